This design comes from an exercise in tuning for small area, a short achievable clock period and few clock cycles per item on the open sky130 flow, not from production work.
RTL that was checked went through simulation tests only; none was proved equivalent to the original.
Order is by start time. A run may have started before the one above it ended, and the first run may already hold edits.
Not every run is shown, and edits may drop behaviour that the tests do not exercise.
Function not checked in run 2: the RTL went through the layout flow alone.

--- design/flow/design.v ---
module vn_sqrt_cell #(
	parameter int G = 0
) (
	input  logic [25:0] r_i,
	input  logic [1:0]  n2_i,
	input  logic [23:0] q_i,
	output logic [25:0] r_o,
	output logic [23:0] q_o
);
	localparam int W = G + 3;
	logic [W-1:0] work, trial, diff;
	logic         borrow, take;
	always_comb begin
		work  = {r_i[G:0], n2_i};
		trial = '0;
		trial[1:0] = 2'b01;
		for (int i = 0; i < G; i++) trial[i+2] = q_i[i];
		{borrow, diff} = {1'b0, work} - {1'b0, trial};
		take = !borrow;
		r_o = '0;
		q_o = '0;
		for (int i = 0; i < G + 2; i++) r_o[i] = take ? diff[i] : work[i];
		q_o[0] = take;
		for (int i = 0; i < G; i++) q_o[i+1] = q_i[i];
	end
endmodule
module vn_sumsq (
	input  logic        clk,
	input  logic        en,
	input  logic [23:0] x,
	input  logic [23:0] y,
	input  logic [23:0] z,
	output logic [47:0] sum
);
	logic p1;
	logic p2;
	logic p3;
	logic p4;
	logic p5;
	logic p6;
	logic p7;
	logic p8;
	logic p9;
	logic p10;
	logic p11;
	logic p12;
	logic p13;
	logic p14;
	logic p15;
	logic p16;
	logic p17;
	logic p18;
	logic p19;
	logic p20;
	logic p21;
	logic p22;
	logic p23;
	logic p24;
	logic p25;
	logic p26;
	logic p27;
	logic p28;
	logic p29;
	logic p30;
	logic p31;
	logic p32;
	logic p33;
	logic p34;
	logic p35;
	logic p36;
	logic p37;
	logic p38;
	logic p39;
	logic p40;
	logic p41;
	logic p42;
	logic p43;
	logic p44;
	logic p45;
	logic p46;
	logic p47;
	logic p48;
	logic p49;
	logic p50;
	logic p51;
	logic p52;
	logic p53;
	logic p54;
	logic p55;
	logic p56;
	logic p57;
	logic p58;
	logic p59;
	logic p60;
	logic p61;
	logic p62;
	logic p63;
	logic p64;
	logic p65;
	logic p66;
	logic p67;
	logic p68;
	logic p69;
	logic p70;
	logic p71;
	logic p72;
	logic p73;
	logic p74;
	logic p75;
	logic p76;
	logic p77;
	logic p78;
	logic p79;
	logic p80;
	logic p81;
	logic p82;
	logic p83;
	logic p84;
	logic p85;
	logic p86;
	logic p87;
	logic p88;
	logic p89;
	logic p90;
	logic p91;
	logic p92;
	logic p93;
	logic p94;
	logic p95;
	logic p96;
	logic p97;
	logic p98;
	logic p99;
	logic p100;
	logic p101;
	logic p102;
	logic p103;
	logic p104;
	logic p105;
	logic p106;
	logic p107;
	logic p108;
	logic p109;
	logic p110;
	logic p111;
	logic p112;
	logic p113;
	logic p114;
	logic p115;
	logic p116;
	logic p117;
	logic p118;
	logic p119;
	logic p120;
	logic p121;
	logic p122;
	logic p123;
	logic p124;
	logic p125;
	logic p126;
	logic p127;
	logic p128;
	logic p129;
	logic p130;
	logic p131;
	logic p132;
	logic p133;
	logic p134;
	logic p135;
	logic p136;
	logic p137;
	logic p138;
	logic p139;
	logic p140;
	logic p141;
	logic p142;
	logic p143;
	logic p144;
	logic p145;
	logic p146;
	logic p147;
	logic p148;
	logic p149;
	logic p150;
	logic p151;
	logic p152;
	logic p153;
	logic p154;
	logic p155;
	logic p156;
	logic p157;
	logic p158;
	logic p159;
	logic p160;
	logic p161;
	logic p162;
	logic p163;
	logic p164;
	logic p165;
	logic p166;
	logic p167;
	logic p168;
	logic p169;
	logic p170;
	logic p171;
	logic p172;
	logic p173;
	logic p174;
	logic p175;
	logic p176;
	logic p177;
	logic p178;
	logic p179;
	logic p180;
	logic p181;
	logic p182;
	logic p183;
	logic p184;
	logic p185;
	logic p186;
	logic p187;
	logic p188;
	logic p189;
	logic p190;
	logic p191;
	logic p192;
	logic p193;
	logic p194;
	logic p195;
	logic p196;
	logic p197;
	logic p198;
	logic p199;
	logic p200;
	logic p201;
	logic p202;
	logic p203;
	logic p204;
	logic p205;
	logic p206;
	logic p207;
	logic p208;
	logic p209;
	logic p210;
	logic p211;
	logic p212;
	logic p213;
	logic p214;
	logic p215;
	logic p216;
	logic p217;
	logic p218;
	logic p219;
	logic p220;
	logic p221;
	logic p222;
	logic p223;
	logic p224;
	logic p225;
	logic p226;
	logic p227;
	logic p228;
	logic p229;
	logic p230;
	logic p231;
	logic p232;
	logic p233;
	logic p234;
	logic p235;
	logic p236;
	logic p237;
	logic p238;
	logic p239;
	logic p240;
	logic p241;
	logic p242;
	logic p243;
	logic p244;
	logic p245;
	logic p246;
	logic p247;
	logic p248;
	logic p249;
	logic p250;
	logic p251;
	logic p252;
	logic p253;
	logic p254;
	logic p255;
	logic p256;
	logic p257;
	logic p258;
	logic p259;
	logic p260;
	logic p261;
	logic p262;
	logic p263;
	logic p264;
	logic p265;
	logic p266;
	logic p267;
	logic p268;
	logic p269;
	logic p270;
	logic p271;
	logic p272;
	logic p273;
	logic p274;
	logic p275;
	logic p276;
	logic p277;
	logic p278;
	logic p279;
	logic p280;
	logic p281;
	logic p282;
	logic p283;
	logic p284;
	logic p285;
	logic p286;
	logic p287;
	logic p288;
	logic p289;
	logic p290;
	logic p291;
	logic p292;
	logic p293;
	logic p294;
	logic p295;
	logic p296;
	logic p297;
	logic p298;
	logic p299;
	logic p300;
	logic p301;
	logic p302;
	logic p303;
	logic p304;
	logic p305;
	logic p306;
	logic p307;
	logic p308;
	logic p309;
	logic p310;
	logic p311;
	logic p312;
	logic p313;
	logic p314;
	logic p315;
	logic p316;
	logic p317;
	logic p318;
	logic p319;
	logic p320;
	logic p321;
	logic p322;
	logic p323;
	logic p324;
	logic p325;
	logic p326;
	logic p327;
	logic p328;
	logic p329;
	logic p330;
	logic p331;
	logic p332;
	logic p333;
	logic p334;
	logic p335;
	logic p336;
	logic p337;
	logic p338;
	logic p339;
	logic p340;
	logic p341;
	logic p342;
	logic p343;
	logic p344;
	logic p345;
	logic p346;
	logic p347;
	logic p348;
	logic p349;
	logic p350;
	logic p351;
	logic p352;
	logic p353;
	logic p354;
	logic p355;
	logic p356;
	logic p357;
	logic p358;
	logic p359;
	logic p360;
	logic p361;
	logic p362;
	logic p363;
	logic p364;
	logic p365;
	logic p366;
	logic p367;
	logic p368;
	logic p369;
	logic p370;
	logic p371;
	logic p372;
	logic p373;
	logic p374;
	logic p375;
	logic p376;
	logic p377;
	logic p378;
	logic p379;
	logic p380;
	logic p381;
	logic p382;
	logic p383;
	logic p384;
	logic p385;
	logic p386;
	logic p387;
	logic p388;
	logic p389;
	logic p390;
	logic p391;
	logic p392;
	logic p393;
	logic p394;
	logic p395;
	logic p396;
	logic p397;
	logic p398;
	logic p399;
	logic p400;
	logic p401;
	logic p402;
	logic p403;
	logic p404;
	logic p405;
	logic p406;
	logic p407;
	logic p408;
	logic p409;
	logic p410;
	logic p411;
	logic p412;
	logic p413;
	logic p414;
	logic p415;
	logic p416;
	logic p417;
	logic p418;
	logic p419;
	logic p420;
	logic p421;
	logic p422;
	logic p423;
	logic p424;
	logic p425;
	logic p426;
	logic p427;
	logic p428;
	logic p429;
	logic p430;
	logic p431;
	logic p432;
	logic p433;
	logic p434;
	logic p435;
	logic p436;
	logic p437;
	logic p438;
	logic p439;
	logic p440;
	logic p441;
	logic p442;
	logic p443;
	logic p444;
	logic p445;
	logic p446;
	logic p447;
	logic p448;
	logic p449;
	logic p450;
	logic p451;
	logic p452;
	logic p453;
	logic p454;
	logic p455;
	logic p456;
	logic p457;
	logic p458;
	logic p459;
	logic p460;
	logic p461;
	logic p462;
	logic p463;
	logic p464;
	logic p465;
	logic p466;
	logic p467;
	logic p468;
	logic p469;
	logic p470;
	logic p471;
	logic p472;
	logic p473;
	logic p474;
	logic p475;
	logic p476;
	logic p477;
	logic p478;
	logic p479;
	logic p480;
	logic p481;
	logic p482;
	logic p483;
	logic p484;
	logic p485;
	logic p486;
	logic p487;
	logic p488;
	logic p489;
	logic p490;
	logic p491;
	logic p492;
	logic p493;
	logic p494;
	logic p495;
	logic p496;
	logic p497;
	logic p498;
	logic p499;
	logic p500;
	logic p501;
	logic p502;
	logic p503;
	logic p504;
	logic p505;
	logic p506;
	logic p507;
	logic p508;
	logic p509;
	logic p510;
	logic p511;
	logic p512;
	logic p513;
	logic p514;
	logic p515;
	logic p516;
	logic p517;
	logic p518;
	logic p519;
	logic p520;
	logic p521;
	logic p522;
	logic p523;
	logic p524;
	logic p525;
	logic p526;
	logic p527;
	logic p528;
	logic p529;
	logic p530;
	logic p531;
	logic p532;
	logic p533;
	logic p534;
	logic p535;
	logic p536;
	logic p537;
	logic p538;
	logic p539;
	logic p540;
	logic p541;
	logic p542;
	logic p543;
	logic p544;
	logic p545;
	logic p546;
	logic p547;
	logic p548;
	logic p549;
	logic p550;
	logic p551;
	logic p552;
	logic p553;
	logic p554;
	logic p555;
	logic p556;
	logic p557;
	logic p558;
	logic p559;
	logic p560;
	logic p561;
	logic p562;
	logic p563;
	logic p564;
	logic p565;
	logic p566;
	logic p567;
	logic p568;
	logic p569;
	logic p570;
	logic p571;
	logic p572;
	logic p573;
	logic p574;
	logic p575;
	logic p576;
	logic p577;
	logic p578;
	logic p579;
	logic p580;
	logic p581;
	logic p582;
	logic p583;
	logic p584;
	logic p585;
	logic p586;
	logic p587;
	logic p588;
	logic p589;
	logic p590;
	logic p591;
	logic p592;
	logic p593;
	logic p594;
	logic p595;
	logic p596;
	logic p597;
	logic p598;
	logic p599;
	logic p600;
	logic p601;
	logic p602;
	logic p603;
	logic p604;
	logic p605;
	logic p606;
	logic p607;
	logic p608;
	logic p609;
	logic p610;
	logic p611;
	logic p612;
	logic p613;
	logic p614;
	logic p615;
	logic p616;
	logic p617;
	logic p618;
	logic p619;
	logic p620;
	logic p621;
	logic p622;
	logic p623;
	logic p624;
	logic p625;
	logic p626;
	logic p627;
	logic p628;
	logic p629;
	logic p630;
	logic p631;
	logic p632;
	logic p633;
	logic p634;
	logic p635;
	logic p636;
	logic p637;
	logic p638;
	logic p639;
	logic p640;
	logic p641;
	logic p642;
	logic p643;
	logic p644;
	logic p645;
	logic p646;
	logic p647;
	logic p648;
	logic p649;
	logic p650;
	logic p651;
	logic p652;
	logic p653;
	logic p654;
	logic p655;
	logic p656;
	logic p657;
	logic p658;
	logic p659;
	logic p660;
	logic p661;
	logic p662;
	logic p663;
	logic p664;
	logic p665;
	logic p666;
	logic p667;
	logic p668;
	logic p669;
	logic p670;
	logic p671;
	logic p672;
	logic p673;
	logic p674;
	logic p675;
	logic p676;
	logic p677;
	logic p678;
	logic p679;
	logic p680;
	logic p681;
	logic p682;
	logic p683;
	logic p684;
	logic p685;
	logic p686;
	logic p687;
	logic p688;
	logic p689;
	logic p690;
	logic p691;
	logic p692;
	logic p693;
	logic p694;
	logic p695;
	logic p696;
	logic p697;
	logic p698;
	logic p699;
	logic p700;
	logic p701;
	logic p702;
	logic p703;
	logic p704;
	logic p705;
	logic p706;
	logic p707;
	logic p708;
	logic p709;
	logic p710;
	logic p711;
	logic p712;
	logic p713;
	logic p714;
	logic p715;
	logic p716;
	logic p717;
	logic p718;
	logic p719;
	logic p720;
	logic p721;
	logic p722;
	logic p723;
	logic p724;
	logic p725;
	logic p726;
	logic p727;
	logic p728;
	logic p729;
	logic p730;
	logic p731;
	logic p732;
	logic p733;
	logic p734;
	logic p735;
	logic p736;
	logic p737;
	logic p738;
	logic p739;
	logic p740;
	logic p741;
	logic p742;
	logic p743;
	logic p744;
	logic p745;
	logic p746;
	logic p747;
	logic p748;
	logic p749;
	logic p750;
	logic p751;
	logic p752;
	logic p753;
	logic p754;
	logic p755;
	logic p756;
	logic p757;
	logic p758;
	logic p759;
	logic p760;
	logic p761;
	logic p762;
	logic p763;
	logic p764;
	logic p765;
	logic p766;
	logic p767;
	logic p768;
	logic p769;
	logic p770;
	logic p771;
	logic p772;
	logic p773;
	logic p774;
	logic p775;
	logic p776;
	logic p777;
	logic p778;
	logic p779;
	logic p780;
	logic p781;
	logic p782;
	logic p783;
	logic p784;
	logic p785;
	logic p786;
	logic p787;
	logic p788;
	logic p789;
	logic p790;
	logic p791;
	logic p792;
	logic p793;
	logic p794;
	logic p795;
	logic p796;
	logic p797;
	logic p798;
	logic p799;
	logic p800;
	logic p801;
	logic p802;
	logic p803;
	logic p804;
	logic p805;
	logic p806;
	logic p807;
	logic p808;
	logic p809;
	logic p810;
	logic p811;
	logic p812;
	logic p813;
	logic p814;
	logic p815;
	logic p816;
	logic p817;
	logic p818;
	logic p819;
	logic p820;
	logic p821;
	logic p822;
	logic p823;
	logic p824;
	logic p825;
	logic p826;
	logic p827;
	logic p828;
	logic s830;
	logic c829;
	logic s832;
	logic c831;
	logic s834;
	logic c833;
	logic s836;
	logic c835;
	logic s838;
	logic c837;
	logic s840;
	logic c839;
	logic s842;
	logic c841;
	logic s844;
	logic c843;
	logic s846;
	logic c845;
	logic s848;
	logic c847;
	logic s850;
	logic c849;
	logic s852;
	logic c851;
	logic s854;
	logic c853;
	logic s856;
	logic c855;
	logic s858;
	logic c857;
	logic s860;
	logic c859;
	logic s862;
	logic c861;
	logic s864;
	logic c863;
	logic s866;
	logic c865;
	logic s868;
	logic c867;
	logic s870;
	logic c869;
	logic s872;
	logic c871;
	logic s874;
	logic c873;
	logic s876;
	logic c875;
	logic s878;
	logic c877;
	logic s880;
	logic c879;
	logic s882;
	logic c881;
	logic s884;
	logic c883;
	logic s886;
	logic c885;
	logic s888;
	logic c887;
	logic s890;
	logic c889;
	logic s892;
	logic c891;
	logic s894;
	logic c893;
	logic s896;
	logic c895;
	logic s898;
	logic c897;
	logic s900;
	logic c899;
	logic s902;
	logic c901;
	logic s904;
	logic c903;
	logic s906;
	logic c905;
	logic s908;
	logic c907;
	logic s910;
	logic c909;
	logic s912;
	logic c911;
	logic s914;
	logic c913;
	logic s916;
	logic c915;
	logic s918;
	logic c917;
	logic s920;
	logic c919;
	logic s922;
	logic c921;
	logic s924;
	logic c923;
	logic s926;
	logic c925;
	logic s928;
	logic c927;
	logic s930;
	logic c929;
	logic s932;
	logic c931;
	logic s934;
	logic c933;
	logic s936;
	logic c935;
	logic s938;
	logic c937;
	logic s940;
	logic c939;
	logic s942;
	logic c941;
	logic s944;
	logic c943;
	logic s946;
	logic c945;
	logic s948;
	logic c947;
	logic s950;
	logic c949;
	logic s952;
	logic c951;
	logic s954;
	logic c953;
	logic s956;
	logic c955;
	logic s958;
	logic c957;
	logic s960;
	logic c959;
	logic s962;
	logic c961;
	logic s964;
	logic c963;
	logic s966;
	logic c965;
	logic s968;
	logic c967;
	logic s970;
	logic c969;
	logic s972;
	logic c971;
	logic s974;
	logic c973;
	logic s976;
	logic c975;
	logic s978;
	logic c977;
	logic s980;
	logic c979;
	logic s982;
	logic c981;
	logic s984;
	logic c983;
	logic s986;
	logic c985;
	logic s988;
	logic c987;
	logic s990;
	logic c989;
	logic s992;
	logic c991;
	logic s994;
	logic c993;
	logic s996;
	logic c995;
	logic s998;
	logic c997;
	logic s1000;
	logic c999;
	logic s1002;
	logic c1001;
	logic s1004;
	logic c1003;
	logic s1006;
	logic c1005;
	logic s1008;
	logic c1007;
	logic s1010;
	logic c1009;
	logic s1012;
	logic c1011;
	logic s1014;
	logic c1013;
	logic s1016;
	logic c1015;
	logic s1018;
	logic c1017;
	logic s1020;
	logic c1019;
	logic s1022;
	logic c1021;
	logic s1024;
	logic c1023;
	logic s1026;
	logic c1025;
	logic s1028;
	logic c1027;
	logic s1030;
	logic c1029;
	logic s1032;
	logic c1031;
	logic s1034;
	logic c1033;
	logic s1036;
	logic c1035;
	logic s1038;
	logic c1037;
	logic s1040;
	logic c1039;
	logic s1042;
	logic c1041;
	logic s1044;
	logic c1043;
	logic s1046;
	logic c1045;
	logic s1048;
	logic c1047;
	logic s1050;
	logic c1049;
	logic s1052;
	logic c1051;
	logic s1054;
	logic c1053;
	logic s1056;
	logic c1055;
	logic s1058;
	logic c1057;
	logic s1060;
	logic c1059;
	logic s1062;
	logic c1061;
	logic s1064;
	logic c1063;
	logic s1066;
	logic c1065;
	logic s1068;
	logic c1067;
	logic s1070;
	logic c1069;
	logic s1072;
	logic c1071;
	logic s1074;
	logic c1073;
	logic s1076;
	logic c1075;
	logic s1078;
	logic c1077;
	logic s1080;
	logic c1079;
	logic s1082;
	logic c1081;
	logic s1084;
	logic c1083;
	logic s1086;
	logic c1085;
	logic s1088;
	logic c1087;
	logic s1090;
	logic c1089;
	logic s1092;
	logic c1091;
	logic s1094;
	logic c1093;
	logic s1096;
	logic c1095;
	logic s1098;
	logic c1097;
	logic s1100;
	logic c1099;
	logic s1102;
	logic c1101;
	logic s1104;
	logic c1103;
	logic s1106;
	logic c1105;
	logic s1108;
	logic c1107;
	logic s1110;
	logic c1109;
	logic s1112;
	logic c1111;
	logic s1114;
	logic c1113;
	logic s1116;
	logic c1115;
	logic s1118;
	logic c1117;
	logic s1120;
	logic c1119;
	logic s1122;
	logic c1121;
	logic s1124;
	logic c1123;
	logic s1126;
	logic c1125;
	logic s1128;
	logic c1127;
	logic s1130;
	logic c1129;
	logic s1132;
	logic c1131;
	logic s1134;
	logic c1133;
	logic s1136;
	logic c1135;
	logic s1138;
	logic c1137;
	logic s1140;
	logic c1139;
	logic s1142;
	logic c1141;
	logic s1144;
	logic c1143;
	logic s1146;
	logic c1145;
	logic s1148;
	logic c1147;
	logic s1150;
	logic c1149;
	logic s1152;
	logic c1151;
	logic s1154;
	logic c1153;
	logic s1156;
	logic c1155;
	logic s1158;
	logic c1157;
	logic s1160;
	logic c1159;
	logic s1162;
	logic c1161;
	logic s1164;
	logic c1163;
	logic s1166;
	logic c1165;
	logic s1168;
	logic c1167;
	logic s1170;
	logic c1169;
	logic s1172;
	logic c1171;
	logic s1174;
	logic c1173;
	logic s1176;
	logic c1175;
	logic s1178;
	logic c1177;
	logic s1180;
	logic c1179;
	logic s1182;
	logic c1181;
	logic s1184;
	logic c1183;
	logic s1186;
	logic c1185;
	logic s1188;
	logic c1187;
	logic s1190;
	logic c1189;
	logic s1192;
	logic c1191;
	logic s1194;
	logic c1193;
	logic s1196;
	logic c1195;
	logic s1198;
	logic c1197;
	logic s1200;
	logic c1199;
	logic s1202;
	logic c1201;
	logic s1204;
	logic c1203;
	logic s1206;
	logic c1205;
	logic s1208;
	logic c1207;
	logic s1210;
	logic c1209;
	logic s1212;
	logic c1211;
	logic s1214;
	logic c1213;
	logic s1216;
	logic c1215;
	logic s1218;
	logic c1217;
	logic s1220;
	logic c1219;
	logic s1222;
	logic c1221;
	logic s1224;
	logic c1223;
	logic s1226;
	logic c1225;
	logic s1228;
	logic c1227;
	logic s1230;
	logic c1229;
	logic s1232;
	logic c1231;
	logic s1234;
	logic c1233;
	logic s1236;
	logic c1235;
	logic s1238;
	logic c1237;
	logic s1240;
	logic c1239;
	logic s1242;
	logic c1241;
	logic s1244;
	logic c1243;
	logic s1246;
	logic c1245;
	logic s1248;
	logic c1247;
	logic s1250;
	logic c1249;
	logic s1252;
	logic c1251;
	logic s1254;
	logic c1253;
	logic s1256;
	logic c1255;
	logic s1258;
	logic c1257;
	logic s1260;
	logic c1259;
	logic s1262;
	logic c1261;
	logic s1264;
	logic c1263;
	logic s1266;
	logic c1265;
	logic s1268;
	logic c1267;
	logic s1270;
	logic c1269;
	logic s1272;
	logic c1271;
	logic s1274;
	logic c1273;
	logic s1276;
	logic c1275;
	logic s1278;
	logic c1277;
	logic s1280;
	logic c1279;
	logic s1282;
	logic c1281;
	logic s1284;
	logic c1283;
	logic s1286;
	logic c1285;
	logic s1288;
	logic c1287;
	logic s1290;
	logic c1289;
	logic s1292;
	logic c1291;
	logic s1294;
	logic c1293;
	logic s1296;
	logic c1295;
	logic s1298;
	logic c1297;
	logic s1300;
	logic c1299;
	logic s1302;
	logic c1301;
	logic s1304;
	logic c1303;
	logic s1306;
	logic c1305;
	logic s1308;
	logic c1307;
	logic s1310;
	logic c1309;
	logic s1312;
	logic c1311;
	logic s1314;
	logic c1313;
	logic s1316;
	logic c1315;
	logic s1318;
	logic c1317;
	logic s1320;
	logic c1319;
	logic s1322;
	logic c1321;
	logic s1324;
	logic c1323;
	logic s1326;
	logic c1325;
	logic s1328;
	logic c1327;
	logic s1330;
	logic c1329;
	logic s1332;
	logic c1331;
	logic s1334;
	logic c1333;
	logic s1336;
	logic c1335;
	logic s1338;
	logic c1337;
	logic s1340;
	logic c1339;
	logic s1342;
	logic c1341;
	logic s1344;
	logic c1343;
	logic s1346;
	logic c1345;
	logic s1348;
	logic c1347;
	logic s1350;
	logic c1349;
	logic s1352;
	logic c1351;
	logic s1354;
	logic c1353;
	logic s1356;
	logic c1355;
	logic s1358;
	logic c1357;
	logic s1360;
	logic c1359;
	logic s1362;
	logic c1361;
	logic s1364;
	logic c1363;
	logic s1366;
	logic c1365;
	logic s1368;
	logic c1367;
	logic s1370;
	logic c1369;
	logic s1372;
	logic c1371;
	logic s1374;
	logic c1373;
	logic s1376;
	logic c1375;
	logic s1378;
	logic c1377;
	logic s1380;
	logic c1379;
	logic s1382;
	logic c1381;
	logic s1384;
	logic c1383;
	logic s1386;
	logic c1385;
	logic s1388;
	logic c1387;
	logic s1390;
	logic c1389;
	logic s1392;
	logic c1391;
	logic s1394;
	logic c1393;
	logic s1396;
	logic c1395;
	logic s1398;
	logic c1397;
	logic s1400;
	logic c1399;
	logic s1402;
	logic c1401;
	logic s1404;
	logic c1403;
	logic s1406;
	logic c1405;
	logic s1408;
	logic c1407;
	logic s1410;
	logic c1409;
	logic s1412;
	logic c1411;
	logic s1414;
	logic c1413;
	logic s1416;
	logic c1415;
	logic s1418;
	logic c1417;
	logic s1420;
	logic c1419;
	logic s1422;
	logic c1421;
	logic s1424;
	logic c1423;
	logic s1426;
	logic c1425;
	logic s1428;
	logic c1427;
	logic s1430;
	logic c1429;
	logic s1432;
	logic c1431;
	logic s1434;
	logic c1433;
	logic s1436;
	logic c1435;
	logic s1438;
	logic c1437;
	logic s1440;
	logic c1439;
	logic s1442;
	logic c1441;
	logic s1444;
	logic c1443;
	logic s1446;
	logic c1445;
	logic s1448;
	logic c1447;
	logic s1450;
	logic c1449;
	logic s1452;
	logic c1451;
	logic s1454;
	logic c1453;
	logic s1456;
	logic c1455;
	logic s1458;
	logic c1457;
	logic s1460;
	logic c1459;
	logic s1462;
	logic c1461;
	logic s1464;
	logic c1463;
	logic s1466;
	logic c1465;
	logic s1468;
	logic c1467;
	logic s1470;
	logic c1469;
	logic s1472;
	logic c1471;
	logic s1474;
	logic c1473;
	logic s1476;
	logic c1475;
	logic s1478;
	logic c1477;
	logic s1480;
	logic c1479;
	logic s1482;
	logic c1481;
	logic s1484;
	logic c1483;
	logic s1486;
	logic c1485;
	logic s1488;
	logic c1487;
	logic s1490;
	logic c1489;
	logic s1492;
	logic c1491;
	logic s1494;
	logic c1493;
	logic s1496;
	logic c1495;
	logic s1498;
	logic c1497;
	logic s1500;
	logic c1499;
	logic s1502;
	logic c1501;
	logic s1504;
	logic c1503;
	logic s1506;
	logic c1505;
	logic s1508;
	logic c1507;
	logic s1510;
	logic c1509;
	logic s1512;
	logic c1511;
	logic s1514;
	logic c1513;
	logic s1516;
	logic c1515;
	logic s1518;
	logic c1517;
	logic s1520;
	logic c1519;
	logic s1522;
	logic c1521;
	logic s1524;
	logic c1523;
	logic s1526;
	logic c1525;
	logic s1528;
	logic c1527;
	logic s1530;
	logic c1529;
	logic s1532;
	logic c1531;
	logic s1534;
	logic c1533;
	logic s1536;
	logic c1535;
	logic s1538;
	logic c1537;
	logic s1540;
	logic c1539;
	logic s1542;
	logic c1541;
	logic s1544;
	logic c1543;
	logic s1546;
	logic c1545;
	logic s1548;
	logic c1547;
	logic s1550;
	logic c1549;
	logic s1552;
	logic c1551;
	logic s1554;
	logic c1553;
	logic s1556;
	logic c1555;
	logic s1558;
	logic c1557;
	logic s1560;
	logic c1559;
	logic s1562;
	logic c1561;
	logic s1564;
	logic c1563;
	logic s1566;
	logic c1565;
	logic s1568;
	logic c1567;
	logic s1570;
	logic c1569;
	logic s1572;
	logic c1571;
	logic s1574;
	logic c1573;
	logic s1576;
	logic c1575;
	logic s1578;
	logic c1577;
	logic s1580;
	logic c1579;
	logic s1582;
	logic c1581;
	logic s1584;
	logic c1583;
	logic s1586;
	logic c1585;
	logic s1588;
	logic c1587;
	logic s1590;
	logic c1589;
	logic s1592;
	logic c1591;
	logic s1594;
	logic c1593;
	logic s1596;
	logic c1595;
	logic s1598;
	logic c1597;
	logic s1600;
	logic c1599;
	logic s1602;
	logic c1601;
	logic s1604;
	logic c1603;
	logic s1606;
	logic c1605;
	logic s1608;
	logic c1607;
	logic s1610;
	logic c1609;
	logic s1612;
	logic c1611;
	logic s1614;
	logic c1613;
	logic s1616;
	logic c1615;
	logic s1618;
	logic c1617;
	logic s1620;
	logic c1619;
	logic s1622;
	logic c1621;
	logic s1624;
	logic c1623;
	logic s1626;
	logic c1625;
	logic s1628;
	logic c1627;
	logic s1630;
	logic c1629;
	logic s1632;
	logic c1631;
	logic s1634;
	logic c1633;
	logic s1636;
	logic c1635;
	logic s1638;
	logic c1637;
	logic s1640;
	logic c1639;
	logic s1642;
	logic c1641;
	logic s1644;
	logic c1643;
	logic s1646;
	logic c1645;
	logic s1648;
	logic c1647;
	logic s1650;
	logic c1649;
	logic s1652;
	logic c1651;
	logic s1654;
	logic c1653;
	logic s1656;
	logic c1655;
	logic s1658;
	logic c1657;
	logic s1660;
	logic c1659;
	logic s1662;
	logic c1661;
	logic s1664;
	logic c1663;
	logic s1666;
	logic c1665;
	logic s1668;
	logic c1667;
	logic s1670;
	logic c1669;
	logic s1672;
	logic c1671;
	logic s1674;
	logic c1673;
	logic s1676;
	logic c1675;
	logic s1678;
	logic c1677;
	logic s1680;
	logic c1679;
	logic s1682;
	logic c1681;
	logic s1684;
	logic c1683;
	logic s1686;
	logic c1685;
	logic s1688;
	logic c1687;
	logic s1690;
	logic c1689;
	logic s1692;
	logic c1691;
	logic s1694;
	logic c1693;
	logic s1696;
	logic c1695;
	logic s1698;
	logic c1697;
	logic s1700;
	logic c1699;
	logic s1702;
	logic c1701;
	logic s1704;
	logic c1703;
	logic s1706;
	logic c1705;
	logic s1708;
	logic c1707;
	logic s1710;
	logic c1709;
	logic s1712;
	logic c1711;
	logic s1714;
	logic c1713;
	logic s1716;
	logic c1715;
	logic s1718;
	logic c1717;
	logic s1720;
	logic c1719;
	logic s1722;
	logic c1721;
	logic s1724;
	logic c1723;
	logic s1726;
	logic c1725;
	logic s1728;
	logic c1727;
	logic s1730;
	logic c1729;
	logic s1732;
	logic c1731;
	logic s1734;
	logic c1733;
	logic s1736;
	logic c1735;
	logic s1738;
	logic c1737;
	logic s1740;
	logic c1739;
	logic s1742;
	logic c1741;
	logic s1744;
	logic c1743;
	logic s1746;
	logic c1745;
	logic s1748;
	logic c1747;
	logic s1750;
	logic c1749;
	logic s1752;
	logic c1751;
	logic s1754;
	logic c1753;
	logic s1756;
	logic c1755;
	logic s1758;
	logic c1757;
	logic s1760;
	logic c1759;
	logic s1762;
	logic c1761;
	logic s1764;
	logic c1763;
	logic s1766;
	logic c1765;
	logic s1768;
	logic c1767;
	logic s1770;
	logic c1769;
	logic s1772;
	logic c1771;
	logic s1774;
	logic c1773;
	logic s1776;
	logic c1775;
	logic s1778;
	logic c1777;
	logic s1780;
	logic c1779;
	logic s1782;
	logic c1781;
	logic s1784;
	logic c1783;
	logic s1786;
	logic c1785;
	logic s1788;
	logic c1787;
	logic s1790;
	logic c1789;
	logic s1792;
	logic c1791;
	logic s1794;
	logic c1793;
	logic s1796;
	logic c1795;
	logic s1798;
	logic c1797;
	logic s1800;
	logic c1799;
	logic s1802;
	logic c1801;
	logic s1804;
	logic c1803;
	logic s1806;
	logic c1805;
	logic s1808;
	logic c1807;
	logic s1810;
	logic c1809;
	logic s1812;
	logic c1811;
	logic s1814;
	logic c1813;
	logic s1816;
	logic c1815;
	logic s1818;
	logic c1817;
	logic s1820;
	logic c1819;
	logic s1822;
	logic c1821;
	logic s1824;
	logic c1823;
	logic s1826;
	logic c1825;
	logic s1828;
	logic c1827;
	logic s1830;
	logic c1829;
	logic s1832;
	logic c1831;
	logic s1834;
	logic c1833;
	logic s1836;
	logic c1835;
	logic s1838;
	logic c1837;
	logic s1840;
	logic c1839;
	logic s1842;
	logic c1841;
	logic s1844;
	logic c1843;
	logic s1846;
	logic c1845;
	logic s1848;
	logic c1847;
	logic s1850;
	logic c1849;
	logic s1852;
	logic c1851;
	logic s1854;
	logic c1853;
	logic s1856;
	logic c1855;
	logic s1858;
	logic c1857;
	logic s1860;
	logic c1859;
	logic s1862;
	logic c1861;
	logic s1864;
	logic c1863;
	logic s1866;
	logic c1865;
	logic s1868;
	logic c1867;
	logic s1870;
	logic c1869;
	logic s1872;
	logic c1871;
	logic s1874;
	logic c1873;
	logic s1876;
	logic c1875;
	logic s1878;
	logic c1877;
	logic s1880;
	logic c1879;
	logic s1882;
	logic c1881;
	logic s1884;
	logic c1883;
	logic s1886;
	logic c1885;
	logic s1888;
	logic c1887;
	logic s1890;
	logic c1889;
	logic s1892;
	logic c1891;
	logic s1894;
	logic c1893;
	logic s2283;
	logic c2282;
	logic s2285;
	logic c2284;
	logic s2287;
	logic c2286;
	logic s2289;
	logic c2288;
	logic s2291;
	logic c2290;
	logic s2293;
	logic c2292;
	logic s2295;
	logic c2294;
	logic s2297;
	logic c2296;
	logic s2299;
	logic c2298;
	logic s2301;
	logic c2300;
	logic s2303;
	logic c2302;
	logic s2305;
	logic c2304;
	logic s2307;
	logic c2306;
	logic s2309;
	logic c2308;
	logic s2311;
	logic c2310;
	logic s2313;
	logic c2312;
	logic s2315;
	logic c2314;
	logic s2317;
	logic c2316;
	logic s2319;
	logic c2318;
	logic s2321;
	logic c2320;
	logic s2323;
	logic c2322;
	logic s2325;
	logic c2324;
	logic s2327;
	logic c2326;
	logic s2329;
	logic c2328;
	logic s2331;
	logic c2330;
	logic s2333;
	logic c2332;
	logic s2335;
	logic c2334;
	logic s2337;
	logic c2336;
	logic s2339;
	logic c2338;
	logic s2341;
	logic c2340;
	logic s2343;
	logic c2342;
	logic s2345;
	logic c2344;
	logic s2347;
	logic c2346;
	logic s2349;
	logic c2348;
	logic s2351;
	logic c2350;
	logic s2353;
	logic c2352;
	logic s2355;
	logic c2354;
	logic s2357;
	logic c2356;
	logic s2359;
	logic c2358;
	logic s2361;
	logic c2360;
	logic s2363;
	logic c2362;
	logic s2365;
	logic c2364;
	logic s2367;
	logic c2366;
	logic s2369;
	logic c2368;
	logic s2371;
	logic c2370;
	logic s2373;
	logic c2372;
	logic s2375;
	logic c2374;
	logic s2377;
	logic c2376;
	logic s2379;
	logic c2378;
	logic s2381;
	logic c2380;
	logic s2383;
	logic c2382;
	logic s2385;
	logic c2384;
	logic s2387;
	logic c2386;
	logic s2389;
	logic c2388;
	logic s2391;
	logic c2390;
	logic s2393;
	logic c2392;
	logic s2395;
	logic c2394;
	logic s2397;
	logic c2396;
	logic s2399;
	logic c2398;
	logic s2401;
	logic c2400;
	logic s2403;
	logic c2402;
	logic s2405;
	logic c2404;
	logic s2407;
	logic c2406;
	logic s2409;
	logic c2408;
	logic s2411;
	logic c2410;
	logic s2413;
	logic c2412;
	logic s2415;
	logic c2414;
	logic s2417;
	logic c2416;
	logic s2419;
	logic c2418;
	logic s2421;
	logic c2420;
	logic s2423;
	logic c2422;
	logic s2425;
	logic c2424;
	logic s2427;
	logic c2426;
	logic s2429;
	logic c2428;
	logic s2431;
	logic c2430;
	logic s2433;
	logic c2432;
	logic s2435;
	logic c2434;
	logic s2437;
	logic c2436;
	logic s2439;
	logic c2438;
	logic s2441;
	logic c2440;
	logic s2443;
	logic c2442;
	logic s2445;
	logic c2444;
	logic s2447;
	logic c2446;
	logic s2449;
	logic c2448;
	logic s2451;
	logic c2450;
	logic s2453;
	logic c2452;
	logic s2455;
	logic c2454;
	logic s2457;
	logic c2456;
	logic s2459;
	logic c2458;
	logic s2461;
	logic c2460;
	logic s2463;
	logic c2462;
	logic s2465;
	logic c2464;
	logic s2467;
	logic c2466;
	logic s2469;
	logic c2468;
	logic s2471;
	logic c2470;
	logic s2473;
	logic c2472;
	logic s2475;
	logic c2474;
	logic s2477;
	logic c2476;
	logic s2479;
	logic c2478;
	logic s2481;
	logic c2480;
	logic s2483;
	logic c2482;
	logic s2485;
	logic c2484;
	logic s2487;
	logic c2486;
	logic s2489;
	logic c2488;
	logic s2491;
	logic c2490;
	logic s2493;
	logic c2492;
	logic s2495;
	logic c2494;
	logic s2497;
	logic c2496;
	logic s2499;
	logic c2498;
	logic s2501;
	logic c2500;
	logic s2503;
	logic c2502;
	logic s2505;
	logic c2504;
	logic s2507;
	logic c2506;
	logic s2509;
	logic c2508;
	logic s2511;
	logic c2510;
	logic s2513;
	logic c2512;
	logic s2515;
	logic c2514;
	logic s2517;
	logic c2516;
	logic s2519;
	logic c2518;
	logic s2521;
	logic c2520;
	logic s2523;
	logic c2522;
	logic s2525;
	logic c2524;
	logic s2527;
	logic c2526;
	logic s2529;
	logic c2528;
	logic s2531;
	logic c2530;
	logic s2533;
	logic c2532;
	logic s2535;
	logic c2534;
	logic s2537;
	logic c2536;
	logic s2539;
	logic c2538;
	logic s2541;
	logic c2540;
	logic s2543;
	logic c2542;
	logic s2545;
	logic c2544;
	logic s2547;
	logic c2546;
	logic s2549;
	logic c2548;
	logic s2551;
	logic c2550;
	logic s2553;
	logic c2552;
	logic s2555;
	logic c2554;
	logic s2557;
	logic c2556;
	logic s2559;
	logic c2558;
	logic s2561;
	logic c2560;
	logic s2563;
	logic c2562;
	logic s2565;
	logic c2564;
	logic s2567;
	logic c2566;
	logic s2569;
	logic c2568;
	logic s2571;
	logic c2570;
	logic s2573;
	logic c2572;
	logic s2575;
	logic c2574;
	logic s2577;
	logic c2576;
	logic s2579;
	logic c2578;
	logic s2581;
	logic c2580;
	logic s2583;
	logic c2582;
	logic s2585;
	logic c2584;
	logic s2587;
	logic c2586;
	logic s2589;
	logic c2588;
	logic s2591;
	logic c2590;
	logic s2593;
	logic c2592;
	logic s2595;
	logic c2594;
	logic s2597;
	logic c2596;
	logic s2599;
	logic c2598;
	logic s2601;
	logic c2600;
	logic s2603;
	logic c2602;
	logic s2605;
	logic c2604;
	logic s2607;
	logic c2606;
	logic s2609;
	logic c2608;
	logic s2611;
	logic c2610;
	logic s2613;
	logic c2612;
	logic s2615;
	logic c2614;
	logic s2617;
	logic c2616;
	logic s2619;
	logic c2618;
	logic s2621;
	logic c2620;
	logic s2623;
	logic c2622;
	logic s2625;
	logic c2624;
	logic s2627;
	logic c2626;
	logic s2629;
	logic c2628;
	logic s2631;
	logic c2630;
	logic s2633;
	logic c2632;
	logic s2635;
	logic c2634;
	logic s2637;
	logic c2636;
	logic s2639;
	logic c2638;
	logic s2641;
	logic c2640;
	logic s2643;
	logic c2642;
	logic s2645;
	logic c2644;
	logic s2647;
	logic c2646;
	logic s2649;
	logic c2648;
	logic s2651;
	logic c2650;
	logic s2653;
	logic c2652;
	logic s2655;
	logic c2654;
	logic s2657;
	logic c2656;
	logic s2659;
	logic c2658;
	logic s2661;
	logic c2660;
	logic s2663;
	logic c2662;
	logic s2665;
	logic c2664;
	logic s2667;
	logic c2666;
	logic s2669;
	logic c2668;
	logic s2671;
	logic c2670;
	logic s2673;
	logic c2672;
	logic s2675;
	logic c2674;
	logic s2677;
	logic c2676;
	logic s2679;
	logic c2678;
	logic s2681;
	logic c2680;
	logic s2683;
	logic c2682;
	logic s2685;
	logic c2684;
	logic s2687;
	logic c2686;
	logic s2689;
	logic c2688;
	logic s2691;
	logic c2690;
	logic s2693;
	logic c2692;
	logic s2695;
	logic c2694;
	logic s2697;
	logic c2696;
	logic s2699;
	logic c2698;
	logic s2701;
	logic c2700;
	logic s2703;
	logic c2702;
	logic s2705;
	logic c2704;
	logic s2707;
	logic c2706;
	logic s2709;
	logic c2708;
	logic s2711;
	logic c2710;
	logic s2713;
	logic c2712;
	logic s2715;
	logic c2714;
	logic s2717;
	logic c2716;
	logic s2719;
	logic c2718;
	logic s2721;
	logic c2720;
	logic s2723;
	logic c2722;
	logic s2725;
	logic c2724;
	logic s2727;
	logic c2726;
	logic s2729;
	logic c2728;
	logic s2731;
	logic c2730;
	logic s2733;
	logic c2732;
	logic s2735;
	logic c2734;
	logic s2737;
	logic c2736;
	logic s2739;
	logic c2738;
	logic s2741;
	logic c2740;
	logic s2743;
	logic c2742;
	logic s2745;
	logic c2744;
	logic s2747;
	logic c2746;
	logic s2749;
	logic c2748;
	logic s2751;
	logic c2750;
	logic s2753;
	logic c2752;
	logic s2755;
	logic c2754;
	logic s2757;
	logic c2756;
	logic s2759;
	logic c2758;
	logic s2761;
	logic c2760;
	logic s2763;
	logic c2762;
	logic s2765;
	logic c2764;
	logic s2767;
	logic c2766;
	logic s2769;
	logic c2768;
	logic s2771;
	logic c2770;
	logic s2773;
	logic c2772;
	logic s2775;
	logic c2774;
	logic s2777;
	logic c2776;
	logic s2779;
	logic c2778;
	logic s2781;
	logic c2780;
	logic s2783;
	logic c2782;
	logic s2785;
	logic c2784;
	logic s2787;
	logic c2786;
	logic s2789;
	logic c2788;
	logic s2791;
	logic c2790;
	logic s2793;
	logic c2792;
	logic s2795;
	logic c2794;
	logic s2797;
	logic c2796;
	logic s2799;
	logic c2798;
	logic s2801;
	logic c2800;
	logic s2803;
	logic c2802;
	logic s2805;
	logic c2804;
	logic s2807;
	logic c2806;
	logic s2809;
	logic c2808;
	logic s2811;
	logic c2810;
	logic s2813;
	logic c2812;
	logic s2815;
	logic c2814;
	logic s2817;
	logic c2816;
	logic s2819;
	logic c2818;
	logic s2821;
	logic c2820;
	logic s2823;
	logic c2822;
	logic s2825;
	logic c2824;
	logic s2827;
	logic c2826;
	logic s2829;
	logic c2828;
	logic s2831;
	logic c2830;
	logic s2833;
	logic c2832;
	logic s2835;
	logic c2834;
	logic s2837;
	logic c2836;
	logic s2839;
	logic c2838;
	logic s2841;
	logic c2840;
	logic s2843;
	logic c2842;
	logic s2845;
	logic c2844;
	logic s2847;
	logic c2846;
	logic s2849;
	logic c2848;
	logic s2851;
	logic c2850;
	logic s2853;
	logic c2852;
	logic s2855;
	logic c2854;
	logic s2857;
	logic c2856;
	logic s2859;
	logic c2858;
	logic s2861;
	logic c2860;
	logic s2863;
	logic c2862;
	logic s2865;
	logic c2864;
	logic s2867;
	logic c2866;
	logic s2869;
	logic c2868;
	logic s2871;
	logic c2870;
	logic s2873;
	logic c2872;
	logic s2875;
	logic c2874;
	logic s2877;
	logic c2876;
	logic r1895;
	logic r1896;
	logic r1897;
	logic r1898;
	logic r1899;
	logic r1900;
	logic r1901;
	logic r1902;
	logic r1903;
	logic r1904;
	logic r1905;
	logic r1906;
	logic r1907;
	logic r1908;
	logic r1909;
	logic r1910;
	logic r1911;
	logic r1912;
	logic r1913;
	logic r1914;
	logic r1915;
	logic r1916;
	logic r1917;
	logic r1918;
	logic r1919;
	logic r1920;
	logic r1921;
	logic r1922;
	logic r1923;
	logic r1924;
	logic r1925;
	logic r1926;
	logic r1927;
	logic r1928;
	logic r1929;
	logic r1930;
	logic r1931;
	logic r1932;
	logic r1933;
	logic r1934;
	logic r1935;
	logic r1936;
	logic r1937;
	logic r1938;
	logic r1939;
	logic r1940;
	logic r1941;
	logic r1942;
	logic r1943;
	logic r1944;
	logic r1945;
	logic r1946;
	logic r1947;
	logic r1948;
	logic r1949;
	logic r1950;
	logic r1951;
	logic r1952;
	logic r1953;
	logic r1954;
	logic r1955;
	logic r1956;
	logic r1957;
	logic r1958;
	logic r1959;
	logic r1960;
	logic r1961;
	logic r1962;
	logic r1963;
	logic r1964;
	logic r1965;
	logic r1966;
	logic r1967;
	logic r1968;
	logic r1969;
	logic r1970;
	logic r1971;
	logic r1972;
	logic r1973;
	logic r1974;
	logic r1975;
	logic r1976;
	logic r1977;
	logic r1978;
	logic r1979;
	logic r1980;
	logic r1981;
	logic r1982;
	logic r1983;
	logic r1984;
	logic r1985;
	logic r1986;
	logic r1987;
	logic r1988;
	logic r1989;
	logic r1990;
	logic r1991;
	logic r1992;
	logic r1993;
	logic r1994;
	logic r1995;
	logic r1996;
	logic r1997;
	logic r1998;
	logic r1999;
	logic r2000;
	logic r2001;
	logic r2002;
	logic r2003;
	logic r2004;
	logic r2005;
	logic r2006;
	logic r2007;
	logic r2008;
	logic r2009;
	logic r2010;
	logic r2011;
	logic r2012;
	logic r2013;
	logic r2014;
	logic r2015;
	logic r2016;
	logic r2017;
	logic r2018;
	logic r2019;
	logic r2020;
	logic r2021;
	logic r2022;
	logic r2023;
	logic r2024;
	logic r2025;
	logic r2026;
	logic r2027;
	logic r2028;
	logic r2029;
	logic r2030;
	logic r2031;
	logic r2032;
	logic r2033;
	logic r2034;
	logic r2035;
	logic r2036;
	logic r2037;
	logic r2038;
	logic r2039;
	logic r2040;
	logic r2041;
	logic r2042;
	logic r2043;
	logic r2044;
	logic r2045;
	logic r2046;
	logic r2047;
	logic r2048;
	logic r2049;
	logic r2050;
	logic r2051;
	logic r2052;
	logic r2053;
	logic r2054;
	logic r2055;
	logic r2056;
	logic r2057;
	logic r2058;
	logic r2059;
	logic r2060;
	logic r2061;
	logic r2062;
	logic r2063;
	logic r2064;
	logic r2065;
	logic r2066;
	logic r2067;
	logic r2068;
	logic r2069;
	logic r2070;
	logic r2071;
	logic r2072;
	logic r2073;
	logic r2074;
	logic r2075;
	logic r2076;
	logic r2077;
	logic r2078;
	logic r2079;
	logic r2080;
	logic r2081;
	logic r2082;
	logic r2083;
	logic r2084;
	logic r2085;
	logic r2086;
	logic r2087;
	logic r2088;
	logic r2089;
	logic r2090;
	logic r2091;
	logic r2092;
	logic r2093;
	logic r2094;
	logic r2095;
	logic r2096;
	logic r2097;
	logic r2098;
	logic r2099;
	logic r2100;
	logic r2101;
	logic r2102;
	logic r2103;
	logic r2104;
	logic r2105;
	logic r2106;
	logic r2107;
	logic r2108;
	logic r2109;
	logic r2110;
	logic r2111;
	logic r2112;
	logic r2113;
	logic r2114;
	logic r2115;
	logic r2116;
	logic r2117;
	logic r2118;
	logic r2119;
	logic r2120;
	logic r2121;
	logic r2122;
	logic r2123;
	logic r2124;
	logic r2125;
	logic r2126;
	logic r2127;
	logic r2128;
	logic r2129;
	logic r2130;
	logic r2131;
	logic r2132;
	logic r2133;
	logic r2134;
	logic r2135;
	logic r2136;
	logic r2137;
	logic r2138;
	logic r2139;
	logic r2140;
	logic r2141;
	logic r2142;
	logic r2143;
	logic r2144;
	logic r2145;
	logic r2146;
	logic r2147;
	logic r2148;
	logic r2149;
	logic r2150;
	logic r2151;
	logic r2152;
	logic r2153;
	logic r2154;
	logic r2155;
	logic r2156;
	logic r2157;
	logic r2158;
	logic r2159;
	logic r2160;
	logic r2161;
	logic r2162;
	logic r2163;
	logic r2164;
	logic r2165;
	logic r2166;
	logic r2167;
	logic r2168;
	logic r2169;
	logic r2170;
	logic r2171;
	logic r2172;
	logic r2173;
	logic r2174;
	logic r2175;
	logic r2176;
	logic r2177;
	logic r2178;
	logic r2179;
	logic r2180;
	logic r2181;
	logic r2182;
	logic r2183;
	logic r2184;
	logic r2185;
	logic r2186;
	logic r2187;
	logic r2188;
	logic r2189;
	logic r2190;
	logic r2191;
	logic r2192;
	logic r2193;
	logic r2194;
	logic r2195;
	logic r2196;
	logic r2197;
	logic r2198;
	logic r2199;
	logic r2200;
	logic r2201;
	logic r2202;
	logic r2203;
	logic r2204;
	logic r2205;
	logic r2206;
	logic r2207;
	logic r2208;
	logic r2209;
	logic r2210;
	logic r2211;
	logic r2212;
	logic r2213;
	logic r2214;
	logic r2215;
	logic r2216;
	logic r2217;
	logic r2218;
	logic r2219;
	logic r2220;
	logic r2221;
	logic r2222;
	logic r2223;
	logic r2224;
	logic r2225;
	logic r2226;
	logic r2227;
	logic r2228;
	logic r2229;
	logic r2230;
	logic r2231;
	logic r2232;
	logic r2233;
	logic r2234;
	logic r2235;
	logic r2236;
	logic r2237;
	logic r2238;
	logic r2239;
	logic r2240;
	logic r2241;
	logic r2242;
	logic r2243;
	logic r2244;
	logic r2245;
	logic r2246;
	logic r2247;
	logic r2248;
	logic r2249;
	logic r2250;
	logic r2251;
	logic r2252;
	logic r2253;
	logic r2254;
	logic r2255;
	logic r2256;
	logic r2257;
	logic r2258;
	logic r2259;
	logic r2260;
	logic r2261;
	logic r2262;
	logic r2263;
	logic r2264;
	logic r2265;
	logic r2266;
	logic r2267;
	logic r2268;
	logic r2269;
	logic r2270;
	logic r2271;
	logic r2272;
	logic r2273;
	logic r2274;
	logic r2275;
	logic r2276;
	logic r2277;
	logic r2278;
	logic r2279;
	logic r2280;
	logic r2281;
	logic r2878;
	logic r2879;
	logic r2880;
	logic r2881;
	logic r2882;
	logic r2883;
	logic r2884;
	logic r2885;
	logic r2886;
	logic r2887;
	logic r2888;
	logic r2889;
	logic r2890;
	logic r2891;
	logic r2892;
	logic r2893;
	logic r2894;
	logic r2895;
	logic r2896;
	logic r2897;
	logic r2898;
	logic r2899;
	logic r2900;
	logic r2901;
	logic r2902;
	logic r2903;
	logic r2904;
	logic r2905;
	logic r2906;
	logic r2907;
	logic r2908;
	logic r2909;
	logic r2910;
	logic r2911;
	logic r2912;
	logic r2913;
	logic r2914;
	logic r2915;
	logic r2916;
	logic r2917;
	logic r2918;
	logic r2919;
	logic r2920;
	logic r2921;
	logic r2922;
	logic r2923;
	logic r2924;
	logic r2925;
	logic r2926;
	logic r2927;
	logic r2928;
	logic r2929;
	logic r2930;
	logic r2931;
	logic r2932;
	logic r2933;
	logic r2934;
	logic r2935;
	logic r2936;
	logic r2937;
	logic r2938;
	logic r2939;
	logic r2940;
	logic r2941;
	logic r2942;
	logic r2943;
	logic r2944;
	logic r2945;
	logic r2946;
	logic r2947;
	logic r2948;
	logic r2949;
	logic r2950;
	logic r2951;
	logic r2952;
	logic r2953;
	logic r2954;
	logic r2955;
	logic r2956;
	logic r2957;
	logic r2958;
	logic r2959;
	logic r2960;
	logic r2961;
	logic r2962;
	logic r2963;
	logic r2964;
	logic r2965;
	logic r2966;
	logic r2967;
	logic r2968;
	logic r2969;
	logic r2970;
	logic r2971;
	logic r2972;
	assign p1 = x[0] & x[1];
	assign p2 = x[0] & x[2];
	assign p3 = x[0] & x[3];
	assign p4 = x[0] & x[4];
	assign p5 = x[0] & x[5];
	assign p6 = x[0] & x[6];
	assign p7 = x[0] & x[7];
	assign p8 = x[0] & x[8];
	assign p9 = x[0] & x[9];
	assign p10 = x[0] & x[10];
	assign p11 = x[0] & x[11];
	assign p12 = x[0] & x[12];
	assign p13 = x[0] & x[13];
	assign p14 = x[0] & x[14];
	assign p15 = x[0] & x[15];
	assign p16 = x[0] & x[16];
	assign p17 = x[0] & x[17];
	assign p18 = x[0] & x[18];
	assign p19 = x[0] & x[19];
	assign p20 = x[0] & x[20];
	assign p21 = x[0] & x[21];
	assign p22 = x[0] & x[22];
	assign p23 = x[1] & x[2];
	assign p24 = x[1] & x[3];
	assign p25 = x[1] & x[4];
	assign p26 = x[1] & x[5];
	assign p27 = x[1] & x[6];
	assign p28 = x[1] & x[7];
	assign p29 = x[1] & x[8];
	assign p30 = x[1] & x[9];
	assign p31 = x[1] & x[10];
	assign p32 = x[1] & x[11];
	assign p33 = x[1] & x[12];
	assign p34 = x[1] & x[13];
	assign p35 = x[1] & x[14];
	assign p36 = x[1] & x[15];
	assign p37 = x[1] & x[16];
	assign p38 = x[1] & x[17];
	assign p39 = x[1] & x[18];
	assign p40 = x[1] & x[19];
	assign p41 = x[1] & x[20];
	assign p42 = x[1] & x[21];
	assign p43 = x[1] & x[22];
	assign p44 = x[2] & x[3];
	assign p45 = x[2] & x[4];
	assign p46 = x[2] & x[5];
	assign p47 = x[2] & x[6];
	assign p48 = x[2] & x[7];
	assign p49 = x[2] & x[8];
	assign p50 = x[2] & x[9];
	assign p51 = x[2] & x[10];
	assign p52 = x[2] & x[11];
	assign p53 = x[2] & x[12];
	assign p54 = x[2] & x[13];
	assign p55 = x[2] & x[14];
	assign p56 = x[2] & x[15];
	assign p57 = x[2] & x[16];
	assign p58 = x[2] & x[17];
	assign p59 = x[2] & x[18];
	assign p60 = x[2] & x[19];
	assign p61 = x[2] & x[20];
	assign p62 = x[2] & x[21];
	assign p63 = x[2] & x[22];
	assign p64 = x[3] & x[4];
	assign p65 = x[3] & x[5];
	assign p66 = x[3] & x[6];
	assign p67 = x[3] & x[7];
	assign p68 = x[3] & x[8];
	assign p69 = x[3] & x[9];
	assign p70 = x[3] & x[10];
	assign p71 = x[3] & x[11];
	assign p72 = x[3] & x[12];
	assign p73 = x[3] & x[13];
	assign p74 = x[3] & x[14];
	assign p75 = x[3] & x[15];
	assign p76 = x[3] & x[16];
	assign p77 = x[3] & x[17];
	assign p78 = x[3] & x[18];
	assign p79 = x[3] & x[19];
	assign p80 = x[3] & x[20];
	assign p81 = x[3] & x[21];
	assign p82 = x[3] & x[22];
	assign p83 = x[4] & x[5];
	assign p84 = x[4] & x[6];
	assign p85 = x[4] & x[7];
	assign p86 = x[4] & x[8];
	assign p87 = x[4] & x[9];
	assign p88 = x[4] & x[10];
	assign p89 = x[4] & x[11];
	assign p90 = x[4] & x[12];
	assign p91 = x[4] & x[13];
	assign p92 = x[4] & x[14];
	assign p93 = x[4] & x[15];
	assign p94 = x[4] & x[16];
	assign p95 = x[4] & x[17];
	assign p96 = x[4] & x[18];
	assign p97 = x[4] & x[19];
	assign p98 = x[4] & x[20];
	assign p99 = x[4] & x[21];
	assign p100 = x[4] & x[22];
	assign p101 = x[5] & x[6];
	assign p102 = x[5] & x[7];
	assign p103 = x[5] & x[8];
	assign p104 = x[5] & x[9];
	assign p105 = x[5] & x[10];
	assign p106 = x[5] & x[11];
	assign p107 = x[5] & x[12];
	assign p108 = x[5] & x[13];
	assign p109 = x[5] & x[14];
	assign p110 = x[5] & x[15];
	assign p111 = x[5] & x[16];
	assign p112 = x[5] & x[17];
	assign p113 = x[5] & x[18];
	assign p114 = x[5] & x[19];
	assign p115 = x[5] & x[20];
	assign p116 = x[5] & x[21];
	assign p117 = x[5] & x[22];
	assign p118 = x[6] & x[7];
	assign p119 = x[6] & x[8];
	assign p120 = x[6] & x[9];
	assign p121 = x[6] & x[10];
	assign p122 = x[6] & x[11];
	assign p123 = x[6] & x[12];
	assign p124 = x[6] & x[13];
	assign p125 = x[6] & x[14];
	assign p126 = x[6] & x[15];
	assign p127 = x[6] & x[16];
	assign p128 = x[6] & x[17];
	assign p129 = x[6] & x[18];
	assign p130 = x[6] & x[19];
	assign p131 = x[6] & x[20];
	assign p132 = x[6] & x[21];
	assign p133 = x[6] & x[22];
	assign p134 = x[7] & x[8];
	assign p135 = x[7] & x[9];
	assign p136 = x[7] & x[10];
	assign p137 = x[7] & x[11];
	assign p138 = x[7] & x[12];
	assign p139 = x[7] & x[13];
	assign p140 = x[7] & x[14];
	assign p141 = x[7] & x[15];
	assign p142 = x[7] & x[16];
	assign p143 = x[7] & x[17];
	assign p144 = x[7] & x[18];
	assign p145 = x[7] & x[19];
	assign p146 = x[7] & x[20];
	assign p147 = x[7] & x[21];
	assign p148 = x[7] & x[22];
	assign p149 = x[8] & x[9];
	assign p150 = x[8] & x[10];
	assign p151 = x[8] & x[11];
	assign p152 = x[8] & x[12];
	assign p153 = x[8] & x[13];
	assign p154 = x[8] & x[14];
	assign p155 = x[8] & x[15];
	assign p156 = x[8] & x[16];
	assign p157 = x[8] & x[17];
	assign p158 = x[8] & x[18];
	assign p159 = x[8] & x[19];
	assign p160 = x[8] & x[20];
	assign p161 = x[8] & x[21];
	assign p162 = x[8] & x[22];
	assign p163 = x[9] & x[10];
	assign p164 = x[9] & x[11];
	assign p165 = x[9] & x[12];
	assign p166 = x[9] & x[13];
	assign p167 = x[9] & x[14];
	assign p168 = x[9] & x[15];
	assign p169 = x[9] & x[16];
	assign p170 = x[9] & x[17];
	assign p171 = x[9] & x[18];
	assign p172 = x[9] & x[19];
	assign p173 = x[9] & x[20];
	assign p174 = x[9] & x[21];
	assign p175 = x[9] & x[22];
	assign p176 = x[10] & x[11];
	assign p177 = x[10] & x[12];
	assign p178 = x[10] & x[13];
	assign p179 = x[10] & x[14];
	assign p180 = x[10] & x[15];
	assign p181 = x[10] & x[16];
	assign p182 = x[10] & x[17];
	assign p183 = x[10] & x[18];
	assign p184 = x[10] & x[19];
	assign p185 = x[10] & x[20];
	assign p186 = x[10] & x[21];
	assign p187 = x[10] & x[22];
	assign p188 = x[11] & x[12];
	assign p189 = x[11] & x[13];
	assign p190 = x[11] & x[14];
	assign p191 = x[11] & x[15];
	assign p192 = x[11] & x[16];
	assign p193 = x[11] & x[17];
	assign p194 = x[11] & x[18];
	assign p195 = x[11] & x[19];
	assign p196 = x[11] & x[20];
	assign p197 = x[11] & x[21];
	assign p198 = x[11] & x[22];
	assign p199 = x[12] & x[13];
	assign p200 = x[12] & x[14];
	assign p201 = x[12] & x[15];
	assign p202 = x[12] & x[16];
	assign p203 = x[12] & x[17];
	assign p204 = x[12] & x[18];
	assign p205 = x[12] & x[19];
	assign p206 = x[12] & x[20];
	assign p207 = x[12] & x[21];
	assign p208 = x[12] & x[22];
	assign p209 = x[13] & x[14];
	assign p210 = x[13] & x[15];
	assign p211 = x[13] & x[16];
	assign p212 = x[13] & x[17];
	assign p213 = x[13] & x[18];
	assign p214 = x[13] & x[19];
	assign p215 = x[13] & x[20];
	assign p216 = x[13] & x[21];
	assign p217 = x[13] & x[22];
	assign p218 = x[14] & x[15];
	assign p219 = x[14] & x[16];
	assign p220 = x[14] & x[17];
	assign p221 = x[14] & x[18];
	assign p222 = x[14] & x[19];
	assign p223 = x[14] & x[20];
	assign p224 = x[14] & x[21];
	assign p225 = x[14] & x[22];
	assign p226 = x[15] & x[16];
	assign p227 = x[15] & x[17];
	assign p228 = x[15] & x[18];
	assign p229 = x[15] & x[19];
	assign p230 = x[15] & x[20];
	assign p231 = x[15] & x[21];
	assign p232 = x[15] & x[22];
	assign p233 = x[16] & x[17];
	assign p234 = x[16] & x[18];
	assign p235 = x[16] & x[19];
	assign p236 = x[16] & x[20];
	assign p237 = x[16] & x[21];
	assign p238 = x[16] & x[22];
	assign p239 = x[17] & x[18];
	assign p240 = x[17] & x[19];
	assign p241 = x[17] & x[20];
	assign p242 = x[17] & x[21];
	assign p243 = x[17] & x[22];
	assign p244 = x[18] & x[19];
	assign p245 = x[18] & x[20];
	assign p246 = x[18] & x[21];
	assign p247 = x[18] & x[22];
	assign p248 = x[19] & x[20];
	assign p249 = x[19] & x[21];
	assign p250 = x[19] & x[22];
	assign p251 = x[20] & x[21];
	assign p252 = x[20] & x[22];
	assign p253 = x[21] & x[22];
	assign p254 = ~(x[23] & x[0]);
	assign p255 = ~(x[23] & x[1]);
	assign p256 = ~(x[23] & x[2]);
	assign p257 = ~(x[23] & x[3]);
	assign p258 = ~(x[23] & x[4]);
	assign p259 = ~(x[23] & x[5]);
	assign p260 = ~(x[23] & x[6]);
	assign p261 = ~(x[23] & x[7]);
	assign p262 = ~(x[23] & x[8]);
	assign p263 = ~(x[23] & x[9]);
	assign p264 = ~(x[23] & x[10]);
	assign p265 = ~(x[23] & x[11]);
	assign p266 = ~(x[23] & x[12]);
	assign p267 = ~(x[23] & x[13]);
	assign p268 = ~(x[23] & x[14]);
	assign p269 = ~(x[23] & x[15]);
	assign p270 = ~(x[23] & x[16]);
	assign p271 = ~(x[23] & x[17]);
	assign p272 = ~(x[23] & x[18]);
	assign p273 = ~(x[23] & x[19]);
	assign p274 = ~(x[23] & x[20]);
	assign p275 = ~(x[23] & x[21]);
	assign p276 = ~(x[23] & x[22]);
	assign p277 = y[0] & y[1];
	assign p278 = y[0] & y[2];
	assign p279 = y[0] & y[3];
	assign p280 = y[0] & y[4];
	assign p281 = y[0] & y[5];
	assign p282 = y[0] & y[6];
	assign p283 = y[0] & y[7];
	assign p284 = y[0] & y[8];
	assign p285 = y[0] & y[9];
	assign p286 = y[0] & y[10];
	assign p287 = y[0] & y[11];
	assign p288 = y[0] & y[12];
	assign p289 = y[0] & y[13];
	assign p290 = y[0] & y[14];
	assign p291 = y[0] & y[15];
	assign p292 = y[0] & y[16];
	assign p293 = y[0] & y[17];
	assign p294 = y[0] & y[18];
	assign p295 = y[0] & y[19];
	assign p296 = y[0] & y[20];
	assign p297 = y[0] & y[21];
	assign p298 = y[0] & y[22];
	assign p299 = y[1] & y[2];
	assign p300 = y[1] & y[3];
	assign p301 = y[1] & y[4];
	assign p302 = y[1] & y[5];
	assign p303 = y[1] & y[6];
	assign p304 = y[1] & y[7];
	assign p305 = y[1] & y[8];
	assign p306 = y[1] & y[9];
	assign p307 = y[1] & y[10];
	assign p308 = y[1] & y[11];
	assign p309 = y[1] & y[12];
	assign p310 = y[1] & y[13];
	assign p311 = y[1] & y[14];
	assign p312 = y[1] & y[15];
	assign p313 = y[1] & y[16];
	assign p314 = y[1] & y[17];
	assign p315 = y[1] & y[18];
	assign p316 = y[1] & y[19];
	assign p317 = y[1] & y[20];
	assign p318 = y[1] & y[21];
	assign p319 = y[1] & y[22];
	assign p320 = y[2] & y[3];
	assign p321 = y[2] & y[4];
	assign p322 = y[2] & y[5];
	assign p323 = y[2] & y[6];
	assign p324 = y[2] & y[7];
	assign p325 = y[2] & y[8];
	assign p326 = y[2] & y[9];
	assign p327 = y[2] & y[10];
	assign p328 = y[2] & y[11];
	assign p329 = y[2] & y[12];
	assign p330 = y[2] & y[13];
	assign p331 = y[2] & y[14];
	assign p332 = y[2] & y[15];
	assign p333 = y[2] & y[16];
	assign p334 = y[2] & y[17];
	assign p335 = y[2] & y[18];
	assign p336 = y[2] & y[19];
	assign p337 = y[2] & y[20];
	assign p338 = y[2] & y[21];
	assign p339 = y[2] & y[22];
	assign p340 = y[3] & y[4];
	assign p341 = y[3] & y[5];
	assign p342 = y[3] & y[6];
	assign p343 = y[3] & y[7];
	assign p344 = y[3] & y[8];
	assign p345 = y[3] & y[9];
	assign p346 = y[3] & y[10];
	assign p347 = y[3] & y[11];
	assign p348 = y[3] & y[12];
	assign p349 = y[3] & y[13];
	assign p350 = y[3] & y[14];
	assign p351 = y[3] & y[15];
	assign p352 = y[3] & y[16];
	assign p353 = y[3] & y[17];
	assign p354 = y[3] & y[18];
	assign p355 = y[3] & y[19];
	assign p356 = y[3] & y[20];
	assign p357 = y[3] & y[21];
	assign p358 = y[3] & y[22];
	assign p359 = y[4] & y[5];
	assign p360 = y[4] & y[6];
	assign p361 = y[4] & y[7];
	assign p362 = y[4] & y[8];
	assign p363 = y[4] & y[9];
	assign p364 = y[4] & y[10];
	assign p365 = y[4] & y[11];
	assign p366 = y[4] & y[12];
	assign p367 = y[4] & y[13];
	assign p368 = y[4] & y[14];
	assign p369 = y[4] & y[15];
	assign p370 = y[4] & y[16];
	assign p371 = y[4] & y[17];
	assign p372 = y[4] & y[18];
	assign p373 = y[4] & y[19];
	assign p374 = y[4] & y[20];
	assign p375 = y[4] & y[21];
	assign p376 = y[4] & y[22];
	assign p377 = y[5] & y[6];
	assign p378 = y[5] & y[7];
	assign p379 = y[5] & y[8];
	assign p380 = y[5] & y[9];
	assign p381 = y[5] & y[10];
	assign p382 = y[5] & y[11];
	assign p383 = y[5] & y[12];
	assign p384 = y[5] & y[13];
	assign p385 = y[5] & y[14];
	assign p386 = y[5] & y[15];
	assign p387 = y[5] & y[16];
	assign p388 = y[5] & y[17];
	assign p389 = y[5] & y[18];
	assign p390 = y[5] & y[19];
	assign p391 = y[5] & y[20];
	assign p392 = y[5] & y[21];
	assign p393 = y[5] & y[22];
	assign p394 = y[6] & y[7];
	assign p395 = y[6] & y[8];
	assign p396 = y[6] & y[9];
	assign p397 = y[6] & y[10];
	assign p398 = y[6] & y[11];
	assign p399 = y[6] & y[12];
	assign p400 = y[6] & y[13];
	assign p401 = y[6] & y[14];
	assign p402 = y[6] & y[15];
	assign p403 = y[6] & y[16];
	assign p404 = y[6] & y[17];
	assign p405 = y[6] & y[18];
	assign p406 = y[6] & y[19];
	assign p407 = y[6] & y[20];
	assign p408 = y[6] & y[21];
	assign p409 = y[6] & y[22];
	assign p410 = y[7] & y[8];
	assign p411 = y[7] & y[9];
	assign p412 = y[7] & y[10];
	assign p413 = y[7] & y[11];
	assign p414 = y[7] & y[12];
	assign p415 = y[7] & y[13];
	assign p416 = y[7] & y[14];
	assign p417 = y[7] & y[15];
	assign p418 = y[7] & y[16];
	assign p419 = y[7] & y[17];
	assign p420 = y[7] & y[18];
	assign p421 = y[7] & y[19];
	assign p422 = y[7] & y[20];
	assign p423 = y[7] & y[21];
	assign p424 = y[7] & y[22];
	assign p425 = y[8] & y[9];
	assign p426 = y[8] & y[10];
	assign p427 = y[8] & y[11];
	assign p428 = y[8] & y[12];
	assign p429 = y[8] & y[13];
	assign p430 = y[8] & y[14];
	assign p431 = y[8] & y[15];
	assign p432 = y[8] & y[16];
	assign p433 = y[8] & y[17];
	assign p434 = y[8] & y[18];
	assign p435 = y[8] & y[19];
	assign p436 = y[8] & y[20];
	assign p437 = y[8] & y[21];
	assign p438 = y[8] & y[22];
	assign p439 = y[9] & y[10];
	assign p440 = y[9] & y[11];
	assign p441 = y[9] & y[12];
	assign p442 = y[9] & y[13];
	assign p443 = y[9] & y[14];
	assign p444 = y[9] & y[15];
	assign p445 = y[9] & y[16];
	assign p446 = y[9] & y[17];
	assign p447 = y[9] & y[18];
	assign p448 = y[9] & y[19];
	assign p449 = y[9] & y[20];
	assign p450 = y[9] & y[21];
	assign p451 = y[9] & y[22];
	assign p452 = y[10] & y[11];
	assign p453 = y[10] & y[12];
	assign p454 = y[10] & y[13];
	assign p455 = y[10] & y[14];
	assign p456 = y[10] & y[15];
	assign p457 = y[10] & y[16];
	assign p458 = y[10] & y[17];
	assign p459 = y[10] & y[18];
	assign p460 = y[10] & y[19];
	assign p461 = y[10] & y[20];
	assign p462 = y[10] & y[21];
	assign p463 = y[10] & y[22];
	assign p464 = y[11] & y[12];
	assign p465 = y[11] & y[13];
	assign p466 = y[11] & y[14];
	assign p467 = y[11] & y[15];
	assign p468 = y[11] & y[16];
	assign p469 = y[11] & y[17];
	assign p470 = y[11] & y[18];
	assign p471 = y[11] & y[19];
	assign p472 = y[11] & y[20];
	assign p473 = y[11] & y[21];
	assign p474 = y[11] & y[22];
	assign p475 = y[12] & y[13];
	assign p476 = y[12] & y[14];
	assign p477 = y[12] & y[15];
	assign p478 = y[12] & y[16];
	assign p479 = y[12] & y[17];
	assign p480 = y[12] & y[18];
	assign p481 = y[12] & y[19];
	assign p482 = y[12] & y[20];
	assign p483 = y[12] & y[21];
	assign p484 = y[12] & y[22];
	assign p485 = y[13] & y[14];
	assign p486 = y[13] & y[15];
	assign p487 = y[13] & y[16];
	assign p488 = y[13] & y[17];
	assign p489 = y[13] & y[18];
	assign p490 = y[13] & y[19];
	assign p491 = y[13] & y[20];
	assign p492 = y[13] & y[21];
	assign p493 = y[13] & y[22];
	assign p494 = y[14] & y[15];
	assign p495 = y[14] & y[16];
	assign p496 = y[14] & y[17];
	assign p497 = y[14] & y[18];
	assign p498 = y[14] & y[19];
	assign p499 = y[14] & y[20];
	assign p500 = y[14] & y[21];
	assign p501 = y[14] & y[22];
	assign p502 = y[15] & y[16];
	assign p503 = y[15] & y[17];
	assign p504 = y[15] & y[18];
	assign p505 = y[15] & y[19];
	assign p506 = y[15] & y[20];
	assign p507 = y[15] & y[21];
	assign p508 = y[15] & y[22];
	assign p509 = y[16] & y[17];
	assign p510 = y[16] & y[18];
	assign p511 = y[16] & y[19];
	assign p512 = y[16] & y[20];
	assign p513 = y[16] & y[21];
	assign p514 = y[16] & y[22];
	assign p515 = y[17] & y[18];
	assign p516 = y[17] & y[19];
	assign p517 = y[17] & y[20];
	assign p518 = y[17] & y[21];
	assign p519 = y[17] & y[22];
	assign p520 = y[18] & y[19];
	assign p521 = y[18] & y[20];
	assign p522 = y[18] & y[21];
	assign p523 = y[18] & y[22];
	assign p524 = y[19] & y[20];
	assign p525 = y[19] & y[21];
	assign p526 = y[19] & y[22];
	assign p527 = y[20] & y[21];
	assign p528 = y[20] & y[22];
	assign p529 = y[21] & y[22];
	assign p530 = ~(y[23] & y[0]);
	assign p531 = ~(y[23] & y[1]);
	assign p532 = ~(y[23] & y[2]);
	assign p533 = ~(y[23] & y[3]);
	assign p534 = ~(y[23] & y[4]);
	assign p535 = ~(y[23] & y[5]);
	assign p536 = ~(y[23] & y[6]);
	assign p537 = ~(y[23] & y[7]);
	assign p538 = ~(y[23] & y[8]);
	assign p539 = ~(y[23] & y[9]);
	assign p540 = ~(y[23] & y[10]);
	assign p541 = ~(y[23] & y[11]);
	assign p542 = ~(y[23] & y[12]);
	assign p543 = ~(y[23] & y[13]);
	assign p544 = ~(y[23] & y[14]);
	assign p545 = ~(y[23] & y[15]);
	assign p546 = ~(y[23] & y[16]);
	assign p547 = ~(y[23] & y[17]);
	assign p548 = ~(y[23] & y[18]);
	assign p549 = ~(y[23] & y[19]);
	assign p550 = ~(y[23] & y[20]);
	assign p551 = ~(y[23] & y[21]);
	assign p552 = ~(y[23] & y[22]);
	assign p553 = z[0] & z[1];
	assign p554 = z[0] & z[2];
	assign p555 = z[0] & z[3];
	assign p556 = z[0] & z[4];
	assign p557 = z[0] & z[5];
	assign p558 = z[0] & z[6];
	assign p559 = z[0] & z[7];
	assign p560 = z[0] & z[8];
	assign p561 = z[0] & z[9];
	assign p562 = z[0] & z[10];
	assign p563 = z[0] & z[11];
	assign p564 = z[0] & z[12];
	assign p565 = z[0] & z[13];
	assign p566 = z[0] & z[14];
	assign p567 = z[0] & z[15];
	assign p568 = z[0] & z[16];
	assign p569 = z[0] & z[17];
	assign p570 = z[0] & z[18];
	assign p571 = z[0] & z[19];
	assign p572 = z[0] & z[20];
	assign p573 = z[0] & z[21];
	assign p574 = z[0] & z[22];
	assign p575 = z[1] & z[2];
	assign p576 = z[1] & z[3];
	assign p577 = z[1] & z[4];
	assign p578 = z[1] & z[5];
	assign p579 = z[1] & z[6];
	assign p580 = z[1] & z[7];
	assign p581 = z[1] & z[8];
	assign p582 = z[1] & z[9];
	assign p583 = z[1] & z[10];
	assign p584 = z[1] & z[11];
	assign p585 = z[1] & z[12];
	assign p586 = z[1] & z[13];
	assign p587 = z[1] & z[14];
	assign p588 = z[1] & z[15];
	assign p589 = z[1] & z[16];
	assign p590 = z[1] & z[17];
	assign p591 = z[1] & z[18];
	assign p592 = z[1] & z[19];
	assign p593 = z[1] & z[20];
	assign p594 = z[1] & z[21];
	assign p595 = z[1] & z[22];
	assign p596 = z[2] & z[3];
	assign p597 = z[2] & z[4];
	assign p598 = z[2] & z[5];
	assign p599 = z[2] & z[6];
	assign p600 = z[2] & z[7];
	assign p601 = z[2] & z[8];
	assign p602 = z[2] & z[9];
	assign p603 = z[2] & z[10];
	assign p604 = z[2] & z[11];
	assign p605 = z[2] & z[12];
	assign p606 = z[2] & z[13];
	assign p607 = z[2] & z[14];
	assign p608 = z[2] & z[15];
	assign p609 = z[2] & z[16];
	assign p610 = z[2] & z[17];
	assign p611 = z[2] & z[18];
	assign p612 = z[2] & z[19];
	assign p613 = z[2] & z[20];
	assign p614 = z[2] & z[21];
	assign p615 = z[2] & z[22];
	assign p616 = z[3] & z[4];
	assign p617 = z[3] & z[5];
	assign p618 = z[3] & z[6];
	assign p619 = z[3] & z[7];
	assign p620 = z[3] & z[8];
	assign p621 = z[3] & z[9];
	assign p622 = z[3] & z[10];
	assign p623 = z[3] & z[11];
	assign p624 = z[3] & z[12];
	assign p625 = z[3] & z[13];
	assign p626 = z[3] & z[14];
	assign p627 = z[3] & z[15];
	assign p628 = z[3] & z[16];
	assign p629 = z[3] & z[17];
	assign p630 = z[3] & z[18];
	assign p631 = z[3] & z[19];
	assign p632 = z[3] & z[20];
	assign p633 = z[3] & z[21];
	assign p634 = z[3] & z[22];
	assign p635 = z[4] & z[5];
	assign p636 = z[4] & z[6];
	assign p637 = z[4] & z[7];
	assign p638 = z[4] & z[8];
	assign p639 = z[4] & z[9];
	assign p640 = z[4] & z[10];
	assign p641 = z[4] & z[11];
	assign p642 = z[4] & z[12];
	assign p643 = z[4] & z[13];
	assign p644 = z[4] & z[14];
	assign p645 = z[4] & z[15];
	assign p646 = z[4] & z[16];
	assign p647 = z[4] & z[17];
	assign p648 = z[4] & z[18];
	assign p649 = z[4] & z[19];
	assign p650 = z[4] & z[20];
	assign p651 = z[4] & z[21];
	assign p652 = z[4] & z[22];
	assign p653 = z[5] & z[6];
	assign p654 = z[5] & z[7];
	assign p655 = z[5] & z[8];
	assign p656 = z[5] & z[9];
	assign p657 = z[5] & z[10];
	assign p658 = z[5] & z[11];
	assign p659 = z[5] & z[12];
	assign p660 = z[5] & z[13];
	assign p661 = z[5] & z[14];
	assign p662 = z[5] & z[15];
	assign p663 = z[5] & z[16];
	assign p664 = z[5] & z[17];
	assign p665 = z[5] & z[18];
	assign p666 = z[5] & z[19];
	assign p667 = z[5] & z[20];
	assign p668 = z[5] & z[21];
	assign p669 = z[5] & z[22];
	assign p670 = z[6] & z[7];
	assign p671 = z[6] & z[8];
	assign p672 = z[6] & z[9];
	assign p673 = z[6] & z[10];
	assign p674 = z[6] & z[11];
	assign p675 = z[6] & z[12];
	assign p676 = z[6] & z[13];
	assign p677 = z[6] & z[14];
	assign p678 = z[6] & z[15];
	assign p679 = z[6] & z[16];
	assign p680 = z[6] & z[17];
	assign p681 = z[6] & z[18];
	assign p682 = z[6] & z[19];
	assign p683 = z[6] & z[20];
	assign p684 = z[6] & z[21];
	assign p685 = z[6] & z[22];
	assign p686 = z[7] & z[8];
	assign p687 = z[7] & z[9];
	assign p688 = z[7] & z[10];
	assign p689 = z[7] & z[11];
	assign p690 = z[7] & z[12];
	assign p691 = z[7] & z[13];
	assign p692 = z[7] & z[14];
	assign p693 = z[7] & z[15];
	assign p694 = z[7] & z[16];
	assign p695 = z[7] & z[17];
	assign p696 = z[7] & z[18];
	assign p697 = z[7] & z[19];
	assign p698 = z[7] & z[20];
	assign p699 = z[7] & z[21];
	assign p700 = z[7] & z[22];
	assign p701 = z[8] & z[9];
	assign p702 = z[8] & z[10];
	assign p703 = z[8] & z[11];
	assign p704 = z[8] & z[12];
	assign p705 = z[8] & z[13];
	assign p706 = z[8] & z[14];
	assign p707 = z[8] & z[15];
	assign p708 = z[8] & z[16];
	assign p709 = z[8] & z[17];
	assign p710 = z[8] & z[18];
	assign p711 = z[8] & z[19];
	assign p712 = z[8] & z[20];
	assign p713 = z[8] & z[21];
	assign p714 = z[8] & z[22];
	assign p715 = z[9] & z[10];
	assign p716 = z[9] & z[11];
	assign p717 = z[9] & z[12];
	assign p718 = z[9] & z[13];
	assign p719 = z[9] & z[14];
	assign p720 = z[9] & z[15];
	assign p721 = z[9] & z[16];
	assign p722 = z[9] & z[17];
	assign p723 = z[9] & z[18];
	assign p724 = z[9] & z[19];
	assign p725 = z[9] & z[20];
	assign p726 = z[9] & z[21];
	assign p727 = z[9] & z[22];
	assign p728 = z[10] & z[11];
	assign p729 = z[10] & z[12];
	assign p730 = z[10] & z[13];
	assign p731 = z[10] & z[14];
	assign p732 = z[10] & z[15];
	assign p733 = z[10] & z[16];
	assign p734 = z[10] & z[17];
	assign p735 = z[10] & z[18];
	assign p736 = z[10] & z[19];
	assign p737 = z[10] & z[20];
	assign p738 = z[10] & z[21];
	assign p739 = z[10] & z[22];
	assign p740 = z[11] & z[12];
	assign p741 = z[11] & z[13];
	assign p742 = z[11] & z[14];
	assign p743 = z[11] & z[15];
	assign p744 = z[11] & z[16];
	assign p745 = z[11] & z[17];
	assign p746 = z[11] & z[18];
	assign p747 = z[11] & z[19];
	assign p748 = z[11] & z[20];
	assign p749 = z[11] & z[21];
	assign p750 = z[11] & z[22];
	assign p751 = z[12] & z[13];
	assign p752 = z[12] & z[14];
	assign p753 = z[12] & z[15];
	assign p754 = z[12] & z[16];
	assign p755 = z[12] & z[17];
	assign p756 = z[12] & z[18];
	assign p757 = z[12] & z[19];
	assign p758 = z[12] & z[20];
	assign p759 = z[12] & z[21];
	assign p760 = z[12] & z[22];
	assign p761 = z[13] & z[14];
	assign p762 = z[13] & z[15];
	assign p763 = z[13] & z[16];
	assign p764 = z[13] & z[17];
	assign p765 = z[13] & z[18];
	assign p766 = z[13] & z[19];
	assign p767 = z[13] & z[20];
	assign p768 = z[13] & z[21];
	assign p769 = z[13] & z[22];
	assign p770 = z[14] & z[15];
	assign p771 = z[14] & z[16];
	assign p772 = z[14] & z[17];
	assign p773 = z[14] & z[18];
	assign p774 = z[14] & z[19];
	assign p775 = z[14] & z[20];
	assign p776 = z[14] & z[21];
	assign p777 = z[14] & z[22];
	assign p778 = z[15] & z[16];
	assign p779 = z[15] & z[17];
	assign p780 = z[15] & z[18];
	assign p781 = z[15] & z[19];
	assign p782 = z[15] & z[20];
	assign p783 = z[15] & z[21];
	assign p784 = z[15] & z[22];
	assign p785 = z[16] & z[17];
	assign p786 = z[16] & z[18];
	assign p787 = z[16] & z[19];
	assign p788 = z[16] & z[20];
	assign p789 = z[16] & z[21];
	assign p790 = z[16] & z[22];
	assign p791 = z[17] & z[18];
	assign p792 = z[17] & z[19];
	assign p793 = z[17] & z[20];
	assign p794 = z[17] & z[21];
	assign p795 = z[17] & z[22];
	assign p796 = z[18] & z[19];
	assign p797 = z[18] & z[20];
	assign p798 = z[18] & z[21];
	assign p799 = z[18] & z[22];
	assign p800 = z[19] & z[20];
	assign p801 = z[19] & z[21];
	assign p802 = z[19] & z[22];
	assign p803 = z[20] & z[21];
	assign p804 = z[20] & z[22];
	assign p805 = z[21] & z[22];
	assign p806 = ~(z[23] & z[0]);
	assign p807 = ~(z[23] & z[1]);
	assign p808 = ~(z[23] & z[2]);
	assign p809 = ~(z[23] & z[3]);
	assign p810 = ~(z[23] & z[4]);
	assign p811 = ~(z[23] & z[5]);
	assign p812 = ~(z[23] & z[6]);
	assign p813 = ~(z[23] & z[7]);
	assign p814 = ~(z[23] & z[8]);
	assign p815 = ~(z[23] & z[9]);
	assign p816 = ~(z[23] & z[10]);
	assign p817 = ~(z[23] & z[11]);
	assign p818 = ~(z[23] & z[12]);
	assign p819 = ~(z[23] & z[13]);
	assign p820 = ~(z[23] & z[14]);
	assign p821 = ~(z[23] & z[15]);
	assign p822 = ~(z[23] & z[16]);
	assign p823 = ~(z[23] & z[17]);
	assign p824 = ~(z[23] & z[18]);
	assign p825 = ~(z[23] & z[19]);
	assign p826 = ~(z[23] & z[20]);
	assign p827 = ~(z[23] & z[21]);
	assign p828 = ~(z[23] & z[22]);
	assign s830 = x[9] ^ p17 ^ p37;
	assign c829 = (x[9] & p17) | (x[9] & p37) | (p17 & p37);
	assign s832 = x[10] ^ p19 ^ p39;
	assign c831 = (x[10] & p19) | (x[10] & p39) | (p19 & p39);
	assign s834 = p58 ^ p76 ^ p93;
	assign c833 = (p58 & p76) | (p58 & p93) | (p76 & p93);
	assign s836 = p109 ^ p124;
	assign c835 = p109 & p124;
	assign s838 = p20 ^ p40 ^ p59;
	assign c837 = (p20 & p40) | (p20 & p59) | (p40 & p59);
	assign s840 = p77 ^ p94 ^ p110;
	assign c839 = (p77 & p94) | (p77 & p110) | (p94 & p110);
	assign s842 = p125 ^ p139;
	assign c841 = p125 & p139;
	assign s844 = x[11] ^ p21 ^ p41;
	assign c843 = (x[11] & p21) | (x[11] & p41) | (p21 & p41);
	assign s846 = p60 ^ p78 ^ p95;
	assign c845 = (p60 & p78) | (p60 & p95) | (p78 & p95);
	assign s848 = p111 ^ p126 ^ p140;
	assign c847 = (p111 & p126) | (p111 & p140) | (p126 & p140);
	assign s850 = p153 ^ p165 ^ p176;
	assign c849 = (p153 & p165) | (p153 & p176) | (p165 & p176);
	assign s852 = y[11] ^ p297 ^ p317;
	assign c851 = (y[11] & p297) | (y[11] & p317) | (p297 & p317);
	assign s854 = p336 ^ p354;
	assign c853 = p336 & p354;
	assign s856 = p22 ^ p42 ^ p61;
	assign c855 = (p22 & p42) | (p22 & p61) | (p42 & p61);
	assign s858 = p79 ^ p96 ^ p112;
	assign c857 = (p79 & p96) | (p79 & p112) | (p96 & p112);
	assign s860 = p127 ^ p141 ^ p154;
	assign c859 = (p127 & p141) | (p127 & p154) | (p141 & p154);
	assign s862 = p166 ^ p177 ^ p298;
	assign c861 = (p166 & p177) | (p166 & p298) | (p177 & p298);
	assign s864 = p318 ^ p337 ^ p355;
	assign c863 = (p318 & p337) | (p318 & p355) | (p337 & p355);
	assign s866 = p372 ^ p388;
	assign c865 = p372 & p388;
	assign s868 = x[12] ^ p43 ^ p62;
	assign c867 = (x[12] & p43) | (x[12] & p62) | (p43 & p62);
	assign s870 = p80 ^ p97 ^ p113;
	assign c869 = (p80 & p97) | (p80 & p113) | (p97 & p113);
	assign s872 = p128 ^ p142 ^ p155;
	assign c871 = (p128 & p142) | (p128 & p155) | (p142 & p155);
	assign s874 = p167 ^ p178 ^ p188;
	assign c873 = (p167 & p178) | (p167 & p188) | (p178 & p188);
	assign s876 = p254 ^ y[12] ^ p319;
	assign c875 = (p254 & y[12]) | (p254 & p319) | (y[12] & p319);
	assign s878 = p338 ^ p356 ^ p373;
	assign c877 = (p338 & p356) | (p338 & p373) | (p356 & p373);
	assign s880 = p389 ^ p404 ^ p418;
	assign c879 = (p389 & p404) | (p389 & p418) | (p404 & p418);
	assign s882 = p431 ^ p443 ^ p454;
	assign c881 = (p431 & p443) | (p431 & p454) | (p443 & p454);
	assign s884 = p464 ^ p530 ^ z[12];
	assign c883 = (p464 & p530) | (p464 & z[12]) | (p530 & z[12]);
	assign s886 = p63 ^ p81 ^ p98;
	assign c885 = (p63 & p81) | (p63 & p98) | (p81 & p98);
	assign s888 = p114 ^ p129 ^ p143;
	assign c887 = (p114 & p129) | (p114 & p143) | (p129 & p143);
	assign s890 = p156 ^ p168 ^ p179;
	assign c889 = (p156 & p168) | (p156 & p179) | (p168 & p179);
	assign s892 = p189 ^ p255 ^ p339;
	assign c891 = (p189 & p255) | (p189 & p339) | (p255 & p339);
	assign s894 = p357 ^ p374 ^ p390;
	assign c893 = (p357 & p374) | (p357 & p390) | (p374 & p390);
	assign s896 = p405 ^ p419 ^ p432;
	assign c895 = (p405 & p419) | (p405 & p432) | (p419 & p432);
	assign s898 = p444 ^ p455 ^ p465;
	assign c897 = (p444 & p455) | (p444 & p465) | (p455 & p465);
	assign s900 = p531 ^ p615;
	assign c899 = p531 & p615;
	assign s902 = x[13] ^ p82 ^ p99;
	assign c901 = (x[13] & p82) | (x[13] & p99) | (p82 & p99);
	assign s904 = p115 ^ p130 ^ p144;
	assign c903 = (p115 & p130) | (p115 & p144) | (p130 & p144);
	assign s906 = p157 ^ p169 ^ p180;
	assign c905 = (p157 & p169) | (p157 & p180) | (p169 & p180);
	assign s908 = p190 ^ p199 ^ p256;
	assign c907 = (p190 & p199) | (p190 & p256) | (p199 & p256);
	assign s910 = y[13] ^ p358 ^ p375;
	assign c909 = (y[13] & p358) | (y[13] & p375) | (p358 & p375);
	assign s912 = p391 ^ p406 ^ p420;
	assign c911 = (p391 & p406) | (p391 & p420) | (p406 & p420);
	assign s914 = p433 ^ p445 ^ p456;
	assign c913 = (p433 & p445) | (p433 & p456) | (p445 & p456);
	assign s916 = p466 ^ p475 ^ p532;
	assign c915 = (p466 & p475) | (p466 & p532) | (p475 & p532);
	assign s918 = p100 ^ p116 ^ p131;
	assign c917 = (p100 & p116) | (p100 & p131) | (p116 & p131);
	assign s920 = p145 ^ p158 ^ p170;
	assign c919 = (p145 & p158) | (p145 & p170) | (p158 & p170);
	assign s922 = p181 ^ p191 ^ p200;
	assign c921 = (p181 & p191) | (p181 & p200) | (p191 & p200);
	assign s924 = p257 ^ p376 ^ p392;
	assign c923 = (p257 & p376) | (p257 & p392) | (p376 & p392);
	assign s926 = p407 ^ p421 ^ p434;
	assign c925 = (p407 & p421) | (p407 & p434) | (p421 & p434);
	assign s928 = x[14] ^ p117 ^ p132;
	assign c927 = (x[14] & p117) | (x[14] & p132) | (p117 & p132);
	assign s930 = p146 ^ p159 ^ p171;
	assign c929 = (p146 & p159) | (p146 & p171) | (p159 & p171);
	assign s932 = p182 ^ p192 ^ p201;
	assign c931 = (p182 & p192) | (p182 & p201) | (p192 & p201);
	assign s934 = p209 ^ p258 ^ y[14];
	assign c933 = (p209 & p258) | (p209 & y[14]) | (p258 & y[14]);
	assign s936 = p393 ^ p408 ^ p422;
	assign c935 = (p393 & p408) | (p393 & p422) | (p408 & p422);
	assign s938 = p133 ^ p147 ^ p160;
	assign c937 = (p133 & p147) | (p133 & p160) | (p147 & p160);
	assign s940 = p172 ^ p183 ^ p193;
	assign c939 = (p172 & p183) | (p172 & p193) | (p183 & p193);
	assign s942 = x[15] ^ p148 ^ p161;
	assign c941 = (x[15] & p148) | (x[15] & p161) | (p148 & p161);
	assign s944 = p173 ^ p184 ^ p194;
	assign c943 = (p173 & p184) | (p173 & p194) | (p184 & p194);
	assign s946 = x[6] ^ p11 ^ p31;
	assign c945 = (x[6] & p11) | (x[6] & p31) | (p11 & p31);
	assign s948 = x[7] ^ p13 ^ p33;
	assign c947 = (x[7] & p13) | (x[7] & p33) | (p13 & p33);
	assign s950 = p52 ^ p70 ^ p87;
	assign c949 = (p52 & p70) | (p52 & p87) | (p70 & p87);
	assign s952 = p103 ^ p118;
	assign c951 = p103 & p118;
	assign s954 = p14 ^ p34 ^ p53;
	assign c953 = (p14 & p34) | (p14 & p53) | (p34 & p53);
	assign s956 = p71 ^ p88 ^ p104;
	assign c955 = (p71 & p88) | (p71 & p104) | (p88 & p104);
	assign s958 = p119 ^ p290;
	assign c957 = p119 & p290;
	assign s960 = x[8] ^ p15 ^ p35;
	assign c959 = (x[8] & p15) | (x[8] & p35) | (p15 & p35);
	assign s962 = p54 ^ p72 ^ p89;
	assign c961 = (p54 & p72) | (p54 & p89) | (p72 & p89);
	assign s964 = p105 ^ p120 ^ p134;
	assign c963 = (p105 & p120) | (p105 & p134) | (p120 & p134);
	assign s966 = y[8] ^ p291 ^ p311;
	assign c965 = (y[8] & p291) | (y[8] & p311) | (p291 & p311);
	assign s968 = p330 ^ p348 ^ p365;
	assign c967 = (p330 & p348) | (p330 & p365) | (p348 & p365);
	assign s970 = p381 ^ p396;
	assign c969 = p381 & p396;
	assign s972 = p16 ^ p36 ^ p55;
	assign c971 = (p16 & p36) | (p16 & p55) | (p36 & p55);
	assign s974 = p73 ^ p90 ^ p106;
	assign c973 = (p73 & p90) | (p73 & p106) | (p90 & p106);
	assign s976 = p121 ^ p135 ^ p292;
	assign c975 = (p121 & p135) | (p121 & p292) | (p135 & p292);
	assign s978 = p312 ^ p331 ^ p349;
	assign c977 = (p312 & p331) | (p312 & p349) | (p331 & p349);
	assign s980 = p366 ^ p382 ^ p397;
	assign c979 = (p366 & p382) | (p366 & p397) | (p382 & p397);
	assign s982 = p411 ^ p568;
	assign c981 = p411 & p568;
	assign s984 = s830 ^ p56 ^ p74;
	assign c983 = (s830 & p56) | (s830 & p74) | (p56 & p74);
	assign s986 = p91 ^ p107 ^ p122;
	assign c985 = (p91 & p107) | (p91 & p122) | (p107 & p122);
	assign s988 = p136 ^ p149 ^ y[9];
	assign c987 = (p136 & p149) | (p136 & y[9]) | (p149 & y[9]);
	assign s990 = p293 ^ p313 ^ p332;
	assign c989 = (p293 & p313) | (p293 & p332) | (p313 & p332);
	assign s992 = p350 ^ p367 ^ p383;
	assign c991 = (p350 & p367) | (p350 & p383) | (p367 & p383);
	assign s994 = p398 ^ p412 ^ p425;
	assign c993 = (p398 & p412) | (p398 & p425) | (p412 & p425);
	assign s996 = z[9] ^ p569 ^ p589;
	assign c995 = (z[9] & p569) | (z[9] & p589) | (p569 & p589);
	assign s998 = p608 ^ p626;
	assign c997 = p608 & p626;
	assign s1000 = p18 ^ p38 ^ p57;
	assign c999 = (p18 & p38) | (p18 & p57) | (p38 & p57);
	assign s1002 = p75 ^ p92 ^ p108;
	assign c1001 = (p75 & p92) | (p75 & p108) | (p92 & p108);
	assign s1004 = p123 ^ p137 ^ p150;
	assign c1003 = (p123 & p137) | (p123 & p150) | (p137 & p150);
	assign s1006 = p294 ^ p314 ^ p333;
	assign c1005 = (p294 & p314) | (p294 & p333) | (p314 & p333);
	assign s1008 = p351 ^ p368 ^ p384;
	assign c1007 = (p351 & p368) | (p351 & p384) | (p368 & p384);
	assign s1010 = p399 ^ p413 ^ p426;
	assign c1009 = (p399 & p413) | (p399 & p426) | (p413 & p426);
	assign s1012 = p570 ^ p590 ^ p609;
	assign c1011 = (p570 & p590) | (p570 & p609) | (p590 & p609);
	assign s1014 = p627 ^ p644 ^ p660;
	assign c1013 = (p627 & p644) | (p627 & p660) | (p644 & p660);
	assign s1016 = p675 ^ p689;
	assign c1015 = p675 & p689;
	assign s1018 = s832 ^ s834 ^ s836;
	assign c1017 = (s832 & s834) | (s832 & s836) | (s834 & s836);
	assign s1020 = p138 ^ p151 ^ p163;
	assign c1019 = (p138 & p151) | (p138 & p163) | (p151 & p163);
	assign s1022 = y[10] ^ p295 ^ p315;
	assign c1021 = (y[10] & p295) | (y[10] & p315) | (p295 & p315);
	assign s1024 = p334 ^ p352 ^ p369;
	assign c1023 = (p334 & p352) | (p334 & p369) | (p352 & p369);
	assign s1026 = p385 ^ p400 ^ p414;
	assign c1025 = (p385 & p400) | (p385 & p414) | (p400 & p414);
	assign s1028 = p427 ^ p439 ^ z[10];
	assign c1027 = (p427 & p439) | (p427 & z[10]) | (p439 & z[10]);
	assign s1030 = p571 ^ p591 ^ p610;
	assign c1029 = (p571 & p591) | (p571 & p610) | (p591 & p610);
	assign s1032 = p628 ^ p645 ^ p661;
	assign c1031 = (p628 & p645) | (p628 & p661) | (p645 & p661);
	assign s1034 = p676 ^ p690 ^ p703;
	assign c1033 = (p676 & p690) | (p676 & p703) | (p690 & p703);
	assign s1036 = s838 ^ s840 ^ s842;
	assign c1035 = (s838 & s840) | (s838 & s842) | (s840 & s842);
	assign s1038 = p152 ^ p164 ^ p296;
	assign c1037 = (p152 & p164) | (p152 & p296) | (p164 & p296);
	assign s1040 = p316 ^ p335 ^ p353;
	assign c1039 = (p316 & p335) | (p316 & p353) | (p335 & p353);
	assign s1042 = p370 ^ p386 ^ p401;
	assign c1041 = (p370 & p386) | (p370 & p401) | (p386 & p401);
	assign s1044 = p415 ^ p428 ^ p440;
	assign c1043 = (p415 & p428) | (p415 & p440) | (p428 & p440);
	assign s1046 = p572 ^ p592 ^ p611;
	assign c1045 = (p572 & p592) | (p572 & p611) | (p592 & p611);
	assign s1048 = p629 ^ p646 ^ p662;
	assign c1047 = (p629 & p646) | (p629 & p662) | (p646 & p662);
	assign s1050 = p677 ^ p691 ^ p704;
	assign c1049 = (p677 & p691) | (p677 & p704) | (p691 & p704);
	assign s1052 = p716 ^ c831 ^ c833;
	assign c1051 = (p716 & c831) | (p716 & c833) | (c831 & c833);
	assign s1054 = s844 ^ s846 ^ s848;
	assign c1053 = (s844 & s846) | (s844 & s848) | (s846 & s848);
	assign s1056 = s850 ^ s852 ^ s854;
	assign c1055 = (s850 & s852) | (s850 & s854) | (s852 & s854);
	assign s1058 = p371 ^ p387 ^ p402;
	assign c1057 = (p371 & p387) | (p371 & p402) | (p387 & p402);
	assign s1060 = p416 ^ p429 ^ p441;
	assign c1059 = (p416 & p429) | (p416 & p441) | (p429 & p441);
	assign s1062 = p452 ^ z[11] ^ p573;
	assign c1061 = (p452 & z[11]) | (p452 & p573) | (z[11] & p573);
	assign s1064 = p593 ^ p612 ^ p630;
	assign c1063 = (p593 & p612) | (p593 & p630) | (p612 & p630);
	assign s1066 = p647 ^ p663 ^ p678;
	assign c1065 = (p647 & p663) | (p647 & p678) | (p663 & p678);
	assign s1068 = p692 ^ p705 ^ p717;
	assign c1067 = (p692 & p705) | (p692 & p717) | (p705 & p717);
	assign s1070 = p728 ^ c837 ^ c839;
	assign c1069 = (p728 & c837) | (p728 & c839) | (c837 & c839);
	assign s1072 = s856 ^ s858 ^ s860;
	assign c1071 = (s856 & s858) | (s856 & s860) | (s858 & s860);
	assign s1074 = s862 ^ s864 ^ s866;
	assign c1073 = (s862 & s864) | (s862 & s866) | (s864 & s866);
	assign s1076 = p403 ^ p417 ^ p430;
	assign c1075 = (p403 & p417) | (p403 & p430) | (p417 & p430);
	assign s1078 = p442 ^ p453 ^ p574;
	assign c1077 = (p442 & p453) | (p442 & p574) | (p453 & p574);
	assign s1080 = p594 ^ p613 ^ p631;
	assign c1079 = (p594 & p613) | (p594 & p631) | (p613 & p631);
	assign s1082 = p648 ^ p664 ^ p679;
	assign c1081 = (p648 & p664) | (p648 & p679) | (p664 & p679);
	assign s1084 = p693 ^ p706 ^ p718;
	assign c1083 = (p693 & p706) | (p693 & p718) | (p706 & p718);
	assign s1086 = p729 ^ c843 ^ c845;
	assign c1085 = (p729 & c843) | (p729 & c845) | (c843 & c845);
	assign s1088 = c847 ^ c849 ^ c851;
	assign c1087 = (c847 & c849) | (c847 & c851) | (c849 & c851);
	assign s1090 = s868 ^ s870 ^ s872;
	assign c1089 = (s868 & s870) | (s868 & s872) | (s870 & s872);
	assign s1092 = s874 ^ s876 ^ s878;
	assign c1091 = (s874 & s876) | (s874 & s878) | (s876 & s878);
	assign s1094 = s880 ^ s882 ^ s884;
	assign c1093 = (s880 & s882) | (s880 & s884) | (s882 & s884);
	assign s1096 = p595 ^ p614 ^ p632;
	assign c1095 = (p595 & p614) | (p595 & p632) | (p614 & p632);
	assign s1098 = p649 ^ p665 ^ p680;
	assign c1097 = (p649 & p665) | (p649 & p680) | (p665 & p680);
	assign s1100 = p694 ^ p707 ^ p719;
	assign c1099 = (p694 & p707) | (p694 & p719) | (p707 & p719);
	assign s1102 = p730 ^ p740 ^ p806;
	assign c1101 = (p730 & p740) | (p730 & p806) | (p740 & p806);
	assign s1104 = 1'b1 ^ c855 ^ c857;
	assign c1103 = (1'b1 & c855) | (1'b1 & c857) | (c855 & c857);
	assign s1106 = c859 ^ c861 ^ c863;
	assign c1105 = (c859 & c861) | (c859 & c863) | (c861 & c863);
	assign s1108 = s886 ^ s888 ^ s890;
	assign c1107 = (s886 & s888) | (s886 & s890) | (s888 & s890);
	assign s1110 = s892 ^ s894 ^ s896;
	assign c1109 = (s892 & s894) | (s892 & s896) | (s894 & s896);
	assign s1112 = s898 ^ s900 ^ p633;
	assign c1111 = (s898 & s900) | (s898 & p633) | (s900 & p633);
	assign s1114 = p650 ^ p666 ^ p681;
	assign c1113 = (p650 & p666) | (p650 & p681) | (p666 & p681);
	assign s1116 = p695 ^ p708 ^ p720;
	assign c1115 = (p695 & p708) | (p695 & p720) | (p708 & p720);
	assign s1118 = p731 ^ p741 ^ p807;
	assign c1117 = (p731 & p741) | (p731 & p807) | (p741 & p807);
	assign s1120 = 1'b1 ^ c867 ^ c869;
	assign c1119 = (1'b1 & c867) | (1'b1 & c869) | (c867 & c869);
	assign s1122 = c871 ^ c873 ^ c875;
	assign c1121 = (c871 & c873) | (c871 & c875) | (c873 & c875);
	assign s1124 = c877 ^ c879 ^ c881;
	assign c1123 = (c877 & c879) | (c877 & c881) | (c879 & c881);
	assign s1126 = s902 ^ s904 ^ s906;
	assign c1125 = (s902 & s904) | (s902 & s906) | (s904 & s906);
	assign s1128 = s908 ^ s910 ^ s912;
	assign c1127 = (s908 & s910) | (s908 & s912) | (s910 & s912);
	assign s1130 = s914 ^ s916 ^ z[13];
	assign c1129 = (s914 & s916) | (s914 & z[13]) | (s916 & z[13]);
	assign s1132 = p634 ^ p651 ^ p667;
	assign c1131 = (p634 & p651) | (p634 & p667) | (p651 & p667);
	assign s1134 = p682 ^ p696 ^ p709;
	assign c1133 = (p682 & p696) | (p682 & p709) | (p696 & p709);
	assign s1136 = p721 ^ p732 ^ p742;
	assign c1135 = (p721 & p732) | (p721 & p742) | (p732 & p742);
	assign s1138 = p751 ^ p808 ^ c885;
	assign c1137 = (p751 & p808) | (p751 & c885) | (p808 & c885);
	assign s1140 = c887 ^ c889 ^ c891;
	assign c1139 = (c887 & c889) | (c887 & c891) | (c889 & c891);
	assign s1142 = c893 ^ c895 ^ c897;
	assign c1141 = (c893 & c895) | (c893 & c897) | (c895 & c897);
	assign s1144 = s918 ^ s920 ^ s922;
	assign c1143 = (s918 & s920) | (s918 & s922) | (s920 & s922);
	assign s1146 = s924 ^ s926 ^ p446;
	assign c1145 = (s924 & s926) | (s924 & p446) | (s926 & p446);
	assign s1148 = p457 ^ p467 ^ p476;
	assign c1147 = (p457 & p467) | (p457 & p476) | (p467 & p476);
	assign s1150 = p533 ^ p652 ^ p668;
	assign c1149 = (p533 & p652) | (p533 & p668) | (p652 & p668);
	assign s1152 = p683 ^ p697 ^ p710;
	assign c1151 = (p683 & p697) | (p683 & p710) | (p697 & p710);
	assign s1154 = p722 ^ p733 ^ p743;
	assign c1153 = (p722 & p733) | (p722 & p743) | (p733 & p743);
	assign s1156 = p752 ^ p809 ^ c901;
	assign c1155 = (p752 & p809) | (p752 & c901) | (p809 & c901);
	assign s1158 = c903 ^ c905 ^ c907;
	assign c1157 = (c903 & c905) | (c903 & c907) | (c905 & c907);
	assign s1160 = c909 ^ c911 ^ c913;
	assign c1159 = (c909 & c911) | (c909 & c913) | (c911 & c913);
	assign s1162 = s928 ^ s930 ^ s932;
	assign c1161 = (s928 & s930) | (s928 & s932) | (s930 & s932);
	assign s1164 = s934 ^ s936 ^ p435;
	assign c1163 = (s934 & s936) | (s934 & p435) | (s936 & p435);
	assign s1166 = p447 ^ p458 ^ p468;
	assign c1165 = (p447 & p458) | (p447 & p468) | (p458 & p468);
	assign s1168 = p477 ^ p485 ^ p534;
	assign c1167 = (p477 & p485) | (p477 & p534) | (p485 & p534);
	assign s1170 = z[14] ^ p669 ^ p684;
	assign c1169 = (z[14] & p669) | (z[14] & p684) | (p669 & p684);
	assign s1172 = p698 ^ p711 ^ p723;
	assign c1171 = (p698 & p711) | (p698 & p723) | (p711 & p723);
	assign s1174 = p734 ^ p744 ^ p753;
	assign c1173 = (p734 & p744) | (p734 & p753) | (p744 & p753);
	assign s1176 = p761 ^ p810 ^ c917;
	assign c1175 = (p761 & p810) | (p761 & c917) | (p810 & c917);
	assign s1178 = c919 ^ c921 ^ c923;
	assign c1177 = (c919 & c921) | (c919 & c923) | (c921 & c923);
	assign s1180 = s938 ^ s940 ^ p202;
	assign c1179 = (s938 & s940) | (s938 & p202) | (s940 & p202);
	assign s1182 = p210 ^ p259 ^ p409;
	assign c1181 = (p210 & p259) | (p210 & p409) | (p259 & p409);
	assign s1184 = p423 ^ p436 ^ p448;
	assign c1183 = (p423 & p436) | (p423 & p448) | (p436 & p448);
	assign s1186 = p459 ^ p469 ^ p478;
	assign c1185 = (p459 & p469) | (p459 & p478) | (p469 & p478);
	assign s1188 = p486 ^ p535 ^ p685;
	assign c1187 = (p486 & p535) | (p486 & p685) | (p535 & p685);
	assign s1190 = p699 ^ p712 ^ p724;
	assign c1189 = (p699 & p712) | (p699 & p724) | (p712 & p724);
	assign s1192 = p735 ^ p745 ^ p754;
	assign c1191 = (p735 & p745) | (p735 & p754) | (p745 & p754);
	assign s1194 = p762 ^ p811 ^ c927;
	assign c1193 = (p762 & p811) | (p762 & c927) | (p811 & c927);
	assign s1196 = c929 ^ c931 ^ c933;
	assign c1195 = (c929 & c931) | (c929 & c933) | (c931 & c933);
	assign s1198 = s942 ^ s944 ^ p203;
	assign c1197 = (s942 & s944) | (s942 & p203) | (s944 & p203);
	assign s1200 = p211 ^ p218 ^ p260;
	assign c1199 = (p211 & p218) | (p211 & p260) | (p218 & p260);
	assign s1202 = y[15] ^ p424 ^ p437;
	assign c1201 = (y[15] & p424) | (y[15] & p437) | (p424 & p437);
	assign s1204 = p449 ^ p460 ^ p470;
	assign c1203 = (p449 & p460) | (p449 & p470) | (p460 & p470);
	assign s1206 = p479 ^ p487 ^ p494;
	assign c1205 = (p479 & p487) | (p479 & p494) | (p487 & p494);
	assign s1208 = p536 ^ z[15] ^ p700;
	assign c1207 = (p536 & z[15]) | (p536 & p700) | (z[15] & p700);
	assign s1210 = p713 ^ p725 ^ p736;
	assign c1209 = (p713 & p725) | (p713 & p736) | (p725 & p736);
	assign s1212 = p746 ^ p755 ^ p763;
	assign c1211 = (p746 & p755) | (p746 & p763) | (p755 & p763);
	assign s1214 = p770 ^ p812 ^ c937;
	assign c1213 = (p770 & p812) | (p770 & c937) | (p812 & c937);
	assign s1216 = p162 ^ p174 ^ p185;
	assign c1215 = (p162 & p174) | (p162 & p185) | (p174 & p185);
	assign s1218 = p195 ^ p204 ^ p212;
	assign c1217 = (p195 & p204) | (p195 & p212) | (p204 & p212);
	assign s1220 = p219 ^ p261 ^ p438;
	assign c1219 = (p219 & p261) | (p219 & p438) | (p261 & p438);
	assign s1222 = p450 ^ p461 ^ p471;
	assign c1221 = (p450 & p461) | (p450 & p471) | (p461 & p471);
	assign s1224 = p480 ^ p488 ^ p495;
	assign c1223 = (p480 & p488) | (p480 & p495) | (p488 & p495);
	assign s1226 = p537 ^ p714 ^ p726;
	assign c1225 = (p537 & p714) | (p537 & p726) | (p714 & p726);
	assign s1228 = p737 ^ p747 ^ p756;
	assign c1227 = (p737 & p747) | (p737 & p756) | (p747 & p756);
	assign s1230 = p764 ^ p771 ^ p813;
	assign c1229 = (p764 & p771) | (p764 & p813) | (p771 & p813);
	assign s1232 = x[16] ^ p175 ^ p186;
	assign c1231 = (x[16] & p175) | (x[16] & p186) | (p175 & p186);
	assign s1234 = p196 ^ p205 ^ p213;
	assign c1233 = (p196 & p205) | (p196 & p213) | (p205 & p213);
	assign s1236 = p220 ^ p226 ^ p262;
	assign c1235 = (p220 & p226) | (p220 & p262) | (p226 & p262);
	assign s1238 = y[16] ^ p451 ^ p462;
	assign c1237 = (y[16] & p451) | (y[16] & p462) | (p451 & p462);
	assign s1240 = p472 ^ p481 ^ p489;
	assign c1239 = (p472 & p481) | (p472 & p489) | (p481 & p489);
	assign s1242 = p496 ^ p502 ^ p538;
	assign c1241 = (p496 & p502) | (p496 & p538) | (p502 & p538);
	assign s1244 = z[16] ^ p727 ^ p738;
	assign c1243 = (z[16] & p727) | (z[16] & p738) | (p727 & p738);
	assign s1246 = p748 ^ p757 ^ p765;
	assign c1245 = (p748 & p757) | (p748 & p765) | (p757 & p765);
	assign s1248 = p187 ^ p197 ^ p206;
	assign c1247 = (p187 & p197) | (p187 & p206) | (p197 & p206);
	assign s1250 = p214 ^ p221 ^ p227;
	assign c1249 = (p214 & p221) | (p214 & p227) | (p221 & p227);
	assign s1252 = p263 ^ p463 ^ p473;
	assign c1251 = (p263 & p463) | (p263 & p473) | (p463 & p473);
	assign s1254 = p482 ^ p490 ^ p497;
	assign c1253 = (p482 & p490) | (p482 & p497) | (p490 & p497);
	assign s1256 = p503 ^ p539 ^ p739;
	assign c1255 = (p503 & p539) | (p503 & p739) | (p539 & p739);
	assign s1258 = x[17] ^ p198 ^ p207;
	assign c1257 = (x[17] & p198) | (x[17] & p207) | (p198 & p207);
	assign s1260 = p215 ^ p222 ^ p228;
	assign c1259 = (p215 & p222) | (p215 & p228) | (p222 & p228);
	assign s1262 = p233 ^ p264 ^ y[17];
	assign c1261 = (p233 & p264) | (p233 & y[17]) | (p264 & y[17]);
	assign s1264 = p474 ^ p483 ^ p491;
	assign c1263 = (p474 & p483) | (p474 & p491) | (p483 & p491);
	assign s1266 = p498 ^ p504 ^ p509;
	assign c1265 = (p498 & p504) | (p498 & p509) | (p504 & p509);
	assign s1268 = p208 ^ p216 ^ p223;
	assign c1267 = (p208 & p216) | (p208 & p223) | (p216 & p223);
	assign s1270 = p229 ^ p234 ^ p265;
	assign c1269 = (p229 & p234) | (p229 & p265) | (p234 & p265);
	assign s1272 = x[18] ^ p217 ^ p224;
	assign c1271 = (x[18] & p217) | (x[18] & p224) | (p217 & p224);
	assign s1274 = p230 ^ p235 ^ p239;
	assign c1273 = (p230 & p235) | (p230 & p239) | (p235 & p239);
	assign s1276 = x[4] ^ p7 ^ p27;
	assign c1275 = (x[4] & p7) | (x[4] & p27) | (p7 & p27);
	assign s1278 = x[5] ^ p9 ^ p29;
	assign c1277 = (x[5] & p9) | (x[5] & p29) | (p9 & p29);
	assign s1280 = p48 ^ p66 ^ p83;
	assign c1279 = (p48 & p66) | (p48 & p83) | (p66 & p83);
	assign s1282 = y[5] ^ p285;
	assign c1281 = y[5] & p285;
	assign s1284 = p10 ^ p30 ^ p49;
	assign c1283 = (p10 & p30) | (p10 & p49) | (p30 & p49);
	assign s1286 = p67 ^ p84 ^ p286;
	assign c1285 = (p67 & p84) | (p67 & p286) | (p84 & p286);
	assign s1288 = p306 ^ p325;
	assign c1287 = p306 & p325;
	assign s1290 = s946 ^ p50 ^ p68;
	assign c1289 = (s946 & p50) | (s946 & p68) | (p50 & p68);
	assign s1292 = p85 ^ p101 ^ y[6];
	assign c1291 = (p85 & p101) | (p85 & y[6]) | (p101 & y[6]);
	assign s1294 = p287 ^ p307 ^ p326;
	assign c1293 = (p287 & p307) | (p287 & p326) | (p307 & p326);
	assign s1296 = p344 ^ p361 ^ p377;
	assign c1295 = (p344 & p361) | (p344 & p377) | (p361 & p377);
	assign s1298 = z[6] ^ p563;
	assign c1297 = z[6] & p563;
	assign s1300 = p12 ^ p32 ^ p51;
	assign c1299 = (p12 & p32) | (p12 & p51) | (p32 & p51);
	assign s1302 = p69 ^ p86 ^ p102;
	assign c1301 = (p69 & p86) | (p69 & p102) | (p86 & p102);
	assign s1304 = p288 ^ p308 ^ p327;
	assign c1303 = (p288 & p308) | (p288 & p327) | (p308 & p327);
	assign s1306 = p345 ^ p362 ^ p378;
	assign c1305 = (p345 & p362) | (p345 & p378) | (p362 & p378);
	assign s1308 = p564 ^ p584 ^ p603;
	assign c1307 = (p564 & p584) | (p564 & p603) | (p584 & p603);
	assign s1310 = p621 ^ p638;
	assign c1309 = p621 & p638;
	assign s1312 = s948 ^ s950 ^ s952;
	assign c1311 = (s948 & s950) | (s948 & s952) | (s950 & s952);
	assign s1314 = y[7] ^ p289 ^ p309;
	assign c1313 = (y[7] & p289) | (y[7] & p309) | (p289 & p309);
	assign s1316 = p328 ^ p346 ^ p363;
	assign c1315 = (p328 & p346) | (p328 & p363) | (p346 & p363);
	assign s1318 = p379 ^ p394 ^ z[7];
	assign c1317 = (p379 & p394) | (p379 & z[7]) | (p394 & z[7]);
	assign s1320 = p565 ^ p585 ^ p604;
	assign c1319 = (p565 & p585) | (p565 & p604) | (p585 & p604);
	assign s1322 = p622 ^ p639 ^ p655;
	assign c1321 = (p622 & p639) | (p622 & p655) | (p639 & p655);
	assign s1324 = s954 ^ s956 ^ s958;
	assign c1323 = (s954 & s956) | (s954 & s958) | (s956 & s958);
	assign s1326 = p310 ^ p329 ^ p347;
	assign c1325 = (p310 & p329) | (p310 & p347) | (p329 & p347);
	assign s1328 = p364 ^ p380 ^ p395;
	assign c1327 = (p364 & p380) | (p364 & p395) | (p380 & p395);
	assign s1330 = p566 ^ p586 ^ p605;
	assign c1329 = (p566 & p586) | (p566 & p605) | (p586 & p605);
	assign s1332 = p623 ^ p640 ^ p656;
	assign c1331 = (p623 & p640) | (p623 & p656) | (p640 & p656);
	assign s1334 = p671 ^ c947 ^ c949;
	assign c1333 = (p671 & c947) | (p671 & c949) | (c947 & c949);
	assign s1336 = s960 ^ s962 ^ s964;
	assign c1335 = (s960 & s962) | (s960 & s964) | (s962 & s964);
	assign s1338 = s966 ^ s968 ^ s970;
	assign c1337 = (s966 & s968) | (s966 & s970) | (s968 & s970);
	assign s1340 = p410 ^ z[8] ^ p567;
	assign c1339 = (p410 & z[8]) | (p410 & p567) | (z[8] & p567);
	assign s1342 = p587 ^ p606 ^ p624;
	assign c1341 = (p587 & p606) | (p587 & p624) | (p606 & p624);
	assign s1344 = p641 ^ p657 ^ p672;
	assign c1343 = (p641 & p657) | (p641 & p672) | (p657 & p672);
	assign s1346 = p686 ^ c953 ^ c955;
	assign c1345 = (p686 & c953) | (p686 & c955) | (c953 & c955);
	assign s1348 = s972 ^ s974 ^ s976;
	assign c1347 = (s972 & s974) | (s972 & s976) | (s974 & s976);
	assign s1350 = s978 ^ s980 ^ s982;
	assign c1349 = (s978 & s980) | (s978 & s982) | (s980 & s982);
	assign s1352 = p588 ^ p607 ^ p625;
	assign c1351 = (p588 & p607) | (p588 & p625) | (p607 & p625);
	assign s1354 = p642 ^ p658 ^ p673;
	assign c1353 = (p642 & p658) | (p642 & p673) | (p658 & p673);
	assign s1356 = p687 ^ c959 ^ c961;
	assign c1355 = (p687 & c959) | (p687 & c961) | (c959 & c961);
	assign s1358 = c963 ^ c965 ^ c967;
	assign c1357 = (c963 & c965) | (c963 & c967) | (c965 & c967);
	assign s1360 = s984 ^ s986 ^ s988;
	assign c1359 = (s984 & s986) | (s984 & s988) | (s986 & s988);
	assign s1362 = s990 ^ s992 ^ s994;
	assign c1361 = (s990 & s992) | (s990 & s994) | (s992 & s994);
	assign s1364 = s996 ^ s998 ^ p643;
	assign c1363 = (s996 & s998) | (s996 & p643) | (s998 & p643);
	assign s1366 = p659 ^ p674 ^ p688;
	assign c1365 = (p659 & p674) | (p659 & p688) | (p674 & p688);
	assign s1368 = p701 ^ c971 ^ c973;
	assign c1367 = (p701 & c971) | (p701 & c973) | (c971 & c973);
	assign s1370 = c975 ^ c977 ^ c979;
	assign c1369 = (c975 & c977) | (c975 & c979) | (c977 & c979);
	assign s1372 = s1000 ^ s1002 ^ s1004;
	assign c1371 = (s1000 & s1002) | (s1000 & s1004) | (s1002 & s1004);
	assign s1374 = s1006 ^ s1008 ^ s1010;
	assign c1373 = (s1006 & s1008) | (s1006 & s1010) | (s1008 & s1010);
	assign s1376 = s1012 ^ s1014 ^ s1016;
	assign c1375 = (s1012 & s1014) | (s1012 & s1016) | (s1014 & s1016);
	assign s1378 = p702 ^ c829 ^ c983;
	assign c1377 = (p702 & c829) | (p702 & c983) | (c829 & c983);
	assign s1380 = c985 ^ c987 ^ c989;
	assign c1379 = (c985 & c987) | (c985 & c989) | (c987 & c989);
	assign s1382 = c991 ^ c993 ^ c995;
	assign c1381 = (c991 & c993) | (c991 & c995) | (c993 & c995);
	assign s1384 = s1018 ^ s1020 ^ s1022;
	assign c1383 = (s1018 & s1020) | (s1018 & s1022) | (s1020 & s1022);
	assign s1386 = s1024 ^ s1026 ^ s1028;
	assign c1385 = (s1024 & s1026) | (s1024 & s1028) | (s1026 & s1028);
	assign s1388 = s1030 ^ s1032 ^ s1034;
	assign c1387 = (s1030 & s1032) | (s1030 & s1034) | (s1032 & s1034);
	assign s1390 = p715 ^ c999 ^ c1001;
	assign c1389 = (p715 & c999) | (p715 & c1001) | (c999 & c1001);
	assign s1392 = c1003 ^ c1005 ^ c1007;
	assign c1391 = (c1003 & c1005) | (c1003 & c1007) | (c1005 & c1007);
	assign s1394 = c1009 ^ c1011 ^ c1013;
	assign c1393 = (c1009 & c1011) | (c1009 & c1013) | (c1011 & c1013);
	assign s1396 = s1036 ^ s1038 ^ s1040;
	assign c1395 = (s1036 & s1038) | (s1036 & s1040) | (s1038 & s1040);
	assign s1398 = s1042 ^ s1044 ^ s1046;
	assign c1397 = (s1042 & s1044) | (s1042 & s1046) | (s1044 & s1046);
	assign s1400 = s1048 ^ s1050 ^ s1052;
	assign c1399 = (s1048 & s1050) | (s1048 & s1052) | (s1050 & s1052);
	assign s1402 = c835 ^ c1017 ^ c1019;
	assign c1401 = (c835 & c1017) | (c835 & c1019) | (c1017 & c1019);
	assign s1404 = c1021 ^ c1023 ^ c1025;
	assign c1403 = (c1021 & c1023) | (c1021 & c1025) | (c1023 & c1025);
	assign s1406 = c1027 ^ c1029 ^ c1031;
	assign c1405 = (c1027 & c1029) | (c1027 & c1031) | (c1029 & c1031);
	assign s1408 = s1054 ^ s1056 ^ s1058;
	assign c1407 = (s1054 & s1056) | (s1054 & s1058) | (s1056 & s1058);
	assign s1410 = s1060 ^ s1062 ^ s1064;
	assign c1409 = (s1060 & s1062) | (s1060 & s1064) | (s1062 & s1064);
	assign s1412 = s1066 ^ s1068 ^ s1070;
	assign c1411 = (s1066 & s1068) | (s1066 & s1070) | (s1068 & s1070);
	assign s1414 = c841 ^ c1035 ^ c1037;
	assign c1413 = (c841 & c1035) | (c841 & c1037) | (c1035 & c1037);
	assign s1416 = c1039 ^ c1041 ^ c1043;
	assign c1415 = (c1039 & c1041) | (c1039 & c1043) | (c1041 & c1043);
	assign s1418 = c1045 ^ c1047 ^ c1049;
	assign c1417 = (c1045 & c1047) | (c1045 & c1049) | (c1047 & c1049);
	assign s1420 = s1072 ^ s1074 ^ s1076;
	assign c1419 = (s1072 & s1074) | (s1072 & s1076) | (s1074 & s1076);
	assign s1422 = s1078 ^ s1080 ^ s1082;
	assign c1421 = (s1078 & s1080) | (s1078 & s1082) | (s1080 & s1082);
	assign s1424 = s1084 ^ s1086 ^ s1088;
	assign c1423 = (s1084 & s1086) | (s1084 & s1088) | (s1086 & s1088);
	assign s1426 = c853 ^ c1053 ^ c1055;
	assign c1425 = (c853 & c1053) | (c853 & c1055) | (c1053 & c1055);
	assign s1428 = c1057 ^ c1059 ^ c1061;
	assign c1427 = (c1057 & c1059) | (c1057 & c1061) | (c1059 & c1061);
	assign s1430 = c1063 ^ c1065 ^ c1067;
	assign c1429 = (c1063 & c1065) | (c1063 & c1067) | (c1065 & c1067);
	assign s1432 = s1090 ^ s1092 ^ s1094;
	assign c1431 = (s1090 & s1092) | (s1090 & s1094) | (s1092 & s1094);
	assign s1434 = s1096 ^ s1098 ^ s1100;
	assign c1433 = (s1096 & s1098) | (s1096 & s1100) | (s1098 & s1100);
	assign s1436 = s1102 ^ s1104 ^ s1106;
	assign c1435 = (s1102 & s1104) | (s1102 & s1106) | (s1104 & s1106);
	assign s1438 = c865 ^ c1071 ^ c1073;
	assign c1437 = (c865 & c1071) | (c865 & c1073) | (c1071 & c1073);
	assign s1440 = c1075 ^ c1077 ^ c1079;
	assign c1439 = (c1075 & c1077) | (c1075 & c1079) | (c1077 & c1079);
	assign s1442 = c1081 ^ c1083 ^ c1085;
	assign c1441 = (c1081 & c1083) | (c1081 & c1085) | (c1083 & c1085);
	assign s1444 = s1108 ^ s1110 ^ s1112;
	assign c1443 = (s1108 & s1110) | (s1108 & s1112) | (s1110 & s1112);
	assign s1446 = s1114 ^ s1116 ^ s1118;
	assign c1445 = (s1114 & s1116) | (s1114 & s1118) | (s1116 & s1118);
	assign s1448 = s1120 ^ s1122 ^ s1124;
	assign c1447 = (s1120 & s1122) | (s1120 & s1124) | (s1122 & s1124);
	assign s1450 = c883 ^ c1089 ^ c1091;
	assign c1449 = (c883 & c1089) | (c883 & c1091) | (c1089 & c1091);
	assign s1452 = c1093 ^ c1095 ^ c1097;
	assign c1451 = (c1093 & c1095) | (c1093 & c1097) | (c1095 & c1097);
	assign s1454 = c1099 ^ c1101 ^ c1103;
	assign c1453 = (c1099 & c1101) | (c1099 & c1103) | (c1101 & c1103);
	assign s1456 = s1126 ^ s1128 ^ s1130;
	assign c1455 = (s1126 & s1128) | (s1126 & s1130) | (s1128 & s1130);
	assign s1458 = s1132 ^ s1134 ^ s1136;
	assign c1457 = (s1132 & s1134) | (s1132 & s1136) | (s1134 & s1136);
	assign s1460 = s1138 ^ s1140 ^ s1142;
	assign c1459 = (s1138 & s1140) | (s1138 & s1142) | (s1140 & s1142);
	assign s1462 = c899 ^ c1107 ^ c1109;
	assign c1461 = (c899 & c1107) | (c899 & c1109) | (c1107 & c1109);
	assign s1464 = c1111 ^ c1113 ^ c1115;
	assign c1463 = (c1111 & c1113) | (c1111 & c1115) | (c1113 & c1115);
	assign s1466 = c1117 ^ c1119 ^ c1121;
	assign c1465 = (c1117 & c1119) | (c1117 & c1121) | (c1119 & c1121);
	assign s1468 = s1144 ^ s1146 ^ s1148;
	assign c1467 = (s1144 & s1146) | (s1144 & s1148) | (s1146 & s1148);
	assign s1470 = s1150 ^ s1152 ^ s1154;
	assign c1469 = (s1150 & s1152) | (s1150 & s1154) | (s1152 & s1154);
	assign s1472 = s1156 ^ s1158 ^ s1160;
	assign c1471 = (s1156 & s1158) | (s1156 & s1160) | (s1158 & s1160);
	assign s1474 = c915 ^ c1125 ^ c1127;
	assign c1473 = (c915 & c1125) | (c915 & c1127) | (c1125 & c1127);
	assign s1476 = c1129 ^ c1131 ^ c1133;
	assign c1475 = (c1129 & c1131) | (c1129 & c1133) | (c1131 & c1133);
	assign s1478 = c1135 ^ c1137 ^ c1139;
	assign c1477 = (c1135 & c1137) | (c1135 & c1139) | (c1137 & c1139);
	assign s1480 = s1162 ^ s1164 ^ s1166;
	assign c1479 = (s1162 & s1164) | (s1162 & s1166) | (s1164 & s1166);
	assign s1482 = s1168 ^ s1170 ^ s1172;
	assign c1481 = (s1168 & s1170) | (s1168 & s1172) | (s1170 & s1172);
	assign s1484 = s1174 ^ s1176 ^ s1178;
	assign c1483 = (s1174 & s1176) | (s1174 & s1178) | (s1176 & s1178);
	assign s1486 = c925 ^ c1143 ^ c1145;
	assign c1485 = (c925 & c1143) | (c925 & c1145) | (c1143 & c1145);
	assign s1488 = c1147 ^ c1149 ^ c1151;
	assign c1487 = (c1147 & c1149) | (c1147 & c1151) | (c1149 & c1151);
	assign s1490 = c1153 ^ c1155 ^ c1157;
	assign c1489 = (c1153 & c1155) | (c1153 & c1157) | (c1155 & c1157);
	assign s1492 = s1180 ^ s1182 ^ s1184;
	assign c1491 = (s1180 & s1182) | (s1180 & s1184) | (s1182 & s1184);
	assign s1494 = s1186 ^ s1188 ^ s1190;
	assign c1493 = (s1186 & s1188) | (s1186 & s1190) | (s1188 & s1190);
	assign s1496 = s1192 ^ s1194 ^ s1196;
	assign c1495 = (s1192 & s1194) | (s1192 & s1196) | (s1194 & s1196);
	assign s1498 = c935 ^ c1161 ^ c1163;
	assign c1497 = (c935 & c1161) | (c935 & c1163) | (c1161 & c1163);
	assign s1500 = c1165 ^ c1167 ^ c1169;
	assign c1499 = (c1165 & c1167) | (c1165 & c1169) | (c1167 & c1169);
	assign s1502 = c1171 ^ c1173 ^ c1175;
	assign c1501 = (c1171 & c1173) | (c1171 & c1175) | (c1173 & c1175);
	assign s1504 = s1198 ^ s1200 ^ s1202;
	assign c1503 = (s1198 & s1200) | (s1198 & s1202) | (s1200 & s1202);
	assign s1506 = s1204 ^ s1206 ^ s1208;
	assign c1505 = (s1204 & s1206) | (s1204 & s1208) | (s1206 & s1208);
	assign s1508 = s1210 ^ s1212 ^ s1214;
	assign c1507 = (s1210 & s1212) | (s1210 & s1214) | (s1212 & s1214);
	assign s1510 = c939 ^ c1179 ^ c1181;
	assign c1509 = (c939 & c1179) | (c939 & c1181) | (c1179 & c1181);
	assign s1512 = c1183 ^ c1185 ^ c1187;
	assign c1511 = (c1183 & c1185) | (c1183 & c1187) | (c1185 & c1187);
	assign s1514 = c1189 ^ c1191 ^ c1193;
	assign c1513 = (c1189 & c1191) | (c1189 & c1193) | (c1191 & c1193);
	assign s1516 = s1216 ^ s1218 ^ s1220;
	assign c1515 = (s1216 & s1218) | (s1216 & s1220) | (s1218 & s1220);
	assign s1518 = s1222 ^ s1224 ^ s1226;
	assign c1517 = (s1222 & s1224) | (s1222 & s1226) | (s1224 & s1226);
	assign s1520 = s1228 ^ s1230 ^ c941;
	assign c1519 = (s1228 & s1230) | (s1228 & c941) | (s1230 & c941);
	assign s1522 = c943 ^ c1197 ^ c1199;
	assign c1521 = (c943 & c1197) | (c943 & c1199) | (c1197 & c1199);
	assign s1524 = c1201 ^ c1203 ^ c1205;
	assign c1523 = (c1201 & c1203) | (c1201 & c1205) | (c1203 & c1205);
	assign s1526 = c1207 ^ c1209 ^ c1211;
	assign c1525 = (c1207 & c1209) | (c1207 & c1211) | (c1209 & c1211);
	assign s1528 = s1232 ^ s1234 ^ s1236;
	assign c1527 = (s1232 & s1234) | (s1232 & s1236) | (s1234 & s1236);
	assign s1530 = s1238 ^ s1240 ^ s1242;
	assign c1529 = (s1238 & s1240) | (s1238 & s1242) | (s1240 & s1242);
	assign s1532 = s1244 ^ s1246 ^ p772;
	assign c1531 = (s1244 & s1246) | (s1244 & p772) | (s1246 & p772);
	assign s1534 = p778 ^ p814 ^ c1215;
	assign c1533 = (p778 & p814) | (p778 & c1215) | (p814 & c1215);
	assign s1536 = c1217 ^ c1219 ^ c1221;
	assign c1535 = (c1217 & c1219) | (c1217 & c1221) | (c1219 & c1221);
	assign s1538 = c1223 ^ c1225 ^ c1227;
	assign c1537 = (c1223 & c1225) | (c1223 & c1227) | (c1225 & c1227);
	assign s1540 = s1248 ^ s1250 ^ s1252;
	assign c1539 = (s1248 & s1250) | (s1248 & s1252) | (s1250 & s1252);
	assign s1542 = s1254 ^ s1256 ^ p749;
	assign c1541 = (s1254 & s1256) | (s1254 & p749) | (s1256 & p749);
	assign s1544 = p758 ^ p766 ^ p773;
	assign c1543 = (p758 & p766) | (p758 & p773) | (p766 & p773);
	assign s1546 = p779 ^ p815 ^ c1231;
	assign c1545 = (p779 & p815) | (p779 & c1231) | (p815 & c1231);
	assign s1548 = c1233 ^ c1235 ^ c1237;
	assign c1547 = (c1233 & c1235) | (c1233 & c1237) | (c1235 & c1237);
	assign s1550 = c1239 ^ c1241 ^ c1243;
	assign c1549 = (c1239 & c1241) | (c1239 & c1243) | (c1241 & c1243);
	assign s1552 = s1258 ^ s1260 ^ s1262;
	assign c1551 = (s1258 & s1260) | (s1258 & s1262) | (s1260 & s1262);
	assign s1554 = s1264 ^ s1266 ^ p540;
	assign c1553 = (s1264 & s1266) | (s1264 & p540) | (s1266 & p540);
	assign s1556 = z[17] ^ p750 ^ p759;
	assign c1555 = (z[17] & p750) | (z[17] & p759) | (p750 & p759);
	assign s1558 = p767 ^ p774 ^ p780;
	assign c1557 = (p767 & p774) | (p767 & p780) | (p774 & p780);
	assign s1560 = p785 ^ p816 ^ c1247;
	assign c1559 = (p785 & p816) | (p785 & c1247) | (p816 & c1247);
	assign s1562 = c1249 ^ c1251 ^ c1253;
	assign c1561 = (c1249 & c1251) | (c1249 & c1253) | (c1251 & c1253);
	assign s1564 = s1268 ^ s1270 ^ p484;
	assign c1563 = (s1268 & s1270) | (s1268 & p484) | (s1270 & p484);
	assign s1566 = p492 ^ p499 ^ p505;
	assign c1565 = (p492 & p499) | (p492 & p505) | (p499 & p505);
	assign s1568 = p510 ^ p541 ^ p760;
	assign c1567 = (p510 & p541) | (p510 & p760) | (p541 & p760);
	assign s1570 = p768 ^ p775 ^ p781;
	assign c1569 = (p768 & p775) | (p768 & p781) | (p775 & p781);
	assign s1572 = p786 ^ p817 ^ c1257;
	assign c1571 = (p786 & p817) | (p786 & c1257) | (p817 & c1257);
	assign s1574 = c1259 ^ c1261 ^ c1263;
	assign c1573 = (c1259 & c1261) | (c1259 & c1263) | (c1261 & c1263);
	assign s1576 = s1272 ^ s1274 ^ p266;
	assign c1575 = (s1272 & s1274) | (s1272 & p266) | (s1274 & p266);
	assign s1578 = y[18] ^ p493 ^ p500;
	assign c1577 = (y[18] & p493) | (y[18] & p500) | (p493 & p500);
	assign s1580 = p506 ^ p511 ^ p515;
	assign c1579 = (p506 & p511) | (p506 & p515) | (p511 & p515);
	assign s1582 = p542 ^ z[18] ^ p769;
	assign c1581 = (p542 & z[18]) | (p542 & p769) | (z[18] & p769);
	assign s1584 = p776 ^ p782 ^ p787;
	assign c1583 = (p776 & p782) | (p776 & p787) | (p782 & p787);
	assign s1586 = p791 ^ p818 ^ c1267;
	assign c1585 = (p791 & p818) | (p791 & c1267) | (p818 & c1267);
	assign s1588 = p225 ^ p231 ^ p236;
	assign c1587 = (p225 & p231) | (p225 & p236) | (p231 & p236);
	assign s1590 = p240 ^ p267 ^ p501;
	assign c1589 = (p240 & p267) | (p240 & p501) | (p267 & p501);
	assign s1592 = p507 ^ p512 ^ p516;
	assign c1591 = (p507 & p512) | (p507 & p516) | (p512 & p516);
	assign s1594 = p543 ^ p777 ^ p783;
	assign c1593 = (p543 & p777) | (p543 & p783) | (p777 & p783);
	assign s1596 = p788 ^ p792 ^ p819;
	assign c1595 = (p788 & p792) | (p788 & p819) | (p792 & p819);
	assign s1598 = x[19] ^ p232 ^ p237;
	assign c1597 = (x[19] & p232) | (x[19] & p237) | (p232 & p237);
	assign s1600 = p241 ^ p244 ^ p268;
	assign c1599 = (p241 & p244) | (p241 & p268) | (p244 & p268);
	assign s1602 = y[19] ^ p508 ^ p513;
	assign c1601 = (y[19] & p508) | (y[19] & p513) | (p508 & p513);
	assign s1604 = p517 ^ p520 ^ p544;
	assign c1603 = (p517 & p520) | (p517 & p544) | (p520 & p544);
	assign s1606 = z[19] ^ p784 ^ p789;
	assign c1605 = (z[19] & p784) | (z[19] & p789) | (p784 & p789);
	assign s1608 = p238 ^ p242 ^ p245;
	assign c1607 = (p238 & p242) | (p238 & p245) | (p242 & p245);
	assign s1610 = p269 ^ p514 ^ p518;
	assign c1609 = (p269 & p514) | (p269 & p518) | (p514 & p518);
	assign s1612 = x[20] ^ p243 ^ p246;
	assign c1611 = (x[20] & p243) | (x[20] & p246) | (p243 & p246);
	assign s1614 = p248 ^ p270 ^ y[20];
	assign c1613 = (p248 & p270) | (p248 & y[20]) | (p270 & y[20]);
	assign s1616 = x[3] ^ p5 ^ p25;
	assign c1615 = (x[3] & p5) | (x[3] & p25) | (p5 & p25);
	assign s1618 = p44 ^ y[3];
	assign c1617 = p44 & y[3];
	assign s1620 = p6 ^ p26 ^ p45;
	assign c1619 = (p6 & p26) | (p6 & p45) | (p26 & p45);
	assign s1622 = s1276 ^ p46 ^ p64;
	assign c1621 = (s1276 & p46) | (s1276 & p64) | (p46 & p64);
	assign s1624 = y[4] ^ p283 ^ p303;
	assign c1623 = (y[4] & p283) | (y[4] & p303) | (p283 & p303);
	assign s1626 = p322 ^ p340;
	assign c1625 = p322 & p340;
	assign s1628 = p8 ^ p28 ^ p47;
	assign c1627 = (p8 & p28) | (p8 & p47) | (p28 & p47);
	assign s1630 = p65 ^ p284 ^ p304;
	assign c1629 = (p65 & p284) | (p65 & p304) | (p284 & p304);
	assign s1632 = p323 ^ p341 ^ p560;
	assign c1631 = (p323 & p341) | (p323 & p560) | (p341 & p560);
	assign s1634 = p580 ^ p599;
	assign c1633 = p580 & p599;
	assign s1636 = s1278 ^ s1280 ^ s1282;
	assign c1635 = (s1278 & s1280) | (s1278 & s1282) | (s1280 & s1282);
	assign s1638 = p305 ^ p324 ^ p342;
	assign c1637 = (p305 & p324) | (p305 & p342) | (p324 & p342);
	assign s1640 = p359 ^ z[5] ^ p561;
	assign c1639 = (p359 & z[5]) | (p359 & p561) | (z[5] & p561);
	assign s1642 = p581 ^ p600 ^ p618;
	assign c1641 = (p581 & p600) | (p581 & p618) | (p600 & p618);
	assign s1644 = s1284 ^ s1286 ^ s1288;
	assign c1643 = (s1284 & s1286) | (s1284 & s1288) | (s1286 & s1288);
	assign s1646 = p343 ^ p360 ^ p562;
	assign c1645 = (p343 & p360) | (p343 & p562) | (p360 & p562);
	assign s1648 = p582 ^ p601 ^ p619;
	assign c1647 = (p582 & p601) | (p582 & p619) | (p601 & p619);
	assign s1650 = p636 ^ c1277 ^ c1279;
	assign c1649 = (p636 & c1277) | (p636 & c1279) | (c1277 & c1279);
	assign s1652 = s1290 ^ s1292 ^ s1294;
	assign c1651 = (s1290 & s1292) | (s1290 & s1294) | (s1292 & s1294);
	assign s1654 = s1296 ^ s1298 ^ p583;
	assign c1653 = (s1296 & s1298) | (s1296 & p583) | (s1298 & p583);
	assign s1656 = p602 ^ p620 ^ p637;
	assign c1655 = (p602 & p620) | (p602 & p637) | (p620 & p637);
	assign s1658 = p653 ^ c1283 ^ c1285;
	assign c1657 = (p653 & c1283) | (p653 & c1285) | (c1283 & c1285);
	assign s1660 = s1300 ^ s1302 ^ s1304;
	assign c1659 = (s1300 & s1302) | (s1300 & s1304) | (s1302 & s1304);
	assign s1662 = s1306 ^ s1308 ^ s1310;
	assign c1661 = (s1306 & s1308) | (s1306 & s1310) | (s1308 & s1310);
	assign s1664 = p654 ^ c945 ^ c1289;
	assign c1663 = (p654 & c945) | (p654 & c1289) | (c945 & c1289);
	assign s1666 = c1291 ^ c1293 ^ c1295;
	assign c1665 = (c1291 & c1293) | (c1291 & c1295) | (c1293 & c1295);
	assign s1668 = s1312 ^ s1314 ^ s1316;
	assign c1667 = (s1312 & s1314) | (s1312 & s1316) | (s1314 & s1316);
	assign s1670 = s1318 ^ s1320 ^ s1322;
	assign c1669 = (s1318 & s1320) | (s1318 & s1322) | (s1320 & s1322);
	assign s1672 = p670 ^ c1299 ^ c1301;
	assign c1671 = (p670 & c1299) | (p670 & c1301) | (c1299 & c1301);
	assign s1674 = c1303 ^ c1305 ^ c1307;
	assign c1673 = (c1303 & c1305) | (c1303 & c1307) | (c1305 & c1307);
	assign s1676 = s1324 ^ s1326 ^ s1328;
	assign c1675 = (s1324 & s1326) | (s1324 & s1328) | (s1326 & s1328);
	assign s1678 = s1330 ^ s1332 ^ s1334;
	assign c1677 = (s1330 & s1332) | (s1330 & s1334) | (s1332 & s1334);
	assign s1680 = c951 ^ c1311 ^ c1313;
	assign c1679 = (c951 & c1311) | (c951 & c1313) | (c1311 & c1313);
	assign s1682 = c1315 ^ c1317 ^ c1319;
	assign c1681 = (c1315 & c1317) | (c1315 & c1319) | (c1317 & c1319);
	assign s1684 = s1336 ^ s1338 ^ s1340;
	assign c1683 = (s1336 & s1338) | (s1336 & s1340) | (s1338 & s1340);
	assign s1686 = s1342 ^ s1344 ^ s1346;
	assign c1685 = (s1342 & s1344) | (s1342 & s1346) | (s1344 & s1346);
	assign s1688 = c957 ^ c1323 ^ c1325;
	assign c1687 = (c957 & c1323) | (c957 & c1325) | (c1323 & c1325);
	assign s1690 = c1327 ^ c1329 ^ c1331;
	assign c1689 = (c1327 & c1329) | (c1327 & c1331) | (c1329 & c1331);
	assign s1692 = s1348 ^ s1350 ^ s1352;
	assign c1691 = (s1348 & s1350) | (s1348 & s1352) | (s1350 & s1352);
	assign s1694 = s1354 ^ s1356 ^ s1358;
	assign c1693 = (s1354 & s1356) | (s1354 & s1358) | (s1356 & s1358);
	assign s1696 = c969 ^ c1335 ^ c1337;
	assign c1695 = (c969 & c1335) | (c969 & c1337) | (c1335 & c1337);
	assign s1698 = c1339 ^ c1341 ^ c1343;
	assign c1697 = (c1339 & c1341) | (c1339 & c1343) | (c1341 & c1343);
	assign s1700 = s1360 ^ s1362 ^ s1364;
	assign c1699 = (s1360 & s1362) | (s1360 & s1364) | (s1362 & s1364);
	assign s1702 = s1366 ^ s1368 ^ s1370;
	assign c1701 = (s1366 & s1368) | (s1366 & s1370) | (s1368 & s1370);
	assign s1704 = c981 ^ c1347 ^ c1349;
	assign c1703 = (c981 & c1347) | (c981 & c1349) | (c1347 & c1349);
	assign s1706 = c1351 ^ c1353 ^ c1355;
	assign c1705 = (c1351 & c1353) | (c1351 & c1355) | (c1353 & c1355);
	assign s1708 = s1372 ^ s1374 ^ s1376;
	assign c1707 = (s1372 & s1374) | (s1372 & s1376) | (s1374 & s1376);
	assign s1710 = s1378 ^ s1380 ^ s1382;
	assign c1709 = (s1378 & s1380) | (s1378 & s1382) | (s1380 & s1382);
	assign s1712 = c997 ^ c1359 ^ c1361;
	assign c1711 = (c997 & c1359) | (c997 & c1361) | (c1359 & c1361);
	assign s1714 = c1363 ^ c1365 ^ c1367;
	assign c1713 = (c1363 & c1365) | (c1363 & c1367) | (c1365 & c1367);
	assign s1716 = s1384 ^ s1386 ^ s1388;
	assign c1715 = (s1384 & s1386) | (s1384 & s1388) | (s1386 & s1388);
	assign s1718 = s1390 ^ s1392 ^ s1394;
	assign c1717 = (s1390 & s1392) | (s1390 & s1394) | (s1392 & s1394);
	assign s1720 = c1015 ^ c1371 ^ c1373;
	assign c1719 = (c1015 & c1371) | (c1015 & c1373) | (c1371 & c1373);
	assign s1722 = c1375 ^ c1377 ^ c1379;
	assign c1721 = (c1375 & c1377) | (c1375 & c1379) | (c1377 & c1379);
	assign s1724 = s1396 ^ s1398 ^ s1400;
	assign c1723 = (s1396 & s1398) | (s1396 & s1400) | (s1398 & s1400);
	assign s1726 = s1402 ^ s1404 ^ s1406;
	assign c1725 = (s1402 & s1404) | (s1402 & s1406) | (s1404 & s1406);
	assign s1728 = c1033 ^ c1383 ^ c1385;
	assign c1727 = (c1033 & c1383) | (c1033 & c1385) | (c1383 & c1385);
	assign s1730 = c1387 ^ c1389 ^ c1391;
	assign c1729 = (c1387 & c1389) | (c1387 & c1391) | (c1389 & c1391);
	assign s1732 = s1408 ^ s1410 ^ s1412;
	assign c1731 = (s1408 & s1410) | (s1408 & s1412) | (s1410 & s1412);
	assign s1734 = s1414 ^ s1416 ^ s1418;
	assign c1733 = (s1414 & s1416) | (s1414 & s1418) | (s1416 & s1418);
	assign s1736 = c1051 ^ c1395 ^ c1397;
	assign c1735 = (c1051 & c1395) | (c1051 & c1397) | (c1395 & c1397);
	assign s1738 = c1399 ^ c1401 ^ c1403;
	assign c1737 = (c1399 & c1401) | (c1399 & c1403) | (c1401 & c1403);
	assign s1740 = s1420 ^ s1422 ^ s1424;
	assign c1739 = (s1420 & s1422) | (s1420 & s1424) | (s1422 & s1424);
	assign s1742 = s1426 ^ s1428 ^ s1430;
	assign c1741 = (s1426 & s1428) | (s1426 & s1430) | (s1428 & s1430);
	assign s1744 = c1069 ^ c1407 ^ c1409;
	assign c1743 = (c1069 & c1407) | (c1069 & c1409) | (c1407 & c1409);
	assign s1746 = c1411 ^ c1413 ^ c1415;
	assign c1745 = (c1411 & c1413) | (c1411 & c1415) | (c1413 & c1415);
	assign s1748 = s1432 ^ s1434 ^ s1436;
	assign c1747 = (s1432 & s1434) | (s1432 & s1436) | (s1434 & s1436);
	assign s1750 = s1438 ^ s1440 ^ s1442;
	assign c1749 = (s1438 & s1440) | (s1438 & s1442) | (s1440 & s1442);
	assign s1752 = c1087 ^ c1419 ^ c1421;
	assign c1751 = (c1087 & c1419) | (c1087 & c1421) | (c1419 & c1421);
	assign s1754 = c1423 ^ c1425 ^ c1427;
	assign c1753 = (c1423 & c1425) | (c1423 & c1427) | (c1425 & c1427);
	assign s1756 = s1444 ^ s1446 ^ s1448;
	assign c1755 = (s1444 & s1446) | (s1444 & s1448) | (s1446 & s1448);
	assign s1758 = s1450 ^ s1452 ^ s1454;
	assign c1757 = (s1450 & s1452) | (s1450 & s1454) | (s1452 & s1454);
	assign s1760 = c1105 ^ c1431 ^ c1433;
	assign c1759 = (c1105 & c1431) | (c1105 & c1433) | (c1431 & c1433);
	assign s1762 = c1435 ^ c1437 ^ c1439;
	assign c1761 = (c1435 & c1437) | (c1435 & c1439) | (c1437 & c1439);
	assign s1764 = s1456 ^ s1458 ^ s1460;
	assign c1763 = (s1456 & s1458) | (s1456 & s1460) | (s1458 & s1460);
	assign s1766 = s1462 ^ s1464 ^ s1466;
	assign c1765 = (s1462 & s1464) | (s1462 & s1466) | (s1464 & s1466);
	assign s1768 = c1123 ^ c1443 ^ c1445;
	assign c1767 = (c1123 & c1443) | (c1123 & c1445) | (c1443 & c1445);
	assign s1770 = c1447 ^ c1449 ^ c1451;
	assign c1769 = (c1447 & c1449) | (c1447 & c1451) | (c1449 & c1451);
	assign s1772 = s1468 ^ s1470 ^ s1472;
	assign c1771 = (s1468 & s1470) | (s1468 & s1472) | (s1470 & s1472);
	assign s1774 = s1474 ^ s1476 ^ s1478;
	assign c1773 = (s1474 & s1476) | (s1474 & s1478) | (s1476 & s1478);
	assign s1776 = c1141 ^ c1455 ^ c1457;
	assign c1775 = (c1141 & c1455) | (c1141 & c1457) | (c1455 & c1457);
	assign s1778 = c1459 ^ c1461 ^ c1463;
	assign c1777 = (c1459 & c1461) | (c1459 & c1463) | (c1461 & c1463);
	assign s1780 = s1480 ^ s1482 ^ s1484;
	assign c1779 = (s1480 & s1482) | (s1480 & s1484) | (s1482 & s1484);
	assign s1782 = s1486 ^ s1488 ^ s1490;
	assign c1781 = (s1486 & s1488) | (s1486 & s1490) | (s1488 & s1490);
	assign s1784 = c1159 ^ c1467 ^ c1469;
	assign c1783 = (c1159 & c1467) | (c1159 & c1469) | (c1467 & c1469);
	assign s1786 = c1471 ^ c1473 ^ c1475;
	assign c1785 = (c1471 & c1473) | (c1471 & c1475) | (c1473 & c1475);
	assign s1788 = s1492 ^ s1494 ^ s1496;
	assign c1787 = (s1492 & s1494) | (s1492 & s1496) | (s1494 & s1496);
	assign s1790 = s1498 ^ s1500 ^ s1502;
	assign c1789 = (s1498 & s1500) | (s1498 & s1502) | (s1500 & s1502);
	assign s1792 = c1177 ^ c1479 ^ c1481;
	assign c1791 = (c1177 & c1479) | (c1177 & c1481) | (c1479 & c1481);
	assign s1794 = c1483 ^ c1485 ^ c1487;
	assign c1793 = (c1483 & c1485) | (c1483 & c1487) | (c1485 & c1487);
	assign s1796 = s1504 ^ s1506 ^ s1508;
	assign c1795 = (s1504 & s1506) | (s1504 & s1508) | (s1506 & s1508);
	assign s1798 = s1510 ^ s1512 ^ s1514;
	assign c1797 = (s1510 & s1512) | (s1510 & s1514) | (s1512 & s1514);
	assign s1800 = c1195 ^ c1491 ^ c1493;
	assign c1799 = (c1195 & c1491) | (c1195 & c1493) | (c1491 & c1493);
	assign s1802 = c1495 ^ c1497 ^ c1499;
	assign c1801 = (c1495 & c1497) | (c1495 & c1499) | (c1497 & c1499);
	assign s1804 = s1516 ^ s1518 ^ s1520;
	assign c1803 = (s1516 & s1518) | (s1516 & s1520) | (s1518 & s1520);
	assign s1806 = s1522 ^ s1524 ^ s1526;
	assign c1805 = (s1522 & s1524) | (s1522 & s1526) | (s1524 & s1526);
	assign s1808 = c1213 ^ c1503 ^ c1505;
	assign c1807 = (c1213 & c1503) | (c1213 & c1505) | (c1503 & c1505);
	assign s1810 = c1507 ^ c1509 ^ c1511;
	assign c1809 = (c1507 & c1509) | (c1507 & c1511) | (c1509 & c1511);
	assign s1812 = s1528 ^ s1530 ^ s1532;
	assign c1811 = (s1528 & s1530) | (s1528 & s1532) | (s1530 & s1532);
	assign s1814 = s1534 ^ s1536 ^ s1538;
	assign c1813 = (s1534 & s1536) | (s1534 & s1538) | (s1536 & s1538);
	assign s1816 = c1229 ^ c1515 ^ c1517;
	assign c1815 = (c1229 & c1515) | (c1229 & c1517) | (c1515 & c1517);
	assign s1818 = c1519 ^ c1521 ^ c1523;
	assign c1817 = (c1519 & c1521) | (c1519 & c1523) | (c1521 & c1523);
	assign s1820 = s1540 ^ s1542 ^ s1544;
	assign c1819 = (s1540 & s1542) | (s1540 & s1544) | (s1542 & s1544);
	assign s1822 = s1546 ^ s1548 ^ s1550;
	assign c1821 = (s1546 & s1548) | (s1546 & s1550) | (s1548 & s1550);
	assign s1824 = c1245 ^ c1527 ^ c1529;
	assign c1823 = (c1245 & c1527) | (c1245 & c1529) | (c1527 & c1529);
	assign s1826 = c1531 ^ c1533 ^ c1535;
	assign c1825 = (c1531 & c1533) | (c1531 & c1535) | (c1533 & c1535);
	assign s1828 = s1552 ^ s1554 ^ s1556;
	assign c1827 = (s1552 & s1554) | (s1552 & s1556) | (s1554 & s1556);
	assign s1830 = s1558 ^ s1560 ^ s1562;
	assign c1829 = (s1558 & s1560) | (s1558 & s1562) | (s1560 & s1562);
	assign s1832 = c1255 ^ c1539 ^ c1541;
	assign c1831 = (c1255 & c1539) | (c1255 & c1541) | (c1539 & c1541);
	assign s1834 = c1543 ^ c1545 ^ c1547;
	assign c1833 = (c1543 & c1545) | (c1543 & c1547) | (c1545 & c1547);
	assign s1836 = s1564 ^ s1566 ^ s1568;
	assign c1835 = (s1564 & s1566) | (s1564 & s1568) | (s1566 & s1568);
	assign s1838 = s1570 ^ s1572 ^ s1574;
	assign c1837 = (s1570 & s1572) | (s1570 & s1574) | (s1572 & s1574);
	assign s1840 = c1265 ^ c1551 ^ c1553;
	assign c1839 = (c1265 & c1551) | (c1265 & c1553) | (c1551 & c1553);
	assign s1842 = c1555 ^ c1557 ^ c1559;
	assign c1841 = (c1555 & c1557) | (c1555 & c1559) | (c1557 & c1559);
	assign s1844 = s1576 ^ s1578 ^ s1580;
	assign c1843 = (s1576 & s1578) | (s1576 & s1580) | (s1578 & s1580);
	assign s1846 = s1582 ^ s1584 ^ s1586;
	assign c1845 = (s1582 & s1584) | (s1582 & s1586) | (s1584 & s1586);
	assign s1848 = c1269 ^ c1563 ^ c1565;
	assign c1847 = (c1269 & c1563) | (c1269 & c1565) | (c1563 & c1565);
	assign s1850 = c1567 ^ c1569 ^ c1571;
	assign c1849 = (c1567 & c1569) | (c1567 & c1571) | (c1569 & c1571);
	assign s1852 = s1588 ^ s1590 ^ s1592;
	assign c1851 = (s1588 & s1590) | (s1588 & s1592) | (s1590 & s1592);
	assign s1854 = s1594 ^ s1596 ^ c1271;
	assign c1853 = (s1594 & s1596) | (s1594 & c1271) | (s1596 & c1271);
	assign s1856 = c1273 ^ c1575 ^ c1577;
	assign c1855 = (c1273 & c1575) | (c1273 & c1577) | (c1575 & c1577);
	assign s1858 = c1579 ^ c1581 ^ c1583;
	assign c1857 = (c1579 & c1581) | (c1579 & c1583) | (c1581 & c1583);
	assign s1860 = s1598 ^ s1600 ^ s1602;
	assign c1859 = (s1598 & s1600) | (s1598 & s1602) | (s1600 & s1602);
	assign s1862 = s1604 ^ s1606 ^ p793;
	assign c1861 = (s1604 & s1606) | (s1604 & p793) | (s1606 & p793);
	assign s1864 = p796 ^ p820 ^ c1587;
	assign c1863 = (p796 & p820) | (p796 & c1587) | (p820 & c1587);
	assign s1866 = c1589 ^ c1591 ^ c1593;
	assign c1865 = (c1589 & c1591) | (c1589 & c1593) | (c1591 & c1593);
	assign s1868 = s1608 ^ s1610 ^ p521;
	assign c1867 = (s1608 & s1610) | (s1608 & p521) | (s1610 & p521);
	assign s1870 = p545 ^ p790 ^ p794;
	assign c1869 = (p545 & p790) | (p545 & p794) | (p790 & p794);
	assign s1872 = p797 ^ p821 ^ c1597;
	assign c1871 = (p797 & p821) | (p797 & c1597) | (p821 & c1597);
	assign s1874 = c1599 ^ c1601 ^ c1603;
	assign c1873 = (c1599 & c1601) | (c1599 & c1603) | (c1601 & c1603);
	assign s1876 = s1612 ^ s1614 ^ p519;
	assign c1875 = (s1612 & s1614) | (s1612 & p519) | (s1614 & p519);
	assign s1878 = p522 ^ p524 ^ p546;
	assign c1877 = (p522 & p524) | (p522 & p546) | (p524 & p546);
	assign s1880 = z[20] ^ p795 ^ p798;
	assign c1879 = (z[20] & p795) | (z[20] & p798) | (p795 & p798);
	assign s1882 = p800 ^ p822 ^ c1607;
	assign c1881 = (p800 & p822) | (p800 & c1607) | (p822 & c1607);
	assign s1884 = p247 ^ p249 ^ p271;
	assign c1883 = (p247 & p249) | (p247 & p271) | (p249 & p271);
	assign s1886 = p523 ^ p525 ^ p547;
	assign c1885 = (p523 & p525) | (p523 & p547) | (p525 & p547);
	assign s1888 = p799 ^ p801 ^ p823;
	assign c1887 = (p799 & p801) | (p799 & p823) | (p801 & p823);
	assign s1890 = x[21] ^ p250 ^ p251;
	assign c1889 = (x[21] & p250) | (x[21] & p251) | (p250 & p251);
	assign s1892 = p272 ^ y[21] ^ p526;
	assign c1891 = (p272 & y[21]) | (p272 & p526) | (y[21] & p526);
	assign s1894 = p527 ^ p548 ^ z[21];
	assign c1893 = (p527 & p548) | (p527 & z[21]) | (p548 & z[21]);
	assign s2283 = r1907 ^ r1908 ^ r1909;
	assign c2282 = (r1907 & r1908) | (r1907 & r1909) | (r1908 & r1909);
	assign s2285 = r1910 ^ r1911;
	assign c2284 = r1910 & r1911;
	assign s2287 = r1916 ^ r1917 ^ r1918;
	assign c2286 = (r1916 & r1917) | (r1916 & r1918) | (r1917 & r1918);
	assign s2289 = r1922 ^ r1923 ^ r1924;
	assign c2288 = (r1922 & r1923) | (r1922 & r1924) | (r1923 & r1924);
	assign s2291 = r1925 ^ r1926 ^ r1927;
	assign c2290 = (r1925 & r1926) | (r1925 & r1927) | (r1926 & r1927);
	assign s2293 = r1931 ^ r1932 ^ r1933;
	assign c2292 = (r1931 & r1932) | (r1931 & r1933) | (r1932 & r1933);
	assign s2295 = r1934 ^ r1935 ^ r1936;
	assign c2294 = (r1934 & r1935) | (r1934 & r1936) | (r1935 & r1936);
	assign s2297 = r1937 ^ r1938;
	assign c2296 = r1937 & r1938;
	assign s2299 = r1940 ^ r1941 ^ r1942;
	assign c2298 = (r1940 & r1941) | (r1940 & r1942) | (r1941 & r1942);
	assign s2301 = r1943 ^ r1944 ^ r1945;
	assign c2300 = (r1943 & r1944) | (r1943 & r1945) | (r1944 & r1945);
	assign s2303 = r1946 ^ r1947 ^ r1948;
	assign c2302 = (r1946 & r1947) | (r1946 & r1948) | (r1947 & r1948);
	assign s2305 = r1949 ^ r1950 ^ r1951;
	assign c2304 = (r1949 & r1950) | (r1949 & r1951) | (r1950 & r1951);
	assign s2307 = r1952 ^ r1953 ^ r1954;
	assign c2306 = (r1952 & r1953) | (r1952 & r1954) | (r1953 & r1954);
	assign s2309 = r1955 ^ r1956 ^ r1957;
	assign c2308 = (r1955 & r1956) | (r1955 & r1957) | (r1956 & r1957);
	assign s2311 = r1958 ^ r1959 ^ r1960;
	assign c2310 = (r1958 & r1959) | (r1958 & r1960) | (r1959 & r1960);
	assign s2313 = r1961 ^ r1962 ^ r1963;
	assign c2312 = (r1961 & r1962) | (r1961 & r1963) | (r1962 & r1963);
	assign s2315 = r1964 ^ r1965 ^ r1966;
	assign c2314 = (r1964 & r1965) | (r1964 & r1966) | (r1965 & r1966);
	assign s2317 = r1967 ^ r1968 ^ r1969;
	assign c2316 = (r1967 & r1968) | (r1967 & r1969) | (r1968 & r1969);
	assign s2319 = r1970 ^ r1971 ^ r1972;
	assign c2318 = (r1970 & r1971) | (r1970 & r1972) | (r1971 & r1972);
	assign s2321 = r1973 ^ r1974 ^ r1975;
	assign c2320 = (r1973 & r1974) | (r1973 & r1975) | (r1974 & r1975);
	assign s2323 = r1976 ^ r1977 ^ r1978;
	assign c2322 = (r1976 & r1977) | (r1976 & r1978) | (r1977 & r1978);
	assign s2325 = r1979 ^ r1980 ^ r1981;
	assign c2324 = (r1979 & r1980) | (r1979 & r1981) | (r1980 & r1981);
	assign s2327 = r1982 ^ r1983 ^ r1984;
	assign c2326 = (r1982 & r1983) | (r1982 & r1984) | (r1983 & r1984);
	assign s2329 = r1985 ^ r1986 ^ r1987;
	assign c2328 = (r1985 & r1986) | (r1985 & r1987) | (r1986 & r1987);
	assign s2331 = r1988 ^ r1989 ^ r1990;
	assign c2330 = (r1988 & r1989) | (r1988 & r1990) | (r1989 & r1990);
	assign s2333 = r1991 ^ r1992 ^ r1993;
	assign c2332 = (r1991 & r1992) | (r1991 & r1993) | (r1992 & r1993);
	assign s2335 = r1994 ^ r1995 ^ r1996;
	assign c2334 = (r1994 & r1995) | (r1994 & r1996) | (r1995 & r1996);
	assign s2337 = r1997 ^ r1998 ^ r1999;
	assign c2336 = (r1997 & r1998) | (r1997 & r1999) | (r1998 & r1999);
	assign s2339 = r2000 ^ r2001 ^ r2002;
	assign c2338 = (r2000 & r2001) | (r2000 & r2002) | (r2001 & r2002);
	assign s2341 = r2003 ^ r2004 ^ r2005;
	assign c2340 = (r2003 & r2004) | (r2003 & r2005) | (r2004 & r2005);
	assign s2343 = r2006 ^ r2007 ^ r2008;
	assign c2342 = (r2006 & r2007) | (r2006 & r2008) | (r2007 & r2008);
	assign s2345 = r2009 ^ r2010 ^ r2011;
	assign c2344 = (r2009 & r2010) | (r2009 & r2011) | (r2010 & r2011);
	assign s2347 = r2012 ^ r2013 ^ r2014;
	assign c2346 = (r2012 & r2013) | (r2012 & r2014) | (r2013 & r2014);
	assign s2349 = r2015 ^ r2016 ^ r2017;
	assign c2348 = (r2015 & r2016) | (r2015 & r2017) | (r2016 & r2017);
	assign s2351 = r2018 ^ r2019 ^ r2020;
	assign c2350 = (r2018 & r2019) | (r2018 & r2020) | (r2019 & r2020);
	assign s2353 = r2021 ^ r2022 ^ r2023;
	assign c2352 = (r2021 & r2022) | (r2021 & r2023) | (r2022 & r2023);
	assign s2355 = r2024 ^ r2025 ^ r2026;
	assign c2354 = (r2024 & r2025) | (r2024 & r2026) | (r2025 & r2026);
	assign s2357 = r2027 ^ r2028 ^ r2029;
	assign c2356 = (r2027 & r2028) | (r2027 & r2029) | (r2028 & r2029);
	assign s2359 = r2030 ^ r2031 ^ r2032;
	assign c2358 = (r2030 & r2031) | (r2030 & r2032) | (r2031 & r2032);
	assign s2361 = r2033 ^ r2034 ^ r2035;
	assign c2360 = (r2033 & r2034) | (r2033 & r2035) | (r2034 & r2035);
	assign s2363 = r2036 ^ r2037 ^ r2038;
	assign c2362 = (r2036 & r2037) | (r2036 & r2038) | (r2037 & r2038);
	assign s2365 = r2039 ^ r2040 ^ r2041;
	assign c2364 = (r2039 & r2040) | (r2039 & r2041) | (r2040 & r2041);
	assign s2367 = r2042 ^ r2043 ^ r2044;
	assign c2366 = (r2042 & r2043) | (r2042 & r2044) | (r2043 & r2044);
	assign s2369 = r2045 ^ r2046 ^ r2047;
	assign c2368 = (r2045 & r2046) | (r2045 & r2047) | (r2046 & r2047);
	assign s2371 = r2048 ^ r2049 ^ r2050;
	assign c2370 = (r2048 & r2049) | (r2048 & r2050) | (r2049 & r2050);
	assign s2373 = r2051 ^ r2052 ^ r2053;
	assign c2372 = (r2051 & r2052) | (r2051 & r2053) | (r2052 & r2053);
	assign s2375 = r2054 ^ r2055 ^ r2056;
	assign c2374 = (r2054 & r2055) | (r2054 & r2056) | (r2055 & r2056);
	assign s2377 = r2057 ^ r2058 ^ r2059;
	assign c2376 = (r2057 & r2058) | (r2057 & r2059) | (r2058 & r2059);
	assign s2379 = r2060 ^ r2061 ^ r2062;
	assign c2378 = (r2060 & r2061) | (r2060 & r2062) | (r2061 & r2062);
	assign s2381 = r2063 ^ r2064 ^ r2065;
	assign c2380 = (r2063 & r2064) | (r2063 & r2065) | (r2064 & r2065);
	assign s2383 = r2066 ^ r2067 ^ r2068;
	assign c2382 = (r2066 & r2067) | (r2066 & r2068) | (r2067 & r2068);
	assign s2385 = r2069 ^ r2070 ^ r2071;
	assign c2384 = (r2069 & r2070) | (r2069 & r2071) | (r2070 & r2071);
	assign s2387 = r2072 ^ r2073 ^ r2074;
	assign c2386 = (r2072 & r2073) | (r2072 & r2074) | (r2073 & r2074);
	assign s2389 = r2075 ^ r2076 ^ r2077;
	assign c2388 = (r2075 & r2076) | (r2075 & r2077) | (r2076 & r2077);
	assign s2391 = r2078 ^ r2079 ^ r2080;
	assign c2390 = (r2078 & r2079) | (r2078 & r2080) | (r2079 & r2080);
	assign s2393 = r2081 ^ r2082 ^ r2083;
	assign c2392 = (r2081 & r2082) | (r2081 & r2083) | (r2082 & r2083);
	assign s2395 = r2084 ^ r2085 ^ r2086;
	assign c2394 = (r2084 & r2085) | (r2084 & r2086) | (r2085 & r2086);
	assign s2397 = r2087 ^ r2088 ^ r2089;
	assign c2396 = (r2087 & r2088) | (r2087 & r2089) | (r2088 & r2089);
	assign s2399 = r2090 ^ r2091 ^ r2092;
	assign c2398 = (r2090 & r2091) | (r2090 & r2092) | (r2091 & r2092);
	assign s2401 = r2093 ^ r2094 ^ r2095;
	assign c2400 = (r2093 & r2094) | (r2093 & r2095) | (r2094 & r2095);
	assign s2403 = r2096 ^ r2097 ^ r2098;
	assign c2402 = (r2096 & r2097) | (r2096 & r2098) | (r2097 & r2098);
	assign s2405 = r2099 ^ r2100 ^ r2101;
	assign c2404 = (r2099 & r2100) | (r2099 & r2101) | (r2100 & r2101);
	assign s2407 = r2102 ^ r2103 ^ r2104;
	assign c2406 = (r2102 & r2103) | (r2102 & r2104) | (r2103 & r2104);
	assign s2409 = r2105 ^ r2106 ^ r2107;
	assign c2408 = (r2105 & r2106) | (r2105 & r2107) | (r2106 & r2107);
	assign s2411 = r2108 ^ r2109 ^ r2110;
	assign c2410 = (r2108 & r2109) | (r2108 & r2110) | (r2109 & r2110);
	assign s2413 = r2111 ^ r2112 ^ r2113;
	assign c2412 = (r2111 & r2112) | (r2111 & r2113) | (r2112 & r2113);
	assign s2415 = r2114 ^ r2115 ^ r2116;
	assign c2414 = (r2114 & r2115) | (r2114 & r2116) | (r2115 & r2116);
	assign s2417 = r2117 ^ r2118 ^ r2119;
	assign c2416 = (r2117 & r2118) | (r2117 & r2119) | (r2118 & r2119);
	assign s2419 = r2120 ^ r2121 ^ r2122;
	assign c2418 = (r2120 & r2121) | (r2120 & r2122) | (r2121 & r2122);
	assign s2421 = r2123 ^ r2124 ^ r2125;
	assign c2420 = (r2123 & r2124) | (r2123 & r2125) | (r2124 & r2125);
	assign s2423 = r2126 ^ r2127 ^ r2128;
	assign c2422 = (r2126 & r2127) | (r2126 & r2128) | (r2127 & r2128);
	assign s2425 = r2129 ^ r2130 ^ r2131;
	assign c2424 = (r2129 & r2130) | (r2129 & r2131) | (r2130 & r2131);
	assign s2427 = r2132 ^ r2133 ^ r2134;
	assign c2426 = (r2132 & r2133) | (r2132 & r2134) | (r2133 & r2134);
	assign s2429 = r2135 ^ r2136 ^ r2137;
	assign c2428 = (r2135 & r2136) | (r2135 & r2137) | (r2136 & r2137);
	assign s2431 = r2138 ^ r2139 ^ r2140;
	assign c2430 = (r2138 & r2139) | (r2138 & r2140) | (r2139 & r2140);
	assign s2433 = r2141 ^ r2142 ^ r2143;
	assign c2432 = (r2141 & r2142) | (r2141 & r2143) | (r2142 & r2143);
	assign s2435 = r2144 ^ r2145 ^ r2146;
	assign c2434 = (r2144 & r2145) | (r2144 & r2146) | (r2145 & r2146);
	assign s2437 = r2147 ^ r2148 ^ r2149;
	assign c2436 = (r2147 & r2148) | (r2147 & r2149) | (r2148 & r2149);
	assign s2439 = r2150 ^ r2151 ^ r2152;
	assign c2438 = (r2150 & r2151) | (r2150 & r2152) | (r2151 & r2152);
	assign s2441 = r2153 ^ r2154 ^ r2155;
	assign c2440 = (r2153 & r2154) | (r2153 & r2155) | (r2154 & r2155);
	assign s2443 = r2156 ^ r2157 ^ r2158;
	assign c2442 = (r2156 & r2157) | (r2156 & r2158) | (r2157 & r2158);
	assign s2445 = r2159 ^ r2160 ^ r2161;
	assign c2444 = (r2159 & r2160) | (r2159 & r2161) | (r2160 & r2161);
	assign s2447 = r2162 ^ r2163 ^ r2164;
	assign c2446 = (r2162 & r2163) | (r2162 & r2164) | (r2163 & r2164);
	assign s2449 = r2165 ^ r2166 ^ r2167;
	assign c2448 = (r2165 & r2166) | (r2165 & r2167) | (r2166 & r2167);
	assign s2451 = r2168 ^ r2169 ^ r2170;
	assign c2450 = (r2168 & r2169) | (r2168 & r2170) | (r2169 & r2170);
	assign s2453 = r2171 ^ r2172 ^ r2173;
	assign c2452 = (r2171 & r2172) | (r2171 & r2173) | (r2172 & r2173);
	assign s2455 = r2174 ^ r2175 ^ r2176;
	assign c2454 = (r2174 & r2175) | (r2174 & r2176) | (r2175 & r2176);
	assign s2457 = r2177 ^ r2178 ^ r2179;
	assign c2456 = (r2177 & r2178) | (r2177 & r2179) | (r2178 & r2179);
	assign s2459 = r2180 ^ r2181 ^ r2182;
	assign c2458 = (r2180 & r2181) | (r2180 & r2182) | (r2181 & r2182);
	assign s2461 = r2183 ^ r2184 ^ r2185;
	assign c2460 = (r2183 & r2184) | (r2183 & r2185) | (r2184 & r2185);
	assign s2463 = r2186 ^ r2187 ^ r2188;
	assign c2462 = (r2186 & r2187) | (r2186 & r2188) | (r2187 & r2188);
	assign s2465 = r2189 ^ r2190 ^ r2191;
	assign c2464 = (r2189 & r2190) | (r2189 & r2191) | (r2190 & r2191);
	assign s2467 = r2192 ^ r2193 ^ r2194;
	assign c2466 = (r2192 & r2193) | (r2192 & r2194) | (r2193 & r2194);
	assign s2469 = r2195 ^ r2196 ^ r2197;
	assign c2468 = (r2195 & r2196) | (r2195 & r2197) | (r2196 & r2197);
	assign s2471 = r2198 ^ r2199 ^ r2200;
	assign c2470 = (r2198 & r2199) | (r2198 & r2200) | (r2199 & r2200);
	assign s2473 = r2201 ^ r2202 ^ r2203;
	assign c2472 = (r2201 & r2202) | (r2201 & r2203) | (r2202 & r2203);
	assign s2475 = r2204 ^ r2205 ^ r2206;
	assign c2474 = (r2204 & r2205) | (r2204 & r2206) | (r2205 & r2206);
	assign s2477 = r2207 ^ r2208 ^ r2209;
	assign c2476 = (r2207 & r2208) | (r2207 & r2209) | (r2208 & r2209);
	assign s2479 = r2210 ^ r2211 ^ r2212;
	assign c2478 = (r2210 & r2211) | (r2210 & r2212) | (r2211 & r2212);
	assign s2481 = r2213 ^ r2214 ^ r2215;
	assign c2480 = (r2213 & r2214) | (r2213 & r2215) | (r2214 & r2215);
	assign s2483 = r2216 ^ r2217 ^ r2218;
	assign c2482 = (r2216 & r2217) | (r2216 & r2218) | (r2217 & r2218);
	assign s2485 = r2219 ^ r2220 ^ r2221;
	assign c2484 = (r2219 & r2220) | (r2219 & r2221) | (r2220 & r2221);
	assign s2487 = r2222 ^ r2223 ^ r2224;
	assign c2486 = (r2222 & r2223) | (r2222 & r2224) | (r2223 & r2224);
	assign s2489 = r2225 ^ r2226 ^ r2227;
	assign c2488 = (r2225 & r2226) | (r2225 & r2227) | (r2226 & r2227);
	assign s2491 = r2228 ^ r2229 ^ r2230;
	assign c2490 = (r2228 & r2229) | (r2228 & r2230) | (r2229 & r2230);
	assign s2493 = r2231 ^ r2232 ^ r2233;
	assign c2492 = (r2231 & r2232) | (r2231 & r2233) | (r2232 & r2233);
	assign s2495 = r2234 ^ r2235 ^ r2236;
	assign c2494 = (r2234 & r2235) | (r2234 & r2236) | (r2235 & r2236);
	assign s2497 = r2237 ^ r2238 ^ r2239;
	assign c2496 = (r2237 & r2238) | (r2237 & r2239) | (r2238 & r2239);
	assign s2499 = r2240 ^ r2241 ^ r2242;
	assign c2498 = (r2240 & r2241) | (r2240 & r2242) | (r2241 & r2242);
	assign s2501 = r2243 ^ r2244 ^ r2245;
	assign c2500 = (r2243 & r2244) | (r2243 & r2245) | (r2244 & r2245);
	assign s2503 = r2246 ^ r2247 ^ r2248;
	assign c2502 = (r2246 & r2247) | (r2246 & r2248) | (r2247 & r2248);
	assign s2505 = r2249 ^ r2250 ^ r2251;
	assign c2504 = (r2249 & r2250) | (r2249 & r2251) | (r2250 & r2251);
	assign s2507 = r2252 ^ r2253 ^ r2254;
	assign c2506 = (r2252 & r2253) | (r2252 & r2254) | (r2253 & r2254);
	assign s2509 = r2255 ^ r2256 ^ r2257;
	assign c2508 = (r2255 & r2256) | (r2255 & r2257) | (r2256 & r2257);
	assign s2511 = r2258 ^ r2259 ^ r2260;
	assign c2510 = (r2258 & r2259) | (r2258 & r2260) | (r2259 & r2260);
	assign s2513 = r2261 ^ r2262 ^ r2263;
	assign c2512 = (r2261 & r2262) | (r2261 & r2263) | (r2262 & r2263);
	assign s2515 = r2264 ^ r2265 ^ r2266;
	assign c2514 = (r2264 & r2265) | (r2264 & r2266) | (r2265 & r2266);
	assign s2517 = r2267 ^ r2268 ^ r2269;
	assign c2516 = (r2267 & r2268) | (r2267 & r2269) | (r2268 & r2269);
	assign s2519 = r2270 ^ r2271 ^ r2272;
	assign c2518 = (r2270 & r2271) | (r2270 & r2272) | (r2271 & r2272);
	assign s2521 = r1898 ^ r1899 ^ r1900;
	assign c2520 = (r1898 & r1899) | (r1898 & r1900) | (r1899 & r1900);
	assign s2523 = s2283 ^ s2285 ^ r1912;
	assign c2522 = (s2283 & s2285) | (s2283 & r1912) | (s2285 & r1912);
	assign s2525 = s2287 ^ r1919 ^ r1920;
	assign c2524 = (s2287 & r1919) | (s2287 & r1920) | (r1919 & r1920);
	assign s2527 = r1921 ^ c2282;
	assign c2526 = r1921 & c2282;
	assign s2529 = s2289 ^ s2291 ^ r1928;
	assign c2528 = (s2289 & s2291) | (s2289 & r1928) | (s2291 & r1928);
	assign s2531 = r1929 ^ r1930 ^ c2286;
	assign c2530 = (r1929 & r1930) | (r1929 & c2286) | (r1930 & c2286);
	assign s2533 = s2293 ^ s2295 ^ s2297;
	assign c2532 = (s2293 & s2295) | (s2293 & s2297) | (s2295 & s2297);
	assign s2535 = r1939 ^ c2288 ^ c2290;
	assign c2534 = (r1939 & c2288) | (r1939 & c2290) | (c2288 & c2290);
	assign s2537 = s2299 ^ s2301 ^ s2303;
	assign c2536 = (s2299 & s2301) | (s2299 & s2303) | (s2301 & s2303);
	assign s2539 = c2292 ^ c2294 ^ c2296;
	assign c2538 = (c2292 & c2294) | (c2292 & c2296) | (c2294 & c2296);
	assign s2541 = s2305 ^ s2307 ^ s2309;
	assign c2540 = (s2305 & s2307) | (s2305 & s2309) | (s2307 & s2309);
	assign s2543 = c2298 ^ c2300 ^ c2302;
	assign c2542 = (c2298 & c2300) | (c2298 & c2302) | (c2300 & c2302);
	assign s2545 = s2311 ^ s2313 ^ s2315;
	assign c2544 = (s2311 & s2313) | (s2311 & s2315) | (s2313 & s2315);
	assign s2547 = c2304 ^ c2306 ^ c2308;
	assign c2546 = (c2304 & c2306) | (c2304 & c2308) | (c2306 & c2308);
	assign s2549 = s2317 ^ s2319 ^ s2321;
	assign c2548 = (s2317 & s2319) | (s2317 & s2321) | (s2319 & s2321);
	assign s2551 = c2310 ^ c2312 ^ c2314;
	assign c2550 = (c2310 & c2312) | (c2310 & c2314) | (c2312 & c2314);
	assign s2553 = s2323 ^ s2325 ^ s2327;
	assign c2552 = (s2323 & s2325) | (s2323 & s2327) | (s2325 & s2327);
	assign s2555 = c2316 ^ c2318 ^ c2320;
	assign c2554 = (c2316 & c2318) | (c2316 & c2320) | (c2318 & c2320);
	assign s2557 = s2329 ^ s2331 ^ s2333;
	assign c2556 = (s2329 & s2331) | (s2329 & s2333) | (s2331 & s2333);
	assign s2559 = c2322 ^ c2324 ^ c2326;
	assign c2558 = (c2322 & c2324) | (c2322 & c2326) | (c2324 & c2326);
	assign s2561 = s2335 ^ s2337 ^ s2339;
	assign c2560 = (s2335 & s2337) | (s2335 & s2339) | (s2337 & s2339);
	assign s2563 = c2328 ^ c2330 ^ c2332;
	assign c2562 = (c2328 & c2330) | (c2328 & c2332) | (c2330 & c2332);
	assign s2565 = s2341 ^ s2343 ^ s2345;
	assign c2564 = (s2341 & s2343) | (s2341 & s2345) | (s2343 & s2345);
	assign s2567 = c2334 ^ c2336 ^ c2338;
	assign c2566 = (c2334 & c2336) | (c2334 & c2338) | (c2336 & c2338);
	assign s2569 = s2347 ^ s2349 ^ s2351;
	assign c2568 = (s2347 & s2349) | (s2347 & s2351) | (s2349 & s2351);
	assign s2571 = c2340 ^ c2342 ^ c2344;
	assign c2570 = (c2340 & c2342) | (c2340 & c2344) | (c2342 & c2344);
	assign s2573 = s2353 ^ s2355 ^ s2357;
	assign c2572 = (s2353 & s2355) | (s2353 & s2357) | (s2355 & s2357);
	assign s2575 = c2346 ^ c2348 ^ c2350;
	assign c2574 = (c2346 & c2348) | (c2346 & c2350) | (c2348 & c2350);
	assign s2577 = s2359 ^ s2361 ^ s2363;
	assign c2576 = (s2359 & s2361) | (s2359 & s2363) | (s2361 & s2363);
	assign s2579 = c2352 ^ c2354 ^ c2356;
	assign c2578 = (c2352 & c2354) | (c2352 & c2356) | (c2354 & c2356);
	assign s2581 = s2365 ^ s2367 ^ s2369;
	assign c2580 = (s2365 & s2367) | (s2365 & s2369) | (s2367 & s2369);
	assign s2583 = c2358 ^ c2360 ^ c2362;
	assign c2582 = (c2358 & c2360) | (c2358 & c2362) | (c2360 & c2362);
	assign s2585 = s2371 ^ s2373 ^ s2375;
	assign c2584 = (s2371 & s2373) | (s2371 & s2375) | (s2373 & s2375);
	assign s2587 = c2364 ^ c2366 ^ c2368;
	assign c2586 = (c2364 & c2366) | (c2364 & c2368) | (c2366 & c2368);
	assign s2589 = s2377 ^ s2379 ^ s2381;
	assign c2588 = (s2377 & s2379) | (s2377 & s2381) | (s2379 & s2381);
	assign s2591 = c2370 ^ c2372 ^ c2374;
	assign c2590 = (c2370 & c2372) | (c2370 & c2374) | (c2372 & c2374);
	assign s2593 = s2383 ^ s2385 ^ s2387;
	assign c2592 = (s2383 & s2385) | (s2383 & s2387) | (s2385 & s2387);
	assign s2595 = c2376 ^ c2378 ^ c2380;
	assign c2594 = (c2376 & c2378) | (c2376 & c2380) | (c2378 & c2380);
	assign s2597 = s2389 ^ s2391 ^ s2393;
	assign c2596 = (s2389 & s2391) | (s2389 & s2393) | (s2391 & s2393);
	assign s2599 = c2382 ^ c2384 ^ c2386;
	assign c2598 = (c2382 & c2384) | (c2382 & c2386) | (c2384 & c2386);
	assign s2601 = s2395 ^ s2397 ^ s2399;
	assign c2600 = (s2395 & s2397) | (s2395 & s2399) | (s2397 & s2399);
	assign s2603 = c2388 ^ c2390 ^ c2392;
	assign c2602 = (c2388 & c2390) | (c2388 & c2392) | (c2390 & c2392);
	assign s2605 = s2401 ^ s2403 ^ s2405;
	assign c2604 = (s2401 & s2403) | (s2401 & s2405) | (s2403 & s2405);
	assign s2607 = c2394 ^ c2396 ^ c2398;
	assign c2606 = (c2394 & c2396) | (c2394 & c2398) | (c2396 & c2398);
	assign s2609 = s2407 ^ s2409 ^ s2411;
	assign c2608 = (s2407 & s2409) | (s2407 & s2411) | (s2409 & s2411);
	assign s2611 = c2400 ^ c2402 ^ c2404;
	assign c2610 = (c2400 & c2402) | (c2400 & c2404) | (c2402 & c2404);
	assign s2613 = s2413 ^ s2415 ^ s2417;
	assign c2612 = (s2413 & s2415) | (s2413 & s2417) | (s2415 & s2417);
	assign s2615 = c2406 ^ c2408 ^ c2410;
	assign c2614 = (c2406 & c2408) | (c2406 & c2410) | (c2408 & c2410);
	assign s2617 = s2419 ^ s2421 ^ s2423;
	assign c2616 = (s2419 & s2421) | (s2419 & s2423) | (s2421 & s2423);
	assign s2619 = c2412 ^ c2414 ^ c2416;
	assign c2618 = (c2412 & c2414) | (c2412 & c2416) | (c2414 & c2416);
	assign s2621 = s2425 ^ s2427 ^ s2429;
	assign c2620 = (s2425 & s2427) | (s2425 & s2429) | (s2427 & s2429);
	assign s2623 = c2418 ^ c2420 ^ c2422;
	assign c2622 = (c2418 & c2420) | (c2418 & c2422) | (c2420 & c2422);
	assign s2625 = s2431 ^ s2433 ^ s2435;
	assign c2624 = (s2431 & s2433) | (s2431 & s2435) | (s2433 & s2435);
	assign s2627 = c2424 ^ c2426 ^ c2428;
	assign c2626 = (c2424 & c2426) | (c2424 & c2428) | (c2426 & c2428);
	assign s2629 = s2437 ^ s2439 ^ s2441;
	assign c2628 = (s2437 & s2439) | (s2437 & s2441) | (s2439 & s2441);
	assign s2631 = c2430 ^ c2432 ^ c2434;
	assign c2630 = (c2430 & c2432) | (c2430 & c2434) | (c2432 & c2434);
	assign s2633 = s2443 ^ s2445 ^ s2447;
	assign c2632 = (s2443 & s2445) | (s2443 & s2447) | (s2445 & s2447);
	assign s2635 = c2436 ^ c2438 ^ c2440;
	assign c2634 = (c2436 & c2438) | (c2436 & c2440) | (c2438 & c2440);
	assign s2637 = s2449 ^ s2451 ^ s2453;
	assign c2636 = (s2449 & s2451) | (s2449 & s2453) | (s2451 & s2453);
	assign s2639 = c2442 ^ c2444 ^ c2446;
	assign c2638 = (c2442 & c2444) | (c2442 & c2446) | (c2444 & c2446);
	assign s2641 = s2455 ^ s2457 ^ s2459;
	assign c2640 = (s2455 & s2457) | (s2455 & s2459) | (s2457 & s2459);
	assign s2643 = c2448 ^ c2450 ^ c2452;
	assign c2642 = (c2448 & c2450) | (c2448 & c2452) | (c2450 & c2452);
	assign s2645 = s2461 ^ s2463 ^ s2465;
	assign c2644 = (s2461 & s2463) | (s2461 & s2465) | (s2463 & s2465);
	assign s2647 = c2454 ^ c2456 ^ c2458;
	assign c2646 = (c2454 & c2456) | (c2454 & c2458) | (c2456 & c2458);
	assign s2649 = s2467 ^ s2469 ^ s2471;
	assign c2648 = (s2467 & s2469) | (s2467 & s2471) | (s2469 & s2471);
	assign s2651 = c2460 ^ c2462 ^ c2464;
	assign c2650 = (c2460 & c2462) | (c2460 & c2464) | (c2462 & c2464);
	assign s2653 = s2473 ^ s2475 ^ s2477;
	assign c2652 = (s2473 & s2475) | (s2473 & s2477) | (s2475 & s2477);
	assign s2655 = c2466 ^ c2468 ^ c2470;
	assign c2654 = (c2466 & c2468) | (c2466 & c2470) | (c2468 & c2470);
	assign s2657 = s2479 ^ s2481 ^ s2483;
	assign c2656 = (s2479 & s2481) | (s2479 & s2483) | (s2481 & s2483);
	assign s2659 = c2472 ^ c2474 ^ c2476;
	assign c2658 = (c2472 & c2474) | (c2472 & c2476) | (c2474 & c2476);
	assign s2661 = s2485 ^ s2487 ^ s2489;
	assign c2660 = (s2485 & s2487) | (s2485 & s2489) | (s2487 & s2489);
	assign s2663 = c2478 ^ c2480 ^ c2482;
	assign c2662 = (c2478 & c2480) | (c2478 & c2482) | (c2480 & c2482);
	assign s2665 = s2491 ^ s2493 ^ s2495;
	assign c2664 = (s2491 & s2493) | (s2491 & s2495) | (s2493 & s2495);
	assign s2667 = c2484 ^ c2486 ^ c2488;
	assign c2666 = (c2484 & c2486) | (c2484 & c2488) | (c2486 & c2488);
	assign s2669 = s2497 ^ s2499 ^ s2501;
	assign c2668 = (s2497 & s2499) | (s2497 & s2501) | (s2499 & s2501);
	assign s2671 = c2490 ^ c2492 ^ c2494;
	assign c2670 = (c2490 & c2492) | (c2490 & c2494) | (c2492 & c2494);
	assign s2673 = s2503 ^ s2505 ^ s2507;
	assign c2672 = (s2503 & s2505) | (s2503 & s2507) | (s2505 & s2507);
	assign s2675 = c2496 ^ c2498 ^ c2500;
	assign c2674 = (c2496 & c2498) | (c2496 & c2500) | (c2498 & c2500);
	assign s2677 = s2509 ^ s2511 ^ s2513;
	assign c2676 = (s2509 & s2511) | (s2509 & s2513) | (s2511 & s2513);
	assign s2679 = c2502 ^ c2504 ^ c2506;
	assign c2678 = (c2502 & c2504) | (c2502 & c2506) | (c2504 & c2506);
	assign s2681 = s2515 ^ s2517 ^ s2519;
	assign c2680 = (s2515 & s2517) | (s2515 & s2519) | (s2517 & s2519);
	assign s2683 = c2508 ^ c2510 ^ c2512;
	assign c2682 = (c2508 & c2510) | (c2508 & c2512) | (c2510 & c2512);
	assign s2685 = r2273 ^ r2274 ^ r2275;
	assign c2684 = (r2273 & r2274) | (r2273 & r2275) | (r2274 & r2275);
	assign s2687 = c2514 ^ c2516 ^ c2518;
	assign c2686 = (c2514 & c2516) | (c2514 & c2518) | (c2516 & c2518);
	assign s2689 = r2276 ^ r2277 ^ r2278;
	assign c2688 = (r2276 & r2277) | (r2276 & r2278) | (r2277 & r2278);
	assign s2691 = r2279 ^ r2280 ^ r2281;
	assign c2690 = (r2279 & r2280) | (r2279 & r2281) | (r2280 & r2281);
	assign s2693 = s2521 ^ r1901;
	assign c2692 = s2521 & r1901;
	assign s2695 = r1904 ^ r1905 ^ r1906;
	assign c2694 = (r1904 & r1905) | (r1904 & r1906) | (r1905 & r1906);
	assign s2697 = s2523 ^ r1913 ^ r1914;
	assign c2696 = (s2523 & r1913) | (s2523 & r1914) | (r1913 & r1914);
	assign s2699 = s2525 ^ s2527 ^ c2284;
	assign c2698 = (s2525 & s2527) | (s2525 & c2284) | (s2527 & c2284);
	assign s2701 = s2529 ^ s2531 ^ c2524;
	assign c2700 = (s2529 & s2531) | (s2529 & c2524) | (s2531 & c2524);
	assign s2703 = s2533 ^ s2535 ^ c2528;
	assign c2702 = (s2533 & s2535) | (s2533 & c2528) | (s2535 & c2528);
	assign s2705 = s2537 ^ s2539 ^ c2532;
	assign c2704 = (s2537 & s2539) | (s2537 & c2532) | (s2539 & c2532);
	assign s2707 = s2541 ^ s2543 ^ c2536;
	assign c2706 = (s2541 & s2543) | (s2541 & c2536) | (s2543 & c2536);
	assign s2709 = s2545 ^ s2547 ^ c2540;
	assign c2708 = (s2545 & s2547) | (s2545 & c2540) | (s2547 & c2540);
	assign s2711 = s2549 ^ s2551 ^ c2544;
	assign c2710 = (s2549 & s2551) | (s2549 & c2544) | (s2551 & c2544);
	assign s2713 = s2553 ^ s2555 ^ c2548;
	assign c2712 = (s2553 & s2555) | (s2553 & c2548) | (s2555 & c2548);
	assign s2715 = s2557 ^ s2559 ^ c2552;
	assign c2714 = (s2557 & s2559) | (s2557 & c2552) | (s2559 & c2552);
	assign s2717 = s2561 ^ s2563 ^ c2556;
	assign c2716 = (s2561 & s2563) | (s2561 & c2556) | (s2563 & c2556);
	assign s2719 = s2565 ^ s2567 ^ c2560;
	assign c2718 = (s2565 & s2567) | (s2565 & c2560) | (s2567 & c2560);
	assign s2721 = s2569 ^ s2571 ^ c2564;
	assign c2720 = (s2569 & s2571) | (s2569 & c2564) | (s2571 & c2564);
	assign s2723 = s2573 ^ s2575 ^ c2568;
	assign c2722 = (s2573 & s2575) | (s2573 & c2568) | (s2575 & c2568);
	assign s2725 = s2577 ^ s2579 ^ c2572;
	assign c2724 = (s2577 & s2579) | (s2577 & c2572) | (s2579 & c2572);
	assign s2727 = s2581 ^ s2583 ^ c2576;
	assign c2726 = (s2581 & s2583) | (s2581 & c2576) | (s2583 & c2576);
	assign s2729 = s2585 ^ s2587 ^ c2580;
	assign c2728 = (s2585 & s2587) | (s2585 & c2580) | (s2587 & c2580);
	assign s2731 = s2589 ^ s2591 ^ c2584;
	assign c2730 = (s2589 & s2591) | (s2589 & c2584) | (s2591 & c2584);
	assign s2733 = s2593 ^ s2595 ^ c2588;
	assign c2732 = (s2593 & s2595) | (s2593 & c2588) | (s2595 & c2588);
	assign s2735 = s2597 ^ s2599 ^ c2592;
	assign c2734 = (s2597 & s2599) | (s2597 & c2592) | (s2599 & c2592);
	assign s2737 = s2601 ^ s2603 ^ c2596;
	assign c2736 = (s2601 & s2603) | (s2601 & c2596) | (s2603 & c2596);
	assign s2739 = s2605 ^ s2607 ^ c2600;
	assign c2738 = (s2605 & s2607) | (s2605 & c2600) | (s2607 & c2600);
	assign s2741 = s2609 ^ s2611 ^ c2604;
	assign c2740 = (s2609 & s2611) | (s2609 & c2604) | (s2611 & c2604);
	assign s2743 = s2613 ^ s2615 ^ c2608;
	assign c2742 = (s2613 & s2615) | (s2613 & c2608) | (s2615 & c2608);
	assign s2745 = s2617 ^ s2619 ^ c2612;
	assign c2744 = (s2617 & s2619) | (s2617 & c2612) | (s2619 & c2612);
	assign s2747 = s2621 ^ s2623 ^ c2616;
	assign c2746 = (s2621 & s2623) | (s2621 & c2616) | (s2623 & c2616);
	assign s2749 = s2625 ^ s2627 ^ c2620;
	assign c2748 = (s2625 & s2627) | (s2625 & c2620) | (s2627 & c2620);
	assign s2751 = s2629 ^ s2631 ^ c2624;
	assign c2750 = (s2629 & s2631) | (s2629 & c2624) | (s2631 & c2624);
	assign s2753 = s2633 ^ s2635 ^ c2628;
	assign c2752 = (s2633 & s2635) | (s2633 & c2628) | (s2635 & c2628);
	assign s2755 = s2637 ^ s2639 ^ c2632;
	assign c2754 = (s2637 & s2639) | (s2637 & c2632) | (s2639 & c2632);
	assign s2757 = s2641 ^ s2643 ^ c2636;
	assign c2756 = (s2641 & s2643) | (s2641 & c2636) | (s2643 & c2636);
	assign s2759 = s2645 ^ s2647 ^ c2640;
	assign c2758 = (s2645 & s2647) | (s2645 & c2640) | (s2647 & c2640);
	assign s2761 = s2649 ^ s2651 ^ c2644;
	assign c2760 = (s2649 & s2651) | (s2649 & c2644) | (s2651 & c2644);
	assign s2763 = s2653 ^ s2655 ^ c2648;
	assign c2762 = (s2653 & s2655) | (s2653 & c2648) | (s2655 & c2648);
	assign s2765 = s2657 ^ s2659 ^ c2652;
	assign c2764 = (s2657 & s2659) | (s2657 & c2652) | (s2659 & c2652);
	assign s2767 = s2661 ^ s2663 ^ c2656;
	assign c2766 = (s2661 & s2663) | (s2661 & c2656) | (s2663 & c2656);
	assign s2769 = s2665 ^ s2667 ^ c2660;
	assign c2768 = (s2665 & s2667) | (s2665 & c2660) | (s2667 & c2660);
	assign s2771 = s2669 ^ s2671 ^ c2664;
	assign c2770 = (s2669 & s2671) | (s2669 & c2664) | (s2671 & c2664);
	assign s2773 = s2673 ^ s2675 ^ c2668;
	assign c2772 = (s2673 & s2675) | (s2673 & c2668) | (s2675 & c2668);
	assign s2775 = s2677 ^ s2679 ^ c2672;
	assign c2774 = (s2677 & s2679) | (s2677 & c2672) | (s2679 & c2672);
	assign s2777 = s2681 ^ s2683 ^ c2676;
	assign c2776 = (s2681 & s2683) | (s2681 & c2676) | (s2683 & c2676);
	assign s2779 = s2685 ^ s2687 ^ c2680;
	assign c2778 = (s2685 & s2687) | (s2685 & c2680) | (s2687 & c2680);
	assign s2781 = s2689 ^ s2691 ^ c2684;
	assign c2780 = (s2689 & s2691) | (s2689 & c2684) | (s2691 & c2684);
	assign s2783 = 1'b1 ^ c2688;
	assign c2782 = 1'b1 & c2688;
	assign s2785 = r1895 ^ r1896;
	assign c2784 = r1895 & r1896;
	assign s2787 = s2693 ^ r1902;
	assign c2786 = s2693 & r1902;
	assign s2789 = s2695 ^ c2520 ^ c2692;
	assign c2788 = (s2695 & c2520) | (s2695 & c2692) | (c2520 & c2692);
	assign s2791 = s2697 ^ r1915 ^ c2694;
	assign c2790 = (s2697 & r1915) | (s2697 & c2694) | (r1915 & c2694);
	assign s2793 = s2699 ^ c2522 ^ c2696;
	assign c2792 = (s2699 & c2522) | (s2699 & c2696) | (c2522 & c2696);
	assign s2795 = s2701 ^ c2526 ^ c2698;
	assign c2794 = (s2701 & c2526) | (s2701 & c2698) | (c2526 & c2698);
	assign s2797 = s2703 ^ c2530 ^ c2700;
	assign c2796 = (s2703 & c2530) | (s2703 & c2700) | (c2530 & c2700);
	assign s2799 = s2705 ^ c2534 ^ c2702;
	assign c2798 = (s2705 & c2534) | (s2705 & c2702) | (c2534 & c2702);
	assign s2801 = s2707 ^ c2538 ^ c2704;
	assign c2800 = (s2707 & c2538) | (s2707 & c2704) | (c2538 & c2704);
	assign s2803 = s2709 ^ c2542 ^ c2706;
	assign c2802 = (s2709 & c2542) | (s2709 & c2706) | (c2542 & c2706);
	assign s2805 = s2711 ^ c2546 ^ c2708;
	assign c2804 = (s2711 & c2546) | (s2711 & c2708) | (c2546 & c2708);
	assign s2807 = s2713 ^ c2550 ^ c2710;
	assign c2806 = (s2713 & c2550) | (s2713 & c2710) | (c2550 & c2710);
	assign s2809 = s2715 ^ c2554 ^ c2712;
	assign c2808 = (s2715 & c2554) | (s2715 & c2712) | (c2554 & c2712);
	assign s2811 = s2717 ^ c2558 ^ c2714;
	assign c2810 = (s2717 & c2558) | (s2717 & c2714) | (c2558 & c2714);
	assign s2813 = s2719 ^ c2562 ^ c2716;
	assign c2812 = (s2719 & c2562) | (s2719 & c2716) | (c2562 & c2716);
	assign s2815 = s2721 ^ c2566 ^ c2718;
	assign c2814 = (s2721 & c2566) | (s2721 & c2718) | (c2566 & c2718);
	assign s2817 = s2723 ^ c2570 ^ c2720;
	assign c2816 = (s2723 & c2570) | (s2723 & c2720) | (c2570 & c2720);
	assign s2819 = s2725 ^ c2574 ^ c2722;
	assign c2818 = (s2725 & c2574) | (s2725 & c2722) | (c2574 & c2722);
	assign s2821 = s2727 ^ c2578 ^ c2724;
	assign c2820 = (s2727 & c2578) | (s2727 & c2724) | (c2578 & c2724);
	assign s2823 = s2729 ^ c2582 ^ c2726;
	assign c2822 = (s2729 & c2582) | (s2729 & c2726) | (c2582 & c2726);
	assign s2825 = s2731 ^ c2586 ^ c2728;
	assign c2824 = (s2731 & c2586) | (s2731 & c2728) | (c2586 & c2728);
	assign s2827 = s2733 ^ c2590 ^ c2730;
	assign c2826 = (s2733 & c2590) | (s2733 & c2730) | (c2590 & c2730);
	assign s2829 = s2735 ^ c2594 ^ c2732;
	assign c2828 = (s2735 & c2594) | (s2735 & c2732) | (c2594 & c2732);
	assign s2831 = s2737 ^ c2598 ^ c2734;
	assign c2830 = (s2737 & c2598) | (s2737 & c2734) | (c2598 & c2734);
	assign s2833 = s2739 ^ c2602 ^ c2736;
	assign c2832 = (s2739 & c2602) | (s2739 & c2736) | (c2602 & c2736);
	assign s2835 = s2741 ^ c2606 ^ c2738;
	assign c2834 = (s2741 & c2606) | (s2741 & c2738) | (c2606 & c2738);
	assign s2837 = s2743 ^ c2610 ^ c2740;
	assign c2836 = (s2743 & c2610) | (s2743 & c2740) | (c2610 & c2740);
	assign s2839 = s2745 ^ c2614 ^ c2742;
	assign c2838 = (s2745 & c2614) | (s2745 & c2742) | (c2614 & c2742);
	assign s2841 = s2747 ^ c2618 ^ c2744;
	assign c2840 = (s2747 & c2618) | (s2747 & c2744) | (c2618 & c2744);
	assign s2843 = s2749 ^ c2622 ^ c2746;
	assign c2842 = (s2749 & c2622) | (s2749 & c2746) | (c2622 & c2746);
	assign s2845 = s2751 ^ c2626 ^ c2748;
	assign c2844 = (s2751 & c2626) | (s2751 & c2748) | (c2626 & c2748);
	assign s2847 = s2753 ^ c2630 ^ c2750;
	assign c2846 = (s2753 & c2630) | (s2753 & c2750) | (c2630 & c2750);
	assign s2849 = s2755 ^ c2634 ^ c2752;
	assign c2848 = (s2755 & c2634) | (s2755 & c2752) | (c2634 & c2752);
	assign s2851 = s2757 ^ c2638 ^ c2754;
	assign c2850 = (s2757 & c2638) | (s2757 & c2754) | (c2638 & c2754);
	assign s2853 = s2759 ^ c2642 ^ c2756;
	assign c2852 = (s2759 & c2642) | (s2759 & c2756) | (c2642 & c2756);
	assign s2855 = s2761 ^ c2646 ^ c2758;
	assign c2854 = (s2761 & c2646) | (s2761 & c2758) | (c2646 & c2758);
	assign s2857 = s2763 ^ c2650 ^ c2760;
	assign c2856 = (s2763 & c2650) | (s2763 & c2760) | (c2650 & c2760);
	assign s2859 = s2765 ^ c2654 ^ c2762;
	assign c2858 = (s2765 & c2654) | (s2765 & c2762) | (c2654 & c2762);
	assign s2861 = s2767 ^ c2658 ^ c2764;
	assign c2860 = (s2767 & c2658) | (s2767 & c2764) | (c2658 & c2764);
	assign s2863 = s2769 ^ c2662 ^ c2766;
	assign c2862 = (s2769 & c2662) | (s2769 & c2766) | (c2662 & c2766);
	assign s2865 = s2771 ^ c2666 ^ c2768;
	assign c2864 = (s2771 & c2666) | (s2771 & c2768) | (c2666 & c2768);
	assign s2867 = s2773 ^ c2670 ^ c2770;
	assign c2866 = (s2773 & c2670) | (s2773 & c2770) | (c2670 & c2770);
	assign s2869 = s2775 ^ c2674 ^ c2772;
	assign c2868 = (s2775 & c2674) | (s2775 & c2772) | (c2674 & c2772);
	assign s2871 = s2777 ^ c2678 ^ c2774;
	assign c2870 = (s2777 & c2678) | (s2777 & c2774) | (c2678 & c2774);
	assign s2873 = s2779 ^ c2682 ^ c2776;
	assign c2872 = (s2779 & c2682) | (s2779 & c2776) | (c2682 & c2776);
	assign s2875 = s2781 ^ c2686 ^ c2778;
	assign c2874 = (s2781 & c2686) | (s2781 & c2778) | (c2686 & c2778);
	assign s2877 = s2783 ^ c2690 ^ c2780;
	assign c2876 = (s2783 & c2690) | (s2783 & c2780) | (c2690 & c2780);
	always_ff @(posedge clk) begin
		if (en) begin
			r1895 <= x[0];
			r1896 <= y[0];
			r1897 <= z[0];
			r1898 <= x[1];
			r1899 <= p1;
			r1900 <= y[1];
			r1901 <= p277;
			r1902 <= z[1];
			r1903 <= p553;
			r1904 <= p2;
			r1905 <= p278;
			r1906 <= p554;
			r1907 <= x[2];
			r1908 <= p3;
			r1909 <= p23;
			r1910 <= y[2];
			r1911 <= p279;
			r1912 <= p299;
			r1913 <= z[2];
			r1914 <= p555;
			r1915 <= p575;
			r1916 <= p4;
			r1917 <= p24;
			r1918 <= p280;
			r1919 <= p300;
			r1920 <= p556;
			r1921 <= p576;
			r1922 <= s1616;
			r1923 <= s1618;
			r1924 <= p281;
			r1925 <= p301;
			r1926 <= p320;
			r1927 <= z[3];
			r1928 <= p557;
			r1929 <= p577;
			r1930 <= p596;
			r1931 <= s1620;
			r1932 <= p282;
			r1933 <= p302;
			r1934 <= p321;
			r1935 <= p558;
			r1936 <= p578;
			r1937 <= p597;
			r1938 <= c1615;
			r1939 <= c1617;
			r1940 <= s1622;
			r1941 <= s1624;
			r1942 <= s1626;
			r1943 <= z[4];
			r1944 <= p559;
			r1945 <= p579;
			r1946 <= p598;
			r1947 <= p616;
			r1948 <= c1619;
			r1949 <= s1628;
			r1950 <= s1630;
			r1951 <= s1632;
			r1952 <= s1634;
			r1953 <= p617;
			r1954 <= c1275;
			r1955 <= c1621;
			r1956 <= c1623;
			r1957 <= c1625;
			r1958 <= s1636;
			r1959 <= s1638;
			r1960 <= s1640;
			r1961 <= s1642;
			r1962 <= p635;
			r1963 <= c1627;
			r1964 <= c1629;
			r1965 <= c1631;
			r1966 <= c1633;
			r1967 <= s1644;
			r1968 <= s1646;
			r1969 <= s1648;
			r1970 <= s1650;
			r1971 <= c1281;
			r1972 <= c1635;
			r1973 <= c1637;
			r1974 <= c1639;
			r1975 <= c1641;
			r1976 <= s1652;
			r1977 <= s1654;
			r1978 <= s1656;
			r1979 <= s1658;
			r1980 <= c1287;
			r1981 <= c1643;
			r1982 <= c1645;
			r1983 <= c1647;
			r1984 <= c1649;
			r1985 <= s1660;
			r1986 <= s1662;
			r1987 <= s1664;
			r1988 <= s1666;
			r1989 <= c1297;
			r1990 <= c1651;
			r1991 <= c1653;
			r1992 <= c1655;
			r1993 <= c1657;
			r1994 <= s1668;
			r1995 <= s1670;
			r1996 <= s1672;
			r1997 <= s1674;
			r1998 <= c1309;
			r1999 <= c1659;
			r2000 <= c1661;
			r2001 <= c1663;
			r2002 <= c1665;
			r2003 <= s1676;
			r2004 <= s1678;
			r2005 <= s1680;
			r2006 <= s1682;
			r2007 <= c1321;
			r2008 <= c1667;
			r2009 <= c1669;
			r2010 <= c1671;
			r2011 <= c1673;
			r2012 <= s1684;
			r2013 <= s1686;
			r2014 <= s1688;
			r2015 <= s1690;
			r2016 <= c1333;
			r2017 <= c1675;
			r2018 <= c1677;
			r2019 <= c1679;
			r2020 <= c1681;
			r2021 <= s1692;
			r2022 <= s1694;
			r2023 <= s1696;
			r2024 <= s1698;
			r2025 <= c1345;
			r2026 <= c1683;
			r2027 <= c1685;
			r2028 <= c1687;
			r2029 <= c1689;
			r2030 <= s1700;
			r2031 <= s1702;
			r2032 <= s1704;
			r2033 <= s1706;
			r2034 <= c1357;
			r2035 <= c1691;
			r2036 <= c1693;
			r2037 <= c1695;
			r2038 <= c1697;
			r2039 <= s1708;
			r2040 <= s1710;
			r2041 <= s1712;
			r2042 <= s1714;
			r2043 <= c1369;
			r2044 <= c1699;
			r2045 <= c1701;
			r2046 <= c1703;
			r2047 <= c1705;
			r2048 <= s1716;
			r2049 <= s1718;
			r2050 <= s1720;
			r2051 <= s1722;
			r2052 <= c1381;
			r2053 <= c1707;
			r2054 <= c1709;
			r2055 <= c1711;
			r2056 <= c1713;
			r2057 <= s1724;
			r2058 <= s1726;
			r2059 <= s1728;
			r2060 <= s1730;
			r2061 <= c1393;
			r2062 <= c1715;
			r2063 <= c1717;
			r2064 <= c1719;
			r2065 <= c1721;
			r2066 <= s1732;
			r2067 <= s1734;
			r2068 <= s1736;
			r2069 <= s1738;
			r2070 <= c1405;
			r2071 <= c1723;
			r2072 <= c1725;
			r2073 <= c1727;
			r2074 <= c1729;
			r2075 <= s1740;
			r2076 <= s1742;
			r2077 <= s1744;
			r2078 <= s1746;
			r2079 <= c1417;
			r2080 <= c1731;
			r2081 <= c1733;
			r2082 <= c1735;
			r2083 <= c1737;
			r2084 <= s1748;
			r2085 <= s1750;
			r2086 <= s1752;
			r2087 <= s1754;
			r2088 <= c1429;
			r2089 <= c1739;
			r2090 <= c1741;
			r2091 <= c1743;
			r2092 <= c1745;
			r2093 <= s1756;
			r2094 <= s1758;
			r2095 <= s1760;
			r2096 <= s1762;
			r2097 <= c1441;
			r2098 <= c1747;
			r2099 <= c1749;
			r2100 <= c1751;
			r2101 <= c1753;
			r2102 <= s1764;
			r2103 <= s1766;
			r2104 <= s1768;
			r2105 <= s1770;
			r2106 <= c1453;
			r2107 <= c1755;
			r2108 <= c1757;
			r2109 <= c1759;
			r2110 <= c1761;
			r2111 <= s1772;
			r2112 <= s1774;
			r2113 <= s1776;
			r2114 <= s1778;
			r2115 <= c1465;
			r2116 <= c1763;
			r2117 <= c1765;
			r2118 <= c1767;
			r2119 <= c1769;
			r2120 <= s1780;
			r2121 <= s1782;
			r2122 <= s1784;
			r2123 <= s1786;
			r2124 <= c1477;
			r2125 <= c1771;
			r2126 <= c1773;
			r2127 <= c1775;
			r2128 <= c1777;
			r2129 <= s1788;
			r2130 <= s1790;
			r2131 <= s1792;
			r2132 <= s1794;
			r2133 <= c1489;
			r2134 <= c1779;
			r2135 <= c1781;
			r2136 <= c1783;
			r2137 <= c1785;
			r2138 <= s1796;
			r2139 <= s1798;
			r2140 <= s1800;
			r2141 <= s1802;
			r2142 <= c1501;
			r2143 <= c1787;
			r2144 <= c1789;
			r2145 <= c1791;
			r2146 <= c1793;
			r2147 <= s1804;
			r2148 <= s1806;
			r2149 <= s1808;
			r2150 <= s1810;
			r2151 <= c1513;
			r2152 <= c1795;
			r2153 <= c1797;
			r2154 <= c1799;
			r2155 <= c1801;
			r2156 <= s1812;
			r2157 <= s1814;
			r2158 <= s1816;
			r2159 <= s1818;
			r2160 <= c1525;
			r2161 <= c1803;
			r2162 <= c1805;
			r2163 <= c1807;
			r2164 <= c1809;
			r2165 <= s1820;
			r2166 <= s1822;
			r2167 <= s1824;
			r2168 <= s1826;
			r2169 <= c1537;
			r2170 <= c1811;
			r2171 <= c1813;
			r2172 <= c1815;
			r2173 <= c1817;
			r2174 <= s1828;
			r2175 <= s1830;
			r2176 <= s1832;
			r2177 <= s1834;
			r2178 <= c1549;
			r2179 <= c1819;
			r2180 <= c1821;
			r2181 <= c1823;
			r2182 <= c1825;
			r2183 <= s1836;
			r2184 <= s1838;
			r2185 <= s1840;
			r2186 <= s1842;
			r2187 <= c1561;
			r2188 <= c1827;
			r2189 <= c1829;
			r2190 <= c1831;
			r2191 <= c1833;
			r2192 <= s1844;
			r2193 <= s1846;
			r2194 <= s1848;
			r2195 <= s1850;
			r2196 <= c1573;
			r2197 <= c1835;
			r2198 <= c1837;
			r2199 <= c1839;
			r2200 <= c1841;
			r2201 <= s1852;
			r2202 <= s1854;
			r2203 <= s1856;
			r2204 <= s1858;
			r2205 <= c1585;
			r2206 <= c1843;
			r2207 <= c1845;
			r2208 <= c1847;
			r2209 <= c1849;
			r2210 <= s1860;
			r2211 <= s1862;
			r2212 <= s1864;
			r2213 <= s1866;
			r2214 <= c1595;
			r2215 <= c1851;
			r2216 <= c1853;
			r2217 <= c1855;
			r2218 <= c1857;
			r2219 <= s1868;
			r2220 <= s1870;
			r2221 <= s1872;
			r2222 <= s1874;
			r2223 <= c1605;
			r2224 <= c1859;
			r2225 <= c1861;
			r2226 <= c1863;
			r2227 <= c1865;
			r2228 <= s1876;
			r2229 <= s1878;
			r2230 <= s1880;
			r2231 <= s1882;
			r2232 <= c1609;
			r2233 <= c1867;
			r2234 <= c1869;
			r2235 <= c1871;
			r2236 <= c1873;
			r2237 <= s1884;
			r2238 <= s1886;
			r2239 <= s1888;
			r2240 <= c1611;
			r2241 <= c1613;
			r2242 <= c1875;
			r2243 <= c1877;
			r2244 <= c1879;
			r2245 <= c1881;
			r2246 <= s1890;
			r2247 <= s1892;
			r2248 <= s1894;
			r2249 <= p802;
			r2250 <= p803;
			r2251 <= p824;
			r2252 <= c1883;
			r2253 <= c1885;
			r2254 <= c1887;
			r2255 <= p252;
			r2256 <= p273;
			r2257 <= p528;
			r2258 <= p549;
			r2259 <= p804;
			r2260 <= p825;
			r2261 <= c1889;
			r2262 <= c1891;
			r2263 <= c1893;
			r2264 <= x[22];
			r2265 <= p253;
			r2266 <= p274;
			r2267 <= y[22];
			r2268 <= p529;
			r2269 <= p550;
			r2270 <= z[22];
			r2271 <= p805;
			r2272 <= p826;
			r2273 <= p275;
			r2274 <= p551;
			r2275 <= p827;
			r2276 <= x[23];
			r2277 <= p276;
			r2278 <= y[23];
			r2279 <= p552;
			r2280 <= z[23];
			r2281 <= p828;
			r2878 <= s2785;
			r2879 <= r1897;
			r2880 <= c2784;
			r2881 <= s2787;
			r2882 <= r1903;
			r2883 <= s2789;
			r2884 <= c2786;
			r2885 <= s2791;
			r2886 <= c2788;
			r2887 <= s2793;
			r2888 <= c2790;
			r2889 <= s2795;
			r2890 <= c2792;
			r2891 <= s2797;
			r2892 <= c2794;
			r2893 <= s2799;
			r2894 <= c2796;
			r2895 <= s2801;
			r2896 <= c2798;
			r2897 <= s2803;
			r2898 <= c2800;
			r2899 <= s2805;
			r2900 <= c2802;
			r2901 <= s2807;
			r2902 <= c2804;
			r2903 <= s2809;
			r2904 <= c2806;
			r2905 <= s2811;
			r2906 <= c2808;
			r2907 <= s2813;
			r2908 <= c2810;
			r2909 <= s2815;
			r2910 <= c2812;
			r2911 <= s2817;
			r2912 <= c2814;
			r2913 <= s2819;
			r2914 <= c2816;
			r2915 <= s2821;
			r2916 <= c2818;
			r2917 <= s2823;
			r2918 <= c2820;
			r2919 <= s2825;
			r2920 <= c2822;
			r2921 <= s2827;
			r2922 <= c2824;
			r2923 <= s2829;
			r2924 <= c2826;
			r2925 <= s2831;
			r2926 <= c2828;
			r2927 <= s2833;
			r2928 <= c2830;
			r2929 <= s2835;
			r2930 <= c2832;
			r2931 <= s2837;
			r2932 <= c2834;
			r2933 <= s2839;
			r2934 <= c2836;
			r2935 <= s2841;
			r2936 <= c2838;
			r2937 <= s2843;
			r2938 <= c2840;
			r2939 <= s2845;
			r2940 <= c2842;
			r2941 <= s2847;
			r2942 <= c2844;
			r2943 <= s2849;
			r2944 <= c2846;
			r2945 <= s2851;
			r2946 <= c2848;
			r2947 <= s2853;
			r2948 <= c2850;
			r2949 <= s2855;
			r2950 <= c2852;
			r2951 <= s2857;
			r2952 <= c2854;
			r2953 <= s2859;
			r2954 <= c2856;
			r2955 <= s2861;
			r2956 <= c2858;
			r2957 <= s2863;
			r2958 <= c2860;
			r2959 <= s2865;
			r2960 <= c2862;
			r2961 <= s2867;
			r2962 <= c2864;
			r2963 <= s2869;
			r2964 <= c2866;
			r2965 <= s2871;
			r2966 <= c2868;
			r2967 <= s2873;
			r2968 <= c2870;
			r2969 <= s2875;
			r2970 <= c2872;
			r2971 <= s2877;
			r2972 <= c2874;
		end
	end
	assign sum = {r2971, r2969, r2967, r2965, r2963, r2961, r2959, r2957, r2955, r2953, r2951, r2949, r2947, r2945, r2943, r2941, r2939, r2937, r2935, r2933, r2931, r2929, r2927, r2925, r2923, r2921, r2919, r2917, r2915, r2913, r2911, r2909, r2907, r2905, r2903, r2901, r2899, r2897, r2895, r2893, r2891, r2889, r2887, r2885, r2883, r2881, r2880, r2878} + {r2972, r2970, r2968, r2966, r2964, r2962, r2960, r2958, r2956, r2954, r2952, r2950, r2948, r2946, r2944, r2942, r2940, r2938, r2936, r2934, r2932, r2930, r2928, r2926, r2924, r2922, r2920, r2918, r2916, r2914, r2912, r2910, r2908, r2906, r2904, r2902, r2900, r2898, r2896, r2894, r2892, r2890, r2888, r2886, r2884, r2882, 1'b0, r2879};
endmodule
module vn_div_cell #(
	parameter bit FIRST = 1'b0
) (
	input  logic [23:0] m_i,
	input  logic [23:0] rem_i,
	output logic [23:0] rem_o,
	output logic        bit_o
);
	logic [24:0] work, diff;
	logic        borrow;
	always_comb begin
		work = FIRST ? {1'b0, rem_i} : {rem_i, 1'b0};
		{borrow, diff} = {1'b0, work} - {2'b00, m_i};
		bit_o = !borrow;
		rem_o = bit_o ? diff[23:0] : work[23:0];
	end
endmodule
module vector3_normalize_core (
	input  logic              clk,
	input  logic              arst_n,
	input  logic              vec_valid,
	output logic              vec_ready,
	input  logic signed [23:0] vec_in_x,
	input  logic signed [23:0] vec_in_y,
	input  logic signed [23:0] vec_in_z,
	output logic              res_valid,
	input  logic              res_ready,
	output logic signed [17:0] res_unit_x,
	output logic signed [17:0] res_unit_y,
	output logic signed [17:0] res_unit_z,
	output logic [23:0]       res_magnitude,
	output logic              res_zero_vector
);
	localparam logic [23:0] SCUT = 24'b1111_1111_1111_1111_1110_1010;
	localparam logic [16:0] DCUT = 17'b0_1111_1111_1111_1111;
	logic en;
	logic o_vld_q, s_vld_q;
	assign en        = !s_vld_q;
	assign vec_ready = en;
	logic [71:0]      in_q;
	logic             in_vld_q;
	always_ff @(posedge clk or negedge arst_n) begin
		if (!arst_n) in_vld_q <= 1'b0;
		else if (en) in_vld_q <= vec_valid;
	end
	always_ff @(posedge clk) begin
		if (en) in_q <= {vec_in_z, vec_in_y, vec_in_x};
	end
	logic [71:0]      abs_c, abs_b_q, abs_c_q;
	logic [2:0]       neg_c, neg_b_q, neg_c_q;
	logic [47:0]      sum_c;
	logic             b_vld_q, c_vld_q;
	for (genvar i = 0; i < 3; i++) begin : g_abs
		wire [23:0] c = in_q[24*i +: 24];
		assign neg_c[i] = c[23];
		assign abs_c[24*i +: 24] = c[23] ? 24'(-c) : c;
	end
	vn_sumsq u_sumsq (
		.clk (clk),
		.en  (en),
		.x   (in_q[23:0]),
		.y   (in_q[47:24]),
		.z   (in_q[71:48]),
		.sum (sum_c)
	);
	always_ff @(posedge clk or negedge arst_n) begin
		if (!arst_n) begin
			b_vld_q <= 1'b0;
			c_vld_q <= 1'b0;
		end else if (en) begin
			b_vld_q <= in_vld_q;
			c_vld_q <= b_vld_q;
		end
	end
	always_ff @(posedge clk) begin
		if (en) begin
			abs_b_q <= abs_c;
			neg_b_q <= neg_c;
			abs_c_q <= abs_b_q;
			neg_c_q <= neg_b_q;
		end
	end
	wire [24:0][47:0]       sn;
	wire [24:0][25:0]       sr;
	wire [24:0][23:0]       sq;
	wire [24:0][71:0]       sa;
	wire [24:0][2:0]        sg;
	wire [24:0]             sv;
	logic             sv0_q;
	logic [47:0]      sn0_q;
	logic [71:0]      sa0_q;
	logic [2:0]       sg0_q;
	always_ff @(posedge clk or negedge arst_n) begin
		if (!arst_n) sv0_q <= 1'b0;
		else if (en) sv0_q <= c_vld_q;
	end
	always_ff @(posedge clk) begin
		if (en) begin
			sn0_q <= sum_c;
			sa0_q <= abs_c_q;
			sg0_q <= neg_c_q;
		end
	end
	assign sv[0] = sv0_q;
	assign sn[0] = sn0_q;
	assign sa[0] = sa0_q;
	assign sg[0] = sg0_q;
	assign sr[0] = '0;
	assign sq[0] = '0;
	for (genvar g = 0; g < 24; g++) begin : g_sqrt
		logic [25:0] r_nx;
		logic [23:0] q_nx;
		vn_sqrt_cell #(.G(g)) u_cell (
			.r_i  (sr[g]),
			.n2_i (sn[g][47:46]),
			.q_i  (sq[g]),
			.r_o  (r_nx),
			.q_o  (q_nx)
		);
		if (SCUT[g]) begin : g_reg
			logic             v_q;
			logic [47:0]      n_q;
			logic [25:0]      r_q;
			logic [23:0]      q_q;
			logic [71:0]      a_q;
			logic [2:0]       g_q;
			always_ff @(posedge clk or negedge arst_n) begin
				if (!arst_n) v_q <= 1'b0;
				else if (en) v_q <= sv[g];
			end
			always_ff @(posedge clk) begin
				if (en) begin
					n_q <= {sn[g][45:0], 2'b00};
					r_q <= r_nx;
					q_q <= q_nx;
					a_q <= sa[g];
					g_q <= sg[g];
				end
			end
			assign sv[g+1] = v_q;
			assign sn[g+1] = n_q;
			assign sr[g+1] = r_q;
			assign sq[g+1] = q_q;
			assign sa[g+1] = a_q;
			assign sg[g+1] = g_q;
		end else begin : g_wire
			assign sv[g+1] = sv[g];
			assign sn[g+1] = {sn[g][45:0], 2'b00};
			assign sr[g+1] = r_nx;
			assign sq[g+1] = q_nx;
			assign sa[g+1] = sa[g];
			assign sg[g+1] = sg[g];
		end
	end
	wire [17:0][23:0]       dm;
	wire [17:0][71:0]       drem;
	wire [17:0][50:0]       dq;
	wire [17:0][2:0]        dg;
	wire [17:0]             dz;
	wire [17:0]             dv;
	assign dm[0]   = sq[24];
	assign drem[0] = sa[24];
	assign dq[0]   = '0;
	assign dg[0]   = sg[24];
	assign dz[0]   = sq[24] == '0;
	assign dv[0]   = sv[24];
	for (genvar k = 0; k < 17; k++) begin : g_div
		logic [71:0]      rem_nx;
		logic [50:0]      q_nx;
		for (genvar i = 0; i < 3; i++) begin : g_lane
			logic b;
			vn_div_cell #(.FIRST(k == 0)) u_cell (
				.m_i   (dm[k]),
				.rem_i (drem[k][24*i +: 24]),
				.rem_o (rem_nx[24*i +: 24]),
				.bit_o (b)
			);
			assign q_nx[17*i +: 17] = {dq[k][17*i +: 16], b};
		end
		if (DCUT[k]) begin : g_reg
			logic             v_q;
			logic [23:0]      m_q;
			logic [71:0]      rem_q;
			logic [50:0]      q_q;
			logic [2:0]       g_q;
			logic             z_q;
			always_ff @(posedge clk or negedge arst_n) begin
				if (!arst_n) v_q <= 1'b0;
				else if (en) v_q <= dv[k];
			end
			always_ff @(posedge clk) begin
				if (en) begin
					m_q   <= dm[k];
					rem_q <= rem_nx;
					q_q   <= q_nx;
					g_q   <= dg[k];
					z_q   <= dz[k];
				end
			end
			assign dv[k+1]   = v_q;
			assign dm[k+1]   = m_q;
			assign drem[k+1] = rem_q;
			assign dq[k+1]   = q_q;
			assign dg[k+1]   = g_q;
			assign dz[k+1]   = z_q;
		end else begin : g_wire
			assign dv[k+1]   = dv[k];
			assign dm[k+1]   = dm[k];
			assign drem[k+1] = rem_nx;
			assign dq[k+1]   = q_nx;
			assign dg[k+1]   = dg[k];
			assign dz[k+1]   = dz[k];
		end
	end
	logic [53:0] unit_c;
	logic [78:0] word_c, p_q;
	logic        p_vld_q;
	for (genvar i = 0; i < 3; i++) begin : g_unit
		wire [16:0] q  = dq[17][17*i +: 17];
		wire [16:0] hi = {1'b0, q[16:1]};
		wire [16:0] nh = 17'(-hi);
		wire [17:0] neg_q = q[0] ? {~hi, 1'b1} : {nh, 1'b0};
		assign unit_c[18*i +: 18] = dz[17] ? 18'd0 : dg[17][i] ? neg_q : {1'b0, q};
	end
	assign word_c = {unit_c[17:0], unit_c[35:18], unit_c[53:36], dm[17], dz[17]};
	always_ff @(posedge clk or negedge arst_n) begin
		if (!arst_n) p_vld_q <= 1'b0;
		else if (en) p_vld_q <= dv[17];
	end
	always_ff @(posedge clk) begin
		if (en) p_q <= word_c;
	end
	logic [78:0] o_q, s_q;
	logic        push, pop, o_load;
	assign push   = en && p_vld_q;
	assign pop    = o_vld_q && res_ready;
	assign o_load = pop || !o_vld_q;
	always_ff @(posedge clk or negedge arst_n) begin
		if (!arst_n) begin
			o_vld_q <= 1'b0;
			s_vld_q <= 1'b0;
		end else begin
			if (o_load) o_vld_q <= s_vld_q || push;
			if (s_vld_q) s_vld_q <= !pop;
			else         s_vld_q <= o_vld_q && !pop && push;
		end
	end
	always_ff @(posedge clk) begin
		if (o_load) o_q <= s_vld_q ? s_q : p_q;
		if (!s_vld_q) s_q <= p_q;
	end
	assign res_valid       = o_vld_q;
	assign {res_unit_x, res_unit_y, res_unit_z, res_magnitude, res_zero_vector} = o_q;
endmodule
--- design/flow/run.sh ---
#!/bin/bash
# synth_recipe.tcl (not shown) runs the flow's synth.tcl, then flattens the netlist and writes it again
# the make line also repeats each setting of config.mk as NAME=value (left out here)
make -C /OpenROAD-flow-scripts/flow DESIGN_CONFIG=/design/flow/config.mk WORK_HOME=/design/flow/orfs CLKGATE_MAP_FILE= SYNTH_SCRIPT=/design/flow/synth_recipe.tcl finish
--- design/flow/config.mk ---
export PLATFORM = sky130hd
export DESIGN_NAME = vector3_normalize_core
export DESIGN_NICKNAME = vector3_normalize_core
export VERILOG_FILES = /design/flow/design.v
export SDC_FILE = /design/flow/constraint.sdc
export NUM_CORES = 4
export LEC_CHECK = 0
export ABC_CLOCK_PERIOD_IN_PS = 3500
export CAP_MARGIN = 20
export CORE_MARGIN = 2
export CORE_UTILIZATION = 50
export SLEW_MARGIN = 20
--- design/flow/constraint.sdc ---
create_clock -name core_clock -period 12.0 [get_ports {clk}]
set_input_delay 2.4000 -clock core_clock [delete_from_list [all_inputs] [get_ports {clk}]]
set_output_delay 2.4000 -clock core_clock [all_outputs]
set_load 0.01 [all_outputs]
==> results of run 1 <==
==> worst paths after layout <==
| check | from | slack, ns | end |
|---|---|---|---|
| setup / recovery | s_vld_q$_DFF_PN0_ | 5.73 | vec_ready |
| min in group asynchronous | arst_n | 1.35 | s_vld_q$_DFF_PN0_ |
| setup reg to reg | s_vld_q$_DFF_PN0_ | 6.25 | sa0_q[8]$_DFFE_PN_ |
| hold / removal | g_sqrt[7].g_reg.a_q[25]$_DFFE_PN_ | 0.38 | g_sqrt[8].g_reg.a_q[25]$_DFFE_PN_ |
| hold reg to reg | g_sqrt[7].g_reg.a_q[25]$_DFFE_PN_ | 0.38 | g_sqrt[8].g_reg.a_q[25]$_DFFE_PN_ |
| max in group asynchronous | arst_n | 10.24 | s_vld_q$_DFF_PN0_ |
==> cells in the mapped netlist, types with 105 or more instances <==
| cell type | number | area [µm²] |
|---|---|---|
| edfxtp_1 | 5565 | 167000 |
| inv_1 | 1604 | 6020 |
| ha_1 | 1556 | 19500 |
| a21oi_1 | 1289 | 6450 |
| nor2_1 | 1279 | 4800 |
| nand2_1 | 1257 | 4720 |
| fa_1 | 850 | 17000 |
| o21ai_0 | 837 | 4190 |
| xnor2_1 | 833 | 7300 |
| mux2_2 | 742 | 8360 |
| and2_1 | 486 | 3040 |
| a21o_1 | 443 | 3330 |
| xor2_1 | 426 | 3730 |
| clkbuf_1 | 349 | 1310 |
| nand2b_1 | 290 | 1810 |
| nor3_1 | 278 | 1390 |
| o21a_1 | 270 | 2030 |
| nand3_1 | 200 | 1000 |
| nor2b_1 | 178 | 1110 |
| a31oi_1 | 130 | 813 |
| or3_1 | 122 | 763 |
| a211oi_1 | 111 | 833 |
| o21bai_1 | 106 | 796 |
| o31ai_1 | 105 | 788 |
==> state kept, by name, indices dropped and copies added, names as in the netlist, 16 cells and up <==
name	count
g_div.g_reg.v_q	16
g_div.g_reg.g_q	48
o_q	79
sa0_q	72
g_div.g_reg.rem_q	1152
abs_c_q	72
p_q	79
g_sqrt.g_reg.g_q	63
g_sqrt.g_reg.n_q	426
sn0_q	48
g_div.g_reg.m_q	384
abs_b_q	72
dq	408
in_q	72
g_sqrt.g_reg.v_q	21
g_sqrt.g_reg.r_q	287
s_q	79
g_sqrt.g_reg.a_q	1512
g_sqrt.g_reg.q_q	291
g_div.g_reg.z_q	16
==> worst register-to-register path, cell delays in order (launching register included) <==
cell,delay [ns]
dfrtp_4,0.77
clkinvlp_4,0.45
buf_12,0.43
buf_4,1.11
buf_12,0.75
buf_4,0.96
buf_4,0.88
==> area by class of cell <==
cell class	instances	area [µm²]	share of cell area [%]
clock buffers	721	15700	5.05
flip-flops and latches	5688	170000	54.5
diodes	44	110	0.0354
repair buffers	359	3260	1.05
multi-input cells	12900	103000	33.0
well taps	7479	9360	3.00
clock inverters	399	4370	1.40
inverters	1624	6100	1.96
==> through the flow <==
step                area [µm²]  hold WS (ns)  utilization, %
finish                  311000         0.381            55.6
global route            311000         0.375            55.6
floorplan               280000         0.400               -
global placement        291000         0.400            52.0
CTS                     311000         0.367            55.6
detailed placement      291000         0.405            52.0
==> routing by layer <==
metal,vias up,track usage [%],wire length (µm)
met3,1357,2.54,27700
met4,0,10.7,34400
met2,3969,39.5,325000
met1,77900,27.9,262000
li1,76400,-,-
met5,-,0,0
==> kinds of logic after synthesis <==
logic type | Yosys count | synth area share (%)
AOI/OAI and AO/OA | 3923 | 8.85
and+or+nand+nor | 4477 | 7.62
buffers and inverters | 2063 | 2.83
DFF | 5688 | 60.6
adders and majority gates | 2406 | 13.0
muxes | 797 | 3.18
xor gates and xnor gates | 1259 | 3.93
==> summary.md, run 1 <==
| Metric | Value |
|---|---|
| Status | finished clean |
| Cell count after placement | approximately 28,000 |
| Yosys warns | 28 |
| DR pass1 iterations | 6 |
| GRT overflow | 0 |
| Reg2Reg Depth | 6 |
| Setup TNS | 0 ns |
| Starting density of the core | between 50% and 60% |
| Via density | 5.47 |
| Routability cong. | ~0.93 |
| CP top delay family | buffers and inverters |
| RSZ-0062 raised after global routing | false |
| Crit start category | register |
| # rows | 275 |
| DRC | 0 |
| Yosys cell types | about 100 |
| Share of cells above drive strength 1 | 9.22% |
| Syn Nets | ~23,000 |
| CP Data Arrival Time | 3.87 ns |
| Seq/Total Area, Yosys | between 60% and 70% |
| Post-route insts no fill | 29,200 |
| Setup slack after layout | between 5 and 6 ns |
| EDFF count, synth | between 5,000 and 6,000 |
| Slowest stage delay, CP | 0.97 ns |
| Dpl hpwl | 476,000 µm |
| Least-Margin Pin Slew | between 1 and 1.5 ns |
| First-pass GRT wire length | 974,000 µm |
| Max-cap check violation count | 0 |
| Predominant post-synthesis flop cell | edfxtp_1 |
| TritonCTS clock tree | done |
| CTS buffer count | between 600 and 700 |
| Slew Limit Fails | 0 |
| Initial antenna violation count | 16 |
| Final Skew | around 0.08 ns |
| H-tree Lvls | 6 |
| Initial DRC count | about 12,000 |
| Largest net degree at the start of global routing | 195 |
| Commonest non-fill, non-tap cell in the layout | edfxtp_1 |
| Layout area overhead | 11.1% |
| Worst-path cell chain | clkinvlp_4 > buf_4 > clkdlybuf4s50_1 |
| Mapped Avg Cell Area | 13.6 µm² |
| Worst path slowest cell | dfrtp_4 |
| Synth async-reset ratio | 0.774% |
| FF+latch count, synth | 5,688 |
| Core area | 560,000 µm² |
| NumNets Final | 23,600 |
| Final WL | 648,000 µm |
| Mapped Area | 280,000 µm² |
| Crit-path max FO | 68 |
| Clk root buf | clkbuf_16 |
| Min cycle time layout | 6.27 ns |
| Clk sink count | 5,688 |
| CP endpoint kind | primary output |
| Mapped Cells | 20,600 |
| Post-CTS Hold Fix Bufs | 0 |
| Worst hold path cell count | 0 |
| Via Count | around 160k |
| Vias in the first global route | between 150k and 200k |
| Die width | about 750 µm |
| Clk slew on worst S/H paths | 0.06 ns |
| Port bufs | 156 |
| Filler instances | roughly 46,000 |
| Tcrit/Tclk final | 52.2% |
| Post-route ant nets | 0 |
| Headroom to the max-slew limit | 19.8% |
| Die ar. | roughly 570,000 µm² |
| I/O pins | 157 |
| CTS max path bufs | 4 |
| Post-CTS Setup Bufs | 0 |
| Req. time, crit path | 9.60 ns |
| Setup violators final | 0 |
| Final Hold Fails | 0 |
| Setup CP Type | register to primary output |
| Drt wl/cell | roughly 22 µm |
| Post-CTS sizing | 0 |
| Critical path buffer and inverter count | 3 |
| Clock latency on the worst-skew pair | between 1 and 1.5 ns |
| Cell depth of the worst setup path | 3 |
| Post-placement setup slack | 6.29 ns |
| Min-Delay Path Class | register to register |
| Gr usage total | a little under a quarter |
| Die Ht | 753 µm |
| Most frequent cells in the layout | edfxtp_1 (5,565), inv_1 (1,603), ha_1 (1,556) |
| Max Freq | about 160 MHz |
Testbench counts, summed over its fixed seeds: cycles 8,172, items 8,000.
Power of run 1 is not shown: default switching activity piles up to over one toggle a cycle in this logic, so the estimate is an artifact.
==> run 2, diff against run 1 <==
--- a/design/flow/design.v
+++ b/design/flow/design.v
@@ -1,27 +1,72 @@
 module vn_sqrt_cell #(
-	parameter int G = 0
+	parameter int J = 0
 ) (
-	input  logic [25:0] r_i,
-	input  logic [1:0]  n2_i,
+	input  logic [24:0] r_i,
+	input  logic [3:0]  n4_i,
 	input  logic [23:0] q_i,
-	output logic [25:0] r_o,
-	output logic [23:0] q_o
+	input  logic [25:0] u_i,
+	output logic [24:0] r_o,
+	output logic [23:0] q_o,
+	output logic [25:0] u_o,
+	output logic [25:0] m3_o
 );
-	localparam int W = G + 3;
-	logic [W-1:0] work, trial, diff;
-	logic         borrow, take;
+	localparam int QW = 2 * J;           
+	localparam int W  = 2 * J + 6;       
+	logic [W-1:0] r4, t1, t2, t3, e1, e2, e3;
+	logic         b1, b2, b3;
+	logic [1:0]   d;
+	logic [25:0]  um, up;
 	always_comb begin
-		work  = {r_i[G:0], n2_i};
-		trial = '0;
-		trial[1:0] = 2'b01;
-		for (int i = 0; i < G; i++) trial[i+2] = q_i[i];
-		{borrow, diff} = {1'b0, work} - {1'b0, trial};
-		take = !borrow;
+		r4 = '0;
+		t1 = '0;
+		t2 = '0;
+		t3 = '0;
+		for (int i = 0; i < 2 * J + 1; i++) r4[i+4] = r_i[i];
+		r4[3:0] = n4_i;
+		t1[2:0] = 3'b001;
+		for (int i = 0; i < QW; i++) t1[i+3] = q_i[i];
+		t2[3:0] = 4'b0100;
+		for (int i = 0; i < QW; i++) t2[i+4] = q_i[i];
+		t3[2:0] = 3'b001;
+		for (int i = 0; i < QW + 2 && i + 3 < W; i++) t3[i+3] = u_i[i];
+		{b1, e1} = {1'b0, r4} - {1'b0, t1};
+		{b2, e2} = {1'b0, r4} - {1'b0, t2};
+		{b3, e3} = {1'b0, r4} - {1'b0, t3};
+		um = u_i - 26'd1;
+		up = u_i + 26'd1;
 		r_o = '0;
 		q_o = '0;
-		for (int i = 0; i < G + 2; i++) r_o[i] = take ? diff[i] : work[i];
-		q_o[0] = take;
-		for (int i = 0; i < G; i++) q_o[i+1] = q_i[i];
+		u_o = '0;
+		for (int i = 0; i < QW; i++) q_o[i+2] = q_i[i];
+		if (!b3) begin
+			d = 2'd3;
+			for (int i = 0; i < 2 * J + 3; i++) r_o[i] = e3[i];
+			u_o[1:0] = 2'b10;
+			for (int i = 0; i < QW + 2; i++) u_o[i+2] = up[i];
+		end else if (!b2) begin
+			d = 2'd2;
+			for (int i = 0; i < 2 * J + 3; i++) r_o[i] = e2[i];
+			u_o[1:0] = 2'b11;
+			for (int i = 0; i < QW + 2; i++) u_o[i+2] = u_i[i];
+		end else if (!b1) begin
+			d = 2'd1;
+			for (int i = 0; i < 2 * J + 3; i++) r_o[i] = e1[i];
+			u_o[1:0] = 2'b00;
+			for (int i = 0; i < QW + 2; i++) u_o[i+2] = u_i[i];
+		end else begin
+			d = 2'd0;
+			for (int i = 0; i < 2 * J + 3; i++) r_o[i] = r4[i];
+			u_o[1:0] = 2'b01;
+			for (int i = 0; i < QW + 2; i++) u_o[i+2] = um[i];
+		end
+		q_o[1:0] = d;
+		m3_o = '0;
+		case (d)
+			2'd3: begin m3_o[1:0] = 2'b01; for (int i = 0; i < QW + 2; i++) m3_o[i+2] = up[i]; end
+			2'd2: begin m3_o[1:0] = 2'b10; for (int i = 0; i < QW + 2; i++) m3_o[i+2] = u_i[i]; end
+			2'd1: begin m3_o[1:0] = 2'b11; for (int i = 0; i < QW + 2; i++) m3_o[i+2] = um[i]; end
+			default: begin m3_o[1:0] = 2'b00; for (int i = 0; i < QW + 2; i++) m3_o[i+2] = um[i]; end
+		endcase
 	end
 endmodule
 module vn_sumsq (
@@ -5982,21 +6027,29 @@
 	end
 	assign sum = {r2971, r2969, r2967, r2965, r2963, r2961, r2959, r2957, r2955, r2953, r2951, r2949, r2947, r2945, r2943, r2941, r2939, r2937, r2935, r2933, r2931, r2929, r2927, r2925, r2923, r2921, r2919, r2917, r2915, r2913, r2911, r2909, r2907, r2905, r2903, r2901, r2899, r2897, r2895, r2893, r2891, r2889, r2887, r2885, r2883, r2881, r2880, r2878} + {r2972, r2970, r2968, r2966, r2964, r2962, r2960, r2958, r2956, r2954, r2952, r2950, r2948, r2946, r2944, r2942, r2940, r2938, r2936, r2934, r2932, r2930, r2928, r2926, r2924, r2922, r2920, r2918, r2916, r2914, r2912, r2910, r2908, r2906, r2904, r2902, r2900, r2898, r2896, r2894, r2892, r2890, r2888, r2886, r2884, r2882, 1'b0, r2879};
 endmodule
-module vn_div_cell #(
-	parameter bit FIRST = 1'b0
-) (
+module vn_div_cell (
 	input  logic [23:0] m_i,
+	input  logic [25:0] m3_i,
 	input  logic [23:0] rem_i,
 	output logic [23:0] rem_o,
-	output logic        bit_o
+	output logic [1:0]  d_o
 );
-	logic [24:0] work, diff;
-	logic        borrow;
+	logic [25:0] w, d1, d2, d3;
+	logic        b1, b2, b3;
 	always_comb begin
-		work = FIRST ? {1'b0, rem_i} : {rem_i, 1'b0};
-		{borrow, diff} = {1'b0, work} - {2'b00, m_i};
-		bit_o = !borrow;
-		rem_o = bit_o ? diff[23:0] : work[23:0];
+		w = {rem_i, 2'b00};
+		{b1, d1} = {1'b0, w} - {3'b000, m_i};
+		{b2, d2} = {1'b0, w} - {2'b00, m_i, 1'b0};
+		{b3, d3} = {1'b0, w} - {1'b0, m3_i};
+		if (!b3) begin
+			d_o = 2'd3; rem_o = d3[23:0];
+		end else if (!b2) begin
+			d_o = 2'd2; rem_o = d2[23:0];
+		end else if (!b1) begin
+			d_o = 2'd1; rem_o = d1[23:0];
+		end else begin
+			d_o = 2'd0; rem_o = w[23:0];
+		end
 	end
 endmodule
 module vector3_normalize_core (
@@ -6015,20 +6068,32 @@
 	output logic [23:0]       res_magnitude,
 	output logic              res_zero_vector
 );
-	localparam logic [23:0] SCUT = 24'b1111_1111_1111_1111_1110_1010;
-	localparam logic [16:0] DCUT = 17'b0_1111_1111_1111_1111;
-	logic en;
-	logic o_vld_q, s_vld_q;
-	assign en        = !s_vld_q;
-	assign vec_ready = en;
+	localparam logic [11:0] SCUT = 12'b1111_1111_1111;
+	localparam logic [7:0]  DCUT = 8'b0111_1111;
+	localparam int NE = 25;
+	localparam int EI = 0;            
+	localparam int ET = 1;            
+	localparam int EC = 2;            
+	localparam int E0 = 3;            
+	localparam int ES = 4;            
+	localparam int ED = 16;           
+	localparam int EP = 23;           
+	logic [NE-1:0] s_cp_q;
+	logic [NE-1:0] enc;
+	logic          o_vld_q, s_vld_q, rdy_q;
+	logic          en;
+	assign enc       = ~s_cp_q;
+	assign s_vld_q   = s_cp_q[NE-1];
+	assign en        = enc[NE-1];
+	assign vec_ready = rdy_q;
 	logic [71:0]      in_q;
 	logic             in_vld_q;
 	always_ff @(posedge clk or negedge arst_n) begin
 		if (!arst_n) in_vld_q <= 1'b0;
-		else if (en) in_vld_q <= vec_valid;
+		else if (enc[EI]) in_vld_q <= vec_valid;
 	end
 	always_ff @(posedge clk) begin
-		if (en) in_q <= {vec_in_z, vec_in_y, vec_in_x};
+		if (enc[EI]) in_q <= {vec_in_z, vec_in_y, vec_in_x};
 	end
 	logic [71:0]      abs_c, abs_b_q, abs_c_q;
 	logic [2:0]       neg_c, neg_b_q, neg_c_q;
@@ -6041,7 +6106,7 @@
 	end
 	vn_sumsq u_sumsq (
 		.clk (clk),
-		.en  (en),
+		.en  (enc[ET]),
 		.x   (in_q[23:0]),
 		.y   (in_q[47:24]),
 		.z   (in_q[71:48]),
@@ -6051,35 +6116,37 @@
 		if (!arst_n) begin
 			b_vld_q <= 1'b0;
 			c_vld_q <= 1'b0;
-		end else if (en) begin
+		end else if (enc[EC]) begin
 			b_vld_q <= in_vld_q;
 			c_vld_q <= b_vld_q;
 		end
 	end
 	always_ff @(posedge clk) begin
-		if (en) begin
+		if (enc[EC]) begin
 			abs_b_q <= abs_c;
 			neg_b_q <= neg_c;
 			abs_c_q <= abs_b_q;
 			neg_c_q <= neg_b_q;
 		end
 	end
-	wire [24:0][47:0]       sn;
-	wire [24:0][25:0]       sr;
-	wire [24:0][23:0]       sq;
-	wire [24:0][71:0]       sa;
-	wire [24:0][2:0]        sg;
-	wire [24:0]             sv;
+	wire [12:0][47:0]       sn;
+	wire [12:0][24:0]       sr;
+	wire [12:0][23:0]       sq;
+	wire [12:0][25:0]       su;
+	wire [12:0][25:0]       sm3;
+	wire [12:0][71:0]       sa;
+	wire [12:0][2:0]        sg;
+	wire [12:0]             sv;
 	logic             sv0_q;
 	logic [47:0]      sn0_q;
 	logic [71:0]      sa0_q;
 	logic [2:0]       sg0_q;
 	always_ff @(posedge clk or negedge arst_n) begin
 		if (!arst_n) sv0_q <= 1'b0;
-		else if (en) sv0_q <= c_vld_q;
+		else if (enc[EC]) sv0_q <= c_vld_q;
 	end
 	always_ff @(posedge clk) begin
-		if (en) begin
+		if (enc[E0]) begin
 			sn0_q <= sum_c;
 			sa0_q <= abs_c_q;
 			sg0_q <= neg_c_q;
@@ -6091,108 +6158,136 @@
 	assign sg[0] = sg0_q;
 	assign sr[0] = '0;
 	assign sq[0] = '0;
-	for (genvar g = 0; g < 24; g++) begin : g_sqrt
-		logic [25:0] r_nx;
+	assign su[0] = 26'd1;
+	assign sm3[0] = '0;
+	for (genvar j = 0; j < 12; j++) begin : g_sqrt
+		logic [24:0] r_nx;
 		logic [23:0] q_nx;
-		vn_sqrt_cell #(.G(g)) u_cell (
-			.r_i  (sr[g]),
-			.n2_i (sn[g][47:46]),
-			.q_i  (sq[g]),
+		logic [25:0] u_nx, m3_nx;
+		vn_sqrt_cell #(.J(j)) u_cell (
+			.r_i  (sr[j]),
+			.n4_i (sn[j][47:44]),
+			.q_i  (sq[j]),
+			.u_i  (su[j]),
 			.r_o  (r_nx),
-			.q_o  (q_nx)
+			.q_o  (q_nx),
+			.u_o  (u_nx),
+			.m3_o (m3_nx)
 		);
-		if (SCUT[g]) begin : g_reg
+		if (SCUT[j]) begin : g_reg
 			logic             v_q;
 			logic [47:0]      n_q;
-			logic [25:0]      r_q;
+			logic [24:0]      r_q;
 			logic [23:0]      q_q;
+			logic [25:0]      u_q, m3_q;
 			logic [71:0]      a_q;
 			logic [2:0]       g_q;
 			always_ff @(posedge clk or negedge arst_n) begin
 				if (!arst_n) v_q <= 1'b0;
-				else if (en) v_q <= sv[g];
+				else if (enc[EC]) v_q <= sv[j];
 			end
 			always_ff @(posedge clk) begin
-				if (en) begin
-					n_q <= {sn[g][45:0], 2'b00};
+				if (enc[ES+j]) begin
+					n_q <= {sn[j][43:0], 4'b0000};
 					r_q <= r_nx;
 					q_q <= q_nx;
-					a_q <= sa[g];
-					g_q <= sg[g];
+					u_q <= u_nx;
+					m3_q <= m3_nx;
+					a_q <= sa[j];
+					g_q <= sg[j];
 				end
 			end
-			assign sv[g+1] = v_q;
-			assign sn[g+1] = n_q;
-			assign sr[g+1] = r_q;
-			assign sq[g+1] = q_q;
-			assign sa[g+1] = a_q;
-			assign sg[g+1] = g_q;
+			assign sv[j+1] = v_q;
+			assign sn[j+1] = n_q;
+			assign sr[j+1] = r_q;
+			assign sq[j+1] = q_q;
+			assign su[j+1] = u_q;
+			assign sm3[j+1] = m3_q;
+			assign sa[j+1] = a_q;
+			assign sg[j+1] = g_q;
 		end else begin : g_wire
-			assign sv[g+1] = sv[g];
-			assign sn[g+1] = {sn[g][45:0], 2'b00};
-			assign sr[g+1] = r_nx;
-			assign sq[g+1] = q_nx;
-			assign sa[g+1] = sa[g];
-			assign sg[g+1] = sg[g];
+			assign sv[j+1] = sv[j];
+			assign sn[j+1] = {sn[j][43:0], 4'b0000};
+			assign sr[j+1] = r_nx;
+			assign sq[j+1] = q_nx;
+			assign su[j+1] = u_nx;
+			assign sm3[j+1] = m3_nx;
+			assign sa[j+1] = sa[j];
+			assign sg[j+1] = sg[j];
 		end
 	end
-	wire [17:0][23:0]       dm;
-	wire [17:0][71:0]       drem;
-	wire [17:0][50:0]       dq;
-	wire [17:0][2:0]        dg;
-	wire [17:0]             dz;
-	wire [17:0]             dv;
-	assign dm[0]   = sq[24];
-	assign drem[0] = sa[24];
+	wire [8:0][23:0]       dm;
+	wire [8:0][25:0]       dm3;
+	wire [8:0][71:0]       drem;
+	wire [8:0][47:0]       dq;
+	wire [8:0][2:0]        dg;
+	wire [8:0][2:0]        de;
+	wire [8:0]             dz;
+	wire [8:0]             dv;
+	assign dm[0]   = sq[12];
+	assign dm3[0]  = sm3[12];
+	assign drem[0] = sa[12];
 	assign dq[0]   = '0;
-	assign dg[0]   = sg[24];
-	assign dz[0]   = sq[24] == '0;
-	assign dv[0]   = sv[24];
-	for (genvar k = 0; k < 17; k++) begin : g_div
+	assign dg[0]   = sg[12];
+	assign dz[0]   = sq[12] == '0;
+	assign dv[0]   = sv[12];
+	for (genvar i = 0; i < 3; i++) begin : g_eq
+		assign de[0][i] = sa[12][24*i +: 24] == sq[12];
+	end
+	for (genvar k = 0; k < 8; k++) begin : g_div
 		logic [71:0]      rem_nx;
-		logic [50:0]      q_nx;
+		logic [47:0]      q_nx;
 		for (genvar i = 0; i < 3; i++) begin : g_lane
-			logic b;
-			vn_div_cell #(.FIRST(k == 0)) u_cell (
+			logic [1:0] d;
+			vn_div_cell u_cell (
 				.m_i   (dm[k]),
+				.m3_i  (dm3[k]),
 				.rem_i (drem[k][24*i +: 24]),
 				.rem_o (rem_nx[24*i +: 24]),
-				.bit_o (b)
+				.d_o   (d)
 			);
-			assign q_nx[17*i +: 17] = {dq[k][17*i +: 16], b};
+			assign q_nx[16*i +: 16] = {dq[k][16*i +: 14], d};
 		end
 		if (DCUT[k]) begin : g_reg
 			logic             v_q;
 			logic [23:0]      m_q;
+			logic [25:0]      m3_q;
 			logic [71:0]      rem_q;
-			logic [50:0]      q_q;
+			logic [47:0]      q_q;
 			logic [2:0]       g_q;
+			logic [2:0]       e_q;
 			logic             z_q;
 			always_ff @(posedge clk or negedge arst_n) begin
 				if (!arst_n) v_q <= 1'b0;
-				else if (en) v_q <= dv[k];
+				else if (enc[EC]) v_q <= dv[k];
 			end
 			always_ff @(posedge clk) begin
-				if (en) begin
+				if (enc[ED+k]) begin
 					m_q   <= dm[k];
+					m3_q  <= dm3[k];
 					rem_q <= rem_nx;
 					q_q   <= q_nx;
 					g_q   <= dg[k];
+					e_q   <= de[k];
 					z_q   <= dz[k];
 				end
 			end
 			assign dv[k+1]   = v_q;
 			assign dm[k+1]   = m_q;
+			assign dm3[k+1]  = m3_q;
 			assign drem[k+1] = rem_q;
 			assign dq[k+1]   = q_q;
 			assign dg[k+1]   = g_q;
+			assign de[k+1]   = e_q;
 			assign dz[k+1]   = z_q;
 		end else begin : g_wire
 			assign dv[k+1]   = dv[k];
 			assign dm[k+1]   = dm[k];
+			assign dm3[k+1]  = dm3[k];
 			assign drem[k+1] = rem_nx;
 			assign dq[k+1]   = q_nx;
 			assign dg[k+1]   = dg[k];
+			assign de[k+1]   = de[k];
 			assign dz[k+1]   = dz[k];
 		end
 	end
@@ -6200,19 +6295,23 @@
 	logic [78:0] word_c, p_q;
 	logic        p_vld_q;
 	for (genvar i = 0; i < 3; i++) begin : g_unit
-		wire [16:0] q  = dq[17][17*i +: 17];
-		wire [16:0] hi = {1'b0, q[16:1]};
-		wire [16:0] nh = 17'(-hi);
-		wire [17:0] neg_q = q[0] ? {~hi, 1'b1} : {nh, 1'b0};
-		assign unit_c[18*i +: 18] = dz[17] ? 18'd0 : dg[17][i] ? neg_q : {1'b0, q};
+		wire [15:0] q  = dq[8][16*i +: 16];
+		wire [15:0] hi = {2'b00, q[15:2]};
+		wire [15:0] nh = 16'(-hi);
+		wire [1:0]  lo = q[1:0];
+		wire [17:0] pos_q = {2'b00, q};
+		wire [17:0] neg_q = (lo != 2'b00) ? {2'b11, ~hi[13:0], 2'(-lo)} : {nh, 2'b00};
+		assign unit_c[18*i +: 18] = dz[8] ? 18'd0 :
+			de[8][i] ? (dg[8][i] ? 18'h30000 : 18'h10000) :
+			dg[8][i] ? neg_q : pos_q;
 	end
-	assign word_c = {unit_c[17:0], unit_c[35:18], unit_c[53:36], dm[17], dz[17]};
+	assign word_c = {unit_c[17:0], unit_c[35:18], unit_c[53:36], dm[8], dz[8]};
 	always_ff @(posedge clk or negedge arst_n) begin
 		if (!arst_n) p_vld_q <= 1'b0;
-		else if (en) p_vld_q <= dv[17];
+		else if (enc[EC]) p_vld_q <= dv[8];
 	end
 	always_ff @(posedge clk) begin
-		if (en) p_q <= word_c;
+		if (enc[EP]) p_q <= word_c;
 	end
 	logic [78:0] o_q, s_q;
 	logic        push, pop, o_load;
@@ -6222,11 +6321,16 @@
 	always_ff @(posedge clk or negedge arst_n) begin
 		if (!arst_n) begin
 			o_vld_q <= 1'b0;
-			s_vld_q <= 1'b0;
+			s_cp_q  <= '0;
+			rdy_q   <= 1'b1;
 		end else begin
 			if (o_load) o_vld_q <= s_vld_q || push;
-			if (s_vld_q) s_vld_q <= !pop;
-			else         s_vld_q <= o_vld_q && !pop && push;
+			for (int e = 0; e < NE; e++) begin
+				if (s_cp_q[e]) s_cp_q[e] <= !pop;
+				else           s_cp_q[e] <= o_vld_q && !pop && p_vld_q;
+			end
+			if (rdy_q) rdy_q <= !(o_vld_q && !pop && p_vld_q);
+			else       rdy_q <= pop;
 		end
 	end
 	always_ff @(posedge clk) begin
==> design/flow/flow/run.sh (new file) <==
#!/bin/bash
set -euo pipefail
bash standard.sh SETUP_SLACK_MARGIN=8 finish > standard.log 2>&1
==> design/flow/standard.sh (new file) <==
#!/bin/bash
# synth_recipe.tcl (not shown) runs the flow's synth.tcl, then flattens the netlist and writes it again
# the make line also repeats each setting of config.mk as NAME=value (left out here)
make -C /OpenROAD-flow-scripts/flow DESIGN_CONFIG=/design/flow/config.mk WORK_HOME=/design/flow/orfs CLKGATE_MAP_FILE= SYNTH_SCRIPT=/design/flow/synth_recipe.tcl "${@:-finish}"
removed: design/flow/run.sh
==> run 2 against run 1 <==
Count of clock-buffer cells in the layout shrank 210. Via count grew 23%. Still clean on timing, DRC and antenna. Synthesized area shrank 8.1%. Register-to-register slack gained 1.6 ns. Sequential share of layout area shrank 15 points. Largest cell class is now multi-input gates. Design area shrank 6.7%. Cell count grew 8.9%. Hold slack lost 0.0011 ns. Synthesized cell count grew 16%. Sequential cell count shrank 1870. First-iteration DRC count grew 57%.
==> summary.md, run 2 <==
| Metric | Value |
|---|---|
| Die ar. | 521,000 µm² (was 567,000 µm²) |
| First-pass GRT wire length | 1,280,000 µm (was 974,000 µm) |
| CTS buffer count | 417 (was 611) |
| Seq/Total Area, Yosys | 44.1% (was 60.6%) |
| Via Count | 196,000 (was 160,000) |
| Max Freq | 243 MHz (was 160 MHz) |
| Gr usage total | 33.3% (was 22.5%) |
| Req. time, crit path | 12.74 ns (was 9.60 ns) |
| Worst-path cell chain | inv_4 > ha_4 > nor3b_1 > o21a_1 > o21a_1 > o21a_1 > o21ai_2 > a21oi_2 > o2111ai_4 > and3_4 > a21boi_4 > ha_4 > nand2_4 > o31ai_4 > nand2_1 > or2_4 > o31ai_4 > xor2_1 > nor2_1 (was clkinvlp_4 > buf_4 > clkdlybuf4s50_1) |
| Commonest cells in the synthesized netlist | edfxtp_1 (3,688), ha_1 (2,209), inv_1 (1,981), nand2_1 (1,681), a21oi_1 (1,649) (was edfxtp_1 (5,565), inv_1 (1,604), ha_1 (1,556), a21oi_1 (1,289), nor2_1 (1,279)) |
| Mapped Area | 258,000 µm² (was 280,000 µm²) |
| TritonCTS clock tree | done (unchanged) |
| Final Util | 56.6% (was 55.6%) |
| Commonest non-fill, non-tap cell in the layout | edfxtp_1 (unchanged) |
| Yosys warns | 15 (was 28) |
| Initial antenna violation count | 69 (was 16) |
| Core area | 513,000 µm² (was 560,000 µm²) |
| Mapped Cells | 23,900 (was 20,600) |
| CP top delay family | compound AO/OA/AOI/OAI gates (was buffers and inverters) |
| Synth top area share | 43.0% (was 59.6%) |
| Final Hold Fails | 0 (unchanged) |
| H-tree Lvls | 5 (was 6) |
| # rows | 263 (was 275) |
| Min cycle time layout | 4.11 ns (was 6.27 ns) |
| Setup TNS | 0 ns (unchanged) |
| Largest net degree at the start of global routing | 115 (was 195) |
| FF+latch count, synth | 3,818 (was 5,688) |
| Post-synthesis compound-gate area fraction | 16.1% (was 8.85%) |
| Setup violators final | 0 (unchanged) |
| Predominant post-synthesis flop cell | edfxtp_1 (unchanged) |
| Via density | 6.16 (was 5.47) |
| Drt wl/cell | 28.3 µm (was 22.2 µm) |
| Area contributors post-synth | edfxtp_1 (43%), ha_1 (11%), fa_1 (6.4%) (was edfxtp_1 (60%), ha_1 (6.9%), fa_1 (6.1%)) |
| Critical path buffer and inverter count | 1 (was 3) |
| Syn Nets | 27,000 (was 23,100) |
| Reg with most FFs | g_sqrt.g_reg.a_q (unchanged) |
| Reg area | 114,000 µm² (was 170,000 µm²) |
| Dpl hpwl | 679,000 µm (was 476,000 µm) |
| Final Instance Area | 291,000 µm² (was 311,000 µm²) |
| Simple-Gate Fraction of Synth Area | 10.9% (was 7.62%) |
| Worst path slowest cell | edfxtp_1 (was dfrtp_4) |
| Starting density of the core | 50.2% (was 50.1%) |
| Adder and majority gate portion of the synthesized area | 17.1% (was 13.0%) |
| Slew Limit Fails | 0 (unchanged) |
| Status | finished clean (unchanged) |
| Crit-path max FO | 3 (was 68) |
| Setup CP Type | register to register (was register to primary output) |
| Post-route ant nets | 0 (unchanged) |
| Die width | 722 µm (was 753 µm) |
| I/O pins | 157 (unchanged) |
| Post-synthesis mux area share | 2.13% (was 3.18%) |
| DRC | 0 (unchanged) |
| Routability cong. | 0.977 (was 0.930) |
| Yosys cell types | 99 (was 103) |
| Slowest stage delay, CP | 0.47 ns (was 0.97 ns) |
| Initial DRC count | 19,100 (was 12,200) |
| Max reg flops | 864 (was 1,512) |
| Worst Setup SP | g_div[6].g_reg.m3_q[2]$_DFFE_PN_ (was s_vld_q$_DFF_PN0_) |
| Headroom to the max-slew limit | 10.6% (was 19.8%) |
| Least-Margin Pin Slew | 1.31 ns (was 1.20 ns) |
| Largest family of logic cells by synthesized area | adder cells (unchanged) |
| Filler instances | 43,800 (was 45,600) |
| RSZ-0062 raised after global routing | true (was false) |
| Clock latency on the worst-skew pair | 1.06 ns (was 1.07 ns) |
| Max-cap check violation count | 0 (unchanged) |
| Synth area leader | edfxtp_1 (unchanged) |
| GRT overflow | 0 (unchanged) |
| Most frequent cells in the layout | edfxtp_1 (3,688), ha_1 (2,163), inv_1 (1,869) (was edfxtp_1 (5,565), inv_1 (1,603), ha_1 (1,556)) |
| Final WL | 898,000 µm (was 648,000 µm) |
| Die Ht | 722 µm (was 753 µm) |
| NumNets Final | 27,700 (was 23,600) |
| Port bufs | 156 (unchanged) |
| Most used cell, CP | o21a_1 |
| Multi-input logic area | 139,000 µm² (was 103,000 µm²) |
| Tcrit/Tclk final | 34.2% (was 52.2%) |
| Clk slew on worst S/H paths | 0.06 ns (about the same) |
| Min-delay src | g_sqrt[1].g_reg.n_q[16]$_DFFE_PN_ (was g_sqrt[7].g_reg.a_q[25]$_DFFE_PN_) |
| Layout area overhead | 12.8% (was 11.1%) |
| Crit start category | register (unchanged) |
| CP endpoint kind | register (was primary output) |
| Mapped Avg Cell Area | 10.8 µm² (was 13.6 µm²) |
| Placed Area | 268,000 µm² (was 291,000 µm²) |
| Clk sink count | 3,818 (was 5,688) |
| Vias in the first global route | 187,000 (was 159,000) |
| EDFF count, synth | 3,688 (was 5,565) |
| Share of cells above drive strength 1 | 10.6% (was 9.22%) |
| XOR/XNOR share of the synthesized area | 5.80% (was 3.93%) |
| Final Skew | 0.101 ns (was 0.0788 ns) |
| CP Data Arrival Time | 4.85 ns (was 3.87 ns) |
| Min-Delay Path Class | register to register (unchanged) |
| DR pass1 iterations | 6 (unchanged) |
| Clk root buf | clkbuf_16 (unchanged) |
| CTS max path bufs | 4 (unchanged) |
| Most frequent cell after synthesis | edfxtp_1 (unchanged) |
| Regs by FF count | g_sqrt.g_reg.a_q (864), g_div.g_reg.rem_q (504), g_sqrt.g_reg.n_q (264) (was g_sqrt.g_reg.a_q (1512), g_div.g_reg.rem_q (1152), g_sqrt.g_reg.n_q (426)) |
| Worst r2r src | g_div[6].g_reg.m3_q[2]$_DFFE_PN_ (was s_vld_q$_DFF_PN0_) |
| Synth async-reset ratio | 1.34% (was 0.774%) |
## run 2: cell types whose count changed after synthesis, moves of 206 or more
cell | previous run | this run
mux2_2 | 742 | 256
a21o_1 | 443 | 808
a21oi_1 | 1289 | 1649
mux2i_1 | 54 | 260
xnor2_1 | 833 | 1093
inv_1 | 1604 | 1981
ha_1 | 1556 | 2209
edfxtp_1 | 5565 | 3688
nand2_1 | 1257 | 1681
o21ai_0 | 837 | 1222
clkbuf_1 | 349 | 583
## run 2: kinds of logic (layout without fill, tap and decap cells)
| group | after synthesis | after routing |
|---|---|---|
| other | 0 | 93 |
| xor gates and xnor gates | 1705 | 1705 |
| buffers and inverters | 2629 | 3670 |
| AOI/OAI and AO/OA | 6355 | 6364 |
| and+or+nand+nor | 5804 | 5807 |
| DFF | 3818 | 3818 |
| muxes | 516 | 516 |
| adders and majority gates | 3032 | 3032 |
## run 2: path summary, 6_finish.rpt
path	endpoint	slack, ns	cells past startpoint
min reg2reg	g_sqrt[2].g_reg.n_q[20]$_DFFE_PN_	0.38	0
max	p_q[75]$_SDFFCE_PP0N_	7.89	19
min	g_sqrt[2].g_reg.n_q[20]$_DFFE_PN_	0.38	0
max reg2reg	p_q[75]$_SDFFCE_PP0N_	7.89	19
min in group asynchronous	s_cp_q[11]$_DFF_PN0_	1.30	1
max in group asynchronous	s_cp_q[24]$_DFF_PN0_	9.51	2
## run 2: worst register-to-register path, delay by kind of cell, from the launching register on
kind | cells | cell delay (ns)
fa+ha+maj | 2 | 0.39
flops | 1 | 0.47
xor+xnor | 1 | 0.16
compound gates | 9 | 1.71
buf+inv | 1 | 0.16
simple gates | 6 | 0.94
## run 2: final cells by class
| type | instances | area share [%] |
|---|---|---|
| diodes | 93 | 0.0801 |
| clock buffers | 511 | 3.76 |
| clock inverters | 255 | 0.961 |
| inverters | 1985 | 2.66 |
| multi-input cells | 17400 | 47.7 |
| flip-flops and latches | 3818 | 39.1 |
| well taps | 6757 | 2.91 |
| repair buffers | 919 | 2.83 |
## run 2: per-layer routing
metal | part of all wire, % | global-route usage (%) | routed length, µm | vias up
li1 | - | - | - | 89300
met1 | 40 | 43.4 | 359000 | 96200
met2 | 45 | 53.4 | 407000 | 8113
met3 | 7.4 | 4.29 | 66000 | 2016
met4 | 7.3 | 19.3 | 65700 | 18
met5 | 0.014 | 0 | 126 | -
## run 2: what timing repair did
action,in CTS,in global routing
gates cloned,10,23
pin swaps,89,148
hold buffers,0,0
endpoints found under the setup margin,842,855
resized for setup,911,513
setup buffers,260,195
## run 2: through the flow
step	instances	worst slack (ns)	hold WS [ns]
floorplan	23900	4.02	0.400
global placement	30400	6.23	0.400
detailed placement	30400	6.24	0.405
CTS	31500	7.87	0.373
global route	31700	7.74	0.383
finish	31800	7.89	0.380
Power of run 2 is left out for the same reason.
--- run 3: outline of the changes from run 2 ---
design/flow/design.v: 6342 -> 6097 lines; modules unchanged: 2
  vn_sumsq: edited, 5958 -> 5724 lines, shown in part
  vector3_normalize_core: edited, 288 -> 277 lines
==> module vn_sumsq as of run 3, first 141 of 5724 lines <==
module vn_sumsq (
	input  logic        clk,
	input  logic        en,
	input  logic [23:0] x,
	input  logic [23:0] y,
	input  logic [23:0] z,
	output logic [47:0] sum
);
	logic p1;
	logic p2;
	logic p3;
	logic p4;
	logic p5;
	logic p6;
	logic p7;
	logic p8;
	logic p9;
	logic p10;
	logic p11;
	logic p12;
	logic p13;
	logic p14;
	logic p15;
	logic p16;
	logic p17;
	logic p18;
	logic p19;
	logic p20;
	logic p21;
	logic p22;
	logic p23;
	logic p24;
	logic p25;
	logic p26;
	logic p27;
	logic p28;
	logic p29;
	logic p30;
	logic p31;
	logic p32;
	logic p33;
	logic p34;
	logic p35;
	logic p36;
	logic p37;
	logic p38;
	logic p39;
	logic p40;
	logic p41;
	logic p42;
	logic p43;
	logic p44;
	logic p45;
	logic p46;
	logic p47;
	logic p48;
	logic p49;
	logic p50;
	logic p51;
	logic p52;
	logic p53;
	logic p54;
	logic p55;
	logic p56;
	logic p57;
	logic p58;
	logic p59;
	logic p60;
	logic p61;
	logic p62;
	logic p63;
	logic p64;
	logic p65;
	logic p66;
	logic p67;
	logic p68;
	logic p69;
	logic p70;
	logic p71;
	logic p72;
	logic p73;
	logic p74;
	logic p75;
	logic p76;
	logic p77;
	logic p78;
	logic p79;
	logic p80;
	logic p81;
	logic p82;
	logic p83;
	logic p84;
	logic p85;
	logic p86;
	logic p87;
	logic p88;
	logic p89;
	logic p90;
	logic p91;
	logic p92;
	logic p93;
	logic p94;
	logic p95;
	logic p96;
	logic p97;
	logic p98;
	logic p99;
	logic p100;
	logic p101;
	logic p102;
	logic p103;
	logic p104;
	logic p105;
	logic p106;
	logic p107;
	logic p108;
	logic p109;
	logic p110;
	logic p111;
	logic p112;
	logic p113;
	logic p114;
	logic p115;
	logic p116;
	logic p117;
	logic p118;
	logic p119;
	logic p120;
	logic p121;
	logic p122;
	logic p123;
	logic p124;
	logic p125;
	logic p126;
	logic p127;
	logic p128;
	logic p129;
	logic p130;
	logic p131;
	logic p132;
	logic p133;
==> module vector3_normalize_core, changes in run 3 <==
@@ -83,25 +83,10 @@
 	wire [12:0][71:0]       sa;
 	wire [12:0][2:0]        sg;
 	wire [12:0]             sv;
-	logic             sv0_q;
-	logic [47:0]      sn0_q;
-	logic [71:0]      sa0_q;
-	logic [2:0]       sg0_q;
-	always_ff @(posedge clk or negedge arst_n) begin
-		if (!arst_n) sv0_q <= 1'b0;
-		else if (enc[EC]) sv0_q <= c_vld_q;
-	end
-	always_ff @(posedge clk) begin
-		if (enc[E0]) begin
-			sn0_q <= sum_c;
-			sa0_q <= abs_c_q;
-			sg0_q <= neg_c_q;
-		end
-	end
-	assign sv[0] = sv0_q;
-	assign sn[0] = sn0_q;
-	assign sa[0] = sa0_q;
-	assign sg[0] = sg0_q;
+	assign sv[0] = c_vld_q;
+	assign sn[0] = sum_c;
+	assign sa[0] = abs_c_q;
+	assign sg[0] = neg_c_q;
 	assign sr[0] = '0;
 	assign sq[0] = '0;
 	assign su[0] = 26'd1;
@@ -237,28 +222,32 @@
 			assign dz[k+1]   = dz[k];
 		end
 	end
+	logic [47:0] pq_q;
+	logic [2:0]  pg_q, pe_q;
+	logic [23:0] pm_q;
+	logic        pz_q, p_vld_q;
 	logic [53:0] unit_c;
-	logic [78:0] word_c, p_q;
-	logic        p_vld_q;
-	for (genvar i = 0; i < 3; i++) begin : g_unit
-		wire [15:0] q  = dq[8][16*i +: 16];
-		wire [15:0] hi = {2'b00, q[15:2]};
-		wire [15:0] nh = 16'(-hi);
-		wire [1:0]  lo = q[1:0];
-		wire [17:0] pos_q = {2'b00, q};
-		wire [17:0] neg_q = (lo != 2'b00) ? {2'b11, ~hi[13:0], 2'(-lo)} : {nh, 2'b00};
-		assign unit_c[18*i +: 18] = dz[8] ? 18'd0 :
-			de[8][i] ? (dg[8][i] ? 18'h30000 : 18'h10000) :
-			dg[8][i] ? neg_q : pos_q;
-	end
-	assign word_c = {unit_c[17:0], unit_c[35:18], unit_c[53:36], dm[8], dz[8]};
+	logic [78:0] word_c;
 	always_ff @(posedge clk or negedge arst_n) begin
 		if (!arst_n) p_vld_q <= 1'b0;
 		else if (enc[EC]) p_vld_q <= dv[8];
 	end
 	always_ff @(posedge clk) begin
-		if (enc[EP]) p_q <= word_c;
-	end
+		if (enc[EP]) begin
+			pq_q <= dq[8];
+			pg_q <= dg[8];
+			pe_q <= de[8];
+			pm_q <= dm[8];
+			pz_q <= dz[8];
+		end
+	end
+	for (genvar i = 0; i < 3; i++) begin : g_unit
+		wire [17:0] q = {2'b00, pq_q[16*i +: 16]};
+		assign unit_c[18*i +: 18] = pz_q ? 18'd0 :
+			pe_q[i] ? (pg_q[i] ? 18'h30000 : 18'h10000) :
+			pg_q[i] ? 18'(-q) : q;
+	end
+	assign word_c = {unit_c[17:0], unit_c[35:18], unit_c[53:36], pm_q, pz_q};
 	logic [78:0] o_q, s_q;
 	logic        push, pop, o_load;
 	assign push   = en && p_vld_q;
@@ -280,8 +269,8 @@
 		end
 	end
 	always_ff @(posedge clk) begin
-		if (o_load) o_q <= s_vld_q ? s_q : p_q;
-		if (!s_vld_q) s_q <= p_q;
+		if (o_load) o_q <= s_vld_q ? s_q : word_c;
+		if (!s_vld_q) s_q <= word_c;
 	end
 	assign res_valid       = o_vld_q;
 	assign {res_unit_x, res_unit_y, res_unit_z, res_magnitude, res_zero_vector} = o_q;
--- a/design/flow/config.mk
+++ b/design/flow/config.mk
@@ -8,5 +8,5 @@
 export ABC_CLOCK_PERIOD_IN_PS = 3500
 export CAP_MARGIN = 20
 export CORE_MARGIN = 2
-export CORE_UTILIZATION = 50
+export CORE_UTILIZATION = 60
 export SLEW_MARGIN = 20
==> run 3 against run 2 <==
Hold slack worse by 0.028 ns. Count of clock-buffer cells in the layout shrank 69. Global-route usage is 4.0 points higher. First-iteration DRC count up 20%. Synthesized area fell by 4.2%. Still clean.
==> summary.md, run 3 <==
| Metric | Value |
|---|---|
| Min-Delay Path Class | register to register (unchanged) |
| Max-cap check violation count | 0 (unchanged) |
| CTS max path bufs | 4 (unchanged) |
| CTS buffer count | 378 (was 417) |
| Reg2reg end | g_div[4].g_reg.rem_q[6]$_DFFE_PN_ (was p_q[75]$_SDFFCE_PP0N_) |
| Setup violators final | 0 (unchanged) |
| Status | finished clean (unchanged) |
| Area contributors post-synth | edfxtp_1 (42%), ha_1 (11%), fa_1 (6.6%) (was edfxtp_1 (43%), ha_1 (11%), fa_1 (6.4%)) |
| Largest net degree at the start of global routing | 186 (was 115) |
| Tcrit/Tclk final | 33.8% (was 34.2%) |
| Reg2Reg Depth | 14 (was 19) |
| Slack of the worst reg-to-reg path | 7.96 ns (was 7.89 ns) |
| Setup TNS | 0 ns (unchanged) |
| Synth async-reset ratio | 1.37% (was 1.34%) |
| Die Ht | 645 µm (was 722 µm) |
| Share of cells above drive strength 1 | 10.0% (was 10.6%) |
| Filler instances | 31,400 (was 43,800) |
| Reg with most FFs | g_sqrt.g_reg.a_q (unchanged) |
| Post-route ant nets | 0 (unchanged) |
| H-tree Lvls | 5 (unchanged) |
| Req. time, crit path | 9.60 ns (was 12.74 ns) |
| Clk slew on worst S/H paths | 0.06 ns (about the same) |
| Most frequent cell after synthesis | edfxtp_1 (unchanged) |
| Vias in the first global route | 179,000 (was 187,000) |
| CP Data Arrival Time | 1.66 ns (was 4.85 ns) |
| Seq/Total Area, Yosys | 43.1% (was 44.1%) |
| Worst-path cell chain | buf_6 (was inv_4 > ha_4 > nor3b_1 > o21a_1 > o21a_1 > o21a_1 > o21ai_2 > a21oi_2 > o2111ai_4 > and3_4 > a21boi_4 > ha_4 > nand2_4 > o31ai_4 > nand2_1 > or2_4 > o31ai_4 > xor2_1 > nor2_1) |
| Max Freq | 247 MHz (was 243 MHz) |
| Least-Margin Pin Slew | 1.25 ns (was 1.31 ns) |
| Crit start category | register (unchanged) |
| Regs by FF count | g_sqrt.g_reg.a_q (864), g_div.g_reg.rem_q (504), g_sqrt.g_reg.n_q (264) (unchanged) |
| Worst path slowest cell | dfstp_2 (was edfxtp_1) |
| Min-delay src | g_sqrt[0].g_reg.a_q[51]$_DFFE_PN_ (was g_sqrt[1].g_reg.n_q[16]$_DFFE_PN_) |
| Initial DRC count | 22,900 (was 19,100) |
| Crit-path max FO | 2 (was 3) |
| FF+latch count, synth | 3,576 (was 3,818) |
| Die width | 645 µm (was 722 µm) |
| Core area | 410,000 µm² (was 513,000 µm²) |
| Final WL | 804,000 µm (was 898,000 µm) |
| DR pass1 iterations | 6 (unchanged) |
| Commonest non-fill, non-tap cell in the layout | edfxtp_1 (unchanged) |
| Via Count | 191,000 (was 196,000) |
| Mapped Cells | 23,200 (was 23,900) |
| Final Hold Fails | 0 (unchanged) |
| Layout area overhead | 12.4% (was 12.8%) |
| Dpl hpwl | 594,000 µm (was 679,000 µm) |
| Synth area leader | edfxtp_1 (unchanged) |
| Headroom to the max-slew limit | 16.2% (was 10.6%) |
| NumNets Final | 27,000 (was 27,700) |
| Clock latency on the worst-skew pair | 1.03 ns (was 1.06 ns) |
| GRT overflow | 0 (unchanged) |
| Synth top area share | 41.9% (was 43.0%) |
| Clk sink count | 3,576 (was 3,818) |
| Hold endpoint | g_sqrt[1].g_reg.a_q[51]$_DFFE_PN_ (was g_sqrt[2].g_reg.n_q[20]$_DFFE_PN_) |
| Most frequent cells in the layout | edfxtp_1 (3,448), ha_1 (2,140), a21oi_1 (1,669) (was edfxtp_1 (3,688), ha_1 (2,163), inv_1 (1,869)) |
| Worst r2r src | g_div[3].g_reg.rem_q[0]$_DFFE_PN_ (was g_div[6].g_reg.m3_q[2]$_DFFE_PN_) |
| I/O pins | 157 (unchanged) |
| Reg area | 106,000 µm² (was 114,000 µm²) |
| Slowest stage delay, CP | 0.54 ns (was 0.47 ns) |
| Die ar. | 417,000 µm² (was 521,000 µm²) |
| Starting density of the core | 60.3% (was 50.2%) |
| Critical path buffer and inverter count | 1 (unchanged) |
| Gr usage total | 37.3% (was 33.3%) |
| Mapped Area | 247,000 µm² (was 258,000 µm²) |
| First-pass GRT wire length | 1,160,000 µm (was 1,280,000 µm) |
| Initial antenna violation count | 53 (was 69) |
| CP top delay family | flip-flops (was compound AO/OA/AOI/OAI gates) |
| Routability cong. | 1.02 (was 0.977) |
| Via density | 6.44 (was 6.16) |
| Slew Limit Fails | 0 (unchanged) |
| # rows | 235 (was 263) |
| Multi-input logic area | 136,000 µm² (was 139,000 µm²) |
| EDFF count, synth | 3,448 (was 3,688) |
| Syn Nets | 26,300 (was 27,000) |
| Port bufs | 156 (unchanged) |
| Drt wl/cell | 27.1 µm (was 28.3 µm) |
| Mapped Avg Cell Area | 10.6 µm² (was 10.8 µm²) |
| Cell count after placement | 28,400 (was 30,400) |
| Predominant post-synthesis flop cell | edfxtp_1 (unchanged) |
| Clk root buf | clkbuf_16 (unchanged) |
| Yosys cell types | 107 (was 99) |
| CP endpoint kind | primary output (was register) |
| Setup CP Type | register to primary output (was register to register) |
| Commonest cells in the synthesized netlist | edfxtp_1 (3,448), ha_1 (2,206), a21oi_1 (1,752), inv_1 (1,744), nand2_1 (1,638) (was edfxtp_1 (3,688), ha_1 (2,209), inv_1 (1,981), nand2_1 (1,681), a21oi_1 (1,649)) |
| Post-route insts no fill | 29,700 (was 31,800) |
| Yosys warns | 15 (unchanged) |
| DRC | 0 (unchanged) |
| Min cycle time layout | 4.06 ns (was 4.11 ns) |
| Max reg flops | 864 (unchanged) |
| TritonCTS clock tree | done (unchanged) |
| Worst hold path cell count | 0 (unchanged) |
| RSZ-0062 raised after global routing | true (unchanged) |
| Final Skew | 0.0893 ns (was 0.101 ns) |
run 3: cells by family after synthesis:
kind of cell | synth area share (%)
AND/OR/NAND/NOR | 11.2
buffers and inverters | 3.71
flip-flops | 43.1
XOR/XNOR | 6.30
multiplexers | 0.933
AO/OA/AOI/OAI | 17.0
adder cells (fa/ha/maj) | 17.8
run 3: metrics by stage:
step | utilization (%) | cell area, µm² | setup slack (ns) | hold WS (ns)
floorplan | - | 247000 | 5.78 | 0.400
global placement | 62.3 | 255000 | 6.61 | 0.400
detailed placement | 62.3 | 255000 | 6.60 | 0.405
CTS | 66.5 | 272000 | 7.88 | 0.338
global route | 67.8 | 278000 | 7.88 | 0.357
finish | 67.8 | 278000 | 7.94 | 0.351
run 3: cell type report:
| cell class | count | share of cell area [%] |
|---|---|---|
| Timing Repair Buffer | 895 | 3.12 |
| Sequential cell | 3576 | 38.3 |
| Antenna cell | 29 | 0.0261 |
| Tap cell | 5451 | 2.46 |
| Clock buffer | 442 | 3.56 |
| Multi-Input combinational cell | 17300 | 49.1 |
| Clock inverter | 256 | 0.967 |
| Inverter | 1760 | 2.49 |
run 3: what timing repair did:
action                     CTS  global route
hold buffers                 0             0
resized for setup          941           662
cloned                      28            24
setup buffers              210           232
setup endpoints to repair  821           678
pin swaps                   91           180
run 3: worst max path at each step:
stage / from / endpoint / slack, ns / depth (start not counted)
after global routing: g_div[0].g_reg.m_q[4]$_DFFE_PN_ / g_div[1].g_reg.rem_q[13]$_DFFE_PN_ / 7.88 / 20
final: rdy_q$_DFF_PN1_ / vec_ready / 7.94 / 1
after CTS: rdy_q$_DFF_PN1_ / vec_ready / 7.88 / 1
after global placement: g_div[4].g_reg.m_q[0]$_DFFE_PN_ / g_div[5].g_reg.rem_q[53]$_DFFE_PN_ / 6.61 / 13
after floorplan: s_cp_q[1]$_DFF_PN0_ / u_sumsq.r2133$_DFFE_PN_ / 5.78 / 1
after detailed placement: g_div[4].g_reg.m_q[0]$_DFFE_PN_ / g_div[5].g_reg.rem_q[53]$_DFFE_PN_ / 6.60 / 13
run 3: per-layer routing:
metal / part of all wire, % / GRT usage [%]
met3: 11 / 7.91
met2: 43 / 56.7
met5: 0.029 / 0
met4: 6.4 / 19.8
met1: 40 / 50.3
Testbench counts for the RTL of run 3, summed over its fixed seeds: cycles 8,096, items 8,000.
Power of run 3 is left out for the same reason.
==> run 4, diff against run 3 <==
--- a/design/flow/design.v
+++ b/design/flow/design.v
@@ -13,9 +13,15 @@
 	localparam int QW = 2 * J;           
 	localparam int W  = 2 * J + 6;       
 	logic [W-1:0] r4, t1, t2, t3, e1, e2, e3;
-	logic         b1, b2, b3;
+	logic         g1, g2, g3, b1, b2, b3;
 	logic [1:0]   d;
 	logic [25:0]  um, up;
+	vn_sub #(.W(W)) u_s1 (.a(r4), .b(t1), .d(e1), .ge(g1));
+	vn_sub #(.W(W)) u_s2 (.a(r4), .b(t2), .d(e2), .ge(g2));
+	vn_sub #(.W(W)) u_s3 (.a(r4), .b(t3), .d(e3), .ge(g3));
+	assign b1 = !g1;
+	assign b2 = !g2;
+	assign b3 = !g3;
 	always_comb begin
 		r4 = '0;
 		t1 = '0;
@@ -29,9 +35,8 @@
 		for (int i = 0; i < QW; i++) t2[i+4] = q_i[i];
 		t3[2:0] = 3'b001;
 		for (int i = 0; i < QW + 2 && i + 3 < W; i++) t3[i+3] = u_i[i];
-		{b1, e1} = {1'b0, r4} - {1'b0, t1};
-		{b2, e2} = {1'b0, r4} - {1'b0, t2};
-		{b3, e3} = {1'b0, r4} - {1'b0, t3};
+	end
+	always_comb begin
 		um = u_i - 26'd1;
 		up = u_i + 26'd1;
 		r_o = '0;
@@ -5801,23 +5806,56 @@
 	output logic [1:0]  d_o
 );
 	logic [25:0] w, d1, d2, d3;
-	logic        b1, b2, b3;
+	logic        g1, g2, g3;
+	assign w = {rem_i, 2'b00};
+	vn_sub #(.W(26)) u_s1 (.a(w), .b({2'b00, m_i}),      .d(d1), .ge(g1));
+	vn_sub #(.W(26)) u_s2 (.a(w), .b({1'b0, m_i, 1'b0}), .d(d2), .ge(g2));
+	vn_sub #(.W(26)) u_s3 (.a(w), .b(m3_i),              .d(d3), .ge(g3));
 	always_comb begin
-		w = {rem_i, 2'b00};
-		{b1, d1} = {1'b0, w} - {3'b000, m_i};
-		{b2, d2} = {1'b0, w} - {2'b00, m_i, 1'b0};
-		{b3, d3} = {1'b0, w} - {1'b0, m3_i};
-		if (!b3) begin
+		if (g3) begin
 			d_o = 2'd3; rem_o = d3[23:0];
-		end else if (!b2) begin
+		end else if (g2) begin
 			d_o = 2'd2; rem_o = d2[23:0];
-		end else if (!b1) begin
+		end else if (g1) begin
 			d_o = 2'd1; rem_o = d1[23:0];
 		end else begin
 			d_o = 2'd0; rem_o = w[23:0];
 		end
 	end
 endmodule
+module vn_sub #(
+	parameter int W = 26
+) (
+	input  logic [W-1:0] a,
+	input  logic [W-1:0] b,
+	output logic [W-1:0] d,
+	output logic         ge
+);
+	localparam int L = (W > 32) ? 6 : (W > 16) ? 5 : (W > 8) ? 4 : (W > 4) ? 3 : (W > 2) ? 2 : 1;
+	logic [W-1:0]       g0, p0;
+	logic [(L+1)*W-1:0] G, P;
+	logic [W:0]         c;
+	assign g0 = a & ~b;
+	assign p0 = ~(a ^ b);
+	assign G[W-1:0] = g0 | (p0 & {{(W-1){1'b0}}, 1'b1});
+	assign P[W-1:0] = p0 & {{(W-1){1'b1}}, 1'b0};
+	for (genvar l = 0; l < L; l++) begin : g_l
+		for (genvar i = 0; i < W; i++) begin : g_i
+			if ((i >> l) % 2 == 1) begin : g_op
+				localparam int J = ((i >> l) << l) - 1;
+				assign G[(l+1)*W+i] = G[l*W+i] | (P[l*W+i] & G[l*W+J]);
+				assign P[(l+1)*W+i] = P[l*W+i] & P[l*W+J];
+			end else begin : g_pass
+				assign G[(l+1)*W+i] = G[l*W+i];
+				assign P[(l+1)*W+i] = P[l*W+i];
+			end
+		end
+	end
+	assign c[0]   = 1'b1;
+	assign c[W:1] = G[L*W +: W];
+	assign d      = p0 ^ c[W-1:0];
+	assign ge     = c[W];
+endmodule
 module vector3_normalize_core (
 	input  logic              clk,
 	input  logic              arst_n,
==> run 4 against run 3 <==
Setup slack lost 0.16 ns. Maximum frequency is 3.9% lower. Critical endpoint is now g_sqrt[0].g_reg.r_q[0]$_DFFE_PN_. Count of clock-buffer cells in the layout grew 23. Largest cell class unchanged. Highest routed layer unchanged.
==> summary.md, run 4 <==
| Metric | Value |
|---|---|
| Clk sink count | 3,576 (unchanged) |
| Port bufs | 156 (unchanged) |
| Via density | 6.26 (was 6.44) |
| Gr usage total | 36.1% (was 37.3%) |
| Filler instances | 29,500 (was 31,400) |
| Placed Area | 245,000 µm² (was 255,000 µm²) |
| Synth top area share | 43.8% (was 41.9%) |
| Seq/Total Area, Yosys | 45.0% (was 43.1%) |
| Syn Nets | 23,900 (was 26,300) |
| Clk root buf | clkbuf_16 (unchanged) |
| Most frequent cell after synthesis | edfxtp_1 (unchanged) |
| Max-cap check violation count | 0 (unchanged) |
| Drt wl/cell | 27.4 µm (was 27.1 µm) |
| Predominant post-synthesis flop cell | edfxtp_1 (unchanged) |
| Crit-path max FO | 6 (was 2) |
| Core area | 392,000 µm² (was 410,000 µm²) |
| Final Hold Fails | 0 (unchanged) |
| Routability cong. | 0.982 (was 1.02) |
| Layout area overhead | 12.9% (was 12.4%) |
| Headroom to the max-slew limit | 15.2% (was 16.2%) |
| Commonest non-fill, non-tap cell in the layout | edfxtp_1 (unchanged) |
| Final Instance Area | 267,000 µm² (was 278,000 µm²) |
| # rows | 230 (was 235) |
| Initial DRC count | 18,300 (was 22,900) |
| FF+latch count, synth | 3,576 (unchanged) |
| Multi-input logic area | 125,000 µm² (was 136,000 µm²) |
| H-tree Lvls | 5 (unchanged) |
| Largest net degree at the start of global routing | 172 (was 186) |
| Die Ht | 632 µm (was 645 µm) |
| Setup CP Type | register to register (was register to primary output) |
| Slew Limit Fails | 0 (unchanged) |
| Reg area | 106,000 µm² (unchanged) |
| Most frequent cells in the layout | edfxtp_1 (3,448), ha_1 (2,182), inv_1 (1,569) (was edfxtp_1 (3,448), ha_1 (2,140), a21oi_1 (1,669)) |
| Max Freq | 237 MHz (was 247 MHz) |
| Synth area leader | edfxtp_1 (unchanged) |
| Initial antenna violation count | 40 (was 53) |
| Final WL | 739,000 µm (was 804,000 µm) |
| EDFF count, synth | 3,448 (unchanged) |
| Vias in the first global route | 161,000 (was 179,000) |
| Setup TNS | 0 ns (unchanged) |
| Post-route insts no fill | 27,000 (was 29,700) |
| Post-route ant nets | 0 (unchanged) |
| Post-placement setup slack | 6.68 ns (was 6.60 ns) |
| DRC | 0 (unchanged) |
| Min-Delay Path Class | register to register (unchanged) |
| First-pass GRT wire length | 1,060,000 µm (was 1,160,000 µm) |
| GRT overflow | 0 (unchanged) |
| Least-Margin Pin Slew | 1.26 ns (was 1.25 ns) |
| TritonCTS clock tree | done (unchanged) |
| Yosys cell types | 124 (was 107) |
| Share of cells above drive strength 1 | 11.2% (was 10.0%) |
| Clock latency on the worst-skew pair | 1.00 ns (was 1.03 ns) |
| Yosys warns | 15 (unchanged) |
| CTS buffer count | 378 (unchanged) |
| Status | finished clean (unchanged) |
| DR pass1 iterations | 8 (was 6) |
| Die ar. | 399,000 µm² (was 417,000 µm²) |
| Req. time, crit path | 12.71 ns (was 9.60 ns) |
| Post-CTS Hold Fix Bufs | 0 (unchanged) |
| NumNets Final | 24,800 (was 27,000) |
| Max reg flops | 864 (unchanged) |
| Via Count | 169,000 (was 191,000) |
| Commonest cells in the synthesized netlist | edfxtp_1 (3,448), ha_1 (2,216), inv_1 (1,692), nand2_1 (1,257), a21oi_1 (1,153) (was edfxtp_1 (3,448), ha_1 (2,206), a21oi_1 (1,752), inv_1 (1,744), nand2_1 (1,638)) |
| Crit start category | register (unchanged) |
| Mapped Avg Cell Area | 11.5 µm² (was 10.6 µm²) |
| Regs by FF count | g_sqrt.g_reg.a_q (864), g_div.g_reg.rem_q (504), g_sqrt.g_reg.n_q (264) (unchanged) |
| RSZ-0062 raised after global routing | true (unchanged) |
| CP endpoint kind | register (was primary output) |
| Mapped Cells | 20,500 (was 23,200) |
| Setup violators final | 0 (unchanged) |
| Clk slew on worst S/H paths | 0.07 ns (was 0.06 ns) |
| Reg with most FFs | g_sqrt.g_reg.a_q (unchanged) |
| Dpl hpwl | 544,000 µm (was 594,000 µm) |
| Final Skew | 0.0748 ns (was 0.0893 ns) |
| Cell count after placement | 25,600 (was 28,400) |
| Setup slack after layout | 7.78 ns (was 7.94 ns) |
| Die width | 632 µm (was 645 µm) |
| Tcrit/Tclk final | 35.2% (was 33.8%) |
| Area contributors post-synth | edfxtp_1 (44%), ha_1 (12%), fa_1 (9.4%) (was edfxtp_1 (42%), ha_1 (11%), fa_1 (6.6%)) |
| Mapped Area | 236,000 µm² (was 247,000 µm²) |
| Synth async-reset ratio | 1.37% (unchanged) |
| Starting density of the core | 60.3% (about the same) |
| Min cycle time layout | 4.22 ns (was 4.06 ns) |
| CP Data Arrival Time | 4.93 ns (was 1.66 ns) |
| CTS max path bufs | 4 (unchanged) |
| I/O pins | 157 (unchanged) |
==> run 4: changes by cell type in the layout (fill, tap and decap cells not counted), moves of 151 or more <==
cell | before | now
o21ai_1 | 93 | 244
o211ai_1 | 370 | 191
nand2_1 | 1628 | 1246
o21ai_0 | 1259 | 744
a21oi_1 | 1669 | 1088
fa_1 | 819 | 1107
xnor2_1 | 1058 | 902
nor2_1 | 1352 | 1080
==> run 4: routing by layer <==
layer  track usage (%)  up-vias  routed length (µm)
li1                  -    76500                   -
met1              49.7    82500              298000
met2              54.0     8088              318000
met3              6.72     1788               71900
met4              20.3       10               50600
met5                 0        -                  68
==> run 4: cell families after synthesis <==
group,count (synthesis),synth area share (%)
compound gates,4810,13.3
xor+xnor,1491,5.53
fa+ha+maj,3323,21.1
buf+inv,2281,3.67
flops,3576,45.0
mux,372,1.64
simple gates,4694,9.76
==> run 4: worst max-delay path: stages (launching register included) <==
cell	delay (ns)
edfxtp_1	0.40
ha_1	0.44
nand2_1	0.11
nor2_1	0.10
a221oi_4	0.29
o21ai_4	0.15
a221o_2	0.46
o41a_4	0.41
a311oi_4	0.33
nor3b_4	0.09
a221oi_4	0.30
xor2_2	0.13
ha_2	0.21
nand2_2	0.07
nand4_1	0.21
xor2_1	0.21
==> run 4: per-stage QoR <==
stage / util, % / hold slack, ns
after floorplan: - / 0.400
after global placement: 62.4 / 0.400
after detailed placement: 62.4 / 0.405
after CTS: 66.9 / 0.397
after global routing: 68.0 / 0.406
final: 68.0 / 0.395
==> run 4: path summary, 6_finish.rpt <==
| kind | start | to | slack [ns] | cells past startpoint |
|---|---|---|---|---|
| setup / recovery | u_sumsq.r2791$_DFFE_PN_ | g_sqrt[0].g_reg.r_q[0]$_DFFE_PN_ | 7.78 | 15 |
| hold / removal | g_sqrt[10].g_reg.a_q[71]$_DFFE_PN_ | g_sqrt[11].g_reg.a_q[71]$_DFFE_PN_ | 0.40 | 0 |
| setup reg to reg | u_sumsq.r2791$_DFFE_PN_ | g_sqrt[0].g_reg.r_q[0]$_DFFE_PN_ | 7.78 | 15 |
| hold reg to reg | g_sqrt[10].g_reg.a_q[71]$_DFFE_PN_ | g_sqrt[11].g_reg.a_q[71]$_DFFE_PN_ | 0.40 | 0 |
| max in group asynchronous | arst_n | s_cp_q[6]$_DFF_PN0_ | 9.52 | 2 |
| min in group asynchronous | arst_n | s_cp_q[14]$_DFF_PN0_ | 1.33 | 1 |
==> run 4: final cells by class <==
type,instances,area share [%]
diodes,50,0.0469
clock inverters,233,0.954
multi-input cells,14700,47.0
repair inverters,1,0.00281
repair buffers,994,3.44
inverters,1710,2.54
well taps,5220,2.45
clock buffers,465,3.73
flip-flops and latches,3576,39.9
==> run 4: repair_timing <==
item / 4_1_cts / 5_1_grt
pin swaps: 95 / 171
setup endpoints to repair: 847 / 661
cloned: 26 / 23
endpoints found under the hold margin: 0 / 0
gates resized for setup: 801 / 481
setup buffers: 304 / 254
Testbench counts for the RTL of run 4, summed over its fixed seeds: cycles 8,096, items 8,000.
Power of run 4 is left out for the same reason.
==> run 5, diff against run 4 <==
--- a/design/flow/design.v
+++ b/design/flow/design.v
@@ -5796,7 +5796,7 @@
 			r2855 <= c2757;
 		end
 	end
-	assign sum = {r2854, r2852, r2850, r2848, r2846, r2844, r2842, r2840, r2838, r2836, r2834, r2832, r2830, r2828, r2826, r2824, r2822, r2820, r2818, r2816, r2814, r2812, r2810, r2808, r2806, r2804, r2802, r2800, r2798, r2796, r2794, r2792, r2790, r2788, r2786, r2784, r2782, r2780, r2778, r2776, r2774, r2772, r2770, r2768, r2766, r2764, r2763, r2761} + {r2855, r2853, r2851, r2849, r2847, r2845, r2843, r2841, r2839, r2837, r2835, r2833, r2831, r2829, r2827, r2825, r2823, r2821, r2819, r2817, r2815, r2813, r2811, r2809, r2807, r2805, r2803, r2801, r2799, r2797, r2795, r2793, r2791, r2789, r2787, r2785, r2783, r2781, r2779, r2777, r2775, r2773, r2771, r2769, r2767, r2765, 1'b0, r2762};
+	vn_add #(.W(48)) u_cpa (.a({r2854, r2852, r2850, r2848, r2846, r2844, r2842, r2840, r2838, r2836, r2834, r2832, r2830, r2828, r2826, r2824, r2822, r2820, r2818, r2816, r2814, r2812, r2810, r2808, r2806, r2804, r2802, r2800, r2798, r2796, r2794, r2792, r2790, r2788, r2786, r2784, r2782, r2780, r2778, r2776, r2774, r2772, r2770, r2768, r2766, r2764, r2763, r2761}), .b({r2855, r2853, r2851, r2849, r2847, r2845, r2843, r2841, r2839, r2837, r2835, r2833, r2831, r2829, r2827, r2825, r2823, r2821, r2819, r2817, r2815, r2813, r2811, r2809, r2807, r2805, r2803, r2801, r2799, r2797, r2795, r2793, r2791, r2789, r2787, r2785, r2783, r2781, r2779, r2777, r2775, r2773, r2771, r2769, r2767, r2765, 1'b0, r2762}), .s(sum));
 endmodule
 module vn_div_cell (
 	input  logic [23:0] m_i,
@@ -5856,6 +5856,33 @@
 	assign d      = p0 ^ c[W-1:0];
 	assign ge     = c[W];
 endmodule
+module vn_add #(
+	parameter int W = 48
+) (
+	input  logic [W-1:0] a,
+	input  logic [W-1:0] b,
+	output logic [W-1:0] s
+);
+	localparam int L = (W > 32) ? 6 : (W > 16) ? 5 : (W > 8) ? 4 : (W > 4) ? 3 : (W > 2) ? 2 : 1;
+	logic [W-1:0]       p0;
+	logic [(L+1)*W-1:0] G, P;
+	assign p0       = a ^ b;
+	assign G[W-1:0] = a & b;
+	assign P[W-1:0] = p0;
+	for (genvar l = 0; l < L; l++) begin : g_l
+		for (genvar i = 0; i < W; i++) begin : g_i
+			if ((i >> l) % 2 == 1) begin : g_op
+				localparam int J = ((i >> l) << l) - 1;
+				assign G[(l+1)*W+i] = G[l*W+i] | (P[l*W+i] & G[l*W+J]);
+				assign P[(l+1)*W+i] = P[l*W+i] & P[l*W+J];
+			end else begin : g_pass
+				assign G[(l+1)*W+i] = G[l*W+i];
+				assign P[(l+1)*W+i] = P[l*W+i];
+			end
+		end
+	end
+	assign s = p0 ^ {G[L*W +: W-1], 1'b0};
+endmodule
 module vector3_normalize_core (
 	input  logic              clk,
 	input  logic              arst_n,
@@ -5874,7 +5901,7 @@
 );
 	localparam logic [11:0] SCUT = 12'b1111_1111_1111;
 	localparam logic [7:0]  DCUT = 8'b0111_1111;
-	localparam int NE = 25;
+	localparam int NE = 26;
 	localparam int EI = 0;            
 	localparam int ET = 1;            
 	localparam int EC = 2;            
@@ -5882,14 +5909,15 @@
 	localparam int ES = 4;            
 	localparam int ED = 16;           
 	localparam int EP = 23;           
+	localparam int ER = 24;           
 	logic [NE-1:0] s_cp_q;
 	logic [NE-1:0] enc;
-	logic          o_vld_q, s_vld_q, rdy_q;
+	logic          o_vld_q, s_vld_q;
 	logic          en;
 	assign enc       = ~s_cp_q;
 	assign s_vld_q   = s_cp_q[NE-1];
 	assign en        = enc[NE-1];
-	assign vec_ready = rdy_q;
+	assign vec_ready = enc[ER];
 	logic [71:0]      in_q;
 	logic             in_vld_q;
 	always_ff @(posedge clk or negedge arst_n) begin
@@ -6115,15 +6143,12 @@
 		if (!arst_n) begin
 			o_vld_q <= 1'b0;
 			s_cp_q  <= '0;
-			rdy_q   <= 1'b1;
 		end else begin
 			if (o_load) o_vld_q <= s_vld_q || push;
 			for (int e = 0; e < NE; e++) begin
 				if (s_cp_q[e]) s_cp_q[e] <= !pop;
 				else           s_cp_q[e] <= o_vld_q && !pop && p_vld_q;
 			end
-			if (rdy_q) rdy_q <= !(o_vld_q && !pop && p_vld_q);
-			else       rdy_q <= pop;
 		end
 	end
 	always_ff @(posedge clk) begin
--- a/design/flow/config.mk
+++ b/design/flow/config.mk
@@ -8,5 +8,6 @@
 export ABC_CLOCK_PERIOD_IN_PS = 3500
 export CAP_MARGIN = 20
 export CORE_MARGIN = 2
-export CORE_UTILIZATION = 60
+export CORE_UTILIZATION = 65
+export PLACE_DENSITY = 0.72
 export SLEW_MARGIN = 20
==> run 5 against run 4 <==
First-iteration DRC count down 6.7%. Register-to-register slack improved by 0.05 ns. Design area increased by 0.84%. Cell count decreased by 1.7%. Still clean. Clock skew down 0.0054 ns. Largest cell class unchanged. Synthesized cell count shrank 0.93%. Utilization up 6.8 points. Global-route usage increased by 1.4 points. Critical path depth rose by 5. Setup slack better by 0.050 ns. Hold slack worse by 0.010 ns.
==> summary.md, run 5 <==
| Metric | Value |
|---|---|
| Slowest stage delay, CP | 0.38 ns (was 0.46 ns) |
| Post-CTS Hold Fix Bufs | 0 (unchanged) |
| Headroom to the max-slew limit | 16.5% (was 15.2%) |
| Setup violators final | 0 (unchanged) |
| Slew Limit Fails | 0 (unchanged) |
| Regs by FF count | g_sqrt.g_reg.a_q (864), g_div.g_reg.rem_q (504), g_sqrt.g_reg.n_q (264) (unchanged) |
| I/O pins | 157 (unchanged) |
| Clock latency on the worst-skew pair | 1.00 ns (about the same) |
| Initial antenna violation count | 36 (was 40) |
| Mapped Area | 235,000 µm² (was 236,000 µm²) |
| Least-Margin Pin Slew | 1.25 ns (was 1.26 ns) |
| GRT overflow | 0 (unchanged) |
| Multi-input logic area | 125,000 µm² (about the same) |
| Min cycle time layout | 4.17 ns (was 4.22 ns) |
| Crit-path max FO | 4 (was 6) |
| Clk root buf | clkbuf_16 (unchanged) |
| CP endpoint kind | register (unchanged) |
| Req. time, crit path | 12.72 ns (was 12.71 ns) |
| Worst-path cell chain | ha_1 > a21oi_1 > nor2_1 > a211oi_2 > o31a_1 > a31oi_4 > o2111ai_4 > buf_12 > o22ai_4 > o21a_1 > a41o_1 > a21oi_2 > xor2_2 > ha_2 > inv_2 > nor3_2 > a21oi_1 > mux2i_1 > a21oi_1 > xor2_1 (was ha_1 > nand2_1 > nor2_1 > a221oi_4 > o21ai_4 > a221o_2 > o41a_4 > a311oi_4 > nor3b_4 > a221oi_4 > xor2_2 > ha_2 > nand2_2 > nand4_1 > xor2_1) |
| RSZ-0062 raised after global routing | true (unchanged) |
| Largest net degree at the start of global routing | 172 (unchanged) |
| Worst r2r src | u_sumsq.r2795$_DFFE_PN_ (was u_sumsq.r2791$_DFFE_PN_) |
| Crit start category | register (unchanged) |
| Max reg flops | 864 (unchanged) |
| Via density | 6.39 (was 6.26) |
| Final Skew | 0.0694 ns (was 0.0748 ns) |
| Reg area | 106,000 µm² (about the same) |
| Setup CP Type | register to register (unchanged) |
| Area contributors post-synth | edfxtp_1 (44%), ha_1 (12%), fa_1 (9.5%) (was edfxtp_1 (44%), ha_1 (12%), fa_1 (9.4%)) |
| EDFF count, synth | 3,448 (unchanged) |
| Final Hold Fails | 0 (unchanged) |
| Synth area leader | edfxtp_1 (unchanged) |
| Via Count | 170,000 (was 169,000) |
| Hold_ws | 0.385 ns (was 0.395 ns) |
| Most frequent cells in the layout | edfxtp_1 (3,448), ha_1 (2,173), inv_1 (1,556) (was edfxtp_1 (3,448), ha_1 (2,182), inv_1 (1,569)) |
| Placed Area | 242,000 µm² (was 245,000 µm²) |
| Post-route ant nets | 0 (unchanged) |
| Final WL | 722,000 µm (was 739,000 µm) |
| Mapped Cells | 20,400 (was 20,500) |
| Yosys cell types | 118 (was 124) |
| Die width | 605 µm (was 632 µm) |
| Core area | 359,000 µm² (was 392,000 µm²) |
| NumNets Final | 24,800 (about the same) |
| Starting density of the core | 65.3% (was 60.3%) |
| DRC | 0 (unchanged) |
| Layout area overhead | 14.5% (was 12.9%) |
| Synth async-reset ratio | 1.37% (unchanged) |
| Yosys warns | 15 (unchanged) |
| Most frequent cell after synthesis | edfxtp_1 (unchanged) |
| CP Data Arrival Time | 4.89 ns (was 4.93 ns) |
| Worst path slowest cell | a211oi_2 (was a221o_2) |
| Commonest non-fill, non-tap cell in the layout | edfxtp_1 (unchanged) |
| Reg2Reg Depth | 20 (was 15) |
| Max Freq | 240 MHz (was 237 MHz) |
| Most used cell, CP | a21oi_1 (was a221oi_4) |
| First-pass GRT wire length | 1,020,000 µm (was 1,060,000 µm) |
| Synth top area share | 44.1% (was 43.8%) |
| Tcrit/Tclk final | 34.7% (was 35.2%) |
| Routability cong. | 0.985 (was 0.982) |
| Worst hold path cell count | 0 (unchanged) |
| Drt wl/cell | 27.2 µm (was 27.4 µm) |
| Initial DRC count | 17,100 (was 18,300) |
| CTS buffer count | 368 (was 378) |
| CTS max path bufs | 4 (unchanged) |
| Status | finished clean (unchanged) |
| Dpl hpwl | 505,000 µm (was 544,000 µm) |
| # rows | 220 (was 230) |
| Gr usage total | 37.5% (was 36.1%) |
| Clk sink count | 3,576 (unchanged) |
| FF+latch count, synth | 3,576 (unchanged) |
| Syn Nets | 23,800 (was 23,900) |
| Reg2reg end | g_sqrt[0].g_reg.u_q[2]$_SDFFCE_PP0N_ (was g_sqrt[0].g_reg.r_q[0]$_DFFE_PN_) |
| Commonest cells in the synthesized netlist | edfxtp_1 (3,448), ha_1 (2,216), inv_1 (1,693), nand2_1 (1,286), a21oi_1 (1,215) (was edfxtp_1 (3,448), ha_1 (2,216), inv_1 (1,692), nand2_1 (1,257), a21oi_1 (1,153)) |
| Die Ht | 605 µm (was 632 µm) |
| Max-cap check violation count | 0 (unchanged) |
| Filler instances | 23,800 (was 29,500) |
| Reg with most FFs | g_sqrt.g_reg.a_q (unchanged) |
| Die ar. | 366,000 µm² (was 399,000 µm²) |
| Share of cells above drive strength 1 | 13.2% (was 11.2%) |
| Clk slew on worst S/H paths | 0.07 ns (about the same) |
| Mapped Avg Cell Area | 11.5 µm² (about the same) |
| Final Instance Area | 269,000 µm² (was 267,000 µm²) |
| Seq/Total Area, Yosys | 45.3% (was 45.0%) |
| Vias in the first global route | 163,000 (was 161,000) |
| H-tree Lvls | 5 (unchanged) |
| Min-delay src | g_sqrt[9].g_reg.a_q[19]$_DFFE_PN_ (was g_sqrt[10].g_reg.a_q[71]$_DFFE_PN_) |
| Slack of the worst reg-to-reg path | 7.83 ns (was 7.78 ns) |
| Predominant post-synthesis flop cell | edfxtp_1 (unchanged) |
| Port bufs | 156 (unchanged) |
| Min-Delay Path Class | register to register (unchanged) |
| TritonCTS clock tree | done (unchanged) |
| Hold endpoint | g_sqrt[10].g_reg.a_q[19]$_DFFE_PN_ (was g_sqrt[11].g_reg.a_q[71]$_DFFE_PN_) |
| DR pass1 iterations | 7 (was 8) |
| Setup TNS | 0 ns (unchanged) |
==> run 5: what timing repair did <==
| action | in CTS | in global routing |
|---|---|---|
| endpoints found under the setup margin | 890 | 710 |
| gates cloned | 25 | 74 |
| pin swaps | 129 | 325 |
| gates resized for setup | 938 | 849 |
| setup buffers | 334 | 399 |
==> run 5: final cells by class <==
cell class | instances | share of cell area [%]
timing repair buffer | 1218 | 4.57
tap | 4773 | 2.22
clock buffer | 435 | 3.56
clock inverter | 249 | 1.15
multi-input combinational | 14500 | 46.4
sequential | 3576 | 39.5
antenna | 55 | 0.0512
inverter | 1705 | 2.52
==> run 5: metal layers <==
| metal | GRT usage, % | wire (µm) | vias up |
|---|---|---|---|
| met5 | 0 | 96 | - |
| met4 | 25.6 | 59600 | 12 |
| met3 | 5.96 | 65300 | 2225 |
| met2 | 61.2 | 333000 | 8784 |
| met1 | 46.1 | 264000 | 82600 |
| li1 | - | - | 75800 |
==> run 5: kinds of logic (layout without fill, tap and decap cells) <==
| kind of cell | after synthesis | in the layout | share of synthesized area, % |
|---|---|---|---|
| and+or+nand+nor | 4715 | 4720 | 9.86 |
| AOI/OAI and AO/OA | 4648 | 4656 | 12.9 |
| DFF | 3576 | 3576 | 45.3 |
| adders and majority gates | 3328 | 3328 | 21.3 |
| buffers and inverters | 2287 | 3607 | 3.73 |
| xor gates and xnor gates | 1496 | 1496 | 5.58 |
| muxes | 305 | 305 | 1.36 |
| other | 0 | 55 | 0 |
==> run 5: critical path, delay by kind of cell, from the launching register on <==
family | cells | cell delay [ns]
compound gates | 11 | 2.06
flops | 1 | 0.37
xor+xnor | 2 | 0.34
simple gates | 2 | 0.16
fa+ha+maj | 2 | 0.60
mux | 1 | 0.14
buf+inv | 2 | 0.22
==> run 5: worst max path at each step <==
| stage | from | end | slack [ns] | cells after the start |
|---|---|---|---|---|
| floorplan | s_cp_q[1]$_DFF_PN0_ | u_sumsq.r2133$_DFFE_PN_ | 5.78 | 1 |
| global placement | u_sumsq.r2762$_DFFE_PN_ | g_sqrt[0].g_reg.u_q[2]$_SDFFCE_PP0N_ | 6.13 | 20 |
| detailed placement | u_sumsq.r2762$_DFFE_PN_ | g_sqrt[0].g_reg.u_q[2]$_SDFFCE_PP0N_ | 6.20 | 20 |
| CTS | u_sumsq.r2761$_DFFE_PN_ | g_sqrt[0].g_reg.u_q[2]$_SDFFCE_PP0N_ | 7.85 | 21 |
| global route | u_sumsq.r2795$_DFFE_PN_ | g_sqrt[0].g_reg.u_q[2]$_SDFFCE_PP0N_ | 7.63 | 20 |
| finish | u_sumsq.r2795$_DFFE_PN_ | g_sqrt[0].g_reg.u_q[2]$_SDFFCE_PP0N_ | 7.83 | 20 |
==> run 5: metrics by stage <==
step / util (%) / std cells / setup WS, ns
after floorplan: - / 20400 / 5.78
after global routing: 74.8 / 26500 / 7.63
final: 74.8 / 26500 / 7.83
after CTS: 72.5 / 26000 / 7.85
after detailed placement: 67.4 / 24900 / 6.20
after global placement: 67.4 / 24900 / 6.13
Testbench counts for the RTL of run 5, summed over its fixed seeds: cycles 8,096, items 8,000.
Power of run 5 is left out for the same reason.
==> run 6, diff against run 5 <==
==> design/flow/flow/run.sh (replaced) <==
#!/bin/bash
# The standard layout (standard.sh: unchanged synthesis and steps),
# with two layout settings changed:
#  - clock tree synthesis runs with ORFS's default arguments plus
#    -dont_use_dummy_load.
# Full tool output goes to standard.log here and to ORFS's own logs under
# orfs/logs/.
set -euo pipefail
bash standard.sh SETUP_SLACK_MARGIN=7.9 \
	"CTS_ARGS=-sink_clustering_enable -repair_clock_nets -dont_use_dummy_load" \
	finish > standard.log 2>&1
--- a/design/flow/config.mk
+++ b/design/flow/config.mk
@@ -8,6 +8,6 @@
 export ABC_CLOCK_PERIOD_IN_PS = 3500
 export CAP_MARGIN = 20
 export CORE_MARGIN = 2
-export CORE_UTILIZATION = 65
-export PLACE_DENSITY = 0.72
+export CORE_UTILIZATION = 62
+export PLACE_DENSITY = 0.7
 export SLEW_MARGIN = 20
==> run 6 against run 5 <==
Now fails the layout checks on capacitance limit, slew limit. Synthesized cell count unchanged. Non-clock buffer count decreased by 114. Maximum frequency decreased by 0.22%. First-iteration DRC count increased by 12%. Critical path depth unchanged. Cell count decreased by 0.63%. Register-to-register slack about the same. Wire length increased by 2.9%. Count of clock-buffer cells in the layout decreased by 60. Sequential cell count unchanged. Critical endpoint unchanged.
==> summary.md, run 6 <==
| Metric | Value |
|---|---|
| Status | failed layout checks (was finished clean) |
| Failed Checks | capacitance limit, slew limit |
| Most frequent cells in the layout | edfxtp_1 (3,448), ha_1 (2,181), inv_1 (1,564) (was edfxtp_1 (3,448), ha_1 (2,173), inv_1 (1,556)) |
| Min cycle time layout | 4.18 ns (was 4.17 ns) |
| Cell count after placement | 25,200 (was 24,900) |
| TritonCTS clock tree | done (unchanged) |
| Clk root buf | clkbuf_16 (unchanged) |
| Largest net degree at the start of global routing | 179 (was 172) |
| Mapped Cells | 20,400 (unchanged) |
| Setup CP Type | register to register (unchanged) |
| Via Count | 168,000 (was 170,000) |
| Post-route ant nets | 0 (unchanged) |
| DRC | 0 (unchanged) |
| Via density | 6.38 (was 6.39) |
| Synth area leader | edfxtp_1 (unchanged) |
| Mapped Avg Cell Area | 11.5 µm² (unchanged) |
| Final Skew | 0.0959 ns (was 0.0694 ns) |
| Die ar. | 384,000 µm² (was 366,000 µm²) |
| EDFF count, synth | 3,448 (unchanged) |
| Reg with most FFs | g_sqrt.g_reg.a_q (unchanged) |
| Least-Margin Pin Slew | 1.57 ns (was 1.25 ns) |
| Core area | 378,000 µm² (was 359,000 µm²) |
| Max reg flops | 864 (unchanged) |
| Setup violators final | 0 (unchanged) |
| Mapped Area | 235,000 µm² (unchanged) |
| First-pass GRT wire length | 1,040,000 µm (was 1,020,000 µm) |
| Clock latency on the worst-skew pair | 1.01 ns (was 1.00 ns) |
| # rows | 226 (was 220) |
| Yosys cell types | 118 (unchanged) |
| Initial antenna violation count | 51 (was 36) |
| Layout area overhead | 12.4% (was 14.5%) |
| Max Freq | 239 MHz (was 240 MHz) |
| Die width | 619 µm (was 605 µm) |
| NumNets Final | 24,700 (was 24,800) |
| Synth async-reset ratio | 1.37% (unchanged) |
| FF+latch count, synth | 3,576 (unchanged) |
| Predominant post-synthesis flop cell | edfxtp_1 (unchanged) |
| Seq/Total Area, Yosys | 45.3% (unchanged) |
| Max-cap check violation count | 1 (was 0) |
| Headroom to the max-slew limit | -5.57% (was 16.5%) |
| Initial DRC count | 19,200 (was 17,100) |
| Synth top area share | 44.1% (unchanged) |
| Dpl hpwl | 534,000 µm (was 505,000 µm) |
| Regs by FF count | g_sqrt.g_reg.a_q (864), g_div.g_reg.rem_q (504), g_sqrt.g_reg.n_q (264) (unchanged) |
| H-tree Lvls | 5 (unchanged) |
| Port bufs | 156 (unchanged) |
| RSZ-0062 raised after global routing | true (unchanged) |
| Final WL | 743,000 µm (was 722,000 µm) |
| GRT overflow | 0 (unchanged) |
| Syn Nets | 23,800 (unchanged) |
| Clk slew on worst S/H paths | 0.06 ns (was 0.07 ns) |
| CP Data Arrival Time | 4.86 ns (was 4.89 ns) |
| Setup TNS | 0 ns (unchanged) |
| Commonest cells in the synthesized netlist | edfxtp_1 (3,448), ha_1 (2,216), inv_1 (1,693), nand2_1 (1,286), a21oi_1 (1,215) (unchanged) |
| Die Ht | 619 µm (was 605 µm) |
| Most frequent cell after synthesis | edfxtp_1 (unchanged) |
| Slew Limit Fails | 9 (was 0) |
| Area contributors post-synth | edfxtp_1 (44%), ha_1 (12%), fa_1 (9.5%) (unchanged) |
| Crit start category | register (unchanged) |
| Clk sink count | 3,576 (unchanged) |
| Vias in the first global route | 158,000 (was 163,000) |
| Tcrit/Tclk final | 34.8% (was 34.7%) |
| I/O pins | 157 (unchanged) |
| Share of cells above drive strength 1 | 11.0% (was 13.2%) |
| Gr usage total | 36.9% (was 37.5%) |
| Crit-path max FO | 4 (unchanged) |
| CTS buffer count | 375 (was 368) |
| Commonest non-fill, non-tap cell in the layout | edfxtp_1 (unchanged) |
| Starting density of the core | 62.1% (was 65.3%) |
| DR pass1 iterations | 7 (unchanged) |
| Req. time, crit path | 12.68 ns (was 12.72 ns) |
| Routability cong. | 0.997 (was 0.985) |
| CTS max path bufs | 4 (unchanged) |
| Min-Delay Path Class | register to register (unchanged) |
| Drt wl/cell | 28.2 µm (was 27.2 µm) |
| Final Hold Fails | 0 (unchanged) |
| CP endpoint kind | register (unchanged) |
| Yosys warns | 15 (unchanged) |
| Post-route insts no fill | 26,300 (was 26,500) |
-- run 6: cell counts after synthesis --
Identical to the previous run, type by type.
-- run 6: what timing repair did --
action | in CTS | in global routing
hold buffers | 0 | 0
resized for setup | 647 | 611
endpoints found under the setup margin | 840 | 689
cloned | 20 | 57
pin swaps | 109 | 246
setup buffers | 293 | 368
-- run 6: layout make-up --
type | instances | area, µm²
timing repair inverter | 1 | 5.00
timing repair buffer | 1104 | 10800
inverter | 1705 | 6770
sequential | 3576 | 106000
multi-input combinational | 14500 | 124000
tap | 5016 | 6280
clock buffer | 375 | 9380
antenna | 55 | 138
fill | 27400 | 114000
-- run 6: metrics by stage --
step | utilization, % | hold WS, ns | instance area, µm² | worst slack [ns]
floorplan | - | 0.400 | 235000 | 5.78
global placement | 64.1 | 0.400 | 243000 | 6.53
detailed placement | 64.2 | 0.405 | 243000 | 6.51
CTS | 68.0 | 0.378 | 257000 | 7.71
global route | 69.8 | 0.381 | 264000 | 7.69
finish | 69.8 | 0.382 | 264000 | 7.82
-- run 6: worst paths after layout --
check,from,cells after the start,to,slack [ns]
setup / recovery,u_sumsq.r2762$_DFFE_PN_,20,g_sqrt[0].g_reg.u_q[2]$_SDFFCE_PP0N_,7.82
hold / removal,g_sqrt[3].g_reg.a_q[44]$_DFFE_PN_,0,g_sqrt[4].g_reg.a_q[44]$_DFFE_PN_,0.38
setup reg to reg,u_sumsq.r2762$_DFFE_PN_,20,g_sqrt[0].g_reg.u_q[2]$_SDFFCE_PP0N_,7.82
hold reg to reg,g_sqrt[3].g_reg.a_q[44]$_DFFE_PN_,0,g_sqrt[4].g_reg.a_q[44]$_DFFE_PN_,0.38
max in group asynchronous,arst_n,2,o_vld_q$_DFFE_PN0P_,9.63
min in group asynchronous,arst_n,2,s_cp_q[23]$_DFF_PN0_,1.66
-- run 6: worst max-delay path, cell delays in order (launching register included) --
cell and delay (ns):
edfxtp_1 0.44, ha_4 0.22, ha_4 0.19, a211oi_4 0.21, o21bai_2 0.14, nor4_4 0.25
o21bai_4 0.17, nor2b_4 0.19, o2111ai_4 0.32, o22ai_4 0.12, o21a_1 0.20, a41o_1 0.21
a21oi_2 0.15, xor2_1 0.21, ha_2 0.23, inv_2 0.06, nor3_2 0.11, a21oi_1 0.07
mux2i_1 0.18, a21oi_1 0.07, xor2_1 0.15
-- run 6: per-layer routing --
layer,GRT usage (%),up-vias,routed length [µm]
met3,7.34,1836,82100
met5,0,-,122
met4,19.6,18,47900
met2,55.0,8845,317000
li1,-,75300,-
met1,51.3,82200,296000
-- run 6: logic make-up after synthesis --
family	count (synthesis)	synth area share [%]
fa+ha+maj	3328	21.3
buf+inv	2287	3.73
flops	3576	45.3
mux	305	1.36
xor+xnor	1496	5.58
simple gates	4715	9.86
compound gates	4648	12.9
Power of run 6 is left out for the same reason.
==> run 7, diff against run 6 <==
--- a/design/flow/design.v
+++ b/design/flow/design.v
@@ -5899,7 +5899,7 @@
 	output logic [23:0]       res_magnitude,
 	output logic              res_zero_vector
 );
-	localparam logic [11:0] SCUT = 12'b1111_1111_1111;
+	localparam logic [11:0] SCUT = 12'b1111_1111_1110;
 	localparam logic [7:0]  DCUT = 8'b0111_1111;
 	localparam int NE = 26;
 	localparam int EI = 0;            
@@ -5969,10 +5969,25 @@
 	wire [12:0][71:0]       sa;
 	wire [12:0][2:0]        sg;
 	wire [12:0]             sv;
-	assign sv[0] = c_vld_q;
-	assign sn[0] = sum_c;
-	assign sa[0] = abs_c_q;
-	assign sg[0] = neg_c_q;
+	logic             sv0_q;
+	logic [47:0]      sn0_q;
+	logic [71:0]      sa0_q;
+	logic [2:0]       sg0_q;
+	always_ff @(posedge clk or negedge arst_n) begin
+		if (!arst_n) sv0_q <= 1'b0;
+		else if (enc[EC]) sv0_q <= c_vld_q;
+	end
+	always_ff @(posedge clk) begin
+		if (enc[E0]) begin
+			sn0_q <= sum_c;
+			sa0_q <= abs_c_q;
+			sg0_q <= neg_c_q;
+		end
+	end
+	assign sv[0] = sv0_q;
+	assign sn[0] = sn0_q;
+	assign sa[0] = sa0_q;
+	assign sg[0] = sg0_q;
 	assign sr[0] = '0;
 	assign sq[0] = '0;
 	assign su[0] = 26'd1;
==> run 7 against run 6 <==
Sequential share of layout area barely moved. Count of clock-buffer cells in the layout fell by 3. Cell count rose by 0.11%. The run now finishes clean. Register-to-register slack got worse by 0.12 ns. Wire length rose by 1.1%. Design area fell by 0.14%. Utilization rose by 0.27 points. Clock skew rose by 0.036 ns. Highest routed layer unchanged. Sequential cell count fell by 4.
==> summary.md, run 7 <==
| Metric | Value |
|---|---|
| Status | finished clean (was failed layout checks) |
| Tcrit/Tclk final | 35.8% (was 34.8%) |
| FF+latch count, synth | 3,572 (was 3,576) |
| CP Data Arrival Time | 4.94 ns (was 4.86 ns) |
| Top routing layer in use | met5 (unchanged) |
| Clk root buf | clkbuf_16 (unchanged) |
| Port bufs | 156 (unchanged) |
| Final Util | 70.1% (was 69.8%) |
| Synth top area share | 44.1% (about the same) |
| Via Count | 170,000 (was 168,000) |
| I/O pins | 157 (unchanged) |
| Yosys cell types | 104 (was 118) |
| Predominant post-synthesis flop cell | edfxtp_1 (unchanged) |
| Met2 wire length | 323,000 µm (was 317,000 µm) |
| Via density | 6.44 (was 6.38) |
| H-tree Lvls | 5 (unchanged) |
| # rows | 225 (was 226) |
| Share of cells above drive strength 1 | 10.7% (was 11.0%) |
| CTS max path bufs | 4 (unchanged) |
| Mapped Area | 235,000 µm² (about the same) |
| Crit start category | register (unchanged) |
| Worst path slowest cell | or4b_4 (was edfxtp_1) |
| Slew Limit Fails | 0 (was 9) |
| Synth area leader | edfxtp_1 (unchanged) |
| Core area | 376,000 µm² (was 378,000 µm²) |
| Req. time, crit path | 12.64 ns (was 12.68 ns) |
| Layout area overhead | 12.3% (was 12.4%) |
| Dpl hpwl | 548,000 µm (was 534,000 µm) |
| Mapped Cells | 20,400 (about the same) |
| Vias in the first global route | 161,000 (was 158,000) |
| TritonCTS clock tree | done (unchanged) |
| Commonest non-fill, non-tap cell in the layout | edfxtp_1 (unchanged) |
| Met1 wire length | 290,000 µm (was 296,000 µm) |
| Max-cap check violation count | 0 (was 1) |
| DR WL met3 | 84,500 µm (was 82,100 µm) |
| Reg with most FFs | g_sqrt.g_reg.a_q (unchanged) |
| Clock latency on the worst-skew pair | 0.98 ns (was 1.01 ns) |
| Setup TNS | 0 ns (unchanged) |
| Initial DRC count | 19,400 (was 19,200) |
| Multi-input logic area | 124,000 µm² (about the same) |
| Mapped Avg Cell Area | 11.5 µm² (about the same) |
| Filler instances | 27,300 (was 27,400) |
| Die Ht | 619 µm (about the same) |
| Yosys warns | 15 (unchanged) |
| Slowest stage delay, CP | 0.59 ns (was 0.44 ns) |
| First-pass GRT wire length | 1,060,000 µm (was 1,040,000 µm) |
| CTS buffer count | 372 (was 375) |
| Die ar. | 383,000 µm² (was 384,000 µm²) |
| Seq/Total Area, Yosys | 45.3% (about the same) |
| Drt wl/cell | 28.5 µm (was 28.2 µm) |
| Post-route ant nets | 0 (unchanged) |
| Max reg flops | 792 (was 864) |
| Headroom to the max-slew limit | 22.9% (was -5.57%) |
| Die width | 619 µm (about the same) |
| EDFF count, synth | 3,444 (was 3,448) |
| Most frequent cell after synthesis | edfxtp_1 (unchanged) |
| Final Skew | 0.132 ns (was 0.0959 ns) |
| Starting density of the core | 62.4% (was 62.1%) |
| Most used cell, CP | buf_6 |
| Largest net degree at the start of global routing | 158 (was 179) |
| Setup violators final | 0 (unchanged) |
| Reg area | 106,000 µm² (about the same) |
| Regs by FF count | g_sqrt.g_reg.a_q (792), g_div.g_reg.rem_q (504), g_sqrt.g_reg.n_q (220) (was g_sqrt.g_reg.a_q (864), g_div.g_reg.rem_q (504), g_sqrt.g_reg.n_q (264)) |
| RSZ-0062 raised after global routing | true (unchanged) |
| Max Freq | 233 MHz (was 239 MHz) |
| Worst-path cell chain | inv_4 > buf_6 > buf_6 > buf_6 > ha_4 > a21o_1 > a21o_4 > a2111oi_4 > nor3_4 > or4b_4 > and2_4 > a221oi_4 > o21ai_4 > buf_12 > buf_16 > mux2_2 > a21oi_2 > a21oi_2 (was ha_4 > ha_4 > a211oi_4 > o21bai_2 > nor4_4 > o21bai_4 > nor2b_4 > o2111ai_4 > o22ai_4 > o21a_1 > a41o_1 > a21oi_2 > xor2_1 > ha_2 > inv_2 > nor3_2 > a21oi_1 > mux2i_1 > a21oi_1 > xor2_1) |
| Syn Nets | 23,800 (about the same) |
| Final Hold Fails | 0 (unchanged) |
| Most frequent cells in the layout | edfxtp_1 (3,444), ha_1 (2,181), inv_1 (1,567) (was edfxtp_1 (3,448), ha_1 (2,181), inv_1 (1,564)) |
| DRC | 0 (unchanged) |
| Clk slew on worst S/H paths | 0.06 ns (about the same) |
| Area contributors post-synth | edfxtp_1 (44%), ha_1 (12%), fa_1 (9.5%) (unchanged) |
| Routability cong. | 1.01 (was 0.997) |
| Least-Margin Pin Slew | 1.15 ns (was 1.57 ns) |
| Synth async-reset ratio | 1.37% (about the same) |
| DR pass1 iterations | 11 (was 7) |
| NumNets Final | 24,700 (about the same) |
| Min-Delay Path Class | register to register (unchanged) |
| Initial antenna violation count | 45 (was 51) |
| Min cycle time layout | 4.30 ns (was 4.18 ns) |
| GRT overflow | 0 (unchanged) |
| Setup CP Type | register to register (unchanged) |
| Gr usage total | 37.6% (was 36.9%) |
| CP endpoint kind | register (unchanged) |
| Clk sink count | 3,572 (was 3,576) |
| Crit-path max FO | 4 (unchanged) |
| Commonest cells in the synthesized netlist | edfxtp_1 (3,444), ha_1 (2,216), inv_1 (1,685), nand2_1 (1,366), a21oi_1 (1,187) (was edfxtp_1 (3,448), ha_1 (2,216), inv_1 (1,693), nand2_1 (1,286), a21oi_1 (1,215)) |
| Final WL | 751,000 µm (was 743,000 µm) |
## run 7: changes by cell type in the layout (fill, tap and decap cells not counted), moves of 20 or more
cell,change
nor2_1,-38
o21bai_1,+25
o211ai_1,-23
nand3_1,+32
nand2_1,+67
and2_1,-168
o21a_1,-20
xnor2_1,-50
nor3_1,+68
a21oi_1,-30
a221o_1,+25
o21ai_0,+90
buf_4,-35
xor2_1,+44
## run 7: final cells by class
type / count / area share [%]
multi-input cells: 14600 / 47.1
clock buffers: 372 / 3.53
diodes: 59 / 0.0560
inverters: 1699 / 2.59
well taps: 4994 / 2.37
repair buffers: 1077 / 4.05
flip-flops and latches: 3572 / 40.3
## run 7: logic make-up (layout without fill, tap and decap cells)
group                    count (synthesis)  count (layout)  share of synthesized area, %
AND/OR/NAND/NOR                       4738            4738                          9.84
AO/OA/AOI/OAI                         4718            4733                          13.0
flip-flops                            3572            3572                          45.3
adder cells (fa/ha/maj)               3328            3328                          21.3
buffers and inverters                 2264            3148                          3.64
XOR/XNOR                              1491            1491                          5.56
multiplexers                           314             314                          1.40
other                                    0              59                             0
## run 7: what timing repair did
action,CTS,global route
hold buffers,0,0
gates resized for setup,756,576
endpoints found under the setup margin,881,673
pin swaps,108,221
setup buffers,279,332
cloned,18,49
## run 7: path summary, 6_finish.rpt
check	cells after the start	from	endpoint	slack, ns
max in group asynchronous	2	arst_n	s_cp_q[25]$_DFF_PN0_	9.69
setup / recovery	18	g_div[4].g_reg.m_q[2]$_DFFE_PN_	g_div[5].g_reg.rem_q[30]$_DFFE_PN_	7.70
hold reg to reg	0	abs_c_q[37]$_DFFE_PN_	sa0_q[37]$_DFFE_PN_	0.34
setup reg to reg	18	g_div[4].g_reg.m_q[2]$_DFFE_PN_	g_div[5].g_reg.rem_q[30]$_DFFE_PN_	7.70
min in group asynchronous	2	arst_n	s_cp_q[17]$_DFF_PN0_	1.64
hold / removal	0	abs_c_q[37]$_DFFE_PN_	sa0_q[37]$_DFFE_PN_	0.34
## run 7: through the flow
stage	instances	setup WS, ns	area, µm²	hold WS, ns
after floorplan	20400	5.78	235000	0.400
after global placement	25300	6.42	243000	0.401
after detailed placement	25300	6.35	243000	0.405
after CTS	25900	7.78	257000	0.334
after global routing	26400	7.58	264000	0.345
final	26400	7.70	264000	0.345
## run 7: metal layers
| metal | up-vias | global-route usage [%] |
|---|---|---|
| li1 | 75800 | - |
| met1 | 82900 | 50.6 |
| met5 | - | 0 |
| met3 | 2058 | 8.19 |
| met2 | 9053 | 56.7 |
| met4 | 10 | 21.4 |
## run 7: worst max-delay path, delay by kind of cell, from the launching register on
family / cells / cell delay [ns]
AO/OA/AOI/OAI: 7 / 1.52
AND/OR/NAND/NOR: 3 / 0.91
buffers and inverters: 6 / 0.68
flip-flops: 1 / 0.40
multiplexers: 1 / 0.27
adder cells (fa/ha/maj): 1 / 0.20
Testbench counts for the RTL of run 7, summed over its fixed seeds: cycles 8,096, items 8,000.
Power of run 7 is left out for the same reason.

## afterwards: timing with drivers on the ports
The flow's constraints put no driver on any port. The routed layouts listed below were extracted and timed again, unchanged, in two steps.
Step 1, drivers: a clkbuf_16 drives clk and a buf_2 each remaining input, both assumed.
Step 2, shift: input delay + t, output delay - t, t = (earliest + latest rising clock arrival at the registers) / 2. This alone moves slack from input paths to output paths.
Slacks: no drivers / after step 1 / after step 2; pairs: no drivers / after step 1.
run	shift t [ns]	slack for setup (ns)	clock arrival spread, ns
run 1	1.168	5.735 / 5.604 / 6.248	0.088 / 0.088
run 2	1.155	7.891 / 7.811 / 7.610	0.125 / 0.125
run 3	1.115	7.945 / 7.820 / 7.444	0.102 / 0.103
run 4	1.093	7.781 / 7.781 / 7.315	0.081 / 0.081
run 5	1.089	7.831 / 7.831 / 7.313	0.074 / 0.073
run 6	1.071	7.822 / 7.782 / 7.256	0.112 / 0.113
run 7	1.072	7.700 / 7.700 / 7.265	0.190 / 0.190
For run 6, which loses most, drivers alone change the setup slack by -0.040 ns; drivers and shift together by -0.566 ns.
